Background: an optimization exercise with open tools, aiming at small area, a short achievable clock period and few clock cycles per item. Do not read the settings as production practice. RTL that was checked went through simulation tests only; none was proved equivalent to the original. The runs stand in the order in which they began. Some may have run side by side, so a run need not build on the results above it, and the first need not be the original design. Not every run is shown, and edits may drop behaviour that the tests do not exercise. For runs 6 to 12, 25 and 28 to 30, only the layout was checked, not whether the RTL still works.

==> flow/design.v <==
module mandel_engine #(
  parameter int W       = 16,
  parameter int FRAC    = 12,
  parameter int ITER_W  = 16,
  parameter int COORD_W = 9
) (
  input  logic               clk,
  input  logic               rst,
  input  logic               cfg_start,
  input  logic [COORD_W-1:0] cfg_pix_w,
  input  logic [COORD_W-1:0] cfg_pix_h,
  input  logic [W-1:0]       cfg_cxs,
  input  logic [W-1:0]       cfg_cys,
  input  logic [W-1:0]       cfg_dcx,
  input  logic [W-1:0]       cfg_dcy,
  input  logic [ITER_W-1:0]  cfg_max_iter,
  input  logic               abort,
  output logic               busy,
  output logic               done,
  output logic               out_valid,
  input  logic               out_ready,
  output logic [COORD_W-1:0] out_x,
  output logic [COORD_W-1:0] out_y,
  output logic [ITER_W-1:0]  out_iter,
  output logic               out_inside
);
  typedef enum logic [2:0] {
    S_IDLE,
    S_INIT,
    S_MUL,
    S_CHK,
    S_WRITE,
    S_DONE
  } state_t;
  localparam logic [2*W:0] ESC_LIMIT = (2*W+1)'(1) << (2*FRAC + 2);
  state_t state;
  logic [COORD_W-1:0]    pix_w, pix_h, px, py;
  logic signed [W-1:0]   cxs, cys, dcx, dcy, cx, cy, x, y;
  logic [ITER_W-1:0]     max_iter, i;
  logic signed [2*W-1:0] xx, yy, xy;
  logic [2*W:0]          mag;
  logic                  escape;
  logic signed [W-1:0]   x_next, y_next;
  always_comb begin
    mag    = (2*W+1)'(xx) + (2*W+1)'(yy);
    escape = (mag >= ESC_LIMIT);
    x_next = W'((xx - yy) >>> FRAC) + cx;
    y_next = W'(xy >>> (FRAC - 1)) + cy;
  end
  always_ff @(posedge clk) begin
    if (rst) begin
      state      <= S_IDLE;
      busy       <= 1'b0;
      done       <= 1'b0;
      out_valid  <= 1'b0;
      out_x      <= '0;
      out_y      <= '0;
      out_iter   <= '0;
      out_inside <= 1'b0;
      pix_w      <= '0;
      pix_h      <= '0;
      px         <= '0;
      py         <= '0;
      cxs        <= '0;
      cys        <= '0;
      dcx        <= '0;
      dcy        <= '0;
      cx         <= '0;
      cy         <= '0;
      x          <= '0;
      y          <= '0;
      max_iter   <= '0;
      i          <= '0;
      xx         <= '0;
      yy         <= '0;
      xy         <= '0;
    end else begin
      done <= 1'b0;
      if (abort && state != S_IDLE) begin
        state     <= S_IDLE;
        busy      <= 1'b0;
        out_valid <= 1'b0;
      end else begin
        case (state)
          S_IDLE: begin
            if (cfg_start && !done) begin
              pix_w    <= cfg_pix_w;
              pix_h    <= cfg_pix_h;
              cxs      <= cfg_cxs;
              cys      <= cfg_cys;
              dcx      <= cfg_dcx;
              dcy      <= cfg_dcy;
              max_iter <= cfg_max_iter;
              px       <= '0;
              py       <= '0;
              cx       <= cfg_cxs;
              cy       <= cfg_cys;
              busy     <= 1'b1;
              state    <= (cfg_pix_w == '0 || cfg_pix_h == '0) ? S_DONE : S_INIT;
            end
          end
          S_INIT: begin
            x     <= '0;
            y     <= '0;
            i     <= '0;
            state <= S_MUL;
          end
          S_MUL: begin
            xx    <= (2*W)'(x) * (2*W)'(x);
            yy    <= (2*W)'(y) * (2*W)'(y);
            xy    <= (2*W)'(x) * (2*W)'(y);
            state <= S_CHK;
          end
          S_CHK: begin
            if (escape || i == max_iter) begin
              out_x      <= px;
              out_y      <= py;
              out_iter   <= i;
              out_inside <= !escape;
              out_valid  <= 1'b1;
              state      <= S_WRITE;
            end else begin
              x     <= x_next;
              y     <= y_next;
              i     <= i + ITER_W'(1);
              state <= S_MUL;
            end
          end
          S_WRITE: begin
            if (out_ready) begin
              out_valid <= 1'b0;
              if (px != pix_w - COORD_W'(1)) begin
                px    <= px + COORD_W'(1);
                cx    <= cx + dcx;
                state <= S_INIT;
              end else begin
                px <= '0;
                cx <= cxs;
                if (py != pix_h - COORD_W'(1)) begin
                  py    <= py + COORD_W'(1);
                  cy    <= cy + dcy;
                  state <= S_INIT;
                end else begin
                  state <= S_DONE;
                end
              end
            end
          end
          S_DONE: begin
            done  <= 1'b1;
            busy  <= 1'b0;
            state <= S_IDLE;
          end
          default: state <= S_IDLE;
        endcase
      end
    end
  end
endmodule
==> flow/run.sh <==
#!/bin/bash
# synth_recipe.tcl (not shown) runs the flow's synth.tcl, then flattens the netlist and writes it again
# the make line also repeats each setting of config.mk as NAME=value (left out here)
make -C /OpenROAD-flow-scripts/flow DESIGN_CONFIG=/design/flow/config.mk WORK_HOME=/design/flow/orfs CLKGATE_MAP_FILE= SYNTH_SCRIPT=/design/flow/synth_recipe.tcl finish
==> flow/config.mk <==
export PLATFORM = sky130hd
export DESIGN_NAME = mandel_engine
export DESIGN_NICKNAME = mandel_engine
export VERILOG_FILES = /design/flow/design.v
export SDC_FILE = /design/flow/constraint.sdc
export NUM_CORES = 4
export LEC_CHECK = 0
export CAP_MARGIN = 20
export CORE_MARGIN = 2
export CORE_UTILIZATION = 40
export SLEW_MARGIN = 20
==> flow/constraint.sdc <==
create_clock -name core_clock -period 12.0 [get_ports {clk}]
set_input_delay 2.4000 -clock core_clock [delete_from_list [all_inputs] [get_ports {clk}]]
set_output_delay 2.4000 -clock core_clock [all_outputs]
set_load 0.01 [all_outputs]
==> results of run 1 <==
## per-layer routing
layer,track usage [%],up-vias,share of wire [%]
li1,-,15900,-
met1,28.5,16600,45
met2,34.1,768,47
met3,3.15,120,5.8
met4,4.51,8,2.3
met5,0,-,0.051
## cells in the mapped netlist, types with 19 or more instances
| cell | instances |
|---|---|
| a211oi_1 | 42 |
| a21o_1 | 46 |
| a21oi_1 | 352 |
| a31oi_1 | 22 |
| and2_1 | 145 |
| clkbuf_1 | 188 |
| dfxtp_1 | 299 |
| fa_1 | 688 |
| ha_1 | 384 |
| inv_1 | 967 |
| mux2i_1 | 54 |
| nand2_1 | 676 |
| nand2b_1 | 27 |
| nand3_1 | 53 |
| nor2_1 | 334 |
| nor2b_1 | 22 |
| nor3_1 | 59 |
| o21a_1 | 24 |
| o21ai_0 | 87 |
| o21bai_1 | 19 |
| or3_1 | 56 |
| xnor2_1 | 164 |
| xor2_1 | 75 |
## worst max path at each step
stage | slack [ns] | to | from | cells after the start
after floorplan | 5.62 | yy[31] | y[15] | 22
after global routing | 4.17 | xx[30] | x[7] | 23
after CTS | 4.60 | xx[30] | x[7] | 24
after global placement | 4.77 | xx[30] | x[7] | 24
after detailed placement | 4.68 | yy[31] | y[15] | 21
final | 4.55 | xx[30] | x[7] | 24
## logic make-up after synthesis
| family | Yosys count | synth area share, % |
|---|---|---|
| adder cells (fa/ha/maj) | 1072 | 43.0 |
| buffers and inverters | 1208 | 10.9 |
| XOR/XNOR | 240 | 4.90 |
| AO/OA/AOI/OAI | 725 | 10.3 |
| multiplexers | 55 | 1.28 |
| flip-flops | 299 | 13.9 |
| AND/OR/NAND/NOR | 1483 | 15.7 |
## stage by stage
step / std cells / worst slack [ns] / utilization [%] / cell area, sq um
2_1_floorplan: 5082 / 5.62 / - / 43200
3_3_place_gp: 6456 / 4.77 / 42.8 / 45800
3_5_place_dp: 6456 / 4.68 / 42.8 / 45800
4_1_cts: 6521 / 4.60 / 44.0 / 47100
5_1_grt: 6522 / 4.17 / 44.0 / 47100
6_report: 6523 / 4.55 / 44.0 / 47100
## layout by cell type, fill, tap and decap left out, types with 22 or more instances in the layout
cell type	Yosys	final
mux2i_1	54	54
nor2b_1	22	22
o21a_1	24	24
nand3_1	53	53
and2_1	145	145
xnor2_1	164	164
nand2b_1	27	27
a31oi_1	22	22
clkdlybuf4s50_1	0	139
nor3_1	59	59
dfxtp_1	299	299
ha_1	384	384
fa_1	688	688
or3_1	56	56
clkbuf_16	0	38
buf_4	5	54
a211oi_1	42	41
inv_1	967	967
nand2_1	676	675
nor2_1	334	332
a21o_1	46	46
xor2_1	75	75
o21ai_0	87	87
a21oi_1	352	352
## critical path, cell delays in order, from the launching register on
cell and delay, ns:
dfxtp_1 0.77, buf_4 0.32, inv_2 0.17, fa_1 0.56, inv_1 0.06, fa_1 0.49
inv_1 0.05, fa_1 0.53, inv_1 0.05, fa_1 0.38, fa_1 0.51, inv_1 0.05
fa_1 0.47, inv_1 0.04, ha_1 0.33, a21o_1 0.21, a21o_1 0.18, o311ai_0 0.77
a31oi_1 0.23, a21oi_1 0.30, o21ai_0 0.12, a21oi_1 0.23, a21oi_1 0.11, xor2_1 0.15
a22o_1 0.19
## cell type report
| type | instances | area (sq um) |
|---|---|---|
| diodes | 1 | 2.50 |
| multi-input cells | 3575 | 32500 |
| flip-flops and latches | 299 | 5990 |
| clock buffers | 53 | 1110 |
| repair buffers | 195 | 1840 |
| well taps | 1403 | 1760 |
| clock inverters | 12 | 189 |
| inverters | 985 | 3700 |
| fillers | 10700 | 59900 |
==> key figures, run 1 <==
Global route
  • GR Overflow Total: 0
  • Total GRT Usage: roughly a fifth
  • Vias in the first global route: 34000
  • Initial antenna violation count: 5
  • Largest net degree at the start of global routing: between 80 and 90
  • Global-route wire length before repair: 183 mm

Detailed routing
  • Post-route DRC: 0
  • Routed via count: 33400
  • DR vias/cell: 5.11
  • Routed WL per cell: between 15 and 20 microns
  • 1st-pass router iterations: 6
  • Initial drt markers: roughly 1900
  • Routed wire length: 111 mm
  • Post-DRT Antenna Nets: 0

Die
  • Rows: 120
  • Die width: 333 microns
  • Die area: about 110000 sq um
  • Core area: between 100000 and 150000 sq um
  • Initial core utilization: 40.3%
  • DIE HEIGHT: 333 microns
  • I/O Pins: about 140

Hold path
  • Hold path cells: 2
  • Hold endpoint: x[9]
  • Worst min-delay path class: register to register
  • Worst Hold Launch: x[9]

Synth
  • Post-Syn Area: 43200 sq um
  • Unique masters post-synth: 95
  • Syn nets: ~6300
  • Largest area contributor in the netlist: fa_1
  • Post-synthesis register bit count: 299
  • Post-Syn Instances: between 5000 and 6000
  • Main area contributors after synthesis: fa_1 32%, dfxtp_1 14%, ha_1 11%
  • Seq/Total Area, Yosys: 13.9%
  • Top FF cell, synth: dfxtp_1
  • Warnings, synthesis: 1
  • Syn_area_per_cell: 8.49 sq um
  • Post-synth ARST share: 0%
  • Post-synth EDFFs: 0
  • Synth top area share: 31.9%

Placed design
  • Detailed Place HPWL: ~86 mm
  • # port buffers: 140
  • Routability congestion estimate: 0.871

Timing
  • Final min period: ~7.5 ns
  • Relative slew slack: 29.7%
  • Final Max Slew Viols: 0
  • Fmax: 134 MHz
  • Worst slew pin tran: 1.05 ns
  • Final setup vio count: 0
  • Fin Setup TNS: 0 ns
  • Skew final: 0.0434 ns
  • Unrepaired setup endpoints after global routing: false
  • WHS: 0.454 ns
  • Fin. Hold Viols: 0
  • Crit share post-route: 62.1%

CTS
  • CTS root buffer: clkbuf_16
  • Post-CTS Hold Buffers: 0
  • TritonCTS clock tree: built
  • TritonCTS Buffers: 38
  • CTS max path bufs: 3
  • Num Clock Sinks: 299
  • H-tree Lvls: 2
  • Setup Fix Bufs, Post-CTS: 0
  • Reg clk slew, reported paths: 0.07 ns
  • Clk Latency, worst-skew pair: 0.62 ns
  • Resized Gates After CTS: 0

Cells and area
  • Area Overhead vs Synth: 9.15%
  • Share of cells above drive strength 1: between 3 and 4%
  • Nets: 6269
  • Biggest registers after layout: xx: 31 flops, yy: 31 flops

Setup path
  • Critical Path End Type: register
  • CP required: 12.48 ns
  • Worst R2R Setup Slack: 4.55 ns
  • Crit-path max FO: 15
  • Critical path launch point type: register
  • R2R Path Start: x[7]
  • Worst reg2reg path endpoint: xx[30]
  • Crit path kind: register to register
  • FF-to-FF path depth: 24
  • Worst Path Arrival: 7.93 ns

Job
  • Max Cap Viol: 0

Status
  • Status: no timing/DRC/antenna violations
Testbench counts, summed over its fixed seeds: cycles 150,092, pixels 3,072.
Power of run 1 is not shown: the default activity estimate is doubtful for this run.
==> run 2, diff against run 1 <==
==> flow/design.v (replaced) <==
module mandel_engine #(
  parameter int W       = 16,
  parameter int FRAC    = 12,
  parameter int ITER_W  = 16,
  parameter int COORD_W = 9
) (
  input  logic               clk,
  input  logic               rst,
  input  logic               cfg_start,
  input  logic [COORD_W-1:0] cfg_pix_w,
  input  logic [COORD_W-1:0] cfg_pix_h,
  input  logic [W-1:0]       cfg_cxs,
  input  logic [W-1:0]       cfg_cys,
  input  logic [W-1:0]       cfg_dcx,
  input  logic [W-1:0]       cfg_dcy,
  input  logic [ITER_W-1:0]  cfg_max_iter,
  input  logic               abort,
  output logic               busy,
  output logic               done,
  output logic               out_valid,
  input  logic               out_ready,
  output logic [COORD_W-1:0] out_x,
  output logic [COORD_W-1:0] out_y,
  output logic [ITER_W-1:0]  out_iter,
  output logic               out_inside
);
  logic [COORD_W-1:0]  pix_w, pix_h, px, py;
  logic signed [W-1:0] cxs, dcx, dcy, cx, cy, x, y, sx, sy;
  logic [ITER_W-1:0]   max_iter, i;
  logic                comp, cyc_en;
  logic bigx, bigy;
  logic signed [13:0] x14, y14;
  logic signed [27:0] xx, yy, xy;
  logic [28:0] mag;
  logic escape, at_lim, cyc, fin, can_out;
  logic signed [W-1:0] x_next, y_next;
  always_comb begin
    bigx = !((x[15:13] == 3'b000) || (x[15:13] == 3'b111 && x[12:0] != '0));
    bigy = !((y[15:13] == 3'b000) || (y[15:13] == 3'b111 && y[12:0] != '0));
    x14 = x[13:0];
    y14 = y[13:0];
    xx = x14 * x14;
    yy = y14 * y14;
    xy = x14 * y14;
    mag = {1'b0, xx} + {1'b0, yy};
    escape = bigx || bigy || mag[26] || mag[27];
    x_next = W'((xx - yy) >>> FRAC) + cx;
    y_next = W'(xy >>> (FRAC - 1)) + cy;
    at_lim = (i == max_iter);
    cyc = cyc_en && ({x, y} == {sx, sy});
    fin = escape || at_lim || cyc;
    can_out = !out_valid || out_ready;
  end
  always_ff @(posedge clk) begin
    if (rst) begin
      busy      <= 1'b0;
      done      <= 1'b0;
      out_valid <= 1'b0;
      comp      <= 1'b0;
    end else begin
      done <= 1'b0;
      if (busy && abort) begin
        busy      <= 1'b0;
        comp      <= 1'b0;
        out_valid <= 1'b0;
      end else if (!busy) begin
        if (cfg_start && !done) begin
          pix_w    <= cfg_pix_w;
          pix_h    <= cfg_pix_h;
          cxs      <= cfg_cxs;
          dcx      <= cfg_dcx;
          dcy      <= cfg_dcy;
          max_iter <= cfg_max_iter;
          px       <= '0;
          py       <= '0;
          cx       <= cfg_cxs;
          cy       <= cfg_cys;
          x        <= '0;
          y        <= '0;
          i        <= '0;
          cyc_en   <= 1'b0;
          busy     <= 1'b1;
          comp     <= (cfg_pix_w != '0) && (cfg_pix_h != '0);
        end
      end else begin
        if (out_valid && out_ready) out_valid <= 1'b0;
        if (comp) begin
          if (!fin) begin
            x      <= x_next;
            y      <= y_next;
            i      <= i + ITER_W'(1);
            cyc_en <= 1'b1;
            if (i[2:0] == 3'b000) begin
              sx <= x;
              sy <= y;
            end
          end else if (can_out) begin
            out_x      <= px;
            out_y      <= py;
            out_iter   <= escape ? i : max_iter;
            out_inside <= !escape;
            out_valid  <= 1'b1;
            x          <= '0;
            y          <= '0;
            i          <= '0;
            cyc_en     <= 1'b0;
            if (px != pix_w - COORD_W'(1)) begin
              px <= px + COORD_W'(1);
              cx <= cx + dcx;
            end else begin
              px <= '0;
              cx <= cxs;
              if (py != pix_h - COORD_W'(1)) begin
                py <= py + COORD_W'(1);
                cy <= cy + dcy;
              end else begin
                comp <= 1'b0;
              end
            end
          end
        end else if (can_out) begin
          busy <= 1'b0;
          done <= 1'b1;
        end
      end
    end
  end
endmodule
==> run 2 against run 1 <==
Compared with the run above: still clean; via count is 31% lower; cell count decreased by 28%; global-route usage shrank 1.6 points; critical path type unchanged; critical endpoint is now sy[8].
==> key figures, run 2 <==
CTS
  • Num Clock Sinks: 252 (was 299)
  • Setup Fix Bufs, Post-CTS: 0 (unchanged)
  • TritonCTS clock tree: built (unchanged)
  • Resized Gates After CTS: 0 (unchanged)
  • Clk Latency, worst-skew pair: 0.56 ns (was 0.62 ns)
  • TritonCTS Buffers: 27 (was 38)
  • H-tree Lvls: 1 (was 2)
  • CTS root buffer: clkbuf_16 (unchanged)
  • Reg clk slew, reported paths: 0.06 ns (was 0.07 ns)
  • CTS max path bufs: 3 (unchanged)
  • Post-CTS Hold Buffers: 0 (unchanged)

Cells and area
  • Share of cells above drive strength 1: 4.08% (was 3.91%)
  • Area Overhead vs Synth: 10.7% (was 9.15%)
  • Fillers: 8069 (was 10700)
  • Antenna diode count: 0 (was 1)
  • Multi-input gate area: 23700 sq um (was 32500 sq um)
  • Commonest non-fill, non-tap cell in the layout: inv_1 (unchanged)
  • Seq. cell area: 7530 sq um (was 5990 sq um)
  • Nets: 4489 (was 6269)
  • Most frequent cells in the layout: 696 x inv_1, 542 x fa_1, 310 x ha_1 (was 967 x inv_1, 688 x fa_1, 675 x nand2_1)
  • Finished Layout Cells: 4698 (was 6523)

Detailed routing
  • Routed wire length: 79.5 mm (was 111 mm)
  • Routed WL per cell: 16.9 microns (was 17.0 microns)
  • Routed via count: 23100 (was 33400)
  • Initial drt markers: 1281 (was 1919)
  • DR vias/cell: 4.92 (was 5.11)
  • Post-route DRC: 0 (unchanged)
  • 1st-pass router iterations: 5 (was 6)
  • Post-DRT Antenna Nets: 0 (unchanged)

Job
  • Max Cap Viol: 0 (unchanged)

Setup path
  • CP most frequent cell: fa_1 (unchanged)
  • Worst Path Arrival: 10.98 ns (was 7.93 ns)
  • Crit-path max FO: 32 (was 15)
  • CP required: 12.19 ns (was 12.48 ns)
  • CP max stage delay: 0.69 ns (was 0.77 ns)
  • Crit path kind: register to register (unchanged)
  • Critical Path End Type: register (unchanged)
  • Slowest-stage cell, CP: edfxtp_1 (was dfxtp_1)
  • Worst R2R Setup Slack: 1.21 ns (was 4.55 ns)
  • Critical path launch point type: register (unchanged)

Placed design
  • Detailed Place HPWL: 63.8 mm (was 86.0 mm)
  • # port buffers: 140 (unchanged)
  • Routability congestion estimate: 0.885 (was 0.871)
  • Placed Cells: 4649 (was 6456)

Die
  • Die width: 297 microns (was 333 microns)
  • Initial core utilization: 40.3% (about the same)
  • Core area: 85000 sq um (was 107000 sq um)
  • Rows: 107 (was 120)
  • I/O Pins: 141 (unchanged)
  • DIE HEIGHT: 297 microns (was 333 microns)
  • Die area: 88000 sq um (was 111000 sq um)

Synth
  • Post-synthesis simple-gate area fraction: 11.4% (was 15.7%)
  • Post-synth top cells: 696 x inv_1, 542 x fa_1, 310 x ha_1 (was 967 x inv_1, 688 x fa_1, 676 x nand2_1)
  • Post-synthesis register bit count: 252 (was 299)
  • Syn nets: 4382 (was 6257)
  • Top FF cell, synth: edfxtp_1 (was dfxtp_1)
  • Top-count cell post-synth: inv_1 (unchanged)
  • Seq/Total Area, Yosys: 22.0% (was 13.9%)
  • Warnings, synthesis: 1 (unchanged)
  • Compound-Gate Fraction of Synth Area: 6.80% (was 10.3%)
  • Unique masters post-synth: 73 (was 95)
  • Largest area contributor in the netlist: fa_1 (unchanged)
  • Post-synth EDFFs: 248 (was 0)
  • Post-synth ARST share: 0% (unchanged)
  • Main area contributors after synthesis: fa_1 32%, edfxtp_1 22%, ha_1 11% (was fa_1 32%, dfxtp_1 14%, ha_1 11%)
  • Post-Syn Area: 34200 sq um (was 43200 sq um)
  • Adder-cell area share of the yosys netlist: 43.0% (about the same)
  • Post-synthesis xor/xnor area fraction: 6.73% (was 4.90%)
  • Syn_area_per_cell: 9.99 sq um (was 8.49 sq um)
  • Mux cell area share after synthesis: 1.00% (was 1.28%)
  • Post-Syn Instances: 3427 (was 5082)
  • Synth top area share: 31.7% (was 31.9%)
  • Largest family of logic cells by synthesized area: adder cells (unchanged)

Timing
  • Fin Setup TNS: 0 ns (unchanged)
  • Skew final: 0.0240 ns (was 0.0434 ns)
  • Unrepaired setup endpoints after global routing: false (unchanged)
  • Final Max Slew Viols: 0 (unchanged)
  • Worst slew pin tran: 0.988 ns (was 1.05 ns)
  • WHS: 0.537 ns (was 0.454 ns)
  • Crit share post-route: 89.9% (was 62.1%)
  • Fmax: 92.7 MHz (was 134 MHz)
  • Fin. Hold Viols: 0 (unchanged)
  • Relative slew slack: 34.1% (was 29.7%)
  • Final setup vio count: 0 (unchanged)
  • Final min period: 10.79 ns (was 7.45 ns)

Global route
  • Met1 usage: 26.1% (was 28.5%)
  • Gr busiest metal: met2 (unchanged)
  • Largest net degree at the start of global routing: 83 (was 85)
  • Global-route wire length before repair: 132 mm (was 183 mm)
  • Vias in the first global route: 24600 (was 34000)
  • M2 GR Usage: 32.2% (was 34.1%)
  • Total GRT Usage: 19.1% (was 20.6%)
  • Initial antenna violation count: 1 (was 5)
  • GR Overflow Total: 0 (unchanged)
  • GRT met3 Usage: 2.42% (was 3.15%)

Hold path
  • Worst min-delay path class: register to register (unchanged)

Status
  • Status: no timing/DRC/antenna violations (unchanged)
[run 2: changes by cell type after synthesis, sizes merged, moves of 37 or more]
cell | before | now
nand2 | 676 | 289
dfxtp | 299 | 4
inv | 978 | 700
edfxtp | 0 | 248
a21oi | 353 | 130
fa | 688 | 542
clkbuf | 192 | 97
nor2 | 335 | 253
ha | 384 | 310
mux2i | 54 | 4
or3 | 59 | 9
a211oi | 42 | 4
and2 | 145 | 108
[run 2: worst max-delay path: cells and delay by family, from the launching register on]
kind / cells / cell delay, ns
XOR/XNOR: 1 / 0.16
AND/OR/NAND/NOR: 9 / 2.35
adder cells (fa/ha/maj): 8 / 3.39
buffers and inverters: 6 / 1.26
flip-flops: 1 / 0.69
AO/OA/AOI/OAI: 9 / 2.53
[run 2: worst paths after layout]
path / endpoint / startpoint / depth (start not counted)
min reg2reg: out_y[8] / py[8] / 0
max reg2reg: sy[8] / y[0] / 33
min: out_y[8] / py[8] / 0
max: sy[8] / y[0] / 33
[run 2: layer usage]
metal | wire length (microns) | up-vias
met1 | 34800 | 11500
met4 | 2110 | 2
met3 | 4350 | 89
met5 | 11 | -
met2 | 38200 | 522
li1 | - | 11000
[run 2: kinds of logic (layout without fill, tap and decap cells)]
family | Yosys count | after routing
mux | 31 | 31
compound gates | 364 | 364
xor+xnor | 260 | 260
fa+ha+maj | 852 | 852
simple gates | 849 | 849
buf+inv | 817 | 944
other cells | 2 | 2
flops | 252 | 252
[run 2: per-stage QoR]
stage	instance area (sq um)	util, %	setup WS (ns)
5_1_grt	37900	44.6	0.347
6_report	37900	44.6	1.21
2_1_floorplan	34200	-	0.655
3_5_place_dp	37000	43.6	1.27
4_1_cts	37900	44.6	1.22
3_3_place_gp	37000	43.6	1.62
[run 2: final cells by class]
type                    count  share of cell area, %
multi-input cells        2358                   62.4
flip-flops and latches    252                   19.9
inverters                 707                   7.00
repair buffers            188                   4.66
well taps                1144                   3.78
clock buffers              41                   2.03
clock inverters             8                  0.271
Testbench counts for the RTL of run 2, summed over its fixed seeds: cycles 49,446, pixels 3,072.
Power of run 2 is left out: the tool's default activity adds up to more than one toggle a clock period on the data nets, which glitch-free logic cannot reach.
==> run 3, diff against run 2 <==
==> flow/design.v (replaced) <==
module mandel_engine #(
  parameter int W       = 16,
  parameter int FRAC    = 12,
  parameter int ITER_W  = 16,
  parameter int COORD_W = 9
) (
  input  logic               clk,
  input  logic               rst,
  input  logic               cfg_start,
  input  logic [COORD_W-1:0] cfg_pix_w,
  input  logic [COORD_W-1:0] cfg_pix_h,
  input  logic [W-1:0]       cfg_cxs,
  input  logic [W-1:0]       cfg_cys,
  input  logic [W-1:0]       cfg_dcx,
  input  logic [W-1:0]       cfg_dcy,
  input  logic [ITER_W-1:0]  cfg_max_iter,
  input  logic               abort,
  output logic               busy,
  output logic               done,
  output logic               out_valid,
  input  logic               out_ready,
  output logic [COORD_W-1:0] out_x,
  output logic [COORD_W-1:0] out_y,
  output logic [ITER_W-1:0]  out_iter,
  output logic               out_inside
);
  logic [COORD_W-1:0]  pix_w, pix_h, px, py;
  logic signed [W-1:0] cxs, dcx, dcy, cx, cy, x, y, sx, sy;
  logic [ITER_W-1:0]   max_iter, i;
  logic                comp, cyc_en;
  logic bigx, bigy, esc_mag;
  logic escape, at_lim, cyc, fin, can_out;
  logic signed [W-1:0] x_next, y_next;
  mandel_dp u_dp (
    .x(x[13:0]), .y(y[13:0]), .cx(cx), .cy(cy),
    .esc_mag(esc_mag), .xn(x_next), .yn(y_next)
  );
  always_comb begin
    bigx = !((x[15:13] == 3'b000) || (x[15:13] == 3'b111 && x[12:0] != '0));
    bigy = !((y[15:13] == 3'b000) || (y[15:13] == 3'b111 && y[12:0] != '0));
    escape = bigx || bigy || esc_mag;
    at_lim = (i == max_iter);
    cyc = cyc_en && ({x, y} == {sx, sy});
    fin = escape || at_lim || cyc;
    can_out = !out_valid || out_ready;
  end
  always_ff @(posedge clk) begin
    if (busy && !fin) begin
      x      <= x_next;
      y      <= y_next;
      i      <= i + ITER_W'(1);
      cyc_en <= 1'b1;
    end else begin
      x      <= '0;
      y      <= '0;
      i      <= '0;
      cyc_en <= 1'b0;
    end
    if (i[2:0] == 3'b000) begin
      sx <= x;
      sy <= y;
    end
  end
  always_ff @(posedge clk) begin
    if (rst) begin
      busy      <= 1'b0;
      done      <= 1'b0;
      out_valid <= 1'b0;
      comp      <= 1'b0;
    end else begin
      done <= 1'b0;
      if (busy && abort) begin
        busy      <= 1'b0;
        comp      <= 1'b0;
        out_valid <= 1'b0;
      end else if (!busy) begin
        if (cfg_start && !done) begin
          pix_w    <= cfg_pix_w;
          pix_h    <= cfg_pix_h;
          cxs      <= cfg_cxs;
          dcx      <= cfg_dcx;
          dcy      <= cfg_dcy;
          max_iter <= cfg_max_iter;
          px       <= '0;
          py       <= '0;
          cx       <= cfg_cxs;
          cy       <= cfg_cys;
          busy     <= 1'b1;
          comp     <= (cfg_pix_w != '0) && (cfg_pix_h != '0);
        end
      end else begin
        if (out_valid && out_ready) out_valid <= 1'b0;
        if (comp) begin
          if (fin && can_out) begin
            out_x      <= px;
            out_y      <= py;
            out_iter   <= escape ? i : max_iter;
            out_inside <= !escape;
            out_valid  <= 1'b1;
            if (px != pix_w - COORD_W'(1)) begin
              px <= px + COORD_W'(1);
              cx <= cx + dcx;
            end else begin
              px <= '0;
              cx <= cxs;
              if (py != pix_h - COORD_W'(1)) begin
                py <= py + COORD_W'(1);
                cy <= cy + dcy;
              end else begin
                comp <= 1'b0;
              end
            end
          end
        end else if (can_out) begin
          busy <= 1'b0;
          done <= 1'b1;
        end
      end
    end
  end
endmodule
module mandel_dp (
  input  logic [13:0] x,
  input  logic [13:0] y,
  input  logic [15:0] cx,
  input  logic [15:0] cy,
  output logic        esc_mag,
  output logic [15:0] xn,
  output logic [15:0] yn
);
  logic bn0;
  logic bn1;
  logic bn2;
  logic bn3;
  logic bn4;
  logic bn5;
  logic bn6;
  logic bo0;
  logic bo1;
  logic bo2;
  logic bo3;
  logic bo4;
  logic bo5;
  logic bo6;
  logic bp585;
  logic bp586;
  logic bp587;
  logic bp588;
  logic bp589;
  logic bp590;
  logic bp591;
  logic bp592;
  logic bp593;
  logic bp594;
  logic bp595;
  logic bp596;
  logic bp597;
  logic bp598;
  logic bp599;
  logic bp600;
  logic bp601;
  logic bp602;
  logic bp603;
  logic bp604;
  logic bp605;
  logic bp606;
  logic bp607;
  logic bp608;
  logic bp609;
  logic bp610;
  logic bp611;
  logic bp612;
  logic bp613;
  logic bp614;
  logic bp615;
  logic bp616;
  logic bp617;
  logic bp618;
  logic bp619;
  logic bp620;
  logic bp621;
  logic bp622;
  logic bp623;
  logic bp624;
  logic bp625;
  logic bp626;
  logic bp627;
  logic bp628;
  logic bp629;
  logic bp630;
  logic bp631;
  logic bp632;
  logic bp633;
  logic bp634;
  logic bp635;
  logic bp636;
  logic bp637;
  logic bp638;
  logic bp639;
  logic bp640;
  logic bp641;
  logic bp642;
  logic bp643;
  logic bp644;
  logic bp645;
  logic bp646;
  logic bp647;
  logic bp648;
  logic bp649;
  logic bp650;
  logic bp651;
  logic bp652;
  logic bp653;
  logic bp654;
  logic bp655;
  logic bp656;
  logic bp657;
  logic bp658;
  logic bp659;
  logic bp660;
  logic bp661;
  logic bp662;
  logic bp663;
  logic bp664;
  logic bp665;
  logic bp666;
  logic bp667;
  logic bp668;
  logic bp669;
  logic bp670;
  logic bp671;
  logic bp672;
  logic bp673;
  logic bp674;
  logic bp675;
  logic bp676;
  logic bp677;
  logic bp678;
  logic bp679;
  logic bp680;
  logic bp681;
  logic bp682;
  logic bp683;
  logic bp684;
  logic bp685;
  logic bp686;
  logic bp687;
  logic bp688;
  logic bp689;
  logic bt0;
  logic bt1;
  logic bt2;
  logic bt3;
  logic bt4;
  logic bt5;
  logic bt6;
  logic tac10;
  logic tac100;
  logic tac102;
  logic tac104;
  logic tac106;
  logic tac108;
  logic tac110;
  logic tac112;
  logic tac114;
  logic tac116;
  logic tac118;
  logic tac12;
  logic tac120;
  logic tac122;
  logic tac124;
  logic tac126;
  logic tac128;
  logic tac130;
  logic tac132;
  logic tac134;
  logic tac136;
  logic tac138;
  logic tac14;
  logic tac140;
  logic tac142;
  logic tac144;
  logic tac146;
  logic tac148;
  logic tac150;
  logic tac152;
  logic tac154;
  logic tac156;
  logic tac16;
  logic tac18;
  logic tac2;
  logic tac20;
  logic tac22;
  logic tac24;
  logic tac26;
  logic tac28;
  logic tac30;
  logic tac32;
  logic tac34;
  logic tac36;
  logic tac38;
  logic tac4;
  logic tac40;
  logic tac42;
  logic tac44;
  logic tac46;
  logic tac48;
  logic tac50;
  logic tac52;
  logic tac54;
  logic tac56;
  logic tac58;
  logic tac6;
  logic tac60;
  logic tac62;
  logic tac64;
  logic tac66;
  logic tac68;
  logic tac70;
  logic tac72;
  logic tac74;
  logic tac76;
  logic tac78;
  logic tac8;
  logic tac80;
  logic tac82;
  logic tac84;
  logic tac86;
  logic tac88;
  logic tac90;
  logic tac92;
  logic tac94;
  logic tac96;
  logic tac98;
  logic tas1;
  logic tas101;
  logic tas103;
  logic tas105;
  logic tas107;
  logic tas109;
  logic tas11;
  logic tas111;
  logic tas113;
  logic tas115;
  logic tas117;
  logic tas119;
  logic tas121;
  logic tas123;
  logic tas125;
  logic tas127;
  logic tas129;
  logic tas13;
  logic tas131;
  logic tas133;
  logic tas135;
  logic tas137;
  logic tas139;
  logic tas141;
  logic tas143;
  logic tas145;
  logic tas147;
  logic tas149;
  logic tas15;
  logic tas151;
  logic tas153;
  logic tas155;
  logic tas17;
  logic tas19;
  logic tas21;
  logic tas23;
  logic tas25;
  logic tas27;
  logic tas29;
  logic tas3;
  logic tas31;
  logic tas33;
  logic tas35;
  logic tas37;
  logic tas39;
  logic tas41;
  logic tas43;
  logic tas45;
  logic tas47;
  logic tas49;
  logic tas5;
  logic tas51;
  logic tas53;
  logic tas55;
  logic tas57;
  logic tas59;
  logic tas61;
  logic tas63;
  logic tas65;
  logic tas67;
  logic tas69;
  logic tas7;
  logic tas71;
  logic tas73;
  logic tas75;
  logic tas77;
  logic tas79;
  logic tas81;
  logic tas83;
  logic tas85;
  logic tas87;
  logic tas89;
  logic tas9;
  logic tas91;
  logic tas93;
  logic tas95;
  logic tas97;
  logic tas99;
  logic tbc158;
  logic tbc160;
  logic tbc162;
  logic tbc164;
  logic tbc166;
  logic tbc168;
  logic tbc170;
  logic tbc172;
  logic tbc174;
  logic tbc176;
  logic tbc178;
  logic tbc180;
  logic tbc182;
  logic tbc184;
  logic tbc186;
  logic tbc188;
  logic tbc190;
  logic tbc192;
  logic tbc194;
  logic tbc196;
  logic tbc198;
  logic tbc200;
  logic tbc202;
  logic tbc204;
  logic tbc206;
  logic tbc208;
  logic tbc210;
  logic tbc212;
  logic tbc214;
  logic tbc216;
  logic tbc218;
  logic tbc220;
  logic tbc222;
  logic tbc224;
  logic tbc226;
  logic tbc228;
  logic tbc230;
  logic tbc232;
  logic tbc234;
  logic tbc236;
  logic tbc238;
  logic tbc240;
  logic tbc242;
  logic tbc244;
  logic tbc246;
  logic tbc248;
  logic tbc250;
  logic tbc252;
  logic tbc254;
  logic tbc256;
  logic tbc258;
  logic tbc260;
  logic tbc262;
  logic tbc264;
  logic tbc266;
  logic tbc268;
  logic tbc270;
  logic tbc272;
  logic tbc274;
  logic tbc276;
  logic tbc278;
  logic tbc280;
  logic tbc282;
  logic tbc284;
  logic tbc286;
  logic tbc288;
  logic tbc290;
  logic tbc292;
  logic tbc294;
  logic tbc296;
  logic tbc298;
  logic tbc300;
  logic tbc302;
  logic tbc304;
  logic tbc306;
  logic tbc308;
  logic tbc310;
  logic tbc312;
  logic tbs157;
  logic tbs159;
  logic tbs161;
  logic tbs163;
  logic tbs165;
  logic tbs167;
  logic tbs169;
  logic tbs171;
  logic tbs173;
  logic tbs175;
  logic tbs177;
  logic tbs179;
  logic tbs181;
  logic tbs183;
  logic tbs185;
  logic tbs187;
  logic tbs189;
  logic tbs191;
  logic tbs193;
  logic tbs195;
  logic tbs197;
  logic tbs199;
  logic tbs201;
  logic tbs203;
  logic tbs205;
  logic tbs207;
  logic tbs209;
  logic tbs211;
  logic tbs213;
  logic tbs215;
  logic tbs217;
  logic tbs219;
  logic tbs221;
  logic tbs223;
  logic tbs225;
  logic tbs227;
  logic tbs229;
  logic tbs231;
  logic tbs233;
  logic tbs235;
  logic tbs237;
  logic tbs239;
  logic tbs241;
  logic tbs243;
  logic tbs245;
  logic tbs247;
  logic tbs249;
  logic tbs251;
  logic tbs253;
  logic tbs255;
  logic tbs257;
  logic tbs259;
  logic tbs261;
  logic tbs263;
  logic tbs265;
  logic tbs267;
  logic tbs269;
  logic tbs271;
  logic tbs273;
  logic tbs275;
  logic tbs277;
  logic tbs279;
  logic tbs281;
  logic tbs283;
  logic tbs285;
  logic tbs287;
  logic tbs289;
  logic tbs291;
  logic tbs293;
  logic tbs295;
  logic tbs297;
  logic tbs299;
  logic tbs301;
  logic tbs303;
  logic tbs305;
  logic tbs307;
  logic tbs309;
  logic tbs311;
  logic tec314;
  logic tec316;
  logic tec318;
  logic tec320;
  logic tec322;
  logic tec324;
  logic tec326;
  logic tec328;
  logic tec330;
  logic tec332;
  logic tec334;
  logic tec336;
  logic tec338;
  logic tec340;
  logic tec342;
  logic tec344;
  logic tec346;
  logic tec348;
  logic tec350;
  logic tec352;
  logic tec354;
  logic tec356;
  logic tec358;
  logic tec360;
  logic tec362;
  logic tec364;
  logic tec366;
  logic tec368;
  logic tec370;
  logic tec372;
  logic tec374;
  logic tec376;
  logic tec378;
  logic tec380;
  logic tec382;
  logic tec384;
  logic tec386;
  logic tec388;
  logic tec390;
  logic tec392;
  logic tec394;
  logic tec396;
  logic tec398;
  logic tec400;
  logic tec402;
  logic tec404;
  logic tec406;
  logic tec408;
  logic tec410;
  logic tec412;
  logic tec414;
  logic tec416;
  logic tec418;
  logic tec420;
  logic tes313;
  logic tes315;
  logic tes317;
  logic tes319;
  logic tes321;
  logic tes323;
  logic tes325;
  logic tes327;
  logic tes329;
  logic tes331;
  logic tes333;
  logic tes335;
  logic tes337;
  logic tes339;
  logic tes341;
  logic tes343;
  logic tes345;
  logic tes347;
  logic tes349;
  logic tes351;
  logic tes353;
  logic tes355;
  logic tes357;
  logic tes359;
  logic tes361;
  logic tes363;
  logic tes365;
  logic tes367;
  logic tes369;
  logic tes371;
  logic tes373;
  logic tes375;
  logic tes377;
  logic tes379;
  logic tes381;
  logic tes383;
  logic tes385;
  logic tes387;
  logic tes389;
  logic tes391;
  logic tes393;
  logic tes395;
  logic tes397;
  logic tes399;
  logic tes401;
  logic tes403;
  logic tes405;
  logic tes407;
  logic tes409;
  logic tes411;
  logic tes413;
  logic tes415;
  logic tes417;
  logic tes419;
  logic txc422;
  logic txc424;
  logic txc426;
  logic txc428;
  logic txc430;
  logic txc432;
  logic txc434;
  logic txc436;
  logic txc438;
  logic txc440;
  logic txc442;
  logic txc444;
  logic txc446;
  logic txc448;
  logic txc450;
  logic txc452;
  logic txc454;
  logic txc456;
  logic txc458;
  logic txc460;
  logic txc462;
  logic txc464;
  logic txc466;
  logic txc468;
  logic txc470;
  logic txc472;
  logic txc474;
  logic txc476;
  logic txc478;
  logic txc480;
  logic txc482;
  logic txc484;
  logic txc486;
  logic txc488;
  logic txc490;
  logic txc492;
  logic txc494;
  logic txc496;
  logic txc498;
  logic txc500;
  logic txc502;
  logic txc504;
  logic txc506;
  logic txc508;
  logic txc510;
  logic txc512;
  logic txc514;
  logic txc516;
  logic txc518;
  logic txc520;
  logic txc522;
  logic txc524;
  logic txc526;
  logic txc528;
  logic txc530;
  logic txc532;
  logic txc534;
  logic txc536;
  logic txc538;
  logic txc540;
  logic txc542;
  logic txc544;
  logic txc546;
  logic txc548;
  logic txc550;
  logic txc552;
  logic txc554;
  logic txc556;
  logic txc558;
  logic txc560;
  logic txc562;
  logic txc564;
  logic txc566;
  logic txc568;
  logic txc570;
  logic txc572;
  logic txc574;
  logic txc576;
  logic txc578;
  logic txc580;
  logic txc582;
  logic txc584;
  logic txs421;
  logic txs423;
  logic txs425;
  logic txs427;
  logic txs429;
  logic txs431;
  logic txs433;
  logic txs435;
  logic txs437;
  logic txs439;
  logic txs441;
  logic txs443;
  logic txs445;
  logic txs447;
  logic txs449;
  logic txs451;
  logic txs453;
  logic txs455;
  logic txs457;
  logic txs459;
  logic txs461;
  logic txs463;
  logic txs465;
  logic txs467;
  logic txs469;
  logic txs471;
  logic txs473;
  logic txs475;
  logic txs477;
  logic txs479;
  logic txs481;
  logic txs483;
  logic txs485;
  logic txs487;
  logic txs489;
  logic txs491;
  logic txs493;
  logic txs495;
  logic txs497;
  logic txs499;
  logic txs501;
  logic txs503;
  logic txs505;
  logic txs507;
  logic txs509;
  logic txs511;
  logic txs513;
  logic txs515;
  logic txs517;
  logic txs519;
  logic txs521;
  logic txs523;
  logic txs525;
  logic txs527;
  logic txs529;
  logic txs531;
  logic txs533;
  logic txs535;
  logic txs537;
  logic txs539;
  logic txs541;
  logic txs543;
  logic txs545;
  logic txs547;
  logic txs549;
  logic txs551;
  logic txs553;
  logic txs555;
  logic txs557;
  logic txs559;
  logic txs561;
  logic txs563;
  logic txs565;
  logic txs567;
  logic txs569;
  logic txs571;
  logic txs573;
  logic txs575;
  logic txs577;
  logic txs579;
  logic txs581;
  logic txs583;
  logic tyc691;
  logic tyc693;
  logic tyc695;
  logic tyc697;
  logic tyc699;
  logic tyc701;
  logic tyc703;
  logic tyc705;
  logic tyc707;
  logic tyc709;
  logic tyc711;
  logic tyc713;
  logic tyc715;
  logic tyc717;
  logic tyc719;
  logic tyc721;
  logic tyc723;
  logic tyc725;
  logic tyc727;
  logic tyc729;
  logic tyc731;
  logic tyc733;
  logic tyc735;
  logic tyc737;
  logic tyc739;
  logic tyc741;
  logic tyc743;
  logic tyc745;
  logic tyc747;
  logic tyc749;
  logic tyc751;
  logic tyc753;
  logic tyc755;
  logic tyc757;
  logic tyc759;
  logic tyc761;
  logic tyc763;
  logic tyc765;
  logic tyc767;
  logic tyc769;
  logic tyc771;
  logic tyc773;
  logic tyc775;
  logic tyc777;
  logic tyc779;
  logic tyc781;
  logic tyc783;
  logic tyc785;
  logic tyc787;
  logic tyc789;
  logic tyc791;
  logic tyc793;
  logic tyc795;
  logic tyc797;
  logic tyc799;
  logic tyc801;
  logic tyc803;
  logic tyc805;
  logic tyc807;
  logic tyc809;
  logic tyc811;
  logic tyc813;
  logic tyc815;
  logic tyc817;
  logic tyc819;
  logic tyc821;
  logic tyc823;
  logic tyc825;
  logic tyc827;
  logic tyc829;
  logic tyc831;
  logic tyc833;
  logic tyc835;
  logic tyc837;
  logic tyc839;
  logic tyc841;
  logic tyc843;
  logic tyc845;
  logic tyc847;
  logic tyc849;
  logic tyc851;
  logic tyc853;
  logic tyc855;
  logic tyc857;
  logic tyc859;
  logic tyc861;
  logic tyc863;
  logic tyc865;
  logic tyc867;
  logic tyc869;
  logic tyc871;
  logic tyc873;
  logic tyc875;
  logic tyc877;
  logic tyc879;
  logic tyc881;
  logic tyc883;
  logic tys690;
  logic tys692;
  logic tys694;
  logic tys696;
  logic tys698;
  logic tys700;
  logic tys702;
  logic tys704;
  logic tys706;
  logic tys708;
  logic tys710;
  logic tys712;
  logic tys714;
  logic tys716;
  logic tys718;
  logic tys720;
  logic tys722;
  logic tys724;
  logic tys726;
  logic tys728;
  logic tys730;
  logic tys732;
  logic tys734;
  logic tys736;
  logic tys738;
  logic tys740;
  logic tys742;
  logic tys744;
  logic tys746;
  logic tys748;
  logic tys750;
  logic tys752;
  logic tys754;
  logic tys756;
  logic tys758;
  logic tys760;
  logic tys762;
  logic tys764;
  logic tys766;
  logic tys768;
  logic tys770;
  logic tys772;
  logic tys774;
  logic tys776;
  logic tys778;
  logic tys780;
  logic tys782;
  logic tys784;
  logic tys786;
  logic tys788;
  logic tys790;
  logic tys792;
  logic tys794;
  logic tys796;
  logic tys798;
  logic tys800;
  logic tys802;
  logic tys804;
  logic tys806;
  logic tys808;
  logic tys810;
  logic tys812;
  logic tys814;
  logic tys816;
  logic tys818;
  logic tys820;
  logic tys822;
  logic tys824;
  logic tys826;
  logic tys828;
  logic tys830;
  logic tys832;
  logic tys834;
  logic tys836;
  logic tys838;
  logic tys840;
  logic tys842;
  logic tys844;
  logic tys846;
  logic tys848;
  logic tys850;
  logic tys852;
  logic tys854;
  logic tys856;
  logic tys858;
  logic tys860;
  logic tys862;
  logic tys864;
  logic tys866;
  logic tys868;
  logic tys870;
  logic tys872;
  logic tys874;
  logic tys876;
  logic tys878;
  logic tys880;
  logic tys882;
  wire [12:0] qam = x[12:0] ^ {13{x[13]}};
  wire [12:0] qbm = y[12:0] ^ {13{y[13]}};
  assign tas1 = (qam[0] & qam[9]) ^ (qam[1] & qam[8]);
  assign tac2 = (qam[0] & qam[9]) & (qam[1] & qam[8]);
  assign tas3 = (qam[0] & qam[10]) ^ (qam[1] & qam[9]);
  assign tac4 = (qam[0] & qam[10]) & (qam[1] & qam[9]);
  assign tas5 = (qam[0] & qam[11]) ^ (qam[1] & qam[10]) ^ (qam[2] & qam[9]);
  assign tac6 = ((qam[0] & qam[11]) & (qam[1] & qam[10])) | ((qam[0] & qam[11]) & (qam[2] & qam[9])) | ((qam[1] & qam[10]) & (qam[2] & qam[9]));
  assign tas7 = (qam[3] & qam[8]) ^ (qam[4] & qam[7]);
  assign tac8 = (qam[3] & qam[8]) & (qam[4] & qam[7]);
  assign tas9 = (qam[0] & qam[12]) ^ (qam[1] & qam[11]) ^ (qam[2] & qam[10]);
  assign tac10 = ((qam[0] & qam[12]) & (qam[1] & qam[11])) | ((qam[0] & qam[12]) & (qam[2] & qam[10])) | ((qam[1] & qam[11]) & (qam[2] & qam[10]));
  assign tas11 = (qam[3] & qam[9]) ^ (qam[4] & qam[8]);
  assign tac12 = (qam[3] & qam[9]) & (qam[4] & qam[8]);
  assign tas13 = (qam[1] & qam[12]) ^ (qam[2] & qam[11]) ^ (qam[3] & qam[10]);
  assign tac14 = ((qam[1] & qam[12]) & (qam[2] & qam[11])) | ((qam[1] & qam[12]) & (qam[3] & qam[10])) | ((qam[2] & qam[11]) & (qam[3] & qam[10]));
  assign tas15 = (qam[4] & qam[9]) ^ (qam[5] & qam[8]);
  assign tac16 = (qam[4] & qam[9]) & (qam[5] & qam[8]);
  assign tas17 = (qam[2] & qam[12]) ^ (qam[3] & qam[11]);
  assign tac18 = (qam[2] & qam[12]) & (qam[3] & qam[11]);
  assign tas19 = (qam[3] & qam[12]) ^ (qam[4] & qam[11]);
  assign tac20 = (qam[3] & qam[12]) & (qam[4] & qam[11]);
  assign tas21 = (qam[0] & qam[5]) ^ (qam[1] & qam[4]);
  assign tac22 = (qam[0] & qam[5]) & (qam[1] & qam[4]);
  assign tas23 = (qam[0] & qam[6]) ^ (qam[1] & qam[5]);
  assign tac24 = (qam[0] & qam[6]) & (qam[1] & qam[5]);
  assign tas25 = (qam[0] & qam[7]) ^ (qam[1] & qam[6]) ^ (qam[2] & qam[5]);
  assign tac26 = ((qam[0] & qam[7]) & (qam[1] & qam[6])) | ((qam[0] & qam[7]) & (qam[2] & qam[5])) | ((qam[1] & qam[6]) & (qam[2] & qam[5]));
  assign tas27 = (qam[3] & qam[4]) ^ qam[4];
  assign tac28 = (qam[3] & qam[4]) & qam[4];
  assign tas29 = (qam[0] & qam[8]) ^ (qam[1] & qam[7]) ^ (qam[2] & qam[6]);
  assign tac30 = ((qam[0] & qam[8]) & (qam[1] & qam[7])) | ((qam[0] & qam[8]) & (qam[2] & qam[6])) | ((qam[1] & qam[7]) & (qam[2] & qam[6]));
  assign tas31 = (qam[3] & qam[5]) ^ (x[13] & qam[8]);
  assign tac32 = (qam[3] & qam[5]) & (x[13] & qam[8]);
  assign tas33 = tas1 ^ (qam[2] & qam[7]) ^ (qam[3] & qam[6]);
  assign tac34 = (tas1 & (qam[2] & qam[7])) | (tas1 & (qam[3] & qam[6])) | ((qam[2] & qam[7]) & (qam[3] & qam[6]));
  assign tas35 = (qam[4] & qam[5]) ^ qam[5] ^ (x[13] & qam[9]);
  assign tac36 = ((qam[4] & qam[5]) & qam[5]) | ((qam[4] & qam[5]) & (x[13] & qam[9])) | (qam[5] & (x[13] & qam[9]));
  assign tas37 = tac2 ^ tas3 ^ (qam[2] & qam[8]);
  assign tac38 = (tac2 & tas3) | (tac2 & (qam[2] & qam[8])) | (tas3 & (qam[2] & qam[8]));
  assign tas39 = (qam[3] & qam[7]) ^ (qam[4] & qam[6]) ^ (x[13] & qam[10]);
  assign tac40 = ((qam[3] & qam[7]) & (qam[4] & qam[6])) | ((qam[3] & qam[7]) & (x[13] & qam[10])) | ((qam[4] & qam[6]) & (x[13] & qam[10]));
  assign tas41 = tac4 ^ tas5 ^ tas7;
  assign tac42 = (tac4 & tas5) | (tac4 & tas7) | (tas5 & tas7);
  assign tas43 = (qam[5] & qam[6]) ^ qam[6] ^ (x[13] & qam[11]);
  assign tac44 = ((qam[5] & qam[6]) & qam[6]) | ((qam[5] & qam[6]) & (x[13] & qam[11])) | (qam[6] & (x[13] & qam[11]));
  assign tas45 = tac6 ^ tac8 ^ tas9;
  assign tac46 = (tac6 & tac8) | (tac6 & tas9) | (tac8 & tas9);
  assign tas47 = tas11 ^ (qam[5] & qam[7]) ^ (x[13] & qam[12]);
  assign tac48 = (tas11 & (qam[5] & qam[7])) | (tas11 & (x[13] & qam[12])) | ((qam[5] & qam[7]) & (x[13] & qam[12]));
  assign tas49 = tac10 ^ tac12 ^ tas13;
  assign tac50 = (tac10 & tac12) | (tac10 & tas13) | (tac12 & tas13);
  assign tas51 = tas15 ^ (qam[6] & qam[7]) ^ qam[7];
  assign tac52 = (tas15 & (qam[6] & qam[7])) | (tas15 & qam[7]) | ((qam[6] & qam[7]) & qam[7]);
  assign tas53 = tac14 ^ tac16 ^ tas17;
  assign tac54 = (tac14 & tac16) | (tac14 & tas17) | (tac16 & tas17);
  assign tas55 = (qam[4] & qam[10]) ^ (qam[5] & qam[9]) ^ (qam[6] & qam[8]);
  assign tac56 = ((qam[4] & qam[10]) & (qam[5] & qam[9])) | ((qam[4] & qam[10]) & (qam[6] & qam[8])) | ((qam[5] & qam[9]) & (qam[6] & qam[8]));
  assign tas57 = tac18 ^ tas19 ^ (qam[5] & qam[10]);
  assign tac58 = (tac18 & tas19) | (tac18 & (qam[5] & qam[10])) | (tas19 & (qam[5] & qam[10]));
  assign tas59 = (qam[6] & qam[9]) ^ (qam[7] & qam[8]) ^ qam[8];
  assign tac60 = ((qam[6] & qam[9]) & (qam[7] & qam[8])) | ((qam[6] & qam[9]) & qam[8]) | ((qam[7] & qam[8]) & qam[8]);
  assign tas61 = tac20 ^ (qam[4] & qam[12]) ^ (qam[5] & qam[11]);
  assign tac62 = (tac20 & (qam[4] & qam[12])) | (tac20 & (qam[5] & qam[11])) | ((qam[4] & qam[12]) & (qam[5] & qam[11]));
  assign tas63 = (qam[6] & qam[10]) ^ (qam[7] & qam[9]);
  assign tac64 = (qam[6] & qam[10]) & (qam[7] & qam[9]);
  assign tas65 = (qam[5] & qam[12]) ^ (qam[6] & qam[11]) ^ (qam[7] & qam[10]);
  assign tac66 = ((qam[5] & qam[12]) & (qam[6] & qam[11])) | ((qam[5] & qam[12]) & (qam[7] & qam[10])) | ((qam[6] & qam[11]) & (qam[7] & qam[10]));
  assign tas67 = (qam[8] & qam[9]) ^ qam[9];
  assign tac68 = (qam[8] & qam[9]) & qam[9];
  assign tas69 = (qam[6] & qam[12]) ^ (qam[7] & qam[11]);
  assign tac70 = (qam[6] & qam[12]) & (qam[7] & qam[11]);
  assign tas71 = (qam[7] & qam[12]) ^ (qam[8] & qam[11]);
  assign tac72 = (qam[7] & qam[12]) & (qam[8] & qam[11]);
  assign tas73 = (qam[0] & qam[3]) ^ (qam[1] & qam[2]);
  assign tac74 = (qam[0] & qam[3]) & (qam[1] & qam[2]);
  assign tas75 = (qam[0] & qam[4]) ^ (qam[1] & qam[3]);
  assign tac76 = (qam[0] & qam[4]) & (qam[1] & qam[3]);
  assign tas77 = tas21 ^ (qam[2] & qam[3]) ^ qam[3];
  assign tac78 = (tas21 & (qam[2] & qam[3])) | (tas21 & qam[3]) | ((qam[2] & qam[3]) & qam[3]);
  assign tas79 = tac22 ^ tas23 ^ (qam[2] & qam[4]);
  assign tac80 = (tac22 & tas23) | (tac22 & (qam[2] & qam[4])) | (tas23 & (qam[2] & qam[4]));
  assign tas81 = tac24 ^ tas25 ^ tas27;
  assign tac82 = (tac24 & tas25) | (tac24 & tas27) | (tas25 & tas27);
  assign tas83 = tac26 ^ tac28 ^ tas29;
  assign tac84 = (tac26 & tac28) | (tac26 & tas29) | (tac28 & tas29);
  assign tas85 = tac30 ^ tac32 ^ tas33;
  assign tac86 = (tac30 & tac32) | (tac30 & tas33) | (tac32 & tas33);
  assign tas87 = tac34 ^ tac36 ^ tas37;
  assign tac88 = (tac34 & tac36) | (tac34 & tas37) | (tac36 & tas37);
  assign tas89 = tac38 ^ tac40 ^ tas41;
  assign tac90 = (tac38 & tac40) | (tac38 & tas41) | (tac40 & tas41);
  assign tas91 = tac42 ^ tac44 ^ tas45;
  assign tac92 = (tac42 & tac44) | (tac42 & tas45) | (tac44 & tas45);
  assign tas93 = tac46 ^ tac48 ^ tas49;
  assign tac94 = (tac46 & tac48) | (tac46 & tas49) | (tac48 & tas49);
  assign tas95 = tac50 ^ tac52 ^ tas53;
  assign tac96 = (tac50 & tac52) | (tac50 & tas53) | (tac52 & tas53);
  assign tas97 = tac54 ^ tac56 ^ tas57;
  assign tac98 = (tac54 & tac56) | (tac54 & tas57) | (tac56 & tas57);
  assign tas99 = tac58 ^ tac60 ^ tas61;
  assign tac100 = (tac58 & tac60) | (tac58 & tas61) | (tac60 & tas61);
  assign tas101 = tac62 ^ tac64 ^ tas65;
  assign tac102 = (tac62 & tac64) | (tac62 & tas65) | (tac64 & tas65);
  assign tas103 = tac66 ^ tac68 ^ tas69;
  assign tac104 = (tac66 & tac68) | (tac66 & tas69) | (tac68 & tas69);
  assign tas105 = tac70 ^ tas71 ^ (qam[9] & qam[10]);
  assign tac106 = (tac70 & tas71) | (tac70 & (qam[9] & qam[10])) | (tas71 & (qam[9] & qam[10]));
  assign tas107 = tac72 ^ (qam[8] & qam[12]);
  assign tac108 = tac72 & (qam[8] & qam[12]);
  assign tas109 = (qam[9] & qam[12]) ^ (qam[10] & qam[11]);
  assign tac110 = (qam[9] & qam[12]) & (qam[10] & qam[11]);
  assign tas111 = (qam[0] & qam[1]) ^ qam[1];
  assign tac112 = (qam[0] & qam[1]) & qam[1];
  assign tas113 = (qam[0] & qam[2]) ^ (x[13] & qam[2]);
  assign tac114 = (qam[0] & qam[2]) & (x[13] & qam[2]);
  assign tas115 = tas73 ^ qam[2] ^ (x[13] & qam[3]);
  assign tac116 = (tas73 & qam[2]) | (tas73 & (x[13] & qam[3])) | (qam[2] & (x[13] & qam[3]));
  assign tas117 = tac74 ^ tas75 ^ (x[13] & qam[4]);
  assign tac118 = (tac74 & tas75) | (tac74 & (x[13] & qam[4])) | (tas75 & (x[13] & qam[4]));
  assign tas119 = tac76 ^ tas77 ^ (x[13] & qam[5]);
  assign tac120 = (tac76 & tas77) | (tac76 & (x[13] & qam[5])) | (tas77 & (x[13] & qam[5]));
  assign tas121 = tac78 ^ tas79 ^ (x[13] & qam[6]);
  assign tac122 = (tac78 & tas79) | (tac78 & (x[13] & qam[6])) | (tas79 & (x[13] & qam[6]));
  assign tas123 = tac80 ^ tas81 ^ (x[13] & qam[7]);
  assign tac124 = (tac80 & tas81) | (tac80 & (x[13] & qam[7])) | (tas81 & (x[13] & qam[7]));
  assign tas125 = tac82 ^ tas83 ^ tas31;
  assign tac126 = (tac82 & tas83) | (tac82 & tas31) | (tas83 & tas31);
  assign tas127 = tac84 ^ tas85 ^ tas35;
  assign tac128 = (tac84 & tas85) | (tac84 & tas35) | (tas85 & tas35);
  assign tas129 = tac86 ^ tas87 ^ tas39;
  assign tac130 = (tac86 & tas87) | (tac86 & tas39) | (tas87 & tas39);
  assign tas131 = tac88 ^ tas89 ^ tas43;
  assign tac132 = (tac88 & tas89) | (tac88 & tas43) | (tas89 & tas43);
  assign tas133 = tac90 ^ tas91 ^ tas47;
  assign tac134 = (tac90 & tas91) | (tac90 & tas47) | (tas91 & tas47);
  assign tas135 = tac92 ^ tas93 ^ tas51;
  assign tac136 = (tac92 & tas93) | (tac92 & tas51) | (tas93 & tas51);
  assign tas137 = tac94 ^ tas95 ^ tas55;
  assign tac138 = (tac94 & tas95) | (tac94 & tas55) | (tas95 & tas55);
  assign tas139 = tac96 ^ tas97 ^ tas59;
  assign tac140 = (tac96 & tas97) | (tac96 & tas59) | (tas97 & tas59);
  assign tas141 = tac98 ^ tas99 ^ tas63;
  assign tac142 = (tac98 & tas99) | (tac98 & tas63) | (tas99 & tas63);
  assign tas143 = tac100 ^ tas101 ^ tas67;
  assign tac144 = (tac100 & tas101) | (tac100 & tas67) | (tas101 & tas67);
  assign tas145 = tac102 ^ tas103 ^ (qam[8] & qam[10]);
  assign tac146 = (tac102 & tas103) | (tac102 & (qam[8] & qam[10])) | (tas103 & (qam[8] & qam[10]));
  assign tas147 = tac104 ^ tas105 ^ qam[10];
  assign tac148 = (tac104 & tas105) | (tac104 & qam[10]) | (tas105 & qam[10]);
  assign tas149 = tac106 ^ tas107 ^ (qam[9] & qam[11]);
  assign tac150 = (tac106 & tas107) | (tac106 & (qam[9] & qam[11])) | (tas107 & (qam[9] & qam[11]));
  assign tas151 = tac108 ^ tas109 ^ qam[11];
  assign tac152 = (tac108 & tas109) | (tac108 & qam[11]) | (tas109 & qam[11]);
  assign tas153 = tac110 ^ (qam[10] & qam[12]);
  assign tac154 = tac110 & (qam[10] & qam[12]);
  assign tas155 = (qam[11] & qam[12]) ^ qam[12];
  assign tac156 = (qam[11] & qam[12]) & qam[12];
  assign tbs157 = (qbm[0] & qbm[9]) ^ (qbm[1] & qbm[8]);
  assign tbc158 = (qbm[0] & qbm[9]) & (qbm[1] & qbm[8]);
  assign tbs159 = (qbm[0] & qbm[10]) ^ (qbm[1] & qbm[9]);
  assign tbc160 = (qbm[0] & qbm[10]) & (qbm[1] & qbm[9]);
  assign tbs161 = (qbm[0] & qbm[11]) ^ (qbm[1] & qbm[10]) ^ (qbm[2] & qbm[9]);
  assign tbc162 = ((qbm[0] & qbm[11]) & (qbm[1] & qbm[10])) | ((qbm[0] & qbm[11]) & (qbm[2] & qbm[9])) | ((qbm[1] & qbm[10]) & (qbm[2] & qbm[9]));
  assign tbs163 = (qbm[3] & qbm[8]) ^ (qbm[4] & qbm[7]);
  assign tbc164 = (qbm[3] & qbm[8]) & (qbm[4] & qbm[7]);
  assign tbs165 = (qbm[0] & qbm[12]) ^ (qbm[1] & qbm[11]) ^ (qbm[2] & qbm[10]);
  assign tbc166 = ((qbm[0] & qbm[12]) & (qbm[1] & qbm[11])) | ((qbm[0] & qbm[12]) & (qbm[2] & qbm[10])) | ((qbm[1] & qbm[11]) & (qbm[2] & qbm[10]));
  assign tbs167 = (qbm[3] & qbm[9]) ^ (qbm[4] & qbm[8]);
  assign tbc168 = (qbm[3] & qbm[9]) & (qbm[4] & qbm[8]);
  assign tbs169 = (qbm[1] & qbm[12]) ^ (qbm[2] & qbm[11]) ^ (qbm[3] & qbm[10]);
  assign tbc170 = ((qbm[1] & qbm[12]) & (qbm[2] & qbm[11])) | ((qbm[1] & qbm[12]) & (qbm[3] & qbm[10])) | ((qbm[2] & qbm[11]) & (qbm[3] & qbm[10]));
  assign tbs171 = (qbm[4] & qbm[9]) ^ (qbm[5] & qbm[8]);
  assign tbc172 = (qbm[4] & qbm[9]) & (qbm[5] & qbm[8]);
  assign tbs173 = (qbm[2] & qbm[12]) ^ (qbm[3] & qbm[11]);
  assign tbc174 = (qbm[2] & qbm[12]) & (qbm[3] & qbm[11]);
  assign tbs175 = (qbm[3] & qbm[12]) ^ (qbm[4] & qbm[11]);
  assign tbc176 = (qbm[3] & qbm[12]) & (qbm[4] & qbm[11]);
  assign tbs177 = (qbm[0] & qbm[5]) ^ (qbm[1] & qbm[4]);
  assign tbc178 = (qbm[0] & qbm[5]) & (qbm[1] & qbm[4]);
  assign tbs179 = (qbm[0] & qbm[6]) ^ (qbm[1] & qbm[5]);
  assign tbc180 = (qbm[0] & qbm[6]) & (qbm[1] & qbm[5]);
  assign tbs181 = (qbm[0] & qbm[7]) ^ (qbm[1] & qbm[6]) ^ (qbm[2] & qbm[5]);
  assign tbc182 = ((qbm[0] & qbm[7]) & (qbm[1] & qbm[6])) | ((qbm[0] & qbm[7]) & (qbm[2] & qbm[5])) | ((qbm[1] & qbm[6]) & (qbm[2] & qbm[5]));
  assign tbs183 = (qbm[3] & qbm[4]) ^ qbm[4];
  assign tbc184 = (qbm[3] & qbm[4]) & qbm[4];
  assign tbs185 = (qbm[0] & qbm[8]) ^ (qbm[1] & qbm[7]) ^ (qbm[2] & qbm[6]);
  assign tbc186 = ((qbm[0] & qbm[8]) & (qbm[1] & qbm[7])) | ((qbm[0] & qbm[8]) & (qbm[2] & qbm[6])) | ((qbm[1] & qbm[7]) & (qbm[2] & qbm[6]));
  assign tbs187 = (qbm[3] & qbm[5]) ^ (y[13] & qbm[8]);
  assign tbc188 = (qbm[3] & qbm[5]) & (y[13] & qbm[8]);
  assign tbs189 = tbs157 ^ (qbm[2] & qbm[7]) ^ (qbm[3] & qbm[6]);
  assign tbc190 = (tbs157 & (qbm[2] & qbm[7])) | (tbs157 & (qbm[3] & qbm[6])) | ((qbm[2] & qbm[7]) & (qbm[3] & qbm[6]));
  assign tbs191 = (qbm[4] & qbm[5]) ^ qbm[5] ^ (y[13] & qbm[9]);
  assign tbc192 = ((qbm[4] & qbm[5]) & qbm[5]) | ((qbm[4] & qbm[5]) & (y[13] & qbm[9])) | (qbm[5] & (y[13] & qbm[9]));
  assign tbs193 = tbc158 ^ tbs159 ^ (qbm[2] & qbm[8]);
  assign tbc194 = (tbc158 & tbs159) | (tbc158 & (qbm[2] & qbm[8])) | (tbs159 & (qbm[2] & qbm[8]));
  assign tbs195 = (qbm[3] & qbm[7]) ^ (qbm[4] & qbm[6]) ^ (y[13] & qbm[10]);
  assign tbc196 = ((qbm[3] & qbm[7]) & (qbm[4] & qbm[6])) | ((qbm[3] & qbm[7]) & (y[13] & qbm[10])) | ((qbm[4] & qbm[6]) & (y[13] & qbm[10]));
  assign tbs197 = tbc160 ^ tbs161 ^ tbs163;
  assign tbc198 = (tbc160 & tbs161) | (tbc160 & tbs163) | (tbs161 & tbs163);
  assign tbs199 = (qbm[5] & qbm[6]) ^ qbm[6] ^ (y[13] & qbm[11]);
  assign tbc200 = ((qbm[5] & qbm[6]) & qbm[6]) | ((qbm[5] & qbm[6]) & (y[13] & qbm[11])) | (qbm[6] & (y[13] & qbm[11]));
  assign tbs201 = tbc162 ^ tbc164 ^ tbs165;
  assign tbc202 = (tbc162 & tbc164) | (tbc162 & tbs165) | (tbc164 & tbs165);
  assign tbs203 = tbs167 ^ (qbm[5] & qbm[7]) ^ (y[13] & qbm[12]);
  assign tbc204 = (tbs167 & (qbm[5] & qbm[7])) | (tbs167 & (y[13] & qbm[12])) | ((qbm[5] & qbm[7]) & (y[13] & qbm[12]));
  assign tbs205 = tbc166 ^ tbc168 ^ tbs169;
  assign tbc206 = (tbc166 & tbc168) | (tbc166 & tbs169) | (tbc168 & tbs169);
  assign tbs207 = tbs171 ^ (qbm[6] & qbm[7]) ^ qbm[7];
  assign tbc208 = (tbs171 & (qbm[6] & qbm[7])) | (tbs171 & qbm[7]) | ((qbm[6] & qbm[7]) & qbm[7]);
  assign tbs209 = tbc170 ^ tbc172 ^ tbs173;
  assign tbc210 = (tbc170 & tbc172) | (tbc170 & tbs173) | (tbc172 & tbs173);
  assign tbs211 = (qbm[4] & qbm[10]) ^ (qbm[5] & qbm[9]) ^ (qbm[6] & qbm[8]);
  assign tbc212 = ((qbm[4] & qbm[10]) & (qbm[5] & qbm[9])) | ((qbm[4] & qbm[10]) & (qbm[6] & qbm[8])) | ((qbm[5] & qbm[9]) & (qbm[6] & qbm[8]));
  assign tbs213 = tbc174 ^ tbs175 ^ (qbm[5] & qbm[10]);
  assign tbc214 = (tbc174 & tbs175) | (tbc174 & (qbm[5] & qbm[10])) | (tbs175 & (qbm[5] & qbm[10]));
  assign tbs215 = (qbm[6] & qbm[9]) ^ (qbm[7] & qbm[8]) ^ qbm[8];
  assign tbc216 = ((qbm[6] & qbm[9]) & (qbm[7] & qbm[8])) | ((qbm[6] & qbm[9]) & qbm[8]) | ((qbm[7] & qbm[8]) & qbm[8]);
  assign tbs217 = tbc176 ^ (qbm[4] & qbm[12]) ^ (qbm[5] & qbm[11]);
  assign tbc218 = (tbc176 & (qbm[4] & qbm[12])) | (tbc176 & (qbm[5] & qbm[11])) | ((qbm[4] & qbm[12]) & (qbm[5] & qbm[11]));
  assign tbs219 = (qbm[6] & qbm[10]) ^ (qbm[7] & qbm[9]);
  assign tbc220 = (qbm[6] & qbm[10]) & (qbm[7] & qbm[9]);
  assign tbs221 = (qbm[5] & qbm[12]) ^ (qbm[6] & qbm[11]) ^ (qbm[7] & qbm[10]);
  assign tbc222 = ((qbm[5] & qbm[12]) & (qbm[6] & qbm[11])) | ((qbm[5] & qbm[12]) & (qbm[7] & qbm[10])) | ((qbm[6] & qbm[11]) & (qbm[7] & qbm[10]));
  assign tbs223 = (qbm[8] & qbm[9]) ^ qbm[9];
  assign tbc224 = (qbm[8] & qbm[9]) & qbm[9];
  assign tbs225 = (qbm[6] & qbm[12]) ^ (qbm[7] & qbm[11]);
  assign tbc226 = (qbm[6] & qbm[12]) & (qbm[7] & qbm[11]);
  assign tbs227 = (qbm[7] & qbm[12]) ^ (qbm[8] & qbm[11]);
  assign tbc228 = (qbm[7] & qbm[12]) & (qbm[8] & qbm[11]);
  assign tbs229 = (qbm[0] & qbm[3]) ^ (qbm[1] & qbm[2]);
  assign tbc230 = (qbm[0] & qbm[3]) & (qbm[1] & qbm[2]);
  assign tbs231 = (qbm[0] & qbm[4]) ^ (qbm[1] & qbm[3]);
  assign tbc232 = (qbm[0] & qbm[4]) & (qbm[1] & qbm[3]);
  assign tbs233 = tbs177 ^ (qbm[2] & qbm[3]) ^ qbm[3];
  assign tbc234 = (tbs177 & (qbm[2] & qbm[3])) | (tbs177 & qbm[3]) | ((qbm[2] & qbm[3]) & qbm[3]);
  assign tbs235 = tbc178 ^ tbs179 ^ (qbm[2] & qbm[4]);
  assign tbc236 = (tbc178 & tbs179) | (tbc178 & (qbm[2] & qbm[4])) | (tbs179 & (qbm[2] & qbm[4]));
  assign tbs237 = tbc180 ^ tbs181 ^ tbs183;
  assign tbc238 = (tbc180 & tbs181) | (tbc180 & tbs183) | (tbs181 & tbs183);
  assign tbs239 = tbc182 ^ tbc184 ^ tbs185;
  assign tbc240 = (tbc182 & tbc184) | (tbc182 & tbs185) | (tbc184 & tbs185);
  assign tbs241 = tbc186 ^ tbc188 ^ tbs189;
  assign tbc242 = (tbc186 & tbc188) | (tbc186 & tbs189) | (tbc188 & tbs189);
  assign tbs243 = tbc190 ^ tbc192 ^ tbs193;
  assign tbc244 = (tbc190 & tbc192) | (tbc190 & tbs193) | (tbc192 & tbs193);
  assign tbs245 = tbc194 ^ tbc196 ^ tbs197;
  assign tbc246 = (tbc194 & tbc196) | (tbc194 & tbs197) | (tbc196 & tbs197);
  assign tbs247 = tbc198 ^ tbc200 ^ tbs201;
  assign tbc248 = (tbc198 & tbc200) | (tbc198 & tbs201) | (tbc200 & tbs201);
  assign tbs249 = tbc202 ^ tbc204 ^ tbs205;
  assign tbc250 = (tbc202 & tbc204) | (tbc202 & tbs205) | (tbc204 & tbs205);
  assign tbs251 = tbc206 ^ tbc208 ^ tbs209;
  assign tbc252 = (tbc206 & tbc208) | (tbc206 & tbs209) | (tbc208 & tbs209);
  assign tbs253 = tbc210 ^ tbc212 ^ tbs213;
  assign tbc254 = (tbc210 & tbc212) | (tbc210 & tbs213) | (tbc212 & tbs213);
  assign tbs255 = tbc214 ^ tbc216 ^ tbs217;
  assign tbc256 = (tbc214 & tbc216) | (tbc214 & tbs217) | (tbc216 & tbs217);
  assign tbs257 = tbc218 ^ tbc220 ^ tbs221;
  assign tbc258 = (tbc218 & tbc220) | (tbc218 & tbs221) | (tbc220 & tbs221);
  assign tbs259 = tbc222 ^ tbc224 ^ tbs225;
  assign tbc260 = (tbc222 & tbc224) | (tbc222 & tbs225) | (tbc224 & tbs225);
  assign tbs261 = tbc226 ^ tbs227 ^ (qbm[9] & qbm[10]);
  assign tbc262 = (tbc226 & tbs227) | (tbc226 & (qbm[9] & qbm[10])) | (tbs227 & (qbm[9] & qbm[10]));
  assign tbs263 = tbc228 ^ (qbm[8] & qbm[12]);
  assign tbc264 = tbc228 & (qbm[8] & qbm[12]);
  assign tbs265 = (qbm[9] & qbm[12]) ^ (qbm[10] & qbm[11]);
  assign tbc266 = (qbm[9] & qbm[12]) & (qbm[10] & qbm[11]);
  assign tbs267 = (qbm[0] & qbm[1]) ^ qbm[1];
  assign tbc268 = (qbm[0] & qbm[1]) & qbm[1];
  assign tbs269 = (qbm[0] & qbm[2]) ^ (y[13] & qbm[2]);
  assign tbc270 = (qbm[0] & qbm[2]) & (y[13] & qbm[2]);
  assign tbs271 = tbs229 ^ qbm[2] ^ (y[13] & qbm[3]);
  assign tbc272 = (tbs229 & qbm[2]) | (tbs229 & (y[13] & qbm[3])) | (qbm[2] & (y[13] & qbm[3]));
  assign tbs273 = tbc230 ^ tbs231 ^ (y[13] & qbm[4]);
  assign tbc274 = (tbc230 & tbs231) | (tbc230 & (y[13] & qbm[4])) | (tbs231 & (y[13] & qbm[4]));
  assign tbs275 = tbc232 ^ tbs233 ^ (y[13] & qbm[5]);
  assign tbc276 = (tbc232 & tbs233) | (tbc232 & (y[13] & qbm[5])) | (tbs233 & (y[13] & qbm[5]));
  assign tbs277 = tbc234 ^ tbs235 ^ (y[13] & qbm[6]);
  assign tbc278 = (tbc234 & tbs235) | (tbc234 & (y[13] & qbm[6])) | (tbs235 & (y[13] & qbm[6]));
  assign tbs279 = tbc236 ^ tbs237 ^ (y[13] & qbm[7]);
  assign tbc280 = (tbc236 & tbs237) | (tbc236 & (y[13] & qbm[7])) | (tbs237 & (y[13] & qbm[7]));
  assign tbs281 = tbc238 ^ tbs239 ^ tbs187;
  assign tbc282 = (tbc238 & tbs239) | (tbc238 & tbs187) | (tbs239 & tbs187);
  assign tbs283 = tbc240 ^ tbs241 ^ tbs191;
  assign tbc284 = (tbc240 & tbs241) | (tbc240 & tbs191) | (tbs241 & tbs191);
  assign tbs285 = tbc242 ^ tbs243 ^ tbs195;
  assign tbc286 = (tbc242 & tbs243) | (tbc242 & tbs195) | (tbs243 & tbs195);
  assign tbs287 = tbc244 ^ tbs245 ^ tbs199;
  assign tbc288 = (tbc244 & tbs245) | (tbc244 & tbs199) | (tbs245 & tbs199);
  assign tbs289 = tbc246 ^ tbs247 ^ tbs203;
  assign tbc290 = (tbc246 & tbs247) | (tbc246 & tbs203) | (tbs247 & tbs203);
  assign tbs291 = tbc248 ^ tbs249 ^ tbs207;
  assign tbc292 = (tbc248 & tbs249) | (tbc248 & tbs207) | (tbs249 & tbs207);
  assign tbs293 = tbc250 ^ tbs251 ^ tbs211;
  assign tbc294 = (tbc250 & tbs251) | (tbc250 & tbs211) | (tbs251 & tbs211);
  assign tbs295 = tbc252 ^ tbs253 ^ tbs215;
  assign tbc296 = (tbc252 & tbs253) | (tbc252 & tbs215) | (tbs253 & tbs215);
  assign tbs297 = tbc254 ^ tbs255 ^ tbs219;
  assign tbc298 = (tbc254 & tbs255) | (tbc254 & tbs219) | (tbs255 & tbs219);
  assign tbs299 = tbc256 ^ tbs257 ^ tbs223;
  assign tbc300 = (tbc256 & tbs257) | (tbc256 & tbs223) | (tbs257 & tbs223);
  assign tbs301 = tbc258 ^ tbs259 ^ (qbm[8] & qbm[10]);
  assign tbc302 = (tbc258 & tbs259) | (tbc258 & (qbm[8] & qbm[10])) | (tbs259 & (qbm[8] & qbm[10]));
  assign tbs303 = tbc260 ^ tbs261 ^ qbm[10];
  assign tbc304 = (tbc260 & tbs261) | (tbc260 & qbm[10]) | (tbs261 & qbm[10]);
  assign tbs305 = tbc262 ^ tbs263 ^ (qbm[9] & qbm[11]);
  assign tbc306 = (tbc262 & tbs263) | (tbc262 & (qbm[9] & qbm[11])) | (tbs263 & (qbm[9] & qbm[11]));
  assign tbs307 = tbc264 ^ tbs265 ^ qbm[11];
  assign tbc308 = (tbc264 & tbs265) | (tbc264 & qbm[11]) | (tbs265 & qbm[11]);
  assign tbs309 = tbc266 ^ (qbm[10] & qbm[12]);
  assign tbc310 = tbc266 & (qbm[10] & qbm[12]);
  assign tbs311 = (qbm[11] & qbm[12]) ^ qbm[12];
  assign tbc312 = (qbm[11] & qbm[12]) & qbm[12];
  assign tes313 = qam[0] ^ x[13];
  assign tec314 = qam[0] & x[13];
  assign tes315 = (x[13] & qam[0]) ^ 1'b0 ^ (y[13] & qbm[0]);
  assign tec316 = ((x[13] & qam[0]) & 1'b0) | ((x[13] & qam[0]) & (y[13] & qbm[0])) | (1'b0 & (y[13] & qbm[0]));
  assign tes317 = tas111 ^ (x[13] & qam[1]) ^ tbs267;
  assign tec318 = (tas111 & (x[13] & qam[1])) | (tas111 & tbs267) | ((x[13] & qam[1]) & tbs267);
  assign tes319 = tac112 ^ tas113 ^ tbc268;
  assign tec320 = (tac112 & tas113) | (tac112 & tbc268) | (tas113 & tbc268);
  assign tes321 = tac114 ^ tas115 ^ tbc270;
  assign tec322 = (tac114 & tas115) | (tac114 & tbc270) | (tas115 & tbc270);
  assign tes323 = tac116 ^ tas117 ^ tbc272;
  assign tec324 = (tac116 & tas117) | (tac116 & tbc272) | (tas117 & tbc272);
  assign tes325 = tac118 ^ tas119 ^ tbc274;
  assign tec326 = (tac118 & tas119) | (tac118 & tbc274) | (tas119 & tbc274);
  assign tes327 = tac120 ^ tas121 ^ tbc276;
  assign tec328 = (tac120 & tas121) | (tac120 & tbc276) | (tas121 & tbc276);
  assign tes329 = tac122 ^ tas123 ^ tbc278;
  assign tec330 = (tac122 & tas123) | (tac122 & tbc278) | (tas123 & tbc278);
  assign tes331 = tac124 ^ tas125 ^ tbc280;
  assign tec332 = (tac124 & tas125) | (tac124 & tbc280) | (tas125 & tbc280);
  assign tes333 = tac126 ^ tas127 ^ tbc282;
  assign tec334 = (tac126 & tas127) | (tac126 & tbc282) | (tas127 & tbc282);
  assign tes335 = tac128 ^ tas129 ^ tbc284;
  assign tec336 = (tac128 & tas129) | (tac128 & tbc284) | (tas129 & tbc284);
  assign tes337 = tac130 ^ tas131 ^ tbc286;
  assign tec338 = (tac130 & tas131) | (tac130 & tbc286) | (tas131 & tbc286);
  assign tes339 = tac132 ^ tas133 ^ tbc288;
  assign tec340 = (tac132 & tas133) | (tac132 & tbc288) | (tas133 & tbc288);
  assign tes341 = tac134 ^ tas135 ^ tbc290;
  assign tec342 = (tac134 & tas135) | (tac134 & tbc290) | (tas135 & tbc290);
  assign tes343 = tac136 ^ tas137 ^ tbc292;
  assign tec344 = (tac136 & tas137) | (tac136 & tbc292) | (tas137 & tbc292);
  assign tes345 = tac138 ^ tas139 ^ tbc294;
  assign tec346 = (tac138 & tas139) | (tac138 & tbc294) | (tas139 & tbc294);
  assign tes347 = tac140 ^ tas141 ^ tbc296;
  assign tec348 = (tac140 & tas141) | (tac140 & tbc296) | (tas141 & tbc296);
  assign tes349 = tac142 ^ tas143 ^ tbc298;
  assign tec350 = (tac142 & tas143) | (tac142 & tbc298) | (tas143 & tbc298);
  assign tes351 = tac144 ^ tas145 ^ tbc300;
  assign tec352 = (tac144 & tas145) | (tac144 & tbc300) | (tas145 & tbc300);
  assign tes353 = tac146 ^ tas147 ^ tbc302;
  assign tec354 = (tac146 & tas147) | (tac146 & tbc302) | (tas147 & tbc302);
  assign tes355 = tac148 ^ tas149 ^ tbc304;
  assign tec356 = (tac148 & tas149) | (tac148 & tbc304) | (tas149 & tbc304);
  assign tes357 = tac150 ^ tas151 ^ tbc306;
  assign tec358 = (tac150 & tas151) | (tac150 & tbc306) | (tas151 & tbc306);
  assign tes359 = tac152 ^ tas153 ^ tbc308;
  assign tec360 = (tac152 & tas153) | (tac152 & tbc308) | (tas153 & tbc308);
  assign tes361 = tac154 ^ tas155 ^ tbc310;
  assign tec362 = (tac154 & tas155) | (tac154 & tbc310) | (tas155 & tbc310);
  assign tes363 = tac156 ^ 1'b0 ^ tbc312;
  assign tec364 = (tac156 & 1'b0) | (tac156 & tbc312) | (1'b0 & tbc312);
  assign tes365 = 1'b0 ^ 1'b0 ^ 1'b0;
  assign tec366 = (1'b0 & 1'b0) | (1'b0 & 1'b0) | (1'b0 & 1'b0);
  assign tes367 = tes313 ^ qbm[0];
  assign tec368 = tes313 & qbm[0];
  assign tes369 = tec314 ^ tes315 ^ 1'b0;
  assign tec370 = (tec314 & tes315) | (tec314 & 1'b0) | (tes315 & 1'b0);
  assign tes371 = tec316 ^ tes317 ^ (y[13] & qbm[1]);
  assign tec372 = (tec316 & tes317) | (tec316 & (y[13] & qbm[1])) | (tes317 & (y[13] & qbm[1]));
  assign tes373 = tec318 ^ tes319 ^ tbs269;
  assign tec374 = (tec318 & tes319) | (tec318 & tbs269) | (tes319 & tbs269);
  assign tes375 = tec320 ^ tes321 ^ tbs271;
  assign tec376 = (tec320 & tes321) | (tec320 & tbs271) | (tes321 & tbs271);
  assign tes377 = tec322 ^ tes323 ^ tbs273;
  assign tec378 = (tec322 & tes323) | (tec322 & tbs273) | (tes323 & tbs273);
  assign tes379 = tec324 ^ tes325 ^ tbs275;
  assign tec380 = (tec324 & tes325) | (tec324 & tbs275) | (tes325 & tbs275);
  assign tes381 = tec326 ^ tes327 ^ tbs277;
  assign tec382 = (tec326 & tes327) | (tec326 & tbs277) | (tes327 & tbs277);
  assign tes383 = tec328 ^ tes329 ^ tbs279;
  assign tec384 = (tec328 & tes329) | (tec328 & tbs279) | (tes329 & tbs279);
  assign tes385 = tec330 ^ tes331 ^ tbs281;
  assign tec386 = (tec330 & tes331) | (tec330 & tbs281) | (tes331 & tbs281);
  assign tes387 = tec332 ^ tes333 ^ tbs283;
  assign tec388 = (tec332 & tes333) | (tec332 & tbs283) | (tes333 & tbs283);
  assign tes389 = tec334 ^ tes335 ^ tbs285;
  assign tec390 = (tec334 & tes335) | (tec334 & tbs285) | (tes335 & tbs285);
  assign tes391 = tec336 ^ tes337 ^ tbs287;
  assign tec392 = (tec336 & tes337) | (tec336 & tbs287) | (tes337 & tbs287);
  assign tes393 = tec338 ^ tes339 ^ tbs289;
  assign tec394 = (tec338 & tes339) | (tec338 & tbs289) | (tes339 & tbs289);
  assign tes395 = tec340 ^ tes341 ^ tbs291;
  assign tec396 = (tec340 & tes341) | (tec340 & tbs291) | (tes341 & tbs291);
  assign tes397 = tec342 ^ tes343 ^ tbs293;
  assign tec398 = (tec342 & tes343) | (tec342 & tbs293) | (tes343 & tbs293);
  assign tes399 = tec344 ^ tes345 ^ tbs295;
  assign tec400 = (tec344 & tes345) | (tec344 & tbs295) | (tes345 & tbs295);
  assign tes401 = tec346 ^ tes347 ^ tbs297;
  assign tec402 = (tec346 & tes347) | (tec346 & tbs297) | (tes347 & tbs297);
  assign tes403 = tec348 ^ tes349 ^ tbs299;
  assign tec404 = (tec348 & tes349) | (tec348 & tbs299) | (tes349 & tbs299);
  assign tes405 = tec350 ^ tes351 ^ tbs301;
  assign tec406 = (tec350 & tes351) | (tec350 & tbs301) | (tes351 & tbs301);
  assign tes407 = tec352 ^ tes353 ^ tbs303;
  assign tec408 = (tec352 & tes353) | (tec352 & tbs303) | (tes353 & tbs303);
  assign tes409 = tec354 ^ tes355 ^ tbs305;
  assign tec410 = (tec354 & tes355) | (tec354 & tbs305) | (tes355 & tbs305);
  assign tes411 = tec356 ^ tes357 ^ tbs307;
  assign tec412 = (tec356 & tes357) | (tec356 & tbs307) | (tes357 & tbs307);
  assign tes413 = tec358 ^ tes359 ^ tbs309;
  assign tec414 = (tec358 & tes359) | (tec358 & tbs309) | (tes359 & tbs309);
  assign tes415 = tec360 ^ tes361 ^ tbs311;
  assign tec416 = (tec360 & tes361) | (tec360 & tbs311) | (tes361 & tbs311);
  assign tes417 = tec362 ^ tes363 ^ 1'b0;
  assign tec418 = (tec362 & tes363) | (tec362 & 1'b0) | (tes363 & 1'b0);
  assign tes419 = tec364 ^ tes365 ^ 1'b0;
  assign tec420 = (tec364 & tes365) | (tec364 & 1'b0) | (tes365 & 1'b0);
  wire [26:0] esum = {tec418, tec416, tec414, tec412, tec410, tec408, tec406, tec404, tec402, tec400, tec398, tec396, tec394, tec392, tec390, tec388, tec386, tec384, tec382, tec380, tec378, tec376, tec374, tec372, tec370, tec368, tes367} + {tes419, tes417, tes415, tes413, tes411, tes409, tes407, tes405, tes403, tes401, tes399, tes397, tes395, tes393, tes391, tes389, tes387, tes385, tes383, tes381, tes379, tes377, tes375, tes373, tes371, tes369, y[13]};
  assign esc_mag = esum[26];
  assign txs421 = (x[13] & qam[0]) ^ 1'b0;
  assign txc422 = (x[13] & qam[0]) & 1'b0;
  assign txs423 = tas111 ^ (x[13] & qam[1]);
  assign txc424 = tas111 & (x[13] & qam[1]);
  assign txs425 = tac112 ^ tas113;
  assign txc426 = tac112 & tas113;
  assign txs427 = tac114 ^ tas115;
  assign txc428 = tac114 & tas115;
  assign txs429 = tac116 ^ tas117;
  assign txc430 = tac116 & tas117;
  assign txs431 = tac118 ^ tas119;
  assign txc432 = tac118 & tas119;
  assign txs433 = tac120 ^ tas121;
  assign txc434 = tac120 & tas121;
  assign txs435 = tac122 ^ tas123;
  assign txc436 = tac122 & tas123;
  assign txs437 = tac124 ^ tas125;
  assign txc438 = tac124 & tas125;
  assign txs439 = tac126 ^ tas127;
  assign txc440 = tac126 & tas127;
  assign txs441 = tac128 ^ tas129;
  assign txc442 = tac128 & tas129;
  assign txs443 = tac130 ^ tas131 ^ ~tbc286;
  assign txc444 = (tac130 & tas131) | (tac130 & ~tbc286) | (tas131 & ~tbc286);
  assign txs445 = tac132 ^ tas133 ^ ~tbc288;
  assign txc446 = (tac132 & tas133) | (tac132 & ~tbc288) | (tas133 & ~tbc288);
  assign txs447 = tac134 ^ tas135 ^ ~tbc290;
  assign txc448 = (tac134 & tas135) | (tac134 & ~tbc290) | (tas135 & ~tbc290);
  assign txs449 = tac136 ^ tas137 ^ ~tbc292;
  assign txc450 = (tac136 & tas137) | (tac136 & ~tbc292) | (tas137 & ~tbc292);
  assign txs451 = tac138 ^ tas139 ^ ~tbc294;
  assign txc452 = (tac138 & tas139) | (tac138 & ~tbc294) | (tas139 & ~tbc294);
  assign txs453 = tac140 ^ tas141 ^ ~tbc296;
  assign txc454 = (tac140 & tas141) | (tac140 & ~tbc296) | (tas141 & ~tbc296);
  assign txs455 = tac142 ^ tas143 ^ ~tbc298;
  assign txc456 = (tac142 & tas143) | (tac142 & ~tbc298) | (tas143 & ~tbc298);
  assign txs457 = tac144 ^ tas145 ^ ~tbc300;
  assign txc458 = (tac144 & tas145) | (tac144 & ~tbc300) | (tas145 & ~tbc300);
  assign txs459 = tac146 ^ tas147 ^ ~tbc302;
  assign txc460 = (tac146 & tas147) | (tac146 & ~tbc302) | (tas147 & ~tbc302);
  assign txs461 = tac148 ^ tas149 ^ ~tbc304;
  assign txc462 = (tac148 & tas149) | (tac148 & ~tbc304) | (tas149 & ~tbc304);
  assign txs463 = tac150 ^ tas151 ^ ~tbc306;
  assign txc464 = (tac150 & tas151) | (tac150 & ~tbc306) | (tas151 & ~tbc306);
  assign txs465 = tac152 ^ tas153 ^ ~tbc308;
  assign txc466 = (tac152 & tas153) | (tac152 & ~tbc308) | (tas153 & ~tbc308);
  assign txs467 = tac154 ^ tas155 ^ ~tbc310;
  assign txc468 = (tac154 & tas155) | (tac154 & ~tbc310) | (tas155 & ~tbc310);
  assign txs469 = tac156 ^ 1'b0 ^ ~tbc312;
  assign txc470 = (tac156 & 1'b0) | (tac156 & ~tbc312) | (1'b0 & ~tbc312);
  assign txs471 = 1'b0 ^ 1'b0 ^ 1'b1;
  assign txc472 = (1'b0 & 1'b0) | (1'b0 & 1'b1) | (1'b0 & 1'b1);
  assign txs473 = qam[0] ^ x[13];
  assign txc474 = qam[0] & x[13];
  assign txs475 = txs421 ^ ~(y[13] & qbm[0]) ^ 1'b1;
  assign txc476 = (txs421 & ~(y[13] & qbm[0])) | (txs421 & 1'b1) | (~(y[13] & qbm[0]) & 1'b1);
  assign txs477 = txc422 ^ txs423 ^ ~tbs267;
  assign txc478 = (txc422 & txs423) | (txc422 & ~tbs267) | (txs423 & ~tbs267);
  assign txs479 = txc424 ^ txs425 ^ ~tbc268;
  assign txc480 = (txc424 & txs425) | (txc424 & ~tbc268) | (txs425 & ~tbc268);
  assign txs481 = txc426 ^ txs427 ^ ~tbc270;
  assign txc482 = (txc426 & txs427) | (txc426 & ~tbc270) | (txs427 & ~tbc270);
  assign txs483 = txc428 ^ txs429 ^ ~tbc272;
  assign txc484 = (txc428 & txs429) | (txc428 & ~tbc272) | (txs429 & ~tbc272);
  assign txs485 = txc430 ^ txs431 ^ ~tbc274;
  assign txc486 = (txc430 & txs431) | (txc430 & ~tbc274) | (txs431 & ~tbc274);
  assign txs487 = txc432 ^ txs433 ^ ~tbc276;
  assign txc488 = (txc432 & txs433) | (txc432 & ~tbc276) | (txs433 & ~tbc276);
  assign txs489 = txc434 ^ txs435 ^ ~tbc278;
  assign txc490 = (txc434 & txs435) | (txc434 & ~tbc278) | (txs435 & ~tbc278);
  assign txs491 = txc436 ^ txs437 ^ ~tbc280;
  assign txc492 = (txc436 & txs437) | (txc436 & ~tbc280) | (txs437 & ~tbc280);
  assign txs493 = txc438 ^ txs439 ^ ~tbc282;
  assign txc494 = (txc438 & txs439) | (txc438 & ~tbc282) | (txs439 & ~tbc282);
  assign txs495 = txc440 ^ txs441 ^ ~tbc284;
  assign txc496 = (txc440 & txs441) | (txc440 & ~tbc284) | (txs441 & ~tbc284);
  assign txs497 = txc442 ^ txs443 ^ ~tbs287;
  assign txc498 = (txc442 & txs443) | (txc442 & ~tbs287) | (txs443 & ~tbs287);
  assign txs499 = txc444 ^ txs445 ^ ~tbs289;
  assign txc500 = (txc444 & txs445) | (txc444 & ~tbs289) | (txs445 & ~tbs289);
  assign txs501 = txc446 ^ txs447 ^ ~tbs291;
  assign txc502 = (txc446 & txs447) | (txc446 & ~tbs291) | (txs447 & ~tbs291);
  assign txs503 = txc448 ^ txs449 ^ ~tbs293;
  assign txc504 = (txc448 & txs449) | (txc448 & ~tbs293) | (txs449 & ~tbs293);
  assign txs505 = txc450 ^ txs451 ^ ~tbs295;
  assign txc506 = (txc450 & txs451) | (txc450 & ~tbs295) | (txs451 & ~tbs295);
  assign txs507 = txc452 ^ txs453 ^ ~tbs297;
  assign txc508 = (txc452 & txs453) | (txc452 & ~tbs297) | (txs453 & ~tbs297);
  assign txs509 = txc454 ^ txs455 ^ ~tbs299;
  assign txc510 = (txc454 & txs455) | (txc454 & ~tbs299) | (txs455 & ~tbs299);
  assign txs511 = txc456 ^ txs457 ^ ~tbs301;
  assign txc512 = (txc456 & txs457) | (txc456 & ~tbs301) | (txs457 & ~tbs301);
  assign txs513 = txc458 ^ txs459 ^ ~tbs303;
  assign txc514 = (txc458 & txs459) | (txc458 & ~tbs303) | (txs459 & ~tbs303);
  assign txs515 = txc460 ^ txs461 ^ ~tbs305;
  assign txc516 = (txc460 & txs461) | (txc460 & ~tbs305) | (txs461 & ~tbs305);
  assign txs517 = txc462 ^ txs463 ^ ~tbs307;
  assign txc518 = (txc462 & txs463) | (txc462 & ~tbs307) | (txs463 & ~tbs307);
  assign txs519 = txc464 ^ txs465 ^ ~tbs309;
  assign txc520 = (txc464 & txs465) | (txc464 & ~tbs309) | (txs465 & ~tbs309);
  assign txs521 = txc466 ^ txs467 ^ ~tbs311;
  assign txc522 = (txc466 & txs467) | (txc466 & ~tbs311) | (txs467 & ~tbs311);
  assign txs523 = txc468 ^ txs469 ^ 1'b1;
  assign txc524 = (txc468 & txs469) | (txc468 & 1'b1) | (txs469 & 1'b1);
  assign txs525 = txc470 ^ txs471 ^ 1'b1;
  assign txc526 = (txc470 & txs471) | (txc470 & 1'b1) | (txs471 & 1'b1);
  assign txs527 = txc472 ^ 1'b1 ^ 1'b1;
  assign txc528 = (txc472 & 1'b1) | (txc472 & 1'b1) | (1'b1 & 1'b1);
  assign txs529 = txs473 ^ ~qbm[0];
  assign txc530 = txs473 & ~qbm[0];
  assign txs531 = txc474 ^ txs475 ^ 1'b1;
  assign txc532 = (txc474 & txs475) | (txc474 & 1'b1) | (txs475 & 1'b1);
  assign txs533 = txc476 ^ txs477 ^ ~(y[13] & qbm[1]);
  assign txc534 = (txc476 & txs477) | (txc476 & ~(y[13] & qbm[1])) | (txs477 & ~(y[13] & qbm[1]));
  assign txs535 = txc478 ^ txs479 ^ ~tbs269;
  assign txc536 = (txc478 & txs479) | (txc478 & ~tbs269) | (txs479 & ~tbs269);
  assign txs537 = txc480 ^ txs481 ^ ~tbs271;
  assign txc538 = (txc480 & txs481) | (txc480 & ~tbs271) | (txs481 & ~tbs271);
  assign txs539 = txc482 ^ txs483 ^ ~tbs273;
  assign txc540 = (txc482 & txs483) | (txc482 & ~tbs273) | (txs483 & ~tbs273);
  assign txs541 = txc484 ^ txs485 ^ ~tbs275;
  assign txc542 = (txc484 & txs485) | (txc484 & ~tbs275) | (txs485 & ~tbs275);
  assign txs543 = txc486 ^ txs487 ^ ~tbs277;
  assign txc544 = (txc486 & txs487) | (txc486 & ~tbs277) | (txs487 & ~tbs277);
  assign txs545 = txc488 ^ txs489 ^ ~tbs279;
  assign txc546 = (txc488 & txs489) | (txc488 & ~tbs279) | (txs489 & ~tbs279);
  assign txs547 = txc490 ^ txs491 ^ ~tbs281;
  assign txc548 = (txc490 & txs491) | (txc490 & ~tbs281) | (txs491 & ~tbs281);
  assign txs549 = txc492 ^ txs493 ^ ~tbs283;
  assign txc550 = (txc492 & txs493) | (txc492 & ~tbs283) | (txs493 & ~tbs283);
  assign txs551 = txc494 ^ txs495 ^ ~tbs285;
  assign txc552 = (txc494 & txs495) | (txc494 & ~tbs285) | (txs495 & ~tbs285);
  assign txs553 = txc496 ^ txs497 ^ cx[0];
  assign txc554 = (txc496 & txs497) | (txc496 & cx[0]) | (txs497 & cx[0]);
  assign txs555 = txc498 ^ txs499 ^ cx[1];
  assign txc556 = (txc498 & txs499) | (txc498 & cx[1]) | (txs499 & cx[1]);
  assign txs557 = txc500 ^ txs501 ^ cx[2];
  assign txc558 = (txc500 & txs501) | (txc500 & cx[2]) | (txs501 & cx[2]);
  assign txs559 = txc502 ^ txs503 ^ cx[3];
  assign txc560 = (txc502 & txs503) | (txc502 & cx[3]) | (txs503 & cx[3]);
  assign txs561 = txc504 ^ txs505 ^ cx[4];
  assign txc562 = (txc504 & txs505) | (txc504 & cx[4]) | (txs505 & cx[4]);
  assign txs563 = txc506 ^ txs507 ^ cx[5];
  assign txc564 = (txc506 & txs507) | (txc506 & cx[5]) | (txs507 & cx[5]);
  assign txs565 = txc508 ^ txs509 ^ cx[6];
  assign txc566 = (txc508 & txs509) | (txc508 & cx[6]) | (txs509 & cx[6]);
  assign txs567 = txc510 ^ txs511 ^ cx[7];
  assign txc568 = (txc510 & txs511) | (txc510 & cx[7]) | (txs511 & cx[7]);
  assign txs569 = txc512 ^ txs513 ^ cx[8];
  assign txc570 = (txc512 & txs513) | (txc512 & cx[8]) | (txs513 & cx[8]);
  assign txs571 = txc514 ^ txs515 ^ cx[9];
  assign txc572 = (txc514 & txs515) | (txc514 & cx[9]) | (txs515 & cx[9]);
  assign txs573 = txc516 ^ txs517 ^ cx[10];
  assign txc574 = (txc516 & txs517) | (txc516 & cx[10]) | (txs517 & cx[10]);
  assign txs575 = txc518 ^ txs519 ^ cx[11];
  assign txc576 = (txc518 & txs519) | (txc518 & cx[11]) | (txs519 & cx[11]);
  assign txs577 = txc520 ^ txs521 ^ cx[12];
  assign txc578 = (txc520 & txs521) | (txc520 & cx[12]) | (txs521 & cx[12]);
  assign txs579 = txc522 ^ txs523 ^ cx[13];
  assign txc580 = (txc522 & txs523) | (txc522 & cx[13]) | (txs523 & cx[13]);
  assign txs581 = txc524 ^ txs525 ^ cx[14];
  assign txc582 = (txc524 & txs525) | (txc524 & cx[14]) | (txs525 & cx[14]);
  assign txs583 = txc526 ^ txs527 ^ cx[15];
  assign txc584 = (txc526 & txs527) | (txc526 & cx[15]) | (txs527 & cx[15]);
  wire [27:0] xsum = {txc582, txc580, txc578, txc576, txc574, txc572, txc570, txc568, txc566, txc564, txc562, txc560, txc558, txc556, txc554, txc552, txc550, txc548, txc546, txc544, txc542, txc540, txc538, txc536, txc534, txc532, txc530, txs529} + {txs583, txs581, txs579, txs577, txs575, txs573, txs571, txs569, txs567, txs565, txs563, txs561, txs559, txs557, txs555, txs553, txs551, txs549, txs547, txs545, txs543, txs541, txs539, txs537, txs535, txs533, txs531, ~y[13]};
  assign xn = xsum[27:12];
  assign bo0 = y[0] ^ 1'b0;
  assign bt0 = (y[1] & ~y[0] & ~1'b0) | (~y[1] & y[0] & 1'b0);
  assign bn0 = y[1];
  assign bp585 = ((bo0 & x[0]) | (bt0 & 1'b0)) ^ bn0;
  assign bp586 = ((bo0 & x[1]) | (bt0 & x[0])) ^ bn0;
  assign bp587 = ((bo0 & x[2]) | (bt0 & x[1])) ^ bn0;
  assign bp588 = ((bo0 & x[3]) | (bt0 & x[2])) ^ bn0;
  assign bp589 = ((bo0 & x[4]) | (bt0 & x[3])) ^ bn0;
  assign bp590 = ((bo0 & x[5]) | (bt0 & x[4])) ^ bn0;
  assign bp591 = ((bo0 & x[6]) | (bt0 & x[5])) ^ bn0;
  assign bp592 = ((bo0 & x[7]) | (bt0 & x[6])) ^ bn0;
  assign bp593 = ((bo0 & x[8]) | (bt0 & x[7])) ^ bn0;
  assign bp594 = ((bo0 & x[9]) | (bt0 & x[8])) ^ bn0;
  assign bp595 = ((bo0 & x[10]) | (bt0 & x[9])) ^ bn0;
  assign bp596 = ((bo0 & x[11]) | (bt0 & x[10])) ^ bn0;
  assign bp597 = ((bo0 & x[12]) | (bt0 & x[11])) ^ bn0;
  assign bp598 = ((bo0 & x[13]) | (bt0 & x[12])) ^ bn0;
  assign bp599 = ((bo0 & x[13]) | (bt0 & x[13])) ^ bn0;
  assign bo1 = y[2] ^ y[1];
  assign bt1 = (y[3] & ~y[2] & ~y[1]) | (~y[3] & y[2] & y[1]);
  assign bn1 = y[3];
  assign bp600 = ((bo1 & x[0]) | (bt1 & 1'b0)) ^ bn1;
  assign bp601 = ((bo1 & x[1]) | (bt1 & x[0])) ^ bn1;
  assign bp602 = ((bo1 & x[2]) | (bt1 & x[1])) ^ bn1;
  assign bp603 = ((bo1 & x[3]) | (bt1 & x[2])) ^ bn1;
  assign bp604 = ((bo1 & x[4]) | (bt1 & x[3])) ^ bn1;
  assign bp605 = ((bo1 & x[5]) | (bt1 & x[4])) ^ bn1;
  assign bp606 = ((bo1 & x[6]) | (bt1 & x[5])) ^ bn1;
  assign bp607 = ((bo1 & x[7]) | (bt1 & x[6])) ^ bn1;
  assign bp608 = ((bo1 & x[8]) | (bt1 & x[7])) ^ bn1;
  assign bp609 = ((bo1 & x[9]) | (bt1 & x[8])) ^ bn1;
  assign bp610 = ((bo1 & x[10]) | (bt1 & x[9])) ^ bn1;
  assign bp611 = ((bo1 & x[11]) | (bt1 & x[10])) ^ bn1;
  assign bp612 = ((bo1 & x[12]) | (bt1 & x[11])) ^ bn1;
  assign bp613 = ((bo1 & x[13]) | (bt1 & x[12])) ^ bn1;
  assign bp614 = ((bo1 & x[13]) | (bt1 & x[13])) ^ bn1;
  assign bo2 = y[4] ^ y[3];
  assign bt2 = (y[5] & ~y[4] & ~y[3]) | (~y[5] & y[4] & y[3]);
  assign bn2 = y[5];
  assign bp615 = ((bo2 & x[0]) | (bt2 & 1'b0)) ^ bn2;
  assign bp616 = ((bo2 & x[1]) | (bt2 & x[0])) ^ bn2;
  assign bp617 = ((bo2 & x[2]) | (bt2 & x[1])) ^ bn2;
  assign bp618 = ((bo2 & x[3]) | (bt2 & x[2])) ^ bn2;
  assign bp619 = ((bo2 & x[4]) | (bt2 & x[3])) ^ bn2;
  assign bp620 = ((bo2 & x[5]) | (bt2 & x[4])) ^ bn2;
  assign bp621 = ((bo2 & x[6]) | (bt2 & x[5])) ^ bn2;
  assign bp622 = ((bo2 & x[7]) | (bt2 & x[6])) ^ bn2;
  assign bp623 = ((bo2 & x[8]) | (bt2 & x[7])) ^ bn2;
  assign bp624 = ((bo2 & x[9]) | (bt2 & x[8])) ^ bn2;
  assign bp625 = ((bo2 & x[10]) | (bt2 & x[9])) ^ bn2;
  assign bp626 = ((bo2 & x[11]) | (bt2 & x[10])) ^ bn2;
  assign bp627 = ((bo2 & x[12]) | (bt2 & x[11])) ^ bn2;
  assign bp628 = ((bo2 & x[13]) | (bt2 & x[12])) ^ bn2;
  assign bp629 = ((bo2 & x[13]) | (bt2 & x[13])) ^ bn2;
  assign bo3 = y[6] ^ y[5];
  assign bt3 = (y[7] & ~y[6] & ~y[5]) | (~y[7] & y[6] & y[5]);
  assign bn3 = y[7];
  assign bp630 = ((bo3 & x[0]) | (bt3 & 1'b0)) ^ bn3;
  assign bp631 = ((bo3 & x[1]) | (bt3 & x[0])) ^ bn3;
  assign bp632 = ((bo3 & x[2]) | (bt3 & x[1])) ^ bn3;
  assign bp633 = ((bo3 & x[3]) | (bt3 & x[2])) ^ bn3;
  assign bp634 = ((bo3 & x[4]) | (bt3 & x[3])) ^ bn3;
  assign bp635 = ((bo3 & x[5]) | (bt3 & x[4])) ^ bn3;
  assign bp636 = ((bo3 & x[6]) | (bt3 & x[5])) ^ bn3;
  assign bp637 = ((bo3 & x[7]) | (bt3 & x[6])) ^ bn3;
  assign bp638 = ((bo3 & x[8]) | (bt3 & x[7])) ^ bn3;
  assign bp639 = ((bo3 & x[9]) | (bt3 & x[8])) ^ bn3;
  assign bp640 = ((bo3 & x[10]) | (bt3 & x[9])) ^ bn3;
  assign bp641 = ((bo3 & x[11]) | (bt3 & x[10])) ^ bn3;
  assign bp642 = ((bo3 & x[12]) | (bt3 & x[11])) ^ bn3;
  assign bp643 = ((bo3 & x[13]) | (bt3 & x[12])) ^ bn3;
  assign bp644 = ((bo3 & x[13]) | (bt3 & x[13])) ^ bn3;
  assign bo4 = y[8] ^ y[7];
  assign bt4 = (y[9] & ~y[8] & ~y[7]) | (~y[9] & y[8] & y[7]);
  assign bn4 = y[9];
  assign bp645 = ((bo4 & x[0]) | (bt4 & 1'b0)) ^ bn4;
  assign bp646 = ((bo4 & x[1]) | (bt4 & x[0])) ^ bn4;
  assign bp647 = ((bo4 & x[2]) | (bt4 & x[1])) ^ bn4;
  assign bp648 = ((bo4 & x[3]) | (bt4 & x[2])) ^ bn4;
  assign bp649 = ((bo4 & x[4]) | (bt4 & x[3])) ^ bn4;
  assign bp650 = ((bo4 & x[5]) | (bt4 & x[4])) ^ bn4;
  assign bp651 = ((bo4 & x[6]) | (bt4 & x[5])) ^ bn4;
  assign bp652 = ((bo4 & x[7]) | (bt4 & x[6])) ^ bn4;
  assign bp653 = ((bo4 & x[8]) | (bt4 & x[7])) ^ bn4;
  assign bp654 = ((bo4 & x[9]) | (bt4 & x[8])) ^ bn4;
  assign bp655 = ((bo4 & x[10]) | (bt4 & x[9])) ^ bn4;
  assign bp656 = ((bo4 & x[11]) | (bt4 & x[10])) ^ bn4;
  assign bp657 = ((bo4 & x[12]) | (bt4 & x[11])) ^ bn4;
  assign bp658 = ((bo4 & x[13]) | (bt4 & x[12])) ^ bn4;
  assign bp659 = ((bo4 & x[13]) | (bt4 & x[13])) ^ bn4;
  assign bo5 = y[10] ^ y[9];
  assign bt5 = (y[11] & ~y[10] & ~y[9]) | (~y[11] & y[10] & y[9]);
  assign bn5 = y[11];
  assign bp660 = ((bo5 & x[0]) | (bt5 & 1'b0)) ^ bn5;
  assign bp661 = ((bo5 & x[1]) | (bt5 & x[0])) ^ bn5;
  assign bp662 = ((bo5 & x[2]) | (bt5 & x[1])) ^ bn5;
  assign bp663 = ((bo5 & x[3]) | (bt5 & x[2])) ^ bn5;
  assign bp664 = ((bo5 & x[4]) | (bt5 & x[3])) ^ bn5;
  assign bp665 = ((bo5 & x[5]) | (bt5 & x[4])) ^ bn5;
  assign bp666 = ((bo5 & x[6]) | (bt5 & x[5])) ^ bn5;
  assign bp667 = ((bo5 & x[7]) | (bt5 & x[6])) ^ bn5;
  assign bp668 = ((bo5 & x[8]) | (bt5 & x[7])) ^ bn5;
  assign bp669 = ((bo5 & x[9]) | (bt5 & x[8])) ^ bn5;
  assign bp670 = ((bo5 & x[10]) | (bt5 & x[9])) ^ bn5;
  assign bp671 = ((bo5 & x[11]) | (bt5 & x[10])) ^ bn5;
  assign bp672 = ((bo5 & x[12]) | (bt5 & x[11])) ^ bn5;
  assign bp673 = ((bo5 & x[13]) | (bt5 & x[12])) ^ bn5;
  assign bp674 = ((bo5 & x[13]) | (bt5 & x[13])) ^ bn5;
  assign bo6 = y[12] ^ y[11];
  assign bt6 = (y[13] & ~y[12] & ~y[11]) | (~y[13] & y[12] & y[11]);
  assign bn6 = y[13];
  assign bp675 = ((bo6 & x[0]) | (bt6 & 1'b0)) ^ bn6;
  assign bp676 = ((bo6 & x[1]) | (bt6 & x[0])) ^ bn6;
  assign bp677 = ((bo6 & x[2]) | (bt6 & x[1])) ^ bn6;
  assign bp678 = ((bo6 & x[3]) | (bt6 & x[2])) ^ bn6;
  assign bp679 = ((bo6 & x[4]) | (bt6 & x[3])) ^ bn6;
  assign bp680 = ((bo6 & x[5]) | (bt6 & x[4])) ^ bn6;
  assign bp681 = ((bo6 & x[6]) | (bt6 & x[5])) ^ bn6;
  assign bp682 = ((bo6 & x[7]) | (bt6 & x[6])) ^ bn6;
  assign bp683 = ((bo6 & x[8]) | (bt6 & x[7])) ^ bn6;
  assign bp684 = ((bo6 & x[9]) | (bt6 & x[8])) ^ bn6;
  assign bp685 = ((bo6 & x[10]) | (bt6 & x[9])) ^ bn6;
  assign bp686 = ((bo6 & x[11]) | (bt6 & x[10])) ^ bn6;
  assign bp687 = ((bo6 & x[12]) | (bt6 & x[11])) ^ bn6;
  assign bp688 = ((bo6 & x[13]) | (bt6 & x[12])) ^ bn6;
  assign bp689 = ((bo6 & x[13]) | (bt6 & x[13])) ^ bn6;
  assign tys690 = bp595 ^ bp608;
  assign tyc691 = bp595 & bp608;
  assign tys692 = bp596 ^ bp609 ^ bp622;
  assign tyc693 = (bp596 & bp609) | (bp596 & bp622) | (bp609 & bp622);
  assign tys694 = bp597 ^ bp610 ^ bp623;
  assign tyc695 = (bp597 & bp610) | (bp597 & bp623) | (bp610 & bp623);
  assign tys696 = bp636 ^ bp649 ^ bp662;
  assign tyc697 = (bp636 & bp649) | (bp636 & bp662) | (bp649 & bp662);
  assign tys698 = bp598 ^ bp611 ^ bp624;
  assign tyc699 = (bp598 & bp611) | (bp598 & bp624) | (bp611 & bp624);
  assign tys700 = bp637 ^ bp650 ^ bp663;
  assign tyc701 = (bp637 & bp650) | (bp637 & bp663) | (bp650 & bp663);
  assign tys702 = ~bp599 ^ bp612 ^ bp625;
  assign tyc703 = (~bp599 & bp612) | (~bp599 & bp625) | (bp612 & bp625);
  assign tys704 = bp638 ^ bp651 ^ bp664;
  assign tyc705 = (bp638 & bp651) | (bp638 & bp664) | (bp651 & bp664);
  assign tys706 = bp677 ^ cy[3];
  assign tyc707 = bp677 & cy[3];
  assign tys708 = bp613 ^ bp626 ^ bp639;
  assign tyc709 = (bp613 & bp626) | (bp613 & bp639) | (bp626 & bp639);
  assign tys710 = bp652 ^ bp665 ^ bp678;
  assign tyc711 = (bp652 & bp665) | (bp652 & bp678) | (bp665 & bp678);
  assign tys712 = cy[4] ^ 1'b1;
  assign tyc713 = cy[4] & 1'b1;
  assign tys714 = ~bp614 ^ bp627 ^ bp640;
  assign tyc715 = (~bp614 & bp627) | (~bp614 & bp640) | (bp627 & bp640);
  assign tys716 = bp653 ^ bp666 ^ bp679;
  assign tyc717 = (bp653 & bp666) | (bp653 & bp679) | (bp666 & bp679);
  assign tys718 = bp628 ^ bp641 ^ bp654;
  assign tyc719 = (bp628 & bp641) | (bp628 & bp654) | (bp641 & bp654);
  assign tys720 = bp667 ^ bp680;
  assign tyc721 = bp667 & bp680;
  assign tys722 = ~bp629 ^ bp642 ^ bp655;
  assign tyc723 = (~bp629 & bp642) | (~bp629 & bp655) | (bp642 & bp655);
  assign tys724 = bp643 ^ bp656;
  assign tyc725 = bp643 & bp656;
  assign tys726 = bp591 ^ bp604;
  assign tyc727 = bp591 & bp604;
  assign tys728 = bp592 ^ bp605;
  assign tyc729 = bp592 & bp605;
  assign tys730 = bp593 ^ bp606 ^ bp619;
  assign tyc731 = (bp593 & bp606) | (bp593 & bp619) | (bp606 & bp619);
  assign tys732 = bp632 ^ bp645;
  assign tyc733 = bp632 & bp645;
  assign tys734 = bp594 ^ bp607 ^ bp620;
  assign tyc735 = (bp594 & bp607) | (bp594 & bp620) | (bp607 & bp620);
  assign tys736 = bp633 ^ bp646;
  assign tyc737 = bp633 & bp646;
  assign tys738 = tys690 ^ bp621 ^ bp634;
  assign tyc739 = (tys690 & bp621) | (tys690 & bp634) | (bp621 & bp634);
  assign tys740 = bp647 ^ bp660 ^ bn5;
  assign tyc741 = (bp647 & bp660) | (bp647 & bn5) | (bp660 & bn5);
  assign tys742 = tyc691 ^ tys692 ^ bp635;
  assign tyc743 = (tyc691 & tys692) | (tyc691 & bp635) | (tys692 & bp635);
  assign tys744 = bp648 ^ bp661 ^ cy[0];
  assign tyc745 = (bp648 & bp661) | (bp648 & cy[0]) | (bp661 & cy[0]);
  assign tys746 = tyc693 ^ tys694 ^ tys696;
  assign tyc747 = (tyc693 & tys694) | (tyc693 & tys696) | (tys694 & tys696);
  assign tys748 = bp675 ^ bn6 ^ cy[1];
  assign tyc749 = (bp675 & bn6) | (bp675 & cy[1]) | (bn6 & cy[1]);
  assign tys750 = tyc695 ^ tyc697 ^ tys698;
  assign tyc751 = (tyc695 & tyc697) | (tyc695 & tys698) | (tyc697 & tys698);
  assign tys752 = tys700 ^ bp676 ^ cy[2];
  assign tyc753 = (tys700 & bp676) | (tys700 & cy[2]) | (bp676 & cy[2]);
  assign tys754 = tyc699 ^ tyc701 ^ tys702;
  assign tyc755 = (tyc699 & tyc701) | (tyc699 & tys702) | (tyc701 & tys702);
  assign tys756 = tys704 ^ tys706 ^ 1'b1;
  assign tyc757 = (tys704 & tys706) | (tys704 & 1'b1) | (tys706 & 1'b1);
  assign tys758 = tyc703 ^ tyc705 ^ tyc707;
  assign tyc759 = (tyc703 & tyc705) | (tyc703 & tyc707) | (tyc705 & tyc707);
  assign tys760 = tys708 ^ tys710 ^ tys712;
  assign tyc761 = (tys708 & tys710) | (tys708 & tys712) | (tys710 & tys712);
  assign tys762 = tyc709 ^ tyc711 ^ tyc713;
  assign tyc763 = (tyc709 & tyc711) | (tyc709 & tyc713) | (tyc711 & tyc713);
  assign tys764 = tys714 ^ tys716 ^ cy[5];
  assign tyc765 = (tys714 & tys716) | (tys714 & cy[5]) | (tys716 & cy[5]);
  assign tys766 = tyc715 ^ tyc717 ^ tys718;
  assign tyc767 = (tyc715 & tyc717) | (tyc715 & tys718) | (tyc717 & tys718);
  assign tys768 = tys720 ^ cy[6] ^ 1'b1;
  assign tyc769 = (tys720 & cy[6]) | (tys720 & 1'b1) | (cy[6] & 1'b1);
  assign tys770 = tyc719 ^ tyc721 ^ tys722;
  assign tyc771 = (tyc719 & tyc721) | (tyc719 & tys722) | (tyc721 & tys722);
  assign tys772 = bp668 ^ bp681 ^ cy[7];
  assign tyc773 = (bp668 & bp681) | (bp668 & cy[7]) | (bp681 & cy[7]);
  assign tys774 = tyc723 ^ tys724 ^ bp669;
  assign tyc775 = (tyc723 & tys724) | (tyc723 & bp669) | (tys724 & bp669);
  assign tys776 = bp682 ^ cy[8] ^ 1'b1;
  assign tyc777 = (bp682 & cy[8]) | (bp682 & 1'b1) | (cy[8] & 1'b1);
  assign tys778 = tyc725 ^ ~bp644 ^ bp657;
  assign tyc779 = (tyc725 & ~bp644) | (tyc725 & bp657) | (~bp644 & bp657);
  assign tys780 = bp670 ^ bp683 ^ cy[9];
  assign tyc781 = (bp670 & bp683) | (bp670 & cy[9]) | (bp683 & cy[9]);
  assign tys782 = bp658 ^ bp671 ^ bp684;
  assign tyc783 = (bp658 & bp671) | (bp658 & bp684) | (bp671 & bp684);
  assign tys784 = cy[10] ^ 1'b1;
  assign tyc785 = cy[10] & 1'b1;
  assign tys786 = ~bp659 ^ bp672 ^ bp685;
  assign tyc787 = (~bp659 & bp672) | (~bp659 & bp685) | (bp672 & bp685);
  assign tys788 = bp673 ^ bp686;
  assign tyc789 = bp673 & bp686;
  assign tys790 = bp589 ^ bp602;
  assign tyc791 = bp589 & bp602;
  assign tys792 = bp590 ^ bp603;
  assign tyc793 = bp590 & bp603;
  assign tys794 = tys726 ^ bp617 ^ bp630;
  assign tyc795 = (tys726 & bp617) | (tys726 & bp630) | (bp617 & bp630);
  assign tys796 = tyc727 ^ tys728 ^ bp618;
  assign tyc797 = (tyc727 & tys728) | (tyc727 & bp618) | (tys728 & bp618);
  assign tys798 = tyc729 ^ tys730 ^ tys732;
  assign tyc799 = (tyc729 & tys730) | (tyc729 & tys732) | (tys730 & tys732);
  assign tys800 = tyc731 ^ tyc733 ^ tys734;
  assign tyc801 = (tyc731 & tyc733) | (tyc731 & tys734) | (tyc733 & tys734);
  assign tys802 = tyc735 ^ tyc737 ^ tys738;
  assign tyc803 = (tyc735 & tyc737) | (tyc735 & tys738) | (tyc737 & tys738);
  assign tys804 = tyc739 ^ tyc741 ^ tys742;
  assign tyc805 = (tyc739 & tyc741) | (tyc739 & tys742) | (tyc741 & tys742);
  assign tys806 = tyc743 ^ tyc745 ^ tys746;
  assign tyc807 = (tyc743 & tyc745) | (tyc743 & tys746) | (tyc745 & tys746);
  assign tys808 = tyc747 ^ tyc749 ^ tys750;
  assign tyc809 = (tyc747 & tyc749) | (tyc747 & tys750) | (tyc749 & tys750);
  assign tys810 = tyc751 ^ tyc753 ^ tys754;
  assign tyc811 = (tyc751 & tyc753) | (tyc751 & tys754) | (tyc753 & tys754);
  assign tys812 = tyc755 ^ tyc757 ^ tys758;
  assign tyc813 = (tyc755 & tyc757) | (tyc755 & tys758) | (tyc757 & tys758);
  assign tys814 = tyc759 ^ tyc761 ^ tys762;
  assign tyc815 = (tyc759 & tyc761) | (tyc759 & tys762) | (tyc761 & tys762);
  assign tys816 = tyc763 ^ tyc765 ^ tys766;
  assign tyc817 = (tyc763 & tyc765) | (tyc763 & tys766) | (tyc765 & tys766);
  assign tys818 = tyc767 ^ tyc769 ^ tys770;
  assign tyc819 = (tyc767 & tyc769) | (tyc767 & tys770) | (tyc769 & tys770);
  assign tys820 = tyc771 ^ tyc773 ^ tys774;
  assign tyc821 = (tyc771 & tyc773) | (tyc771 & tys774) | (tyc773 & tys774);
  assign tys822 = tyc775 ^ tyc777 ^ tys778;
  assign tyc823 = (tyc775 & tyc777) | (tyc775 & tys778) | (tyc777 & tys778);
  assign tys824 = tyc779 ^ tyc781 ^ tys782;
  assign tyc825 = (tyc779 & tyc781) | (tyc779 & tys782) | (tyc781 & tys782);
  assign tys826 = tyc783 ^ tyc785 ^ tys786;
  assign tyc827 = (tyc783 & tyc785) | (tyc783 & tys786) | (tyc785 & tys786);
  assign tys828 = tyc787 ^ tys788 ^ cy[12];
  assign tyc829 = (tyc787 & tys788) | (tyc787 & cy[12]) | (tys788 & cy[12]);
  assign tys830 = tyc789 ^ ~bp674 ^ bp687;
  assign tyc831 = (tyc789 & ~bp674) | (tyc789 & bp687) | (~bp674 & bp687);
  assign tys832 = bp688 ^ cy[14];
  assign tyc833 = bp688 & cy[14];
  assign tys834 = bp587 ^ bp600;
  assign tyc835 = bp587 & bp600;
  assign tys836 = bp588 ^ bp601;
  assign tyc837 = bp588 & bp601;
  assign tys838 = tys790 ^ bp615 ^ bn2;
  assign tyc839 = (tys790 & bp615) | (tys790 & bn2) | (bp615 & bn2);
  assign tys840 = tyc791 ^ tys792 ^ bp616;
  assign tyc841 = (tyc791 & tys792) | (tyc791 & bp616) | (tys792 & bp616);
  assign tys842 = tyc793 ^ tys794 ^ bn3;
  assign tyc843 = (tyc793 & tys794) | (tyc793 & bn3) | (tys794 & bn3);
  assign tys844 = tyc795 ^ tys796 ^ bp631;
  assign tyc845 = (tyc795 & tys796) | (tyc795 & bp631) | (tys796 & bp631);
  assign tys846 = tyc797 ^ tys798 ^ bn4;
  assign tyc847 = (tyc797 & tys798) | (tyc797 & bn4) | (tys798 & bn4);
  assign tys848 = tyc799 ^ tys800 ^ tys736;
  assign tyc849 = (tyc799 & tys800) | (tyc799 & tys736) | (tys800 & tys736);
  assign tys850 = tyc801 ^ tys802 ^ tys740;
  assign tyc851 = (tyc801 & tys802) | (tyc801 & tys740) | (tys802 & tys740);
  assign tys852 = tyc803 ^ tys804 ^ tys744;
  assign tyc853 = (tyc803 & tys804) | (tyc803 & tys744) | (tys804 & tys744);
  assign tys854 = tyc805 ^ tys806 ^ tys748;
  assign tyc855 = (tyc805 & tys806) | (tyc805 & tys748) | (tys806 & tys748);
  assign tys856 = tyc807 ^ tys808 ^ tys752;
  assign tyc857 = (tyc807 & tys808) | (tyc807 & tys752) | (tys808 & tys752);
  assign tys858 = tyc809 ^ tys810 ^ tys756;
  assign tyc859 = (tyc809 & tys810) | (tyc809 & tys756) | (tys810 & tys756);
  assign tys860 = tyc811 ^ tys812 ^ tys760;
  assign tyc861 = (tyc811 & tys812) | (tyc811 & tys760) | (tys812 & tys760);
  assign tys862 = tyc813 ^ tys814 ^ tys764;
  assign tyc863 = (tyc813 & tys814) | (tyc813 & tys764) | (tys814 & tys764);
  assign tys864 = tyc815 ^ tys816 ^ tys768;
  assign tyc865 = (tyc815 & tys816) | (tyc815 & tys768) | (tys816 & tys768);
  assign tys866 = tyc817 ^ tys818 ^ tys772;
  assign tyc867 = (tyc817 & tys818) | (tyc817 & tys772) | (tys818 & tys772);
  assign tys868 = tyc819 ^ tys820 ^ tys776;
  assign tyc869 = (tyc819 & tys820) | (tyc819 & tys776) | (tys820 & tys776);
  assign tys870 = tyc821 ^ tys822 ^ tys780;
  assign tyc871 = (tyc821 & tys822) | (tyc821 & tys780) | (tys822 & tys780);
  assign tys872 = tyc823 ^ tys824 ^ tys784;
  assign tyc873 = (tyc823 & tys824) | (tyc823 & tys784) | (tys824 & tys784);
  assign tys874 = tyc825 ^ tys826 ^ cy[11];
  assign tyc875 = (tyc825 & tys826) | (tyc825 & cy[11]) | (tys826 & cy[11]);
  assign tys876 = tyc827 ^ tys828 ^ 1'b1;
  assign tyc877 = (tyc827 & tys828) | (tyc827 & 1'b1) | (tys828 & 1'b1);
  assign tys878 = tyc829 ^ tys830 ^ cy[13];
  assign tyc879 = (tyc829 & tys830) | (tyc829 & cy[13]) | (tys830 & cy[13]);
  assign tys880 = tyc831 ^ tys832 ^ 1'b1;
  assign tyc881 = (tyc831 & tys832) | (tyc831 & 1'b1) | (tys832 & 1'b1);
  assign tys882 = tyc833 ^ ~bp689 ^ cy[15];
  assign tyc883 = (tyc833 & ~bp689) | (tyc833 & cy[15]) | (~bp689 & cy[15]);
  wire [26:0] ysum = {tyc881, tyc879, tyc877, tyc875, tyc873, tyc871, tyc869, tyc867, tyc865, tyc863, tyc861, tyc859, tyc857, tyc855, tyc853, tyc851, tyc849, tyc847, tyc845, tyc843, tyc841, tyc839, tyc837, tyc835, tys834, bp586, bp585} + {tys882, tys880, tys878, tys876, tys874, tys872, tys870, tys868, tys866, tys864, tys862, tys860, tys858, tys856, tys854, tys852, tys850, tys848, tys846, tys844, tys842, tys840, tys838, tys836, bn1, 1'b0, bn0};
  assign yn = ysum[26:11];
endmodule
==> run 3 against run 2 <==
Compared with the run above: still clean; global-route usage increased by 0.87 points; routed wire length decreased by 19%; cell area decreased by 24%; cell count decreased by 25%; sequential cell count unchanged; clock skew increased by 0.0033 ns; hold slack got worse by 0.037 ns; worst setup slack improved by 1.9 ns; area after synthesis decreased by 25%; synthesized cell count decreased by 24%; critical path type unchanged; highest routed layer unchanged.
==> key figures, run 3 <==
Setup path
  • Worst Path Arrival: 9.11 ns (was 10.98 ns)
  • Crit-path max FO: 35 (was 32)
  • Critical path launch point type: register (unchanged)
  • Critical Path End Type: register (unchanged)
  • CP required: 12.20 ns (was 12.19 ns)
  • Crit path kind: register to register (unchanged)

Die
  • DIE HEIGHT: 257 microns (was 297 microns)
  • Core area: 63200 sq um (was 85000 sq um)
  • Die width: 257 microns (was 297 microns)
  • Rows: 92 (was 107)
  • I/O Pins: 141 (unchanged)
  • Initial core utilization: 40.5% (was 40.3%)
  • Die area: 66000 sq um (was 88000 sq um)

CTS
  • CTS max path bufs: 3 (unchanged)
  • Setup Fix Bufs, Post-CTS: 0 (unchanged)
  • Reg clk slew, reported paths: 0.06 ns (about the same)
  • TritonCTS clock tree: built (unchanged)
  • TritonCTS Buffers: 29 (was 27)
  • Resized Gates After CTS: 0 (unchanged)
  • H-tree Lvls: 1 (unchanged)
  • Clk Latency, worst-skew pair: 0.58 ns (was 0.56 ns)
  • Post-CTS Hold Buffers: 0 (unchanged)
  • Num Clock Sinks: 252 (unchanged)
  • CTS root buffer: clkbuf_16 (unchanged)

Global route
  • GR Overflow Total: 0 (unchanged)
  • Global-route wire length before repair: 106 mm (was 132 mm)
  • Largest net degree at the start of global routing: 75 (was 83)
  • Vias in the first global route: 19700 (was 24600)
  • Initial antenna violation count: 4 (was 1)
  • Total GRT Usage: 19.9% (was 19.1%)

Timing
  • Skew final: 0.0272 ns (was 0.0240 ns)
  • Fin. Hold Viols: 0 (unchanged)
  • Final min period: 8.92 ns (was 10.79 ns)
  • Crit share post-route: 74.3% (was 89.9%)
  • Unrepaired setup endpoints after global routing: false (unchanged)
  • Fin Setup TNS: 0 ns (unchanged)
  • Fmax: 112 MHz (was 92.7 MHz)
  • Relative slew slack: 23.6% (was 34.1%)
  • Final setup vio count: 0 (unchanged)
  • Worst slew pin tran: 1.14 ns (was 0.988 ns)
  • Final Max Slew Viols: 0 (unchanged)

Placed design
  • Routability congestion estimate: 0.872 (was 0.885)
  • # port buffers: 140 (unchanged)
  • Detailed Place HPWL: 50.1 mm (was 63.8 mm)
  • Placed Cells: 3483 (was 4649)
  • Post-DP Area: 27700 sq um (was 37000 sq um)

Cells and area
  • Nets: 3268 (was 4489)
  • Share of cells above drive strength 1: 6.65% (was 4.08%)
  • Fin area: 28700 sq um (was 37900 sq um)
  • Commonest non-fill, non-tap cell in the layout: inv_1 (unchanged)
  • Antenna diode count: 0 (unchanged)
  • Most frequent cells in the layout: 393 x inv_1, 304 x nor2_1, 280 x fa_1 (was 696 x inv_1, 542 x fa_1, 310 x ha_1)
  • Finished Layout Cells: 3537 (was 4698)
  • Area Overhead vs Synth: 12.1% (was 10.7%)

Status
  • Status: no timing/DRC/antenna violations (unchanged)

Detailed routing
  • Initial drt markers: 1597 (was 1281)
  • Post-DRT Antenna Nets: 0 (unchanged)
  • Routed WL per cell: 18.2 microns (was 16.9 microns)
  • 1st-pass router iterations: 5 (unchanged)
  • Routed wire length: 64.5 mm (was 79.5 mm)
  • Routed via count: 18900 (was 23100)
  • Post-route DRC: 0 (unchanged)
  • DR vias/cell: 5.35 (was 4.92)

Synth
  • Main area contributors after synthesis: edfxtp_1 23%, fa_1 22%, ha_1 11% (was fa_1 32%, edfxtp_1 22%, ha_1 11%)
  • Post-synth ARST share: 0% (unchanged)
  • Top FF cell, synth: edfxtp_1 (unchanged)
  • Post-synthesis register bit count: 252 (unchanged)
  • Synth top area share: 23.4% (was 31.7%)
  • Syn_area_per_cell: 9.84 sq um (was 9.99 sq um)
  • Seq/Total Area, Yosys: 27.5% (was 22.0%)
  • Largest area contributor in the netlist: edfxtp_1 (was fa_1)
  • Post-synth EDFFs: 199 (was 248)
  • Post-Syn Area: 25600 sq um (was 34200 sq um)
  • Post-synth top cells: 393 x inv_1, 305 x nor2_1, 280 x fa_1 (was 696 x inv_1, 542 x fa_1, 310 x ha_1)
  • Unique masters post-synth: 71 (was 73)
  • Top-count cell post-synth: inv_1 (unchanged)
  • Warnings, synthesis: 1 (unchanged)
  • Post-Syn Instances: 2601 (was 3427)
  • Syn nets: 3201 (was 4382)

Hold path
  • Worst min-delay path class: register to register (unchanged)

Job
  • Max Cap Viol: 0 (unchanged)
## run 3: changes by cell type after synthesis, sizes merged, moves of 35 or more
| cell | before | now |
|---|---|---|
| a221oi | 1 | 41 |
| and2 | 108 | 7 |
| edfxtp | 248 | 199 |
| nand2 | 289 | 71 |
| ha | 310 | 217 |
| a211oi | 4 | 39 |
| a22oi | 2 | 62 |
| inv | 700 | 395 |
| nor2 | 253 | 307 |
| xnor2 | 151 | 104 |
| or2 | 11 | 50 |
| fa | 542 | 280 |
| dfxtp | 4 | 53 |
## run 3: metrics by stage
step                setup WS (ns)  hold WS (ns)  utilization [%]
finish                       3.08         0.500             45.4
global route                 2.68         0.527             45.4
CTS                          3.07         0.499             45.4
detailed placement           3.05         0.482             43.9
global placement             3.25         0.483             43.9
floorplan                    3.33         0.403                -
## run 3: routing by layer
layer	share of wire, %	wire length, microns	vias to the layer above	GRT usage [%]
met2	49	31700	538	34.4
met4	2.2	1420	8	4.31
li1	-	-	8868	-
met5	0.088	57	-	0
met3	5.2	3320	103	2.30
met1	43	28000	9394	27.0
## run 3: area by class of cell
cell class                 count  area (sq um)
inverter                     400          1500
fill                        5931         34500
clock buffer                  35           790
multi-input combinational   1813         16500
timing repair buffer         172          1640
sequential                   252          7040
tap                          846          1060
clock inverter                19           144
## run 3: cell families (layout without fill, tap and decap cells)
group / Yosys count / in the layout / share of synthesized area (%)
XOR/XNOR: 192 / 192 / 6.66
buffers and inverters: 536 / 626 / 8.07
AO/OA/AOI/OAI: 463 / 463 / 11.9
AND/OR/NAND/NOR: 605 / 605 / 11.0
multiplexers: 56 / 56 / 2.33
adder cells (fa/ha/maj): 497 / 497 / 32.5
flip-flops: 252 / 252 / 27.5
## run 3: critical path, stage by stage (launching register included)
cell,delay (ns)
dfxtp_1,0.83
clkinv_1,0.54
ha_1,0.63
or2_2,0.39
fa_1,0.54
inv_1,0.05
fa_1,0.47
inv_1,0.05
fa_1,0.46
fa_1,0.51
fa_1,0.52
inv_1,0.07
fa_1,0.44
ha_1,0.33
nand4_1,0.09
a2111oi_0,0.68
a31o_1,0.31
o21ai_1,0.12
and4bb_4,0.25
or3b_4,0.44
nor2_4,0.78
## run 3: path summary, 6_finish.rpt
kind	startpoint	end	slack, ns	depth (start not counted)
setup / recovery	x[12]	out_iter[6]	3.08	20
hold / removal	out_valid	out_valid	0.50	2
setup reg to reg	x[12]	out_iter[6]	3.08	20
hold reg to reg	out_valid	out_valid	0.50	2
Testbench counts for the RTL of run 3, summed over its fixed seeds: cycles 49,446, pixels 3,072.
Power of run 3 is not shown: the default activity estimate is doubtful for this run.
==> run 4, diff against run 3 <==
--- a/flow/design.v
+++ b/flow/design.v
@@ -27,38 +27,37 @@
   logic [COORD_W-1:0]  pix_w, pix_h, px, py;
   logic signed [W-1:0] cxs, dcx, dcy, cx, cy, x, y, sx, sy;
   logic [ITER_W-1:0]   max_iter, i;
-  logic                comp, cyc_en;
-  logic bigx, bigy, esc_mag;
+  logic                comp, fresh;
+  logic signed [W-1:0] xe, ye;
+  logic [ITER_W-1:0]   ie;
+  logic bigx, bigy, esc_mag, mi_zero;
   logic escape, at_lim, cyc, fin, can_out;
   logic signed [W-1:0] x_next, y_next;
   mandel_dp u_dp (
-    .x(x[13:0]), .y(y[13:0]), .cx(cx), .cy(cy),
+    .x(xe[13:0]), .y(ye[13:0]), .cx(cx), .cy(cy),
     .esc_mag(esc_mag), .xn(x_next), .yn(y_next)
   );
   always_comb begin
-    bigx = !((x[15:13] == 3'b000) || (x[15:13] == 3'b111 && x[12:0] != '0));
-    bigy = !((y[15:13] == 3'b000) || (y[15:13] == 3'b111 && y[12:0] != '0));
-    escape = bigx || bigy || esc_mag;
-    at_lim = (i == max_iter);
-    cyc = cyc_en && ({x, y} == {sx, sy});
-    fin = escape || at_lim || cyc;
+    xe = fresh ? cx : x;
+    ye = fresh ? cy : y;
+    ie = fresh ? ITER_W'(1) : i;
+    mi_zero = (max_iter == '0);
+    bigx = !((xe[15:13] == 3'b000) || (xe[15:13] == 3'b111 && xe[12:0] != '0));
+    bigy = !((ye[15:13] == 3'b000) || (ye[15:13] == 3'b111 && ye[12:0] != '0));
+    escape = (bigx || bigy || esc_mag) && !mi_zero;
+    at_lim = (ie == max_iter);
+    cyc = !fresh && ({x, y} == {sx, sy});
+    fin = escape || at_lim || cyc || mi_zero;
     can_out = !out_valid || out_ready;
   end
   always_ff @(posedge clk) begin
-    if (busy && !fin) begin
-      x      <= x_next;
-      y      <= y_next;
-      i      <= i + ITER_W'(1);
-      cyc_en <= 1'b1;
-    end else begin
-      x      <= '0;
-      y      <= '0;
-      i      <= '0;
-      cyc_en <= 1'b0;
-    end
-    if (i[2:0] == 3'b000) begin
-      sx <= x;
-      sy <= y;
+    x     <= x_next;
+    y     <= y_next;
+    i     <= ie + ITER_W'(1);
+    fresh <= !busy || fin;
+    if (ie[1:0] == 2'b01) begin
+      sx <= xe;
+      sy <= ye;
     end
   end
   always_ff @(posedge clk) begin
@@ -94,7 +93,7 @@
           if (fin && can_out) begin
             out_x      <= px;
             out_y      <= py;
-            out_iter   <= escape ? i : max_iter;
+            out_iter   <= escape ? ie : max_iter;
             out_inside <= !escape;
             out_valid  <= 1'b1;
             if (px != pix_w - COORD_W'(1)) begin
==> run 4 against run 3 <==
Compared with the run above: routed wire length is 14% higher; sequential share of layout area decreased by 0.86 points; cell count grew 5.5%; maximum frequency is 4.7% lower; cell area grew 3.7%; hold slack better by 0.036 ns; still clean on timing, DRC and antenna.
==> key figures, run 4 <==
Status
  • Status: no timing/DRC/antenna violations (unchanged)

Global route
  • Initial antenna violation count: 0 (was 4)
  • Global-route wire length before repair: 116 mm (was 106 mm)
  • Total GRT Usage: 21.8% (was 19.9%)
  • Vias in the first global route: 20900 (was 19700)
  • Largest net degree at the start of global routing: 63 (was 75)
  • GR Overflow Total: 0 (unchanged)

Timing
  • WHS: 0.536 ns (was 0.500 ns)
  • Fin. Hold Viols: 0 (unchanged)
  • Final Max Slew Viols: 0 (unchanged)
  • Skew final: 0.0172 ns (was 0.0272 ns)
  • Final min period: 9.35 ns (was 8.92 ns)
  • Fin Setup TNS: 0 ns (unchanged)
  • Relative slew slack: 26.7% (was 23.6%)
  • Fmax: 107 MHz (was 112 MHz)
  • Crit share post-route: 77.9% (was 74.3%)
  • Final setup vio count: 0 (unchanged)
  • Worst slew pin tran: 1.07 ns (was 1.14 ns)
  • Unrepaired setup endpoints after global routing: false (unchanged)

Die
  • Core area: 65500 sq um (was 63200 sq um)
  • Initial core utilization: 40.3% (was 40.5%)
  • DIE HEIGHT: 261 microns (was 257 microns)
  • I/O Pins: 141 (unchanged)
  • Rows: 94 (was 92)
  • Die width: 261 microns (was 257 microns)
  • Die area: 68100 sq um (was 66000 sq um)

Detailed routing
  • DR vias/cell: 5.52 (was 5.35)
  • Post-route DRC: 0 (unchanged)
  • Initial drt markers: 2002 (was 1597)
  • Routed WL per cell: 19.7 microns (was 18.2 microns)
  • Routed wire length: 73.4 mm (was 64.5 mm)
  • Post-DRT Antenna Nets: 0 (unchanged)
  • 1st-pass router iterations: 6 (was 5)
  • Routed via count: 20600 (was 18900)

Setup path
  • CP required: 12.20 ns (about the same)
  • Worst Path Arrival: 9.55 ns (was 9.11 ns)
  • FF-to-FF path depth: 27 (was 20)
  • Crit-path max FO: 52 (was 35)
  • CP max stage delay: 0.68 ns (was 0.83 ns)
  • CP most frequent cell: fa_1 (unchanged)
  • Critical path launch point type: register (unchanged)
  • Slowest-stage cell, CP: ha_1 (was dfxtp_1)
  • Critical Path End Type: register (unchanged)
  • Crit path kind: register to register (unchanged)

Synth
  • Seq/Total Area, Yosys: 26.7% (was 27.5%)
  • Post-synth ARST share: 0% (unchanged)
  • Syn_area_per_cell: 9.54 sq um (was 9.84 sq um)
  • Warnings, synthesis: 1 (unchanged)
  • Syn nets: 3368 (was 3201)
  • Largest area contributor in the netlist: edfxtp_1 (unchanged)
  • Main area contributors after synthesis: edfxtp_1 23%, fa_1 21%, ha_1 10% (was edfxtp_1 23%, fa_1 22%, ha_1 11%)
  • Post-synth EDFFs: 199 (unchanged)
  • Synth top area share: 22.6% (was 23.4%)
  • Top-count cell post-synth: inv_1 (unchanged)
  • Top FF cell, synth: edfxtp_1 (unchanged)
  • Post-Syn Area: 26400 sq um (was 25600 sq um)
  • Post-synthesis register bit count: 252 (unchanged)
  • Post-Syn Instances: 2768 (was 2601)
  • Post-synth top cells: 401 x inv_1, 280 x fa_1, 268 x nor2_1 (was 393 x inv_1, 305 x nor2_1, 280 x fa_1)
  • Unique masters post-synth: 75 (was 71)

Hold path
  • Hold path cells: 1 (was 2)
  • Worst min-delay path class: register to register (unchanged)

Cells and area
  • Util after Layout: 45.4% (about the same)
  • Share of cells above drive strength 1: 6.97% (was 6.65%)
  • Commonest non-fill, non-tap cell in the layout: inv_1 (unchanged)
  • Most frequent cells in the layout: 400 x inv_1, 280 x fa_1, 268 x nor2_1 (was 393 x inv_1, 304 x nor2_1, 280 x fa_1)
  • Fillers: 6144 (was 5931)
  • Nets: 3444 (was 3268)
  • Antenna diode count: 0 (unchanged)
  • Finished Layout Cells: 3732 (was 3537)
  • Area Overhead vs Synth: 12.7% (was 12.1%)

Placed design
  • # port buffers: 140 (unchanged)
  • Detailed Place HPWL: 56.5 mm (was 50.1 mm)
  • Routability congestion estimate: 0.934 (was 0.872)
  • Placed Cells: 3675 (was 3483)

CTS
  • Setup Fix Bufs, Post-CTS: 0 (unchanged)
  • Resized Gates After CTS: 0 (unchanged)
  • CTS root buffer: clkbuf_16 (unchanged)
  • Reg clk slew, reported paths: 0.06 ns (about the same)
  • Clk Latency, worst-skew pair: 0.57 ns (was 0.58 ns)
  • TritonCTS clock tree: built (unchanged)
  • Num Clock Sinks: 252 (unchanged)
  • CTS max path bufs: 3 (unchanged)
  • Post-CTS Hold Buffers: 0 (unchanged)
  • H-tree Lvls: 1 (unchanged)
  • TritonCTS Buffers: 30 (was 29)

Job
  • Max Cap Viol: 0 (unchanged)
==> run 4: cell count changes in the layout (fill, tap and decap cells not counted), moves of 16 or more <==
cell      delta
xor2_1      -23
a31oi_1     +21
o22ai_1     +37
nor2b_1     +16
a21oi_1     +64
o21ai_0     +78
nand2_1     +27
o221ai_1    +35
a211oi_1    -30
nor2_1      -36
a22oi_1     -50
a221oi_1    -28
==> run 4: final timing paths <==
path,startpoint,end,slack [ns]
setup / recovery,fresh,out_x[4],2.65
hold reg to reg,comp,done,0.54
hold / removal,comp,done,0.54
setup reg to reg,fresh,out_x[4],2.65
==> run 4: per-stage QoR <==
step,instance area [sq um],setup slack [ns]
2_1_floorplan,26400,0.304
3_3_place_gp,28700,2.85
3_5_place_dp,28700,2.64
4_1_cts,29700,2.63
5_1_grt,29700,2.05
6_report,29700,2.65
==> run 4: layout make-up <==
class / count / area (sq um) / share of cell area (%)
multi-input combinational: 1974 / 17400 / 58.5
timing repair buffer: 178 / 1710 / 5.74
inverter: 408 / 1530 / 5.15
tap: 864 / 1080 / 3.63
sequential: 252 / 7040 / 23.7
clock inverter: 11 / 71.3 / 0.240
clock buffer: 45 / 910 / 3.06
==> run 4: logic make-up (layout without fill, tap and decap cells) <==
family / after synthesis / count (layout) / share of synthesized area, %
AND/OR/NAND/NOR: 639 / 639 / 11.6
AO/OA/AOI/OAI: 590 / 590 / 13.7
buffers and inverters: 542 / 642 / 7.82
adder cells (fa/ha/maj): 497 / 497 / 31.5
flip-flops: 252 / 252 / 26.7
XOR/XNOR: 173 / 173 / 5.74
multiplexers: 75 / 75 / 3.03
==> run 4: worst max-delay path, delay by kind of cell, from the launching register on <==
family,cells,cell delay (ns)
buffers and inverters,8,2.05
AOI/OAI and AO/OA,4,0.91
muxes,1,0.27
DFF,1,0.66
adders and majority gates,8,3.75
and+or+nand+nor,6,1.25
==> run 4: metal layers <==
layer	up-vias	track usage (%)	routed length [microns]	part of all wire, %
met4	0	4.95	1690	2.3
met2	741	37.9	35600	49
li1	9586	-	-	-
met3	109	3.25	4910	6.7
met1	10200	28.6	31100	42
met5	-	0	0	0
Testbench counts for the RTL of run 4, summed over its fixed seeds: cycles 45,937, pixels 3,072.
Power of run 4 is not shown: default switching activity piles up to over one toggle a cycle in this logic, so the estimate is an artifact.
==> run 5, diff against run 4 <==
--- a/flow/config.mk
+++ b/flow/config.mk
@@ -5,7 +5,9 @@
 export SDC_FILE = /design/flow/constraint.sdc
 export NUM_CORES = 4
 export LEC_CHECK = 0
+export ABC_CLOCK_PERIOD_IN_PS = 5000
 export CAP_MARGIN = 20
 export CORE_MARGIN = 2
 export CORE_UTILIZATION = 40
+export SETUP_SLACK_MARGIN = 5
 export SLEW_MARGIN = 20
==> run 5 against run 4 <==
Compared with the run above: count of clock-buffer cells in the layout down 10; first-iteration DRC count is 4.3% higher; hold slack gained 0.0033 ns; die area did not move; global-route usage increased by 1.9 points; sequential cell count stayed put; worst setup slack improved by 1.8 ns; area after synthesis is the same.
==> key figures, run 5 <==
Synth
  • Main area contributors after synthesis: edfxtp_1 23%, fa_1 21%, ha_1 10% (unchanged)
  • Syn nets: 3368 (unchanged)
  • Warnings, synthesis: 1 (unchanged)
  • Post-Syn Area: 26400 sq um (unchanged)
  • Unique masters post-synth: 75 (unchanged)
  • Post-synth top cells: 401 x inv_1, 280 x fa_1, 268 x nor2_1 (unchanged)
  • Top FF cell, synth: edfxtp_1 (unchanged)
  • Syn_area_per_cell: 9.54 sq um (unchanged)
  • Top-count cell post-synth: inv_1 (unchanged)
  • Post-synth EDFFs: 199 (unchanged)
  • Post-Syn Instances: 2768 (unchanged)
  • Largest area contributor in the netlist: edfxtp_1 (unchanged)
  • Post-synth ARST share: 0% (unchanged)
  • Post-synthesis register bit count: 252 (unchanged)
  • Seq/Total Area, Yosys: 26.7% (unchanged)
  • Synth top area share: 22.6% (unchanged)

Die
  • DIE HEIGHT: 261 microns (unchanged)
  • Rows: 94 (unchanged)
  • Initial core utilization: 40.3% (unchanged)
  • I/O Pins: 141 (unchanged)
  • Die width: 261 microns (unchanged)
  • Die area: 68100 sq um (unchanged)
  • Core area: 65500 sq um (unchanged)

CTS
  • Post-CTS Hold Buffers: 0 (unchanged)
  • TritonCTS Buffers: 29 (was 30)
  • Reg clk slew, reported paths: 0.06 ns (about the same)
  • CTS root buffer: clkbuf_16 (unchanged)
  • CTS max path bufs: 3 (unchanged)
  • TritonCTS clock tree: built (unchanged)
  • Clk Latency, worst-skew pair: 0.59 ns (was 0.57 ns)
  • Num Clock Sinks: 252 (unchanged)
  • H-tree Lvls: 1 (unchanged)

Placed design
  • Routability congestion estimate: 0.900 (was 0.934)
  • Detailed Place HPWL: 57.5 mm (was 56.5 mm)
  • # port buffers: 140 (unchanged)

Setup path
  • CP most frequent cell: fa_1 (unchanged)
  • Worst Path Arrival: 7.87 ns (was 9.55 ns)
  • CP max stage delay: 0.54 ns (was 0.68 ns)
  • Slowest-stage cell, CP: fa_1 (was ha_1)
  • CP required: 12.30 ns (was 12.20 ns)
  • Critical Path End Type: register (unchanged)
  • Critical path launch point type: register (unchanged)
  • Worst reg2reg path endpoint: out_x[5] (was out_x[4])
  • R2R Path Start: fresh (unchanged)
  • FF-to-FF path depth: 29 (was 27)
  • Crit path kind: register to register (unchanged)
  • Crit-path max FO: 8 (was 52)
  • Worst R2R Setup Slack: 4.43 ns (was 2.65 ns)

Timing
  • Fin. Hold Viols: 0 (unchanged)
  • Fmax: 132 MHz (was 107 MHz)
  • Worst slew pin tran: 1.08 ns (was 1.07 ns)
  • Final Max Slew Viols: 0 (unchanged)
  • Final min period: 7.57 ns (was 9.35 ns)
  • Skew final: 0.0131 ns (was 0.0172 ns)
  • Relative slew slack: 27.2% (was 26.7%)
  • Final setup vio count: 0 (unchanged)
  • Unrepaired setup endpoints after global routing: true (was false)
  • Fin Setup TNS: 0 ns (unchanged)
  • Crit share post-route: 63.1% (was 77.9%)

Detailed routing
  • Initial drt markers: 2088 (was 2002)
  • Post-route DRC: 0 (unchanged)
  • 1st-pass router iterations: 6 (unchanged)
  • Routed wire length: 81.0 mm (was 73.4 mm)
  • DR vias/cell: 5.64 (was 5.52)
  • Post-DRT Antenna Nets: 0 (unchanged)
  • Routed WL per cell: 21.0 microns (was 19.7 microns)
  • Routed via count: 21800 (was 20600)

Job
  • Max Cap Viol: 0 (unchanged)

Cells and area
  • Share of cells above drive strength 1: 13.9% (was 6.97%)
  • Area Overhead vs Synth: 22.0% (was 12.7%)
  • Nets: 3575 (was 3444)
  • Commonest non-fill, non-tap cell in the layout: inv_1 (unchanged)
  • Seq. cell area: 7040 sq um (unchanged)
  • Fillers: 5927 (was 6144)
  • Most frequent cells in the layout: 385 x inv_1, 277 x fa_1, 263 x nor2_1 (was 400 x inv_1, 280 x fa_1, 268 x nor2_1)
  • Multi-input gate area: 18200 sq um (was 17400 sq um)

Global route
  • Global-route wire length before repair: 126 mm (was 116 mm)
  • GR Overflow Total: 0 (unchanged)
  • Largest net degree at the start of global routing: 61 (was 63)
  • Vias in the first global route: 22100 (was 20900)
  • Initial antenna violation count: 3 (was 0)
  • Total GRT Usage: 23.7% (was 21.8%)

Hold path
  • Worst Hold Launch: out_valid (was comp)
  • Hold endpoint: out_valid (was done)
  • Worst min-delay path class: register to register (unchanged)
  • Hold path cells: 2 (was 1)

Status
  • Status: no timing/DRC/antenna violations (unchanged)
## run 5: changes by cell type in the layout (fill, tap and decap cells not counted), sizes merged, moves of 4 or more
cell / before / now
clkinvlp: 0 / 12
bufinv: 0 / 4
bufbuf: 0 / 6
clkbuf: 45 / 39
inv: 404 / 400
buf: 38 / 154
## run 5: kinds of logic (layout without fill, tap and decap cells)
| group | count (synthesis) | after routing | share of synthesized area (%) |
|---|---|---|---|
| other | 0 | 1 | 0 |
| xor gates and xnor gates | 173 | 173 | 5.74 |
| muxes | 75 | 76 | 3.03 |
| DFF | 252 | 252 | 26.7 |
| AOI/OAI and AO/OA | 590 | 590 | 13.7 |
| adders and majority gates | 497 | 497 | 31.5 |
| and+or+nand+nor | 639 | 639 | 11.6 |
| buffers and inverters | 542 | 771 | 7.82 |
## run 5: final cells by class
cell class | count | area share, %
inverters | 408 | 4.95
repair buffers | 304 | 10.3
clock buffers | 35 | 2.42
multi-input cells | 1975 | 56.4
repair inverters | 5 | 0.0893
diodes | 1 | 0.00777
well taps | 864 | 3.36
clock inverters | 19 | 0.598
flip-flops and latches | 252 | 21.9
## run 5: worst max-delay path by stage
stage               start          end  depth (start not counted)
floorplan           fresh   out_inside                         29
global placement    fresh  out_iter[4]                         24
global route        fresh     out_x[5]                         29
CTS                 fresh     out_x[5]                         29
finish              fresh     out_x[5]                         29
detailed placement  fresh  out_iter[4]                         24
## run 5: what timing repair did
| action | 4_1_cts | 5_1_grt |
|---|---|---|
| resized for setup | 148 | 41 |
| pin swaps | 39 | 26 |
| cloned | 18 | 9 |
| setup endpoints to repair | 135 | 124 |
| setup buffers | 72 | 33 |
## run 5: per-stage QoR
step	hold WS [ns]	setup WS, ns	cells	instance area (sq um)	util (%)
final	0.539	4.43	3863	32200	49.2
after global routing	0.574	4.27	3863	32200	49.2
after CTS	0.544	4.42	3820	31600	48.3
after detailed placement	0.518	2.96	3676	29000	44.2
after global placement	0.525	3.14	3676	29000	44.2
after floorplan	0.424	3.88	2768	26900	-
## run 5: worst max-delay path: cells and delay by family (launching register included)
family / cells / cell delay, ns
compound gates: 4 / 0.65
fa+ha+maj: 8 / 3.50
buf+inv: 10 / 1.25
flops: 1 / 0.40
mux: 1 / 0.23
simple gates: 6 / 1.24
## run 5: routing by layer
layer | share of wire, % | track usage (%)
met5 | 0.031 | 0
met1 | 42 | 32.3
met2 | 46 | 38.0
met4 | 4.1 | 9.13
met3 | 8.0 | 3.49
Power of run 5 is left out for the same reason.
==> run 6, diff against run 5 <==
--- a/flow/design.v
+++ b/flow/design.v
@@ -27,38 +27,53 @@
   logic [COORD_W-1:0]  pix_w, pix_h, px, py;
   logic signed [W-1:0] cxs, dcx, dcy, cx, cy, x, y, sx, sy;
   logic [ITER_W-1:0]   max_iter, i;
-  logic                comp, fresh;
-  logic signed [W-1:0] xe, ye;
-  logic [ITER_W-1:0]   ie;
+  logic                comp, fresh, esc_r;
   logic bigx, bigy, esc_mag, mi_zero;
-  logic escape, at_lim, cyc, fin, can_out;
-  logic signed [W-1:0] x_next, y_next;
+  logic escape, at_lim, cyc, fin_now, fin, can_out, adv, row_end, restart;
+  logic signed [W-1:0] x_next, y_next, cx_d, cy_d;
   mandel_dp u_dp (
-    .x(xe[13:0]), .y(ye[13:0]), .cx(cx), .cy(cy),
+    .x(x[13:0]), .y(y[13:0]), .cx(cx), .cy(cy),
     .esc_mag(esc_mag), .xn(x_next), .yn(y_next)
   );
   always_comb begin
-    xe = fresh ? cx : x;
-    ye = fresh ? cy : y;
-    ie = fresh ? ITER_W'(1) : i;
     mi_zero = (max_iter == '0);
-    bigx = !((xe[15:13] == 3'b000) || (xe[15:13] == 3'b111 && xe[12:0] != '0));
-    bigy = !((ye[15:13] == 3'b000) || (ye[15:13] == 3'b111 && ye[12:0] != '0));
-    escape = (bigx || bigy || esc_mag) && !mi_zero;
-    at_lim = (ie == max_iter);
+    bigx = !((x[15:13] == 3'b000) || (x[15:13] == 3'b111 && x[12:0] != '0));
+    bigy = !((y[15:13] == 3'b000) || (y[15:13] == 3'b111 && y[12:0] != '0));
+    escape = bigx || bigy || esc_mag;
+    at_lim = (i + ITER_W'(1) == max_iter);
     cyc = !fresh && ({x, y} == {sx, sy});
-    fin = escape || at_lim || cyc || mi_zero;
+    fin_now = at_lim || cyc || mi_zero;
+    fin = comp && (esc_r || fin_now);
     can_out = !out_valid || out_ready;
+    adv = fin && can_out;
+    row_end = (px == pix_w - COORD_W'(1));
+    if (!busy) begin
+      cx_d = cfg_cxs;
+      cy_d = cfg_cys;
+    end else if (adv && row_end) begin
+      cx_d = cxs;
+      cy_d = cy + dcy;
+    end else if (adv) begin
+      cx_d = cx + dcx;
+      cy_d = cy;
+    end else begin
+      cx_d = cx;
+      cy_d = cy;
+    end
+    restart = !busy || fin;
   end
   always_ff @(posedge clk) begin
-    x     <= x_next;
-    y     <= y_next;
-    i     <= ie + ITER_W'(1);
-    fresh <= !busy || fin;
-    if (ie[1:0] == 2'b01) begin
-      sx <= xe;
-      sy <= ye;
+    x     <= restart ? cx_d : x_next;
+    y     <= restart ? cy_d : y_next;
+    i     <= restart ? '0 : i + ITER_W'(1);
+    fresh <= restart;
+    esc_r <= !restart && escape;
+    if (i[1:0] == 2'b00) begin
+      sx <= x;
+      sy <= y;
     end
+    cx <= cx_d;
+    cy <= cy_d;
   end
   always_ff @(posedge clk) begin
     if (rst) begin
@@ -74,49 +89,45 @@
         out_valid <= 1'b0;
       end else if (!busy) begin
         if (cfg_start && !done) begin
-          pix_w    <= cfg_pix_w;
-          pix_h    <= cfg_pix_h;
-          cxs      <= cfg_cxs;
-          dcx      <= cfg_dcx;
-          dcy      <= cfg_dcy;
-          max_iter <= cfg_max_iter;
-          px       <= '0;
-          py       <= '0;
-          cx       <= cfg_cxs;
-          cy       <= cfg_cys;
-          busy     <= 1'b1;
-          comp     <= (cfg_pix_w != '0) && (cfg_pix_h != '0);
+          busy <= 1'b1;
+          comp <= (cfg_pix_w != '0) && (cfg_pix_h != '0);
         end
       end else begin
         if (out_valid && out_ready) out_valid <= 1'b0;
-        if (comp) begin
-          if (fin && can_out) begin
-            out_x      <= px;
-            out_y      <= py;
-            out_iter   <= escape ? ie : max_iter;
-            out_inside <= !escape;
-            out_valid  <= 1'b1;
-            if (px != pix_w - COORD_W'(1)) begin
-              px <= px + COORD_W'(1);
-              cx <= cx + dcx;
-            end else begin
-              px <= '0;
-              cx <= cxs;
-              if (py != pix_h - COORD_W'(1)) begin
-                py <= py + COORD_W'(1);
-                cy <= cy + dcy;
-              end else begin
-                comp <= 1'b0;
-              end
-            end
-          end
-        end else if (can_out) begin
+        if (adv) begin
+          out_valid <= 1'b1;
+          if (row_end && py == pix_h - COORD_W'(1)) comp <= 1'b0;
+        end
+        if (!comp && can_out) begin
           busy <= 1'b0;
           done <= 1'b1;
         end
       end
     end
   end
+  always_ff @(posedge clk) begin
+    if (!busy) begin
+      pix_w    <= cfg_pix_w;
+      pix_h    <= cfg_pix_h;
+      cxs      <= cfg_cxs;
+      dcx      <= cfg_dcx;
+      dcy      <= cfg_dcy;
+      max_iter <= cfg_max_iter;
+      px       <= '0;
+      py       <= '0;
+    end else if (adv) begin
+      out_x      <= px;
+      out_y      <= py;
+      out_iter   <= esc_r ? i : max_iter;
+      out_inside <= !esc_r && !(escape && !mi_zero);
+      if (!row_end) begin
+        px <= px + COORD_W'(1);
+      end else begin
+        px <= '0;
+        py <= py + COORD_W'(1);
+      end
+    end
+  end
 endmodule
 module mandel_dp (
   input  logic [13:0] x,
==> run 6 against run 5 <==
Compared with the run above: non-clock buffer count shrank 40; sequential share of layout area shrank 0.80 points; first-iteration DRC count shrank 12%; hold slack lost 0.049 ns; count of clock-buffer cells in the layout shrank 5; cell count shrank 0.10%; maximum frequency grew 10%; global-route usage shrank 0.52 points; synthesized cell count grew 2.5%; via count shrank 0.39%; critical endpoint is now x[11]; largest cell class unchanged.
==> key figures, run 6 <==
Synth
  • Top-count cell post-synth: inv_1 (unchanged)
  • Post-synth ARST share: 0% (unchanged)
  • Post-synth EDFFs: 149 (was 199)
  • Main area contributors after synthesis: fa_1 21%, edfxtp_1 17%, ha_1 10% (was edfxtp_1 23%, fa_1 21%, ha_1 10%)
  • Post-Syn Instances: 2838 (was 2768)
  • Syn nets: 3438 (was 3368)
  • Post-synthesis register bit count: 253 (was 252)
  • Synth top area share: 21.2% (was 22.6%)
  • Seq/Total Area, Yosys: 24.7% (was 26.7%)
  • Post-Syn Area: 26600 sq um (was 26400 sq um)
  • Post-synth top cells: 404 x inv_1, 282 x fa_1, 274 x nor2_1 (was 401 x inv_1, 280 x fa_1, 268 x nor2_1)
  • Largest area contributor in the netlist: fa_1 (was edfxtp_1)
  • Top FF cell, synth: edfxtp_1 (unchanged)
  • Syn_area_per_cell: 9.36 sq um (was 9.54 sq um)
  • Unique masters post-synth: 87 (was 75)
  • Warnings, synthesis: 1 (unchanged)

Global route
  • Largest net degree at the start of global routing: 68 (was 61)
  • Vias in the first global route: 22200 (was 22100)
  • Initial antenna violation count: 2 (was 3)
  • Global-route wire length before repair: 125 mm (was 126 mm)
  • Total GRT Usage: 23.1% (was 23.7%)
  • GR Overflow Total: 0 (unchanged)

CTS
  • Clk Latency, worst-skew pair: 0.58 ns (was 0.59 ns)
  • CTS max path bufs: 3 (unchanged)
  • TritonCTS Buffers: 27 (was 29)
  • H-tree Lvls: 1 (unchanged)
  • TritonCTS clock tree: built (unchanged)
  • CTS root buffer: clkbuf_16 (unchanged)
  • Reg clk slew, reported paths: 0.07 ns (was 0.06 ns)
  • Num Clock Sinks: 253 (was 252)

Cells and area
  • Area Overhead vs Synth: 18.1% (was 22.0%)
  • Most frequent cells in the layout: 388 x inv_1, 279 x fa_1, 274 x nor2_1 (was 385 x inv_1, 277 x fa_1, 263 x nor2_1)
  • Fin area: 31400 sq um (was 32200 sq um)
  • Fillers: 6073 (was 5927)
  • Commonest non-fill, non-tap cell in the layout: inv_1 (unchanged)
  • Nets: 3573 (was 3575)
  • Share of cells above drive strength 1: 11.9% (was 13.9%)

Setup path
  • Critical path launch point type: register (unchanged)
  • Crit path kind: register to register (unchanged)
  • Worst Path Arrival: 7.32 ns (was 7.87 ns)
  • R2R Path Start: y[2] (was fresh)
  • Crit-path max FO: 12 (was 8)
  • CP required: 12.45 ns (was 12.30 ns)
  • Worst setup path startpoint: y[2] (was fresh)
  • Critical Path End Type: register (unchanged)

Placed design
  • Setup Slack @ Placement: 3.97 ns (was 2.96 ns)
  • Detailed Place HPWL: 58.5 mm (was 57.5 mm)
  • Post-DP Area: 28800 sq um (was 29000 sq um)
  • # port buffers: 140 (unchanged)
  • Routability congestion estimate: 0.916 (was 0.900)

Timing
  • Fin Setup TNS: 0 ns (unchanged)
  • Unrepaired setup endpoints after global routing: true (unchanged)
  • WHS: 0.490 ns (was 0.539 ns)
  • Fmax: 146 MHz (was 132 MHz)
  • Final min period: 6.86 ns (was 7.57 ns)
  • Relative slew slack: 30.0% (was 27.2%)
  • Worst Setup Slack, final: 5.14 ns (was 4.43 ns)
  • Final Max Slew Viols: 0 (unchanged)
  • Skew final: 0.0216 ns (was 0.0131 ns)
  • Final setup vio count: 0 (unchanged)
  • Crit share post-route: 57.2% (was 63.1%)
  • Worst slew pin tran: 1.04 ns (was 1.08 ns)
  • Fin. Hold Viols: 0 (unchanged)

Detailed routing
  • 1st-pass router iterations: 7 (was 6)
  • Routed WL per cell: 21.1 microns (was 21.0 microns)
  • Routed via count: 21700 (was 21800)
  • Post-route DRC: 0 (unchanged)
  • Post-DRT Antenna Nets: 0 (unchanged)
  • Routed wire length: 81.5 mm (was 81.0 mm)
  • DR vias/cell: 5.62 (was 5.64)
  • Initial drt markers: 1828 (was 2088)

Die
  • DIE HEIGHT: 262 microns (was 261 microns)
  • Rows: 94 (unchanged)
  • Die area: 68500 sq um (was 68100 sq um)
  • Core area: 65700 sq um (was 65500 sq um)
  • I/O Pins: 141 (unchanged)
  • Die width: 262 microns (was 261 microns)
  • Initial core utilization: 40.4% (was 40.3%)

Job
  • Max Cap Viol: 0 (unchanged)

Status
  • Status: no timing/DRC/antenna violations (unchanged)

Hold path
  • Worst min-delay path class: register to register (unchanged)
  • Worst Hold Launch: out_valid (unchanged)
==> run 6: changes by cell type after synthesis, sizes merged, moves of 22 or more <==
cell,previous run,this run
a211oi,8,32
a22oi,12,53
buf,14,44
dfxtp,53,104
edfxtp,199,149
mux2i,44,17
o21ai,162,112
o221ai,35,13
==> run 6: cells by family (layout without fill, tap and decap cells) <==
logic type	Yosys count	in the layout	synth area share, %
buffers and inverters	568	724	8.19
other	0	1	0
adders and majority gates	500	500	31.5
xor gates and xnor gates	191	191	6.41
and+or+nand+nor	655	655	12.1
muxes	52	52	2.12
DFF	253	253	24.7
AOI/OAI and AO/OA	619	619	15.0
==> run 6: layout make-up <==
type	instances	area [sq um]	area share, %
multi-input combinational	2017	18300	58.2
antenna	1	2.50	0.00797
inverter	410	1610	5.14
sequential	253	6610	21.1
clock inverter	20	196	0.626
tap	864	1080	3.44
timing repair buffer	264	2890	9.20
clock buffer	30	717	2.28
==> run 6: timing repair <==
action	4_1_cts	5_1_grt
setup buffers	11	55
pin swaps	4	36
hold endpoints to repair	0	0
hold buffers	0	0
gates cloned	3	13
endpoints found under the setup margin	17	18
resized for setup	103	79
==> run 6: worst max-delay path: stages (launching register included) <==
cell and delay, ns:
dfxtp_1 0.35, buf_8 0.18, clkinvlp_4 0.19, ha_4 0.32, or2_2 0.32, fa_1 0.52
inv_1 0.05, fa_1 0.47, inv_1 0.05, fa_1 0.49, fa_2 0.44, fa_2 0.57
fa_1 0.45, fa_1 0.57, ha_4 0.23, a21o_1 0.17, a21o_1 0.21, a221oi_4 0.29
buf_6 0.16, o31ai_4 0.09, buf_4 0.15, xor2_1 0.13, a221o_1 0.29
==> run 6: metrics by stage <==
step	util, %	std cells
5_1_grt	47.7	3858
3_5_place_dp	43.7	3726
6_report	47.7	3859
2_1_floorplan	-	2838
4_1_cts	46.1	3790
3_3_place_gp	43.7	3726
==> run 6: worst paths after layout <==
kind / cells after the start / slack (ns) / end
worst max-delay path: 22 / 5.14 / x[11]
worst min-delay path: 2 / 0.49 / out_valid
worst max register to register: 22 / 5.14 / x[11]
worst min register to register: 2 / 0.49 / out_valid
==> run 6: metal layers <==
layer / vias up / part of all wire [%] / GRT usage, %
met3: 166 / 6.8 / 2.87
li1: 9938 / - / -
met2: 799 / 48 / 39.1
met5: - / 0.029 / 0
met1: 10800 / 42 / 31.0
met4: 4 / 3.2 / 7.02
Power of run 6 is left out for the same reason.
==> run 7: too many edits to list; what changed since run 6 <==
flow/design.v: 1957 -> 2468 lines; modules unchanged: 0
  mandel_engine: edited, 131 -> 188 lines
  mandel_s1: new, 1851 lines, shown in part
  mandel_s2: new, 429 lines, not shown
  removed: mandel_dp
==> module mandel_engine as of run 7 <==
module mandel_engine #(
  parameter int W       = 16,
  parameter int FRAC    = 12,
  parameter int ITER_W  = 16,
  parameter int COORD_W = 9
) (
  input  logic               clk,
  input  logic               rst,
  input  logic               cfg_start,
  input  logic [COORD_W-1:0] cfg_pix_w,
  input  logic [COORD_W-1:0] cfg_pix_h,
  input  logic [W-1:0]       cfg_cxs,
  input  logic [W-1:0]       cfg_cys,
  input  logic [W-1:0]       cfg_dcx,
  input  logic [W-1:0]       cfg_dcy,
  input  logic [ITER_W-1:0]  cfg_max_iter,
  input  logic               abort,
  output logic               busy,
  output logic               done,
  output logic               out_valid,
  input  logic               out_ready,
  output logic [COORD_W-1:0] out_x,
  output logic [COORD_W-1:0] out_y,
  output logic [ITER_W-1:0]  out_iter,
  output logic               out_inside
);
  localparam int PW = 205;
  logic [COORD_W-1:0]  pix_w, pix_h, ax, ay;
  logic signed [W-1:0] cxs, dcx, dcy, acx, acy;
  logic [ITER_W-1:0]   max_iter;
  logic                comp;
  logic [1:0]          aseq, oseq;
  logic                ofirst;
  logic                rb_v, rb_inside;
  logic [1:0]          rb_tag;
  logic [ITER_W-1:0]   rb_iter;
  logic signed [W-1:0] x1, y1, sx1, sy1, cx1, cy1;
  logic [ITER_W-1:0]   i1;
  logic                act1, hold1, fr1, er1, hin1;
  logic [1:0]          tg1;
  logic [PW-1:0]       p2;
  logic signed [W-1:0] sx2, sy2, cx2, cy2;
  logic [ITER_W-1:0]   i2;
  logic                act2, hold2, er2, hin2, fn2, bg2;
  logic [1:0]          tg2;
  logic [PW-1:0]       p1;
  logic                bigx, bigy, mi_zero, at_lim, cyc, fn1;
  logic                esc_mag, esc_now, fin, use_i, res_in, can_out, rb_go, to_out, to_rb;
  logic                delivered, take, row_end, last_pix, capture, done_cond;
  logic signed [W-1:0] xn, yn;
  logic [ITER_W-1:0]   res_iter;
  mandel_s1 u_s1 (.x(x1[13:0]), .y(y1[13:0]), .cx(cx1), .cy(cy1), .p(p1));
  mandel_s2 u_s2 (.p(p2), .esc_mag(esc_mag), .xn(xn), .yn(yn));
  always_comb begin
    mi_zero = (max_iter == '0);
    bigx = !((x1[15:13] == 3'b000) || (x1[15:13] == 3'b111 && x1[12:0] != '0));
    bigy = !((y1[15:13] == 3'b000) || (y1[15:13] == 3'b111 && y1[12:0] != '0));
    at_lim = (i1 + ITER_W'(1) == max_iter);
    cyc = !fr1 && ({x1, y1} == {sx1, sy1});
    fn1 = at_lim || cyc || mi_zero;
    esc_now = (bg2 || esc_mag) && !mi_zero;
    fin = act2 && (hold2 || er2 || fn2);
    use_i = er2;
    res_in = hold2 ? hin2 : (!er2 && !esc_now);
    res_iter = use_i ? i2 : max_iter;
    can_out = !out_valid;
    rb_go = rb_v && (rb_tag == oseq) && can_out;
    to_out = fin && (tg2 == oseq) && can_out;
    to_rb = fin && !to_out && (!rb_v || rb_go);
    delivered = to_out || to_rb;
    take = comp && (!act2 || delivered);
    row_end = (ax == pix_w - COORD_W'(1));
    last_pix = row_end && (ay == pix_h - COORD_W'(1));
    capture = rb_go || to_out;
    done_cond = !comp && !act1 && !act2 && !rb_v && (!out_valid || out_ready);
  end
  always_ff @(posedge clk) begin
    p2    <= p1;
    i2    <= i1;
    cx2   <= cx1;
    cy2   <= cy1;
    tg2   <= tg1;
    hold2 <= hold1;
    er2   <= er1;
    hin2  <= hin1;
    fn2   <= fn1;
    bg2   <= bigx || bigy;
    act2  <= busy && act1;
    if (i1[1:0] == 2'b00) begin
      sx2 <= x1;
      sy2 <= y1;
    end else begin
      sx2 <= sx1;
      sy2 <= sy1;
    end
    sx1 <= sx2;
    sy1 <= sy2;
    x1    <= take ? acx : xn;
    y1    <= take ? acy : yn;
    cx1   <= take ? acx : cx2;
    cy1   <= take ? acy : cy2;
    i1    <= take ? '0 : (fin ? i2 : i2 + ITER_W'(1));
    tg1   <= take ? aseq : tg2;
    act1  <= busy && (take || (act2 && !delivered));
    hold1 <= !take && fin;
    fr1   <= take;
    er1   <= !take && (fin ? use_i : esc_now);
    hin1  <= res_in;
  end
  always_ff @(posedge clk) begin
    if (rst) begin
      busy      <= 1'b0;
      done      <= 1'b0;
      out_valid <= 1'b0;
    end else begin
      done <= 1'b0;
      if (busy && abort) begin
        busy      <= 1'b0;
        out_valid <= 1'b0;
      end else if (!busy) begin
        if (cfg_start && !done) busy <= 1'b1;
      end else begin
        if (capture) out_valid <= 1'b1;
        else if (out_ready) out_valid <= 1'b0;
        if (done_cond) begin
          busy <= 1'b0;
          done <= 1'b1;
        end
      end
    end
  end
  always_ff @(posedge clk) begin
    if (!busy) begin
      pix_w    <= cfg_pix_w;
      pix_h    <= cfg_pix_h;
      cxs      <= cfg_cxs;
      dcx      <= cfg_dcx;
      dcy      <= cfg_dcy;
      max_iter <= cfg_max_iter;
      ax       <= '0;
      ay       <= '0;
      acx      <= cfg_cxs;
      acy      <= cfg_cys;
      comp     <= (cfg_pix_w != '0) && (cfg_pix_h != '0);
      aseq     <= '0;
      oseq     <= '0;
      ofirst   <= 1'b1;
      rb_v     <= 1'b0;
    end else begin
      if (take) begin
        aseq <= aseq + 2'd1;
        if (last_pix) comp <= 1'b0;
        if (row_end) begin
          ax  <= '0;
          ay  <= ay + COORD_W'(1);
          acx <= cxs;
          acy <= acy + dcy;
        end else begin
          ax  <= ax + COORD_W'(1);
          acx <= acx + dcx;
        end
      end
      if (to_rb) begin
        rb_v      <= 1'b1;
        rb_tag    <= tg2;
        rb_iter   <= res_iter;
        rb_inside <= res_in;
      end else if (rb_go) begin
        rb_v <= 1'b0;
      end
      if (capture) begin
        oseq       <= oseq + 2'd1;
        out_iter   <= rb_go ? rb_iter : res_iter;
        out_inside <= rb_go ? rb_inside : res_in;
        ofirst     <= 1'b0;
        if (ofirst) begin
          out_x <= '0;
          out_y <= '0;
        end else if (out_x == pix_w - COORD_W'(1)) begin
          out_x <= '0;
          out_y <= out_y + COORD_W'(1);
        end else begin
          out_x <= out_x + COORD_W'(1);
        end
      end
    end
  end
endmodule
==> module mandel_s1 as of run 7, first 124 of 1851 lines <==
module mandel_s1 (
  input  logic [13:0] x,
  input  logic [13:0] y,
  input  logic [15:0] cx,
  input  logic [15:0] cy,
  output logic [204:0] p
);
  logic ps1;
  logic pc2;
  logic ps3;
  logic pc4;
  logic ps5;
  logic pc6;
  logic ps7;
  logic pc8;
  logic ps9;
  logic pc10;
  logic ps11;
  logic pc12;
  logic ps13;
  logic pc14;
  logic ps15;
  logic pc16;
  logic ps17;
  logic pc18;
  logic ps19;
  logic pc20;
  logic ps21;
  logic pc22;
  logic ps23;
  logic pc24;
  logic ps25;
  logic pc26;
  logic ps27;
  logic pc28;
  logic ps29;
  logic pc30;
  logic ps31;
  logic pc32;
  logic ps33;
  logic pc34;
  logic ps35;
  logic pc36;
  logic ps37;
  logic pc38;
  logic ps39;
  logic pc40;
  logic ps41;
  logic pc42;
  logic ps43;
  logic pc44;
  logic ps45;
  logic pc46;
  logic ps47;
  logic pc48;
  logic ps49;
  logic pc50;
  logic ps51;
  logic pc52;
  logic ps53;
  logic pc54;
  logic ps55;
  logic pc56;
  logic ps57;
  logic pc58;
  logic ps59;
  logic pc60;
  logic ps61;
  logic pc62;
  logic ps63;
  logic pc64;
  logic ps65;
  logic pc66;
  logic ps67;
  logic pc68;
  logic ps69;
  logic pc70;
  logic ps71;
  logic pc72;
  logic ps73;
  logic pc74;
  logic ps75;
  logic pc76;
  logic ps77;
  logic pc78;
  logic ps79;
  logic pc80;
  logic ps81;
  logic pc82;
  logic ps83;
  logic pc84;
  logic ps85;
  logic pc86;
  logic ps87;
  logic pc88;
  logic ps89;
  logic pc90;
  logic ps91;
  logic pc92;
  logic ps93;
  logic pc94;
  logic ps95;
  logic pc96;
  logic ps97;
  logic pc98;
  logic ps99;
  logic pc100;
  logic ps101;
  logic pc102;
  logic ps103;
  logic pc104;
  logic ps105;
  logic pc106;
  logic ps107;
  logic pc108;
  logic ps109;
  logic pc110;
  logic ps111;
  logic pc112;
  logic ps113;
  logic pc114;
  logic ps115;
  logic pc116;
  logic ps117;
==> run 7 against run 6 <==
Compared with the run above: still clean; register-to-register slack improved by 1.7 ns; cell count increased by 34%; cell area rose by 36%; maximum frequency grew 34%; count of clock-buffer cells in the layout rose by 70; sequential share of layout area is 11 points higher; critical path depth fell by 13; clock skew rose by 0.023 ns; highest routed layer unchanged.
==> key figures, run 7 <==
CTS
  • Post-CTS Hold Buffers: 0 (unchanged)
  • Reg clk slew, reported paths: 0.06 ns (was 0.07 ns)
  • CTS root buffer: clkbuf_16 (unchanged)
  • Clk Latency, worst-skew pair: 0.65 ns (was 0.58 ns)
  • Setup Fix Bufs, Post-CTS: 0 (was 11)
  • TritonCTS Buffers: 71 (was 27)
  • Num Clock Sinks: 604 (was 253)
  • CTS max path bufs: 3 (unchanged)
  • TritonCTS clock tree: built (unchanged)
  • H-tree Lvls: 3 (was 1)
  • Resized Gates After CTS: 0 (was 103)

Cells and area
  • Seq. cell area: 13800 sq um (was 6610 sq um)
  • Largest register FFs: 202
  • Most frequent cells in the layout: 632 x inv_1, 429 x dfxtp_1, 345 x fa_1 (was 388 x inv_1, 279 x fa_1, 274 x nor2_1)
  • Multi-input gate area: 20600 sq um (was 18300 sq um)
  • Commonest non-fill, non-tap cell in the layout: inv_1 (unchanged)
  • Share of cells above drive strength 1: 7.80% (was 11.9%)
  • Antenna diode count: 0 (was 1)
  • Nets: 4550 (was 3573)
  • Area Overhead vs Synth: 13.7% (was 18.1%)
  • Fillers: 8877 (was 6073)
  • Largest reg by FF count: p2

Die
  • Rows: 112 (was 94)
  • Initial core utilization: 40.2% (was 40.4%)
  • Die width: 310 microns (was 262 microns)
  • Core area: 93000 sq um (was 65700 sq um)
  • I/O Pins: 141 (unchanged)
  • DIE HEIGHT: 310 microns (was 262 microns)
  • Die area: 96000 sq um (was 68500 sq um)

Synth
  • Unique masters post-synth: 84 (was 87)
  • Syn nets: 4475 (was 3438)
  • Post-synthesis register bit count: 604 (was 253)
  • Largest area contributor in the netlist: dfxtp_1 (was fa_1)
  • Main area contributors after synthesis: dfxtp_1 23%, fa_1 18%, edfxtp_1 14% (was fa_1 21%, edfxtp_1 17%, ha_1 10%)
  • Post-synth ARST share: 0% (unchanged)
  • Post-Syn Instances: 3801 (was 2838)
  • Top FF cell, synth: dfxtp_1 (was edfxtp_1)
  • Seq/Total Area, Yosys: 36.8% (was 24.7%)
  • Post-synth top cells: 634 x inv_1, 435 x dfxtp_1, 345 x fa_1 (was 404 x inv_1, 282 x fa_1, 274 x nor2_1)
  • Synth top area share: 23.3% (was 21.2%)
  • Top-count cell post-synth: inv_1 (unchanged)
  • Warnings, synthesis: 1 (unchanged)
  • Post-Syn Area: 37400 sq um (was 26600 sq um)
  • Post-synth EDFFs: 169 (was 149)
  • Syn_area_per_cell: 9.85 sq um (was 9.36 sq um)

Timing
  • Final Max Slew Viols: 0 (unchanged)
  • Final min period: 5.12 ns (was 6.86 ns)
  • Crit share post-route: 42.7% (was 57.2%)
  • Fmax: 195 MHz (was 146 MHz)
  • Skew final: 0.0442 ns (was 0.0216 ns)
  • Worst slew pin tran: 1.14 ns (was 1.04 ns)
  • Unrepaired setup endpoints after global routing: false (was true)
  • Fin Setup TNS: 0 ns (unchanged)
  • Fin. Hold Viols: 0 (unchanged)
  • Relative slew slack: 23.8% (was 30.0%)
  • Final setup vio count: 0 (unchanged)

Setup path
  • Crit-path max FO: 30 (was 12)
  • R2R Path Start: y1[4] (was y[2])
  • Worst R2R Setup Slack: 6.88 ns (was 5.14 ns)
  • FF-to-FF path depth: 9 (was 22)
  • Critical path cell sequence: clkinv_1 -> ha_1 -> nor2_1 -> fa_1 -> inv_1 -> fa_1 -> fa_1 -> inv_1 -> fa_1 (was buf_8 -> clkinvlp_4 -> ha_4 -> or2_2 -> fa_1 -> inv_1 -> fa_1 -> inv_1 -> fa_1 -> fa_2 -> fa_2 -> fa_1 -> fa_1 -> ha_4 -> a21o_1 -> a21o_1 -> a221oi_4 -> buf_6 -> o31ai_4 -> buf_4 -> xor2_1 -> a221o_1)
  • Crit path depth: 9 (was 22)
  • Worst reg2reg path endpoint: p2[140] (was x[11])
  • CP required: 12.50 ns (was 12.45 ns)
  • CP bufs+invs: 3 (was 6)
  • Worst Path Arrival: 5.62 ns (was 7.32 ns)
  • CP max stage delay: 0.98 ns (was 0.57 ns)
  • CP most frequent cell: fa_1 (unchanged)
  • Crit path kind: register to register (unchanged)
  • Critical Path End Type: register (unchanged)
  • Critical path launch point type: register (unchanged)
  • Slowest-stage cell, CP: dfxtp_1 (was fa_2)
  • Top delay family on crit path: adder cells (unchanged)

Global route
  • Largest net degree at the start of global routing: 69 (was 68)
  • Total GRT Usage: 18.9% (was 23.1%)
  • Initial antenna violation count: 7 (was 2)
  • GR Overflow Total: 0 (unchanged)
  • Vias in the first global route: 25800 (was 22200)
  • Global-route wire length before repair: 143 mm (was 125 mm)

Placed design
  • Detailed Place HPWL: 65.9 mm (was 58.5 mm)
  • # port buffers: 140 (unchanged)
  • Routability congestion estimate: 0.904 (was 0.916)

Detailed routing
  • Initial drt markers: 1705 (was 1828)
  • 1st-pass router iterations: 6 (was 7)
  • DR vias/cell: 4.97 (was 5.62)
  • Post-route DRC: 0 (unchanged)
  • Routed via count: 25800 (was 21700)
  • Routed wire length: 88.8 mm (was 81.5 mm)
  • Routed WL per cell: 17.1 microns (was 21.1 microns)
  • Post-DRT Antenna Nets: 0 (unchanged)

Hold path
  • Hold path cells: 0 (was 2)
  • Worst min-delay path class: register to register (unchanged)
  • Worst Hold Launch: sy2[14] (was out_valid)
  • Hold endpoint: sy1[14] (was out_valid)

Job
  • Max Cap Viol: 0 (unchanged)

Status
  • Status: no timing/DRC/antenna violations (unchanged)
run 7: kinds of logic (layout without fill, tap and decap cells):
kind of cell	Yosys count	count (layout)	share of synthesized area, %
AND/OR/NAND/NOR	859	859	10.5
buffers and inverters	821	954	8.27
AO/OA/AOI/OAI	608	608	9.89
flip-flops	604	604	36.8
adder cells (fa/ha/maj)	573	573	26.1
XOR/XNOR	241	241	5.68
multiplexers	95	95	2.81
run 7: area by class of cell:
class,instances,share of cell area [%]
multi-input cells,2376,48.3
flip-flops and latches,604,32.4
inverters,647,5.72
clock buffers,100,4.81
repair buffers,176,3.93
well taps,1254,3.69
clock inverters,31,1.13
run 7: how the worst max path moves through the flow:
stage	startpoint	to	slack, ns
global placement	y1[4]	p2[140]	7.04
CTS	y1[4]	p2[140]	6.93
finish	y1[4]	p2[140]	6.88
global route	y1[4]	p2[140]	6.59
floorplan	y1[4]	p2[140]	7.97
detailed placement	y1[4]	p2[140]	6.95
run 7: worst reg2reg max path: stages, from the launching register on:
cell,delay [ns]
dfxtp_1,0.98
clkinv_1,0.83
ha_1,0.93
nor2_1,0.17
fa_1,0.60
inv_1,0.07
fa_1,0.42
fa_1,0.51
inv_1,0.05
fa_1,0.43
run 7: metrics by stage:
step | instances | setup WS [ns] | utilization, % | hold WS [ns] | instance area (sq um)
after floorplan | 3801 | 7.97 | - | 0.310 | 37400
after global placement | 5057 | 7.04 | 43.0 | 0.310 | 40000
after detailed placement | 5057 | 6.95 | 43.0 | 0.312 | 40000
after CTS | 5188 | 6.93 | 45.7 | 0.324 | 42600
after global routing | 5188 | 6.59 | 45.7 | 0.328 | 42600
final | 5188 | 6.88 | 45.7 | 0.323 | 42600
run 7: routing by layer:
metal | part of all wire, % | vias up | GRT usage, %
met2 | 48 | 636 | 31.5
met5 | 0.071 | - | 0
li1 | - | 12500 | -
met1 | 44 | 12500 | 25.2
met3 | 5.6 | 143 | 3.36
met4 | 2.5 | 10 | 5.46
Power of run 7 is left out for the same reason.
==> run 8, diff against run 7 <==
==> flow/flow/run.sh (new file) <==
#!/bin/bash
set -euo pipefail
bash standard.sh SETUP_SLACK_MARGIN=8.5 finish > flow_make.log 2>&1
==> flow/standard.sh (new file) <==
#!/bin/bash
# synth_recipe.tcl (not shown) runs the flow's synth.tcl, then flattens the netlist and writes it again
# the make line also repeats each setting of config.mk as NAME=value (left out here)
make -C /OpenROAD-flow-scripts/flow DESIGN_CONFIG=/design/flow/config.mk WORK_HOME=/design/flow/orfs CLKGATE_MAP_FILE= SYNTH_SCRIPT=/design/flow/synth_recipe.tcl "${@:-finish}"
removed: flow/run.sh
==> run 8 against run 7 <==
Compared with the run above: non-clock buffer count increased by 166; sequential share of layout area down 1.9 points; sequential cell count did not move; routed wire length rose by 10%; core utilization grew 3.2 points.
==> key figures, run 8 <==
Global route
  • GR Overflow Total: 0 (unchanged)
  • Total GRT Usage: 20.2% (was 18.9%)
  • Largest net degree at the start of global routing: 77 (was 69)
  • Initial antenna violation count: 5 (was 7)
  • Vias in the first global route: 27200 (was 25800)
  • Global-route wire length before repair: 151 mm (was 143 mm)

Setup path
  • Critical path cell sequence: inv_2 -> fa_1 -> inv_1 -> fa_1 -> ha_4 -> nor4_4 -> o211a_1 -> nand4b_1 -> buf_4 -> a31o_4 -> a221o_1 -> buf_4 -> buf_4 -> xnor2_1 -> o21ai_0 (was clkinv_1 -> ha_1 -> nor2_1 -> fa_1 -> inv_1 -> fa_1 -> fa_1 -> inv_1 -> fa_1)
  • Crit-path max FO: 3 (was 30)
  • CP required: 12.49 ns (was 12.50 ns)
  • CP max stage delay: 0.48 ns (was 0.98 ns)
  • Critical Path End Type: register (unchanged)
  • CP most frequent cell: buf_4 (was fa_1)
  • Worst R2R Setup Slack: 8.19 ns (was 6.88 ns)
  • Worst Path Arrival: 4.30 ns (was 5.62 ns)
  • FF-to-FF path depth: 15 (was 9)
  • R2R Path Start: p2[10] (was y1[4])
  • Critical path launch point type: register (unchanged)
  • Worst setup path startpoint: p2[10] (was y1[4])
  • Slowest-stage cell, CP: fa_1 (was dfxtp_1)
  • Crit path kind: register to register (unchanged)
  • Worst reg2reg path endpoint: x1[10] (was p2[140])

Synth
  • Warnings, synthesis: 1 (unchanged)
  • Top-count cell post-synth: inv_1 (unchanged)
  • Seq/Total Area, Yosys: 36.8% (unchanged)
  • Syn nets: 4475 (unchanged)
  • Synth top area share: 23.3% (unchanged)
  • Post-Syn Instances: 3801 (unchanged)
  • Main area contributors after synthesis: dfxtp_1 23%, fa_1 18%, edfxtp_1 14% (unchanged)
  • Post-synth top cells: 634 x inv_1, 435 x dfxtp_1, 345 x fa_1 (unchanged)
  • Post-synthesis register bit count: 604 (unchanged)
  • Post-synth EDFFs: 169 (unchanged)
  • Post-Syn Area: 37400 sq um (unchanged)
  • Syn_area_per_cell: 9.85 sq um (unchanged)
  • Top FF cell, synth: dfxtp_1 (unchanged)
  • Largest area contributor in the netlist: dfxtp_1 (unchanged)
  • Unique masters post-synth: 84 (unchanged)
  • Post-synth ARST share: 0% (unchanged)

Job
  • Max Cap Viol: 0 (unchanged)

Cells and area
  • Fillers: 8587 (was 8877)
  • Commonest non-fill, non-tap cell in the layout: inv_1 (unchanged)
  • Most frequent cells in the layout: 606 x inv_1, 398 x dfxtp_1, 337 x fa_1 (was 632 x inv_1, 429 x dfxtp_1, 345 x fa_1)
  • Fin area: 45500 sq um (was 42600 sq um)
  • Area Overhead vs Synth: 21.6% (was 13.7%)
  • Largest register FFs: 202 (unchanged)
  • Multi-input gate area: 21400 sq um (was 20600 sq um)
  • Nets: 4718 (was 4550)
  • Largest reg by FF count: p2 (unchanged)
  • Util after Layout: 48.9% (was 45.7%)
  • Share of cells above drive strength 1: 16.7% (was 7.80%)
  • Seq. cell area: 13900 sq um (was 13800 sq um)

Placed design
  • Post-DP Area: 40100 sq um (was 40000 sq um)
  • Detailed Place HPWL: 66.8 mm (was 65.9 mm)
  • # port buffers: 140 (unchanged)
  • Routability congestion estimate: 0.876 (was 0.904)

Timing
  • Worst slew pin tran: 0.986 ns (was 1.14 ns)
  • Final min period: 3.81 ns (was 5.12 ns)
  • Fin Setup TNS: 0 ns (unchanged)
  • Final setup vio count: 0 (unchanged)
  • Fin. Hold Viols: 0 (unchanged)
  • Final Max Slew Viols: 0 (unchanged)
  • Unrepaired setup endpoints after global routing: true (was false)
  • Fmax: 263 MHz (was 195 MHz)
  • Crit share post-route: 31.7% (was 42.7%)
  • Skew final: 0.0466 ns (was 0.0442 ns)
  • Relative slew slack: 34.3% (was 23.8%)

Detailed routing
  • Post-DRT Antenna Nets: 0 (unchanged)
  • 1st-pass router iterations: 6 (unchanged)
  • Post-route DRC: 0 (unchanged)
  • DR vias/cell: 5.07 (was 4.97)
  • Routed wire length: 97.9 mm (was 88.8 mm)
  • Routed via count: 27200 (was 25800)
  • Initial drt markers: 1925 (was 1705)
  • Routed WL per cell: 18.3 microns (was 17.1 microns)

Die
  • Core area: 93000 sq um (unchanged)
  • Initial core utilization: 40.2% (unchanged)
  • Rows: 112 (unchanged)
  • I/O Pins: 141 (unchanged)
  • DIE HEIGHT: 310 microns (unchanged)
  • Die width: 310 microns (unchanged)
  • Die area: 96000 sq um (unchanged)

Status
  • Status: no timing/DRC/antenna violations (unchanged)

CTS
  • CTS max path bufs: 3 (unchanged)
  • Num Clock Sinks: 604 (unchanged)
  • Post-CTS Hold Buffers: 0 (unchanged)
  • CTS root buffer: clkbuf_16 (unchanged)
  • TritonCTS clock tree: built (unchanged)
  • Clk Latency, worst-skew pair: 0.64 ns (was 0.65 ns)
  • H-tree Lvls: 3 (unchanged)
  • Reg clk slew, reported paths: 0.06 ns (about the same)
  • TritonCTS Buffers: 71 (unchanged)

Hold path
  • Worst min-delay path class: register to register (unchanged)
  • Worst Hold Launch: sy2[4] (was sy2[14])
  • Hold path cells: 0 (unchanged)
  • Hold endpoint: sy1[4] (was sy1[14])
## run 8: per-layer routing
metal / track usage (%) / part of all wire (%)
met1: 26.4 / 42
met2: 34.3 / 48
met3: 3.27 / 6.4
met4: 6.29 / 3.4
met5: 0 / 0.074
## run 8: kinds of logic after synthesis
| group | synth area share (%) |
|---|---|
| fa+ha+maj | 26.1 |
| xor+xnor | 5.68 |
| mux | 2.81 |
| compound gates | 9.89 |
| flops | 36.8 |
| simple gates | 10.5 |
| buf+inv | 8.27 |
## run 8: worst max-delay path by stage
stage                      end  slack (ns)  depth (start not counted)
finish                  x1[10]        8.19                         15
detailed placement  out_inside        7.48                         12
floorplan              p2[140]        8.46                         12
global placement    out_inside        7.54                         12
CTS                     x1[12]        8.20                         14
global route            x1[13]        8.05                         15
## run 8: timing repair
| action | 4_1_cts | 5_1_grt |
|---|---|---|
| setup buffers | 87 | 59 |
| gates cloned | 14 | 9 |
| setup endpoints to repair | 240 | 120 |
| pin swaps | 68 | 55 |
| resized for setup | 372 | 112 |
## run 8: worst max-delay path: cells and delay by family (launching register included)
kind                     cells  cell delay (ns)
AO/OA/AOI/OAI                4             1.11
XOR/XNOR                     1             0.10
adder cells (fa/ha/maj)      3             1.15
buffers and inverters        5             0.56
flip-flops                   1             0.35
AND/OR/NAND/NOR              2             0.37
## run 8: final cells by class
| cell class | instances | share of cell area, % |
|---|---|---|
| multi-input cells | 2378 | 47.0 |
| flip-flops and latches | 604 | 30.5 |
| repair buffers | 342 | 7.91 |
| inverters | 647 | 5.65 |
| clock buffers | 100 | 4.46 |
| well taps | 1254 | 3.45 |
| clock inverters | 31 | 1.02 |
| diodes | 1 | 0.00550 |
## run 8: per-stage QoR
stage | cells | setup WS (ns) | hold WS [ns]
after detailed placement | 5056 | 7.48 | 0.312
final | 5357 | 8.19 | 0.319
after floorplan | 3801 | 8.46 | 0.310
after CTS | 5288 | 8.20 | 0.321
after global placement | 5056 | 7.54 | 0.310
after global routing | 5356 | 8.05 | 0.330
Power of run 8 is left out for the same reason.
==> run 9, diff against run 8 <==
--- a/flow/config.mk
+++ b/flow/config.mk
@@ -5,9 +5,9 @@
 export SDC_FILE = /design/flow/constraint.sdc
 export NUM_CORES = 4
 export LEC_CHECK = 0
-export ABC_CLOCK_PERIOD_IN_PS = 5000
+export ABC_CLOCK_PERIOD_IN_PS = 3500
 export CAP_MARGIN = 20
 export CORE_MARGIN = 2
-export CORE_UTILIZATION = 40
+export CORE_UTILIZATION = 55
 export SETUP_SLACK_MARGIN = 5
 export SLEW_MARGIN = 20
==> run 9 against run 8 <==
Compared with the run above: still clean on timing, DRC and antenna; die area decreased by 27%; cell count decreased by 6.9%; synthesized cell count unchanged; core utilization increased by 18 points; clock skew decreased by 0.025 ns; critical path depth decreased by 2.
==> key figures, run 9 <==
Status
  • Status: no timing/DRC/antenna violations (unchanged)

Timing
  • Fin Setup TNS: 0 ns (unchanged)
  • Final setup vio count: 0 (unchanged)
  • Skew final: 0.0215 ns (was 0.0466 ns)
  • Relative slew slack: 40.4% (was 34.3%)
  • Fmax: 257 MHz (was 263 MHz)
  • Final Max Slew Viols: 0 (unchanged)
  • Final min period: 3.89 ns (was 3.81 ns)
  • Worst slew pin tran: 0.893 ns (was 0.986 ns)
  • Crit share post-route: 32.5% (was 31.7%)
  • Unrepaired setup endpoints after global routing: true (unchanged)
  • Fin. Hold Viols: 0 (unchanged)

Placed design
  • Placed Cells: 4671 (was 5056)
  • # port buffers: 140 (unchanged)
  • Routability congestion estimate: 0.889 (was 0.876)
  • Detailed Place HPWL: 68.5 mm (was 66.8 mm)

Die
  • Core area: 67300 sq um (was 93000 sq um)
  • Die width: 265 microns (was 310 microns)
  • Rows: 95 (was 112)
  • DIE HEIGHT: 265 microns (was 310 microns)
  • Initial core utilization: 55.6% (was 40.2%)
  • I/O Pins: 141 (unchanged)
  • Die area: 70200 sq um (was 96000 sq um)

Synth
  • Post-synth EDFFs: 169 (unchanged)
  • Post-Syn Area: 37400 sq um (unchanged)
  • Post-Syn Instances: 3801 (unchanged)
  • Syn nets: 4475 (unchanged)
  • Post-synth top cells: 634 x inv_1, 435 x dfxtp_1, 345 x fa_1 (unchanged)
  • Warnings, synthesis: 1 (unchanged)
  • Unique masters post-synth: 84 (unchanged)
  • Post-synth ARST share: 0% (unchanged)
  • Top FF cell, synth: dfxtp_1 (unchanged)
  • Main area contributors after synthesis: dfxtp_1 23%, fa_1 18%, edfxtp_1 14% (unchanged)
  • Seq/Total Area, Yosys: 36.8% (unchanged)
  • Syn_area_per_cell: 9.85 sq um (unchanged)
  • Synth top area share: 23.3% (unchanged)
  • Top-count cell post-synth: inv_1 (unchanged)
  • Largest area contributor in the netlist: dfxtp_1 (unchanged)
  • Post-synthesis register bit count: 604 (unchanged)

Setup path
  • Crit path depth: 13 (was 15)
  • Worst Path Arrival: 4.34 ns (was 4.30 ns)
  • R2R Path Start: p2[107] (was p2[10])
  • FF-to-FF path depth: 13 (was 15)
  • Critical path launch point type: register (unchanged)
  • Crit path kind: register to register (unchanged)
  • Crit-path max FO: 2 (was 3)
  • Critical Path End Type: register (unchanged)
  • Worst setup path startpoint: p2[107] (was p2[10])
  • Slowest-stage cell, CP: fa_1 (unchanged)
  • Top delay family on crit path: compound AO/OA/AOI/OAI gates (was adder cells)
  • Worst R2R Setup Slack: 8.11 ns (was 8.19 ns)
  • Critical path cell sequence: fa_1 -> inv_1 -> fa_1 -> inv_1 -> ha_1 -> and3_4 -> a2111o_1 -> a31oi_4 -> o21ai_2 -> buf_6 -> or3b_4 -> a311o_1 -> a31oi_2 (was inv_2 -> fa_1 -> inv_1 -> fa_1 -> ha_4 -> nor4_4 -> o211a_1 -> nand4b_1 -> buf_4 -> a31o_4 -> a221o_1 -> buf_4 -> buf_4 -> xnor2_1 -> o21ai_0)
  • CP required: 12.45 ns (was 12.49 ns)
  • CP bufs+invs: 3 (was 5)
  • CP max stage delay: 0.52 ns (was 0.48 ns)

Global route
  • Global-route wire length before repair: 159 mm (was 151 mm)
  • Largest net degree at the start of global routing: 57 (was 77)
  • Gr busiest metal: met2 (unchanged)
  • Vias in the first global route: 28900 (was 27200)
  • Initial antenna violation count: 5 (unchanged)
  • GRT met3 Usage: 4.83% (was 3.27%)
  • Total GRT Usage: 28.9% (was 20.2%)
  • M2 GR Usage: 48.1% (was 34.3%)
  • Met1 usage: 37.9% (was 26.4%)
  • GR Overflow Total: 0 (unchanged)

Detailed routing
  • Post-DRT Antenna Nets: 0 (unchanged)
  • Routed WL per cell: 20.3 microns (was 18.3 microns)
  • Routed via count: 27800 (was 27200)
  • 1st-pass router iterations: 9 (was 6)
  • Post-route DRC: 0 (unchanged)
  • Initial drt markers: 2109 (was 1925)
  • DR vias/cell: 5.57 (was 5.07)
  • Routed wire length: 101 mm (was 97.9 mm)

Job
  • Max Cap Viol: 0 (unchanged)

Cells and area
  • Commonest non-fill, non-tap cell in the layout: inv_1 (unchanged)
  • Most frequent cells in the layout: 595 x inv_1, 390 x dfxtp_1, 333 x fa_1 (was 606 x inv_1, 398 x dfxtp_1, 337 x fa_1)
  • Nets: 4734 (was 4718)
  • Largest register FFs: 202 (unchanged)
  • Fillers: 5315 (was 8587)
  • Largest reg by FF count: p2 (unchanged)
  • Share of cells above drive strength 1: 18.0% (was 16.7%)
  • Finished Layout Cells: 4989 (was 5357)
  • Area Overhead vs Synth: 20.9% (was 21.6%)

Hold path
  • Worst Hold Launch: hold1 (was sy2[4])
  • Worst min-delay path class: register to register (unchanged)
  • Hold path cells: 0 (unchanged)

CTS
  • CTS max path bufs: 3 (unchanged)
  • Post-CTS Hold Buffers: 0 (unchanged)
  • CTS root buffer: clkbuf_16 (unchanged)
  • Reg clk slew, reported paths: 0.06 ns (about the same)
  • Clk Latency, worst-skew pair: 0.62 ns (was 0.64 ns)
  • H-tree Lvls: 3 (unchanged)
  • TritonCTS clock tree: built (unchanged)
  • Num Clock Sinks: 604 (unchanged)
  • TritonCTS Buffers: 69 (was 71)
run 9: cell counts after synthesis:
Identical to the previous run, type by type.
run 9: final cells by class:
class	count	area [sq um]	share of cell area [%]
well taps	873	1090	2.41
inverters	647	2570	5.68
flip-flops and latches	604	13900	30.7
diodes	1	2.50	0.00553
clock inverters	35	357	0.788
repair buffers	359	3780	8.35
multi-input cells	2379	21600	47.6
clock buffers	91	2000	4.43
run 9: worst paths after layout:
| path | end |
|---|---|
| max | out_inside |
| min | hold2 |
| max reg2reg | out_inside |
| min reg2reg | hold2 |
run 9: worst register-to-register path: cells and delay by family, from the launching register on:
family,cells,cell delay [ns]
fa+ha+maj,3,1.25
buf+inv,3,0.24
simple gates,2,0.56
flops,1,0.32
compound gates,5,1.36
run 9: cell families (layout without fill, tap and decap cells):
group	after synthesis	count (layout)	synth area share (%)
mux	95	95	2.81
xor+xnor	241	241	5.68
buf+inv	821	1132	8.27
compound gates	608	608	9.89
simple gates	859	862	10.5
flops	604	604	36.8
other cells	0	1	0
fa+ha+maj	573	573	26.1
run 9: stage by stage:
stage	util (%)	hold slack [ns]	worst slack, ns	cell area (sq um)
2_1_floorplan	-	0.310	8.46	37700
3_3_place_gp	58.9	0.311	7.18	39600
3_5_place_dp	58.9	0.312	7.09	39600
4_1_cts	65.6	0.319	8.04	44100
5_1_grt	67.3	0.319	8.01	45300
6_report	67.3	0.317	8.11	45300
run 9: repair_timing:
| action | 4_1_cts | 5_1_grt |
|---|---|---|
| resized for setup | 419 | 123 |
| endpoints found under the setup margin | 309 | 132 |
| cloned | 17 | 5 |
| pin swaps | 70 | 77 |
| setup buffers | 93 | 76 |
run 9: metal layers:
layer	up-vias	routed length (microns)
li1	12900	-
met1	13600	41400
met2	978	48100
met3	289	7150
met4	8	4480
met5	-	52
Power of run 9 is left out for the same reason.
==> run 10, diff against run 9 <==
==> flow/flow/run.sh (replaced) <==
#!/bin/bash
set -euo pipefail
bash standard.sh SETUP_SLACK_MARGIN=9.0 finish > flow_make.log 2>&1
--- a/flow/config.mk
+++ b/flow/config.mk
@@ -8,6 +8,6 @@
 export ABC_CLOCK_PERIOD_IN_PS = 3500
 export CAP_MARGIN = 20
 export CORE_MARGIN = 2
-export CORE_UTILIZATION = 55
+export CORE_UTILIZATION = 40
 export SETUP_SLACK_MARGIN = 5
 export SLEW_MARGIN = 20
==> run 10 against run 9 <==
Compared with the run above: worst setup slack better by 0.11 ns; hold slack worse by 0.0056 ns; non-clock buffer count up 138; count of clock-buffer cells in the layout increased by 15; maximum frequency up 2.8%; clock skew increased by 0.0039 ns; largest cell class unchanged; critical path type unchanged; register-to-register slack better by 0.11 ns; cell area is 7.1% higher; first-iteration DRC count rose by 12%; routed wire length is 4.2% higher; area after synthesis stayed put; still clean on timing, DRC and antenna; cell count is 10% higher.
==> key figures, run 10 <==
Status
  • Status: no timing/DRC/antenna violations (unchanged)

Die
  • Initial core utilization: 40.2% (was 55.6%)
  • I/O Pins: 141 (unchanged)
  • Die area: 96000 sq um (was 70200 sq um)
  • Core area: 93000 sq um (was 67300 sq um)
  • DIE HEIGHT: 310 microns (was 265 microns)
  • Die width: 310 microns (was 265 microns)
  • Rows: 112 (was 95)

Global route
  • Global-route wire length before repair: 161 mm (was 159 mm)
  • Initial antenna violation count: 2 (was 5)
  • GR Overflow Total: 0 (unchanged)
  • Vias in the first global route: 28300 (was 28900)
  • Total GRT Usage: 21.6% (was 28.9%)
  • Largest net degree at the start of global routing: 78 (was 57)

Timing
  • Unrepaired setup endpoints after global routing: true (unchanged)
  • Fin Setup TNS: 0 ns (unchanged)
  • Relative slew slack: 35.7% (was 40.4%)
  • WHS: 0.312 ns (was 0.317 ns)
  • Final min period: 3.79 ns (was 3.89 ns)
  • Worst slew pin tran: 0.964 ns (was 0.893 ns)
  • Fin. Hold Viols: 0 (unchanged)
  • Fmax: 264 MHz (was 257 MHz)
  • Crit share post-route: 31.6% (was 32.5%)
  • Final Max Slew Viols: 0 (unchanged)
  • Skew final: 0.0253 ns (was 0.0215 ns)
  • Final setup vio count: 0 (unchanged)

CTS
  • TritonCTS Buffers: 70 (was 69)
  • H-tree Lvls: 3 (unchanged)
  • Clk Latency, worst-skew pair: 0.64 ns (was 0.62 ns)
  • Reg clk slew, reported paths: 0.06 ns (about the same)
  • Num Clock Sinks: 604 (unchanged)
  • CTS root buffer: clkbuf_16 (unchanged)
  • TritonCTS clock tree: built (unchanged)
  • Post-CTS Hold Buffers: 0 (unchanged)
  • CTS max path bufs: 3 (unchanged)

Synth
  • Post-synthesis xor/xnor area fraction: 5.68% (unchanged)
  • Post-synth EDFFs: 169 (unchanged)
  • Largest family of logic cells by synthesized area: adder cells (unchanged)
  • Post-synth ARST share: 0% (unchanged)
  • Compound-Gate Fraction of Synth Area: 9.89% (unchanged)
  • Post-synthesis register bit count: 604 (unchanged)
  • Syn nets: 4475 (unchanged)
  • Top-count cell post-synth: inv_1 (unchanged)
  • Mux cell area share after synthesis: 2.81% (unchanged)
  • Post-synthesis simple-gate area fraction: 10.5% (unchanged)
  • Post-Syn Area: 37400 sq um (unchanged)
  • Post-Syn Instances: 3801 (unchanged)
  • Synth top area share: 23.3% (unchanged)
  • Top FF cell, synth: dfxtp_1 (unchanged)
  • Post-synth top cells: 634 x inv_1, 435 x dfxtp_1, 345 x fa_1 (unchanged)
  • Main area contributors after synthesis: dfxtp_1 23%, fa_1 18%, edfxtp_1 14% (unchanged)
  • Unique masters post-synth: 84 (unchanged)
  • Largest area contributor in the netlist: dfxtp_1 (unchanged)
  • Syn_area_per_cell: 9.85 sq um (unchanged)
  • Warnings, synthesis: 1 (unchanged)
  • Adder-cell area share of the yosys netlist: 26.1% (unchanged)
  • Seq/Total Area, Yosys: 36.8% (unchanged)

Setup path
  • CP most frequent cell: fa_1
  • CP bufs+invs: 3 (unchanged)
  • Crit path kind: register to register (unchanged)
  • Worst R2R Setup Slack: 8.21 ns (was 8.11 ns)
  • Worst reg2reg path endpoint: x1[11] (was out_inside)
  • FF-to-FF path depth: 14 (was 13)
  • Top delay family on crit path: compound AO/OA/AOI/OAI gates (unchanged)
  • CP required: 12.53 ns (was 12.45 ns)
  • Worst Path Arrival: 4.32 ns (was 4.34 ns)
  • R2R Path Start: p2[31] (was p2[107])
  • Critical path launch point type: register (unchanged)
  • Crit-path max FO: 3 (was 2)
  • CP max stage delay: 0.50 ns (was 0.52 ns)
  • Critical path cell sequence: inv_2 -> fa_1 -> inv_1 -> fa_1 -> ha_1 -> and4_4 -> o211ai_1 -> nand4b_1 -> a31o_4 -> a221o_1 -> a21oi_2 -> buf_4 -> xnor2_1 -> o21ai_1 (was fa_1 -> inv_1 -> fa_1 -> inv_1 -> ha_1 -> and3_4 -> a2111o_1 -> a31oi_4 -> o21ai_2 -> buf_6 -> or3b_4 -> a311o_1 -> a31oi_2)
  • Slowest-stage cell, CP: fa_1 (unchanged)
  • Critical Path End Type: register (unchanged)

Cells and area
  • Area Overhead vs Synth: 29.5% (was 20.9%)
  • Antenna diode count: 0 (was 1)
  • Commonest non-fill, non-tap cell in the layout: inv_1 (unchanged)
  • Largest reg by FF count: p2 (unchanged)
  • Largest register FFs: 202 (unchanged)
  • Most frequent cells in the layout: 509 x inv_1, 388 x dfxtp_1, 258 x nor2_1 (was 595 x inv_1, 390 x dfxtp_1, 333 x fa_1)
  • Share of cells above drive strength 1: 27.5% (was 18.0%)
  • Util after Layout: 52.1% (was 67.3%)
  • Nets: 4873 (was 4734)

Hold path
  • Worst min-delay path class: register to register (unchanged)
  • Worst Hold Launch: cx1[14] (was hold1)
  • Hold path cells: 0 (unchanged)
  • Hold endpoint: cx2[14] (was hold2)

Detailed routing
  • DR vias/cell: 5.16 (was 5.57)
  • 1st-pass router iterations: 6 (was 9)
  • Routed via count: 28500 (was 27800)
  • Post-DRT Antenna Nets: 0 (unchanged)
  • Initial drt markers: 2362 (was 2109)
  • Routed WL per cell: 19.1 microns (was 20.3 microns)
  • Post-route DRC: 0 (unchanged)
  • Routed wire length: 105 mm (was 101 mm)

Placed design
  • Detailed Place HPWL: 66.1 mm (was 68.5 mm)
  • # port buffers: 140 (unchanged)
  • Routability congestion estimate: 0.868 (was 0.889)

Job
  • Max Cap Viol: 0 (unchanged)
## run 10: cells by family after synthesis
logic type,count (synthesis)
mux,95
xor+xnor,241
fa+ha+maj,573
flops,604
buf+inv,821
simple gates,859
compound gates,608
## run 10: per-stage QoR
stage | cells | worst slack (ns) | cell area (sq um)
final | 5511 | 8.21 | 48500
after global routing | 5511 | 8.10 | 48500
after CTS | 5431 | 8.18 | 47000
after detailed placement | 5046 | 7.56 | 40500
after global placement | 5046 | 7.62 | 40500
after floorplan | 3801 | 8.50 | 38500
## run 10: what timing repair did
action                     in CTS  in global routing
gates cloned                   24                  2
pin swaps                     165                177
setup endpoints to repair     339                269
setup buffers                 231                 78
gates resized for setup       645                227
## run 10: worst max path at each step
stage / start / endpoint / depth (start not counted)
after floorplan: y1[13] / p2[92] / 12
after global placement: y1[9] / p2[135] / 9
after detailed placement: y1[9] / p2[135] / 9
after CTS: p2[6] / x1[12] / 14
after global routing: p2[35] / x1[11] / 14
final: p2[31] / x1[11] / 14
## run 10: worst register-to-register path, delay by kind of cell (launching register included)
kind	cells	cell delay, ns
flops	1	0.33
xor+xnor	1	0.06
compound gates	5	1.32
buf+inv	3	0.24
fa+ha+maj	3	1.28
simple gates	2	0.47
## run 10: area by class of cell
cell class                      instances  area (sq um)
Multi-Input combinational cell       2379         22600
Timing Repair Buffer                  497          5310
Clock inverter                         24           319
Inverter                              647          2660
Clock buffer                          106          2070
Tap cell                             1254          1570
Fill cell                            8168         44600
Sequential cell                       604         13900
## run 10: routing by layer
metal	track usage (%)	part of all wire (%)	vias to the layer above
li1	-	-	13200
met1	28.5	41	13900
met2	35.2	47	1075
met3	4.43	7.8	288
met4	8.11	4.2	4
met5	0	0.025	-
Power of run 10 is left out for the same reason.
--- run 11: outline of the changes from run 10 ---
flow/design.v: 2468 -> 2200 lines; modules unchanged: 0
  mandel_engine: edited, 188 -> 232 lines
  mandel_s1: edited, 1851 -> 1438 lines, shown in part
  mandel_s2: edited, 429 -> 530 lines, not shown
==> module mandel_engine, changes in run 11 <==
@@ -24,7 +24,7 @@
   output logic [ITER_W-1:0]  out_iter,
   output logic               out_inside
 );
-  localparam int PW = 205;
+  localparam int PW = 156;
   logic [COORD_W-1:0]  pix_w, pix_h, ax, ay;
   logic signed [W-1:0] cxs, dcx, dcy, acx, acy;
   logic [ITER_W-1:0]   max_iter;
@@ -34,35 +34,79 @@
   logic                rb_v, rb_inside;
   logic [1:0]          rb_tag;
   logic [ITER_W-1:0]   rb_iter;
-  logic signed [W-1:0] x1, y1, sx1, sy1, cx1, cy1;
+  logic signed [W-1:0] x1, y1, cx1, cy1;
+  logic [13:0]         sx1, sy1;
   logic [ITER_W-1:0]   i1;
   logic                act1, hold1, fr1, er1, hin1;
   logic [1:0]          tg1;
   logic [PW-1:0]       p2;
-  logic signed [W-1:0] sx2, sy2, cx2, cy2;
+  logic signed [W-1:0] cx2, cy2;
+  logic [13:0]         sx2, sy2;
   logic [ITER_W-1:0]   i2;
-  logic                act2, hold2, er2, hin2, fn2, bg2;
+  logic                act2, hold2, er2, hin2, fn2, es2;
   logic [1:0]          tg2;
   logic [PW-1:0]       p1;
-  logic                bigx, bigy, mi_zero, at_lim, cyc, fn1;
+  logic                bigx, bigy, mi_zero, at_lim, cyc, fn1, es1;
+  logic [4:0]          hx, hy, hthr;
+  logic                sure, inc;
   logic                esc_mag, esc_now, fin, use_i, res_in, can_out, rb_go, to_out, to_rb;
   logic                delivered, take, row_end, last_pix, capture, done_cond;
   logic signed [W-1:0] xn, yn;
   logic [ITER_W-1:0]   res_iter;
   mandel_s1 u_s1 (.x(x1[13:0]), .y(y1[13:0]), .cx(cx1), .cy(cy1), .p(p1));
-  mandel_s2 u_s2 (.p(p2), .esc_mag(esc_mag), .xn(xn), .yn(yn));
+  mandel_s2 u_s2 (.p(p2), .cx(cx2), .esc_mag(esc_mag), .xn(xn), .yn(yn));
   always_comb begin
     mi_zero = (max_iter == '0);
     bigx = !((x1[15:13] == 3'b000) || (x1[15:13] == 3'b111 && x1[12:0] != '0));
     bigy = !((y1[15:13] == 3'b000) || (y1[15:13] == 3'b111 && y1[12:0] != '0));
     at_lim = (i1 + ITER_W'(1) == max_iter);
-    cyc = !fr1 && ({x1, y1} == {sx1, sy1});
+    cyc = !fr1 && ({x1[13:0], y1[13:0]} == {sx1, sy1});
     fn1 = at_lim || cyc || mi_zero;
-    esc_now = (bg2 || esc_mag) && !mi_zero;
-    fin = act2 && (hold2 || er2 || fn2);
-    use_i = er2;
+    hx = x1[12:8] ^ {5{x1[13]}};
+    hy = y1[12:8] ^ {5{y1[13]}};
+    case (hx)
+      5'd0: hthr = 5'd0;
+      5'd1: hthr = 5'd0;
+      5'd2: hthr = 5'd0;
+      5'd3: hthr = 5'd0;
+      5'd4: hthr = 5'd0;
+      5'd5: hthr = 5'd0;
+      5'd6: hthr = 5'd0;
+      5'd7: hthr = 5'd0;
+      5'd8: hthr = 5'd31;
+      5'd9: hthr = 5'd31;
+      5'd10: hthr = 5'd31;
+      5'd11: hthr = 5'd31;
+      5'd12: hthr = 5'd30;
+      5'd13: hthr = 5'd30;
+      5'd14: hthr = 5'd29;
+      5'd15: hthr = 5'd29;
+      5'd16: hthr = 5'd28;
+      5'd17: hthr = 5'd28;
+      5'd18: hthr = 5'd27;
+      5'd19: hthr = 5'd26;
+      5'd20: hthr = 5'd25;
+      5'd21: hthr = 5'd25;
+      5'd22: hthr = 5'd24;
+      5'd23: hthr = 5'd23;
+      5'd24: hthr = 5'd22;
+      5'd25: hthr = 5'd20;
+      5'd26: hthr = 5'd19;
+      5'd27: hthr = 5'd18;
+      5'd28: hthr = 5'd16;
+      5'd29: hthr = 5'd14;
+      5'd30: hthr = 5'd12;
+      5'd31: hthr = 5'd8;
+      default: hthr = 5'd0;
+    endcase
+    es1 = bigx || bigy || (hthr != 5'd0 && hy >= hthr);
+    esc_now = (es2 || esc_mag) && !mi_zero;
+    sure = es2 && !mi_zero;
+    fin = act2 && (hold2 || er2 || fn2 || sure);
+    inc = !hold2 && !er2 && sure;
+    use_i = er2 || inc;
     res_in = hold2 ? hin2 : (!er2 && !esc_now);
-    res_iter = use_i ? i2 : max_iter;
+    res_iter = use_i ? (inc ? i2 + ITER_W'(1) : i2) : max_iter;
     can_out = !out_valid;
     rb_go = rb_v && (rb_tag == oseq) && can_out;
     to_out = fin && (tg2 == oseq) && can_out;
@@ -84,11 +128,11 @@
     er2   <= er1;
     hin2  <= hin1;
     fn2   <= fn1;
-    bg2   <= bigx || bigy;
+    es2   <= es1;
     act2  <= busy && act1;
     if (i1[1:0] == 2'b00) begin
-      sx2 <= x1;
-      sy2 <= y1;
+      sx2 <= x1[13:0];
+      sy2 <= y1[13:0];
     end else begin
       sx2 <= sx1;
       sy2 <= sy1;
@@ -99,7 +143,7 @@
     y1    <= take ? acy : yn;
     cx1   <= take ? acx : cx2;
     cy1   <= take ? acy : cy2;
-    i1    <= take ? '0 : (fin ? i2 : i2 + ITER_W'(1));
+    i1    <= take ? '0 : ((fin && !inc) ? i2 : i2 + ITER_W'(1));
     tg1   <= take ? aseq : tg2;
     act1  <= busy && (take || (act2 && !delivered));
     hold1 <= !take && fin;
==> module mandel_s1 as of run 11, first 124 of 1438 lines <==
module mandel_s1 (
  input  logic [13:0] x,
  input  logic [13:0] y,
  input  logic [15:0] cx,
  input  logic [15:0] cy,
  output logic [155:0] p
);
  logic ps1;
  logic pc2;
  logic ps3;
  logic pc4;
  logic ps5;
  logic pc6;
  logic ps7;
  logic pc8;
  logic ps9;
  logic pc10;
  logic ps11;
  logic pc12;
  logic ps13;
  logic pc14;
  logic ps15;
  logic pc16;
  logic ps17;
  logic pc18;
  logic ps19;
  logic pc20;
  logic ps21;
  logic pc22;
  logic ps23;
  logic pc24;
  logic ps25;
  logic pc26;
  logic ps27;
  logic pc28;
  logic ps29;
  logic pc30;
  logic ps31;
  logic pc32;
  logic ps33;
  logic pc34;
  logic ps35;
  logic pc36;
  logic ps37;
  logic pc38;
  logic ps39;
  logic pc40;
  logic ps41;
  logic pc42;
  logic ps43;
  logic pc44;
  logic ps45;
  logic pc46;
  logic ps47;
  logic pc48;
  logic ps49;
  logic pc50;
  logic ps51;
  logic pc52;
  logic ps53;
  logic pc54;
  logic ps55;
  logic pc56;
  logic ps57;
  logic pc58;
  logic ps59;
  logic pc60;
  logic ps61;
  logic pc62;
  logic ps63;
  logic pc64;
  logic ps65;
  logic pc66;
  logic ps67;
  logic pc68;
  logic ps69;
  logic pc70;
  logic ps71;
  logic pc72;
  logic ps73;
  logic pc74;
  logic ps75;
  logic pc76;
  logic ps77;
  logic pc78;
  logic ps79;
  logic pc80;
  logic ps81;
  logic pc82;
  logic ps83;
  logic pc84;
  logic ps85;
  logic pc86;
  logic ps87;
  logic pc88;
  logic ps89;
  logic pc90;
  logic ps91;
  logic pc92;
  logic ps93;
  logic pc94;
  logic ps95;
  logic pc96;
  logic ps97;
  logic pc98;
  logic ps99;
  logic pc100;
  logic ps101;
  logic pc102;
  logic ps103;
  logic pc104;
  logic ps105;
  logic pc106;
  logic ps107;
  logic pc108;
  logic ps109;
  logic pc110;
  logic ps111;
  logic pc112;
  logic ps113;
  logic pc114;
  logic ps115;
  logic pc116;
  logic ps117;
==> flow/flow/run.sh (replaced) <==
#!/bin/bash
set -euo pipefail
sed '1s/^proc synth {args} { yosys synth -nofsm -noshare {\*}\$args }$/proc synth {args} { yosys synth -nofsm -noshare -noabc {*}$args }/' synth_recipe.tcl > synth_noabc.tcl
grep -q -- '-noabc' synth_noabc.tcl
bash standard.sh SYNTH_SCRIPT="$PWD/synth_noabc.tcl" SETUP_SLACK_MARGIN=8.5 finish > flow_make.log 2>&1
--- a/flow/config.mk
+++ b/flow/config.mk
@@ -5,7 +5,7 @@
 export SDC_FILE = /design/flow/constraint.sdc
 export NUM_CORES = 4
 export LEC_CHECK = 0
-export ABC_CLOCK_PERIOD_IN_PS = 3500
+export ABC_CLOCK_PERIOD_IN_PS = 5000
 export CAP_MARGIN = 20
 export CORE_MARGIN = 2
 export CORE_UTILIZATION = 40
==> run 11 against run 10 <==
Compared with the run above: routed wire length is 17% lower; largest cell class unchanged; cell count is 15% lower; via count fell by 14%; hold slack lost 0.0070 ns; still clean on timing, DRC and antenna; sequential cell count fell by 56; maximum frequency fell by 7.0%; core utilization shrank 2.6 points.
==> key figures, run 11 <==
Status
  • Status: no timing/DRC/antenna violations (unchanged)

Timing
  • Unrepaired setup endpoints after global routing: true (unchanged)
  • Worst slew pin tran: 0.887 ns (was 0.964 ns)
  • Skew final: 0.0497 ns (was 0.0253 ns)
  • Fin Setup TNS: 0 ns (unchanged)
  • Final min period: 4.07 ns (was 3.79 ns)
  • Fmax: 245 MHz (was 264 MHz)
  • Final setup vio count: 0 (unchanged)
  • Relative slew slack: 40.9% (was 35.7%)
  • Final Max Slew Viols: 0 (unchanged)
  • Crit share post-route: 33.9% (was 31.6%)
  • Fin. Hold Viols: 0 (unchanged)

CTS
  • H-tree Lvls: 2 (was 3)
  • Reg clk slew, reported paths: 0.06 ns (about the same)
  • Clk Latency, worst-skew pair: 0.67 ns (was 0.64 ns)
  • CTS root buffer: clkbuf_16 (unchanged)
  • Num Clock Sinks: 548 (was 604)
  • TritonCTS Buffers: 59 (was 70)
  • Post-CTS Hold Buffers: 0 (unchanged)
  • TritonCTS clock tree: built (unchanged)
  • CTS max path bufs: 3 (unchanged)

Global route
  • Initial antenna violation count: 0 (was 2)
  • Vias in the first global route: 24500 (was 28300)
  • Gr busiest metal: met2 (unchanged)
  • GR Overflow Total: 0 (unchanged)
  • Largest net degree at the start of global routing: 69 (was 78)
  • Global-route wire length before repair: 136 mm (was 161 mm)
  • Total GRT Usage: 19.7% (was 21.6%)
  • Met1 usage: 26.2% (was 28.5%)
  • GRT met3 Usage: 2.60% (was 4.43%)
  • M2 GR Usage: 33.7% (was 35.2%)

Die
  • Core area: 83800 sq um (was 93000 sq um)
  • DIE HEIGHT: 295 microns (was 310 microns)
  • Die width: 295 microns (was 310 microns)
  • Initial core utilization: 40.5% (was 40.2%)
  • I/O Pins: 141 (unchanged)
  • Rows: 106 (was 112)
  • Die area: 87200 sq um (was 96000 sq um)

Placed design
  • Detailed Place HPWL: 59.4 mm (was 66.1 mm)
  • Routability congestion estimate: 0.841 (was 0.868)
  • # port buffers: 140 (unchanged)

Synth
  • Warnings, synthesis: 1 (unchanged)
  • Largest family of logic cells by synthesized area: adder cells (unchanged)
  • Syn nets: 3915 (was 4475)
  • Post-synthesis xor/xnor area fraction: 5.11% (was 5.68%)
  • Post-Syn Instances: 3259 (was 3801)
  • Post-Syn Area: 34000 sq um (was 37400 sq um)
  • Seq/Total Area, Yosys: 37.3% (was 36.8%)
  • Adder-cell area share of the yosys netlist: 27.7% (was 26.1%)
  • Post-synthesis simple-gate area fraction: 11.5% (was 10.5%)
  • Top-count cell post-synth: nor2_1 (was inv_1)
  • Mux cell area share after synthesis: 2.35% (was 2.81%)
  • Main area contributors after synthesis: dfxtp_1 22%, fa_1 20%, edfxtp_1 15% (was dfxtp_1 23%, fa_1 18%, edfxtp_1 14%)
  • Post-synthesis register bit count: 548 (was 604)
  • Post-synth EDFFs: 169 (unchanged)
  • Largest area contributor in the netlist: dfxtp_1 (unchanged)
  • Unique masters post-synth: 79 (was 84)
  • Top FF cell, synth: dfxtp_1 (unchanged)
  • Post-synth ARST share: 0% (unchanged)
  • Post-synth top cells: 427 x nor2_1, 379 x dfxtp_1, 333 x fa_1 (was 634 x inv_1, 435 x dfxtp_1, 345 x fa_1)
  • Syn_area_per_cell: 10.4 sq um (was 9.85 sq um)
  • Compound-Gate Fraction of Synth Area: 10.7% (was 9.89%)
  • Synth top area share: 22.3% (was 23.3%)

Setup path
  • CP required: 12.42 ns (was 12.53 ns)
  • Crit path kind: register to register (unchanged)
  • CP max stage delay: 0.54 ns (was 0.50 ns)
  • Slowest-stage cell, CP: fa_1 (unchanged)
  • Worst Path Arrival: 4.49 ns (was 4.32 ns)
  • Critical Path End Type: register (unchanged)
  • Critical path launch point type: register (unchanged)
  • Critical path cell sequence: fa_1 -> inv_1 -> fa_1 -> inv_1 -> fa_1 -> inv_1 -> ha_1 -> nand2_1 -> nor3_4 -> nand3_2 -> a31oi_4 -> nand4b_1 -> nand4_1 -> mux2_4 (was inv_2 -> fa_1 -> inv_1 -> fa_1 -> ha_1 -> and4_4 -> o211ai_1 -> nand4b_1 -> a31o_4 -> a221o_1 -> a21oi_2 -> buf_4 -> xnor2_1 -> o21ai_1)
  • Crit-path max FO: 4 (was 3)

Hold path
  • Worst min-delay path class: register to register (unchanged)

Detailed routing
  • Routed via count: 24400 (was 28500)
  • DR vias/cell: 5.19 (was 5.16)
  • Initial drt markers: 1756 (was 2362)
  • Post-route DRC: 0 (unchanged)
  • 1st-pass router iterations: 5 (was 6)
  • Routed wire length: 87.5 mm (was 105 mm)
  • Post-DRT Antenna Nets: 0 (unchanged)
  • Routed WL per cell: 18.7 microns (was 19.1 microns)

Cells and area
  • Antenna diode count: 0 (unchanged)
  • Most frequent cells in the layout: 418 x nor2_1, 328 x dfxtp_1, 318 x fa_1 (was 509 x inv_1, 388 x dfxtp_1, 258 x nor2_1)
  • Largest reg by FF count: p2 (unchanged)
  • Commonest non-fill, non-tap cell in the layout: nor2_1 (was inv_1)
  • Nets: 4163 (was 4873)
  • Largest register FFs: 154 (was 202)
  • Area Overhead vs Synth: 22.2% (was 29.5%)
  • Share of cells above drive strength 1: 18.0% (was 27.5%)

Job
  • Max Cap Viol: 0 (unchanged)
## run 11: changes by cell type in the layout (fill, tap and decap cells not counted), moves of 32 or more
cell / before / now
o21ai_0: 113 / 77
buf_6: 76 / 21
fa_2: 110 / 15
nor2_1: 258 / 418
buf_4: 209 / 142
fa_1: 235 / 318
dfxtp_1: 388 / 328
nand2_1: 249 / 217
xnor2_1: 144 / 108
inv_2: 106 / 11
inv_1: 509 / 290
a211oi_1: 22 / 60
a21oi_1: 196 / 94
## run 11: cell type report
cell class	count	area, sq um
clock inverters	30	302
inverters	315	1240
flip-flops and latches	548	12800
well taps	1134	1420
fillers	7641	42300
multi-input cells	2238	20600
clock buffers	82	1700
repair buffers	345	3460
## run 11: kinds of logic (layout without fill, tap and decap cells)
| group | count (synthesis) | after routing |
|---|---|---|
| mux | 73 | 73 |
| compound gates | 528 | 528 |
| flops | 548 | 548 |
| simple gates | 886 | 889 |
| buf+inv | 476 | 772 |
| fa+ha+maj | 553 | 553 |
| xor+xnor | 195 | 195 |
## run 11: through the flow
step                      area, sq um  hold slack, ns  cells  utilization [%]  setup slack (ns)
after floorplan                 34100           0.310   3259                -              8.18
after global placement          36500           0.310   4408             43.5              7.34
after detailed placement        36500           0.312   4408             43.5              7.33
after CTS                       40100           0.304   4599             47.9              7.90
after global routing            41500           0.311   4692             49.5              7.75
final                           41500           0.305   4692             49.5              7.93
## run 11: worst max-delay path: cells and delay by family (launching register included)
kind | cells | cell delay, ns
simple gates | 5 | 0.90
mux | 1 | 0.27
compound gates | 1 | 0.35
flops | 1 | 0.36
fa+ha+maj | 4 | 1.79
buf+inv | 3 | 0.14
## run 11: final timing paths
kind / from / to / slack, ns / cells past startpoint
setup / recovery: p2[24] / out_inside / 7.93 / 14
hold / removal: cx1[14] / cx2[14] / 0.30 / 0
setup reg to reg: p2[24] / out_inside / 7.93 / 14
hold reg to reg: cx1[14] / cx2[14] / 0.30 / 0
## run 11: layer usage
layer | vias up | part of all wire [%]
li1 | 11500 | -
met1 | 12000 | 43
met2 | 733 | 49
met3 | 164 | 5.7
met4 | 0 | 2.8
met5 | - | 0
## run 11: repair_timing
action | 4_1_cts | 5_1_grt
setup endpoints to repair | 274 | 137
setup buffers | 68 | 84
cloned | 11 | 9
resized for setup | 401 | 129
pin swaps | 51 | 84
Power of run 11 is left out for the same reason.
==> run 12, diff against run 11 <==
==> flow/flow/run.sh (replaced) <==
#!/bin/bash
set -euo pipefail
bash standard.sh SETUP_SLACK_MARGIN=8.5 finish > flow_make.log 2>&1
==> run 12 against run 11 <==
Compared with the run above: still clean; critical endpoint unchanged; routed wire length up 10%; register-to-register slack worse by 0.19 ns; global-route usage up 1.3 points; cell area up 4.3%.
==> key figures, run 12 <==
Detailed routing
  • DR vias/cell: 5.22 (was 5.19)
  • Routed WL per cell: 18.9 microns (was 18.7 microns)
  • Post-route DRC: 0 (unchanged)
  • Routed wire length: 96.3 mm (was 87.5 mm)
  • 1st-pass router iterations: 6 (was 5)
  • Initial drt markers: 2258 (was 1756)
  • Post-DRT Antenna Nets: 0 (unchanged)
  • Routed via count: 26600 (was 24400)

Global route
  • Total GRT Usage: 21.0% (was 19.7%)
  • GR Overflow Total: 0 (unchanged)
  • Initial antenna violation count: 5 (was 0)
  • Global-route wire length before repair: 149 mm (was 136 mm)
  • Largest net degree at the start of global routing: 79 (was 69)
  • Vias in the first global route: 26500 (was 24500)

Synth
  • Syn_area_per_cell: 9.68 sq um (was 10.4 sq um)
  • Main area contributors after synthesis: dfxtp_1 22%, fa_1 17%, edfxtp_1 15% (was dfxtp_1 22%, fa_1 20%, edfxtp_1 15%)
  • Unique masters post-synth: 80 (was 79)
  • Top-count cell post-synth: inv_1 (was nor2_1)
  • Post-synth EDFFs: 169 (unchanged)
  • Post-synthesis register bit count: 548 (unchanged)
  • Post-Syn Area: 34900 sq um (was 34000 sq um)
  • Syn nets: 4230 (was 3915)
  • Largest area contributor in the netlist: dfxtp_1 (unchanged)
  • Top FF cell, synth: dfxtp_1 (unchanged)
  • Synth top area share: 21.7% (was 22.3%)
  • Seq/Total Area, Yosys: 36.2% (was 37.3%)
  • Post-Syn Instances: 3609 (was 3259)
  • Warnings, synthesis: 1 (unchanged)
  • Post-synth top cells: 496 x inv_1, 379 x dfxtp_1, 331 x nor2_1 (was 427 x nor2_1, 379 x dfxtp_1, 333 x fa_1)
  • Post-synth ARST share: 0% (unchanged)

Timing
  • Crit share post-route: 35.6% (was 33.9%)
  • Final setup vio count: 0 (unchanged)
  • Relative slew slack: 38.7% (was 40.9%)
  • Skew final: 0.0497 ns (about the same)
  • Unrepaired setup endpoints after global routing: true (unchanged)
  • Fin. Hold Viols: 0 (unchanged)
  • Final Max Slew Viols: 0 (unchanged)
  • Worst slew pin tran: 0.920 ns (was 0.887 ns)
  • Final min period: 4.27 ns (was 4.07 ns)
  • Fin Setup TNS: 0 ns (unchanged)
  • Fmax: 234 MHz (was 245 MHz)

Placed design
  • Post-DP Area: 37500 sq um (was 36500 sq um)
  • # port buffers: 140 (unchanged)
  • Placed Cells: 4761 (was 4408)
  • Detailed Place HPWL: 63.1 mm (was 59.4 mm)
  • Routability congestion estimate: 0.858 (was 0.841)

Setup path
  • Crit-path max FO: 2 (was 4)
  • Crit path kind: register to register (unchanged)
  • CP max stage delay: 0.55 ns (was 0.54 ns)
  • Critical path launch point type: register (unchanged)
  • CP most frequent cell: fa_1
  • Worst Path Arrival: 4.68 ns (was 4.49 ns)
  • Slowest-stage cell, CP: fa_1 (unchanged)
  • CP required: 12.41 ns (was 12.42 ns)
  • Critical path cell sequence: inv_1 -> fa_1 -> inv_1 -> fa_1 -> fa_1 -> ha_1 -> nand4_1 -> nor4_4 -> buf_4 -> a21oi_1 -> o211ai_1 -> nor3_2 -> a211oi_4 -> buf_6 -> o31ai_4 -> mux2_4 (was fa_1 -> inv_1 -> fa_1 -> inv_1 -> fa_1 -> inv_1 -> ha_1 -> nand2_1 -> nor3_4 -> nand3_2 -> a31oi_4 -> nand4b_1 -> nand4_1 -> mux2_4)
  • Critical Path End Type: register (unchanged)

CTS
  • CTS root buffer: clkbuf_16 (unchanged)
  • TritonCTS Buffers: 60 (was 59)
  • Clk Latency, worst-skew pair: 0.66 ns (was 0.67 ns)
  • CTS max path bufs: 3 (unchanged)
  • Num Clock Sinks: 548 (unchanged)
  • Post-CTS Hold Buffers: 0 (unchanged)
  • Reg clk slew, reported paths: 0.07 ns (was 0.06 ns)
  • TritonCTS clock tree: built (unchanged)
  • H-tree Lvls: 2 (unchanged)

Die
  • Die area: 89700 sq um (was 87200 sq um)
  • I/O Pins: 141 (unchanged)
  • Core area: 86600 sq um (was 83800 sq um)
  • Die width: 300 microns (was 295 microns)
  • Initial core utilization: 40.3% (was 40.5%)
  • Rows: 108 (was 106)
  • DIE HEIGHT: 300 microns (was 295 microns)

Cells and area
  • Util after Layout: 50.0% (was 49.5%)
  • Antenna diode count: 0 (unchanged)
  • Largest reg by FF count: p2 (unchanged)
  • Fin area: 43300 sq um (was 41500 sq um)
  • Fillers: 7778 (was 7641)
  • Nets: 4517 (was 4163)
  • Most frequent cells in the layout: 460 x inv_1, 336 x dfxtp_1, 324 x nor2_1 (was 418 x nor2_1, 328 x dfxtp_1, 318 x fa_1)
  • Finished Layout Cells: 5103 (was 4692)
  • Share of cells above drive strength 1: 18.4% (was 18.0%)
  • Area Overhead vs Synth: 23.9% (was 22.2%)
  • Largest register FFs: 154 (unchanged)
  • Commonest non-fill, non-tap cell in the layout: inv_1 (was nor2_1)

Hold path
  • Worst min-delay path class: register to register (unchanged)

Status
  • Status: no timing/DRC/antenna violations (unchanged)

Job
  • Max Cap Viol: 0 (unchanged)
run 12: repair_timing:
| item | in CTS | in global routing |
|---|---|---|
| setup buffers | 118 | 82 |
| cloned | 18 | 10 |
| resized for setup | 396 | 163 |
| endpoints found under the hold margin | 0 | 0 |
| pin swaps | 63 | 68 |
| setup endpoints to repair | 296 | 180 |
run 12: cell type report:
cell class,count,area [sq um],area share (%)
Clock inverter,44,563,1.30
Inverter,508,2050,4.73
Tap cell,1155,1450,3.34
Multi-Input combinational cell,2375,20700,47.9
Clock buffer,70,1570,3.63
Sequential cell,548,12800,29.5
Timing Repair Buffer,403,4160,9.61
run 12: layer usage:
layer | wire [microns] | vias to the layer above | track usage (%)
met5 | 73 | - | 0
li1 | - | 12600 | -
met2 | 44300 | 926 | 34.4
met3 | 7060 | 237 | 3.65
met1 | 41400 | 12900 | 28.2
met4 | 3390 | 10 | 6.87
run 12: stage by stage:
stage | hold slack (ns) | setup slack (ns)
finish | 0.321 | 7.73
CTS | 0.316 | 7.77
global placement | 0.310 | 7.26
global route | 0.327 | 7.57
detailed placement | 0.312 | 7.31
floorplan | 0.310 | 8.17
run 12: cell families (layout without fill, tap and decap cells):
group	after synthesis	in the layout	synth area share (%)
flip-flops	548	548	36.2
buffers and inverters	688	1025	7.45
adder cells (fa/ha/maj)	520	520	24.9
AND/OR/NAND/NOR	889	891	11.6
XOR/XNOR	233	233	5.97
AO/OA/AOI/OAI	663	663	11.7
multiplexers	68	68	2.14
run 12: final timing paths:
| kind | start | end | slack (ns) | cells past startpoint |
|---|---|---|---|---|
| setup / recovery | p2[75] | out_inside | 7.73 | 16 |
| hold reg to reg | sy2[10] | sy1[10] | 0.32 | 0 |
| setup reg to reg | p2[75] | out_inside | 7.73 | 16 |
| hold / removal | sy2[10] | sy1[10] | 0.32 | 0 |
run 12: worst max-delay path: cells and delay by family, from the launching register on:
kind	cells	cell delay [ns]
AO/OA/AOI/OAI	4	0.55
buffers and inverters	4	0.43
multiplexers	1	0.27
AND/OR/NAND/NOR	3	0.62
flip-flops	1	0.34
adder cells (fa/ha/maj)	4	1.81
Power of run 12 is left out for the same reason.
==> run 13, diff against run 12 <==
--- a/flow/design.v
+++ b/flow/design.v
@@ -37,18 +37,18 @@
   logic signed [W-1:0] x1, y1, cx1, cy1;
   logic [13:0]         sx1, sy1;
   logic [ITER_W-1:0]   i1;
-  logic                act1, hold1, fr1, er1, hin1;
+  logic                act1, hold1, fr1, er1, hin1, lr1;
   logic [1:0]          tg1;
   logic [PW-1:0]       p2;
   logic signed [W-1:0] cx2, cy2;
   logic [13:0]         sx2, sy2;
   logic [ITER_W-1:0]   i2;
-  logic                act2, hold2, er2, hin2, fn2, es2;
+  logic                act2, hold2, er2, hin2, lr2, lim2, cyc2, es2;
   logic [1:0]          tg2;
   logic [PW-1:0]       p1;
-  logic                bigx, bigy, mi_zero, at_lim, cyc, fn1, es1;
+  logic                bigx, bigy, mi_zero, at_lim, cyc, es1;
   logic [4:0]          hx, hy, hthr;
-  logic                sure, inc;
+  logic                sure, inc, now;
   logic                esc_mag, esc_now, fin, use_i, res_in, can_out, rb_go, to_out, to_rb;
   logic                delivered, take, row_end, last_pix, capture, done_cond;
   logic signed [W-1:0] xn, yn;
@@ -61,7 +61,6 @@
     bigy = !((y1[15:13] == 3'b000) || (y1[15:13] == 3'b111 && y1[12:0] != '0));
     at_lim = (i1 + ITER_W'(1) == max_iter);
     cyc = !fr1 && ({x1[13:0], y1[13:0]} == {sx1, sy1});
-    fn1 = at_lim || cyc || mi_zero;
     hx = x1[12:8] ^ {5{x1[13]}};
     hy = y1[12:8] ^ {5{y1[13]}};
     case (hx)
@@ -102,10 +101,11 @@
     es1 = bigx || bigy || (hthr != 5'd0 && hy >= hthr);
     esc_now = (es2 || esc_mag) && !mi_zero;
     sure = es2 && !mi_zero;
-    fin = act2 && (hold2 || er2 || fn2 || sure);
-    inc = !hold2 && !er2 && sure;
+    now = sure || cyc2 || mi_zero;
+    fin = act2 && (hold2 || er2 || lr2 || now);
+    inc = !hold2 && !er2 && !lr2 && sure;
     use_i = er2 || inc;
-    res_in = hold2 ? hin2 : (!er2 && !esc_now);
+    res_in = hold2 ? hin2 : !(er2 || (!lr2 && sure));
     res_iter = use_i ? (inc ? i2 + ITER_W'(1) : i2) : max_iter;
     can_out = !out_valid;
     rb_go = rb_v && (rb_tag == oseq) && can_out;
@@ -127,7 +127,9 @@
     hold2 <= hold1;
     er2   <= er1;
     hin2  <= hin1;
-    fn2   <= fn1;
+    lim2  <= at_lim;
+    cyc2  <= cyc;
+    lr2   <= lr1;
     es2   <= es1;
     act2  <= busy && act1;
     if (i1[1:0] == 2'b00) begin
@@ -149,6 +151,7 @@
     hold1 <= !take && fin;
     fr1   <= take;
     er1   <= !take && (fin ? use_i : esc_now);
+    lr1   <= !take && !fin && lim2;
     hin1  <= res_in;
   end
   always_ff @(posedge clk) begin
==> run 13 against run 12 <==
Compared with the run above: worst setup slack better by 0.071 ns; clock skew up 0.012 ns; cell count down 0.76%; core utilization down 0.29 points; sequential cell count up 3; register-to-register slack better by 0.07 ns; non-clock buffer count down 37; routed wire length down 1.2%; maximum frequency up 1.7%; critical path type unchanged.
==> key figures, run 13 <==
Synth
  • Post-Syn Area: 35000 sq um (was 34900 sq um)
  • Post-synth top cells: 494 x inv_1, 382 x dfxtp_1, 314 x nor2_1 (was 496 x inv_1, 379 x dfxtp_1, 331 x nor2_1)
  • Unique masters post-synth: 82 (was 80)
  • Compound-Gate Fraction of Synth Area: 12.2% (was 11.7%)
  • Post-Syn Instances: 3613 (was 3609)
  • Post-synthesis xor/xnor area fraction: 5.50% (was 5.97%)
  • Synth top area share: 21.8% (was 21.7%)
  • Largest area contributor in the netlist: dfxtp_1 (unchanged)
  • Top FF cell, synth: dfxtp_1 (unchanged)
  • Post-synth EDFFs: 169 (unchanged)
  • Seq/Total Area, Yosys: 36.3% (was 36.2%)
  • Main area contributors after synthesis: dfxtp_1 22%, fa_1 17%, edfxtp_1 14% (was dfxtp_1 22%, fa_1 17%, edfxtp_1 15%)
  • Warnings, synthesis: 1 (unchanged)
  • Post-synth ARST share: 0% (unchanged)
  • Adder-cell area share of the yosys netlist: 24.9% (about the same)
  • Syn_area_per_cell: 9.70 sq um (was 9.68 sq um)
  • Post-synthesis register bit count: 551 (was 548)
  • Mux cell area share after synthesis: 2.24% (was 2.14%)
  • Syn nets: 4234 (was 4230)
  • Top-count cell post-synth: inv_1 (unchanged)
  • Post-synthesis simple-gate area fraction: 11.4% (was 11.6%)
  • Largest family of logic cells by synthesized area: adder cells (unchanged)

Setup path
  • Critical Path End Type: register (unchanged)
  • Worst Path Arrival: 4.78 ns (was 4.68 ns)
  • Critical path launch point type: register (unchanged)
  • CP required: 12.58 ns (was 12.41 ns)
  • Critical path cell sequence: inv_2 -> fa_2 -> inv_2 -> fa_2 -> fa_1 -> ha_1 -> a21o_1 -> a21o_1 -> a21o_1 -> a21o_1 -> a211o_1 -> a21o_1 -> a211oi_4 -> mux2_4 -> o31ai_2 (was inv_1 -> fa_1 -> inv_1 -> fa_1 -> fa_1 -> ha_1 -> nand4_1 -> nor4_4 -> buf_4 -> a21oi_1 -> o211ai_1 -> nor3_2 -> a211oi_4 -> buf_6 -> o31ai_4 -> mux2_4)
  • CP max stage delay: 0.61 ns (was 0.55 ns)
  • Worst R2R Setup Slack: 7.80 ns (was 7.73 ns)
  • Crit-path max FO: 2 (unchanged)
  • Slowest-stage cell, CP: fa_2 (was fa_1)
  • CP bufs+invs: 2 (was 4)
  • Crit path kind: register to register (unchanged)
  • Top delay family on crit path: adder cells (unchanged)
  • CP most frequent cell: a21o_1 (was fa_1)

Timing
  • Skew final: 0.0614 ns (was 0.0497 ns)
  • Fmax: 238 MHz (was 234 MHz)
  • Worst slew pin tran: 1.06 ns (was 0.920 ns)
  • Fin Setup TNS: 0 ns (unchanged)
  • Final min period: 4.20 ns (was 4.27 ns)
  • Fin. Hold Viols: 0 (unchanged)
  • Final Max Slew Viols: 0 (unchanged)
  • Worst Setup Slack, final: 7.80 ns (was 7.73 ns)
  • Relative slew slack: 29.0% (was 38.7%)
  • Crit share post-route: 35.0% (was 35.6%)
  • Final setup vio count: 0 (unchanged)
  • Unrepaired setup endpoints after global routing: true (unchanged)

Die
  • Rows: 108 (unchanged)
  • Initial core utilization: 40.4% (was 40.3%)
  • Die width: 300 microns (about the same)
  • DIE HEIGHT: 300 microns (about the same)
  • I/O Pins: 141 (unchanged)
  • Core area: 86800 sq um (was 86600 sq um)
  • Die area: 90000 sq um (was 89700 sq um)

Detailed routing
  • Post-route DRC: 0 (unchanged)
  • Post-DRT Antenna Nets: 0 (unchanged)
  • DR vias/cell: 5.28 (was 5.22)
  • Routed WL per cell: 18.8 microns (was 18.9 microns)
  • 1st-pass router iterations: 6 (unchanged)
  • Routed via count: 26800 (was 26600)
  • Routed wire length: 95.1 mm (was 96.3 mm)
  • Initial drt markers: 2043 (was 2258)

Cells and area
  • Largest register FFs: 154 (unchanged)
  • Fillers: 7967 (was 7778)
  • Commonest non-fill, non-tap cell in the layout: inv_1 (unchanged)
  • Fin area: 43100 sq um (was 43300 sq um)
  • Share of cells above drive strength 1: 18.3% (was 18.4%)
  • Largest reg by FF count: p2 (unchanged)
  • Most frequent cells in the layout: 453 x inv_1, 345 x dfxtp_1, 305 x nor2_1 (was 460 x inv_1, 336 x dfxtp_1, 324 x nor2_1)
  • Nets: 4480 (was 4517)
  • Area Overhead vs Synth: 23.0% (was 23.9%)

CTS
  • Clk Latency, worst-skew pair: 0.67 ns (was 0.66 ns)
  • TritonCTS Buffers: 59 (was 60)
  • Reg clk slew, reported paths: 0.06 ns (was 0.07 ns)
  • Post-CTS Hold Buffers: 0 (unchanged)
  • TritonCTS clock tree: built (unchanged)
  • CTS max path bufs: 3 (unchanged)
  • CTS root buffer: clkbuf_16 (unchanged)
  • Num Clock Sinks: 551 (was 548)
  • H-tree Lvls: 2 (unchanged)

Global route
  • Total GRT Usage: 20.4% (was 21.0%)
  • Global-route wire length before repair: 146 mm (was 149 mm)
  • Initial antenna violation count: 7 (was 5)
  • Largest net degree at the start of global routing: 74 (was 79)
  • GR Overflow Total: 0 (unchanged)
  • Vias in the first global route: 26500 (about the same)

Placed design
  • Detailed Place HPWL: 62.7 mm (was 63.1 mm)
  • # port buffers: 140 (unchanged)
  • Setup Slack @ Placement: 7.22 ns (was 7.31 ns)
  • Post-DP Area: 37600 sq um (was 37500 sq um)
  • Routability congestion estimate: 0.858 (about the same)

Hold path
  • Worst min-delay path class: register to register (unchanged)

Job
  • Max Cap Viol: 0 (unchanged)

Status
  • Status: no timing/DRC/antenna violations (unchanged)
## run 13: what timing repair did
action / CTS / global route
cloned: 17 / 11
endpoints found under the setup margin: 198 / 125
pin swaps: 50 / 84
setup buffers: 90 / 73
resized for setup: 396 / 158
## run 13: per-stage QoR
stage | hold slack (ns) | instances | util [%]
2_1_floorplan | 0.310 | 3613 | -
3_3_place_gp | 0.310 | 4762 | 43.4
3_5_place_dp | 0.312 | 4762 | 43.4
4_1_cts | 0.316 | 4979 | 48.1
5_1_grt | 0.332 | 5063 | 49.7
6_report | 0.317 | 5064 | 49.7
## run 13: worst register-to-register path, stage by stage, from the launching register on
cell and delay, ns:
dfxtp_1 0.32, inv_2 0.06, fa_2 0.61, inv_2 0.05, fa_2 0.39, fa_1 0.48, ha_1 0.32, a21o_1 0.18
a21o_1 0.15, a21o_1 0.15, a21o_1 0.15, a211o_1 0.24, a21o_1 0.18, a211oi_4 0.30, mux2_4 0.36, o31ai_2 0.20
## run 13: cell families after synthesis
kind of cell,Yosys count
compound gates,702
xor+xnor,217
fa+ha+maj,522
buf+inv,689
flops,551
mux,71
simple gates,861
## run 13: layout make-up
class	count	area [sq um]	share of cell area (%)
Inverter	506	2060	4.79
Clock buffer	80	1740	4.04
Sequential cell	551	12800	29.8
Clock inverter	30	309	0.717
Multi-Input combinational cell	2374	20700	48.1
Timing Repair Buffer	366	3970	9.22
Antenna cell	1	2.50	0.00581
Tap cell	1155	1450	3.35
Timing Repair inverter	1	8.76	0.0203
## run 13: layer usage
layer	wire length, microns	part of all wire (%)	global-route usage, %	up-vias
met5	82	0.086	0	-
met4	3140	3.3	6.05	12
met3	6620	7.0	3.87	248
met2	45400	48	34.2	926
met1	39900	42	26.8	13000
li1	-	-	-	12600
## run 13: path summary, 6_finish.rpt
kind	end	cells after the start	from
worst max register to register	er1	15	p2[18]
worst max-delay path	er1	15	p2[18]
worst min-delay path	sx1[10]	0	sx2[10]
worst min register to register	sx1[10]	0	sx2[10]
Testbench counts for the RTL of run 13, summed over its fixed seeds: cycles 48,565, pixels 3,072.
Power of run 13 is left out for the same reason.
==> run 14, diff against run 13 <==
==> flow/flow/run.sh (replaced) <==
#!/bin/bash
set -euo pipefail
sed '1s/^proc synth {args} { yosys synth -nofsm -noshare {\*}\$args }$/proc synth {args} { yosys synth -nofsm -noshare -noabc {*}$args }/' synth_recipe.tcl > synth_noabc.tcl
grep -q -- '-noabc' synth_noabc.tcl
bash standard.sh SYNTH_SCRIPT="$PWD/synth_noabc.tcl" SETUP_SLACK_MARGIN=8.5 finish > flow_make.log 2>&1
==> run 14 against run 13 <==
Compared with the run above: critical endpoint unchanged; largest cell class unchanged; sequential cell count stayed put; critical path depth is 2 lower; area after synthesis is 2.9% lower; sequential share of layout area is 1.2 points higher; via count is 8.8% lower; die area is 2.9% lower; clock skew is 0.018 ns lower; critical path type unchanged; worst setup slack better by 0.56 ns.
==> key figures, run 14 <==
Synth
  • Top FF cell, synth: dfxtp_1 (unchanged)
  • Post-synth top cells: 411 x nor2_1, 382 x dfxtp_1, 333 x fa_1 (was 494 x inv_1, 382 x dfxtp_1, 314 x nor2_1)
  • Largest area contributor in the netlist: dfxtp_1 (unchanged)
  • Unique masters post-synth: 74 (was 82)
  • Main area contributors after synthesis: dfxtp_1 22%, fa_1 20%, edfxtp_1 15% (was dfxtp_1 22%, fa_1 17%, edfxtp_1 14%)
  • Synth top area share: 22.5% (was 21.8%)
  • Seq/Total Area, Yosys: 37.4% (was 36.3%)
  • Post-Syn Instances: 3248 (was 3613)
  • Post-Syn Area: 34000 sq um (was 35000 sq um)
  • Post-synth ARST share: 0% (unchanged)
  • Warnings, synthesis: 1 (unchanged)
  • Syn_area_per_cell: 10.5 sq um (was 9.70 sq um)
  • Post-synth EDFFs: 169 (unchanged)
  • Syn nets: 3904 (was 4234)
  • Top-count cell post-synth: nor2_1 (was inv_1)
  • Post-synthesis register bit count: 551 (unchanged)

Timing
  • Fin. Hold Viols: 0 (unchanged)
  • Crit share post-route: 30.3% (was 35.0%)
  • Final min period: 3.64 ns (was 4.20 ns)
  • Relative slew slack: 40.1% (was 29.0%)
  • Worst slew pin tran: 0.898 ns (was 1.06 ns)
  • Fin Setup TNS: 0 ns (unchanged)
  • Skew final: 0.0437 ns (was 0.0614 ns)
  • Unrepaired setup endpoints after global routing: true (unchanged)
  • Final Max Slew Viols: 0 (unchanged)
  • Final setup vio count: 0 (unchanged)
  • Fmax: 275 MHz (was 238 MHz)

Setup path
  • Critical Path End Type: register (unchanged)
  • Crit-path max FO: 2 (unchanged)
  • Critical path cell sequence: fa_1 -> inv_1 -> fa_1 -> inv_1 -> fa_1 -> inv_1 -> ha_1 -> a21o_1 -> a21o_1 -> a211oi_2 -> o21ai_1 -> or4_1 -> nand3_1 (was inv_2 -> fa_2 -> inv_2 -> fa_2 -> fa_1 -> ha_1 -> a21o_1 -> a21o_1 -> a21o_1 -> a21o_1 -> a211o_1 -> a21o_1 -> a211oi_4 -> mux2_4 -> o31ai_2)
  • Worst Path Arrival: 4.22 ns (was 4.78 ns)
  • CP required: 12.58 ns (about the same)
  • Crit path kind: register to register (unchanged)
  • Slowest-stage cell, CP: fa_1 (was fa_2)
  • CP max stage delay: 0.52 ns (was 0.61 ns)
  • Critical path launch point type: register (unchanged)

Detailed routing
  • Routed wire length: 85.9 mm (was 95.1 mm)
  • Routed via count: 24400 (was 26800)
  • Post-DRT Antenna Nets: 0 (unchanged)
  • Initial drt markers: 2026 (was 2043)
  • 1st-pass router iterations: 5 (was 6)
  • DR vias/cell: 5.23 (was 5.28)
  • Post-route DRC: 0 (unchanged)
  • Routed WL per cell: 18.4 microns (was 18.8 microns)

Die
  • Initial core utilization: 40.5% (was 40.4%)
  • I/O Pins: 141 (unchanged)
  • Core area: 84000 sq um (was 86800 sq um)
  • Die area: 87400 sq um (was 90000 sq um)
  • Rows: 106 (was 108)
  • DIE HEIGHT: 296 microns (was 300 microns)
  • Die width: 296 microns (was 300 microns)

Hold path
  • Worst min-delay path class: register to register (unchanged)

Global route
  • Largest net degree at the start of global routing: 74 (unchanged)
  • Global-route wire length before repair: 133 mm (was 146 mm)
  • GR Overflow Total: 0 (unchanged)
  • Total GRT Usage: 19.4% (was 20.4%)
  • Initial antenna violation count: 0 (was 7)
  • Vias in the first global route: 23900 (was 26500)

Status
  • Status: no timing/DRC/antenna violations (unchanged)

Cells and area
  • Fillers: 7504 (was 7967)
  • Largest reg by FF count: p2 (unchanged)
  • Antenna diode count: 0 (was 1)
  • Largest register FFs: 154 (unchanged)
  • Share of cells above drive strength 1: 18.5% (was 18.3%)
  • Nets: 4141 (was 4480)
  • Area Overhead vs Synth: 22.2% (was 23.0%)
  • Commonest non-fill, non-tap cell in the layout: nor2_1 (was inv_1)
  • Most frequent cells in the layout: 405 x nor2_1, 326 x fa_1, 317 x dfxtp_1 (was 453 x inv_1, 345 x dfxtp_1, 305 x nor2_1)

CTS
  • TritonCTS Buffers: 58 (was 59)
  • TritonCTS clock tree: built (unchanged)
  • H-tree Lvls: 2 (unchanged)
  • CTS max path bufs: 3 (unchanged)
  • Reg clk slew, reported paths: 0.06 ns (about the same)
  • Num Clock Sinks: 551 (unchanged)
  • Clk Latency, worst-skew pair: 0.64 ns (was 0.67 ns)
  • CTS root buffer: clkbuf_16 (unchanged)

Placed design
  • # port buffers: 140 (unchanged)
  • Detailed Place HPWL: 60.5 mm (was 62.7 mm)
  • Routability congestion estimate: 0.859 (was 0.858)

Job
  • Max Cap Viol: 0 (unchanged)
[run 14: cell types whose count changed after synthesis, moves of 38 or more]
| cell | change |
|---|---|
| o21ai_0 | -72 |
| fa_1 | +38 |
| inv_1 | -201 |
| nor2_1 | +97 |
| a211oi_1 | +44 |
| a21oi_1 | -139 |
[run 14: worst max-delay path, delay by kind of cell (launching register included)]
family	cells	cell delay (ns)
adders and majority gates	4	1.77
and+or+nand+nor	2	0.54
DFF	1	0.35
buffers and inverters	3	0.14
AOI/OAI and AO/OA	4	0.80
[run 14: cells by family (layout without fill, tap and decap cells)]
family / count (synthesis) / after routing / synth area share (%)
fa+ha+maj: 553 / 553 / 27.7
compound gates: 531 / 531 / 10.7
xor+xnor: 194 / 194 / 5.00
simple gates: 881 / 885 / 11.7
buf+inv: 462 / 743 / 5.14
mux: 76 / 76 / 2.44
flops: 551 / 551 / 37.4
[run 14: path summary, 6_finish.rpt]
| path | startpoint | to | slack [ns] | depth (start not counted) |
|---|---|---|---|---|
| setup / recovery | p2[15] | er1 | 8.36 | 13 |
| hold / removal | sy2[2] | sy1[2] | 0.33 | 0 |
| setup reg to reg | p2[15] | er1 | 8.36 | 13 |
| hold reg to reg | sy2[2] | sy1[2] | 0.33 | 0 |
[run 14: area by class of cell]
cell class	count	area (sq um)	area share, %
clock buffer	83	1680	4.03
clock inverter	25	304	0.732
inverter	299	1180	2.84
multi-input combinational	2239	20800	50.1
sequential	551	12900	31.0
tap	1134	1420	3.41
timing repair buffer	336	3290	7.93
[run 14: timing repair]
action,in CTS,in global routing
cloned,5,10
hold buffers,0,0
gates resized for setup,394,137
pin swaps,64,86
setup endpoints to repair,219,151
setup buffers,64,82
[run 14: per-layer routing]
layer | part of all wire [%] | vias up | track usage [%]
met5 | 0 | - | 0
met4 | 2.9 | 0 | 5.31
met3 | 5.9 | 172 | 2.63
met2 | 46 | 738 | 30.7
met1 | 46 | 12000 | 27.8
li1 | - | 11500 | -
[run 14: metrics by stage]
step	hold WS (ns)	cells	worst slack [ns]	utilization, %	area [sq um]
floorplan	0.310	3248	8.36	-	34200
global placement	0.310	4398	7.40	43.6	36600
detailed placement	0.312	4398	7.45	43.6	36600
CTS	0.326	4575	8.31	47.7	40100
global route	0.330	4667	8.26	49.5	41600
finish	0.326	4667	8.36	49.5	41600
Power of run 14 is left out for the same reason.
==> run 15, diff against run 14 <==
--- a/flow/config.mk
+++ b/flow/config.mk
@@ -11,3 +11,4 @@
 export CORE_UTILIZATION = 40
 export SETUP_SLACK_MARGIN = 5
 export SLEW_MARGIN = 20
+export TNS_END_PERCENT = 10
==> run 15 against run 14 <==
Compared with the run above: core utilization is 1.2 points lower; sequential cell count stayed put; critical path depth is 12 lower; area after synthesis unchanged; sequential share of layout area is 0.74 points higher; critical path type is now register to output pin; critical endpoint is now out_x[7]; highest routed layer unchanged.
==> key figures, run 15 <==
Synth
  • Largest area contributor in the netlist: dfxtp_1 (unchanged)
  • Post-synth ARST share: 0% (unchanged)
  • Post-synth EDFFs: 169 (unchanged)
  • Syn_area_per_cell: 10.5 sq um (unchanged)
  • Warnings, synthesis: 1 (unchanged)
  • Top FF cell, synth: dfxtp_1 (unchanged)
  • Synth top area share: 22.5% (unchanged)
  • Top-count cell post-synth: nor2_1 (unchanged)
  • Main area contributors after synthesis: dfxtp_1 22%, fa_1 20%, edfxtp_1 15% (unchanged)
  • Seq/Total Area, Yosys: 37.4% (unchanged)
  • Post-Syn Instances: 3248 (unchanged)
  • Syn nets: 3904 (unchanged)
  • Post-synth top cells: 411 x nor2_1, 382 x dfxtp_1, 333 x fa_1 (unchanged)
  • Post-Syn Area: 34000 sq um (unchanged)
  • Post-synthesis register bit count: 551 (unchanged)
  • Unique masters post-synth: 74 (unchanged)

Timing
  • Worst slew pin tran: 0.988 ns (was 0.898 ns)
  • Final Max Slew Viols: 0 (unchanged)
  • Final setup vio count: 0 (unchanged)
  • Final min period: 3.70 ns (was 3.64 ns)
  • Skew final: 0.0370 ns (was 0.0437 ns)
  • Relative slew slack: 33.8% (was 40.1%)
  • Unrepaired setup endpoints after global routing: true (unchanged)
  • Crit share post-route: 30.8% (was 30.3%)
  • Fin. Hold Viols: 0 (unchanged)
  • Worst Setup Slack, final: 8.30 ns (was 8.36 ns)
  • Fin Setup TNS: 0 ns (unchanged)
  • Fmax: 270 MHz (was 275 MHz)

Setup path
  • Critical Path End Type: output pin (was register)
  • Critical path cell sequence: buf_2 (was fa_1 -> inv_1 -> fa_1 -> inv_1 -> fa_1 -> inv_1 -> ha_1 -> a21o_1 -> a21o_1 -> a211oi_2 -> o21ai_1 -> or4_1 -> nand3_1)
  • FF-to-FF path depth: 15 (was 13)
  • Crit path to: out_x[7] (was er1)
  • CP max stage delay: 0.46 ns (was 0.52 ns)
  • Crit path kind: register to output pin (was register to register)
  • Top delay family on crit path: flip-flops (was adder cells)
  • Worst R2R Setup Slack: 8.33 ns (was 8.36 ns)
  • CP bufs+invs: 1 (was 3)
  • R2R Path Start: p2[65] (was p2[15])
  • Critical path launch point type: register (unchanged)
  • Worst setup path startpoint: out_x[7] (was p2[15])
  • CP required: 9.60 ns (was 12.58 ns)
  • Slowest-stage cell, CP: edfxtp_1 (was fa_1)
  • Worst Path Arrival: 1.30 ns (was 4.22 ns)
  • Worst reg2reg path endpoint: er1 (unchanged)
  • Crit-path max FO: 2 (unchanged)
  • Crit path depth: 1 (was 13)

Global route
  • Vias in the first global route: 23700 (was 23900)
  • Initial antenna violation count: 3 (was 0)
  • Largest net degree at the start of global routing: 76 (was 74)
  • GR Overflow Total: 0 (unchanged)
  • Global-route wire length before repair: 133 mm (about the same)
  • Total GRT Usage: 19.3% (was 19.4%)

Die
  • Core area: 84000 sq um (unchanged)
  • Die area: 87400 sq um (unchanged)
  • I/O Pins: 141 (unchanged)
  • Rows: 106 (unchanged)
  • DIE HEIGHT: 296 microns (unchanged)
  • Initial core utilization: 40.5% (unchanged)
  • Die width: 296 microns (unchanged)

CTS
  • Reg clk slew, reported paths: 0.07 ns (was 0.06 ns)
  • TritonCTS Buffers: 60 (was 58)
  • Num Clock Sinks: 551 (unchanged)
  • CTS root buffer: clkbuf_16 (unchanged)
  • H-tree Lvls: 2 (unchanged)
  • Clk Latency, worst-skew pair: 0.66 ns (was 0.64 ns)
  • CTS max path bufs: 3 (unchanged)
  • TritonCTS clock tree: built (unchanged)
  • Post-CTS Hold Buffers: 0 (unchanged)

Job
  • Max Cap Viol: 0 (unchanged)

Placed design
  • # port buffers: 140 (unchanged)
  • Routability congestion estimate: 0.864 (was 0.859)
  • Detailed Place HPWL: 61.0 mm (was 60.5 mm)
  • Placed Cells: 4397 (was 4398)
  • Setup Slack @ Placement: 7.45 ns (about the same)

Cells and area
  • Area Overhead vs Synth: 19.2% (was 22.2%)
  • Share of cells above drive strength 1: 15.0% (was 18.5%)
  • Finished Layout Cells: 4602 (was 4667)
  • Commonest non-fill, non-tap cell in the layout: nor2_1 (unchanged)
  • Nets: 4072 (was 4141)
  • Largest register FFs: 154 (unchanged)
  • Largest reg by FF count: p2 (unchanged)
  • Fillers: 7654 (was 7504)
  • Most frequent cells in the layout: 403 x nor2_1, 328 x fa_1, 317 x dfxtp_1 (was 405 x nor2_1, 326 x fa_1, 317 x dfxtp_1)

Detailed routing
  • Routed wire length: 85.6 mm (was 85.9 mm)
  • Initial drt markers: 1738 (was 2026)
  • Routed WL per cell: 18.6 microns (was 18.4 microns)
  • Routed via count: 24100 (was 24400)
  • Post-DRT Antenna Nets: 0 (unchanged)
  • Post-route DRC: 0 (unchanged)
  • 1st-pass router iterations: 5 (unchanged)
  • DR vias/cell: 5.23 (about the same)

Hold path
  • Worst min-delay path class: register to register (unchanged)

Status
  • Status: no timing/DRC/antenna violations (unchanged)
run 15: cell counts after synthesis:
No cell type changed its count.
run 15: metrics by stage:
| stage | cell area (sq um) | hold slack (ns) | util, % |
|---|---|---|---|
| after CTS | 39500 | 0.311 | 47.0 |
| after global routing | 40600 | 0.325 | 48.3 |
| after global placement | 36500 | 0.309 | 43.5 |
| after detailed placement | 36500 | 0.312 | 43.5 |
| final | 40600 | 0.318 | 48.3 |
| after floorplan | 34100 | 0.310 | - |
run 15: per-layer routing:
| metal | vias to the layer above | part of all wire (%) | global-route usage (%) |
|---|---|---|---|
| met1 | 11800 | 46 | 27.8 |
| met3 | 152 | 6.0 | 2.83 |
| met5 | - | 0 | 0 |
| met2 | 720 | 45 | 29.9 |
| met4 | 0 | 2.9 | 5.83 |
| li1 | 11400 | - | - |
run 15: logic make-up (layout without fill, tap and decap cells):
kind of cell,after synthesis,count (layout),share of synthesized area [%]
flip-flops,551,551,37.4
adder cells (fa/ha/maj),553,553,27.7
multiplexers,76,76,2.44
AND/OR/NAND/NOR,881,884,11.7
XOR/XNOR,194,194,5.00
AO/OA/AOI/OAI,531,531,10.7
buffers and inverters,462,677,5.14
other,0,2,0
run 15: area by class of cell:
class	count	area [sq um]	area share, %
Multi-Input combinational cell	2238	20300	50.0
Clock inverter	26	382	0.941
Timing Repair Buffer	266	2640	6.52
Sequential cell	551	12900	31.7
Clock buffer	86	1800	4.43
Antenna cell	2	5.00	0.0123
Inverter	299	1170	2.89
Tap cell	1134	1420	3.50
run 15: repair_timing:
action,CTS,global route
setup buffers,37,38
pin swaps,14,55
gates cloned,1,15
resized for setup,240,150
setup endpoints to repair,229,151
run 15: worst register-to-register path, stage by stage (launching register included):
cell and delay, ns:
dfxtp_1 0.34, inv_1 0.08, fa_1 0.48, inv_1 0.05, fa_1 0.49, inv_1 0.05
fa_1 0.49, inv_1 0.04, ha_1 0.30, a21o_1 0.18, a21oi_2 0.17, nor2_2 0.07
a211oi_4 0.26, o21ai_2 0.12, or4_1 0.47, nand3_1 0.07
run 15: worst min path at each step:
stage,startpoint,to,cells after the start
floorplan,cx1[14],cx2[14],0
global placement,tg1[1],tg2[1],0
detailed placement,sx2[5],sx1[5],0
CTS,sx2[4],sx1[4],0
global route,sx2[0],sx1[0],0
finish,sx2[0],sx1[0],0
Power of run 15 is left out for the same reason.
==> run 16, diff against run 15 <==
--- a/flow/config.mk
+++ b/flow/config.mk
@@ -5,6 +5,7 @@
 export SDC_FILE = /design/flow/constraint.sdc
 export NUM_CORES = 4
 export LEC_CHECK = 0
+export ABC_AREA = 1
 export ABC_CLOCK_PERIOD_IN_PS = 5000
 export CAP_MARGIN = 20
 export CORE_MARGIN = 2
==> run 16 against run 15 <==
Compared with the run above: worst setup slack improved by 0.034 ns; non-clock buffer count down 32; first-iteration DRC count is 6.6% higher; via count is 9.5% higher; cell count is 15% higher; largest cell class unchanged; sequential share of layout area decreased by 0.61 points; still clean.
==> key figures, run 16 <==
Cells and area
  • Finished Layout Cells: 5294 (was 4602)
  • Nets: 4747 (was 4072)
  • Commonest non-fill, non-tap cell in the layout: nand2_1 (was nor2_1)
  • Area Overhead vs Synth: 17.0% (was 19.2%)
  • Largest register FFs: 154 (unchanged)
  • Largest reg by FF count: p2 (unchanged)
  • Share of cells above drive strength 1: 9.62% (was 15.0%)
  • Most frequent cells in the layout: 696 x nand2_1, 502 x inv_1, 417 x nor2_1 (was 403 x nor2_1, 328 x fa_1, 317 x dfxtp_1)
  • Util after Layout: 47.4% (was 48.3%)

Synth
  • Syn nets: 4565 (was 3904)
  • Post-synth top cells: 719 x nand2_1, 524 x inv_1, 422 x nor2_1 (was 411 x nor2_1, 382 x dfxtp_1, 333 x fa_1)
  • Warnings, synthesis: 1 (unchanged)
  • Post-Syn Instances: 3909 (was 3248)
  • Top-count cell post-synth: nand2_1 (was nor2_1)
  • Unique masters post-synth: 56 (was 74)
  • Largest area contributor in the netlist: dfxtp_1 (unchanged)
  • Syn_area_per_cell: 9.01 sq um (was 10.5 sq um)
  • Synth top area share: 21.7% (was 22.5%)
  • Main area contributors after synthesis: dfxtp_1 22%, fa_1 19%, edfxtp_1 14% (was dfxtp_1 22%, fa_1 20%, edfxtp_1 15%)
  • Post-Syn Area: 35200 sq um (was 34000 sq um)
  • Post-synth EDFFs: 169 (unchanged)
  • Post-synth ARST share: 0% (unchanged)
  • Top FF cell, synth: dfxtp_1 (unchanged)
  • Post-synthesis register bit count: 551 (unchanged)
  • Seq/Total Area, Yosys: 36.1% (was 37.4%)

Setup path
  • CP required: 9.60 ns (about the same)
  • Crit path to: out_y[1] (was out_x[7])
  • Critical path cell sequence: clkdlybuf4s15_2 (was buf_2)
  • Crit-path max FO: 2 (unchanged)
  • Worst setup path startpoint: out_y[1] (was out_x[7])
  • Slowest-stage cell, CP: edfxtp_1 (unchanged)
  • FF-to-FF path depth: 16 (was 15)
  • Crit path kind: register to output pin (unchanged)
  • Worst Path Arrival: 1.27 ns (was 1.30 ns)
  • CP max stage delay: 0.40 ns (was 0.46 ns)
  • R2R Path Start: p2[14] (was p2[65])
  • Crit path depth: 1 (unchanged)
  • Worst reg2reg path endpoint: er1 (unchanged)
  • Worst R2R Setup Slack: 8.46 ns (was 8.33 ns)
  • Top delay family on crit path: flip-flops (unchanged)
  • Critical path launch point type: register (unchanged)
  • Critical Path End Type: output pin (unchanged)
  • CP bufs+invs: 1 (unchanged)

Timing
  • Fmax: 273 MHz (was 270 MHz)
  • Unrepaired setup endpoints after global routing: true (unchanged)
  • Relative slew slack: 28.8% (was 33.8%)
  • Fin Setup TNS: 0 ns (unchanged)
  • Final setup vio count: 0 (unchanged)
  • Final min period: 3.67 ns (was 3.70 ns)
  • Final Max Slew Viols: 0 (unchanged)
  • Skew final: 0.0233 ns (was 0.0370 ns)
  • Fin. Hold Viols: 0 (unchanged)
  • Worst slew pin tran: 1.07 ns (was 0.988 ns)
  • Crit share post-route: 30.5% (was 30.8%)

CTS
  • Num Clock Sinks: 551 (unchanged)
  • CTS root buffer: clkbuf_16 (unchanged)
  • CTS max path bufs: 3 (unchanged)
  • H-tree Lvls: 2 (unchanged)
  • Clk Latency, worst-skew pair: 0.64 ns (was 0.66 ns)
  • TritonCTS Buffers: 60 (unchanged)
  • Reg clk slew, reported paths: 0.06 ns (was 0.07 ns)
  • TritonCTS clock tree: built (unchanged)
  • Post-CTS Hold Buffers: 0 (unchanged)

Global route
  • Initial antenna violation count: 4 (was 3)
  • Global-route wire length before repair: 147 mm (was 133 mm)
  • Vias in the first global route: 26500 (was 23700)
  • Total GRT Usage: 20.7% (was 19.3%)
  • Largest net degree at the start of global routing: 79 (was 76)
  • GR Overflow Total: 0 (unchanged)

Die
  • Die width: 301 microns (was 296 microns)
  • Rows: 108 (was 106)
  • Initial core utilization: 40.5% (about the same)
  • I/O Pins: 141 (unchanged)
  • DIE HEIGHT: 301 microns (was 296 microns)
  • Die area: 90400 sq um (was 87400 sq um)
  • Core area: 87000 sq um (was 84000 sq um)

Detailed routing
  • Top routing layer in use: met5 (was met4)
  • Post-route DRC: 0 (unchanged)
  • DR vias/cell: 4.98 (was 5.23)
  • Routed WL per cell: 17.6 microns (was 18.6 microns)
  • Metal2 WL: 45.1 mm (was 38.7 mm)
  • Routed wire length: 93.3 mm (was 85.6 mm)
  • Routed via count: 26400 (was 24100)
  • Met3 WL post-DR: 5.31 mm (was 5.14 mm)
  • Post-DRT Antenna Nets: 0 (unchanged)
  • Post-Route M1 WL: 40.6 mm (was 39.3 mm)
  • Initial drt markers: 1852 (was 1738)
  • 1st-pass router iterations: 7 (was 5)

Placed design
  • # port buffers: 140 (unchanged)
  • Routability congestion estimate: 0.916 (was 0.864)
  • Detailed Place HPWL: 71.6 mm (was 61.0 mm)
  • Placed Cells: 5105 (was 4397)

Job
  • Max Cap Viol: 0 (unchanged)

Status
  • Status: no timing/DRC/antenna violations (unchanged)

Hold path
  • Worst min-delay path class: register to register (unchanged)
[run 16: worst min path at each step]
stage	start	endpoint	slack, ns	cells after the start
2_1_floorplan	cx1[14]	cx2[14]	0.31	0
3_3_place_gp	sx2[10]	sx1[10]	0.31	0
3_5_place_dp	sx2[13]	sx1[13]	0.31	0
4_1_cts	lr1	lr2	0.32	0
5_1_grt	lr1	lr2	0.32	0
6_report	sy2[11]	sy1[11]	0.32	0
[run 16: metrics by stage]
step / setup WS (ns) / hold WS (ns) / instance area [sq um]
4_1_cts: 8.30 / 0.321 / 40500
6_report: 8.33 / 0.316 / 41200
2_1_floorplan: 7.65 / 0.310 / 35200
3_3_place_gp: 7.10 / 0.310 / 37700
5_1_grt: 8.27 / 0.320 / 41200
3_5_place_dp: 7.03 / 0.312 / 37700
[run 16: logic make-up (layout without fill, tap and decap cells)]
family                   after synthesis  count (layout)  share of synthesized area (%)
other                                  0               1                              0
buffers and inverters                654             883                           7.14
AND/OR/NAND/NOR                     1436            1436                           16.7
adder cells (fa/ha/maj)              553             553                           26.7
multiplexers                           1               1                         0.0284
flip-flops                           551             551                           36.1
XOR/XNOR                             196             196                           4.91
AO/OA/AOI/OAI                        518             518                           8.40
[run 16: per-layer routing]
metal  GRT usage [%]  vias up
met4            4.99        8
li1                -    12900
met5               0        -
met2            35.4      686
met3            3.29      125
met1            27.3    12600
[run 16: final cells by class]
class,count,area [sq um]
Fill cell,8363,45800
Multi-Input combinational cell,2704,20600
Sequential cell,551,12800
Timing Repair Buffer,234,2140
Inverter,540,2080
Clock buffer,93,1850
Tap cell,1155,1450
Clock inverter,16,244
Antenna cell,1,2.50
[run 16: repair_timing]
action	in CTS	in global routing
setup endpoints to repair	152	143
pin swaps	4	36
setup buffers	53	25
resized for setup	210	139
cloned	1	0
Power of run 16 is left out for the same reason.
==> run 17, diff against run 16 <==
==> flow/flow/run.sh (replaced) <==
#!/bin/bash
set -euo pipefail
sed '1s/^proc synth {args} { yosys synth -nofsm -noshare {\*}\$args }$/proc synth {args} { yosys synth -nofsm -noshare -noabc {*}$args }/' synth_recipe.tcl > synth_noabc.tcl
grep -q -- '-noabc' synth_noabc.tcl
bash standard.sh SYNTH_SCRIPT="$PWD/synth_noabc.tcl" SETUP_SLACK_MARGIN=8.0 finish > flow_make.log 2>&1
--- a/flow/config.mk
+++ b/flow/config.mk
@@ -5,7 +5,6 @@
 export SDC_FILE = /design/flow/constraint.sdc
 export NUM_CORES = 4
 export LEC_CHECK = 0
-export ABC_AREA = 1
 export ABC_CLOCK_PERIOD_IN_PS = 5000
 export CAP_MARGIN = 20
 export CORE_MARGIN = 2
==> run 17 against run 16 <==
Compared with the run above: via count shrank 11%; maximum frequency shrank 11%; still clean on timing, DRC and antenna; routed wire length decreased by 12%; worst setup slack got worse by 0.47 ns; register-to-register slack worse by 0.50 ns.
==> key figures, run 17 <==
Timing
  • Relative slew slack: 27.6% (was 28.8%)
  • Final Max Slew Viols: 0 (unchanged)
  • Crit share post-route: 34.5% (was 30.5%)
  • Final min period: 4.14 ns (was 3.67 ns)
  • Unrepaired setup endpoints after global routing: true (unchanged)
  • Fin. Hold Viols: 0 (unchanged)
  • Final setup vio count: 0 (unchanged)
  • Fmax: 242 MHz (was 273 MHz)
  • Fin Setup TNS: 0 ns (unchanged)
  • Worst slew pin tran: 1.08 ns (was 1.07 ns)
  • Skew final: 0.0267 ns (was 0.0233 ns)

Synth
  • Top FF cell, synth: dfxtp_1 (unchanged)
  • Syn nets: 3904 (was 4565)
  • Post-Syn Instances: 3248 (was 3909)
  • Warnings, synthesis: 1 (unchanged)
  • Syn_area_per_cell: 10.5 sq um (was 9.01 sq um)
  • Main area contributors after synthesis: dfxtp_1 22%, fa_1 20%, edfxtp_1 15% (was dfxtp_1 22%, fa_1 19%, edfxtp_1 14%)
  • Seq/Total Area, Yosys: 37.4% (was 36.1%)
  • Post-Syn Area: 34000 sq um (was 35200 sq um)
  • Unique masters post-synth: 74 (was 56)
  • Top-count cell post-synth: nor2_1 (was nand2_1)
  • Post-synth ARST share: 0% (unchanged)
  • Synth top area share: 22.5% (was 21.7%)
  • Post-synth EDFFs: 169 (unchanged)
  • Largest area contributor in the netlist: dfxtp_1 (unchanged)
  • Post-synthesis register bit count: 551 (unchanged)
  • Post-synth top cells: 411 x nor2_1, 382 x dfxtp_1, 333 x fa_1 (was 719 x nand2_1, 524 x inv_1, 422 x nor2_1)

Detailed routing
  • Post-DRT Antenna Nets: 0 (unchanged)
  • Post-route DRC: 0 (unchanged)
  • Routed wire length: 82.2 mm (was 93.3 mm)
  • 1st-pass router iterations: 6 (was 7)
  • Initial drt markers: 1696 (was 1852)
  • Routed WL per cell: 18.2 microns (was 17.6 microns)
  • DR vias/cell: 5.19 (was 4.98)
  • Routed via count: 23400 (was 26400)

Setup path
  • Crit path kind: register to output pin (unchanged)
  • Critical Path End Type: output pin (unchanged)
  • CP bufs+invs: 1 (unchanged)
  • CP required: 9.60 ns (about the same)
  • Critical path launch point type: register (unchanged)
  • R2R Path Start: x1[11] (was p2[14])
  • Critical path cell sequence: clkdlybuf4s50_1 (was clkdlybuf4s15_2)
  • Crit-path max FO: 7 (was 2)
  • FF-to-FF path depth: 8 (was 16)
  • Slowest-stage cell, CP: clkdlybuf4s50_1 (was edfxtp_1)
  • Worst R2R Setup Slack: 7.96 ns (was 8.46 ns)
  • CP max stage delay: 0.62 ns (was 0.40 ns)
  • Worst Path Arrival: 1.74 ns (was 1.27 ns)
  • Top delay family on crit path: buffers and inverters (was flip-flops)
  • Worst reg2reg path endpoint: p2[40] (was er1)

CTS
  • H-tree Lvls: 2 (unchanged)
  • Clk Latency, worst-skew pair: 0.63 ns (was 0.64 ns)
  • TritonCTS Buffers: 58 (was 60)
  • Reg clk slew, reported paths: 0.07 ns (was 0.06 ns)
  • Num Clock Sinks: 551 (unchanged)
  • CTS max path bufs: 3 (unchanged)
  • TritonCTS clock tree: built (unchanged)
  • CTS root buffer: clkbuf_16 (unchanged)

Cells and area
  • Most frequent cells in the layout: 410 x nor2_1, 368 x dfxtp_1, 333 x fa_1 (was 696 x nand2_1, 502 x inv_1, 417 x nor2_1)
  • Util after Layout: 46.2% (was 47.4%)
  • Largest register FFs: 154 (unchanged)
  • Commonest non-fill, non-tap cell in the layout: nor2_1 (was nand2_1)
  • Nets: 3986 (was 4747)
  • Largest reg by FF count: p2 (unchanged)
  • Share of cells above drive strength 1: 7.57% (was 9.62%)
  • Area Overhead vs Synth: 14.0% (was 17.0%)

Global route
  • Global-route wire length before repair: 131 mm (was 147 mm)
  • Initial antenna violation count: 1 (was 4)
  • Total GRT Usage: 19.1% (was 20.7%)
  • Largest net degree at the start of global routing: 77 (was 79)
  • Vias in the first global route: 23400 (was 26500)
  • GR Overflow Total: 0 (unchanged)

Die
  • Rows: 106 (was 108)
  • Core area: 84000 sq um (was 87000 sq um)
  • Die area: 87400 sq um (was 90400 sq um)
  • Initial core utilization: 40.5% (about the same)
  • DIE HEIGHT: 296 microns (was 301 microns)
  • I/O Pins: 141 (unchanged)
  • Die width: 296 microns (was 301 microns)

Hold path
  • Hold path cells: 0 (unchanged)
  • Worst min-delay path class: register to register (unchanged)
  • Hold endpoint: sy1[6] (was sy1[11])
  • Worst Hold Launch: sy2[6] (was sy2[11])

Placed design
  • Detailed Place HPWL: 61.1 mm (was 71.6 mm)
  • Routability congestion estimate: 0.867 (was 0.916)
  • # port buffers: 140 (unchanged)

Status
  • Status: no timing/DRC/antenna violations (unchanged)

Job
  • Max Cap Viol: 0 (unchanged)
run 17: how the worst max path moves through the flow:
| stage | slack [ns] | start | to | cells after the start |
|---|---|---|---|---|
| 2_1_floorplan | 8.01 | y1[13] | p2[146] | 13 |
| 3_5_place_dp | 7.37 | y1[7] | p2[146] | 10 |
| 6_report | 7.86 | out_x[0] | out_x[0] | 1 |
| 3_3_place_gp | 7.35 | y1[7] | p2[146] | 10 |
| 5_1_grt | 7.80 | out_x[0] | out_x[0] | 1 |
| 4_1_cts | 7.79 | p2[33] | x1[14] | 11 |
run 17: what timing repair did:
| item | CTS | global route |
|---|---|---|
| cloned | 0 | 0 |
| hold buffers | 0 | 0 |
| endpoints found under the setup margin | 80 | 73 |
| resized for setup | 13 | 34 |
| pin swaps | 0 | 3 |
| setup buffers | 1 | 10 |
run 17: final cells by class:
cell class / instances / area [sq um]
clock inverters: 28 / 349
well taps: 1134 / 1420
clock buffers: 82 / 1680
repair buffers: 185 / 1780
fillers: 7821 / 45200
diodes: 2 / 5.00
inverters: 299 / 1140
multi-input cells: 2235 / 19600
flip-flops and latches: 551 / 12800
run 17: routing by layer:
metal | wire length [microns] | GRT usage (%)
met5 | 0 | 0
met4 | 1500 | 4.46
met3 | 4770 | 3.20
met2 | 38300 | 30.6
met1 | 37600 | 27.0
run 17: cells by family (layout without fill, tap and decap cells):
| family | count (synthesis) | count (layout) | share of synthesized area (%) |
|---|---|---|---|
| xor+xnor | 194 | 194 | 5.00 |
| buf+inv | 462 | 594 | 5.14 |
| fa+ha+maj | 553 | 553 | 27.7 |
| compound gates | 531 | 531 | 10.7 |
| other cells | 0 | 2 | 0 |
| simple gates | 881 | 881 | 11.7 |
| flops | 551 | 551 | 37.4 |
| mux | 76 | 76 | 2.44 |
run 17: stage by stage:
step           std cells  instance area [sq um]  hold slack (ns)  setup slack, ns
6_report            4516                  38800            0.317             7.86
5_1_grt             4515                  38800            0.317             7.80
4_1_cts             4504                  38600            0.314             7.79
3_5_place_dp        4393                  36500            0.312             7.37
3_3_place_gp        4393                  36500            0.310             7.35
2_1_floorplan       3248                  34000            0.310             8.01
Power of run 17 is left out for the same reason.
==> run 18, diff against run 17 <==
==> flow/flow/run.sh (replaced) <==
#!/bin/bash
set -euo pipefail
sed '1s/^proc synth {args} { yosys synth -nofsm -noshare {\*}\$args }$/proc synth {args} { yosys synth -nofsm -noshare -noabc {*}$args }/' synth_recipe.tcl > synth_noabc.tcl
grep -q -- '-noabc' synth_noabc.tcl
bash standard.sh SYNTH_SCRIPT="$PWD/synth_noabc.tcl" SETUP_SLACK_MARGIN=8.5 finish > flow_make.log 2>&1
--- a/flow/config.mk
+++ b/flow/config.mk
@@ -11,4 +11,4 @@
 export CORE_UTILIZATION = 40
 export SETUP_SLACK_MARGIN = 5
 export SLEW_MARGIN = 20
-export TNS_END_PERCENT = 10
+export TNS_END_PERCENT = 0
==> run 18 against run 17 <==
Compared with the run above: worst setup slack gained 0.44 ns; highest routed layer unchanged; hold slack worse by 0.0011 ns; critical path depth unchanged; global-route usage fell by 0.12 points; cell count grew 1.3%.
==> key figures, run 18 <==
Synth
  • Post-Syn Area: 34000 sq um (unchanged)
  • Seq/Total Area, Yosys: 37.4% (unchanged)
  • Syn_area_per_cell: 10.5 sq um (unchanged)
  • Largest area contributor in the netlist: dfxtp_1 (unchanged)
  • Post-synth EDFFs: 169 (unchanged)
  • Syn nets: 3904 (unchanged)
  • Unique masters post-synth: 74 (unchanged)
  • Post-synth top cells: 411 x nor2_1, 382 x dfxtp_1, 333 x fa_1 (unchanged)
  • Warnings, synthesis: 1 (unchanged)
  • Post-synthesis register bit count: 551 (unchanged)
  • Post-Syn Instances: 3248 (unchanged)
  • Main area contributors after synthesis: dfxtp_1 22%, fa_1 20%, edfxtp_1 15% (unchanged)
  • Post-synth ARST share: 0% (unchanged)
  • Top FF cell, synth: dfxtp_1 (unchanged)
  • Synth top area share: 22.5% (unchanged)
  • Top-count cell post-synth: nor2_1 (unchanged)

Detailed routing
  • Routed wire length: 83.1 mm (was 82.2 mm)
  • DR vias/cell: 5.22 (was 5.19)
  • Post-DRT Antenna Nets: 0 (unchanged)
  • Routed via count: 23900 (was 23400)
  • Routed WL per cell: 18.2 microns (about the same)
  • Post-route DRC: 0 (unchanged)
  • Initial drt markers: 1725 (was 1696)
  • 1st-pass router iterations: 8 (was 6)

Setup path
  • FF-to-FF path depth: 15 (was 8)
  • CP bufs+invs: 1 (unchanged)
  • CP required: 9.60 ns (about the same)
  • Crit path kind: register to output pin (unchanged)
  • Critical path launch point type: register (unchanged)
  • Crit-path max FO: 2 (was 7)
  • Critical Path End Type: output pin (unchanged)
  • Slowest-stage cell, CP: edfxtp_1 (was clkdlybuf4s50_1)
  • Top delay family on crit path: flip-flops (was buffers and inverters)
  • Critical path cell sequence: clkdlybuf4s15_2 (was clkdlybuf4s50_1)
  • CP max stage delay: 0.41 ns (was 0.62 ns)
  • Worst Path Arrival: 1.30 ns (was 1.74 ns)
  • Crit path depth: 1 (unchanged)

Die
  • I/O Pins: 141 (unchanged)
  • Die width: 296 microns (unchanged)
  • DIE HEIGHT: 296 microns (unchanged)
  • Core area: 84000 sq um (unchanged)
  • Rows: 106 (unchanged)
  • Die area: 87400 sq um (unchanged)
  • Initial core utilization: 40.5% (unchanged)

CTS
  • CTS max path bufs: 3 (unchanged)
  • Num Clock Sinks: 551 (unchanged)
  • Clk Latency, worst-skew pair: 0.64 ns (was 0.63 ns)
  • Reg clk slew, reported paths: 0.07 ns (about the same)
  • Post-CTS Hold Buffers: 0 (unchanged)
  • TritonCTS clock tree: built (unchanged)
  • TritonCTS Buffers: 58 (unchanged)
  • CTS root buffer: clkbuf_16 (unchanged)
  • H-tree Lvls: 2 (unchanged)

Hold path
  • Hold path cells: 0 (unchanged)
  • Worst min-delay path class: register to register (unchanged)

Cells and area
  • Util after Layout: 47.4% (was 46.2%)
  • Nets: 4044 (was 3986)
  • Largest reg by FF count: p2 (unchanged)
  • Most frequent cells in the layout: 407 x nor2_1, 332 x dfxtp_1, 331 x fa_1 (was 410 x nor2_1, 368 x dfxtp_1, 333 x fa_1)
  • Commonest non-fill, non-tap cell in the layout: nor2_1 (unchanged)
  • Largest register FFs: 154 (unchanged)
  • Share of cells above drive strength 1: 13.2% (was 7.57%)
  • Area Overhead vs Synth: 17.0% (was 14.0%)

Status
  • Status: no timing/DRC/antenna violations (unchanged)

Placed design
  • # port buffers: 140 (unchanged)
  • Setup Slack @ Placement: 7.44 ns (was 7.37 ns)
  • Routability congestion estimate: 0.872 (was 0.867)
  • Detailed Place HPWL: 60.6 mm (was 61.1 mm)

Timing
  • Unrepaired setup endpoints after global routing: true (unchanged)
  • Worst slew pin tran: 1.07 ns (was 1.08 ns)
  • Fin. Hold Viols: 0 (unchanged)
  • Crit share post-route: 30.8% (was 34.5%)
  • Relative slew slack: 28.5% (was 27.6%)
  • Final Max Slew Viols: 0 (unchanged)
  • Worst Setup Slack, final: 8.30 ns (was 7.86 ns)
  • Fin Setup TNS: 0 ns (unchanged)
  • Final min period: 3.70 ns (was 4.14 ns)
  • Final setup vio count: 0 (unchanged)
  • Fmax: 271 MHz (was 242 MHz)
  • Skew final: 0.0359 ns (was 0.0267 ns)

Global route
  • GR Overflow Total: 0 (unchanged)
  • Largest net degree at the start of global routing: 76 (was 77)
  • Vias in the first global route: 23200 (was 23400)
  • Initial antenna violation count: 3 (was 1)
  • Global-route wire length before repair: 131 mm (about the same)
  • Total GRT Usage: 19.0% (was 19.1%)

Job
  • Max Cap Viol: 0 (unchanged)
==> run 18: cell counts after synthesis <==
Identical to the previous run, type by type.
==> run 18: through the flow <==
step	instances	hold slack [ns]	cell area (sq um)
6_report	4574	0.316	39800
5_1_grt	4574	0.327	39800
2_1_floorplan	3248	0.310	34100
3_5_place_dp	4396	0.312	36500
3_3_place_gp	4396	0.310	36500
4_1_cts	4543	0.319	39100
==> run 18: kinds of logic (layout without fill, tap and decap cells) <==
logic type | after synthesis | after routing | share of synthesized area [%]
multiplexers | 76 | 76 | 2.44
XOR/XNOR | 194 | 194 | 5.00
AND/OR/NAND/NOR | 881 | 881 | 11.7
other | 0 | 2 | 0
flip-flops | 551 | 551 | 37.4
buffers and inverters | 462 | 652 | 5.14
AO/OA/AOI/OAI | 531 | 531 | 10.7
adder cells (fa/ha/maj) | 553 | 553 | 27.7
==> run 18: cell type report <==
cell class | instances | area [sq um]
clock buffer | 85 | 1750
sequential | 551 | 12800
antenna | 2 | 5.00
timing repair buffer | 243 | 2300
multi-input combinational | 2235 | 20200
tap | 1134 | 1420
inverter | 299 | 1160
fill | 7718 | 44200
clock inverter | 25 | 190
==> run 18: what timing repair did <==
action                     4_1_cts  5_1_grt
setup endpoints to repair      228      187
setup buffers                   37       26
resized for setup              212      102
pin swaps                       26       38
cloned                           0        3
==> run 18: metal layers <==
layer,routed length [microns],track usage [%],up-vias
met1,38800,27.4,11800
met3,4180,2.71,127
met2,38000,29.8,662
met5,0,0,-
met4,2150,5.20,0
li1,-,-,11300
==> run 18: path summary, 6_finish.rpt <==
check,from,to,slack [ns]
setup / recovery,out_y[1],out_y[1],8.30
hold / removal,sx2[11],sx1[11],0.32
setup reg to reg,p2[19],er1,8.32
hold reg to reg,sx2[11],sx1[11],0.32
Power of run 18 is left out for the same reason.
==> run 19, diff against run 18 <==
==> flow/flow/run.sh (replaced) <==
#!/bin/bash
set -euo pipefail
sed '1s/^proc synth {args} { yosys synth -nofsm -noshare {\*}\$args }$/proc synth {args} { yosys synth -nofsm -noshare -noabc {*}$args }/' synth_recipe.tcl > synth_noabc.tcl
grep -q -- '-noabc' synth_noabc.tcl
bash standard.sh SYNTH_SCRIPT="$PWD/synth_noabc.tcl" SETUP_SLACK_MARGIN=8.8 finish > flow_make.log 2>&1
==> run 19 against run 18 <==
Compared with the run above: still clean on timing, DRC and antenna; maximum frequency is 1.1% lower; via count is 0.92% lower; core utilization is 0.29 points lower; cell area is 0.62% lower; first-iteration DRC count is 2.7% lower; global-route usage is 0.25 points higher; die area stayed put; sequential cell count stayed put; critical endpoint is now x1[14]; largest cell class unchanged.
==> key figures, run 19 <==
Status
  • Status: no timing/DRC/antenna violations (unchanged)

Die
  • Initial core utilization: 40.5% (unchanged)
  • Rows: 106 (unchanged)
  • DIE HEIGHT: 296 microns (unchanged)
  • Core area: 84000 sq um (unchanged)
  • Die width: 296 microns (unchanged)
  • Die area: 87400 sq um (unchanged)
  • I/O Pins: 141 (unchanged)

Global route
  • Vias in the first global route: 23500 (was 23200)
  • GR Overflow Total: 0 (unchanged)
  • Initial antenna violation count: 0 (was 3)
  • Total GRT Usage: 19.2% (was 19.0%)
  • Global-route wire length before repair: 133 mm (was 131 mm)
  • Largest net degree at the start of global routing: 65 (was 76)

Cells and area
  • Largest reg by FF count: p2 (unchanged)
  • Share of cells above drive strength 1: 12.2% (was 13.2%)
  • Area Overhead vs Synth: 16.3% (was 17.0%)
  • Largest register FFs: 154 (unchanged)
  • Nets: 4029 (was 4044)
  • Fin area: 39600 sq um (was 39800 sq um)
  • Antenna diode count: 0 (was 2)
  • Commonest non-fill, non-tap cell in the layout: nor2_1 (unchanged)
  • Fillers: 7732 (was 7718)
  • Most frequent cells in the layout: 408 x nor2_1, 344 x dfxtp_1, 330 x fa_1 (was 407 x nor2_1, 332 x dfxtp_1, 331 x fa_1)

Synth
  • Warnings, synthesis: 1 (unchanged)
  • Post-synth EDFFs: 169 (unchanged)
  • Top FF cell, synth: dfxtp_1 (unchanged)
  • Synth top area share: 22.5% (unchanged)
  • Syn_area_per_cell: 10.5 sq um (unchanged)
  • Post-Syn Instances: 3248 (unchanged)
  • Post-Syn Area: 34000 sq um (unchanged)
  • Seq/Total Area, Yosys: 37.4% (unchanged)
  • Syn nets: 3904 (unchanged)
  • Post-synth ARST share: 0% (unchanged)
  • Post-synth top cells: 411 x nor2_1, 382 x dfxtp_1, 333 x fa_1 (unchanged)
  • Post-synthesis register bit count: 551 (unchanged)
  • Main area contributors after synthesis: dfxtp_1 22%, fa_1 20%, edfxtp_1 15% (unchanged)
  • Largest area contributor in the netlist: dfxtp_1 (unchanged)
  • Top-count cell post-synth: nor2_1 (unchanged)
  • Unique masters post-synth: 74 (unchanged)

Placed design
  • # port buffers: 140 (unchanged)
  • Routability congestion estimate: 0.882 (was 0.872)
  • Post-DP Area: 36600 sq um (was 36500 sq um)
  • Detailed Place HPWL: 61.0 mm (was 60.6 mm)

Timing
  • Unrepaired setup endpoints after global routing: true (unchanged)
  • Fin Setup TNS: 0 ns (unchanged)
  • Final setup vio count: 0 (unchanged)
  • Final Max Slew Viols: 0 (unchanged)
  • Relative slew slack: 27.9% (was 28.5%)
  • Skew final: 0.0324 ns (was 0.0359 ns)
  • Final min period: 3.74 ns (was 3.70 ns)
  • Fin. Hold Viols: 0 (unchanged)
  • Fmax: 268 MHz (was 271 MHz)
  • Worst slew pin tran: 1.08 ns (was 1.07 ns)
  • Crit share post-route: 31.1% (was 30.8%)

CTS
  • Num Clock Sinks: 551 (unchanged)
  • Reg clk slew, reported paths: 0.06 ns (was 0.07 ns)
  • TritonCTS clock tree: built (unchanged)
  • TritonCTS Buffers: 60 (was 58)
  • CTS root buffer: clkbuf_16 (unchanged)
  • Clk Latency, worst-skew pair: 0.65 ns (was 0.64 ns)
  • H-tree Lvls: 2 (unchanged)
  • Post-CTS Hold Buffers: 0 (unchanged)
  • CTS max path bufs: 3 (unchanged)

Detailed routing
  • 1st-pass router iterations: 5 (was 8)
  • Post-DRT Antenna Nets: 0 (unchanged)
  • Routed wire length: 83.0 mm (was 83.1 mm)
  • Routed via count: 23700 (was 23900)
  • DR vias/cell: 5.19 (was 5.22)
  • Routed WL per cell: 18.2 microns (about the same)
  • Initial drt markers: 1679 (was 1725)
  • Post-route DRC: 0 (unchanged)

Setup path
  • Worst R2R Setup Slack: 8.26 ns (was 8.32 ns)
  • Slowest-stage cell, CP: fa_1 (was edfxtp_1)
  • CP required: 12.56 ns (was 9.60 ns)
  • CP max stage delay: 0.56 ns (was 0.41 ns)
  • Worst Path Arrival: 4.30 ns (was 1.30 ns)
  • Top delay family on crit path: adder cells (was flip-flops)
  • Crit-path max FO: 5 (was 2)
  • Critical Path End Type: register (was output pin)
  • Critical path cell sequence: inv_2 -> fa_1 -> fa_1 -> ha_1 -> and4_4 -> o311a_1 -> a211oi_4 -> buf_12 -> a311oi_2 -> or2_4 -> a211o_1 -> a2111o_1 -> o311ai_1 (was clkdlybuf4s15_2)
  • CP most frequent cell: fa_1
  • CP bufs+invs: 2 (was 1)
  • Critical path launch point type: register (unchanged)
  • Crit path kind: register to register (was register to output pin)

Hold path
  • Worst min-delay path class: register to register (unchanged)

Job
  • Max Cap Viol: 0 (unchanged)
## run 19: cell counts after synthesis
Identical to the previous run, type by type.
## run 19: per-layer routing
metal	track usage, %	wire length (microns)
met1	27.9	39000
met2	30.3	37800
met3	2.53	4270
met4	4.73	1870
met5	0	0
## run 19: worst register-to-register path: stages (launching register included)
cell,delay (ns)
dfxtp_2,0.34
inv_2,0.05
fa_1,0.56
fa_1,0.42
ha_1,0.31
and4_4,0.21
o311a_1,0.15
a211oi_4,0.26
buf_12,0.16
a311oi_2,0.14
or2_4,0.33
a211o_1,0.29
a2111o_1,0.36
o311ai_1,0.08
## run 19: layout make-up
cell class,instances,area [sq um],area share (%)
repair buffers,226,2040,5.15
well taps,1134,1420,3.59
flip-flops and latches,551,12800,32.3
multi-input cells,2235,20000,50.5
clock buffers,82,1740,4.39
clock inverters,32,432,1.09
inverters,299,1160,2.94
## run 19: worst paths after layout
kind / from / endpoint / cells past startpoint
min reg2reg: cx1[15] / p2[27] / 0
min: cx1[15] / p2[27] / 0
max reg2reg: p2[57] / x1[14] / 13
max: p2[57] / x1[14] / 13
## run 19: timing repair
item / CTS / global route
pin swaps: 21 / 9
endpoints found under the setup margin: 265 / 285
setup buffers: 43 / 5
resized for setup: 242 / 15
## run 19: logic make-up after synthesis
logic type               after synthesis  share of synthesized area, %
AND/OR/NAND/NOR                      881                          11.7
buffers and inverters                462                          5.14
AO/OA/AOI/OAI                        531                          10.7
flip-flops                           551                          37.4
adder cells (fa/ha/maj)              553                          27.7
XOR/XNOR                             194                          5.00
multiplexers                          76                          2.44
## run 19: stage by stage
stage / setup WS (ns) / util, % / hold WS, ns / instances
global placement: 7.81 / 43.6 / 0.310 / 4397
finish: 8.26 / 47.1 / 0.314 / 4559
CTS: 8.30 / 47.0 / 0.315 / 4554
global route: 8.13 / 47.1 / 0.324 / 4559
floorplan: 8.49 / - / 0.310 / 3248
detailed placement: 7.76 / 43.6 / 0.313 / 4397
Power of run 19 is left out for the same reason.
==> run 20, diff against run 19 <==
==> flow/flow/run.sh (replaced) <==
#!/bin/bash
set -euo pipefail
sed '1s/^proc synth {args} { yosys synth -nofsm -noshare {\*}\$args }$/proc synth {args} { yosys synth -nofsm -noshare -noabc {*}$args }/' synth_recipe.tcl > synth_noabc.tcl
grep -q -- '-noabc' synth_noabc.tcl
bash standard.sh SYNTH_SCRIPT="$PWD/synth_noabc.tcl" SETUP_SLACK_MARGIN=9.2 finish > flow_make.log 2>&1
==> run 20 against run 19 <==
Compared with the run above: still clean on timing, DRC and antenna; core utilization unchanged; cell count unchanged; routed wire length unchanged; via count unchanged; non-clock buffer count unchanged; critical endpoint unchanged.
==> key figures, run 20 <==
Setup path
  • FF-to-FF path depth: 13 (unchanged)
  • Worst setup path startpoint: p2[57] (unchanged)
  • Worst reg2reg path endpoint: x1[14] (unchanged)
  • Critical Path End Type: register (unchanged)
  • R2R Path Start: p2[57] (unchanged)
  • Crit-path max FO: 5 (unchanged)
  • Crit path kind: register to register (unchanged)
  • Worst Path Arrival: 4.30 ns (about the same)
  • Worst R2R Setup Slack: 8.26 ns (about the same)
  • Crit path to: x1[14] (unchanged)
  • Critical path launch point type: register (unchanged)
  • CP required: 12.56 ns (about the same)

Detailed routing
  • Initial drt markers: 1679 (unchanged)
  • Routed via count: 23700 (unchanged)
  • Routed WL per cell: 18.2 microns (unchanged)
  • Post-route DRC: 0 (unchanged)
  • Post-DRT Antenna Nets: 0 (unchanged)
  • DR vias/cell: 5.19 (unchanged)
  • Routed wire length: 83.0 mm (unchanged)
  • 1st-pass router iterations: 5 (unchanged)

CTS
  • Clk Latency, worst-skew pair: 0.65 ns (about the same)
  • H-tree Lvls: 2 (unchanged)
  • CTS root buffer: clkbuf_16 (unchanged)
  • CTS max path bufs: 3 (unchanged)
  • Reg clk slew, reported paths: 0.06 ns (about the same)
  • TritonCTS Buffers: 60 (unchanged)
  • TritonCTS clock tree: built (unchanged)
  • Num Clock Sinks: 551 (unchanged)

Placed design
  • Routability congestion estimate: 0.882 (unchanged)
  • Detailed Place HPWL: 61.0 mm (unchanged)
  • # port buffers: 140 (unchanged)

Global route
  • Initial antenna violation count: 0 (unchanged)
  • Total GRT Usage: 19.2% (unchanged)
  • GR Overflow Total: 0 (unchanged)
  • Global-route wire length before repair: 133 mm (unchanged)
  • Vias in the first global route: 23500 (unchanged)
  • Largest net degree at the start of global routing: 65 (unchanged)

Timing
  • Unrepaired setup endpoints after global routing: true (unchanged)
  • Final setup vio count: 0 (unchanged)
  • Fin. Hold Viols: 0 (unchanged)
  • Fin Setup TNS: 0 ns (unchanged)
  • Crit share post-route: 31.1% (unchanged)
  • Fmax: 268 MHz (unchanged)
  • Worst slew pin tran: 1.08 ns (unchanged)
  • Relative slew slack: 27.9% (unchanged)
  • Final Max Slew Viols: 0 (unchanged)
  • Final min period: 3.74 ns (unchanged)
  • Skew final: 0.0324 ns (unchanged)

Synth
  • Synth top area share: 22.5% (unchanged)
  • Seq/Total Area, Yosys: 37.4% (unchanged)
  • Post-synthesis register bit count: 551 (unchanged)
  • Post-synth ARST share: 0% (unchanged)
  • Post-synth top cells: 411 x nor2_1, 382 x dfxtp_1, 333 x fa_1 (unchanged)
  • Top-count cell post-synth: nor2_1 (unchanged)
  • Unique masters post-synth: 74 (unchanged)
  • Syn_area_per_cell: 10.5 sq um (unchanged)
  • Largest area contributor in the netlist: dfxtp_1 (unchanged)
  • Post-Syn Instances: 3248 (unchanged)
  • Post-synth EDFFs: 169 (unchanged)
  • Syn nets: 3904 (unchanged)
  • Post-Syn Area: 34000 sq um (unchanged)
  • Top FF cell, synth: dfxtp_1 (unchanged)
  • Warnings, synthesis: 1 (unchanged)
  • Main area contributors after synthesis: dfxtp_1 22%, fa_1 20%, edfxtp_1 15% (unchanged)

Die
  • Die area: 87400 sq um (unchanged)
  • Core area: 84000 sq um (unchanged)
  • Die width: 296 microns (unchanged)
  • Rows: 106 (unchanged)
  • I/O Pins: 141 (unchanged)
  • DIE HEIGHT: 296 microns (unchanged)
  • Initial core utilization: 40.5% (unchanged)

Cells and area
  • Share of cells above drive strength 1: 12.2% (unchanged)
  • Most frequent cells in the layout: 408 x nor2_1, 344 x dfxtp_1, 330 x fa_1 (unchanged)
  • Largest reg by FF count: p2 (unchanged)
  • Area Overhead vs Synth: 16.3% (unchanged)
  • Antenna diode count: 0 (unchanged)
  • Largest register FFs: 154 (unchanged)
  • Nets: 4029 (unchanged)
  • Commonest non-fill, non-tap cell in the layout: nor2_1 (unchanged)

Hold path
  • Worst min-delay path class: register to register (unchanged)

Job
  • Max Cap Viol: 0 (unchanged)

Status
  • Status: no timing/DRC/antenna violations (unchanged)
run 20: cell counts in the layout (fill, tap and decap cells not counted):
Identical to the previous run, type by type.
run 20: cells by family after synthesis:
family | count (synthesis) | synth area share (%)
compound gates | 531 | 10.7
buf+inv | 462 | 5.14
fa+ha+maj | 553 | 27.7
simple gates | 881 | 11.7
flops | 551 | 37.4
xor+xnor | 194 | 5.00
mux | 76 | 2.44
run 20: worst min-delay path by stage:
stage,from,slack (ns),endpoint,depth (start not counted)
finish,cx1[15],0.31,p2[27],0
global route,cx1[15],0.32,p2[27],0
CTS,cx1[15],0.32,p2[27],0
detailed placement,hold1,0.31,hold2,0
global placement,sx2[9],0.31,sx1[9],0
floorplan,cx1[14],0.31,cx2[14],0
run 20: through the flow:
| step | std cells | hold WS, ns | area (sq um) | setup WS, ns | util, % |
|---|---|---|---|---|---|
| 2_1_floorplan | 3248 | 0.310 | 34200 | 8.49 | - |
| 3_3_place_gp | 4397 | 0.310 | 36600 | 7.81 | 43.6 |
| 3_5_place_dp | 4397 | 0.313 | 36600 | 7.76 | 43.6 |
| 4_1_cts | 4554 | 0.315 | 39500 | 8.30 | 47.0 |
| 5_1_grt | 4559 | 0.324 | 39600 | 8.13 | 47.1 |
| 6_report | 4559 | 0.314 | 39600 | 8.26 | 47.1 |
run 20: layout make-up:
type | count | area, sq um
clock inverters | 32 | 432
well taps | 1134 | 1420
fillers | 7732 | 44400
multi-input cells | 2235 | 20000
inverters | 299 | 1160
repair buffers | 226 | 2040
flip-flops and latches | 551 | 12800
clock buffers | 82 | 1740
run 20: routing by layer:
| metal | vias up | global-route usage, % | part of all wire (%) |
|---|---|---|---|
| met4 | 0 | 4.73 | 2.3 |
| met3 | 119 | 2.53 | 5.2 |
| met1 | 11600 | 27.9 | 47 |
| met2 | 628 | 30.3 | 46 |
| met5 | - | 0 | 0 |
| li1 | 11300 | - | - |
run 20: worst max-delay path, cell delays in order, from the launching register on:
cell      delay, ns
dfxtp_2        0.34
inv_2          0.05
fa_1           0.56
fa_1           0.42
ha_1           0.31
and4_4         0.21
o311a_1        0.15
a211oi_4       0.26
buf_12         0.16
a311oi_2       0.13
or2_4          0.33
a211o_1        0.29
a2111o_1       0.36
o311ai_1       0.08
run 20: what timing repair did:
action | in CTS | in global routing
gates resized for setup | 242 | 15
setup endpoints to repair | 371 | 390
hold buffers | 0 | 0
setup buffers | 43 | 5
pin swaps | 21 | 9
Power of run 20 is left out for the same reason.
==> run 21, diff against run 20 <==
--- a/flow/design.v
+++ b/flow/design.v
@@ -25,7 +25,7 @@
   output logic               out_inside
 );
   localparam int PW = 156;
-  logic [COORD_W-1:0]  pix_w, pix_h, ax, ay;
+  logic [COORD_W-1:0]  wm1, hm1, ax, ay;    
   logic signed [W-1:0] cxs, dcx, dcy, acx, acy;
   logic [ITER_W-1:0]   max_iter;
   logic                comp;
@@ -48,6 +48,7 @@
   logic [PW-1:0]       p1;
   logic                bigx, bigy, mi_zero, at_lim, cyc, es1;
   logic [4:0]          hx, hy, hthr;
+  logic [ITER_W-1:0]   i1p;
   logic                sure, inc, now;
   logic                esc_mag, esc_now, fin, use_i, res_in, can_out, rb_go, to_out, to_rb;
   logic                delivered, take, row_end, last_pix, capture, done_cond;
@@ -59,7 +60,8 @@
     mi_zero = (max_iter == '0);
     bigx = !((x1[15:13] == 3'b000) || (x1[15:13] == 3'b111 && x1[12:0] != '0));
     bigy = !((y1[15:13] == 3'b000) || (y1[15:13] == 3'b111 && y1[12:0] != '0));
-    at_lim = (i1 + ITER_W'(1) == max_iter);
+    i1p = i1 + ITER_W'(1);
+    at_lim = (i1p == max_iter);
     cyc = !fr1 && ({x1[13:0], y1[13:0]} == {sx1, sy1});
     hx = x1[12:8] ^ {5{x1[13]}};
     hy = y1[12:8] ^ {5{y1[13]}};
@@ -106,21 +108,21 @@
     inc = !hold2 && !er2 && !lr2 && sure;
     use_i = er2 || inc;
     res_in = hold2 ? hin2 : !(er2 || (!lr2 && sure));
-    res_iter = use_i ? (inc ? i2 + ITER_W'(1) : i2) : max_iter;
+    res_iter = use_i ? i2 : max_iter;
     can_out = !out_valid;
     rb_go = rb_v && (rb_tag == oseq) && can_out;
     to_out = fin && (tg2 == oseq) && can_out;
     to_rb = fin && !to_out && (!rb_v || rb_go);
     delivered = to_out || to_rb;
     take = comp && (!act2 || delivered);
-    row_end = (ax == pix_w - COORD_W'(1));
-    last_pix = row_end && (ay == pix_h - COORD_W'(1));
+    row_end = (ax == wm1);
+    last_pix = row_end && (ay == hm1);
     capture = rb_go || to_out;
     done_cond = !comp && !act1 && !act2 && !rb_v && (!out_valid || out_ready);
   end
   always_ff @(posedge clk) begin
     p2    <= p1;
-    i2    <= i1;
+    i2    <= er1 ? i1 : i1p;
     cx2   <= cx1;
     cy2   <= cy1;
     tg2   <= tg1;
@@ -145,7 +147,7 @@
     y1    <= take ? acy : yn;
     cx1   <= take ? acx : cx2;
     cy1   <= take ? acy : cy2;
-    i1    <= take ? '0 : ((fin && !inc) ? i2 : i2 + ITER_W'(1));
+    i1    <= take ? '0 : i2;
     tg1   <= take ? aseq : tg2;
     act1  <= busy && (take || (act2 && !delivered));
     hold1 <= !take && fin;
@@ -178,8 +180,8 @@
   end
   always_ff @(posedge clk) begin
     if (!busy) begin
-      pix_w    <= cfg_pix_w;
-      pix_h    <= cfg_pix_h;
+      wm1      <= cfg_pix_w - COORD_W'(1);
+      hm1      <= cfg_pix_h - COORD_W'(1);
       cxs      <= cfg_cxs;
       dcx      <= cfg_dcx;
       dcy      <= cfg_dcy;
@@ -223,7 +225,7 @@
         if (ofirst) begin
           out_x <= '0;
           out_y <= '0;
-        end else if (out_x == pix_w - COORD_W'(1)) begin
+        end else if (out_x == wm1) begin
           out_x <= '0;
           out_y <= out_y + COORD_W'(1);
         end else begin
==> flow/flow/run.sh (replaced) <==
#!/bin/bash
set -euo pipefail
sed '1s/^proc synth {args} { yosys synth -nofsm -noshare {\*}\$args }$/proc synth {args} { yosys synth -nofsm -noshare -noabc {*}$args }/' synth_recipe.tcl > synth_noabc.tcl
grep -q -- '-noabc' synth_noabc.tcl
bash standard.sh SYNTH_SCRIPT="$PWD/synth_noabc.tcl" SETUP_SLACK_MARGIN=8.5 finish > flow_make.log 2>&1
--- a/flow/config.mk
+++ b/flow/config.mk
@@ -5,6 +5,7 @@
 export SDC_FILE = /design/flow/constraint.sdc
 export NUM_CORES = 4
 export LEC_CHECK = 0
+export ABC_AREA = 1
 export ABC_CLOCK_PERIOD_IN_PS = 5000
 export CAP_MARGIN = 20
 export CORE_MARGIN = 2
==> run 21 against run 20 <==
Compared with the run above: cell area rose by 0.47%; register-to-register slack improved by 0.06 ns; still clean; largest cell class unchanged; critical path depth rose by 4; highest routed layer is now met5.
==> key figures, run 21 <==
Timing
  • Unrepaired setup endpoints after global routing: true (unchanged)
  • Fin Setup TNS: 0 ns (unchanged)
  • Worst slew pin tran: 1.04 ns (was 1.08 ns)
  • Final Max Slew Viols: 0 (unchanged)
  • Crit share post-route: 30.7% (was 31.1%)
  • Final min period: 3.68 ns (was 3.74 ns)
  • Skew final: 0.0533 ns (was 0.0324 ns)
  • Relative slew slack: 30.9% (was 27.9%)
  • Fin. Hold Viols: 0 (unchanged)
  • Fmax: 272 MHz (was 268 MHz)
  • Final setup vio count: 0 (unchanged)
  • Worst Setup Slack, final: 8.32 ns (was 8.26 ns)

Cells and area
  • Largest register FFs: 154 (unchanged)
  • Area Overhead vs Synth: 15.5% (was 16.3%)
  • Most frequent cells in the layout: 599 x nand2_1, 455 x inv_1, 358 x dfxtp_1 (was 408 x nor2_1, 344 x dfxtp_1, 330 x fa_1)
  • Nets: 4471 (was 4029)
  • Finished Layout Cells: 5010 (was 4559)
  • Largest reg by FF count: p2 (unchanged)
  • Antenna diode count: 0 (unchanged)
  • Commonest non-fill, non-tap cell in the layout: nand2_1 (was nor2_1)
  • Share of cells above drive strength 1: 9.03% (was 12.2%)

Placed design
  • # port buffers: 140 (unchanged)
  • Routability congestion estimate: 0.914 (was 0.882)
  • Detailed Place HPWL: 66.9 mm (was 61.0 mm)
  • Placed Cells: 4837 (was 4397)
  • Setup Slack @ Placement: 7.24 ns (was 7.76 ns)

Setup path
  • Worst Path Arrival: 4.28 ns (was 4.30 ns)
  • CP max stage delay: 0.55 ns (was 0.56 ns)
  • Top delay family on crit path: adder cells (unchanged)
  • Slowest-stage cell, CP: fa_1 (unchanged)
  • Crit path kind: register to register (unchanged)
  • CP required: 12.60 ns (was 12.56 ns)
  • CP bufs+invs: 3 (was 2)
  • Critical path launch point type: register (unchanged)
  • Critical Path End Type: register (unchanged)
  • Critical path cell sequence: fa_1 -> inv_1 -> fa_1 -> inv_1 -> fa_1 -> inv_1 -> ha_1 -> nand2_4 -> nor2_4 -> nand4_1 -> nor4_4 -> nand2_1 -> nand2_1 -> a21oi_1 -> nand2_1 -> nand2_1 -> nand2_1 (was inv_2 -> fa_1 -> fa_1 -> ha_1 -> and4_4 -> o311a_1 -> a211oi_4 -> buf_12 -> a311oi_2 -> or2_4 -> a211o_1 -> a2111o_1 -> o311ai_1)
  • Crit-path max FO: 2 (was 5)
  • CP most frequent cell: nand2_1 (was fa_1)

Global route
  • Vias in the first global route: 25500 (was 23500)
  • Global-route wire length before repair: 140 mm (was 133 mm)
  • Largest net degree at the start of global routing: 73 (was 65)
  • GR Overflow Total: 0 (unchanged)
  • Initial antenna violation count: 7 (was 0)
  • Total GRT Usage: 19.9% (was 19.2%)

Detailed routing
  • Post-route DRC: 0 (unchanged)
  • 1st-pass router iterations: 5 (unchanged)
  • Post-DRT Antenna Nets: 0 (unchanged)
  • Routed WL per cell: 17.6 microns (was 18.2 microns)
  • DR vias/cell: 5.01 (was 5.19)
  • Routed via count: 25100 (was 23700)
  • Routed wire length: 88.1 mm (was 83.0 mm)
  • Initial drt markers: 1535 (was 1679)

CTS
  • Num Clock Sinks: 551 (unchanged)
  • H-tree Lvls: 2 (unchanged)
  • Post-CTS Hold Buffers: 0 (unchanged)
  • TritonCTS clock tree: built (unchanged)
  • CTS max path bufs: 3 (unchanged)
  • Clk Latency, worst-skew pair: 0.66 ns (was 0.65 ns)
  • CTS root buffer: clkbuf_16 (unchanged)
  • Reg clk slew, reported paths: 0.06 ns (about the same)
  • TritonCTS Buffers: 59 (was 60)

Synth
  • Synth top area share: 22.2% (was 22.5%)
  • Post-Syn Instances: 3656 (was 3248)
  • Largest area contributor in the netlist: dfxtp_1 (unchanged)
  • Top-count cell post-synth: nand2_1 (was nor2_1)
  • Post-synth ARST share: 0% (unchanged)
  • Unique masters post-synth: 66 (was 74)
  • Post-synth EDFFs: 169 (unchanged)
  • Syn_area_per_cell: 9.41 sq um (was 10.5 sq um)
  • Main area contributors after synthesis: dfxtp_1 22%, fa_1 19%, edfxtp_1 15% (was dfxtp_1 22%, fa_1 20%, edfxtp_1 15%)
  • Post-synthesis register bit count: 551 (unchanged)
  • Syn nets: 4311 (was 3904)
  • Post-synth top cells: 613 x nand2_1, 467 x inv_1, 382 x dfxtp_1 (was 411 x nor2_1, 382 x dfxtp_1, 333 x fa_1)
  • Warnings, synthesis: 1 (unchanged)
  • Post-Syn Area: 34400 sq um (was 34000 sq um)
  • Top FF cell, synth: dfxtp_1 (unchanged)
  • Seq/Total Area, Yosys: 37.0% (was 37.4%)

Die
  • Die area: 88400 sq um (was 87400 sq um)
  • DIE HEIGHT: 297 microns (was 296 microns)
  • I/O Pins: 141 (unchanged)
  • Initial core utilization: 40.4% (was 40.5%)
  • Core area: 85100 sq um (was 84000 sq um)
  • Die width: 297 microns (was 296 microns)
  • Rows: 107 (was 106)

Status
  • Status: no timing/DRC/antenna violations (unchanged)

Job
  • Max Cap Viol: 0 (unchanged)

Hold path
  • Worst min-delay path class: register to register (unchanged)
run 21: cell type report:
type	instances	area (sq um)
fillers	8187	45400
inverters	492	1890
repair buffers	221	1980
flip-flops and latches	551	12800
multi-input cells	2491	19500
clock inverters	23	339
well taps	1144	1430
clock buffers	88	1800
run 21: stage by stage:
step	hold WS, ns	utilization [%]	instance area, sq um
after floorplan	0.310	-	34400
after global placement	0.310	43.2	36800
after detailed placement	0.312	43.2	36800
after CTS	0.300	46.2	39400
after global routing	0.304	46.7	39700
final	0.306	46.7	39700
run 21: cells by family after synthesis:
family / Yosys count / share of synthesized area (%)
flip-flops: 551 / 37.0
buffers and inverters: 614 / 7.04
multiplexers: 1 / 0.0291
AND/OR/NAND/NOR: 1212 / 14.7
AO/OA/AOI/OAI: 518 / 8.57
XOR/XNOR: 208 / 5.38
adder cells (fa/ha/maj): 552 / 27.3
run 21: path summary, 6_finish.rpt:
path | from | to | slack (ns) | cells after the start
setup / recovery | p2[22] | er1 | 8.32 | 17
hold / removal | sy2[0] | sy1[0] | 0.31 | 0
setup reg to reg | p2[22] | er1 | 8.32 | 17
hold reg to reg | sy2[0] | sy1[0] | 0.31 | 0
run 21: layer usage:
metal  part of all wire, %  wire length (microns)  up-vias  GRT usage [%]
met1                    44                  38400    12200           25.9
li1                      -                      -    12100              -
met3                   5.3                   4650      146           3.29
met4                   2.6                   2330       14           4.59
met2                    48                  42500      641           34.4
met5                  0.11                     98        -              0
run 21: timing repair:
action | 4_1_cts | 5_1_grt
endpoints found under the setup margin | 155 | 130
setup buffers | 38 | 23
gates resized for setup | 198 | 56
pin swaps | 0 | 20
cloned | 1 | 0
Testbench counts for the RTL of run 21, summed over its fixed seeds: cycles 48,565, pixels 3,072.
Power of run 21 is left out for the same reason.
==> run 22, diff against run 21 <==
--- a/flow/config.mk
+++ b/flow/config.mk
@@ -5,7 +5,6 @@
 export SDC_FILE = /design/flow/constraint.sdc
 export NUM_CORES = 4
 export LEC_CHECK = 0
-export ABC_AREA = 1
 export ABC_CLOCK_PERIOD_IN_PS = 5000
 export CAP_MARGIN = 20
 export CORE_MARGIN = 2
==> run 22 against run 21 <==
Compared with the run above: die area shrank 2.3%; maximum frequency shrank 0.16%; global-route usage shrank 1.1 points; critical path type unchanged; largest cell class unchanged; critical path depth shrank 6.
==> key figures, run 22 <==
Status
  • Status: no timing/DRC/antenna violations (unchanged)

CTS
  • Post-CTS Hold Buffers: 0 (unchanged)
  • Clk Latency, worst-skew pair: 0.65 ns (was 0.66 ns)
  • TritonCTS clock tree: built (unchanged)
  • CTS root buffer: clkbuf_16 (unchanged)
  • Reg clk slew, reported paths: 0.07 ns (was 0.06 ns)
  • H-tree Lvls: 2 (unchanged)
  • CTS max path bufs: 3 (unchanged)
  • Num Clock Sinks: 551 (unchanged)
  • TritonCTS Buffers: 57 (was 59)

Cells and area
  • Area Overhead vs Synth: 17.0% (was 15.5%)
  • Most frequent cells in the layout: 386 x nor2_1, 339 x dfxtp_1, 332 x fa_1 (was 599 x nand2_1, 455 x inv_1, 358 x dfxtp_1)
  • Largest reg by FF count: p2 (unchanged)
  • Largest register FFs: 154 (unchanged)
  • Nets: 3944 (was 4471)
  • Fin area: 39300 sq um (was 39700 sq um)
  • Commonest non-fill, non-tap cell in the layout: nor2_1 (was nand2_1)
  • Share of cells above drive strength 1: 13.8% (was 9.03%)
  • Antenna diode count: 0 (unchanged)

Global route
  • Initial antenna violation count: 0 (was 7)
  • Global-route wire length before repair: 128 mm (was 140 mm)
  • Largest net degree at the start of global routing: 72 (was 73)
  • Total GRT Usage: 18.7% (was 19.9%)
  • Vias in the first global route: 23200 (was 25500)
  • GR Overflow Total: 0 (unchanged)

Die
  • Die width: 294 microns (was 297 microns)
  • DIE HEIGHT: 294 microns (was 297 microns)
  • Initial core utilization: 40.3% (was 40.4%)
  • Die area: 86300 sq um (was 88400 sq um)
  • Rows: 106 (was 107)
  • Core area: 83400 sq um (was 85100 sq um)
  • I/O Pins: 141 (unchanged)

Synth
  • Post-Syn Instances: 3145 (was 3656)
  • Post-synth top cells: 389 x nor2_1, 382 x dfxtp_1, 333 x fa_1 (was 613 x nand2_1, 467 x inv_1, 382 x dfxtp_1)
  • Largest area contributor in the netlist: dfxtp_1 (unchanged)
  • Warnings, synthesis: 1 (unchanged)
  • Post-synth EDFFs: 169 (unchanged)
  • Top-count cell post-synth: nor2_1 (was nand2_1)
  • Seq/Total Area, Yosys: 37.9% (was 37.0%)
  • Syn nets: 3800 (was 4311)
  • Top FF cell, synth: dfxtp_1 (unchanged)
  • Post-Syn Area: 33600 sq um (was 34400 sq um)
  • Post-synthesis register bit count: 551 (unchanged)
  • Syn_area_per_cell: 10.7 sq um (was 9.41 sq um)
  • Main area contributors after synthesis: dfxtp_1 23%, fa_1 20%, edfxtp_1 15% (was dfxtp_1 22%, fa_1 19%, edfxtp_1 15%)
  • Post-synth ARST share: 0% (unchanged)
  • Unique masters post-synth: 78 (was 66)
  • Synth top area share: 22.8% (was 22.2%)

Setup path
  • Worst setup path startpoint: y1[3] (was p2[22])
  • Crit path to: p2[146] (was er1)
  • Worst R2R Setup Slack: 8.31 ns (was 8.32 ns)
  • Worst Path Arrival: 4.25 ns (was 4.28 ns)
  • Slowest-stage cell, CP: fa_1 (unchanged)
  • Critical Path End Type: register (unchanged)
  • CP most frequent cell: fa_1 (was nand2_1)
  • FF-to-FF path depth: 11 (was 17)
  • CP required: 12.56 ns (was 12.60 ns)
  • Crit-path max FO: 25 (was 2)
  • R2R Path Start: y1[3] (was p2[22])
  • Worst reg2reg path endpoint: p2[146] (was er1)
  • Critical path cell sequence: buf_12 -> clkinvlp_4 -> a221oi_2 -> nor2_1 -> a221oi_2 -> fa_1 -> fa_1 -> fa_1 -> inv_1 -> fa_1 -> inv_1 (was fa_1 -> inv_1 -> fa_1 -> inv_1 -> fa_1 -> inv_1 -> ha_1 -> nand2_4 -> nor2_4 -> nand4_1 -> nor4_4 -> nand2_1 -> nand2_1 -> a21oi_1 -> nand2_1 -> nand2_1 -> nand2_1)
  • Crit path kind: register to register (unchanged)
  • Critical path launch point type: register (unchanged)
  • CP max stage delay: 0.55 ns (about the same)

Timing
  • Fin Setup TNS: 0 ns (unchanged)
  • Fmax: 271 MHz (was 272 MHz)
  • Worst slew pin tran: 0.806 ns (was 1.04 ns)
  • Final min period: 3.69 ns (was 3.68 ns)
  • Fin. Hold Viols: 0 (unchanged)
  • Crit share post-route: 30.7% (about the same)
  • Final Max Slew Viols: 0 (unchanged)
  • Relative slew slack: 44.9% (was 30.9%)
  • Final setup vio count: 0 (unchanged)
  • Unrepaired setup endpoints after global routing: true (unchanged)
  • Skew final: 0.0552 ns (was 0.0533 ns)

Detailed routing
  • Routed via count: 22800 (was 25100)
  • Post-DRT Antenna Nets: 0 (unchanged)
  • 1st-pass router iterations: 5 (unchanged)
  • Routed WL per cell: 18.3 microns (was 17.6 microns)
  • DR vias/cell: 5.15 (was 5.01)
  • Routed wire length: 80.9 mm (was 88.1 mm)
  • Post-route DRC: 0 (unchanged)
  • Initial drt markers: 1503 (was 1535)

Placed design
  • # port buffers: 140 (unchanged)
  • Post-DP Area: 36100 sq um (was 36800 sq um)
  • Detailed Place HPWL: 58.9 mm (was 66.9 mm)
  • Routability congestion estimate: 0.880 (was 0.914)

Job
  • Max Cap Viol: 0 (unchanged)

Hold path
  • Worst min-delay path class: register to register (unchanged)
run 22: logic make-up (layout without fill, tap and decap cells):
| kind of cell | after synthesis | count (layout) | share of synthesized area (%) |
|---|---|---|---|
| muxes | 90 | 90 | 2.96 |
| AOI/OAI and AO/OA | 446 | 446 | 9.44 |
| buffers and inverters | 456 | 649 | 5.13 |
| and+or+nand+nor | 832 | 832 | 10.9 |
| xor gates and xnor gates | 218 | 218 | 5.68 |
| adders and majority gates | 552 | 552 | 28.0 |
| DFF | 551 | 551 | 37.9 |
run 22: repair_timing:
item,in CTS,in global routing
pin swaps,13,43
cloned,2,1
setup buffers,44,13
gates resized for setup,279,83
endpoints found under the setup margin,215,126
run 22: cell type report:
class / count / area, sq um
tap: 1080 / 1350
clock inverter: 33 / 332
clock buffer: 75 / 1660
fill: 7686 / 44100
sequential: 551 / 12800
inverter: 300 / 1160
multi-input combinational: 2138 / 19800
timing repair buffer: 241 / 2250
run 22: worst min path at each step:
stage | start | end | slack, ns | cells past startpoint
2_1_floorplan | cx1[14] | cx2[14] | 0.31 | 0
3_3_place_gp | sx2[5] | sx1[5] | 0.31 | 0
3_5_place_dp | sx2[13] | sx1[13] | 0.31 | 0
4_1_cts | hold1 | hold2 | 0.32 | 0
5_1_grt | sy2[7] | sy1[7] | 0.32 | 0
6_report | sy2[5] | sy1[5] | 0.32 | 0
run 22: through the flow:
stage / worst slack [ns] / util, % / std cells / hold slack (ns)
after global placement: 7.44 / 43.3 / 4250 / 0.310
after CTS: 8.32 / 46.6 / 4404 / 0.322
after detailed placement: 7.40 / 43.3 / 4250 / 0.313
after floorplan: 8.24 / - / 3145 / 0.310
after global routing: 8.23 / 47.1 / 4418 / 0.323
final: 8.31 / 47.1 / 4418 / 0.317
run 22: critical path, delay by kind of cell (launching register included):
kind / cells / cell delay (ns)
fa+ha+maj: 4 / 2.10
compound gates: 2 / 0.58
buf+inv: 4 / 0.49
flops: 1 / 0.36
simple gates: 1 / 0.08
run 22: routing by layer:
| layer | vias up | wire [microns] | track usage (%) |
|---|---|---|---|
| li1 | 10800 | - | - |
| met1 | 11200 | 35600 | 25.0 |
| met2 | 613 | 38800 | 31.5 |
| met3 | 132 | 4330 | 2.89 |
| met4 | 0 | 2190 | 5.46 |
| met5 | - | 0 | 0 |
Power of run 22 is left out for the same reason.
==> run 23, diff against run 22 <==
--- a/flow/config.mk
+++ b/flow/config.mk
@@ -5,7 +5,7 @@
 export SDC_FILE = /design/flow/constraint.sdc
 export NUM_CORES = 4
 export LEC_CHECK = 0
-export ABC_CLOCK_PERIOD_IN_PS = 5000
+export ABC_CLOCK_PERIOD_IN_PS = 3700
 export CAP_MARGIN = 20
 export CORE_MARGIN = 2
 export CORE_UTILIZATION = 40
==> run 23 against run 22 <==
Compared with the run above: die area unchanged; area after synthesis unchanged; highest routed layer unchanged; still clean; cell count did not move.
==> key figures, run 23 <==
Timing
  • Worst Setup Slack, final: 8.31 ns (unchanged)
  • Final setup vio count: 0 (unchanged)
  • Fmax: 271 MHz (unchanged)
  • Relative slew slack: 44.9% (unchanged)
  • Skew final: 0.0552 ns (unchanged)
  • Final Max Slew Viols: 0 (unchanged)
  • Final min period: 3.69 ns (unchanged)
  • Worst slew pin tran: 0.806 ns (unchanged)
  • Unrepaired setup endpoints after global routing: true (unchanged)
  • Fin. Hold Viols: 0 (unchanged)
  • Crit share post-route: 30.7% (unchanged)
  • Fin Setup TNS: 0 ns (unchanged)

Setup path
  • Critical Path End Type: register (unchanged)
  • FF-to-FF path depth: 11 (unchanged)
  • Critical path launch point type: register (unchanged)
  • Crit-path max FO: 25 (unchanged)
  • Crit path kind: register to register (unchanged)
  • R2R Path Start: y1[3] (unchanged)
  • Worst R2R Setup Slack: 8.31 ns (about the same)
  • CP required: 12.56 ns (about the same)
  • Worst reg2reg path endpoint: p2[146] (unchanged)
  • Worst Path Arrival: 4.25 ns (about the same)

Synth
  • Post-synth ARST share: 0% (unchanged)
  • Post-synthesis simple-gate area fraction: 10.9% (unchanged)
  • Post-synth top cells: 389 x nor2_1, 382 x dfxtp_1, 333 x fa_1 (unchanged)
  • Post-synth EDFFs: 169 (unchanged)
  • Compound-Gate Fraction of Synth Area: 9.44% (unchanged)
  • Top FF cell, synth: dfxtp_1 (unchanged)
  • Seq/Total Area, Yosys: 37.9% (unchanged)
  • Mux cell area share after synthesis: 2.96% (unchanged)
  • Largest family of logic cells by synthesized area: adder cells (unchanged)
  • Post-synthesis xor/xnor area fraction: 5.68% (unchanged)
  • Post-Syn Area: 33600 sq um (unchanged)
  • Top-count cell post-synth: nor2_1 (unchanged)
  • Warnings, synthesis: 1 (unchanged)
  • Syn nets: 3800 (unchanged)
  • Synth top area share: 22.8% (unchanged)
  • Post-synthesis register bit count: 551 (unchanged)
  • Unique masters post-synth: 78 (unchanged)
  • Syn_area_per_cell: 10.7 sq um (unchanged)
  • Post-Syn Instances: 3145 (unchanged)
  • Main area contributors after synthesis: dfxtp_1 23%, fa_1 20%, edfxtp_1 15% (unchanged)
  • Largest area contributor in the netlist: dfxtp_1 (unchanged)
  • Adder-cell area share of the yosys netlist: 28.0% (unchanged)

CTS
  • Num Clock Sinks: 551 (unchanged)
  • Post-CTS Hold Buffers: 0 (unchanged)
  • Clk Latency, worst-skew pair: 0.65 ns (about the same)
  • CTS root buffer: clkbuf_16 (unchanged)
  • CTS max path bufs: 3 (unchanged)
  • H-tree Lvls: 2 (unchanged)
  • Reg clk slew, reported paths: 0.07 ns (about the same)
  • TritonCTS clock tree: built (unchanged)
  • TritonCTS Buffers: 57 (unchanged)

Placed design
  • Post-DP Area: 36100 sq um (unchanged)
  • Placed Cells: 4250 (unchanged)
  • Detailed Place HPWL: 58.9 mm (unchanged)
  • # port buffers: 140 (unchanged)
  • Routability congestion estimate: 0.880 (unchanged)
  • Setup Slack @ Placement: 7.40 ns (unchanged)

Job
  • Max Cap Viol: 0 (unchanged)

Cells and area
  • Commonest non-fill, non-tap cell in the layout: nor2_1 (unchanged)
  • Area Overhead vs Synth: 17.0% (unchanged)
  • Share of cells above drive strength 1: 13.8% (unchanged)
  • Largest register FFs: 154 (unchanged)
  • Finished Layout Cells: 4418 (unchanged)
  • Nets: 3944 (unchanged)
  • Most frequent cells in the layout: 386 x nor2_1, 339 x dfxtp_1, 332 x fa_1 (unchanged)
  • Antenna diode count: 0 (unchanged)
  • Largest reg by FF count: p2 (unchanged)
  • Fin area: 39300 sq um (unchanged)

Die
  • Core area: 83400 sq um (unchanged)
  • I/O Pins: 141 (unchanged)
  • Initial core utilization: 40.3% (unchanged)
  • Die area: 86300 sq um (unchanged)
  • DIE HEIGHT: 294 microns (unchanged)
  • Rows: 106 (unchanged)
  • Die width: 294 microns (unchanged)

Global route
  • Vias in the first global route: 23200 (unchanged)
  • Initial antenna violation count: 0 (unchanged)
  • Largest net degree at the start of global routing: 72 (unchanged)
  • Global-route wire length before repair: 128 mm (unchanged)
  • Total GRT Usage: 18.7% (unchanged)
  • GR Overflow Total: 0 (unchanged)

Status
  • Status: no timing/DRC/antenna violations (unchanged)

Detailed routing
  • Routed WL per cell: 18.3 microns (unchanged)
  • Routed via count: 22800 (unchanged)
  • Post-route DRC: 0 (unchanged)
  • Routed wire length: 80.9 mm (unchanged)
  • Initial drt markers: 1503 (unchanged)
  • Post-DRT Antenna Nets: 0 (unchanged)
  • DR vias/cell: 5.15 (unchanged)
  • 1st-pass router iterations: 5 (unchanged)

Hold path
  • Worst min-delay path class: register to register (unchanged)
  • Worst Hold Launch: sy2[5] (unchanged)
  • Hold endpoint: sy1[5] (unchanged)
  • Hold path cells: 0 (unchanged)
run 23: cell counts after synthesis:
Identical to the previous run, type by type.
run 23: timing repair:
action / in CTS / in global routing
setup buffers: 44 / 13
pin swaps: 13 / 43
resized for setup: 279 / 83
cloned: 2 / 1
setup endpoints to repair: 215 / 126
run 23: metrics by stage:
stage | hold WS (ns) | utilization (%)
after floorplan | 0.310 | -
after global placement | 0.310 | 43.3
after detailed placement | 0.313 | 43.3
after CTS | 0.322 | 46.6
after global routing | 0.323 | 47.1
final | 0.317 | 47.1
run 23: how the worst max path moves through the flow:
| stage | start | to | slack [ns] |
|---|---|---|---|
| global route | p2[62] | x1[8] | 8.23 |
| finish | y1[3] | p2[146] | 8.31 |
| detailed placement | y1[7] | p2[146] | 7.40 |
| CTS | out_inside | out_inside | 8.32 |
| floorplan | y1[11] | p2[92] | 8.24 |
| global placement | y1[7] | p2[146] | 7.44 |
run 23: worst max-delay path, stage by stage, from the launching register on:
cell and delay, ns:
dfxtp_1 0.36, buf_12 0.20, clkinvlp_4 0.19, a221oi_2 0.29
nor2_1 0.08, a221oi_2 0.29, fa_1 0.51, fa_1 0.54
fa_1 0.55, inv_1 0.06, fa_1 0.50, inv_1 0.04
run 23: cell type report:
| cell class | count | area (sq um) |
|---|---|---|
| clock buffer | 75 | 1660 |
| multi-input combinational | 2138 | 19800 |
| inverter | 300 | 1160 |
| fill | 7686 | 44100 |
| sequential | 551 | 12800 |
| timing repair buffer | 241 | 2250 |
| tap | 1080 | 1350 |
| clock inverter | 33 | 332 |
run 23: routing by layer:
metal  wire length, microns  track usage (%)  part of all wire (%)  vias to the layer above
met2                  38800             31.5                    48                      613
met1                  35600             25.0                    44                    11200
met4                   2190             5.46                   2.7                        0
met3                   4330             2.89                   5.4                      132
met5                      0                0                     0                        -
li1                       -                -                     -                    10800
run 23: cell families (layout without fill, tap and decap cells):
logic type               count (synthesis)  in the layout
flip-flops                             551            551
AND/OR/NAND/NOR                        832            832
adder cells (fa/ha/maj)                552            552
buffers and inverters                  456            649
AO/OA/AOI/OAI                          446            446
XOR/XNOR                               218            218
multiplexers                            90             90
Power of run 23 is left out for the same reason.
==> run 24, diff against run 23 <==
--- a/flow/config.mk
+++ b/flow/config.mk
@@ -5,10 +5,11 @@
 export SDC_FILE = /design/flow/constraint.sdc
 export NUM_CORES = 4
 export LEC_CHECK = 0
-export ABC_CLOCK_PERIOD_IN_PS = 3700
+export ABC_CLOCK_PERIOD_IN_PS = 5000
 export CAP_MARGIN = 20
 export CORE_MARGIN = 2
 export CORE_UTILIZATION = 40
+export PLACE_DENSITY = 0.7
 export SETUP_SLACK_MARGIN = 5
 export SLEW_MARGIN = 20
 export TNS_END_PERCENT = 0
==> run 24 against run 23 <==
Compared with the run above: highest routed layer unchanged; still clean on timing, DRC and antenna; critical endpoint is now p2[38]; sequential share of layout area is 0.32 points higher; via count is 1.2% higher; core utilization is 0.52 points lower.
==> key figures, run 24 <==
Synth
  • Seq/Total Area, Yosys: 37.9% (unchanged)
  • Post-synthesis simple-gate area fraction: 10.9% (unchanged)
  • Post-Syn Instances: 3145 (unchanged)
  • Largest family of logic cells by synthesized area: adder cells (unchanged)
  • Main area contributors after synthesis: dfxtp_1 23%, fa_1 20%, edfxtp_1 15% (unchanged)
  • Post-synthesis register bit count: 551 (unchanged)
  • Top FF cell, synth: dfxtp_1 (unchanged)
  • Post-Syn Area: 33600 sq um (unchanged)
  • Post-synth ARST share: 0% (unchanged)
  • Syn_area_per_cell: 10.7 sq um (unchanged)
  • Mux cell area share after synthesis: 2.96% (unchanged)
  • Synth top area share: 22.8% (unchanged)
  • Syn nets: 3800 (unchanged)
  • Warnings, synthesis: 1 (unchanged)
  • Post-synth EDFFs: 169 (unchanged)
  • Post-synthesis xor/xnor area fraction: 5.68% (unchanged)
  • Adder-cell area share of the yosys netlist: 28.0% (unchanged)
  • Largest area contributor in the netlist: dfxtp_1 (unchanged)
  • Compound-Gate Fraction of Synth Area: 9.44% (unchanged)
  • Unique masters post-synth: 78 (unchanged)
  • Post-synth top cells: 389 x nor2_1, 382 x dfxtp_1, 333 x fa_1 (unchanged)
  • Top-count cell post-synth: nor2_1 (unchanged)

Timing
  • Skew final: 0.0513 ns (was 0.0552 ns)
  • Crit share post-route: 31.2% (was 30.7%)
  • Fmax: 267 MHz (was 271 MHz)
  • Fin Setup TNS: 0 ns (unchanged)
  • Final Max Slew Viols: 0 (unchanged)
  • Fin. Hold Viols: 0 (unchanged)
  • Final min period: 3.74 ns (was 3.69 ns)
  • Worst slew pin tran: 0.753 ns (was 0.806 ns)
  • Unrepaired setup endpoints after global routing: true (unchanged)
  • Final setup vio count: 0 (unchanged)
  • Relative slew slack: 48.5% (was 44.9%)
  • WHS: 0.320 ns (was 0.317 ns)

CTS
  • Post-CTS Hold Buffers: 0 (unchanged)
  • TritonCTS clock tree: built (unchanged)
  • CTS max path bufs: 3 (unchanged)
  • Reg clk slew, reported paths: 0.06 ns (was 0.07 ns)
  • TritonCTS Buffers: 56 (was 57)
  • H-tree Lvls: 2 (unchanged)
  • Clk Latency, worst-skew pair: 0.64 ns (was 0.65 ns)
  • Num Clock Sinks: 551 (unchanged)
  • CTS root buffer: clkbuf_16 (unchanged)

Detailed routing
  • Initial drt markers: 1603 (was 1503)
  • Routed via count: 23000 (was 22800)
  • 1st-pass router iterations: 6 (was 5)
  • Post-DRT Antenna Nets: 0 (unchanged)
  • Post-route DRC: 0 (unchanged)
  • Routed wire length: 78.0 mm (was 80.9 mm)
  • DR vias/cell: 5.24 (was 5.15)
  • Routed WL per cell: 17.7 microns (was 18.3 microns)

Cells and area
  • Nets: 3923 (was 3944)
  • Multi-input gate area: 19600 sq um (was 19800 sq um)
  • Most frequent cells in the layout: 387 x nor2_1, 346 x dfxtp_1, 332 x fa_1 (was 386 x nor2_1, 339 x dfxtp_1, 332 x fa_1)
  • Area Overhead vs Synth: 15.7% (was 17.0%)
  • Util after Layout: 46.6% (was 47.1%)
  • Largest reg by FF count: p2 (unchanged)
  • Share of cells above drive strength 1: 11.6% (was 13.8%)
  • Seq. cell area: 12800 sq um (about the same)
  • Fillers: 7503 (was 7686)
  • Fin area: 38900 sq um (was 39300 sq um)
  • Antenna diode count: 0 (unchanged)
  • Commonest non-fill, non-tap cell in the layout: nor2_1 (unchanged)
  • Largest register FFs: 154 (unchanged)

Placed design
  • Detailed Place HPWL: 57.3 mm (was 58.9 mm)
  • # port buffers: 140 (unchanged)
  • Routability congestion estimate: 0.886 (was 0.880)
  • Post-DP Area: 36100 sq um (about the same)

Die
  • Die width: 294 microns (unchanged)
  • I/O Pins: 141 (unchanged)
  • Core area: 83400 sq um (unchanged)
  • Die area: 86300 sq um (unchanged)
  • Initial core utilization: 40.3% (unchanged)
  • Rows: 106 (unchanged)
  • DIE HEIGHT: 294 microns (unchanged)

Global route
  • Vias in the first global route: 23400 (was 23200)
  • Initial antenna violation count: 0 (unchanged)
  • Global-route wire length before repair: 126 mm (was 128 mm)
  • GR Overflow Total: 0 (unchanged)
  • Total GRT Usage: 18.1% (was 18.7%)
  • Largest net degree at the start of global routing: 75 (was 72)

Setup path
  • Critical Path End Type: register (unchanged)
  • Crit-path max FO: 23 (was 25)
  • Critical path launch point type: register (unchanged)
  • Crit path kind: register to register (unchanged)
  • CP required: 12.47 ns (was 12.56 ns)
  • Worst Path Arrival: 4.21 ns (was 4.25 ns)

Status
  • Status: no timing/DRC/antenna violations (unchanged)

Hold path
  • Worst min-delay path class: register to register (unchanged)

Job
  • Max Cap Viol: 0 (unchanged)
[run 24: per-stage QoR]
step | setup WS [ns] | std cells
after floorplan | 8.24 | 3145
after detailed placement | 7.43 | 4246
final | 8.26 | 4396
after global routing | 8.15 | 4396
after CTS | 8.27 | 4389
after global placement | 7.44 | 4246
[run 24: logic make-up (layout without fill, tap and decap cells)]
logic type	after synthesis	count (layout)
and+or+nand+nor	832	832
adders and majority gates	552	552
DFF	551	551
buffers and inverters	456	627
AOI/OAI and AO/OA	446	446
xor gates and xnor gates	218	218
muxes	90	90
[run 24: area by class of cell]
cell class              count  share of cell area [%]
flip-flops and latches    551                    32.9
inverters                 300                    2.97
multi-input cells        2138                    50.5
clock buffers              74                    4.01
repair buffers            221                    5.38
well taps                1080                    3.47
clock inverters            32                   0.782
[run 24: worst paths after layout]
path	from	endpoint	slack [ns]	cells after the start
worst max-delay path	x1[5]	p2[38]	8.26	8
worst min-delay path	sx2[7]	sx1[7]	0.32	0
worst max register to register	x1[5]	p2[38]	8.26	8
worst min register to register	sx2[7]	sx1[7]	0.32	0
[run 24: critical path, stage by stage, from the launching register on]
cell     delay [ns]
dfxtp_1        0.30
buf_4          0.31
inv_2          0.20
ha_2           0.54
nor2_1         0.12
fa_1           0.53
fa_1           0.53
fa_1           0.53
fa_1           0.49
[run 24: timing repair]
item | CTS | global route
endpoints found under the setup margin | 194 | 154
resized for setup | 211 | 45
cloned | 1 | 0
pin swaps | 28 | 16
setup buffers | 36 | 7
hold endpoints to repair | 0 | 0
[run 24: layer usage]
layer | GRT usage, % | vias to the layer above | wire length [microns]
met5 | 0 | - | 0
met4 | 7.59 | 0 | 3290
met3 | 2.45 | 191 | 4310
met2 | 30.0 | 732 | 37300
met1 | 23.9 | 11300 | 33000
li1 | - | 10800 | -
Power of run 24 is left out for the same reason.
==> run 25, diff against run 24 <==
--- a/flow/design.v
+++ b/flow/design.v
@@ -43,11 +43,11 @@
   logic signed [W-1:0] cx2, cy2;
   logic [13:0]         sx2, sy2;
   logic [ITER_W-1:0]   i2;
-  logic                act2, hold2, er2, hin2, lr2, lim2, cyc2, es2;
+  logic                act2, hold2, er2, hin2, lr2, lim2, cyc2, es2, ns2;
   logic [1:0]          tg2;
   logic [PW-1:0]       p1;
-  logic                bigx, bigy, mi_zero, at_lim, cyc, es1;
-  logic [4:0]          hx, hy, hthr;
+  logic                bigx, bigy, mi_zero, at_lim, cyc, es1, ns1;
+  logic [4:0]          hx, hy, hthr, hmax;
   logic [ITER_W-1:0]   i1p;
   logic                sure, inc, now;
   logic                esc_mag, esc_now, fin, use_i, res_in, can_out, rb_go, to_out, to_rb;
@@ -100,10 +100,46 @@
       5'd31: hthr = 5'd8;
       default: hthr = 5'd0;
     endcase
+    case (hx)
+      5'd0: hmax = 5'd30;
+      5'd1: hmax = 5'd30;
+      5'd2: hmax = 5'd30;
+      5'd3: hmax = 5'd30;
+      5'd4: hmax = 5'd30;
+      5'd5: hmax = 5'd30;
+      5'd6: hmax = 5'd30;
+      5'd7: hmax = 5'd29;
+      5'd8: hmax = 5'd29;
+      5'd9: hmax = 5'd29;
+      5'd10: hmax = 5'd29;
+      5'd11: hmax = 5'd28;
+      5'd12: hmax = 5'd28;
+      5'd13: hmax = 5'd27;
+      5'd14: hmax = 5'd27;
+      5'd15: hmax = 5'd26;
+      5'd16: hmax = 5'd26;
+      5'd17: hmax = 5'd25;
+      5'd18: hmax = 5'd24;
+      5'd19: hmax = 5'd23;
+      5'd20: hmax = 5'd23;
+      5'd21: hmax = 5'd22;
+      5'd22: hmax = 5'd21;
+      5'd23: hmax = 5'd20;
+      5'd24: hmax = 5'd18;
+      5'd25: hmax = 5'd17;
+      5'd26: hmax = 5'd16;
+      5'd27: hmax = 5'd14;
+      5'd28: hmax = 5'd12;
+      5'd29: hmax = 5'd10;
+      5'd30: hmax = 5'd6;
+      5'd31: hmax = 5'd31;
+      default: hmax = 5'd31;
+    endcase
     es1 = bigx || bigy || (hthr != 5'd0 && hy >= hthr);
+    ns1 = !bigx && !bigy && (hmax != 5'd31) && (hy <= hmax);
     esc_now = (es2 || esc_mag) && !mi_zero;
     sure = es2 && !mi_zero;
-    now = sure || cyc2 || mi_zero;
+    now = sure || cyc2 || mi_zero || (lim2 && ns2);
     fin = act2 && (hold2 || er2 || lr2 || now);
     inc = !hold2 && !er2 && !lr2 && sure;
     use_i = er2 || inc;
@@ -133,6 +169,7 @@
     cyc2  <= cyc;
     lr2   <= lr1;
     es2   <= es1;
+    ns2   <= ns1;
     act2  <= busy && act1;
     if (i1[1:0] == 2'b00) begin
       sx2 <= x1[13:0];
--- a/flow/config.mk
+++ b/flow/config.mk
@@ -9,7 +9,6 @@
 export CAP_MARGIN = 20
 export CORE_MARGIN = 2
 export CORE_UTILIZATION = 40
-export PLACE_DENSITY = 0.7
 export SETUP_SLACK_MARGIN = 5
 export SLEW_MARGIN = 20
 export TNS_END_PERCENT = 0
==> run 25 against run 24 <==
Compared with the run above: cell area barely moved; sequential cell count rose by 1; global-route usage up 0.74 points; synthesized cell count is 0.13% higher; core utilization decreased by 0.12 points; register-to-register slack got worse by 0.09 ns; hold slack is essentially flat; critical path depth increased by 6; cell count up 0.11%; count of clock-buffer cells in the layout increased by 8; highest routed layer is now met5.
==> key figures, run 25 <==
Status
  • Status: no timing/DRC/antenna violations (unchanged)

Cells and area
  • Largest register FFs: 154 (unchanged)
  • Nets: 3931 (was 3923)
  • Share of cells above drive strength 1: 11.1% (was 11.6%)
  • Commonest non-fill, non-tap cell in the layout: nor2_1 (unchanged)
  • Largest reg by FF count: p2 (unchanged)
  • Area Overhead vs Synth: 15.3% (was 15.7%)
  • Most frequent cells in the layout: 394 x nor2_1, 350 x dfxtp_1, 329 x fa_1 (was 387 x nor2_1, 346 x dfxtp_1, 332 x fa_1)
  • Antenna diode count: 0 (unchanged)

Synth
  • Seq/Total Area, Yosys: 37.8% (was 37.9%)
  • Post-Syn Instances: 3149 (was 3145)
  • Largest area contributor in the netlist: dfxtp_1 (unchanged)
  • Post-synth EDFFs: 169 (unchanged)
  • Synth top area share: 22.8% (about the same)
  • Warnings, synthesis: 1 (unchanged)
  • Top-count cell post-synth: nor2_1 (unchanged)
  • Post-synthesis register bit count: 552 (was 551)
  • Syn nets: 3809 (was 3800)
  • Syn_area_per_cell: 10.7 sq um (about the same)
  • Main area contributors after synthesis: dfxtp_1 23%, fa_1 20%, edfxtp_1 15% (unchanged)
  • Post-synth ARST share: 0% (unchanged)
  • Post-Syn Area: 33700 sq um (was 33600 sq um)
  • Unique masters post-synth: 72 (was 78)
  • Post-synth top cells: 395 x nor2_1, 383 x dfxtp_1, 333 x fa_1 (was 389 x nor2_1, 382 x dfxtp_1, 333 x fa_1)
  • Top FF cell, synth: dfxtp_1 (unchanged)

Timing
  • Fin. Hold Viols: 0 (unchanged)
  • Final setup vio count: 0 (unchanged)
  • Relative slew slack: 40.3% (was 48.5%)
  • Worst slew pin tran: 0.895 ns (was 0.753 ns)
  • Final min period: 3.83 ns (was 3.74 ns)
  • Unrepaired setup endpoints after global routing: true (unchanged)
  • Final Max Slew Viols: 0 (unchanged)
  • Fin Setup TNS: 0 ns (unchanged)
  • Crit share post-route: 31.9% (was 31.2%)
  • Skew final: 0.0292 ns (was 0.0513 ns)
  • Fmax: 261 MHz (was 267 MHz)

Setup path
  • Crit-path max FO: 2 (was 23)
  • Critical path launch point type: register (unchanged)
  • Critical Path End Type: register (unchanged)
  • Worst Path Arrival: 4.35 ns (was 4.21 ns)
  • CP required: 12.51 ns (was 12.47 ns)
  • R2R Path Start: p2[66] (was x1[5])
  • Worst setup path startpoint: p2[66] (was x1[5])
  • Crit path kind: register to register (unchanged)

Global route
  • GRT met3 Usage: 3.04% (was 2.45%)
  • GR Overflow Total: 0 (unchanged)
  • Met1 usage: 24.7% (was 23.9%)
  • Vias in the first global route: 23200 (was 23400)
  • Total GRT Usage: 18.9% (was 18.1%)
  • Initial antenna violation count: 3 (was 0)
  • Global-route wire length before repair: 129 mm (was 126 mm)
  • Largest net degree at the start of global routing: 73 (was 75)
  • Gr busiest metal: met2 (unchanged)
  • M2 GR Usage: 32.2% (was 30.0%)

CTS
  • H-tree Lvls: 2 (unchanged)
  • TritonCTS Buffers: 59 (was 56)
  • TritonCTS clock tree: built (unchanged)
  • CTS root buffer: clkbuf_16 (unchanged)
  • Clk Latency, worst-skew pair: 0.64 ns (about the same)
  • Reg clk slew, reported paths: 0.06 ns (about the same)
  • CTS max path bufs: 3 (unchanged)
  • Post-CTS Hold Buffers: 0 (unchanged)
  • Num Clock Sinks: 552 (was 551)

Placed design
  • Detailed Place HPWL: 58.6 mm (was 57.3 mm)
  • Routability congestion estimate: 0.866 (was 0.886)
  • # port buffers: 140 (unchanged)

Detailed routing
  • DR vias/cell: 5.13 (was 5.24)
  • Routed WL per cell: 18.3 microns (was 17.7 microns)
  • Post-DRT Antenna Nets: 0 (unchanged)
  • Initial drt markers: 1682 (was 1603)
  • Post-route DRC: 0 (unchanged)
  • Routed wire length: 80.7 mm (was 78.0 mm)
  • Routed via count: 22600 (was 23000)
  • 1st-pass router iterations: 8 (was 6)

Hold path
  • Worst Hold Launch: sx2[5] (was sx2[7])
  • Worst min-delay path class: register to register (unchanged)

Die
  • Die area: 86600 sq um (was 86300 sq um)
  • DIE HEIGHT: 294 microns (about the same)
  • Initial core utilization: 40.3% (about the same)
  • I/O Pins: 141 (unchanged)
  • Core area: 83600 sq um (was 83400 sq um)
  • Rows: 106 (unchanged)
  • Die width: 294 microns (about the same)

Job
  • Max Cap Viol: 0 (unchanged)
## run 25: cell types whose count changed after synthesis, sizes merged, moves of 9 or more
cell / change
and2: +16
a21oi: +14
nand2: -20
o21ai: +20
nor2b: -19
a31oi: -9
mux2i: +13
## run 25: kinds of logic after synthesis
family	synth area share [%]
adder cells (fa/ha/maj)	28.1
AO/OA/AOI/OAI	9.48
flip-flops	37.8
buffers and inverters	5.17
XOR/XNOR	5.77
AND/OR/NAND/NOR	10.3
multiplexers	3.34
## run 25: final timing paths
path | end | slack, ns | cells after the start
max | er1 | 8.17 | 14
min | sx1[5] | 0.32 | 0
max reg2reg | er1 | 8.17 | 14
min reg2reg | sx1[5] | 0.32 | 0
## run 25: what timing repair did
action,in CTS,in global routing
setup buffers,37,0
setup endpoints to repair,150,169
pin swaps,32,6
endpoints found under the hold margin,0,0
gates resized for setup,169,6
## run 25: per-layer routing
layer  up-vias  part of all wire [%]  wire, microns
li1      10800                     -              -
met1     11100                    43          34600
met2       600                    49          39400
met3       113                   5.4           4380
met4         6                   2.7           2190
met5         -                 0.046             37
## run 25: stage by stage
stage,hold slack (ns),std cells,cell area [sq um],setup slack (ns),util (%)
5_1_grt,0.326,4401,38900,8.03,46.5
6_report,0.320,4401,38900,8.17,46.5
4_1_cts,0.313,4401,38800,8.22,46.5
3_5_place_dp,0.312,4253,36200,7.43,43.3
2_1_floorplan,0.310,3149,33800,8.42,-
3_3_place_gp,0.310,4253,36200,7.45,43.3
## run 25: final cells by class
| class | instances | area (sq um) |
|---|---|---|
| multi-input cells | 2136 | 19600 |
| well taps | 1080 | 1350 |
| repair buffers | 213 | 1950 |
| clock inverters | 29 | 345 |
| clock buffers | 82 | 1650 |
| fillers | 7740 | 44700 |
| flip-flops and latches | 552 | 12800 |
| inverters | 309 | 1180 |
## run 25: critical path: stages (launching register included)
cell	delay (ns)
dfxtp_2	0.33
inv_2	0.05
fa_1	0.54
inv_1	0.06
fa_1	0.50
inv_1	0.05
fa_1	0.49
inv_2	0.05
ha_4	0.26
nand4_1	0.06
or3_1	0.38
o211ai_1	0.45
a211oi_2	0.19
xnor2_2	0.24
o21ai_1	0.08
Power of run 25 is left out for the same reason.
==> run 26: too many edits to list; what changed since run 25 <==
flow/design.v: 2242 -> 2174 lines; modules unchanged: 0
  mandel_engine: edited, 274 -> 237 lines
  mandel_s1: edited, 1438 -> 1492 lines, shown in part
  mandel_s2: edited, 530 -> 445 lines, not shown
==> module mandel_engine, changes in run 26 <==
@@ -24,7 +24,7 @@
   output logic [ITER_W-1:0]  out_iter,
   output logic               out_inside
 );
-  localparam int PW = 156;
+  localparam int PW = 158;
   logic [COORD_W-1:0]  wm1, hm1, ax, ay;    
   logic signed [W-1:0] cxs, dcx, dcy, acx, acy;
   logic [ITER_W-1:0]   max_iter;
@@ -43,11 +43,11 @@
   logic signed [W-1:0] cx2, cy2;
   logic [13:0]         sx2, sy2;
   logic [ITER_W-1:0]   i2;
-  logic                act2, hold2, er2, hin2, lr2, lim2, cyc2, es2, ns2;
+  logic                act2, hold2, er2, hin2, lr2, lim2, cyc2, es2;
   logic [1:0]          tg2;
   logic [PW-1:0]       p1;
-  logic                bigx, bigy, mi_zero, at_lim, cyc, es1, ns1;
-  logic [4:0]          hx, hy, hthr, hmax;
+  logic                bigx, bigy, mi_zero, at_lim, cyc, es1;
+  logic [4:0]          hx, hy, hthr;
   logic [ITER_W-1:0]   i1p;
   logic                sure, inc, now;
   logic                esc_mag, esc_now, fin, use_i, res_in, can_out, rb_go, to_out, to_rb;
@@ -55,7 +55,7 @@
   logic signed [W-1:0] xn, yn;
   logic [ITER_W-1:0]   res_iter;
   mandel_s1 u_s1 (.x(x1[13:0]), .y(y1[13:0]), .cx(cx1), .cy(cy1), .p(p1));
-  mandel_s2 u_s2 (.p(p2), .cx(cx2), .esc_mag(esc_mag), .xn(xn), .yn(yn));
+  mandel_s2 u_s2 (.p(p2), .esc_mag(esc_mag), .xn(xn), .yn(yn));
   always_comb begin
     mi_zero = (max_iter == '0);
     bigx = !((x1[15:13] == 3'b000) || (x1[15:13] == 3'b111 && x1[12:0] != '0));
@@ -100,46 +100,10 @@
       5'd31: hthr = 5'd8;
       default: hthr = 5'd0;
     endcase
-    case (hx)
-      5'd0: hmax = 5'd30;
-      5'd1: hmax = 5'd30;
-      5'd2: hmax = 5'd30;
-      5'd3: hmax = 5'd30;
-      5'd4: hmax = 5'd30;
-      5'd5: hmax = 5'd30;
-      5'd6: hmax = 5'd30;
-      5'd7: hmax = 5'd29;
-      5'd8: hmax = 5'd29;
-      5'd9: hmax = 5'd29;
-      5'd10: hmax = 5'd29;
-      5'd11: hmax = 5'd28;
-      5'd12: hmax = 5'd28;
-      5'd13: hmax = 5'd27;
-      5'd14: hmax = 5'd27;
-      5'd15: hmax = 5'd26;
-      5'd16: hmax = 5'd26;
-      5'd17: hmax = 5'd25;
-      5'd18: hmax = 5'd24;
-      5'd19: hmax = 5'd23;
-      5'd20: hmax = 5'd23;
-      5'd21: hmax = 5'd22;
-      5'd22: hmax = 5'd21;
-      5'd23: hmax = 5'd20;
-      5'd24: hmax = 5'd18;
-      5'd25: hmax = 5'd17;
-      5'd26: hmax = 5'd16;
-      5'd27: hmax = 5'd14;
-      5'd28: hmax = 5'd12;
-      5'd29: hmax = 5'd10;
-      5'd30: hmax = 5'd6;
-      5'd31: hmax = 5'd31;
-      default: hmax = 5'd31;
-    endcase
     es1 = bigx || bigy || (hthr != 5'd0 && hy >= hthr);
-    ns1 = !bigx && !bigy && (hmax != 5'd31) && (hy <= hmax);
     esc_now = (es2 || esc_mag) && !mi_zero;
     sure = es2 && !mi_zero;
-    now = sure || cyc2 || mi_zero || (lim2 && ns2);
+    now = sure || cyc2 || mi_zero;
     fin = act2 && (hold2 || er2 || lr2 || now);
     inc = !hold2 && !er2 && !lr2 && sure;
     use_i = er2 || inc;
@@ -169,7 +133,6 @@
     cyc2  <= cyc;
     lr2   <= lr1;
     es2   <= es1;
-    ns2   <= ns1;
     act2  <= busy && act1;
     if (i1[1:0] == 2'b00) begin
       sx2 <= x1[13:0];
==> module mandel_s1, changes in run 26, first 105 of 1892 lines <==
@@ -3,7 +3,7 @@
   input  logic [13:0] y,
   input  logic [15:0] cx,
   input  logic [15:0] cy,
-  output logic [155:0] p
+  output logic [157:0] p
 );
   logic ps1;
   logic pc2;
@@ -321,35 +321,35 @@
   logic pc314;
   logic ps315;
   logic pc316;
-  logic pbo317;
-  logic pbt318;
-  logic pbn319;
-  logic pbp320;
-  logic pbp321;
-  logic pbp322;
-  logic pbp323;
-  logic pbp324;
-  logic pbp325;
-  logic pbp326;
-  logic pbp327;
-  logic pbp328;
-  logic pbp329;
-  logic pbp330;
-  logic pbp331;
-  logic pbp332;
-  logic pbp333;
-  logic pbp334;
-  logic pbo335;
-  logic pbt336;
-  logic pbn337;
-  logic pbp338;
-  logic pbp339;
-  logic pbp340;
-  logic pbp341;
-  logic pbp342;
-  logic pbp343;
-  logic pbp344;
-  logic pbp345;
+  logic ps317;
+  logic pc318;
+  logic ps319;
+  logic pc320;
+  logic ps321;
+  logic pc322;
+  logic ps323;
+  logic pc324;
+  logic ps325;
+  logic pc326;
+  logic ps327;
+  logic pc328;
+  logic ps329;
+  logic pc330;
+  logic ps331;
+  logic pc332;
+  logic ps333;
+  logic pc334;
+  logic ps335;
+  logic pc336;
+  logic ps337;
+  logic pc338;
+  logic ps339;
+  logic pc340;
+  logic ps341;
+  logic pc342;
+  logic pbo343;
+  logic pbt344;
+  logic pbn345;
   logic pbp346;
   logic pbp347;
   logic pbp348;
@@ -357,17 +357,17 @@
   logic pbp350;
   logic pbp351;
   logic pbp352;
-  logic pbo353;
-  logic pbt354;
-  logic pbn355;
+  logic pbp353;
+  logic pbp354;
+  logic pbp355;
   logic pbp356;
   logic pbp357;
   logic pbp358;
   logic pbp359;
   logic pbp360;
-  logic pbp361;
-  logic pbp362;
-  logic pbp363;
+  logic pbo361;
+  logic pbt362;
+  logic pbn363;
   logic pbp364;
   logic pbp365;
   logic pbp366;
@@ -375,17 +375,17 @@
   logic pbp368;
   logic pbp369;
   logic pbp370;
-  logic pbo371;
-  logic pbt372;
-  logic pbn373;
--- a/flow/config.mk
+++ b/flow/config.mk
@@ -8,7 +8,7 @@
 export ABC_CLOCK_PERIOD_IN_PS = 5000
 export CAP_MARGIN = 20
 export CORE_MARGIN = 2
-export CORE_UTILIZATION = 40
+export CORE_UTILIZATION = 48
 export SETUP_SLACK_MARGIN = 5
 export SLEW_MARGIN = 20
 export TNS_END_PERCENT = 0
==> run 26 against run 25 <==
Compared with the run above: still clean; cell count down 5.9%; core utilization up 9.5 points; synthesized cell count down 3.3%; cell area down 1.1%; register-to-register slack better by 0.05 ns; maximum frequency up 1.3%; critical path type is now register to output pin.
==> key figures, run 26 <==
Status
  • Status: no timing/DRC/antenna violations (unchanged)

Setup path
  • Top delay family on crit path: flip-flops (was adder cells)
  • Critical path cell sequence: dlygate4sd2_1 (was inv_2 -> fa_1 -> inv_1 -> fa_1 -> inv_1 -> fa_1 -> inv_2 -> ha_4 -> nand4_1 -> or3_1 -> o211ai_1 -> a211oi_2 -> xnor2_2 -> o21ai_1)
  • Critical Path End Type: output pin (was register)
  • Crit path kind: register to output pin (was register to register)
  • CP required: 9.60 ns (was 12.51 ns)
  • CP max stage delay: 0.43 ns (was 0.54 ns)
  • Crit-path max FO: 2 (unchanged)
  • Worst Path Arrival: 1.38 ns (was 4.35 ns)
  • Slowest-stage cell, CP: edfxtp_1 (was fa_1)
  • CP bufs+invs: 1 (was 4)
  • Critical path launch point type: register (unchanged)

Synth
  • Largest family of logic cells by synthesized area: adder cells (unchanged)
  • Post-synth ARST share: 0% (unchanged)
  • Warnings, synthesis: 1 (unchanged)
  • Compound-Gate Fraction of Synth Area: 9.45% (was 9.48%)
  • Post-synthesis simple-gate area fraction: 10.3% (about the same)
  • Post-synthesis register bit count: 554 (was 552)
  • Main area contributors after synthesis: dfxtp_1 23%, fa_1 20%, edfxtp_1 15% (unchanged)
  • Post-Syn Instances: 3044 (was 3149)
  • Seq/Total Area, Yosys: 38.5% (was 37.8%)
  • Synth top area share: 23.2% (was 22.8%)
  • Post-synthesis xor/xnor area fraction: 5.90% (was 5.77%)
  • Post-synth EDFFs: 169 (unchanged)
  • Top FF cell, synth: dfxtp_1 (unchanged)
  • Largest area contributor in the netlist: dfxtp_1 (unchanged)
  • Post-synth top cells: 385 x dfxtp_1, 377 x nor2_1, 334 x fa_1 (was 395 x nor2_1, 383 x dfxtp_1, 333 x fa_1)
  • Adder-cell area share of the yosys netlist: 28.1% (about the same)
  • Syn_area_per_cell: 10.9 sq um (was 10.7 sq um)
  • Post-Syn Area: 33200 sq um (was 33700 sq um)
  • Unique masters post-synth: 72 (unchanged)
  • Syn nets: 3692 (was 3809)
  • Mux cell area share after synthesis: 3.42% (was 3.34%)
  • Top-count cell post-synth: dfxtp_1 (was nor2_1)

Placed design
  • Placed Cells: 3999 (was 4253)
  • Detailed Place HPWL: 61.1 mm (was 58.6 mm)
  • # port buffers: 140 (unchanged)
  • Routability congestion estimate: 0.888 (was 0.866)

Timing
  • Final Max Slew Viols: 0 (unchanged)
  • Fin. Hold Viols: 0 (unchanged)
  • Final min period: 3.78 ns (was 3.83 ns)
  • Final setup vio count: 0 (unchanged)
  • Skew final: 0.0287 ns (was 0.0292 ns)
  • WHS: 0.323 ns (was 0.320 ns)
  • Crit share post-route: 31.5% (was 31.9%)
  • Unrepaired setup endpoints after global routing: true (unchanged)
  • Fin Setup TNS: 0 ns (unchanged)
  • Fmax: 264 MHz (was 261 MHz)
  • Worst slew pin tran: 0.971 ns (was 0.895 ns)
  • Relative slew slack: 34.7% (was 40.3%)

Detailed routing
  • Initial drt markers: 1399 (was 1682)
  • Routed wire length: 83.2 mm (was 80.7 mm)
  • Post-route DRC: 0 (unchanged)
  • 1st-pass router iterations: 5 (was 8)
  • Post-DRT Antenna Nets: 0 (unchanged)
  • DR vias/cell: 5.45 (was 5.13)
  • Routed via count: 22600 (about the same)
  • Routed WL per cell: 20.1 microns (was 18.3 microns)

Die
  • Core area: 68600 sq um (was 83600 sq um)
  • Initial core utilization: 48.5% (was 40.3%)
  • Rows: 96 (was 106)
  • Die width: 267 microns (was 294 microns)
  • I/O Pins: 141 (unchanged)
  • DIE HEIGHT: 267 microns (was 294 microns)
  • Die area: 71400 sq um (was 86600 sq um)

Cells and area
  • Commonest non-fill, non-tap cell in the layout: nor2_1 (unchanged)
  • Fillers: 5909 (was 7740)
  • Nets: 3807 (was 3931)
  • Util after Layout: 56.0% (was 46.5%)
  • Largest register FFs: 157 (was 154)
  • Area Overhead vs Synth: 15.7% (was 15.3%)
  • Share of cells above drive strength 1: 11.1% (about the same)
  • Most frequent cells in the layout: 374 x nor2_1, 361 x dfxtp_1, 330 x fa_1 (was 394 x nor2_1, 350 x dfxtp_1, 329 x fa_1)
  • Largest reg by FF count: p2 (unchanged)
  • Finished Layout Cells: 4143 (was 4401)

Global route
  • Vias in the first global route: 24000 (was 23200)
  • Initial antenna violation count: 5 (was 3)
  • Total GRT Usage: 24.0% (was 18.9%)
  • Global-route wire length before repair: 134 mm (was 129 mm)
  • Largest net degree at the start of global routing: 79 (was 73)
  • GR Overflow Total: 0 (unchanged)

CTS
  • TritonCTS Buffers: 60 (was 59)
  • Clk Latency, worst-skew pair: 0.64 ns (about the same)
  • CTS max path bufs: 3 (unchanged)
  • Num Clock Sinks: 554 (was 552)
  • TritonCTS clock tree: built (unchanged)
  • Reg clk slew, reported paths: 0.06 ns (about the same)
  • CTS root buffer: clkbuf_16 (unchanged)
  • H-tree Lvls: 2 (unchanged)

Hold path
  • Worst min-delay path class: register to register (unchanged)

Job
  • Max Cap Viol: 0 (unchanged)
-- run 26: logic make-up (layout without fill, tap and decap cells) --
logic type                 Yosys count  in the layout
xor gates and xnor gates           224            224
other                                0              1
buffers and inverters              387            554
muxes                              104            104
AOI/OAI and AO/OA                  454            454
DFF                                554            554
and+or+nand+nor                    776            776
adders and majority gates          545            545
-- run 26: worst paths after layout --
kind | slack (ns) | cells past startpoint | start | to
worst max register to register | 8.22 | 8 | x1[2] | p2[39]
worst min register to register | 0.32 | 0 | sy2[11] | sy1[11]
worst min-delay path | 0.32 | 0 | sy2[11] | sy1[11]
worst max-delay path | 8.22 | 1 | out_x[8] | out_x[8]
-- run 26: final cells by class --
class / count / area (sq um) / area share (%)
tap: 931 / 1160 / 3.03
inverter: 233 / 932 / 2.43
clock buffer: 76 / 1740 / 4.52
multi-input combinational: 2103 / 19400 / 50.4
timing repair buffer: 207 / 1940 / 5.05
clock inverter: 38 / 475 / 1.24
sequential: 554 / 12800 / 33.4
antenna: 1 / 2.50 / 0.00651
-- run 26: timing repair --
item | 4_1_cts | 5_1_grt
endpoints found under the hold margin | 0 | 0
setup endpoints to repair | 162 | 147
hold buffers | 0 | 0
gates resized for setup | 86 | 68
setup buffers | 22 | 7
pin swaps | 9 | 11
-- run 26: stage by stage --
stage	area (sq um)	worst slack, ns
floorplan	33400	8.45
global placement	35600	7.43
detailed placement	35600	7.41
CTS	38100	8.14
global route	38400	8.11
finish	38400	8.22
-- run 26: metal layers --
layer | part of all wire [%] | vias up | GRT usage [%]
met3 | 5.0 | 163 | 3.62
met5 | 0.066 | - | 0
met1 | 43 | 11200 | 31.5
met4 | 3.4 | 8 | 8.35
met2 | 49 | 613 | 40.6
li1 | - | 10600 | -
Testbench counts for the RTL of run 26, summed over its fixed seeds: cycles 48,565, pixels 3,072.
Power of run 26 is left out for the same reason.
==> run 27, diff against run 26 <==
--- a/flow/config.mk
+++ b/flow/config.mk
@@ -8,7 +8,7 @@
 export ABC_CLOCK_PERIOD_IN_PS = 5000
 export CAP_MARGIN = 20
 export CORE_MARGIN = 2
-export CORE_UTILIZATION = 48
+export CORE_UTILIZATION = 30
 export SETUP_SLACK_MARGIN = 5
 export SLEW_MARGIN = 20
 export TNS_END_PERCENT = 0
==> run 27 against run 26 <==
Compared with the run above: maximum frequency down 0.65%; critical path type unchanged; highest routed layer unchanged; still clean on timing, DRC and antenna; via count down 2.0%; largest cell class unchanged; non-clock buffer count down 5.
==> key figures, run 27 <==
Detailed routing
  • Post-DRT Antenna Nets: 0 (unchanged)
  • Routed via count: 22100 (was 22600)
  • Post-route DRC: 0 (unchanged)
  • DR vias/cell: 4.72 (was 5.45)
  • 1st-pass router iterations: 6 (was 5)
  • Routed WL per cell: 17.1 microns (was 20.1 microns)
  • Routed wire length: 80.1 mm (was 83.2 mm)
  • Initial drt markers: 1511 (was 1399)

Synth
  • Seq/Total Area, Yosys: 38.5% (unchanged)
  • Top FF cell, synth: dfxtp_1 (unchanged)
  • Post-synth ARST share: 0% (unchanged)
  • Warnings, synthesis: 1 (unchanged)
  • Post-Syn Instances: 3044 (unchanged)
  • Post-synth top cells: 385 x dfxtp_1, 377 x nor2_1, 334 x fa_1 (unchanged)
  • Unique masters post-synth: 72 (unchanged)
  • Adder-cell area share of the yosys netlist: 28.1% (unchanged)
  • Top-count cell post-synth: dfxtp_1 (unchanged)
  • Mux cell area share after synthesis: 3.42% (unchanged)
  • Post-synthesis simple-gate area fraction: 10.3% (unchanged)
  • Synth top area share: 23.2% (unchanged)
  • Largest area contributor in the netlist: dfxtp_1 (unchanged)
  • Syn nets: 3692 (unchanged)
  • Largest family of logic cells by synthesized area: adder cells (unchanged)
  • Post-Syn Area: 33200 sq um (unchanged)
  • Compound-Gate Fraction of Synth Area: 9.45% (unchanged)
  • Post-synthesis register bit count: 554 (unchanged)
  • Post-synthesis xor/xnor area fraction: 5.90% (unchanged)
  • Main area contributors after synthesis: dfxtp_1 23%, fa_1 20%, edfxtp_1 15% (unchanged)
  • Post-synth EDFFs: 169 (unchanged)
  • Syn_area_per_cell: 10.9 sq um (unchanged)

CTS
  • Reg clk slew, reported paths: 0.06 ns (about the same)
  • TritonCTS clock tree: built (unchanged)
  • CTS root buffer: clkbuf_16 (unchanged)
  • CTS max path bufs: 3 (unchanged)
  • H-tree Lvls: 2 (unchanged)
  • TritonCTS Buffers: 56 (was 60)
  • Clk Latency, worst-skew pair: 0.66 ns (was 0.64 ns)
  • Num Clock Sinks: 554 (unchanged)
  • Post-CTS Hold Buffers: 0 (unchanged)

Cells and area
  • Multi-input gate area: 19300 sq um (was 19400 sq um)
  • Share of cells above drive strength 1: 9.97% (was 11.1%)
  • Nets: 3798 (was 3807)
  • Largest register FFs: 157 (unchanged)
  • Largest reg by FF count: p2 (unchanged)
  • Area Overhead vs Synth: 16.7% (was 15.7%)
  • Commonest non-fill, non-tap cell in the layout: nor2_1 (unchanged)
  • Most frequent cells in the layout: 373 x nor2_1, 369 x dfxtp_1, 330 x fa_1 (was 374 x nor2_1, 361 x dfxtp_1, 330 x fa_1)
  • Fillers: 11100 (was 5909)
  • Seq. cell area: 12800 sq um (about the same)

Setup path
  • CP required: 9.60 ns (about the same)
  • Slowest-stage cell, CP: edfxtp_1 (unchanged)
  • FF-to-FF path depth: 12 (was 8)
  • Critical path cell sequence: dlygate4sd2_1 (unchanged)
  • Worst R2R Setup Slack: 8.26 ns (was 8.22 ns)
  • CP max stage delay: 0.44 ns (was 0.43 ns)
  • Crit-path max FO: 2 (unchanged)
  • R2R Path Start: p2[54] (was x1[2])
  • Critical Path End Type: output pin (unchanged)
  • CP bufs+invs: 1 (unchanged)
  • Crit path depth: 1 (unchanged)
  • Crit path to: out_x[8] (unchanged)
  • Top delay family on crit path: flip-flops (unchanged)
  • Crit path kind: register to output pin (unchanged)
  • Worst reg2reg path endpoint: x1[14] (was p2[39])
  • Worst setup path startpoint: out_x[8] (unchanged)
  • Critical path launch point type: register (unchanged)
  • Worst Path Arrival: 1.41 ns (was 1.38 ns)

Die
  • DIE HEIGHT: 337 microns (was 267 microns)
  • I/O Pins: 141 (unchanged)
  • Core area: 110000 sq um (was 68600 sq um)
  • Initial core utilization: 30.2% (was 48.5%)
  • Die area: 113000 sq um (was 71400 sq um)
  • Rows: 122 (was 96)
  • Die width: 337 microns (was 267 microns)

Global route
  • Global-route wire length before repair: 127 mm (was 134 mm)
  • Initial antenna violation count: 3 (was 5)
  • Vias in the first global route: 22800 (was 24000)
  • GR Overflow Total: 0 (unchanged)
  • Largest net degree at the start of global routing: 67 (was 79)
  • Total GRT Usage: 14.2% (was 24.0%)

Placed design
  • # port buffers: 140 (unchanged)
  • Routability congestion estimate: 0.846 (was 0.888)
  • Detailed Place HPWL: 60.5 mm (was 61.1 mm)

Timing
  • Crit share post-route: 31.7% (was 31.5%)
  • Skew final: 0.0491 ns (was 0.0287 ns)
  • Final Max Slew Viols: 0 (unchanged)
  • Unrepaired setup endpoints after global routing: true (unchanged)
  • Fmax: 263 MHz (was 264 MHz)
  • Worst slew pin tran: 0.830 ns (was 0.971 ns)
  • Relative slew slack: 44.7% (was 34.7%)
  • Fin Setup TNS: 0 ns (unchanged)
  • Fin. Hold Viols: 0 (unchanged)
  • Final setup vio count: 0 (unchanged)
  • Final min period: 3.81 ns (was 3.78 ns)

Status
  • Status: no timing/DRC/antenna violations (unchanged)

Hold path
  • Worst min-delay path class: register to register (unchanged)

Job
  • Max Cap Viol: 0 (unchanged)
==> run 27: cell counts after synthesis <==
No cell type changed its count.
==> run 27: cell type report <==
cell class,instances,area share (%)
diodes,1,0.00645
clock inverters,23,0.687
multi-input cells,2103,49.9
inverters,233,2.41
clock buffers,83,4.35
well taps,1488,4.80
repair buffers,202,4.84
flip-flops and latches,554,33.0
==> run 27: worst min-delay path by stage <==
stage / start / end / slack, ns / depth (start not counted)
6_report: sx2[5] / sx1[5] / 0.30 / 0
2_1_floorplan: hin1 / hin2 / 0.31 / 0
5_1_grt: sx2[3] / sx1[3] / 0.31 / 0
3_5_place_dp: sy2[9] / sy1[9] / 0.31 / 0
3_3_place_gp: sy2[6] / sy1[6] / 0.31 / 0
4_1_cts: sx2[5] / sx1[5] / 0.30 / 0
==> run 27: repair_timing <==
item,CTS,global route
pin swaps,8,6
setup buffers,18,7
hold endpoints to repair,0,0
gates resized for setup,75,59
endpoints found under the setup margin,178,170
==> run 27: cells by family after synthesis <==
kind of cell / count (synthesis)
XOR/XNOR: 224
multiplexers: 104
flip-flops: 554
AO/OA/AOI/OAI: 454
adder cells (fa/ha/maj): 545
AND/OR/NAND/NOR: 776
buffers and inverters: 387
==> run 27: metal layers <==
| layer | part of all wire (%) | vias to the layer above | wire (microns) | GRT usage, % |
|---|---|---|---|---|
| li1 | - | 10500 | - | - |
| met1 | 42 | 10900 | 33700 | 17.8 |
| met2 | 49 | 583 | 39400 | 24.3 |
| met3 | 4.9 | 144 | 3900 | 2.31 |
| met4 | 3.9 | 6 | 3100 | 5.66 |
| met5 | 0.046 | - | 37 | 0 |
==> run 27: per-stage QoR <==
step                utilization, %  hold slack, ns  setup WS, ns  instance area, sq um  cells
floorplan                        -           0.310          8.45                 33400   3044
global route                  35.2           0.307          8.13                 38800   4686
CTS                           34.9           0.304          8.13                 38500   4679
detailed placement            32.9           0.312          7.56                 36300   4555
finish                        35.2           0.299          8.19                 38800   4687
global placement              32.9           0.310          7.61                 36300   4555
Power of run 27 is left out for the same reason.
==> run 28, diff against run 27 <==
--- a/flow/design.v
+++ b/flow/design.v
@@ -43,11 +43,11 @@
   logic signed [W-1:0] cx2, cy2;
   logic [13:0]         sx2, sy2;
   logic [ITER_W-1:0]   i2;
-  logic                act2, hold2, er2, hin2, lr2, lim2, cyc2, es2;
+  logic                act2, hold2, er2, hin2, lr2, lim2, cyc2, es2, ns2;
   logic [1:0]          tg2;
   logic [PW-1:0]       p1;
-  logic                bigx, bigy, mi_zero, at_lim, cyc, es1;
-  logic [4:0]          hx, hy, hthr;
+  logic                bigx, bigy, mi_zero, at_lim, cyc, es1, ns1;
+  logic [4:0]          hx, hy, hthr, hmax;
   logic [ITER_W-1:0]   i1p;
   logic                sure, inc, now;
   logic                esc_mag, esc_now, fin, use_i, res_in, can_out, rb_go, to_out, to_rb;
@@ -100,10 +100,46 @@
       5'd31: hthr = 5'd8;
       default: hthr = 5'd0;
     endcase
+    case (hx)
+      5'd0: hmax = 5'd30;
+      5'd1: hmax = 5'd30;
+      5'd2: hmax = 5'd30;
+      5'd3: hmax = 5'd30;
+      5'd4: hmax = 5'd30;
+      5'd5: hmax = 5'd30;
+      5'd6: hmax = 5'd30;
+      5'd7: hmax = 5'd29;
+      5'd8: hmax = 5'd29;
+      5'd9: hmax = 5'd29;
+      5'd10: hmax = 5'd29;
+      5'd11: hmax = 5'd28;
+      5'd12: hmax = 5'd28;
+      5'd13: hmax = 5'd27;
+      5'd14: hmax = 5'd27;
+      5'd15: hmax = 5'd26;
+      5'd16: hmax = 5'd26;
+      5'd17: hmax = 5'd25;
+      5'd18: hmax = 5'd24;
+      5'd19: hmax = 5'd23;
+      5'd20: hmax = 5'd23;
+      5'd21: hmax = 5'd22;
+      5'd22: hmax = 5'd21;
+      5'd23: hmax = 5'd20;
+      5'd24: hmax = 5'd18;
+      5'd25: hmax = 5'd17;
+      5'd26: hmax = 5'd16;
+      5'd27: hmax = 5'd14;
+      5'd28: hmax = 5'd12;
+      5'd29: hmax = 5'd10;
+      5'd30: hmax = 5'd6;
+      5'd31: hmax = 5'd31;
+      default: hmax = 5'd31;
+    endcase
     es1 = bigx || bigy || (hthr != 5'd0 && hy >= hthr);
+    ns1 = !bigx && !bigy && (hmax != 5'd31) && (hy <= hmax);
     esc_now = (es2 || esc_mag) && !mi_zero;
     sure = es2 && !mi_zero;
-    now = sure || cyc2 || mi_zero;
+    now = sure || cyc2 || mi_zero || (lim2 && ns2);
     fin = act2 && (hold2 || er2 || lr2 || now);
     inc = !hold2 && !er2 && !lr2 && sure;
     use_i = er2 || inc;
@@ -133,6 +169,7 @@
     cyc2  <= cyc;
     lr2   <= lr1;
     es2   <= es1;
+    ns2   <= ns1;
     act2  <= busy && act1;
     if (i1[1:0] == 2'b00) begin
       sx2 <= x1[13:0];
--- a/flow/config.mk
+++ b/flow/config.mk
@@ -8,7 +8,7 @@
 export ABC_CLOCK_PERIOD_IN_PS = 5000
 export CAP_MARGIN = 20
 export CORE_MARGIN = 2
-export CORE_UTILIZATION = 30
+export CORE_UTILIZATION = 40
 export SETUP_SLACK_MARGIN = 5
 export SLEW_MARGIN = 20
 export TNS_END_PERCENT = 0
==> run 28 against run 27 <==
Compared with the run above: via count is 1.1% lower; hold slack better by 0.023 ns; non-clock buffer count grew 4; synthesized cell count fell by 0.16%; area after synthesis is 0.14% higher; global-route usage increased by 4.4 points; maximum frequency is 1.9% lower; core utilization up 11 points.
==> key figures, run 28 <==
Status
  • Status: no timing/DRC/antenna violations (unchanged)

Synth
  • Post-synthesis register bit count: 555 (was 554)
  • Top-count cell post-synth: dfxtp_1 (unchanged)
  • Post-Syn Area: 33300 sq um (was 33200 sq um)
  • Unique masters post-synth: 79 (was 72)
  • Warnings, synthesis: 1 (unchanged)
  • Syn_area_per_cell: 11.0 sq um (was 10.9 sq um)
  • Top FF cell, synth: dfxtp_1 (unchanged)
  • Seq/Total Area, Yosys: 38.5% (about the same)
  • Post-synth top cells: 386 x dfxtp_1, 385 x nor2_1, 334 x fa_1 (was 385 x dfxtp_1, 377 x nor2_1, 334 x fa_1)
  • Post-synth EDFFs: 169 (unchanged)
  • Main area contributors after synthesis: dfxtp_1 23%, fa_1 20%, edfxtp_1 15% (unchanged)
  • Synth top area share: 23.2% (about the same)
  • Syn nets: 3692 (unchanged)
  • Post-synth ARST share: 0% (unchanged)
  • Largest area contributor in the netlist: dfxtp_1 (unchanged)
  • Post-Syn Instances: 3039 (was 3044)

CTS
  • Num Clock Sinks: 555 (was 554)
  • Clk Latency, worst-skew pair: 0.67 ns (was 0.66 ns)
  • CTS root buffer: clkbuf_16 (unchanged)
  • H-tree Lvls: 2 (unchanged)
  • Reg clk slew, reported paths: 0.07 ns (was 0.06 ns)
  • TritonCTS Buffers: 61 (was 56)
  • Post-CTS Hold Buffers: 0 (unchanged)
  • CTS max path bufs: 3 (unchanged)
  • TritonCTS clock tree: built (unchanged)

Cells and area
  • Fin area: 38200 sq um (was 38800 sq um)
  • Share of cells above drive strength 1: 10.4% (was 9.97%)
  • Largest register FFs: 157 (unchanged)
  • Commonest non-fill, non-tap cell in the layout: nor2_1 (unchanged)
  • Largest reg by FF count: p2 (unchanged)
  • Nets: 3808 (was 3798)
  • Antenna diode count: 0 (was 1)
  • Most frequent cells in the layout: 383 x nor2_1, 364 x dfxtp_1, 331 x fa_1 (was 373 x nor2_1, 369 x dfxtp_1, 330 x fa_1)
  • Fillers: 7671 (was 11100)
  • Area Overhead vs Synth: 14.9% (was 16.7%)
  • Util after Layout: 46.5% (was 35.2%)

Die
  • I/O Pins: 141 (unchanged)
  • Initial core utilization: 40.5% (was 30.2%)
  • Die area: 85500 sq um (was 113000 sq um)
  • Core area: 82200 sq um (was 110000 sq um)
  • Die width: 292 microns (was 337 microns)
  • DIE HEIGHT: 292 microns (was 337 microns)
  • Rows: 105 (was 122)

Detailed routing
  • Post-DRT Antenna Nets: 0 (unchanged)
  • Routed WL per cell: 18.4 microns (was 17.1 microns)
  • 1st-pass router iterations: 6 (unchanged)
  • Post-route DRC: 0 (unchanged)
  • Routed via count: 21900 (was 22100)
  • DR vias/cell: 5.12 (was 4.72)
  • Routed wire length: 78.8 mm (was 80.1 mm)
  • Initial drt markers: 1376 (was 1511)

Timing
  • Crit share post-route: 32.4% (was 31.7%)
  • Fin. Hold Viols: 0 (unchanged)
  • Final setup vio count: 0 (unchanged)
  • Final Max Slew Viols: 0 (unchanged)
  • Relative slew slack: 36.9% (was 44.7%)
  • Worst slew pin tran: 0.923 ns (was 0.830 ns)
  • Fin Setup TNS: 0 ns (unchanged)
  • Final min period: 3.88 ns (was 3.81 ns)
  • Fmax: 258 MHz (was 263 MHz)
  • Skew final: 0.0593 ns (was 0.0491 ns)
  • Unrepaired setup endpoints after global routing: true (unchanged)
  • WHS: 0.322 ns (was 0.299 ns)

Setup path
  • R2R Path Start: y1[7] (was p2[54])
  • CP most frequent cell: fa_1
  • Crit path to: p2[148] (was out_x[8])
  • Worst R2R Setup Slack: 8.12 ns (was 8.26 ns)
  • CP required: 12.55 ns (was 9.60 ns)
  • FF-to-FF path depth: 10 (was 12)
  • Critical path cell sequence: buf_4 -> xor2_1 -> and2_1 -> a221oi_2 -> fa_1 -> fa_1 -> fa_1 -> inv_1 -> fa_1 -> inv_1 (was dlygate4sd2_1)
  • Worst reg2reg path endpoint: p2[148] (was x1[14])
  • Crit path kind: register to register (was register to output pin)
  • Critical path launch point type: register (unchanged)
  • Worst Path Arrival: 4.43 ns (was 1.41 ns)
  • Slowest-stage cell, CP: fa_1 (was edfxtp_1)
  • Worst setup path startpoint: y1[7] (was out_x[8])
  • Crit-path max FO: 25 (was 2)
  • CP max stage delay: 0.56 ns (was 0.44 ns)
  • Critical Path End Type: register (was output pin)

Hold path
  • Worst min-delay path class: register to register (unchanged)
  • Worst Hold Launch: sx2[4] (was sx2[5])

Job
  • Max Cap Viol: 0 (unchanged)

Placed design
  • Post-DP Area: 35800 sq um (was 36300 sq um)
  • Detailed Place HPWL: 58.1 mm (was 60.5 mm)
  • # port buffers: 140 (unchanged)
  • Routability congestion estimate: 0.875 (was 0.846)

Global route
  • Vias in the first global route: 22400 (was 22800)
  • Total GRT Usage: 18.6% (was 14.2%)
  • Global-route wire length before repair: 126 mm (was 127 mm)
  • GR Overflow Total: 0 (unchanged)
  • Largest net degree at the start of global routing: 73 (was 67)
  • Initial antenna violation count: 2 (was 3)
## run 28: timing repair
action | in CTS | in global routing
cloned | 0 | 0
setup buffers | 22 | 9
endpoints found under the setup margin | 161 | 205
gates resized for setup | 85 | 28
pin swaps | 12 | 11
## run 28: layer usage
layer  track usage, %  vias up  wire length [microns]
met3             3.13      128                   4340
met5                0        -                     30
met4             4.92        4                   2130
met1             25.1    10700                  34500
met2             31.1      597                  37800
li1                 -    10500                      -
## run 28: layout make-up
cell class	count	area [sq um]	area share, %
clock inverter	26	255	0.668
timing repair buffer	206	1880	4.93
inverter	237	912	2.39
tap	1070	1340	3.50
clock buffer	88	1700	4.44
sequential	555	12800	33.6
multi-input combinational	2094	19300	50.5
## run 28: kinds of logic after synthesis
group	Yosys count	synth area share [%]
AND/OR/NAND/NOR	780	10.3
flip-flops	555	38.5
adder cells (fa/ha/maj)	550	28.2
AO/OA/AOI/OAI	430	9.09
buffers and inverters	390	4.41
XOR/XNOR	228	6.00
multiplexers	106	3.48
## run 28: per-stage QoR
stage / setup slack (ns) / instances
finish: 8.12 / 4276
global route: 7.95 / 4276
CTS: 8.11 / 4267
detailed placement: 7.55 / 4131
global placement: 7.57 / 4131
floorplan: 8.42 / 3039
## run 28: how the worst min path moves through the flow
stage / end / slack (ns) / depth (start not counted)
after global placement: sx1[11] / 0.31 / 0
final: sx1[4] / 0.32 / 0
after floorplan: hin2 / 0.31 / 0
after global routing: sy1[5] / 0.33 / 0
after detailed placement: sx1[8] / 0.31 / 0
after CTS: sx1[4] / 0.33 / 0
## run 28: worst max-delay path, delay by kind of cell, from the launching register on
| family | cells | cell delay, ns |
|---|---|---|
| simple gates | 1 | 0.54 |
| compound gates | 1 | 0.14 |
| buf+inv | 3 | 0.39 |
| xor+xnor | 1 | 0.24 |
| flops | 1 | 0.31 |
| fa+ha+maj | 4 | 2.14 |
Power of run 28 is left out for the same reason.
==> run 29, diff against run 28 <==
--- a/flow/config.mk
+++ b/flow/config.mk
@@ -11,4 +11,4 @@
 export CORE_UTILIZATION = 40
 export SETUP_SLACK_MARGIN = 5
 export SLEW_MARGIN = 20
-export TNS_END_PERCENT = 0
+export TNS_END_PERCENT = 10
==> run 29 against run 28 <==
Compared with the run above: largest cell class unchanged; worst setup slack better by 0.081 ns; sequential share of layout area fell by 1.1 points; first-iteration DRC count up 6.1%; register-to-register slack better by 0.14 ns; critical path depth is 9 lower; area after synthesis is the same; via count is 3.5% higher; non-clock buffer count increased by 58; cell count increased by 1.3%; cell area is 3.8% higher; synthesized cell count is the same.
==> key figures, run 29 <==
Synth
  • Synth top area share: 23.2% (unchanged)
  • Post-synthesis register bit count: 555 (unchanged)
  • Post-synth ARST share: 0% (unchanged)
  • Top-count cell post-synth: dfxtp_1 (unchanged)
  • Post-synth top cells: 386 x dfxtp_1, 385 x nor2_1, 334 x fa_1 (unchanged)
  • Syn_area_per_cell: 11.0 sq um (unchanged)
  • Warnings, synthesis: 1 (unchanged)
  • Main area contributors after synthesis: dfxtp_1 23%, fa_1 20%, edfxtp_1 15% (unchanged)
  • Post-synth EDFFs: 169 (unchanged)
  • Unique masters post-synth: 79 (unchanged)
  • Syn nets: 3692 (unchanged)
  • Seq/Total Area, Yosys: 38.5% (unchanged)
  • Largest area contributor in the netlist: dfxtp_1 (unchanged)
  • Post-Syn Area: 33300 sq um (unchanged)
  • Top FF cell, synth: dfxtp_1 (unchanged)
  • Post-Syn Instances: 3039 (unchanged)

Cells and area
  • Largest register FFs: 157 (unchanged)
  • Util after Layout: 48.2% (was 46.5%)
  • Seq. cell area: 12900 sq um (was 12800 sq um)
  • Share of cells above drive strength 1: 14.9% (was 10.4%)
  • Commonest non-fill, non-tap cell in the layout: nor2_1 (unchanged)
  • Area Overhead vs Synth: 19.2% (was 14.9%)
  • Nets: 3866 (was 3808)
  • Largest reg by FF count: p2 (unchanged)
  • Most frequent cells in the layout: 376 x nor2_1, 341 x dfxtp_1, 329 x fa_1 (was 383 x nor2_1, 364 x dfxtp_1, 331 x fa_1)
  • Fillers: 7534 (was 7671)
  • Multi-input gate area: 19700 sq um (was 19300 sq um)
  • Finished Layout Cells: 4332 (was 4276)

Detailed routing
  • 1st-pass router iterations: 5 (was 6)
  • DR vias/cell: 5.23 (was 5.12)
  • Routed WL per cell: 19.2 microns (was 18.4 microns)
  • Routed wire length: 83.0 mm (was 78.8 mm)
  • Post-DRT Antenna Nets: 0 (unchanged)
  • Initial drt markers: 1460 (was 1376)
  • Post-route DRC: 0 (unchanged)
  • Routed via count: 22700 (was 21900)

Setup path
  • Worst Path Arrival: 1.40 ns (was 4.43 ns)
  • CP required: 9.60 ns (was 12.55 ns)
  • Slowest-stage cell, CP: edfxtp_1 (was fa_1)
  • Crit path kind: register to output pin (was register to register)
  • CP bufs+invs: 1 (was 3)
  • Crit-path max FO: 1 (was 25)
  • Top delay family on crit path: flip-flops (was adder cells)
  • Critical Path End Type: output pin (was register)
  • Critical path cell sequence: dlygate4sd2_1 (was buf_4 -> xor2_1 -> and2_1 -> a221oi_2 -> fa_1 -> fa_1 -> fa_1 -> inv_1 -> fa_1 -> inv_1)
  • CP max stage delay: 0.42 ns (was 0.56 ns)
  • Critical path launch point type: register (unchanged)

CTS
  • CTS root buffer: clkbuf_16 (unchanged)
  • Reg clk slew, reported paths: 0.06 ns (was 0.07 ns)
  • Clk Latency, worst-skew pair: 0.67 ns (about the same)
  • Num Clock Sinks: 555 (unchanged)
  • CTS max path bufs: 3 (unchanged)
  • Post-CTS Hold Buffers: 0 (unchanged)
  • TritonCTS Buffers: 61 (unchanged)
  • TritonCTS clock tree: built (unchanged)
  • H-tree Lvls: 2 (unchanged)

Timing
  • Final min period: 3.80 ns (was 3.88 ns)
  • Fmax: 263 MHz (was 258 MHz)
  • Relative slew slack: 34.4% (was 36.9%)
  • Final setup vio count: 0 (unchanged)
  • Skew final: 0.0642 ns (was 0.0593 ns)
  • Worst slew pin tran: 0.984 ns (was 0.923 ns)
  • Fin Setup TNS: 0 ns (unchanged)
  • Final Max Slew Viols: 0 (unchanged)
  • Fin. Hold Viols: 0 (unchanged)
  • Unrepaired setup endpoints after global routing: true (unchanged)
  • Crit share post-route: 31.7% (was 32.4%)

Die
  • Core area: 82200 sq um (unchanged)
  • Initial core utilization: 40.5% (unchanged)
  • Die width: 292 microns (unchanged)
  • Rows: 105 (unchanged)
  • I/O Pins: 141 (unchanged)
  • Die area: 85500 sq um (unchanged)
  • DIE HEIGHT: 292 microns (unchanged)

Placed design
  • # port buffers: 140 (unchanged)
  • Routability congestion estimate: 0.859 (was 0.875)
  • Detailed Place HPWL: 59.2 mm (was 58.1 mm)
  • Placed Cells: 4133 (was 4131)

Global route
  • Initial antenna violation count: 6 (was 2)
  • GR Overflow Total: 0 (unchanged)
  • Largest net degree at the start of global routing: 80 (was 73)
  • Vias in the first global route: 23300 (was 22400)
  • Global-route wire length before repair: 131 mm (was 126 mm)
  • Total GRT Usage: 19.5% (was 18.6%)

Status
  • Status: no timing/DRC/antenna violations (unchanged)

Job
  • Max Cap Viol: 0 (unchanged)

Hold path
  • Worst min-delay path class: register to register (unchanged)
==> run 29: metrics by stage <==
step                      hold slack (ns)  setup slack, ns  instance area [sq um]
after floorplan                     0.310             8.42                  33400
after global placement              0.310             7.57                  35800
after detailed placement            0.312             7.50                  35800
after CTS                           0.325             8.11                  39000
after global routing                0.327             8.09                  39700
final                               0.324             8.20                  39700
==> run 29: cells by family (layout without fill, tap and decap cells) <==
kind of cell	count (synthesis)	after routing	synth area share [%]
buffers and inverters	390	612	4.41
XOR/XNOR	228	228	6.00
AO/OA/AOI/OAI	430	430	9.09
AND/OR/NAND/NOR	780	780	10.3
other	0	1	0
flip-flops	555	555	38.5
multiplexers	106	106	3.48
adder cells (fa/ha/maj)	550	550	28.2
==> run 29: metal layers <==
layer  part of all wire (%)  GRT usage, %
met2                     48          32.4
met3                    5.9          3.92
met1                     43          25.6
met4                    2.9          6.02
met5                  0.082             0
==> run 29: path summary, 6_finish.rpt <==
path                            startpoint          to  slack (ns)  depth (start not counted)
worst max-delay path            out_inside  out_inside        8.20                          1
worst min-delay path                sy2[6]      sy1[6]        0.32                          0
worst max register to register       p2[7]      x1[14]        8.26                         13
worst min register to register      sy2[6]      sy1[6]        0.32                          0
==> run 29: final cells by class <==
type	count	area share (%)
sequential	555	32.5
timing repair buffer	264	6.71
clock buffer	81	4.27
clock inverter	30	1.02
antenna	1	0.00631
inverter	237	2.36
multi-input combinational	2094	49.7
tap	1070	3.38
==> run 29: what timing repair did <==
action	4_1_cts	5_1_grt
resized for setup	181	120
hold endpoints to repair	0	0
endpoints found under the setup margin	164	174
setup buffers	49	31
pin swaps	16	40
gates cloned	6	1
Power of run 29 is left out for the same reason.
==> run 30, diff against run 29 <==
--- a/flow/config.mk
+++ b/flow/config.mk
@@ -11,4 +11,4 @@
 export CORE_UTILIZATION = 40
 export SETUP_SLACK_MARGIN = 5
 export SLEW_MARGIN = 20
-export TNS_END_PERCENT = 10
+export TNS_END_PERCENT = 3
==> run 30 against run 29 <==
Compared with the run above: still clean on timing, DRC and antenna; sequential share of layout area barely moved; area after synthesis unchanged; via count down 0.26%; maximum frequency is 0.63% higher; core utilization barely moved; cell area hardly changed; sequential cell count did not move; count of clock-buffer cells in the layout is 5 higher; global-route usage fell by 0.43 points; cell count rose by 0.12%; register-to-register slack barely moved.
==> key figures, run 30 <==
Synth
  • Largest area contributor in the netlist: dfxtp_1 (unchanged)
  • Post-Syn Instances: 3039 (unchanged)
  • Seq/Total Area, Yosys: 38.5% (unchanged)
  • Syn_area_per_cell: 11.0 sq um (unchanged)
  • Synth top area share: 23.2% (unchanged)
  • Post-Syn Area: 33300 sq um (unchanged)
  • Syn nets: 3692 (unchanged)
  • Post-synth ARST share: 0% (unchanged)
  • Top FF cell, synth: dfxtp_1 (unchanged)
  • Main area contributors after synthesis: dfxtp_1 23%, fa_1 20%, edfxtp_1 15% (unchanged)
  • Post-synthesis register bit count: 555 (unchanged)
  • Warnings, synthesis: 1 (unchanged)
  • Post-synth EDFFs: 169 (unchanged)
  • Top-count cell post-synth: dfxtp_1 (unchanged)
  • Unique masters post-synth: 79 (unchanged)
  • Post-synth top cells: 386 x dfxtp_1, 385 x nor2_1, 334 x fa_1 (unchanged)

Global route
  • GR Overflow Total: 0 (unchanged)
  • Vias in the first global route: 23200 (was 23300)
  • Total GRT Usage: 19.1% (was 19.5%)
  • Initial antenna violation count: 3 (was 6)
  • Largest net degree at the start of global routing: 72 (was 80)
  • Global-route wire length before repair: 129 mm (was 131 mm)

Die
  • DIE HEIGHT: 292 microns (unchanged)
  • Rows: 105 (unchanged)
  • I/O Pins: 141 (unchanged)
  • Die width: 292 microns (unchanged)
  • Die area: 85500 sq um (unchanged)
  • Initial core utilization: 40.5% (unchanged)
  • Core area: 82200 sq um (unchanged)

CTS
  • CTS root buffer: clkbuf_16 (unchanged)
  • Reg clk slew, reported paths: 0.06 ns (about the same)
  • Num Clock Sinks: 555 (unchanged)
  • TritonCTS clock tree: built (unchanged)
  • TritonCTS Buffers: 66 (was 61)
  • Clk Latency, worst-skew pair: 0.62 ns (was 0.67 ns)
  • H-tree Lvls: 3 (was 2)
  • CTS max path bufs: 3 (unchanged)

Timing
  • Relative slew slack: 27.9% (was 34.4%)
  • Skew final: 0.0309 ns (was 0.0642 ns)
  • Unrepaired setup endpoints after global routing: true (unchanged)
  • Final Max Slew Viols: 0 (unchanged)
  • Fin Setup TNS: 0 ns (unchanged)
  • Crit share post-route: 31.5% (was 31.7%)
  • Fin. Hold Viols: 0 (unchanged)
  • Final min period: 3.78 ns (was 3.80 ns)
  • Fmax: 265 MHz (was 263 MHz)
  • Final setup vio count: 0 (unchanged)
  • Worst slew pin tran: 1.07 ns (was 0.984 ns)

Cells and area
  • Most frequent cells in the layout: 379 x nor2_1, 347 x dfxtp_1, 329 x fa_1 (was 376 x nor2_1, 341 x dfxtp_1, 329 x fa_1)
  • Antenna diode count: 0 (was 1)
  • Commonest non-fill, non-tap cell in the layout: nor2_1 (unchanged)
  • Finished Layout Cells: 4337 (was 4332)
  • Area Overhead vs Synth: 19.1% (was 19.2%)
  • Fillers: 7558 (was 7534)
  • Share of cells above drive strength 1: 14.1% (was 14.9%)
  • Largest register FFs: 157 (unchanged)
  • Largest reg by FF count: p2 (unchanged)
  • Nets: 3869 (was 3866)

Detailed routing
  • 1st-pass router iterations: 5 (unchanged)
  • Post-route DRC: 0 (unchanged)
  • Routed via count: 22600 (was 22700)
  • DR vias/cell: 5.21 (was 5.23)
  • Routed wire length: 82.6 mm (was 83.0 mm)
  • Routed WL per cell: 19.0 microns (was 19.2 microns)
  • Initial drt markers: 1637 (was 1460)
  • Post-DRT Antenna Nets: 0 (unchanged)

Setup path
  • CP required: 9.60 ns (about the same)
  • Worst R2R Setup Slack: 8.25 ns (was 8.26 ns)
  • FF-to-FF path depth: 12 (was 13)
  • Worst Path Arrival: 1.38 ns (was 1.40 ns)
  • Crit-path max FO: 2 (was 1)
  • Slowest-stage cell, CP: edfxtp_1 (unchanged)
  • Crit path depth: 1 (unchanged)
  • Critical Path End Type: output pin (unchanged)
  • Top delay family on crit path: flip-flops (unchanged)
  • Critical path cell sequence: dlygate4sd2_1 (unchanged)
  • CP max stage delay: 0.44 ns (was 0.42 ns)
  • Critical path launch point type: register (unchanged)
  • CP bufs+invs: 1 (unchanged)
  • Crit path kind: register to output pin (unchanged)

Status
  • Status: no timing/DRC/antenna violations (unchanged)

Placed design
  • Routability congestion estimate: 0.872 (was 0.859)
  • # port buffers: 140 (unchanged)
  • Detailed Place HPWL: 58.4 mm (was 59.2 mm)
  • Placed Cells: 4133 (unchanged)

Hold path
  • Worst min-delay path class: register to register (unchanged)
  • Hold path cells: 0 (unchanged)

Job
  • Max Cap Viol: 0 (unchanged)
==> run 30: cell counts after synthesis <==
Identical to the previous run, type by type.
==> run 30: logic make-up after synthesis <==
group                    share of synthesized area [%]
AND/OR/NAND/NOR                                   10.3
flip-flops                                        38.5
adder cells (fa/ha/maj)                           28.2
AO/OA/AOI/OAI                                     9.09
buffers and inverters                             4.41
XOR/XNOR                                          6.00
multiplexers                                      3.48
==> run 30: layout make-up <==
| cell class | count | area [sq um] | share of cell area [%] |
|---|---|---|---|
| Timing Repair inverter | 1 | 5.00 | 0.0126 |
| Timing Repair Buffer | 260 | 2520 | 6.35 |
| Sequential cell | 555 | 12900 | 32.5 |
| Inverter | 237 | 931 | 2.35 |
| Tap cell | 1070 | 1340 | 3.38 |
| Clock inverter | 33 | 502 | 1.27 |
| Multi-Input combinational cell | 2095 | 19600 | 49.4 |
| Clock buffer | 86 | 1860 | 4.69 |
==> run 30: repair_timing <==
item | CTS | global route
hold buffers | 0 | 0
cloned | 0 | 9
setup endpoints to repair | 147 | 168
setup buffers | 23 | 53
pin swaps | 9 | 23
resized for setup | 103 | 128
==> run 30: final timing paths <==
check | endpoint | start
worst max-delay path | out_x[4] | out_x[4]
worst min-delay path | sy1[10] | sy2[10]
worst max register to register | p2[148] | y1[3]
worst min register to register | sy1[10] | sy2[10]
==> run 30: stage by stage <==
stage               setup slack [ns]  area [sq um]  hold slack (ns)  utilization, %
floorplan                       8.42         33400            0.310               -
global placement                7.41         35800            0.310            43.5
detailed placement              7.37         35800            0.312            43.5
CTS                             8.10         38600            0.319            46.9
global route                    8.13         39600            0.326            48.2
finish                          8.22         39600            0.314            48.2
==> run 30: metal layers <==
layer	vias up	global-route usage, %	part of all wire (%)
met4	6	6.95	3.2
met1	11100	25.2	43
met5	-	0	0.053
met3	164	3.38	6.6
li1	10600	-	-
met2	745	31.4	48
Power of run 30 is left out for the same reason.
==> run 31, diff against run 30 <==
--- a/flow/design.v
+++ b/flow/design.v
@@ -43,11 +43,11 @@
   logic signed [W-1:0] cx2, cy2;
   logic [13:0]         sx2, sy2;
   logic [ITER_W-1:0]   i2;
-  logic                act2, hold2, er2, hin2, lr2, lim2, cyc2, es2, ns2;
+  logic                act2, hold2, er2, hin2, lr2, lim2, cyc2, es2;
   logic [1:0]          tg2;
   logic [PW-1:0]       p1;
-  logic                bigx, bigy, mi_zero, at_lim, cyc, es1, ns1;
-  logic [4:0]          hx, hy, hthr, hmax;
+  logic                bigx, bigy, mi_zero, at_lim, cyc, es1;
+  logic [4:0]          hx, hy, hthr;
   logic [ITER_W-1:0]   i1p;
   logic                sure, inc, now;
   logic                esc_mag, esc_now, fin, use_i, res_in, can_out, rb_go, to_out, to_rb;
@@ -100,46 +100,10 @@
       5'd31: hthr = 5'd8;
       default: hthr = 5'd0;
     endcase
-    case (hx)
-      5'd0: hmax = 5'd30;
-      5'd1: hmax = 5'd30;
-      5'd2: hmax = 5'd30;
-      5'd3: hmax = 5'd30;
-      5'd4: hmax = 5'd30;
-      5'd5: hmax = 5'd30;
-      5'd6: hmax = 5'd30;
-      5'd7: hmax = 5'd29;
-      5'd8: hmax = 5'd29;
-      5'd9: hmax = 5'd29;
-      5'd10: hmax = 5'd29;
-      5'd11: hmax = 5'd28;
-      5'd12: hmax = 5'd28;
-      5'd13: hmax = 5'd27;
-      5'd14: hmax = 5'd27;
-      5'd15: hmax = 5'd26;
-      5'd16: hmax = 5'd26;
-      5'd17: hmax = 5'd25;
-      5'd18: hmax = 5'd24;
-      5'd19: hmax = 5'd23;
-      5'd20: hmax = 5'd23;
-      5'd21: hmax = 5'd22;
-      5'd22: hmax = 5'd21;
-      5'd23: hmax = 5'd20;
-      5'd24: hmax = 5'd18;
-      5'd25: hmax = 5'd17;
-      5'd26: hmax = 5'd16;
-      5'd27: hmax = 5'd14;
-      5'd28: hmax = 5'd12;
-      5'd29: hmax = 5'd10;
-      5'd30: hmax = 5'd6;
-      5'd31: hmax = 5'd31;
-      default: hmax = 5'd31;
-    endcase
     es1 = bigx || bigy || (hthr != 5'd0 && hy >= hthr);
-    ns1 = !bigx && !bigy && (hmax != 5'd31) && (hy <= hmax);
     esc_now = (es2 || esc_mag) && !mi_zero;
     sure = es2 && !mi_zero;
-    now = sure || cyc2 || mi_zero || (lim2 && ns2);
+    now = sure || cyc2 || mi_zero;
     fin = act2 && (hold2 || er2 || lr2 || now);
     inc = !hold2 && !er2 && !lr2 && sure;
     use_i = er2 || inc;
@@ -169,7 +133,6 @@
     cyc2  <= cyc;
     lr2   <= lr1;
     es2   <= es1;
-    ns2   <= ns1;
     act2  <= busy && act1;
     if (i1[1:0] == 2'b00) begin
       sx2 <= x1[13:0];
--- a/flow/config.mk
+++ b/flow/config.mk
@@ -11,4 +11,4 @@
 export CORE_UTILIZATION = 40
 export SETUP_SLACK_MARGIN = 5
 export SLEW_MARGIN = 20
-export TNS_END_PERCENT = 3
+export TNS_END_PERCENT = 0
==> run 31 against run 30 <==
Compared with the run above: sequential share of layout area up 0.73 points; cell count is 1.1% lower; still clean; cell area shrank 2.7%; routed wire length decreased by 1.9%; critical path type unchanged.
==> key figures, run 31 <==
Synth
  • Post-Syn Instances: 3044 (was 3039)
  • Post-synth ARST share: 0% (unchanged)
  • Synth top area share: 23.2% (about the same)
  • Post-Syn Area: 33200 sq um (was 33300 sq um)
  • Syn_area_per_cell: 10.9 sq um (was 11.0 sq um)
  • Largest area contributor in the netlist: dfxtp_1 (unchanged)
  • Syn nets: 3692 (unchanged)
  • Post-synthesis register bit count: 554 (was 555)
  • Post-synth EDFFs: 169 (unchanged)
  • Main area contributors after synthesis: dfxtp_1 23%, fa_1 20%, edfxtp_1 15% (unchanged)
  • Post-synth top cells: 385 x dfxtp_1, 377 x nor2_1, 334 x fa_1 (was 386 x dfxtp_1, 385 x nor2_1, 334 x fa_1)
  • Top FF cell, synth: dfxtp_1 (unchanged)
  • Top-count cell post-synth: dfxtp_1 (unchanged)
  • Seq/Total Area, Yosys: 38.5% (about the same)
  • Warnings, synthesis: 1 (unchanged)
  • Unique masters post-synth: 72 (was 79)

Setup path
  • Worst reg2reg path endpoint: x1[14] (was p2[148])
  • Slowest-stage cell, CP: edfxtp_1 (unchanged)
  • Top delay family on crit path: flip-flops (unchanged)
  • Critical path cell sequence: dlygate4sd2_1 (unchanged)
  • R2R Path Start: p2[35] (was y1[3])
  • Worst Path Arrival: 1.41 ns (was 1.38 ns)
  • Worst R2R Setup Slack: 8.22 ns (was 8.25 ns)
  • CP bufs+invs: 1 (unchanged)
  • CP required: 9.60 ns (about the same)
  • Crit path kind: register to output pin (unchanged)
  • Crit-path max FO: 3 (was 2)
  • Worst setup path startpoint: out_y[7] (was out_x[4])
  • Critical Path End Type: output pin (unchanged)
  • FF-to-FF path depth: 10 (was 12)
  • CP max stage delay: 0.45 ns (was 0.44 ns)
  • Critical path launch point type: register (unchanged)

Global route
  • Vias in the first global route: 23000 (was 23200)
  • Largest net degree at the start of global routing: 68 (was 72)
  • GR Overflow Total: 0 (unchanged)
  • Initial antenna violation count: 8 (was 3)
  • Global-route wire length before repair: 129 mm (about the same)
  • Total GRT Usage: 19.1% (about the same)

Timing
  • WHS: 0.324 ns (was 0.314 ns)
  • Final Max Slew Viols: 0 (unchanged)
  • Fmax: 262 MHz (was 265 MHz)
  • Unrepaired setup endpoints after global routing: true (unchanged)
  • Fin Setup TNS: 0 ns (unchanged)
  • Worst Setup Slack, final: 8.19 ns (was 8.22 ns)
  • Final min period: 3.81 ns (was 3.78 ns)
  • Relative slew slack: 46.2% (was 27.9%)
  • Worst slew pin tran: 0.806 ns (was 1.07 ns)
  • Skew final: 0.0290 ns (was 0.0309 ns)
  • Crit share post-route: 31.8% (was 31.5%)
  • Final setup vio count: 0 (unchanged)
  • Fin. Hold Viols: 0 (unchanged)

Detailed routing
  • Top routing layer in use: met5 (unchanged)
  • Post-route DRC: 0 (unchanged)
  • DR vias/cell: 5.20 (was 5.21)
  • Initial drt markers: 1373 (was 1637)
  • 1st-pass router iterations: 5 (unchanged)
  • Metal2 WL: 39.0 mm (was 39.2 mm)
  • Post-DRT Antenna Nets: 0 (unchanged)
  • Routed wire length: 81.0 mm (was 82.6 mm)
  • Routed WL per cell: 18.9 microns (was 19.0 microns)
  • Post-Route M1 WL: 35.3 mm (was 35.2 mm)
  • Routed via count: 22300 (was 22600)
  • Met3 WL post-DR: 4.53 mm (was 5.45 mm)

CTS
  • H-tree Lvls: 2 (was 3)
  • Reg clk slew, reported paths: 0.06 ns (about the same)
  • CTS max path bufs: 3 (unchanged)
  • TritonCTS clock tree: built (unchanged)
  • Num Clock Sinks: 554 (was 555)
  • TritonCTS Buffers: 58 (was 66)
  • Clk Latency, worst-skew pair: 0.64 ns (was 0.62 ns)
  • CTS root buffer: clkbuf_16 (unchanged)

Hold path
  • Hold endpoint: sy1[12] (was sy1[10])
  • Worst Hold Launch: sy2[12] (was sy2[10])
  • Worst min-delay path class: register to register (unchanged)
  • Hold path cells: 0 (unchanged)

Job
  • Max Cap Viol: 0 (unchanged)

Placed design
  • Detailed Place HPWL: 59.5 mm (was 58.4 mm)
  • Routability congestion estimate: 0.867 (was 0.872)
  • Placed Cells: 4137 (was 4133)
  • # port buffers: 140 (unchanged)
  • Setup Slack @ Placement: 7.46 ns (was 7.37 ns)

Cells and area
  • Largest reg by FF count: p2 (unchanged)
  • Fillers: 7503 (was 7558)
  • Antenna diode count: 0 (unchanged)
  • Share of cells above drive strength 1: 11.2% (was 14.1%)
  • Area Overhead vs Synth: 16.1% (was 19.1%)
  • Nets: 3822 (was 3869)
  • Largest register FFs: 157 (unchanged)
  • Finished Layout Cells: 4291 (was 4337)
  • Commonest non-fill, non-tap cell in the layout: nor2_1 (unchanged)
  • Most frequent cells in the layout: 373 x nor2_1, 363 x dfxtp_1, 330 x fa_1 (was 379 x nor2_1, 347 x dfxtp_1, 329 x fa_1)

Die
  • Rows: 105 (unchanged)
  • Core area: 82100 sq um (was 82200 sq um)
  • Die width: 292 microns (about the same)
  • Die area: 85400 sq um (was 85500 sq um)
  • I/O Pins: 141 (unchanged)
  • DIE HEIGHT: 292 microns (about the same)
  • Initial core utilization: 40.5% (about the same)

Status
  • Status: no timing/DRC/antenna violations (unchanged)
==> run 31: cell count changes after synthesis, moves of 6 or more <==
cell      previous run  this run
nor2_1             385       377
nand4_1             35        28
o21ai_1              5        29
mux2_2              76        67
nor3_1              26        32
and3_1               8        19
a211oi_1            65        71
nand2_1            188       180
nand3_1             34        41
mux2_1               1         9
nand2b_1             9         3
o21ai_0             71        63
==> run 31: area by class of cell <==
type | instances | area, sq um | share of cell area (%)
Multi-Input combinational cell | 2103 | 19400 | 50.3
Clock inverter | 20 | 280 | 0.727
Clock buffer | 87 | 1730 | 4.50
Inverter | 233 | 933 | 2.42
Timing Repair Buffer | 224 | 2050 | 5.32
Tap cell | 1070 | 1340 | 3.47
Sequential cell | 554 | 12800 | 33.2
==> run 31: worst max-delay path by stage <==
stage	end	cells past startpoint
global placement	p2[143]	8
floorplan	comp	6
detailed placement	p2[143]	8
finish	out_y[7]	1
global route	x1[15]	13
CTS	x1[14]	11
==> run 31: repair_timing <==
action	in CTS	in global routing
setup endpoints to repair	185	181
hold buffers	0	0
cloned	0	0
setup buffers	25	22
gates resized for setup	96	59
pin swaps	14	9
==> run 31: cell families after synthesis <==
logic type / after synthesis / share of synthesized area (%)
buffers and inverters: 387 / 4.40
AOI/OAI and AO/OA: 454 / 9.45
xor gates and xnor gates: 224 / 5.90
muxes: 104 / 3.42
adders and majority gates: 545 / 28.1
DFF: 554 / 38.5
and+or+nand+nor: 776 / 10.3
==> run 31: metal layers <==
layer,GRT usage (%),vias to the layer above
li1,-,10600
met1,25.3,10900
met2,32.2,624
met3,3.53,126
met4,5.04,16
met5,0,-
==> run 31: stage by stage <==
step	utilization [%]	area (sq um)
6_report	47.0	38600
5_1_grt	47.0	38600
4_1_cts	46.5	38200
3_5_place_dp	43.6	35800
3_3_place_gp	43.6	35800
2_1_floorplan	-	33400
Testbench counts for the RTL of run 31, summed over its fixed seeds: cycles 48,565, pixels 3,072.
Power of run 31 is left out for the same reason.
==> run 32, diff against run 31 <==
--- a/flow/config.mk
+++ b/flow/config.mk
@@ -9,6 +9,7 @@
 export CAP_MARGIN = 20
 export CORE_MARGIN = 2
 export CORE_UTILIZATION = 40
+export CTS_BUF_LIST = sky130_fd_sc_hd__clkbuf_4 sky130_fd_sc_hd__clkbuf_8
 export SETUP_SLACK_MARGIN = 5
 export SLEW_MARGIN = 20
 export TNS_END_PERCENT = 0
==> run 32 against run 31 <==
Compared with the run above: critical path type is now register to register; die area is the same; still clean; count of clock-buffer cells in the layout rose by 60; register-to-register slack lost 0.07 ns.
==> key figures, run 32 <==
Detailed routing
  • DR vias/cell: 5.19 (was 5.20)
  • Initial drt markers: 1455 (was 1373)
  • 1st-pass router iterations: 5 (unchanged)
  • Routed via count: 22600 (was 22300)
  • Routed WL per cell: 18.8 microns (was 18.9 microns)
  • Post-route DRC: 0 (unchanged)
  • Routed wire length: 81.8 mm (was 81.0 mm)
  • Post-DRT Antenna Nets: 0 (unchanged)

Cells and area
  • Multi-input gate area: 19300 sq um (was 19400 sq um)
  • Share of cells above drive strength 1: 12.8% (was 11.2%)
  • Nets: 3852 (was 3822)
  • Most frequent cells in the layout: 373 x nor2_1, 367 x dfxtp_1, 331 x fa_1 (was 373 x nor2_1, 363 x dfxtp_1, 330 x fa_1)
  • Commonest non-fill, non-tap cell in the layout: nor2_1 (unchanged)
  • Area Overhead vs Synth: 16.1% (about the same)
  • Largest register FFs: 157 (unchanged)
  • Fillers: 7500 (was 7503)
  • Seq. cell area: 12800 sq um (about the same)
  • Largest reg by FF count: p2 (unchanged)

Synth
  • Post-synth top cells: 385 x dfxtp_1, 377 x nor2_1, 334 x fa_1 (unchanged)
  • Syn nets: 3692 (unchanged)
  • Top-count cell post-synth: dfxtp_1 (unchanged)
  • Post-synth EDFFs: 169 (unchanged)
  • Unique masters post-synth: 72 (unchanged)
  • Post-Syn Instances: 3044 (unchanged)
  • Warnings, synthesis: 1 (unchanged)
  • Post-synthesis register bit count: 554 (unchanged)
  • Largest area contributor in the netlist: dfxtp_1 (unchanged)
  • Main area contributors after synthesis: dfxtp_1 23%, fa_1 20%, edfxtp_1 15% (unchanged)
  • Seq/Total Area, Yosys: 38.5% (unchanged)
  • Post-Syn Area: 33200 sq um (unchanged)
  • Synth top area share: 23.2% (unchanged)
  • Post-synth ARST share: 0% (unchanged)
  • Syn_area_per_cell: 10.9 sq um (unchanged)
  • Top FF cell, synth: dfxtp_1 (unchanged)

Die
  • Initial core utilization: 40.5% (unchanged)
  • DIE HEIGHT: 292 microns (unchanged)
  • Die width: 292 microns (unchanged)
  • Rows: 105 (unchanged)
  • I/O Pins: 141 (unchanged)
  • Die area: 85400 sq um (unchanged)
  • Core area: 82100 sq um (unchanged)

Setup path
  • Crit path kind: register to register (was register to output pin)
  • Slowest-stage cell, CP: fa_1 (was edfxtp_1)
  • CP max stage delay: 0.54 ns (was 0.45 ns)
  • Worst Path Arrival: 4.48 ns (was 1.41 ns)
  • Crit path depth: 11 (was 1)
  • FF-to-FF path depth: 11 (was 10)
  • Crit-path max FO: 4 (was 3)
  • CP bufs+invs: 1 (unchanged)
  • Critical path launch point type: register (unchanged)
  • Critical Path End Type: register (was output pin)
  • Critical path cell sequence: inv_2 -> fa_1 -> fa_1 -> ha_4 -> a2111o_1 -> a2111oi_4 -> o21a_2 -> o31ai_4 -> a221o_1 -> or4b_1 -> nand3_1 (was dlygate4sd2_1)
  • Top delay family on crit path: compound AO/OA/AOI/OAI gates (was flip-flops)
  • CP most frequent cell: fa_1
  • CP required: 12.63 ns (was 9.60 ns)

CTS
  • TritonCTS Buffers: 95 (was 58)
  • Reg clk slew, reported paths: 0.06 ns (about the same)
  • H-tree Lvls: 3 (was 2)
  • Num Clock Sinks: 554 (unchanged)
  • Clk Latency, worst-skew pair: 0.72 ns (was 0.64 ns)
  • TritonCTS clock tree: built (unchanged)
  • CTS max path bufs: 3 (unchanged)
  • CTS root buffer: clkbuf_8 (was clkbuf_16)

Placed design
  • Detailed Place HPWL: 59.5 mm (unchanged)
  • # port buffers: 140 (unchanged)
  • Routability congestion estimate: 0.867 (unchanged)

Timing
  • Fmax: 260 MHz (was 262 MHz)
  • Skew final: 0.0565 ns (was 0.0290 ns)
  • Final Max Slew Viols: 0 (unchanged)
  • Final min period: 3.85 ns (was 3.81 ns)
  • Final setup vio count: 0 (unchanged)
  • Crit share post-route: 32.1% (was 31.8%)
  • Fin. Hold Viols: 0 (unchanged)
  • Relative slew slack: 46.0% (was 46.2%)
  • Fin Setup TNS: 0 ns (unchanged)
  • Worst slew pin tran: 0.810 ns (was 0.806 ns)
  • Unrepaired setup endpoints after global routing: true (unchanged)

Hold path
  • Hold path cells: 0 (unchanged)
  • Worst min-delay path class: register to register (unchanged)

Global route
  • Vias in the first global route: 23500 (was 23000)
  • Largest net degree at the start of global routing: 68 (unchanged)
  • GR Overflow Total: 0 (unchanged)
  • Initial antenna violation count: 9 (was 8)
  • Total GRT Usage: 19.3% (was 19.1%)
  • Global-route wire length before repair: 130 mm (was 129 mm)

Job
  • Max Cap Viol: 0 (unchanged)

Status
  • Status: no timing/DRC/antenna violations (unchanged)
[run 32: path summary, 6_finish.rpt]
kind | from | end | slack [ns]
setup / recovery | p2[61] | x1[14] | 8.15
hold / removal | sy2[11] | sy1[11] | 0.30
setup reg to reg | p2[61] | x1[14] | 8.15
hold reg to reg | sy2[11] | sy1[11] | 0.30
[run 32: cells by family (layout without fill, tap and decap cells)]
family	count (synthesis)	in the layout	synth area share, %
flops	554	554	38.5
xor+xnor	224	224	5.90
compound gates	454	454	9.45
simple gates	776	776	10.3
mux	104	104	3.42
fa+ha+maj	545	545	28.1
other cells	0	2	0
buf+inv	387	629	4.40
[run 32: area by class of cell]
| type | count | area share (%) |
|---|---|---|
| repair buffers | 217 | 5.21 |
| multi-input cells | 2103 | 50.1 |
| clock buffers | 147 | 4.84 |
| diodes | 2 | 0.0130 |
| clock inverters | 32 | 0.730 |
| inverters | 233 | 2.41 |
| well taps | 1070 | 3.47 |
| flip-flops and latches | 554 | 33.2 |
[run 32: what timing repair did]
| item | 4_1_cts | 5_1_grt |
|---|---|---|
| hold endpoints to repair | 0 | 0 |
| setup buffers | 24 | 16 |
| gates resized for setup | 101 | 45 |
| endpoints found under the setup margin | 183 | 181 |
| hold buffers | 0 | 0 |
| pin swaps | 6 | 6 |
[run 32: through the flow]
step	instance area [sq um]	setup slack, ns	util (%)	hold slack (ns)	cells
4_1_cts	38200	8.12	46.6	0.306	4340
5_1_grt	38600	8.07	47.0	0.323	4358
3_3_place_gp	35800	7.41	43.6	0.310	4136
6_report	38600	8.15	47.0	0.304	4358
3_5_place_dp	35800	7.46	43.6	0.312	4137
2_1_floorplan	33400	8.45	-	0.310	3044
[run 32: layer usage]
layer | up-vias | global-route usage, % | part of all wire, %
li1 | 10700 | - | -
met1 | 11100 | 25.0 | 44
met2 | 647 | 31.9 | 48
met3 | 145 | 3.87 | 5.9
met4 | 16 | 7.12 | 2.9
met5 | - | 0 | 0.14
Power of run 32 is left out for the same reason.
==> run 33, diff against run 32 <==
--- a/flow/config.mk
+++ b/flow/config.mk
@@ -9,7 +9,7 @@
 export CAP_MARGIN = 20
 export CORE_MARGIN = 2
 export CORE_UTILIZATION = 40
-export CTS_BUF_LIST = sky130_fd_sc_hd__clkbuf_4 sky130_fd_sc_hd__clkbuf_8
+export CTS_BUF_LIST = sky130_fd_sc_hd__clkbuf_8
 export SETUP_SLACK_MARGIN = 5
 export SLEW_MARGIN = 20
 export TNS_END_PERCENT = 0
==> run 33 against run 32 <==
Compared with the run above: sequential share of layout area up 0.072 points; global-route usage is essentially flat; still clean on timing, DRC and antenna; count of clock-buffer cells in the layout fell by 25; synthesized cell count unchanged; worst setup slack gained 0.016 ns; register-to-register slack better by 0.02 ns; highest routed layer unchanged; core utilization fell by 0.10 points.
==> key figures, run 33 <==
Status
  • Status: no timing/DRC/antenna violations (unchanged)

Synth
  • Post-synthesis simple-gate area fraction: 10.3% (unchanged)
  • Adder-cell area share of the yosys netlist: 28.1% (unchanged)
  • Post-synth ARST share: 0% (unchanged)
  • Syn nets: 3692 (unchanged)
  • Unique masters post-synth: 72 (unchanged)
  • Largest area contributor in the netlist: dfxtp_1 (unchanged)
  • Compound-Gate Fraction of Synth Area: 9.45% (unchanged)
  • Post-synthesis register bit count: 554 (unchanged)
  • Post-Syn Area: 33200 sq um (unchanged)
  • Post-synthesis xor/xnor area fraction: 5.90% (unchanged)
  • Syn_area_per_cell: 10.9 sq um (unchanged)
  • Post-Syn Instances: 3044 (unchanged)
  • Mux cell area share after synthesis: 3.42% (unchanged)
  • Post-synth top cells: 385 x dfxtp_1, 377 x nor2_1, 334 x fa_1 (unchanged)
  • Top-count cell post-synth: dfxtp_1 (unchanged)
  • Main area contributors after synthesis: dfxtp_1 23%, fa_1 20%, edfxtp_1 15% (unchanged)
  • Seq/Total Area, Yosys: 38.5% (unchanged)
  • Post-synth EDFFs: 169 (unchanged)
  • Largest family of logic cells by synthesized area: adder cells (unchanged)
  • Synth top area share: 23.2% (unchanged)
  • Top FF cell, synth: dfxtp_1 (unchanged)
  • Warnings, synthesis: 1 (unchanged)

Timing
  • Final Max Slew Viols: 0 (unchanged)
  • Final setup vio count: 0 (unchanged)
  • Final min period: 3.83 ns (was 3.85 ns)
  • Fmax: 261 MHz (was 260 MHz)
  • Worst slew pin tran: 0.806 ns (was 0.810 ns)
  • Unrepaired setup endpoints after global routing: true (unchanged)
  • WHS: 0.308 ns (was 0.304 ns)
  • Crit share post-route: 31.9% (was 32.1%)
  • Relative slew slack: 46.3% (was 46.0%)
  • Fin Setup TNS: 0 ns (unchanged)
  • Skew final: 0.0546 ns (was 0.0565 ns)
  • Fin. Hold Viols: 0 (unchanged)

Setup path
  • Worst R2R Setup Slack: 8.17 ns (was 8.15 ns)
  • FF-to-FF path depth: 11 (unchanged)
  • CP most frequent cell: fa_1 (unchanged)
  • Worst Path Arrival: 4.46 ns (was 4.48 ns)
  • Slowest-stage cell, CP: fa_1 (unchanged)
  • CP required: 12.63 ns (about the same)
  • Critical Path End Type: register (unchanged)
  • CP bufs+invs: 1 (unchanged)
  • Critical path cell sequence: inv_2 -> fa_1 -> fa_1 -> ha_4 -> a2111o_1 -> a2111oi_4 -> o21a_2 -> o31ai_4 -> a221o_1 -> or4b_1 -> nand3_1 (unchanged)
  • Critical path launch point type: register (unchanged)
  • CP max stage delay: 0.54 ns (about the same)
  • Crit-path max FO: 4 (unchanged)
  • Top delay family on crit path: compound AO/OA/AOI/OAI gates (unchanged)
  • Worst reg2reg path endpoint: x1[14] (unchanged)
  • Crit path kind: register to register (unchanged)
  • R2R Path Start: p2[61] (unchanged)

CTS
  • TritonCTS clock tree: built (unchanged)
  • TritonCTS Buffers: 95 (unchanged)
  • Post-CTS Hold Buffers: 0 (unchanged)
  • Clk Latency, worst-skew pair: 0.72 ns (about the same)
  • H-tree Lvls: 3 (unchanged)
  • Num Clock Sinks: 554 (unchanged)
  • CTS max path bufs: 3 (unchanged)
  • CTS root buffer: clkbuf_8 (unchanged)
  • Reg clk slew, reported paths: 0.06 ns (about the same)

Detailed routing
  • Post-route DRC: 0 (unchanged)
  • Initial drt markers: 1448 (was 1455)
  • DR vias/cell: 5.18 (was 5.19)
  • Routed wire length: 81.8 mm (about the same)
  • Routed WL per cell: 18.8 microns (about the same)
  • Post-DRT Antenna Nets: 0 (unchanged)
  • 1st-pass router iterations: 6 (was 5)
  • Routed via count: 22600 (about the same)

Global route
  • Total GRT Usage: 19.3% (about the same)
  • Largest net degree at the start of global routing: 68 (unchanged)
  • Global-route wire length before repair: 130 mm (about the same)
  • Vias in the first global route: 23500 (about the same)
  • GR Overflow Total: 0 (unchanged)
  • Initial antenna violation count: 9 (unchanged)

Cells and area
  • Seq. cell area: 12800 sq um (unchanged)
  • Area Overhead vs Synth: 15.8% (was 16.1%)
  • Fin area: 38500 sq um (was 38600 sq um)
  • Nets: 3852 (unchanged)
  • Largest reg by FF count: p2 (unchanged)
  • Share of cells above drive strength 1: 12.0% (was 12.8%)
  • Commonest non-fill, non-tap cell in the layout: nor2_1 (unchanged)
  • Multi-input gate area: 19300 sq um (about the same)
  • Most frequent cells in the layout: 373 x nor2_1, 367 x dfxtp_1, 331 x fa_1 (unchanged)
  • Largest register FFs: 157 (unchanged)
  • Fillers: 7512 (was 7500)

Placed design
  • Post-DP Area: 35800 sq um (unchanged)
  • Routability congestion estimate: 0.867 (unchanged)
  • Detailed Place HPWL: 59.5 mm (unchanged)
  • # port buffers: 140 (unchanged)

Die
  • I/O Pins: 141 (unchanged)
  • Die area: 85400 sq um (unchanged)
  • Core area: 82100 sq um (unchanged)
  • Rows: 105 (unchanged)
  • Die width: 292 microns (unchanged)
  • Initial core utilization: 40.5% (unchanged)
  • DIE HEIGHT: 292 microns (unchanged)

Hold path
  • Worst Hold Launch: sy2[11] (unchanged)
  • Hold path cells: 0 (unchanged)
  • Worst min-delay path class: register to register (unchanged)
  • Hold endpoint: sy1[11] (unchanged)

Job
  • Max Cap Viol: 0 (unchanged)
## run 33: cell counts after synthesis
No cell type changed its count.
## run 33: logic make-up (layout without fill, tap and decap cells)
group / after synthesis / count (layout)
mux: 104 / 104
buf+inv: 387 / 629
fa+ha+maj: 545 / 545
simple gates: 776 / 776
compound gates: 454 / 454
xor+xnor: 224 / 224
flops: 554 / 554
other cells: 0 / 2
## run 33: worst max-delay path by stage
stage	start	to	slack, ns	cells past startpoint
after floorplan	cfg_pix_w[1]	comp	8.45	6
after global placement	y1[5]	p2[143]	7.41	8
after detailed placement	y1[5]	p2[143]	7.46	8
after CTS	p2[61]	x1[14]	8.12	11
after global routing	p2[8]	x1[14]	8.07	10
final	p2[61]	x1[14]	8.17	11
## run 33: metal layers
layer  vias up  share of wire, %  global-route usage [%]  wire length, microns
li1      10700                 -                       -                     -
met1     11100                43                    25.0                 35400
met2       667                48                    31.9                 39000
met3       144               6.1                    3.91                  4990
met4        16               2.8                    7.07                  2300
met5         -              0.14                       0                   115
## run 33: area by class of cell
type / count / area share (%)
sequential: 554 / 33.3
antenna: 2 / 0.0130
clock inverter: 57 / 0.975
inverter: 233 / 2.41
tap: 1070 / 3.48
clock buffer: 122 / 4.36
timing repair buffer: 217 / 5.22
multi-input combinational: 2103 / 50.2
## run 33: timing repair
action / 4_1_cts / 5_1_grt
setup endpoints to repair: 183 / 182
setup buffers: 24 / 16
pin swaps: 6 / 6
hold endpoints to repair: 0 / 0
resized for setup: 101 / 46
## run 33: per-stage QoR
step / utilization, % / worst slack (ns) / cells
after floorplan: - / 8.45 / 3044
after global placement: 43.6 / 7.41 / 4136
after detailed placement: 43.6 / 7.46 / 4137
after CTS: 46.5 / 8.12 / 4340
after global routing: 46.9 / 8.07 / 4358
final: 46.9 / 8.17 / 4358
## run 33: worst register-to-register path, delay by kind of cell, from the launching register on
| family | cells | cell delay (ns) |
|---|---|---|
| AO/OA/AOI/OAI | 5 | 1.60 |
| adder cells (fa/ha/maj) | 3 | 1.23 |
| AND/OR/NAND/NOR | 2 | 0.57 |
| flip-flops | 1 | 0.33 |
| buffers and inverters | 1 | 0.05 |
Power of run 33 is left out for the same reason.
==> run 34, diff against run 33 <==
--- a/flow/design.v
+++ b/flow/design.v
@@ -43,11 +43,11 @@
   logic signed [W-1:0] cx2, cy2;
   logic [13:0]         sx2, sy2;
   logic [ITER_W-1:0]   i2;
-  logic                act2, hold2, er2, hin2, lr2, lim2, cyc2, es2;
+  logic                act2, hold2, er2, hin2, lr2, lim2, cyc2, es2, ns2;
   logic [1:0]          tg2;
   logic [PW-1:0]       p1;
-  logic                bigx, bigy, mi_zero, at_lim, cyc, es1;
-  logic [4:0]          hx, hy, hthr;
+  logic                bigx, bigy, mi_zero, at_lim, cyc, es1, ns1;
+  logic [4:0]          hx, hy, hthr, hmax;
   logic [ITER_W-1:0]   i1p;
   logic                sure, inc, now;
   logic                esc_mag, esc_now, fin, use_i, res_in, can_out, rb_go, to_out, to_rb;
@@ -100,10 +100,46 @@
       5'd31: hthr = 5'd8;
       default: hthr = 5'd0;
     endcase
+    case (hx)
+      5'd0: hmax = 5'd30;
+      5'd1: hmax = 5'd30;
+      5'd2: hmax = 5'd30;
+      5'd3: hmax = 5'd30;
+      5'd4: hmax = 5'd30;
+      5'd5: hmax = 5'd30;
+      5'd6: hmax = 5'd30;
+      5'd7: hmax = 5'd29;
+      5'd8: hmax = 5'd29;
+      5'd9: hmax = 5'd29;
+      5'd10: hmax = 5'd29;
+      5'd11: hmax = 5'd28;
+      5'd12: hmax = 5'd28;
+      5'd13: hmax = 5'd27;
+      5'd14: hmax = 5'd27;
+      5'd15: hmax = 5'd26;
+      5'd16: hmax = 5'd26;
+      5'd17: hmax = 5'd25;
+      5'd18: hmax = 5'd24;
+      5'd19: hmax = 5'd23;
+      5'd20: hmax = 5'd23;
+      5'd21: hmax = 5'd22;
+      5'd22: hmax = 5'd21;
+      5'd23: hmax = 5'd20;
+      5'd24: hmax = 5'd18;
+      5'd25: hmax = 5'd17;
+      5'd26: hmax = 5'd16;
+      5'd27: hmax = 5'd14;
+      5'd28: hmax = 5'd12;
+      5'd29: hmax = 5'd10;
+      5'd30: hmax = 5'd6;
+      5'd31: hmax = 5'd31;
+      default: hmax = 5'd31;
+    endcase
     es1 = bigx || bigy || (hthr != 5'd0 && hy >= hthr);
+    ns1 = !bigx && !bigy && (hmax != 5'd31) && (hy <= hmax);
     esc_now = (es2 || esc_mag) && !mi_zero;
     sure = es2 && !mi_zero;
-    now = sure || cyc2 || mi_zero;
+    now = sure || cyc2 || mi_zero || (lim2 && ns2);
     fin = act2 && (hold2 || er2 || lr2 || now);
     inc = !hold2 && !er2 && !lr2 && sure;
     use_i = er2 || inc;
@@ -133,8 +169,9 @@
     cyc2  <= cyc;
     lr2   <= lr1;
     es2   <= es1;
+    ns2   <= ns1;
     act2  <= busy && act1;
-    if (i1[1:0] == 2'b00) begin
+    if (i1[1:0] == 2'b00 && (i1[2] == 1'b0 || i1[ITER_W-1:5] == '0)) begin
       sx2 <= x1[13:0];
       sy2 <= y1[13:0];
     end else begin
--- a/flow/config.mk
+++ b/flow/config.mk
@@ -9,7 +9,6 @@
 export CAP_MARGIN = 20
 export CORE_MARGIN = 2
 export CORE_UTILIZATION = 40
-export CTS_BUF_LIST = sky130_fd_sc_hd__clkbuf_8
 export SETUP_SLACK_MARGIN = 5
 export SLEW_MARGIN = 20
 export TNS_END_PERCENT = 0
==> run 34 against run 33 <==
Compared with the run above: die area barely moved; sequential cell count rose by 1; sequential share of layout area fell by 0.080 points; critical endpoint is now p2[40]; count of clock-buffer cells in the layout fell by 43; cell area rose by 0.55%; global-route usage fell by 0.36 points; first-iteration DRC count rose by 14%; maximum frequency rose by 3.2%; clock skew fell by 0.038 ns; non-clock buffer count fell by 4.
==> key figures, run 34 <==
Status
  • Status: no timing/DRC/antenna violations (unchanged)

Placed design
  • Detailed Place HPWL: 57.5 mm (was 59.5 mm)
  • Placed Cells: 4172 (was 4137)
  • # port buffers: 140 (unchanged)
  • Post-DP Area: 35700 sq um (was 35800 sq um)
  • Routability congestion estimate: 0.859 (was 0.867)

Timing
  • Final min period: 3.72 ns (was 3.83 ns)
  • Fin. Hold Viols: 0 (unchanged)
  • Fin Setup TNS: 0 ns (unchanged)
  • Crit share post-route: 31.0% (was 31.9%)
  • Relative slew slack: 31.0% (was 46.3%)
  • Final Max Slew Viols: 0 (unchanged)
  • Worst slew pin tran: 1.04 ns (was 0.806 ns)
  • Fmax: 269 MHz (was 261 MHz)
  • Unrepaired setup endpoints after global routing: true (unchanged)
  • Final setup vio count: 0 (unchanged)
  • Skew final: 0.0170 ns (was 0.0546 ns)

Cells and area
  • Fin area: 38700 sq um (was 38500 sq um)
  • Largest register FFs: 157 (unchanged)
  • Largest reg by FF count: p2 (unchanged)
  • Most frequent cells in the layout: 386 x nor2_1, 360 x dfxtp_1, 331 x fa_1 (was 373 x nor2_1, 367 x dfxtp_1, 331 x fa_1)
  • Area Overhead vs Synth: 16.5% (was 15.8%)
  • Share of cells above drive strength 1: 11.5% (was 12.0%)
  • Commonest non-fill, non-tap cell in the layout: nor2_1 (unchanged)
  • Util after Layout: 47.1% (was 46.9%)
  • Fillers: 7404 (was 7512)
  • Finished Layout Cells: 4327 (was 4358)
  • Nets: 3858 (was 3852)
  • Antenna diode count: 0 (was 2)

Global route
  • Initial antenna violation count: 3 (was 9)
  • Vias in the first global route: 22800 (was 23500)
  • Largest net degree at the start of global routing: 70 (was 68)
  • Total GRT Usage: 18.9% (was 19.3%)
  • Global-route wire length before repair: 128 mm (was 130 mm)
  • GR Overflow Total: 0 (unchanged)

Job
  • Max Cap Viol: 0 (unchanged)

Setup path
  • Critical path launch point type: register (unchanged)
  • CP required: 12.50 ns (was 12.63 ns)
  • Worst Path Arrival: 4.22 ns (was 4.46 ns)
  • FF-to-FF path depth: 9 (was 11)
  • R2R Path Start: x1[3] (was p2[61])
  • Worst setup path startpoint: x1[3] (was p2[61])
  • Crit-path max FO: 23 (was 4)
  • Crit path kind: register to register (unchanged)
  • Critical Path End Type: register (unchanged)

Synth
  • Unique masters post-synth: 70 (was 72)
  • Top FF cell, synth: dfxtp_1 (unchanged)
  • Seq/Total Area, Yosys: 38.5% (about the same)
  • Syn_area_per_cell: 10.8 sq um (was 10.9 sq um)
  • Synth top area share: 23.3% (was 23.2%)
  • Post-synth EDFFs: 169 (unchanged)
  • Post-synth ARST share: 0% (unchanged)
  • Syn nets: 3733 (was 3692)
  • Largest area contributor in the netlist: dfxtp_1 (unchanged)
  • Warnings, synthesis: 1 (unchanged)
  • Post-synthesis register bit count: 555 (was 554)
  • Post-synth top cells: 388 x nor2_1, 386 x dfxtp_1, 334 x fa_1 (was 385 x dfxtp_1, 377 x nor2_1, 334 x fa_1)
  • Top-count cell post-synth: nor2_1 (was dfxtp_1)
  • Post-Syn Instances: 3080 (was 3044)
  • Post-Syn Area: 33200 sq um (about the same)
  • Main area contributors after synthesis: dfxtp_1 23%, fa_1 20%, edfxtp_1 15% (unchanged)

CTS
  • Post-CTS Hold Buffers: 0 (unchanged)
  • CTS root buffer: clkbuf_16 (was clkbuf_8)
  • Num Clock Sinks: 555 (was 554)
  • H-tree Lvls: 2 (was 3)
  • CTS max path bufs: 3 (unchanged)
  • Clk Latency, worst-skew pair: 0.64 ns (was 0.72 ns)
  • Reg clk slew, reported paths: 0.06 ns (about the same)
  • TritonCTS Buffers: 60 (was 95)
  • TritonCTS clock tree: built (unchanged)

Die
  • DIE HEIGHT: 292 microns (about the same)
  • Die area: 85400 sq um (about the same)
  • Die width: 292 microns (about the same)
  • I/O Pins: 141 (unchanged)
  • Initial core utilization: 40.5% (about the same)
  • Rows: 105 (unchanged)
  • Core area: 82100 sq um (unchanged)

Hold path
  • Hold path cells: 0 (unchanged)
  • Worst min-delay path class: register to register (unchanged)
  • Worst Hold Launch: sy2[1] (was sy2[11])

Detailed routing
  • Post-route DRC: 0 (unchanged)
  • Routed wire length: 79.6 mm (was 81.8 mm)
  • 1st-pass router iterations: 5 (was 6)
  • Routed WL per cell: 18.4 microns (was 18.8 microns)
  • Post-DRT Antenna Nets: 0 (unchanged)
  • Initial drt markers: 1653 (was 1448)
  • DR vias/cell: 5.18 (about the same)
  • Routed via count: 22400 (was 22600)
[run 34: cell types whose count changed in the layout (fill, tap and decap cells not counted), sizes merged, moves of 6 or more]
cell / previous run / this run
a21o: 29 / 37
a21oi: 87 / 76
buf: 77 / 93
clkbuf: 122 / 79
dlygate4sd2: 24 / 1
inv: 260 / 236
mux2: 76 / 45
nand2: 180 / 216
nand2b: 3 / 12
nor2: 378 / 389
nor3: 32 / 25
o211ai: 5 / 11
o21ai: 92 / 113
[run 34: worst max-delay path, cell delays in order (launching register included)]
cell	delay, ns
dfxtp_1	0.31
buf_4	0.33
clkinvlp_4	0.27
buf_4	0.20
ha_4	0.37
nor2_1	0.09
fa_1	0.51
fa_1	0.52
fa_1	0.52
fa_1	0.48
[run 34: per-stage QoR]
step | hold WS, ns | setup WS [ns]
after global routing | 0.327 | 8.18
after detailed placement | 0.313 | 7.33
after global placement | 0.310 | 7.37
final | 0.322 | 8.28
after CTS | 0.317 | 8.29
after floorplan | 0.310 | 8.40
[run 34: area by class of cell]
type                    instances  area [sq um]  area share [%]
clock buffers                  79          1780            4.59
repair buffers                213          1940            5.01
multi-input cells            2135         19400            50.2
flip-flops and latches        555         12900            33.2
well taps                    1070          1340            3.46
clock inverters                35           403            1.04
inverters                     240           958            2.48
[run 34: cell families (layout without fill, tap and decap cells)]
kind of cell,Yosys count,after routing,share of synthesized area (%)
XOR/XNOR,221,221,5.82
buffers and inverters,391,567,4.43
adder cells (fa/ha/maj),550,550,28.3
multiplexers,75,75,2.43
AO/OA/AOI/OAI,478,478,9.86
flip-flops,555,555,38.5
AND/OR/NAND/NOR,810,811,10.7
[run 34: repair_timing]
item,4_1_cts,5_1_grt
gates cloned,1,0
pin swaps,14,7
setup buffers,33,7
resized for setup,239,36
endpoints found under the setup margin,188,121
endpoints found under the hold margin,0,0
[run 34: metal layers]
metal | part of all wire (%) | global-route usage [%] | up-vias
met1 | 45 | 25.9 | 11100
met3 | 5.5 | 3.15 | 102
met4 | 2.1 | 4.39 | 6
met5 | 0.049 | 0 | -
met2 | 48 | 31.3 | 582
li1 | - | - | 10700
[run 34: final timing paths]
path	endpoint	slack (ns)
max	p2[40]	8.28
min reg2reg	sy1[1]	0.32
min	sy1[1]	0.32
max reg2reg	p2[40]	8.28
Testbench counts for the RTL of run 34, summed over its fixed seeds: cycles 47,661, pixels 3,072.
Power of run 34 is left out for the same reason.

## re-timing with driven ports
The flow's constraints put no driver on any port. The routed layouts listed below were extracted and timed again, unchanged, in two steps. Step 1 assumes that a clkbuf_16 drives the clock port and a buf_2 every other input. Step 2 times the ports against the registers' clock, not the clock port: input delays grow and output delays shrink by t, the midpoint of the rising clock arrivals with the driver on. a / b / c = ideal ports / drivers / drivers and shift; a / b = the first two.
run | t, ns | setup slack, ns | hold slack, ns | worst setup path after step 2 | cell pins on the clock port's net
run 1 | 0.661 | 4.549 / 4.549 / 4.549 | 0.454 / 0.454 / 0.454 | register to register | 1
run 2 | 0.598 | 1.208 / 1.208 / 1.208 | 0.537 / 0.537 / 0.537 | register to register | 1
run 3 | 0.625 | 3.085 / 3.085 / 3.085 | 0.500 / 0.500 / 0.500 | register to register | 1
run 4 | 0.611 | 2.647 / 2.647 / 2.647 | 0.536 / 0.536 / 0.536 | register to register | 1
run 5 | 0.639 | 4.434 / 4.434 / 4.434 | 0.539 / 0.539 / 0.539 | register to register | 1
run 6 | 0.625 | 5.138 / 5.138 / 5.138 | 0.490 / 0.490 / 0.490 | register to register | 1
run 7 | 0.693 | 6.879 / 6.879 / 6.879 | 0.323 / 0.323 / 0.323 | register to register | 1
run 8 | 0.684 | 8.191 / 8.191 / 7.987 | 0.319 / 0.319 / 0.319 | input to register | 1
run 9 | 0.679 | 8.105 / 8.105 / 7.967 | 0.317 / 0.317 / 0.317 | input to register | 1
run 10 | 0.698 | 8.211 / 8.211 / 8.211 | 0.312 / 0.312 / 0.312 | register to register | 1
run 11 | 0.707 | 7.926 / 7.926 / 7.926 | 0.305 / 0.305 / 0.305 | register to register | 1
run 12 | 0.699 | 7.732 / 7.732 / 7.732 | 0.321 / 0.321 / 0.321 | register to register | 1
run 13 | 0.702 | 7.804 / 7.804 / 7.804 | 0.317 / 0.317 / 0.317 | register to register | 1
run 14 | 0.692 | 8.360 / 8.299 / 8.080 | 0.326 / 0.326 / 0.326 | input to register | 1
run 15 | 0.712 | 8.301 / 8.233 / 8.002 | 0.318 / 0.318 / 0.318 | input to register | 1
run 16 | 0.698 | 8.335 / 8.265 / 8.087 | 0.316 / 0.316 / 0.316 | input to register | 1
run 17 | 0.681 | 7.860 / 7.796 / 7.964 | 0.317 / 0.317 / 0.317 | register to register | 1
run 18 | 0.687 | 8.304 / 8.239 / 8.051 | 0.316 / 0.316 / 0.316 | input to register | 1
run 19 | 0.707 | 8.264 / 8.257 / 8.032 | 0.314 / 0.314 / 0.314 | input to register | 1
run 20 | 0.707 | 8.264 / 8.257 / 8.032 | 0.314 / 0.314 / 0.314 | input to register | 1
run 21 | 0.698 | 8.319 / 8.263 / 8.054 | 0.306 / 0.306 / 0.306 | input to register | 1
run 22 | 0.688 | 8.313 / 8.296 / 7.868 | 0.317 / 0.317 / 0.317 | input to register | 1
run 23 | 0.688 | 8.313 / 8.296 / 7.868 | 0.317 / 0.317 / 0.317 | input to register | 1
run 24 | 0.672 | 8.257 / 8.240 / 7.849 | 0.320 / 0.320 / 0.320 | input to register | 1
run 25 | 0.693 | 8.166 / 8.166 / 7.735 | 0.320 / 0.320 / 0.320 | input to register | 1
run 26 | 0.684 | 8.217 / 8.155 / 7.729 | 0.323 / 0.323 / 0.323 | input to register | 1
run 27 | 0.701 | 8.192 / 8.127 / 7.754 | 0.299 / 0.299 / 0.299 | input to register | 1
run 28 | 0.697 | 8.118 / 8.112 / 7.794 | 0.322 / 0.322 / 0.322 | input to register | 1
run 29 | 0.698 | 8.198 / 8.138 / 7.883 | 0.324 / 0.324 / 0.324 | input to register | 1
run 30 | 0.671 | 8.222 / 8.156 / 7.803 | 0.314 / 0.314 / 0.314 | input to register | 1
run 31 | 0.686 | 8.185 / 8.124 / 7.749 | 0.324 / 0.324 / 0.324 | input to register | 1
run 32 | 0.751 | 8.150 / 8.122 / 7.726 | 0.304 / 0.304 / 0.304 | input to register | 1
run 33 | 0.751 | 8.166 / 8.122 / 7.730 | 0.308 / 0.308 / 0.308 | input to register | 1
run 34 | 0.694 | 8.284 / 8.269 / 7.843 | 0.322 / 0.322 / 0.322 | input to register | 1
After both steps every run listed still meets setup and hold. The setup slack of run 26, which loses most, moves by -0.062 ns with the drivers and by -0.488 ns with both steps.
